This design comes from an exercise in tuning for small area, a short achievable clock period and few clock cycles per item on the open sky130 flow, not from production work.
RTL that was checked went through simulation tests only; none was proved equivalent to the original.
Runs are listed by start time; runs that overlapped did not see each other's results, and the first one shown may already differ from the original design.
Some runs may be left out. An edit can pass the tests and still lose a function that they never use.
No functional check of the RTL was part of runs 2 to 6, 9 to 11, 15, 16, 21, 22, 35 and 41.

==> design.v <==
`timescale 1ns / 1ps
`default_nettype none
package kft_pkg;
   localparam logic [1:0] MODE_SMOOTH = 2'd0;
   localparam logic [1:0] MODE_LINEAR = 2'd1;
   localparam logic [1:0] MODE_CONST  = 2'd2;
   localparam logic [3:0] CODE_AUTO   = 4'd4;
   localparam logic [3:0] CODE_LINEAR = 4'd2;
   localparam logic [3:0] CODE_CONST  = 4'd3;
   localparam logic [31:0] TAN_INF = 32'h7FFF_FFFF;
   typedef struct packed {
      logic [31:0] older_time;
      logic [31:0] older_value;
      logic [31:0] newer_time;
      logic [31:0] newer_value;
      logic [31:0] cur_time;
      logic [31:0] cur_value;
      logic [1:0]  keys_seen;
      logic        last;
      logic [1:0]  mode;
   } task_type;
endpackage
`default_nettype wire
`timescale 1ns / 1ps
`default_nettype none
module kft_queue
(
   input  wire logic     clock,
   input  wire logic     reset,
   input  wire logic     push,
   input  wire kft_pkg::task_type push_task,
   output logic          ready,
   output logic          valid,
   output kft_pkg::task_type      head,
   input  wire logic     pop
);
   kft_pkg::task_type mem0_ff, mem1_ff;
   logic       wptr_ff, wptr_in, rptr_ff, rptr_in;
   logic [1:0] count_ff, count_in;
   always_comb begin
      ready = (count_ff != 2'd2);
      valid = (count_ff != 2'd0);
      head = rptr_ff ? mem1_ff : mem0_ff;
      wptr_in = push ? ~wptr_ff : wptr_ff;
      rptr_in = pop ? ~rptr_ff : rptr_ff;
      count_in = count_ff + {1'b0, push} - {1'b0, pop};
   end
   always_ff @(posedge clock) begin
      if (push && !wptr_ff) begin
         mem0_ff <= push_task;
      end
      if (push && wptr_ff) begin
         mem1_ff <= push_task;
      end
   end
   always_ff @(posedge clock) begin
      if (reset) begin
         wptr_ff <= 1'b0;
         rptr_ff <= 1'b0;
         count_ff <= '0;
      end else begin
         wptr_ff <= wptr_in;
         rptr_ff <= rptr_in;
         count_ff <= count_in;
      end
   end
endmodule
`default_nettype wire
`timescale 1ns / 1ps
`default_nettype none
module kft_front
(
   input  wire logic        clock,
   input  wire logic        reset,
   input  wire logic        csr_wen,
   input  wire logic [1:0]  csr_wdata,
   input  wire logic        req_tvalid,
   output logic             req_tready,
   input  wire logic [63:0] req_tdata,
   input  wire logic        req_tlast,
   input  wire logic        q_ready,
   output logic             q_push,
   output kft_pkg::task_type         q_task
);
   logic [1:0]  mode_ff, mode_in;
   logic [31:0] older_time_ff, older_time_in, older_value_ff, older_value_in;
   logic [31:0] newer_time_ff, newer_time_in, newer_value_ff, newer_value_in;
   logic [1:0]  keys_seen_ff, keys_seen_in;
   always_comb begin
      req_tready = q_ready;
      q_push = req_tvalid && q_ready;
      q_task.older_time = older_time_ff;
      q_task.older_value = older_value_ff;
      q_task.newer_time = newer_time_ff;
      q_task.newer_value = newer_value_ff;
      q_task.cur_time = req_tdata[31:0];
      q_task.cur_value = req_tdata[63:32];
      q_task.keys_seen = keys_seen_ff;
      q_task.last = req_tlast;
      q_task.mode = mode_ff;
      mode_in = csr_wen ? csr_wdata : mode_ff;
      older_time_in = older_time_ff;
      older_value_in = older_value_ff;
      newer_time_in = newer_time_ff;
      newer_value_in = newer_value_ff;
      keys_seen_in = keys_seen_ff;
      if (q_push) begin
         older_time_in = newer_time_ff;
         older_value_in = newer_value_ff;
         newer_time_in = req_tdata[31:0];
         newer_value_in = req_tdata[63:32];
         if (req_tlast) begin
            keys_seen_in = 2'd0;
         end else if (keys_seen_ff != 2'd2) begin
            keys_seen_in = keys_seen_ff + 2'd1;
         end
      end
   end
   always_ff @(posedge clock) begin
      if (reset) begin
         mode_ff <= kft_pkg::MODE_SMOOTH;
         older_time_ff <= '0;
         older_value_ff <= '0;
         newer_time_ff <= '0;
         newer_value_ff <= '0;
         keys_seen_ff <= '0;
      end else begin
         mode_ff <= mode_in;
         older_time_ff <= older_time_in;
         older_value_ff <= older_value_in;
         newer_time_ff <= newer_time_in;
         newer_value_ff <= newer_value_in;
         keys_seen_ff <= keys_seen_in;
      end
   end
endmodule
`default_nettype wire
`timescale 1ns / 1ps
`default_nettype none
module kft_back
#(
   parameter int FRAC_BITS = 16
)
(
   input  wire logic        clock,
   input  wire logic        reset,
   input  wire logic        q_valid,
   input  wire kft_pkg::task_type    q_head,
   output logic             q_pop,
   output logic             rsp_tvalid,
   input  wire logic        rsp_tready,
   output logic [63:0]      rsp_tdata,
   output logic [9:0]       rsp_tuser,
   output logic             rsp_tlast
);
   localparam int NW = ((36 + FRAC_BITS + 1) / 2) * 2;
   localparam int CW = $clog2(NW / 2 + 1);
   localparam logic [52:0] LIM1 = 53'd1 << FRAC_BITS;
   localparam logic [52:0] LIM4 = 53'd4 << FRAC_BITS;
   typedef enum logic [2:0] {
      S_IDLE, S_DIFF, S_FLAGS, S_PLAN, S_DIV, S_FIX, S_EMIT
   } state_type;
   function automatic logic [33:0] mag34(input logic [33:0] v);
      mag34 = v[33] ? (~v + 34'd1) : v;
   endfunction
   function automatic logic tiny(input logic [33:0] m, input logic [52:0] lim);
      tiny = ({19'd0, m} * 53'd100000) < lim;
   endfunction
   state_type         state_ff, state_in;
   logic              job_ff, job_in, step_ff, step_in;
   logic              hp_ff, hp_in, hn_ff, hn_in, lastj_ff, lastj_in;
   logic [32:0]       dx1_ff, dx1_in, dy1_ff, dy1_in, dx2_ff, dx2_in, dy2_ff, dy2_in;
   logic [33:0]       dx_ff, dx_in, dy_ff, dy_in;
   logic              tdx1_ff, tdx1_in, tdx2_ff, tdx2_in, tdx_ff, tdx_in;
   logic              tdy4_ff, tdy4_in;
   logic [34:0]       rem_ff, rem_in;
   logic [NW-1:0]     quo_ff, quo_in;
   logic [33:0]       den_ff, den_in;
   logic              neg_ff, neg_in;
   logic [CW-1:0]     cnt_ff, cnt_in;
   logic [31:0]       tin_ff, tin_in, tout_ff, tout_in;
   logic              ov_ff, ov_in;
   logic [63:0]       od_ff, od_in;
   logic [9:0]        ou_ff, ou_in;
   logic              ol_ff, ol_in;
   logic [31:0] pt, pv, kt, kv, nt, nv;
   logic        is_lin, is_const, go_div, smooth_ok, neg1, neg2, nz1, nz2;
   logic [35:0] num, num_mag, a1x4, adyx3;
   logic [33:0] den, ady;
   logic [34:0] r0, r1;
   logic [NW-1:0] q0;
   logic [31:0] sat;
   logic [3:0]  code;
   logic        out_free;
   always_comb begin
      is_lin = (q_head.mode == kft_pkg::MODE_LINEAR);
      is_const = (q_head.mode == kft_pkg::MODE_CONST);
      code = is_const ? kft_pkg::CODE_CONST : (is_lin ? kft_pkg::CODE_LINEAR : kft_pkg::CODE_AUTO);
      out_free = !ov_ff || rsp_tready;
      if (!job_ff) begin
         pt = q_head.older_time;  pv = q_head.older_value;
         kt = q_head.newer_time;  kv = q_head.newer_value;
         nt = q_head.cur_time;    nv = q_head.cur_value;
      end else begin
         pt = q_head.newer_time;  pv = q_head.newer_value;
         kt = q_head.cur_time;    kv = q_head.cur_value;
         nt = '0;                 nv = '0;
      end
      nz1 = !tdx1_ff && (dy1_ff != '0);
      nz2 = !tdx2_ff && (dy2_ff != '0);
      neg1 = dy1_ff[32] ^ dx1_ff[32];
      neg2 = dy2_ff[32] ^ dx2_ff[32];
      smooth_ok = hp_ff && hn_ff && nz1 && nz2 && (neg1 == neg2);
      ady = mag34(dy_ff);
      a1x4 = {1'b0, mag34({dy1_ff[32], dy1_ff}), 1'b0} << 1;
      adyx3 = {2'b00, ady} + {1'b0, ady, 1'b0};
      go_div = 1'b0;
      num = '0;
      den = dx_ff;
      if (is_lin) begin
         if (!step_ff) begin
            go_div = hp_ff && !tdx1_ff;
            num = {{3{dy1_ff[32]}}, dy1_ff};
            den = {dx1_ff[32], dx1_ff};
         end else begin
            go_div = hn_ff && !tdx2_ff;
            num = {{3{dy2_ff[32]}}, dy2_ff};
            den = {dx2_ff[32], dx2_ff};
         end
      end else if (smooth_ok && !tdx_ff) begin
         priority if (a1x4 >= adyx3) begin
            go_div = 1'b1;
            num = tdy4_ff ? {{2{dy_ff[33]}}, dy_ff} : {dy2_ff[32], dy2_ff, 2'b00};
         end else if (a1x4 < {2'b00, ady}) begin
            go_div = !tdy4_ff;
            num = {dy1_ff[32], dy1_ff, 2'b00};
         end else begin
            go_div = 1'b1;
            num = {{2{dy_ff[33]}}, dy_ff};
         end
      end
      num_mag = num[35] ? (~num + 36'd1) : num;
      r0 = {rem_ff[33:0], quo_ff[NW-1]};
      q0 = quo_ff << 1;
      if (r0 >= {1'b0, den_ff}) begin
         r0 = r0 - {1'b0, den_ff};
         q0[0] = 1'b1;
      end
      r1 = {r0[33:0], q0[NW-1]};
      q0 = q0 << 1;
      if (r1 >= {1'b0, den_ff}) begin
         r1 = r1 - {1'b0, den_ff};
         q0[0] = 1'b1;
      end
      if (neg_ff) begin
         sat = (quo_ff > NW'(33'h0_8000_0000)) ? 32'h8000_0000 : (~quo_ff[31:0] + 32'd1);
      end else begin
         sat = (quo_ff > NW'(32'h7FFF_FFFF)) ? kft_pkg::TAN_INF : quo_ff[31:0];
      end
   end
   always_comb begin
      state_in = state_ff;
      job_in = job_ff;   step_in = step_ff;
      hp_in = hp_ff;     hn_in = hn_ff;     lastj_in = lastj_ff;
      dx1_in = dx1_ff;   dy1_in = dy1_ff;   dx2_in = dx2_ff;   dy2_in = dy2_ff;
      dx_in = dx_ff;     dy_in = dy_ff;
      tdx1_in = tdx1_ff; tdx2_in = tdx2_ff; tdx_in = tdx_ff;   tdy4_in = tdy4_ff;
      rem_in = rem_ff;   quo_in = quo_ff;   den_in = den_ff;   neg_in = neg_ff;
      cnt_in = cnt_ff;   tin_in = tin_ff;   tout_in = tout_ff;
      ov_in = ov_ff && !rsp_tready;
      od_in = od_ff;     ou_in = ou_ff;     ol_in = ol_ff;
      q_pop = 1'b0;
      unique case (state_ff)
         S_IDLE: begin
            if (q_valid) begin
               if (q_head.keys_seen != 2'd0) begin
                  job_in = 1'b0;
                  state_in = S_DIFF;
               end else if (q_head.last) begin
                  job_in = 1'b1;
                  state_in = S_DIFF;
               end else begin
                  q_pop = 1'b1;
               end
            end
         end
         S_DIFF: begin
            dx1_in = {kt[31], kt} - {pt[31], pt};
            dy1_in = {kv[31], kv} - {pv[31], pv};
            dx2_in = {nt[31], nt} - {kt[31], kt};
            dy2_in = {nv[31], nv} - {kv[31], kv};
            hp_in = job_ff ? (q_head.keys_seen != 2'd0) : (q_head.keys_seen == 2'd2);
            hn_in = !job_ff;
            lastj_in = job_ff;
            state_in = S_FLAGS;
         end
         S_FLAGS: begin
            dx_in = {dx1_ff[32], dx1_ff} + {dx2_ff[32], dx2_ff};
            dy_in = {dy1_ff[32], dy1_ff} + {dy2_ff[32], dy2_ff};
            tdx1_in = tiny(mag34({dx1_ff[32], dx1_ff}), LIM1);
            tdx2_in = tiny(mag34({dx2_ff[32], dx2_ff}), LIM1);
            tdx_in = tiny(mag34({dx1_ff[32], dx1_ff} + {dx2_ff[32], dx2_ff}), LIM1);
            tdy4_in = tiny(mag34({dy1_ff[32], dy1_ff} + {dy2_ff[32], dy2_ff}), LIM4);
            step_in = 1'b0;
            tin_in = '0;
            tout_in = '0;
            state_in = S_PLAN;
         end
         S_PLAN: begin
            if (is_const) begin
               tin_in = kft_pkg::TAN_INF;
               tout_in = kft_pkg::TAN_INF;
               state_in = S_EMIT;
            end else if (go_div) begin
               quo_in = NW'(num_mag) << FRAC_BITS;
               rem_in = '0;
               den_in = mag34(den);
               neg_in = num[35] ^ den[33];
               cnt_in = CW'(NW / 2);
               state_in = S_DIV;
            end else if (is_lin && !step_ff) begin
               step_in = 1'b1;
            end else begin
               state_in = S_EMIT;
            end
         end
         S_DIV: begin
            rem_in = r1;
            quo_in = q0;
            cnt_in = cnt_ff - CW'(1);
            if (cnt_ff == CW'(1)) begin
               state_in = S_FIX;
            end
         end
         S_FIX: begin
            if (is_lin && !step_ff) begin
               tin_in = sat;
               step_in = 1'b1;
               state_in = S_PLAN;
            end else if (is_lin) begin
               tout_in = sat;
               state_in = S_EMIT;
            end else begin
               tin_in = sat;
               tout_in = sat;
               state_in = S_EMIT;
            end
         end
         S_EMIT: begin
            if (out_free) begin
               ov_in = 1'b1;
               od_in = {tout_ff, tin_ff};
               ou_in = {code, code, 1'b1, is_const};
               ol_in = lastj_ff;
               if (!job_ff && q_head.last) begin
                  job_in = 1'b1;
                  state_in = S_DIFF;
               end else begin
                  q_pop = 1'b1;
                  state_in = S_IDLE;
               end
            end
         end
         default: state_in = S_IDLE;
      endcase
   end
   always_ff @(posedge clock) begin
      if (reset) begin
         state_ff <= S_IDLE;
         job_ff <= 1'b0;
         step_ff <= 1'b0;
         ov_ff <= 1'b0;
      end else begin
         state_ff <= state_in;
         job_ff <= job_in;
         step_ff <= step_in;
         ov_ff <= ov_in;
      end
      hp_ff <= hp_in;     hn_ff <= hn_in;     lastj_ff <= lastj_in;
      dx1_ff <= dx1_in;   dy1_ff <= dy1_in;   dx2_ff <= dx2_in;   dy2_ff <= dy2_in;
      dx_ff <= dx_in;     dy_ff <= dy_in;
      tdx1_ff <= tdx1_in; tdx2_ff <= tdx2_in; tdx_ff <= tdx_in;   tdy4_ff <= tdy4_in;
      rem_ff <= rem_in;   quo_ff <= quo_in;   den_ff <= den_in;   neg_ff <= neg_in;
      cnt_ff <= cnt_in;   tin_ff <= tin_in;   tout_ff <= tout_in;
      od_ff <= od_in;     ou_ff <= ou_in;     ol_ff <= ol_in;
   end
   assign rsp_tvalid = ov_ff;
   assign rsp_tdata = od_ff;
   assign rsp_tuser = ou_ff;
   assign rsp_tlast = ol_ff;
endmodule
`default_nettype wire
`timescale 1ns / 1ps
`default_nettype none
module keyframe_tangent_unit
#(
   parameter int FRAC_BITS = 16
)
(
   input  wire logic        clock,
   input  wire logic        reset,
   input  wire logic        csr_wen,
   input  wire logic [1:0]  csr_wdata,    
   input  wire logic        req_tvalid,
   output logic             req_tready,
   input  wire logic [63:0] req_tdata,    
   input  wire logic        req_tlast,
   output logic             rsp_tvalid,
   input  wire logic        rsp_tready,
   output logic [63:0]      rsp_tdata,    
   output logic [9:0]       rsp_tuser,    
   output logic             rsp_tlast
);
   kft_pkg::task_type push_task, head;
   logic     q_push, q_ready, q_valid, q_pop;
   kft_front u_front (
      .clock(clock), .reset(reset), .csr_wen(csr_wen), .csr_wdata(csr_wdata),
      .req_tvalid(req_tvalid), .req_tready(req_tready), .req_tdata(req_tdata),
      .req_tlast(req_tlast), .q_ready(q_ready), .q_push(q_push), .q_task(push_task)
   );
   kft_queue u_queue (
      .clock(clock), .reset(reset), .push(q_push), .push_task(push_task),
      .ready(q_ready), .valid(q_valid), .head(head), .pop(q_pop)
   );
   kft_back #(.FRAC_BITS(FRAC_BITS)) u_back (
      .clock(clock), .reset(reset), .q_valid(q_valid), .q_head(head), .q_pop(q_pop),
      .rsp_tvalid(rsp_tvalid), .rsp_tready(rsp_tready), .rsp_tdata(rsp_tdata),
      .rsp_tuser(rsp_tuser), .rsp_tlast(rsp_tlast)
   );
endmodule
`default_nettype wire
==> run.sh <==
#!/bin/bash
# synth_recipe.tcl (not shown) runs the flow's synth.tcl, then flattens the netlist and writes it again
# the make line also repeats each setting of config.mk as NAME=value (left out here)
make -C /OpenROAD-flow-scripts/flow DESIGN_CONFIG=/design/flow/config.mk WORK_HOME=/design/flow/orfs CLKGATE_MAP_FILE= SYNTH_SCRIPT=/design/flow/synth_recipe.tcl finish
==> config.mk <==
export PLATFORM = sky130hd
export DESIGN_NAME = keyframe_tangent_unit
export DESIGN_NICKNAME = keyframe_tangent_unit
export VERILOG_FILES = /design/flow/design.v
export SDC_FILE = /design/flow/constraint.sdc
export NUM_CORES = 4
export LEC_CHECK = 0
export CAP_MARGIN = 20
export CORE_MARGIN = 2
export CORE_UTILIZATION = 40
export PLACE_DENSITY = 0.6
export SLEW_MARGIN = 20
==> constraint.sdc <==
create_clock -name core_clock -period 11.0 [get_ports {clock}]
set_input_delay 2.2000 -clock core_clock [delete_from_list [all_inputs] [get_ports {clock}]]
set_output_delay 2.2000 -clock core_clock [all_outputs]
set_load 0.01 [all_outputs]
==> impl_metrics.toml, run 1 <==
[outcome]
outcome = "no timing/DRC/antenna violations"

[finish]
final_cell_mix = "1068 x inv_1, 1066 x ha_1, 859 x edfxtp_1, 709 x nand2_1, 642 x a21oi_1"
design_area_um2 = 97300
syn_to_final_growth_pct = 10.9
final_common_cell = "inv_1"
nets = 10700
drive_gt1_share_pct = 5.94

[floorplan]
die-area_um2 = 223000
coreArea_um2 = 218000
chipHeight_um = 473
pin_count = 149
core.rowCount = 171
initial_core_util_pct = 40.4
die_x_um = 473

[drt]
via_per_inst = 5.55
firstDrtPassIters = 6
drt_wl_total_mm = 248
drcViolationCount = 0
ant_nets = 0
dr.first_iter.drc_count = 5334
wl_per_cell_um = 20.5
via_count = 67100

[sta]
fin_crit_ns = 10.55
fin_crit_sh_pct = 95.9
fin_worst_skew_ns = 0.0927
relSlewSlack_pct = 23.6
rsz0062_at_grt = "yes"
drv_slew = 0
layout_setup_ws_ns = 0.455
tightest_slew_ns = 1.13
max_clock_freq_ghz = 0.0948
setup_viol = 0
hold_viol = 0

[critical_path]
cp_max_fo = 7
rr_endpoint = "u_back.tdy4_ff"
required_ns = 11.55
max_stage_delay_ns = 0.65
start_kind = "flop"
critPathMostFrequentCell = "nor4_1"
ff2ff_setup_slack_ns = 0.45
crit_path_end = "u_back.tdy4_ff"
worstSetupEndpointType = "flop"
regToRegStartpoint = "u_back.dy1_ff[0]"
critPathSlowestCell = "or4b_2"
criticalPathCategory = "reg2reg"
worstPathArrival_ns = 11.09
cp-startpoint = "u_back.dy1_ff[0]"
reg2reg_depth = 36

[synthesis]
mappedNetlistArea_um2 = 87800
yosysWarnings = 3
yosysSeqAreaShare_pct = 32.6
synth_edf_count = 859
ys_types = 101
async_flop_share_pct = 0
synthCells = 8961
ys_seq_elements = 1001
yosysTopAreaCellShare_pct = 29.4
synth_top_cell_by_area = "edfxtp_1"
avgSynthCellArea_um2 = 9.80
ys.flop_type = "edfxtp_1"
yosys-top-cells-area = "edfxtp_1 29%, ha_1 15%, fa_1 10%, inv_1 4.6%, xnor2_1 4.4%"

[grt]
grt_max_degree = 147
overflow = 0
grt_pass1_wl_mm = 384
track_usage_pct = 21.8
grt_pass1_vias = 66100
antenna_found_initial = 13

[cts]
numCtsBuffers = 112
cts.sinks = 1001
post_cts_buffers = 0
clk_pin_slew_ns = 0.06
cts_root_buf = "clkbuf_16"
htreeDepth = 3
postCtsHoldBufs = 0
cts_tree = "built"
clock_latency_ns = 0.82
cts_max_path_buffers = 3

[hold_path]
hold_depth = 0
min_path_type = "reg2reg"

[place]
dp_hpwl_mm = 197
place_area_um2 = 93300
gp_congestion = 0.933
portBuffers = 145
dp_worst_setup_slack_ns = 0.277

[job]
maxCapViolCount = 0
[metrics by stage]
stage                     TNS, ns  utilization (%)  cells  hold WS [ns]
after floorplan                 0                -   8971         0.400
after global placement          0             42.9  11900         0.403
after detailed placement        0             42.9  11900         0.405
after CTS                       0             44.7  12100         0.385
after global routing      -0.0373             44.7  12100         0.402
final                           0             44.7  12100         0.388
[cell families after synthesis]
kind of cell               after synthesis  synth area share [%]
buffers and inverters                 1338                  5.78
and+or+nand+nor                       2175                  11.9
other                                    2               0.00855
DFF                                   1001                  32.6
adders and majority gates             1512                  25.4
xor gates and xnor gates               607                  6.05
muxes                                  334                  3.95
AOI/OAI and AO/OA                     1992                  14.4
[cell usage after synthesis (22+ instances only)]
| library cell | number |
|---|---|
| inv_1 | 1069 |
| ha_1 | 1067 |
| edfxtp_1 | 859 |
| nand2_1 | 711 |
| a21oi_1 | 642 |
| nor2_1 | 551 |
| xnor2_1 | 446 |
| fa_1 | 445 |
| o21ai_0 | 426 |
| mux2i_1 | 234 |
| clkbuf_1 | 219 |
| a21o_1 | 181 |
| xor2_1 | 161 |
| dfxtp_1 | 142 |
| nor3_1 | 139 |
| nand3_1 | 113 |
| mux2_2 | 99 |
| o21a_1 | 85 |
| or3_1 | 85 |
| nor4_1 | 80 |
| nor2b_1 | 76 |
| nand2b_1 | 73 |
| nand4_1 | 71 |
| a31oi_1 | 69 |
| and3_1 | 64 |
| o31ai_1 | 60 |
| o21bai_1 | 57 |
| o211ai_1 | 52 |
| a211oi_1 | 43 |
| and2_1 | 40 |
| or2_2 | 37 |
| a311oi_1 | 34 |
| buf_1 | 33 |
| or4_1 | 32 |
| o21ai_1 | 29 |
| o41ai_1 | 26 |
| a221oi_1 | 22 |
| nand3b_1 | 22 |
[state kept, by name, summed over array words and instances (netlist names), 33 cells and up]
name             flops
u_back.den_ff       34
u_back.dx1_ff       33
u_back.dx2_ff       33
u_back.dx_ff        34
u_back.dy1_ff       33
u_back.dy2_ff       33
u_back.dy_ff        34
u_back.od_ff        64
u_back.quo_ff       52
u_back.rem_ff       34
u_queue.mem0_ff    197
u_queue.mem1_ff    197
[critical path: cells and delay by family (launching register included)]
family          cells  cell delay (ns)
buf+inv             2             0.10
flops               1             0.50
simple gates       13             3.23
xor+xnor            2             0.55
compound gates     11             2.71
fa+ha+maj           8             3.23
[timing repair]
item | in CTS | in global routing
setup endpoints to repair | 0 | 2
gates resized for setup | 0 | 9
endpoints found under the hold margin | 0 | 0
[cell type report]
cell class | instances | area, um^2
multi-input cells | 6632 | 54300
inverters | 1071 | 4030
clock buffers | 143 | 3020
fillers | 20500 | 120000
flip-flops and latches | 1001 | 28600
diodes | 6 | 15.0
well taps | 2854 | 3570
clock inverters | 69 | 917
repair buffers | 310 | 2860
[metal layers]
layer,track usage [%],up-vias,routed length [um]
li1,-,32200,-
met1,31.9,32800,119000
met2,34.3,1812,110000
met3,2.78,285,14100
met4,4.59,2,4880
met5,0,-,13
[worst min path at each step]
stage	startpoint	to	slack, ns
6_report	u_back.tout_ff[19]	u_back.od_ff[51]	0.39
3_3_place_gp	u_back.lastj_ff	u_back.ol_ff	0.40
3_5_place_dp	u_back.tin_ff[15]	u_back.od_ff[15]	0.40
4_1_cts	u_back.tin_ff[19]	u_back.od_ff[19]	0.39
2_1_floorplan	u_back.tin_ff[0]	u_back.od_ff[0]	0.40
5_1_grt	u_back.tin_ff[19]	u_back.od_ff[19]	0.40
Testbench counts, summed over its fixed seeds: cycles 178,828, items 8,035.
Power of run 1 is not shown: default switching activity piles up to over one toggle a cycle in this logic, so the estimate is an artifact.
==> inputs of run 2 (changes only) <==
==> design.v (replaced) <==
`timescale 1ns / 1ps
`default_nettype none
package kft_pkg;
   localparam logic [1:0] MODE_SMOOTH = 2'd0;
   localparam logic [1:0] MODE_LINEAR = 2'd1;
   localparam logic [1:0] MODE_CONST  = 2'd2;
   localparam logic [31:0] TAN_INF = 32'h7FFF_FFFF;
endpackage
`default_nettype wire
`timescale 1ns / 1ps
`default_nettype none
module kft_absdiff
(
   input  wire logic [31:0] f,
   input  wire logic [31:0] s,
   output logic [31:0]      mag,
   output logic             neg,
   output logic             zero
);
   logic [32:0] x, y, p, g, gp, pp, c0, c1, sum0, sum1;
   always_comb begin
      x = {f[31], f};
      y = ~{s[31], s};
      p = x ^ y;
      g = x & y;
      gp = g;
      pp = p;
      for (int l = 0; l < 6; l++) begin
         for (int i = 0; i < 33; i++) begin
            if (((i >> l) & 1) == 1) begin
               gp[i] = gp[i] | (pp[i] & gp[((i >> l) << l) - 1]);
               pp[i] = pp[i] & pp[((i >> l) << l) - 1];
            end
         end
      end
      c0 = {gp[31:0], 1'b0};
      c1 = {gp[31:0] | pp[31:0], 1'b1};
      sum0 = p ^ c0;
      sum1 = p ^ c1;
      neg = sum1[32];
      mag = neg ? ~sum0[31:0] : sum1[31:0];
      zero = pp[32];
   end
endmodule
`default_nettype wire
`timescale 1ns / 1ps
`default_nettype none
module kft_divstep
(
   input  wire logic [31:0] rem,
   input  wire logic [31:0] quo,
   input  wire logic [31:0] den,
   output logic             can_skip,
   output logic             ge,
   output logic [31:0]      rem_step,
   output logic [31:0]      quo_step,
   output logic [31:0]      rem_skip,
   output logic [31:0]      quo_skip
);
   logic [31:0] lead;    
   logic [31:0] mask;
   logic [33:0] diff;
   always_comb begin
      lead[31] = den[31];
      for (int j = 30; j >= 0; j--) begin
         lead[j] = lead[j + 1] | den[j];
      end
      for (int i = 0; i < 32; i++) begin
         mask[i] = (i + 5 <= 31) ? ~lead[(i + 5 <= 31) ? i + 5 : 31] : 1'b1;
      end
      can_skip = lead[4] && ~|(rem & mask);
      diff = {1'b0, rem, quo[31]} - {2'b00, den};
      ge = ~diff[33];
      rem_step = ge ? diff[31:0] : {rem[30:0], quo[31]};
      quo_step = {quo[30:0], ge};
      rem_skip = {rem[27:0], quo[31:28]};
      quo_skip = {quo[27:0], 4'b0000};
   end
endmodule
`default_nettype wire
`timescale 1ns / 1ps
`default_nettype none
module keyframe_tangent_unit
#(
   parameter int FRAC_BITS = 16
)
(
   input  wire logic        clock,
   input  wire logic        reset,
   input  wire logic        csr_wen,
   input  wire logic [1:0]  csr_wdata,    
   input  wire logic        req_tvalid,
   output logic             req_tready,
   input  wire logic [63:0] req_tdata,    
   input  wire logic        req_tlast,
   output logic             rsp_tvalid,
   input  wire logic        rsp_tready,
   output logic [63:0]      rsp_tdata,    
   output logic [9:0]       rsp_tuser,    
   output logic             rsp_tlast
);
   typedef enum logic [2:0] {S_PLAN, S_TIN, S_M2, S_M3, S_M4, S_DIV, S_FIX} state_type;
   typedef enum logic [1:0] {K_TIN, K_LIN, K_SM, K_RAT} kind_type;
   localparam logic [1:0] SEL_NK = 2'd0, SEL_KP = 2'd1, SEL_NP = 2'd2;
   logic [1:0]  mode_ff;
   logic [31:0] pt_ff, pv_ff, kt_ff, kv_ff, nt_ff, nv_ff;
   logic        hasp_ff, hask_ff, hasn_ff;
   logic [1:0]  kmode_ff, nmode_ff;
   logic        klast_ff, nlast_ff;
   logic        sx1_ff, sy1_ff, zx1_ff, zy1_ff;    
   state_type   state_ff;
   kind_type    kind_ff;
   logic [31:0] rem_ff, den_ff;
   logic [5:0]  cnt_ff;
   logic        neg_ff, first_ff, ovf_ff, tin0_ff;
   logic        small_ff, c1_ff, c2_ff, sok_ff, dz_ff;
   logic        hiseg_ff;                          
   logic [31:0] odhi_ff, odlo_ff;
   logic        ov_ff, olast_ff;
   logic [1:0]  omode_ff;
   logic [1:0]  xsel, ysel;
   logic [31:0] xf, xs, yf, ys, xmag, ymag;
   logic        xneg, xzero, yneg, yzero;
   logic        can_skip, ge;
   logic [31:0] rem_step, quo_step, rem_skip, quo_skip;
   kft_absdiff u_x (.f(xf), .s(xs), .mag(xmag), .neg(xneg), .zero(xzero));
   kft_absdiff u_y (.f(yf), .s(ys), .mag(ymag), .neg(yneg), .zero(yzero));
   kft_divstep u_div (
      .rem(rem_ff), .quo(odlo_ff), .den(den_ff), .can_skip(can_skip), .ge(ge),
      .rem_step(rem_step), .quo_step(quo_step), .rem_skip(rem_skip), .quo_skip(quo_skip)
   );
   logic        hasn_eff, ready, wr_ok, is_lin, is_const, need_tin, smooth_ok;
   logic [1:0]  m;
   logic [31:0] tq, tin;
   always_comb begin
      hasn_eff = hasn_ff && !klast_ff;
      ready = hask_ff && (hasn_eff || klast_ff);
      wr_ok = !ov_ff;
      m = hasn_eff ? nmode_ff : kmode_ff;
      is_lin = (m == kft_pkg::MODE_LINEAR);
      is_const = (m == kft_pkg::MODE_CONST);
      need_tin = is_lin && hasp_ff && !hiseg_ff;
      xsel = SEL_NK;
      ysel = SEL_NK;
      unique case (state_ff)
         S_TIN: begin
            xsel = SEL_KP;
            ysel = SEL_KP;
         end
         S_M2: begin
            xsel = SEL_NP;
            ysel = SEL_NP;
         end
         S_M3: begin
            ysel = SEL_KP;
         end
         S_M4: begin
            xsel = SEL_NP;
            ysel = c1_ff ? (small_ff ? SEL_NP : SEL_NK) : (c2_ff ? SEL_KP : SEL_NP);
         end
         default: ;
      endcase
      xf = (xsel == SEL_KP) ? kt_ff : nt_ff;
      xs = (xsel == SEL_NK) ? kt_ff : pt_ff;
      yf = (ysel == SEL_KP) ? kv_ff : nv_ff;
      ys = (ysel == SEL_NK) ? kv_ff : pv_ff;
      smooth_ok = !zx1_ff && !zy1_ff && !xzero && !yzero && ((sx1_ff ^ sy1_ff) == (xneg ^ yneg));
      if (dz_ff) begin
         tq = 32'd0;
      end else if (ovf_ff) begin
         tq = neg_ff ? 32'h8000_0000 : kft_pkg::TAN_INF;
      end else begin
         tq = neg_ff ? (32'd0 - odlo_ff) : odlo_ff;
      end
      tin = tin0_ff ? 32'd0 : odhi_ff;
   end
   function automatic logic [63:0] align(input logic [31:0] mag, input logic x4);
      align = x4 ? {14'd0, mag, 18'd0} : {16'd0, mag, 16'd0};
   endfunction
   task automatic advance();
      if (klast_ff) begin
         hasp_ff <= 1'b0;
         if (hasn_ff) begin
            kt_ff <= nt_ff;  kv_ff <= nv_ff;
            kmode_ff <= nmode_ff;  klast_ff <= nlast_ff;
            hasn_ff <= 1'b0;
         end else begin
            hask_ff <= 1'b0;
         end
      end else begin
         pt_ff <= kt_ff;  pv_ff <= kv_ff;
         kt_ff <= nt_ff;  kv_ff <= nv_ff;
         kmode_ff <= nmode_ff;  klast_ff <= nlast_ff;
         hasp_ff <= 1'b1;  hasn_ff <= 1'b0;
      end
   endtask
   always_ff @(posedge clock) begin
      if (req_tvalid && !hasn_ff) begin
         nt_ff <= req_tdata[31:0];
         nv_ff <= req_tdata[63:32];
         nmode_ff <= mode_ff;
         nlast_ff <= req_tlast;
         hasn_ff <= 1'b1;
      end
      if (csr_wen) begin
         mode_ff <= csr_wdata;
      end
      if (ov_ff && rsp_tready) begin
         ov_ff <= 1'b0;
      end
      unique case (state_ff)
         S_PLAN: begin
            if (!hask_ff && hasn_ff) begin
               kt_ff <= nt_ff;  kv_ff <= nv_ff;
               kmode_ff <= nmode_ff;  klast_ff <= nlast_ff;
               hask_ff <= 1'b1;  hasp_ff <= 1'b0;  hasn_ff <= 1'b0;
            end else if (ready && wr_ok) begin
               if (hasn_eff && !need_tin) begin
                  sx1_ff <= xneg;  sy1_ff <= yneg;
                  zx1_ff <= xzero; zy1_ff <= yzero;
               end
               if (need_tin) begin
                  state_ff <= S_TIN;
               end else if (is_lin && hasn_eff) begin
                  {rem_ff, odlo_ff} <= align(ymag, 1'b0);
                  den_ff <= xmag;
                  dz_ff <= xzero;
                  neg_ff <= xneg ^ yneg;
                  cnt_ff <= 6'd32;
                  first_ff <= 1'b1;
                  ovf_ff <= 1'b0;
                  tin0_ff <= !hasp_ff;
                  kind_ff <= K_LIN;
                  state_ff <= S_DIV;
                  advance();
               end else if (!is_const && !is_lin && hasp_ff && hasn_eff) begin
                  sok_ff <= smooth_ok;
                  state_ff <= S_M2;
               end else begin
                  ov_ff <= 1'b1;
                  omode_ff <= is_const ? kft_pkg::MODE_CONST :
                              (is_lin ? kft_pkg::MODE_LINEAR : kft_pkg::MODE_SMOOTH);
                  olast_ff <= !hasn_eff;
                  if (is_const) begin
                     odhi_ff <= kft_pkg::TAN_INF;
                     odlo_ff <= kft_pkg::TAN_INF;
                  end else if (is_lin) begin
                     odhi_ff <= 32'd0;
                     odlo_ff <= hasp_ff ? odhi_ff : 32'd0;
                  end else begin
                     odhi_ff <= 32'd0;
                     odlo_ff <= 32'd0;
                  end
                  hiseg_ff <= 1'b0;
                  advance();
               end
            end
         end
         S_TIN: begin
            {rem_ff, odlo_ff} <= align(ymag, 1'b0);
            den_ff <= xmag;
            dz_ff <= xzero;
            neg_ff <= xneg ^ yneg;
            cnt_ff <= 6'd32;
            first_ff <= 1'b1;
            ovf_ff <= 1'b0;
            kind_ff <= K_TIN;
            state_ff <= S_DIV;
         end
         S_M2: begin
            if (!sok_ff) begin
               ov_ff <= 1'b1;
               omode_ff <= kft_pkg::MODE_SMOOTH;
               olast_ff <= 1'b0;
               odhi_ff <= 32'd0;
               odlo_ff <= 32'd0;
               hiseg_ff <= 1'b0;
               advance();
               state_ff <= S_PLAN;
            end else begin
               den_ff <= ymag;
               dz_ff <= xzero || yzero;
               small_ff <= (ymag[31:2] == 30'd0) && (ymag[1:0] != 2'b11);
               state_ff <= S_M3;
            end
         end
         S_M3: begin
            if (dz_ff) begin
               ov_ff <= 1'b1;
               omode_ff <= kft_pkg::MODE_SMOOTH;
               olast_ff <= 1'b0;
               odhi_ff <= 32'd0;
               odlo_ff <= 32'd0;
               hiseg_ff <= 1'b0;
               advance();
               state_ff <= S_PLAN;
            end else begin
               {rem_ff, odlo_ff} <= align(ymag, 1'b1);
               cnt_ff <= 6'd16;
               first_ff <= 1'b1;
               ovf_ff <= 1'b0;
               kind_ff <= K_RAT;
               state_ff <= S_DIV;
            end
         end
         S_M4: begin
            {rem_ff, odlo_ff} <= align(ymag, !(c1_ff && small_ff) && (c1_ff || c2_ff));
            den_ff <= xmag;
            dz_ff <= 1'b0;
            neg_ff <= xneg ^ yneg;
            cnt_ff <= 6'd32;
            first_ff <= 1'b1;
            ovf_ff <= 1'b0;
            kind_ff <= K_SM;
            state_ff <= S_DIV;
            advance();
         end
         S_DIV: begin
            first_ff <= 1'b0;
            if (can_skip && cnt_ff >= 6'd4) begin
               rem_ff <= rem_skip;
               odlo_ff <= quo_skip;
               cnt_ff <= cnt_ff - 6'd4;
               if (cnt_ff == 6'd4) begin
                  state_ff <= S_FIX;
               end
            end else begin
               rem_ff <= rem_step;
               odlo_ff <= quo_step;
               cnt_ff <= cnt_ff - 6'd1;
               if (first_ff && ge) begin
                  ovf_ff <= 1'b1;
                  state_ff <= S_FIX;
               end else if (cnt_ff == 6'd1) begin
                  state_ff <= S_FIX;
               end
            end
         end
         S_FIX: begin
            unique case (kind_ff)
               K_RAT: begin
                  c1_ff <= ovf_ff || (odlo_ff[15:2] != 14'd0) || (odlo_ff[1:0] == 2'b11);
                  c2_ff <= !ovf_ff && (odlo_ff[15:0] == 16'd0);
                  if (!ovf_ff && (odlo_ff[15:0] == 16'd0) && small_ff) begin
                     ov_ff <= 1'b1;
                     omode_ff <= kft_pkg::MODE_SMOOTH;
                     olast_ff <= 1'b0;
                     odhi_ff <= 32'd0;
                     odlo_ff <= 32'd0;
                     hiseg_ff <= 1'b0;
                     advance();
                     state_ff <= S_PLAN;
                  end else begin
                     state_ff <= S_M4;
                  end
               end
               K_TIN: begin
                  odhi_ff <= tq;
                  hiseg_ff <= 1'b1;
                  state_ff <= S_PLAN;
               end
               K_LIN: begin
                  ov_ff <= 1'b1;
                  omode_ff <= kft_pkg::MODE_LINEAR;
                  olast_ff <= 1'b0;
                  odhi_ff <= tq;
                  odlo_ff <= tin;
                  hiseg_ff <= 1'b1;
                  state_ff <= S_PLAN;
               end
               default: begin
                  ov_ff <= 1'b1;
                  omode_ff <= kft_pkg::MODE_SMOOTH;
                  olast_ff <= 1'b0;
                  odhi_ff <= tq;
                  odlo_ff <= tq;
                  hiseg_ff <= 1'b0;
                  state_ff <= S_PLAN;
               end
            endcase
         end
         default: state_ff <= S_PLAN;
      endcase
      if (reset) begin
         mode_ff <= kft_pkg::MODE_SMOOTH;
         hasp_ff <= 1'b0;
         hask_ff <= 1'b0;
         hasn_ff <= 1'b0;
         ov_ff <= 1'b0;
         hiseg_ff <= 1'b0;
         state_ff <= S_PLAN;
      end
   end
   always_comb begin
      req_tready = !hasn_ff;
      rsp_tvalid = ov_ff;
      rsp_tdata = {odhi_ff, odlo_ff};
      rsp_tlast = olast_ff;
      unique case (omode_ff)
         kft_pkg::MODE_LINEAR: rsp_tuser = {4'd2, 4'd2, 1'b1, 1'b0};
         kft_pkg::MODE_CONST:  rsp_tuser = {4'd3, 4'd3, 1'b1, 1'b1};
         default:              rsp_tuser = {4'd4, 4'd4, 1'b1, 1'b0};
      endcase
   end
endmodule
`default_nettype wire
==> run 2 against run 1 <==
Net effect: still clean on timing, DRC and antenna; die area is 71% lower; synthesized cell count down 73%; routed wire length decreased by 70%; area after synthesis is 72% lower; worst hold slack gained 0.042 ns; register-to-register slack better by 3.8 ns.
==> impl_metrics.toml, run 2 <==
[finish]
fin_cells = 3356
final_common_cell = "edfxtp_1"
nets = 2728
syn_to_final_growth_pct = 14.5
drive_gt1_share_pct = 10.6
final_cell_mix = "350 x edfxtp_1, 200 x a21oi_1, 191 x nor2_1, 181 x nand2_1, 154 x o21ai_0"

[place]
dp_hpwl_mm = 51.8
portBuffers = 145
dp_cells = 3279
gp_congestion = 0.949

[synthesis]
yosysTopAreaCellShare_pct = 42.5
ys_seq_elements = 360
ys.flop_type = "edfxtp_1"
synth_edf_count = 350
synth.most_common_cell = "edfxtp_1"
synth_common_cells = "350 x edfxtp_1, 200 x a21oi_1, 193 x nor2_1, 183 x nand2_1, 156 x o21ai_0"
mappedNetlistArea_um2 = 24700
yosys-top-cells-area = "edfxtp_1 43%, mux2_2 6.2%, mux2i_1 5.9%, ha_1 5.6%, a21oi_1 4.0%"
avgSynthCellArea_um2 = 10.1
yosysSeqAreaShare_pct = 43.3
yosysWarnings = 3
synthCells = 2455
synth_top_cell_by_area = "edfxtp_1"
ys_types = 85
async_flop_share_pct = 0

[critical_path]
cp-startpoint = "state_ff[1]"
cp_max_fo = 42
required_ns = 11.44
criticalPathCategory = "reg2reg"
ff2ff_setup_slack_ns = 4.29
rr_endpoint = "small_ff"
worstSetupEndpointType = "flop"
regToRegStartpoint = "state_ff[1]"
start_kind = "flop"
reg2reg_depth = 18
worstPathArrival_ns = 7.15

[cts]
post_cts_buffers = 0
cts_tree = "built"
postCtsHoldBufs = 0
numCtsBuffers = 43
clock_latency_ns = 0.59
cts_root_buf = "clkbuf_16"
htreeDepth = 2
cts.sinks = 360
post_cts_resized = 0
cts_max_path_buffers = 3
clk_pin_slew_ns = 0.06

[sta]
fin_crit_sh_pct = 61.0
rsz0062_at_grt = "no"
holdWs_ns = 0.430
drv_slew = 0
tightest_slew_ns = 1.09
fin_worst_skew_ns = 0.0315
hold_viol = 0
setup_tns_ns = 0
max_clock_freq_ghz = 0.149
setup_viol = 0
relSlewSlack_pct = 27.2
fin_crit_ns = 6.71

[grt]
overflow = 0
grt_max_degree = 64
track_usage_pct = 22.8
grt_pass1_vias = 19500
antenna_found_initial = 0
grt_pass1_wl_mm = 115

[floorplan]
chipHeight_um = 253
die_x_um = 253
die-area_um2 = 63800
pin_count = 149
core.rowCount = 91
coreArea_um2 = 61400
initial_core_util_pct = 40.3

[drt]
drt_wl_total_mm = 73.3
via_per_inst = 5.97
drcViolationCount = 0
ant_nets = 0
wl_per_cell_um = 21.8
dr.first_iter.drc_count = 1990
firstDrtPassIters = 6
via_count = 20000

[hold_path]
hp-start = "mode_ff[0]"
hold_depth = 0
min_path_type = "reg2reg"
hold-path-endpoint = "nmode_ff[0]"

[outcome]
outcome = "no timing/DRC/antenna violations"

[job]
maxCapViolCount = 0
run 2: cell types whose count changed after synthesis, sizes merged, moves of 111 or more:
cell	before	now
fa	445	11
xnor2	446	59
ha	1067	111
dfxtp	142	10
inv	1069	91
xor2	161	33
nor2	552	193
edfxtp	859	350
a21oi	642	201
a21o	181	39
clkbuf	219	108
nand2	711	183
o21ai	456	163
run 2: kinds of logic after synthesis:
| family | count (synthesis) | synth area share, % |
|---|---|---|
| AO/OA/AOI/OAI | 677 | 17.5 |
| XOR/XNOR | 92 | 3.26 |
| adder cells (fa/ha/maj) | 123 | 6.55 |
| buffers and inverters | 238 | 3.85 |
| flip-flops | 360 | 43.3 |
| multiplexers | 280 | 12.0 |
| other | 2 | 0.0304 |
| AND/OR/NAND/NOR | 683 | 13.5 |
run 2: worst max path at each step:
stage,to,depth (start not counted)
2_1_floorplan,nlast_ff,2
3_3_place_gp,den_ff[20],17
4_1_cts,small_ff,18
3_5_place_dp,small_ff,18
5_1_grt,small_ff,19
6_report,small_ff,18
run 2: final cells by class:
type                    count  area, um^2
diodes                      1        2.50
clock buffers              47        1110
clock inverters            29         254
fillers                  5697       33100
inverters                  94         353
multi-input cells        1858       13200
flip-flops and latches    360       10700
well taps                 790         988
repair buffers            177        1690
run 2: routing by layer:
metal / part of all wire [%] / global-route usage [%]
met5: 0 / 0
met1: 44 / 31.7
met4: 3.0 / 7.32
met2: 46 / 36.1
met3: 7.1 / 3.79
run 2: per-stage QoR:
stage               instance area [um^2]  setup slack [ns]  utilization (%)
floorplan                          24700              5.44                -
global placement                   26900              4.20             43.9
detailed placement                 26900              4.40             43.9
CTS                                28300              4.37             46.1
global route                       28300              3.92             46.1
finish                             28300              4.29             46.1
run 2: critical path, cell delays in order (launching register included):
cell       delay [ns]
dfxtp_1          0.30
buf_4            0.29
clkinv_1         0.53
nand2_1          0.44
o31ai_4          0.11
buf_4            0.27
mux2_2           0.33
ha_1             0.35
and2_1           0.20
a221o_1          0.39
a2111oi_4        0.47
nor4_2           0.12
nor3_4           0.42
buf_4            0.54
a21oi_1          0.16
xnor2_1          0.85
and4_1           0.35
nand4_1          0.10
and4b_1          0.29
Power of run 2 is not shown: the default activity estimate is doubtful for this run.
==> inputs of run 3 (changes only) <==
--- a/design.v
+++ b/design.v
@@ -113,7 +113,8 @@
    logic [31:0] rem_ff, den_ff;
    logic [5:0]  cnt_ff;
    logic        neg_ff, first_ff, ovf_ff, tin0_ff;
-   logic        small_ff, c1_ff, c2_ff, sok_ff, dz_ff;
+   logic        al4_ff, sok_ff, dz_ff;
+   logic [1:0]  xsel_ff, ysel_ff;
    logic        hiseg_ff;                          
    logic [31:0] odhi_ff, odlo_ff;
    logic        ov_ff, olast_ff;
@@ -132,6 +133,7 @@
    logic        hasn_eff, ready, wr_ok, is_lin, is_const, need_tin, smooth_ok;
    logic [1:0]  m;
    logic [31:0] tq, tin;
+   logic        dysmall, rc1, rc2;
    always_comb begin
       hasn_eff = hasn_ff && !klast_ff;
       ready = hask_ff && (hasn_eff || klast_ff);
@@ -140,26 +142,8 @@
       is_lin = (m == kft_pkg::MODE_LINEAR);
       is_const = (m == kft_pkg::MODE_CONST);
       need_tin = is_lin && hasp_ff && !hiseg_ff;
-      xsel = SEL_NK;
-      ysel = SEL_NK;
-      unique case (state_ff)
-         S_TIN: begin
-            xsel = SEL_KP;
-            ysel = SEL_KP;
-         end
-         S_M2: begin
-            xsel = SEL_NP;
-            ysel = SEL_NP;
-         end
-         S_M3: begin
-            ysel = SEL_KP;
-         end
-         S_M4: begin
-            xsel = SEL_NP;
-            ysel = c1_ff ? (small_ff ? SEL_NP : SEL_NK) : (c2_ff ? SEL_KP : SEL_NP);
-         end
-         default: ;
-      endcase
+      xsel = xsel_ff;
+      ysel = ysel_ff;
       xf = (xsel == SEL_KP) ? kt_ff : nt_ff;
       xs = (xsel == SEL_NK) ? kt_ff : pt_ff;
       yf = (ysel == SEL_KP) ? kv_ff : nv_ff;
@@ -173,9 +157,19 @@
          tq = neg_ff ? (32'd0 - odlo_ff) : odlo_ff;
       end
       tin = tin0_ff ? 32'd0 : odhi_ff;
+      dysmall = (den_ff[31:2] == 30'd0) && (den_ff[1:0] != 2'b11);
+      rc1 = ovf_ff || (odlo_ff[1:0] == 2'b11);
+      rc2 = !ovf_ff && (odlo_ff[1:0] == 2'b00);
    end
-   function automatic logic [63:0] align(input logic [31:0] mag, input logic x4);
-      align = x4 ? {14'd0, mag, 18'd0} : {16'd0, mag, 16'd0};
+   function automatic logic [63:0] align(input logic [31:0] mag, input logic x4,
+                                         input logic ratio);
+      if (ratio) begin
+         align = {1'b0, mag, 31'd0};
+      end else if (x4) begin
+         align = {14'd0, mag, 18'd0};
+      end else begin
+         align = {16'd0, mag, 16'd0};
+      end
    endfunction
    task automatic advance();
       if (klast_ff) begin
@@ -208,6 +202,8 @@
       if (ov_ff && rsp_tready) begin
          ov_ff <= 1'b0;
       end
+      xsel_ff <= SEL_NK;
+      ysel_ff <= SEL_NK;
       unique case (state_ff)
          S_PLAN: begin
             if (!hask_ff && hasn_ff) begin
@@ -221,8 +217,10 @@
                end
                if (need_tin) begin
                   state_ff <= S_TIN;
+                  xsel_ff <= SEL_KP;
+                  ysel_ff <= SEL_KP;
                end else if (is_lin && hasn_eff) begin
-                  {rem_ff, odlo_ff} <= align(ymag, 1'b0);
+                  {rem_ff, odlo_ff} <= align(ymag, 1'b0, 1'b0);
                   den_ff <= xmag;
                   dz_ff <= xzero;
                   neg_ff <= xneg ^ yneg;
@@ -236,6 +234,8 @@
                end else if (!is_const && !is_lin && hasp_ff && hasn_eff) begin
                   sok_ff <= smooth_ok;
                   state_ff <= S_M2;
+                  xsel_ff <= SEL_NP;
+                  ysel_ff <= SEL_NP;
                end else begin
                   ov_ff <= 1'b1;
                   omode_ff <= is_const ? kft_pkg::MODE_CONST :
@@ -257,7 +257,7 @@
             end
          end
          S_TIN: begin
-            {rem_ff, odlo_ff} <= align(ymag, 1'b0);
+            {rem_ff, odlo_ff} <= align(ymag, 1'b0, 1'b0);
             den_ff <= xmag;
             dz_ff <= xzero;
             neg_ff <= xneg ^ yneg;
@@ -280,8 +280,8 @@
             end else begin
                den_ff <= ymag;
                dz_ff <= xzero || yzero;
-               small_ff <= (ymag[31:2] == 30'd0) && (ymag[1:0] != 2'b11);
                state_ff <= S_M3;
+               ysel_ff <= SEL_KP;
             end
          end
          S_M3: begin
@@ -295,8 +295,8 @@
                advance();
                state_ff <= S_PLAN;
             end else begin
-               {rem_ff, odlo_ff} <= align(ymag, 1'b1);
-               cnt_ff <= 6'd16;
+               {rem_ff, odlo_ff} <= align(ymag, 1'b0, 1'b1);
+               cnt_ff <= 6'd3;
                first_ff <= 1'b1;
                ovf_ff <= 1'b0;
                kind_ff <= K_RAT;
@@ -304,7 +304,7 @@
             end
          end
          S_M4: begin
-            {rem_ff, odlo_ff} <= align(ymag, !(c1_ff && small_ff) && (c1_ff || c2_ff));
+            {rem_ff, odlo_ff} <= align(ymag, al4_ff, 1'b0);
             den_ff <= xmag;
             dz_ff <= 1'b0;
             neg_ff <= xneg ^ yneg;
@@ -339,9 +339,7 @@
          S_FIX: begin
             unique case (kind_ff)
                K_RAT: begin
-                  c1_ff <= ovf_ff || (odlo_ff[15:2] != 14'd0) || (odlo_ff[1:0] == 2'b11);
-                  c2_ff <= !ovf_ff && (odlo_ff[15:0] == 16'd0);
-                  if (!ovf_ff && (odlo_ff[15:0] == 16'd0) && small_ff) begin
+                  if (!ovf_ff && (odlo_ff[1:0] == 2'b00) && dysmall) begin
                      ov_ff <= 1'b1;
                      omode_ff <= kft_pkg::MODE_SMOOTH;
                      olast_ff <= 1'b0;
@@ -352,6 +350,9 @@
                      state_ff <= S_PLAN;
                   end else begin
                      state_ff <= S_M4;
+                     xsel_ff <= SEL_NP;
+                     ysel_ff <= rc1 ? (dysmall ? SEL_NP : SEL_NK) : (rc2 ? SEL_KP : SEL_NP);
+                     al4_ff <= !(rc1 && dysmall) && (rc1 || rc2);
                   end
                end
                K_TIN: begin
@@ -389,6 +390,8 @@
          ov_ff <= 1'b0;
          hiseg_ff <= 1'b0;
          state_ff <= S_PLAN;
+         xsel_ff <= SEL_NK;
+         ysel_ff <= SEL_NK;
       end
    end
    always_comb begin
--- a/config.mk
+++ b/config.mk
@@ -5,8 +5,10 @@
 export SDC_FILE = /design/flow/constraint.sdc
 export NUM_CORES = 4
 export LEC_CHECK = 0
+export ABC_CLOCK_PERIOD_IN_PS = 3000
 export CAP_MARGIN = 20
 export CORE_MARGIN = 2
 export CORE_UTILIZATION = 40
 export PLACE_DENSITY = 0.6
+export SETUP_SLACK_MARGIN = 5
 export SLEW_MARGIN = 20
==> run 3 against run 2 <==
Net effect: still clean; non-clock buffer count decreased by 1; critical path depth decreased by 3; routed wire length increased by 9.3%; via count increased by 5.2%; register-to-register slack improved by 1.1 ns; synthesized cell count increased by 3.5%; clock skew increased by 0.0013 ns; sequential share of layout area decreased by 0.61 points; die area increased by 2.2%; critical path type unchanged; highest routed layer unchanged.
==> impl_metrics.toml, run 3 <==
[grt]
track_usage_pct = 23.7
grt_pass1_wl_mm = 123
grt_max_degree = 59
grt_use_met3_pct = 3.81
use_met2_pct = 37.5
grtUsageMet1_pct = 33.5
antenna_found_initial = 1
grt.busiest_layer = "met2"
grt_pass1_vias = 20200
overflow = 0

[cts]
post_cts_buffers = 0
htreeDepth = 2
cts.sinks = 362
cts_root_buf = "clkbuf_16"
clk_pin_slew_ns = 0.06
cts_max_path_buffers = 3
numCtsBuffers = 43
postCtsHoldBufs = 0
cts_tree = "built"
clock_latency_ns = 0.59
post_cts_resized = 0

[synthesis]
mappedNetlistArea_um2 = 25300
synth_edf_count = 348
ys_seq_elements = 362
synthSimpleGateAreaFrac_pct = 13.1
synth.most_common_cell = "edfxtp_1"
yosysTopAreaCellShare_pct = 41.4
avgSynthCellArea_um2 = 9.94
yosys-top-cells-area = "edfxtp_1 41%, mux2_2 5.9%, ha_1 5.5%, mux2i_1 5.3%, a21oi_1 4.0%"
synth_compound_area_share_pct = 19.0
synth_fa_ha_area_share_pct = 6.41
ys_types = 109
ys.flop_type = "edfxtp_1"
synth.mux.area_fraction_pct = 11.2
synthCells = 2542
async_flop_share_pct = 0
yosysWarnings = 3
synth_xor_area_share_pct = 3.46
yosysSeqAreaShare_pct = 42.5
synth_top_cell_by_area = "edfxtp_1"
synth_comb_area_leader = "compound AO/OA/AOI/OAI gates"
synth_common_cells = "348 x edfxtp_1, 232 x nand2_1, 201 x a21oi_1, 177 x nor2_1, 163 x o21ai_0"

[sta]
drv_slew = 0
rsz0062_at_grt = "no"
tightest_slew_ns = 1.21
relSlewSlack_pct = 18.7
fin_crit_sh_pct = 50.8
fin_crit_ns = 5.58
setup_viol = 0
max_clock_freq_ghz = 0.179
fin_worst_skew_ns = 0.0328
setup_tns_ns = 0
hold_viol = 0

[finish]
final_cell_mix = "348 x edfxtp_1, 231 x nand2_1, 201 x a21oi_1, 173 x nor2_1, 161 x o21ai_0"
n_fill_cell = 5874
drive_gt1_share_pct = 11.3
multi_input_area_um2 = 13500
antenna-diode-count = 0
fin_cells = 3495
regArea_um2 = 10700
final_common_cell = "edfxtp_1"
design_area_um2 = 28800
nets = 2811
syn_to_final_growth_pct = 14.0

[drt]
drcViolationCount = 0
via_per_inst = 6.03
via_count = 21100
ant_nets = 0
dr.first_iter.drc_count = 2263
firstDrtPassIters = 6
drt_wl_total_mm = 80.1
wl_per_cell_um = 22.9

[place]
dp_hpwl_mm = 57.1
dp_cells = 3418
gp_congestion = 0.951
place_area_um2 = 27400
portBuffers = 145

[critical_path]
critPathMostFrequentCell = "buf_4"
cp_max_fo = 33
required_ns = 11.31
critPathSlowestCell = "o2111ai_4"
start_kind = "flop"
path_cells = "nor2_4 -> buf_4 -> mux2_2 -> ha_1 -> nand3_1 -> nor3_1 -> a311o_1 -> a22oi_2 -> o2111ai_4 -> buf_4 -> inv_4 -> mux2i_2 -> xor2_1 -> o22ai_1 -> or3_1"
worstSetupEndpointType = "flop"
worstPathArrival_ns = 5.90
max_stage_delay_ns = 0.66
criticalPathCategory = "reg2reg"

[job]
maxCapViolCount = 0

[floorplan]
chipHeight_um = 255
initial_core_util_pct = 40.3
pin_count = 149
die-area_um2 = 65200
coreArea_um2 = 62700
die_x_um = 255
core.rowCount = 92

[hold_path]
min_path_type = "reg2reg"

[outcome]
outcome = "no timing/DRC/antenna violations"
## run 3: cell types whose count changed after synthesis, moves of 8 or more
cell | previous run | this run
nand2b_1 | 46 | 30
a22oi_1 | 9 | 19
nor3_1 | 52 | 63
nor2_1 | 193 | 177
nand2_1 | 183 | 232
nand3_1 | 47 | 59
and3_1 | 24 | 14
o21ai_1 | 7 | 23
o211ai_1 | 12 | 28
a211oi_1 | 28 | 20
mux2i_1 | 145 | 134
clkbuf_1 | 106 | 95
## run 3: per-layer routing
layer	part of all wire [%]	up-vias	wire length, um
met2	45	916	36400
met5	0	-	0
met4	2.6	0	2080
li1	-	9701	-
met1	44	10300	35600
met3	7.5	150	6020
## run 3: path summary, 6_finish.rpt
path                    from           to  slack [ns]  cells after the start
setup / recovery  ysel_ff[0]   rem_ff[14]        5.42                     15
hold / removal    mode_ff[1]  nmode_ff[1]        0.45                      0
setup reg to reg  ysel_ff[0]   rem_ff[14]        5.42                     15
hold reg to reg   mode_ff[1]  nmode_ff[1]        0.45                      0
## run 3: cell type report
type	count	area share [%]
flip-flops and latches	362	37.2
inverters	103	1.35
well taps	846	3.67
clock inverters	24	0.790
repair buffers	176	5.84
clock buffers	53	4.12
multi-input cells	1931	47.0
## run 3: cells by family after synthesis
group / Yosys count
simple gates: 699
compound gates: 741
fa+ha+maj: 123
xor+xnor: 98
flops: 362
buf+inv: 250
other cells: 2
mux: 267
## run 3: per-stage QoR
stage                     worst slack, ns  hold WS (ns)  util (%)
after global routing                 5.04         0.455      45.9
after floorplan                      5.23         0.408         -
after global placement               5.56         0.420      43.7
after detailed placement             5.43         0.424      43.7
after CTS                            5.41         0.439      45.9
final                                5.42         0.447      45.9
## run 3: critical path: cells and delay by family, from the launching register on
kind | cells | cell delay (ns)
AO/OA/AOI/OAI | 4 | 1.21
AND/OR/NAND/NOR | 4 | 1.10
buffers and inverters | 3 | 1.06
multiplexers | 2 | 0.67
adder cells (fa/ha/maj) | 1 | 0.51
XOR/XNOR | 1 | 0.39
flip-flops | 1 | 0.33
Power of run 3 is not shown: the default activity estimate is doubtful for this run.
==> inputs of run 4 (changes only) <==
--- a/config.mk
+++ b/config.mk
@@ -5,10 +5,8 @@
 export SDC_FILE = /design/flow/constraint.sdc
 export NUM_CORES = 4
 export LEC_CHECK = 0
-export ABC_CLOCK_PERIOD_IN_PS = 3000
 export CAP_MARGIN = 20
 export CORE_MARGIN = 2
 export CORE_UTILIZATION = 40
 export PLACE_DENSITY = 0.6
-export SETUP_SLACK_MARGIN = 5
 export SLEW_MARGIN = 20
==> run 4 against run 3 <==
Net effect: flip-flop and latch count stayed put; area after synthesis did not move; via count stayed put; first-iteration DRC count stayed put; synthesized cell count unchanged; still clean on timing, DRC and antenna; routed wire length unchanged.
==> impl_metrics.toml, run 4 <==
[outcome]
outcome = "no timing/DRC/antenna violations"

[cts]
clk_pin_slew_ns = 0.06
cts_max_path_buffers = 3
clock_latency_ns = 0.59
post_cts_resized = 0
numCtsBuffers = 43
cts_root_buf = "clkbuf_16"
htreeDepth = 2
post_cts_buffers = 0
cts_tree = "built"
postCtsHoldBufs = 0
cts.sinks = 362

[sta]
setup_tns_ns = 0
fin_crit_sh_pct = 50.8
rsz0062_at_grt = "no"
hold_viol = 0
relSlewSlack_pct = 18.7
fin_crit_ns = 5.58
tightest_slew_ns = 1.21
drv_slew = 0
max_clock_freq_ghz = 0.179
holdWs_ns = 0.447
setup_viol = 0
fin_worst_skew_ns = 0.0328

[critical_path]
required_ns = 11.31
ff2ff_setup_slack_ns = 5.42
path_cells = "nor2_4 -> buf_4 -> mux2_2 -> ha_1 -> nand3_1 -> nor3_1 -> a311o_1 -> a22oi_2 -> o2111ai_4 -> buf_4 -> inv_4 -> mux2i_2 -> xor2_1 -> o22ai_1 -> or3_1"
criticalPathCategory = "reg2reg"
regToRegStartpoint = "ysel_ff[0]"
start_kind = "flop"
critPathSlowestCell = "o2111ai_4"
cp_max_fo = 33
worstPathArrival_ns = 5.90
critPathMostFrequentCell = "buf_4"
worstSetupEndpointType = "flop"
reg2reg_depth = 15
max_stage_delay_ns = 0.66
rr_endpoint = "rem_ff[14]"

[synthesis]
synth_common_cells = "348 x edfxtp_1, 232 x nand2_1, 201 x a21oi_1, 177 x nor2_1, 163 x o21ai_0"
avgSynthCellArea_um2 = 9.94
synthCells = 2542
yosysWarnings = 3
async_flop_share_pct = 0
ys_seq_elements = 362
ys.flop_type = "edfxtp_1"
synth.most_common_cell = "edfxtp_1"
yosys-top-cells-area = "edfxtp_1 41%, mux2_2 5.9%, ha_1 5.5%, mux2i_1 5.3%, a21oi_1 4.0%"
ys_types = 109
yosysTopAreaCellShare_pct = 41.4
mappedNetlistArea_um2 = 25300
synth_top_cell_by_area = "edfxtp_1"
yosysSeqAreaShare_pct = 42.5
synth_edf_count = 348

[floorplan]
coreArea_um2 = 62700
initial_core_util_pct = 40.3
pin_count = 149
die-area_um2 = 65200
die_x_um = 255
core.rowCount = 92
chipHeight_um = 255

[hold_path]
hold_depth = 0
hp-start = "mode_ff[1]"
min_path_type = "reg2reg"
hold-path-endpoint = "nmode_ff[1]"

[finish]
final_common_cell = "edfxtp_1"
design_area_um2 = 28800
n_fill_cell = 5874
syn_to_final_growth_pct = 14.0
antenna-diode-count = 0
final_cell_mix = "348 x edfxtp_1, 231 x nand2_1, 201 x a21oi_1, 173 x nor2_1, 161 x o21ai_0"
nets = 2811
drive_gt1_share_pct = 11.3

[grt]
track_usage_pct = 23.7
grt_pass1_wl_mm = 123
antenna_found_initial = 1
grt_pass1_vias = 20200
grt_max_degree = 59
overflow = 0

[drt]
ant_nets = 0
dr.first_iter.drc_count = 2263
firstDrtPassIters = 6
via_count = 21100
drt_wl_total_mm = 80.1
drcViolationCount = 0
via_per_inst = 6.03
wl_per_cell_um = 22.9

[place]
dp_hpwl_mm = 57.1
portBuffers = 145
gp_congestion = 0.951
place_area_um2 = 27400

[job]
maxCapViolCount = 0
## run 4: cell counts in the layout (fill, tap and decap cells not counted)
Identical to the previous run, type by type.
## run 4: kinds of logic (layout without fill, tap and decap cells)
group	count (synthesis)	count (layout)	synth area share, %
flops	362	362	42.5
simple gates	699	699	13.1
mux	267	267	11.2
xor+xnor	98	98	3.46
fa+ha+maj	123	123	6.41
compound gates	741	741	19.0
other cells	2	3	0.0297
buf+inv	250	356	4.23
## run 4: area by class of cell
cell class	count	area, um^2	share of cell area [%]
repair buffers	176	1680	5.84
flip-flops and latches	362	10700	37.2
clock buffers	53	1190	4.12
clock inverters	24	228	0.790
multi-input cells	1931	13500	47.0
inverters	103	389	1.35
well taps	846	1060	3.67
## run 4: worst max-delay path by stage
stage / startpoint / endpoint / cells past startpoint
after floorplan: req_tvalid / hasn_ff / 5
after global placement: xsel_ff[0] / den_ff[29] / 19
after detailed placement: xsel_ff[0] / den_ff[29] / 19
after CTS: xsel_ff[0] / den_ff[29] / 19
after global routing: xsel_ff[0] / den_ff[29] / 19
final: ysel_ff[0] / rem_ff[14] / 15
## run 4: per-stage QoR
step | util (%) | instances | setup WS [ns]
finish | 45.9 | 3495 | 5.42
global route | 45.9 | 3495 | 5.04
CTS | 45.9 | 3495 | 5.41
detailed placement | 43.7 | 3418 | 5.43
global placement | 43.7 | 3418 | 5.56
floorplan | - | 2543 | 5.23
## run 4: critical path: cells and delay by family, from the launching register on
family                     cells  cell delay [ns]
adders and majority gates      1             0.51
AOI/OAI and AO/OA              4             1.21
buffers and inverters          3             1.06
muxes                          2             0.67
xor gates and xnor gates       1             0.39
DFF                            1             0.33
and+or+nand+nor                4             1.10
## run 4: metal layers
metal | track usage, % | vias to the layer above | part of all wire, %
li1 | - | 9701 | -
met1 | 33.5 | 10300 | 44
met2 | 37.5 | 916 | 45
met3 | 3.81 | 150 | 7.5
met4 | 6.58 | 0 | 2.6
met5 | 0 | - | 0
Power of run 4 is not shown: the default activity estimate is doubtful for this run.
==> inputs of run 5 (changes only) <==
==> design.v (replaced) <==
`timescale 1ns / 1ps
`default_nettype none
package kft_pkg;
   localparam logic [1:0] MODE_SMOOTH = 2'd0;
   localparam logic [1:0] MODE_LINEAR = 2'd1;
   localparam logic [1:0] MODE_CONST  = 2'd2;
   localparam logic [31:0] TAN_INF = 32'h7FFF_FFFF;
endpackage
`default_nettype wire
`timescale 1ns / 1ps
`default_nettype none
module kft_absdiff
(
   input  wire logic [31:0] f,
   input  wire logic [31:0] s,
   output logic [31:0]      mag,
   output logic             neg,
   output logic             zero
);
   logic [32:0] x, y, p, g, gp, pp, c0, c1, sum0, sum1;
   always_comb begin
      x = {f[31], f};
      y = ~{s[31], s};
      p = x ^ y;
      g = x & y;
      gp = g;
      pp = p;
      for (int l = 0; l < 6; l++) begin
         for (int i = 0; i < 33; i++) begin
            if (((i >> l) & 1) == 1) begin
               gp[i] = gp[i] | (pp[i] & gp[((i >> l) << l) - 1]);
               pp[i] = pp[i] & pp[((i >> l) << l) - 1];
            end
         end
      end
      c0 = {gp[31:0], 1'b0};
      c1 = {gp[31:0] | pp[31:0], 1'b1};
      sum0 = p ^ c0;
      sum1 = p ^ c1;
      neg = sum1[32];
      mag = neg ? ~sum0[31:0] : sum1[31:0];
      zero = pp[32];
   end
endmodule
`default_nettype wire
`timescale 1ns / 1ps
`default_nettype none
module kft_divstep
(
   input  wire logic [31:0] rem,
   input  wire logic [31:0] quo,
   input  wire logic [31:0] den,
   output logic             can_skip,
   output logic             ge,
   output logic [31:0]      rem_step,
   output logic [31:0]      quo_step,
   output logic [31:0]      rem_skip,
   output logic [31:0]      quo_skip
);
   logic [31:0] lead;    
   logic [31:0] mask;
   logic [33:0] diff;
   always_comb begin
      lead[31] = den[31];
      for (int j = 30; j >= 0; j--) begin
         lead[j] = lead[j + 1] | den[j];
      end
      for (int i = 0; i < 32; i++) begin
         mask[i] = (i + 5 <= 31) ? ~lead[(i + 5 <= 31) ? i + 5 : 31] : 1'b1;
      end
      can_skip = lead[4] && ~|(rem & mask);
      diff = {1'b0, rem, quo[31]} - {2'b00, den};
      ge = ~diff[33];
      rem_step = ge ? diff[31:0] : {rem[30:0], quo[31]};
      quo_step = {quo[30:0], ge};
      rem_skip = {rem[27:0], quo[31:28]};
      quo_skip = {quo[27:0], 4'b0000};
   end
endmodule
`default_nettype wire
`timescale 1ns / 1ps
`default_nettype none
module keyframe_tangent_unit
#(
   parameter int FRAC_BITS = 16
)
(
   input  wire logic        clock,
   input  wire logic        reset,
   input  wire logic        csr_wen,
   input  wire logic [1:0]  csr_wdata,    
   input  wire logic        req_tvalid,
   output logic             req_tready,
   input  wire logic [63:0] req_tdata,    
   input  wire logic        req_tlast,
   output logic             rsp_tvalid,
   input  wire logic        rsp_tready,
   output logic [63:0]      rsp_tdata,    
   output logic [9:0]       rsp_tuser,    
   output logic             rsp_tlast
);
   typedef enum logic [2:0] {S_PLAN, S_TIN, S_M2, S_M3, S_M4, S_DIV} state_type;
   typedef enum logic [1:0] {K_TIN, K_LIN, K_SM, K_RAT} kind_type;
   localparam logic [1:0] SEL_NK = 2'd0, SEL_KP = 2'd1, SEL_NP = 2'd2;
   logic [1:0]  mode_ff;
   logic [31:0] pt_ff, pv_ff, kt_ff, kv_ff, nt_ff, nv_ff;
   logic        hasp_ff, hask_ff, hasn_ff;
   logic [1:0]  kmode_ff, nmode_ff;
   logic        klast_ff, nlast_ff;
   logic        sx1_ff, sy1_ff, zx1_ff, zy1_ff;    
   state_type   state_ff;
   kind_type    kind_ff;
   logic [1:0]  xsel_ff, ysel_ff;
   logic [31:0] rem_ff, den_ff;
   logic [5:0]  cnt_ff;
   logic        neg_ff, first_ff, dz_ff, tin0_ff;
   logic        sok_ff, al4_ff, zsm_ff;
   logic        hiseg_ff;                          
   logic [31:0] odhi_ff, odlo_ff;
   logic        ov_ff, olast_ff;
   logic [1:0]  omode_ff;
   logic [31:0] xf, xs, yf, ys, xmag, ymag;
   logic        xneg, xzero, yneg, yzero;
   logic        can_skip, ge;
   logic [31:0] rem_step, quo_step, rem_skip, quo_skip;
   kft_absdiff u_x (.f(xf), .s(xs), .mag(xmag), .neg(xneg), .zero(xzero));
   kft_absdiff u_y (.f(yf), .s(ys), .mag(ymag), .neg(yneg), .zero(yzero));
   kft_divstep u_div (
      .rem(rem_ff), .quo(odlo_ff), .den(den_ff), .can_skip(can_skip), .ge(ge),
      .rem_step(rem_step), .quo_step(quo_step), .rem_skip(rem_skip), .quo_skip(quo_skip)
   );
   logic        hasn_eff, ready, wr_ok, is_lin, is_const, need_tin, smooth_full, smooth_ok;
   logic [1:0]  m;
   logic        first_move, plan_go, plan_tin, plan_lin, plan_sm, plan_simple;
   logic        zero_res, adv, adv_r;
   logic        do_skip, ovf_now, div_last, rc1, rc2, dysmall;
   logic [30:0] nq;
   logic [31:0] tq, tin;
   always_comb begin
      hasn_eff = hasn_ff && !klast_ff;
      ready = hask_ff && (hasn_eff || klast_ff);
      wr_ok = !ov_ff || rsp_tready;
      m = hasn_eff ? nmode_ff : kmode_ff;
      is_lin = (m == kft_pkg::MODE_LINEAR);
      is_const = (m == kft_pkg::MODE_CONST);
      need_tin = is_lin && hasp_ff && !hiseg_ff;
      smooth_full = !is_lin && !is_const && hasp_ff && hasn_eff;
      first_move = (state_ff == S_PLAN) && !hask_ff && hasn_ff;
      plan_go = (state_ff == S_PLAN) && ready && wr_ok;
      plan_tin = plan_go && need_tin;
      plan_lin = plan_go && !need_tin && is_lin && hasn_eff;
      plan_sm = plan_go && !need_tin && smooth_full;
      plan_simple = plan_go && !need_tin && !(is_lin && hasn_eff) && !smooth_full;
      zero_res = ((state_ff == S_M2) && !sok_ff) || ((state_ff == S_M3) && dz_ff) ||
                 ((state_ff == S_M4) && zsm_ff);
      adv = plan_simple || plan_lin || zero_res || ((state_ff == S_M4) && !zsm_ff);
      adv_r = (plan_simple && !ov_ff) || (plan_lin && !ov_ff) || zero_res ||
              ((state_ff == S_M4) && !zsm_ff);
      xf = (xsel_ff == SEL_KP) ? kt_ff : nt_ff;
      xs = (xsel_ff == SEL_NK) ? kt_ff : pt_ff;
      yf = (ysel_ff == SEL_KP) ? kv_ff : nv_ff;
      ys = (ysel_ff == SEL_NK) ? kv_ff : pv_ff;
      smooth_ok = !zx1_ff && !zy1_ff && !xzero && !yzero && ((sx1_ff ^ sy1_ff) == (xneg ^ yneg));
      do_skip = can_skip && (cnt_ff >= 6'd5);
      ovf_now = first_ff && ge;
      div_last = !do_skip && ((cnt_ff == 6'd1) || ovf_now);
      nq = 31'd0 - odlo_ff[30:0];
      if (dz_ff) begin
         tq = 32'd0;
      end else if (ovf_now) begin
         tq = neg_ff ? 32'h8000_0000 : kft_pkg::TAN_INF;
      end else if (neg_ff) begin
         tq = ge ? {~odlo_ff[30:0], 1'b1} : {nq, 1'b0};
      end else begin
         tq = {odlo_ff[30:0], ge};
      end
      tin = tin0_ff ? 32'd0 : odhi_ff;
      dysmall = (den_ff[31:2] == 30'd0) && (den_ff[1:0] != 2'b11);
      rc1 = ovf_now || (odlo_ff[0] && ge);
      rc2 = !ovf_now && !odlo_ff[0] && !ge;
   end
   function automatic logic [63:0] align(input logic [31:0] mag, input logic x4,
                                         input logic ratio);
      if (ratio) begin
         align = {1'b0, mag, 31'd0};
      end else if (x4) begin
         align = {14'd0, mag, 18'd0};
      end else begin
         align = {16'd0, mag, 16'd0};
      end
   endfunction
   always_ff @(posedge clock) begin
      if (csr_wen) begin
         mode_ff <= csr_wdata;
      end
      if (ov_ff && rsp_tready) begin
         ov_ff <= 1'b0;
      end
      xsel_ff <= SEL_NK;
      ysel_ff <= SEL_NK;
      if (plan_go && !need_tin && hasn_eff) begin
         sx1_ff <= xneg;  sy1_ff <= yneg;
         zx1_ff <= xzero; zy1_ff <= yzero;
      end
      if (plan_simple || zero_res) begin
         ov_ff <= 1'b1;
         olast_ff <= plan_simple && !hasn_eff;
         hiseg_ff <= 1'b0;
         if (plan_simple && is_const) begin
            omode_ff <= kft_pkg::MODE_CONST;
            odhi_ff <= kft_pkg::TAN_INF;
            odlo_ff <= kft_pkg::TAN_INF;
         end else if (plan_simple && is_lin) begin
            omode_ff <= kft_pkg::MODE_LINEAR;
            odhi_ff <= 32'd0;
            odlo_ff <= hasp_ff ? odhi_ff : 32'd0;
         end else begin
            omode_ff <= kft_pkg::MODE_SMOOTH;
            odhi_ff <= 32'd0;
            odlo_ff <= 32'd0;
         end
      end
      if (first_move) begin
         kt_ff <= nt_ff;  kv_ff <= nv_ff;
         kmode_ff <= nmode_ff;  klast_ff <= nlast_ff;
         hask_ff <= 1'b1;  hasp_ff <= 1'b0;  hasn_ff <= 1'b0;
      end
      if (adv) begin
         if (klast_ff) begin
            hasp_ff <= 1'b0;
            if (hasn_ff) begin
               kt_ff <= nt_ff;  kv_ff <= nv_ff;
               kmode_ff <= nmode_ff;  klast_ff <= nlast_ff;
               hasn_ff <= 1'b0;
            end else begin
               hask_ff <= 1'b0;
            end
         end else begin
            pt_ff <= kt_ff;  pv_ff <= kv_ff;
            kt_ff <= nt_ff;  kv_ff <= nv_ff;
            kmode_ff <= nmode_ff;  klast_ff <= nlast_ff;
            hasp_ff <= 1'b1;  hasn_ff <= 1'b0;
         end
      end
      unique case (state_ff)
         S_PLAN: begin
            if (plan_tin) begin
               state_ff <= S_TIN;
               xsel_ff <= SEL_KP;
               ysel_ff <= SEL_KP;
            end else if (plan_lin) begin
               {rem_ff, odlo_ff} <= align(ymag, 1'b0, 1'b0);
               den_ff <= xmag;
               dz_ff <= xzero;
               neg_ff <= xneg ^ yneg;
               cnt_ff <= 6'd32;
               first_ff <= 1'b1;
               tin0_ff <= !hasp_ff;
               kind_ff <= K_LIN;
               state_ff <= S_DIV;
            end else if (plan_sm) begin
               sok_ff <= smooth_ok;
               state_ff <= S_M2;
               xsel_ff <= SEL_NP;
               ysel_ff <= SEL_NP;
            end
         end
         S_TIN: begin
            {rem_ff, odlo_ff} <= align(ymag, 1'b0, 1'b0);
            den_ff <= xmag;
            dz_ff <= xzero;
            neg_ff <= xneg ^ yneg;
            cnt_ff <= 6'd32;
            first_ff <= 1'b1;
            kind_ff <= K_TIN;
            state_ff <= S_DIV;
         end
         S_M2: begin
            if (!sok_ff) begin
               state_ff <= S_PLAN;
            end else begin
               den_ff <= ymag;
               dz_ff <= xzero || yzero;
               state_ff <= S_M3;
               ysel_ff <= SEL_KP;
            end
         end
         S_M3: begin
            if (dz_ff) begin
               state_ff <= S_PLAN;
            end else begin
               {rem_ff, odlo_ff} <= align(ymag, 1'b0, 1'b1);
               dz_ff <= 1'b0;
               cnt_ff <= 6'd3;
               first_ff <= 1'b1;
               kind_ff <= K_RAT;
               state_ff <= S_DIV;
            end
         end
         S_M4: begin
            if (!zsm_ff) begin
               {rem_ff, odlo_ff} <= align(ymag, al4_ff, 1'b0);
               den_ff <= xmag;
               dz_ff <= 1'b0;
               neg_ff <= xneg ^ yneg;
               cnt_ff <= 6'd32;
               first_ff <= 1'b1;
               kind_ff <= K_SM;
               state_ff <= S_DIV;
            end else begin
               state_ff <= S_PLAN;
            end
         end
         S_DIV: begin
            first_ff <= 1'b0;
            if (do_skip) begin
               rem_ff <= rem_skip;
               odlo_ff <= quo_skip;
               cnt_ff <= cnt_ff - 6'd4;
            end else begin
               rem_ff <= rem_step;
               odlo_ff <= quo_step;
               cnt_ff <= cnt_ff - 6'd1;
            end
            if (div_last) begin
               unique case (kind_ff)
                  K_RAT: begin
                     zsm_ff <= rc2 && dysmall;
                     al4_ff <= !(rc1 && dysmall) && (rc1 || rc2);
                     xsel_ff <= SEL_NP;
                     ysel_ff <= rc1 ? (dysmall ? SEL_NP : SEL_NK) : (rc2 ? SEL_KP : SEL_NP);
                     state_ff <= S_M4;
                  end
                  K_TIN: begin
                     odhi_ff <= tq;
                     hiseg_ff <= 1'b1;
                     state_ff <= S_PLAN;
                  end
                  K_LIN: begin
                     ov_ff <= 1'b1;
                     omode_ff <= kft_pkg::MODE_LINEAR;
                     olast_ff <= 1'b0;
                     odhi_ff <= tq;
                     odlo_ff <= tin;
                     hiseg_ff <= 1'b1;
                     state_ff <= S_PLAN;
                  end
                  default: begin
                     ov_ff <= 1'b1;
                     omode_ff <= kft_pkg::MODE_SMOOTH;
                     olast_ff <= 1'b0;
                     odhi_ff <= tq;
                     odlo_ff <= tq;
                     hiseg_ff <= 1'b0;
                     state_ff <= S_PLAN;
                  end
               endcase
            end
         end
         default: state_ff <= S_PLAN;
      endcase
      if (req_tvalid && req_tready) begin
         nt_ff <= req_tdata[31:0];
         nv_ff <= req_tdata[63:32];
         nmode_ff <= mode_ff;
         nlast_ff <= req_tlast;
         hasn_ff <= 1'b1;
      end
      if (reset) begin
         mode_ff <= kft_pkg::MODE_SMOOTH;
         hasp_ff <= 1'b0;
         hask_ff <= 1'b0;
         hasn_ff <= 1'b0;
         ov_ff <= 1'b0;
         hiseg_ff <= 1'b0;
         state_ff <= S_PLAN;
         xsel_ff <= SEL_NK;
         ysel_ff <= SEL_NK;
      end
   end
   always_comb begin
      req_tready = !hasn_ff || adv_r || first_move;
      rsp_tvalid = ov_ff;
      rsp_tdata = {odhi_ff, odlo_ff};
      rsp_tlast = olast_ff;
      unique case (omode_ff)
         kft_pkg::MODE_LINEAR: rsp_tuser = {4'd2, 4'd2, 1'b1, 1'b0};
         kft_pkg::MODE_CONST:  rsp_tuser = {4'd3, 4'd3, 1'b1, 1'b1};
         default:              rsp_tuser = {4'd4, 4'd4, 1'b1, 1'b0};
      endcase
   end
endmodule
`default_nettype wire
==> flow/run.sh (new file) <==
#!/bin/bash
# Standard layout, with repair_timing aiming below the design's period.
set -o pipefail
export SETUP_SLACK_MARGIN=7
bash standard.sh > standard.log 2>&1
==> standard.sh (new file) <==
#!/bin/bash
# synth_recipe.tcl (not shown) runs the flow's synth.tcl, then flattens the netlist and writes it again
# the make line also repeats each setting of config.mk as NAME=value (left out here)
make -C /OpenROAD-flow-scripts/flow DESIGN_CONFIG=/design/flow/config.mk WORK_HOME=/design/flow/orfs CLKGATE_MAP_FILE= SYNTH_SCRIPT=/design/flow/synth_recipe.tcl "${@:-finish}"
removed: run.sh
==> run 5 against run 4 <==
Net effect: die area down 3.3%; register-to-register slack better by 1.2 ns; highest routed layer unchanged; worst hold slack worse by 0.0059 ns; final cell count up 4.6%; clock-buffer cell count up 5; critical path type is now in2out; non-clock buffer count up 209.
==> impl_metrics.toml, run 5 <==
[outcome]
outcome = "no timing/DRC/antenna violations"

[synthesis]
ys.flop_type = "edfxtp_1"
yosysWarnings = 3
yosysTopAreaCellShare_pct = 34.5
yosys-top-cells-area = "edfxtp_1 35%, dfxtp_1 6.6%, ha_1 5.7%, mux2i_1 4.8%, a21oi_1 4.2%"
avgSynthCellArea_um2 = 9.53
ys_types = 90
mappedNetlistArea_um2 = 24400
synth_top_cell_by_area = "edfxtp_1"
synthCells = 2563
synth_common_cells = "281 x edfxtp_1, 212 x nand2_1, 207 x a21oi_1, 186 x nor2_1, 138 x o21ai_0"
synth_edf_count = 281
ys_seq_elements = 362
synth.most_common_cell = "edfxtp_1"
async_flop_share_pct = 0
yosysSeqAreaShare_pct = 41.2

[drt]
ant_nets = 0
firstDrtPassIters = 6
dr.first_iter.drc_count = 1894
drcViolationCount = 0
drt_wl_total_mm = 86.5
via_per_inst = 6.08
via_count = 22200
wl_per_cell_um = 23.7

[grt]
track_usage_pct = 26.2
grt_pass1_vias = 21300
overflow = 0
antenna_found_initial = 0
grt_max_degree = 69
grt_pass1_wl_mm = 129

[cts]
htreeDepth = 2
clock_latency_ns = 0.60
cts.sinks = 362
cts_max_path_buffers = 3
postCtsHoldBufs = 0
clk_pin_slew_ns = 0.05
cts_tree = "built"
numCtsBuffers = 44
cts_root_buf = "clkbuf_16"

[critical_path]
path_cells = "buf_6 -> nor2b_4 -> or3_4 -> or2_4 -> a21oi_2 -> and4b_2 -> inv_2 -> buf_6"
max_stage_delay_ns = 0.37
worstSetupEndpointType = "output port"
required_ns = 8.80
ff2ff_setup_slack_ns = 6.57
worstPathArrival_ns = 3.43
cp.depth = 8
critPathSlowestCell = "or3_4"
reg2reg_depth = 19
critPathMostFrequentCell = "buf_6"
cp_max_fo = 4
cp_top_family = "simple AND/OR/NAND/NOR gates"
rr_endpoint = "rem_ff[8]"
criticalPathCategory = "in2out"
start_kind = "primary input"
regToRegStartpoint = "ysel_ff[0]"
cp_num_buf_inv = 3

[finish]
antenna-diode-count = 0
final_common_cell = "edfxtp_1"
multi_input_area_um2 = 15900
nets = 3034
final_cell_mix = "281 x edfxtp_1, 196 x nand2_1, 180 x a21oi_1, 164 x nor2_1, 139 x clkdlybuf4s50_1"
syn_to_final_growth_pct = 35.3
drive_gt1_share_pct = 25.7
n_fill_cell = 5135
regArea_um2 = 10100

[sta]
hold_viol = 0
setup_tns_ns = 0
max_clock_freq_ghz = 0.178
fin_crit_ns = 5.63
fin_worst_skew_ns = 0.0249
setup_viol = 0
drv_slew = 0
fin_crit_sh_pct = 51.2
tightest_slew_ns = 1.37
relSlewSlack_pct = 8.50
rsz0062_at_grt = "yes"

[floorplan]
chipHeight_um = 251
die_x_um = 251
core.rowCount = 90
die-area_um2 = 63100
pin_count = 149
initial_core_util_pct = 40.5
coreArea_um2 = 60400

[hold_path]
hp-start = "mode_ff[0]"
hold_depth = 0
min_path_type = "reg2reg"
hold-path-endpoint = "nmode_ff[0]"

[place]
portBuffers = 145
dp_hpwl_mm = 55.4
gp_congestion = 0.923

[job]
maxCapViolCount = 0
-- run 5: changes by cell type in the layout (fill, tap and decap cells not counted), moves of 30 or more --
cell,before,now
and2_1,13,85
buf_12,0,30
buf_4,31,125
buf_6,0,63
dfxtp_1,14,61
edfxtp_1,348,281
ha_1,111,66
ha_4,0,39
mux2_2,132,52
mux2i_1,134,88
nand2_1,231,196
o21ai_0,161,105
-- run 5: logic make-up after synthesis --
logic type | count (synthesis) | synth area share, %
AO/OA/AOI/OAI | 794 | 21.6
AND/OR/NAND/NOR | 732 | 14.6
flip-flops | 362 | 41.2
buffers and inverters | 263 | 4.28
multiplexers | 185 | 7.93
adder cells (fa/ha/maj) | 123 | 6.64
XOR/XNOR | 102 | 3.66
other | 2 | 0.0307
-- run 5: layout make-up --
cell class	count	area share, %
clock buffer	58	3.68
timing repair buffer	385	12.8
multi-input combinational	1941	48.0
sequential	362	30.5
tap	782	2.96
inverter	104	1.26
timing repair inverter	1	0.0341
clock inverter	23	0.723
-- run 5: timing repair --
item,in CTS,in global routing
pin swaps,113,84
gates resized for setup,435,181
endpoints found under the setup margin,419,298
cloned,15,1
setup buffers,135,57
-- run 5: worst max-delay path by stage --
stage	startpoint	endpoint
after floorplan	rsp_tready	req_tready
after global placement	rsp_tready	req_tready
after detailed placement	rsp_tready	req_tready
after CTS	rsp_tready	req_tready
after global routing	rsp_tready	req_tready
final	rsp_tready	req_tready
-- run 5: metal layers --
metal	track usage, %	part of all wire (%)
met1	35.3	42
met2	42.9	47
met3	3.89	7.7
met4	9.64	4.0
met5	0	0
-- run 5: through the flow --
stage	hold WS [ns]	cell area [um^2]	util (%)	instances	worst slack, ns
final	0.441	33000	54.7	3656	5.37
after global routing	0.456	33000	54.7	3656	5.32
after CTS	0.450	31700	52.5	3598	5.36
after detailed placement	0.427	26700	44.2	3367	4.29
after global placement	0.430	26700	44.2	3367	4.39
after floorplan	0.408	24700	-	2564	5.44
Power of run 5 is not shown: the default activity estimate is doubtful for this run.
==> inputs of run 6 (changes only) <==
--- a/design.v
+++ b/design.v
@@ -80,6 +80,61 @@
 `default_nettype wire
 `timescale 1ns / 1ps
 `default_nettype none
+module kft_divstep4
+(
+   input  wire logic [31:0] rem,
+   input  wire logic [31:0] quo,
+   input  wire logic [31:0] den,
+   input  wire logic [33:0] den3,
+   output logic             can_skip,
+   output logic [1:0]       digit,
+   output logic [31:0]      rem_step,
+   output logic [31:0]      quo_step,
+   output logic [31:0]      rem_skip,
+   output logic [31:0]      quo_skip
+);
+   logic [31:0] lead;    
+   logic [31:0] mask;
+   logic [33:0] t;
+   logic [34:0] d1, d2, d3;
+   logic        ge1, ge2, ge3;
+   always_comb begin
+      lead[31] = den[31];
+      for (int j = 30; j >= 0; j--) begin
+         lead[j] = lead[j + 1] | den[j];
+      end
+      for (int i = 0; i < 32; i++) begin
+         mask[i] = (i + 5 <= 31) ? ~lead[(i + 5 <= 31) ? i + 5 : 31] : 1'b1;
+      end
+      can_skip = lead[4] && ~|(rem & mask);
+      t = {rem, quo[31:30]};
+      d1 = {1'b0, t} - {3'b000, den};
+      d2 = {1'b0, t} - {2'b00, den, 1'b0};
+      d3 = {1'b0, t} - {1'b0, den3};
+      ge1 = ~d1[34];
+      ge2 = ~d2[34];
+      ge3 = ~d3[34];
+      if (ge3) begin
+         digit = 2'd3;
+         rem_step = d3[31:0];
+      end else if (ge2) begin
+         digit = 2'd2;
+         rem_step = d2[31:0];
+      end else if (ge1) begin
+         digit = 2'd1;
+         rem_step = d1[31:0];
+      end else begin
+         digit = 2'd0;
+         rem_step = t[31:0];
+      end
+      quo_step = {quo[29:0], digit};
+      rem_skip = {rem[27:0], quo[31:28]};
+      quo_skip = {quo[27:0], 4'b0000};
+   end
+endmodule
+`default_nettype wire
+`timescale 1ns / 1ps
+`default_nettype none
 module keyframe_tangent_unit
 #(
    parameter int FRAC_BITS = 16
@@ -121,12 +176,16 @@
    logic [1:0]  omode_ff;
    logic [31:0] xf, xs, yf, ys, xmag, ymag;
    logic        xneg, xzero, yneg, yzero;
-   logic        can_skip, ge;
+   logic        can_skip;
+   logic [1:0]  digit;
    logic [31:0] rem_step, quo_step, rem_skip, quo_skip;
+   logic [33:0] den3_ff;
+   logic        den3ok_ff;
    kft_absdiff u_x (.f(xf), .s(xs), .mag(xmag), .neg(xneg), .zero(xzero));
    kft_absdiff u_y (.f(yf), .s(ys), .mag(ymag), .neg(yneg), .zero(yzero));
-   kft_divstep u_div (
-      .rem(rem_ff), .quo(odlo_ff), .den(den_ff), .can_skip(can_skip), .ge(ge),
+   kft_divstep4 u_div (
+      .rem(rem_ff), .quo(odlo_ff), .den(den_ff), .den3(den3_ff), .can_skip(can_skip),
+      .digit(digit),
       .rem_step(rem_step), .quo_step(quo_step), .rem_skip(rem_skip), .quo_skip(quo_skip)
    );
    logic        hasn_eff, ready, wr_ok, is_lin, is_const, need_tin, smooth_full, smooth_ok;
@@ -134,7 +193,8 @@
    logic        first_move, plan_go, plan_tin, plan_lin, plan_sm, plan_simple;
    logic        zero_res, adv, adv_r;
    logic        do_skip, ovf_now, div_last, rc1, rc2, dysmall;
-   logic [30:0] nq;
+   logic [29:0] nq;
+   logic        den_load, stall;
    logic [31:0] tq, tin;
    always_comb begin
       hasn_eff = hasn_ff && !klast_ff;
@@ -154,30 +214,33 @@
       zero_res = ((state_ff == S_M2) && !sok_ff) || ((state_ff == S_M3) && dz_ff) ||
                  ((state_ff == S_M4) && zsm_ff);
       adv = plan_simple || plan_lin || zero_res || ((state_ff == S_M4) && !zsm_ff);
-      adv_r = (plan_simple && !ov_ff) || (plan_lin && !ov_ff) || zero_res ||
-              ((state_ff == S_M4) && !zsm_ff);
+      adv_r = ((state_ff == S_PLAN) && ready && !ov_ff && !need_tin && !smooth_full) ||
+              zero_res || ((state_ff == S_M4) && !zsm_ff);
       xf = (xsel_ff == SEL_KP) ? kt_ff : nt_ff;
       xs = (xsel_ff == SEL_NK) ? kt_ff : pt_ff;
       yf = (ysel_ff == SEL_KP) ? kv_ff : nv_ff;
       ys = (ysel_ff == SEL_NK) ? kv_ff : pv_ff;
       smooth_ok = !zx1_ff && !zy1_ff && !xzero && !yzero && ((sx1_ff ^ sy1_ff) == (xneg ^ yneg));
-      do_skip = can_skip && (cnt_ff >= 6'd5);
-      ovf_now = first_ff && ge;
-      div_last = !do_skip && ((cnt_ff == 6'd1) || ovf_now);
-      nq = 31'd0 - odlo_ff[30:0];
+      do_skip = can_skip && (cnt_ff >= 6'd6);
+      stall = !do_skip && !den3ok_ff;
+      ovf_now = first_ff && digit[1];
+      div_last = !do_skip && !stall && ((cnt_ff == 6'd2) || ovf_now);
+      nq = 30'd0 - odlo_ff[29:0];
       if (dz_ff) begin
          tq = 32'd0;
       end else if (ovf_now) begin
          tq = neg_ff ? 32'h8000_0000 : kft_pkg::TAN_INF;
       end else if (neg_ff) begin
-         tq = ge ? {~odlo_ff[30:0], 1'b1} : {nq, 1'b0};
+         tq = (digit != 2'd0) ? {~odlo_ff[29:0], 2'd0 - digit} : {nq, 2'b00};
       end else begin
-         tq = {odlo_ff[30:0], ge};
+         tq = {odlo_ff[29:0], digit};
       end
       tin = tin0_ff ? 32'd0 : odhi_ff;
       dysmall = (den_ff[31:2] == 30'd0) && (den_ff[1:0] != 2'b11);
-      rc1 = ovf_now || (odlo_ff[0] && ge);
-      rc2 = !ovf_now && !odlo_ff[0] && !ge;
+      rc1 = ovf_now || ((odlo_ff[1:0] == 2'd1) && digit[1]);
+      rc2 = !ovf_now && (odlo_ff[1:0] == 2'd0) && !digit[1];
+      den_load = ((state_ff == S_PLAN) && plan_lin) || (state_ff == S_TIN) ||
+                 ((state_ff == S_M2) && sok_ff) || ((state_ff == S_M4) && !zsm_ff);
    end
    function automatic logic [63:0] align(input logic [31:0] mag, input logic x4,
                                          input logic ratio);
@@ -198,6 +261,8 @@
       end
       xsel_ff <= SEL_NK;
       ysel_ff <= SEL_NK;
+      den3_ff <= {2'b00, den_ff} + {1'b0, den_ff, 1'b0};
+      den3ok_ff <= !den_load;
       if (plan_go && !need_tin && hasn_eff) begin
          sx1_ff <= xneg;  sy1_ff <= yneg;
          zx1_ff <= xzero; zy1_ff <= yzero;
@@ -291,7 +356,7 @@
             end else begin
                {rem_ff, odlo_ff} <= align(ymag, 1'b0, 1'b1);
                dz_ff <= 1'b0;
-               cnt_ff <= 6'd3;
+               cnt_ff <= 6'd4;
                first_ff <= 1'b1;
                kind_ff <= K_RAT;
                state_ff <= S_DIV;
@@ -312,15 +377,16 @@
             end
          end
          S_DIV: begin
-            first_ff <= 1'b0;
             if (do_skip) begin
+               first_ff <= 1'b0;
                rem_ff <= rem_skip;
                odlo_ff <= quo_skip;
                cnt_ff <= cnt_ff - 6'd4;
-            end else begin
+            end else if (!stall) begin
+               first_ff <= 1'b0;
                rem_ff <= rem_step;
                odlo_ff <= quo_step;
-               cnt_ff <= cnt_ff - 6'd1;
+               cnt_ff <= cnt_ff - 6'd2;
             end
             if (div_last) begin
                unique case (kind_ff)
==> run 6 against run 5 <==
Net effect: still clean on timing, DRC and antenna; routed wire length up 43%; clock-buffer cell count is 2 higher; register-to-register slack worse by 0.31 ns; non-clock buffer count up 132.
==> impl_metrics.toml, run 6 <==
[outcome]
outcome = "no timing/DRC/antenna violations"

[grt]
grt_max_degree = 71
grt_pass1_vias = 29500
antenna_found_initial = 3
overflow = 0
grt_pass1_wl_mm = 182
track_usage_pct = 28.8

[drt]
wl_per_cell_um = 25.0
via_per_inst = 6.22
drcViolationCount = 0
via_count = 30900
ant_nets = 0
drt_wl_total_mm = 124
firstDrtPassIters = 6
dr.first_iter.drc_count = 3393

[floorplan]
chipHeight_um = 286
initial_core_util_pct = 40.3
die-area_um2 = 81700
pin_count = 149
core.rowCount = 103
die_x_um = 286
coreArea_um2 = 78900

[place]
portBuffers = 145
gp_congestion = 0.979
dp_worst_setup_slack_ns = 5.37
dp_hpwl_mm = 78.8

[synthesis]
synthSimpleGateAreaFrac_pct = 14.6
mappedNetlistArea_um2 = 31800
yosysWarnings = 3
synth_xor_area_share_pct = 5.21
synth_edf_count = 280
synth.most_common_cell = "edfxtp_1"
synth.mux.area_fraction_pct = 7.58
synth_fa_ha_area_share_pct = 9.82
yosys-top-cells-area = "edfxtp_1 26%, ha_1 8.9%, dfxtp_1 7.3%, mux2i_1 5.2%, a21oi_1 4.4%"
ys_types = 117
synthCells = 3499
async_flop_share_pct = 0
synth_compound_area_share_pct = 23.9
synth_top_cell_by_area = "edfxtp_1"
synth_common_cells = "280 x edfxtp_1, 279 x a21oi_1, 263 x nor2_1, 232 x nand2_1, 227 x ha_1"
yosysTopAreaCellShare_pct = 26.5
ys.flop_type = "edfxtp_1"
yosysSeqAreaShare_pct = 33.8
synth_comb_area_leader = "compound AO/OA/AOI/OAI gates"
ys_seq_elements = 396
avgSynthCellArea_um2 = 9.08

[cts]
cts_tree = "built"
cts_root_buf = "clkbuf_16"
cts.sinks = 396
clock_latency_ns = 0.63
numCtsBuffers = 50
htreeDepth = 2
postCtsHoldBufs = 0
cts_max_path_buffers = 3
clk_pin_slew_ns = 0.07

[finish]
final_cell_mix = "280 x edfxtp_1, 238 x buf_4, 235 x nor2_1, 233 x a21oi_1, 206 x nand2_1"
nets = 4187
n_fill_cell = 6812
drive_gt1_share_pct = 28.6
final_common_cell = "edfxtp_1"
syn_to_final_growth_pct = 35.9

[critical_path]
ff2ff_setup_slack_ns = 6.26
crit_path_end = "odlo_ff[19]"
cp-startpoint = "den_ff[8]"
regToRegStartpoint = "den_ff[8]"
criticalPathCategory = "reg2reg"
worstPathArrival_ns = 5.25
worstSetupEndpointType = "flop"
rr_endpoint = "odlo_ff[19]"
reg2reg_depth = 23
required_ns = 11.51
start_kind = "flop"
cp_max_fo = 3

[sta]
setup_viol = 0
fin_worst_skew_ns = 0.0430
fin_crit_sh_pct = 43.1
hold_viol = 0
tightest_slew_ns = 1.35
setup_tns_ns = 0
fin_crit_ns = 4.74
rsz0062_at_grt = "yes"
layout_setup_ws_ns = 6.26
drv_slew = 0
max_clock_freq_ghz = 0.211
relSlewSlack_pct = 9.45

[hold_path]
min_path_type = "reg2reg"

[job]
maxCapViolCount = 0
run 6: changes by cell type after synthesis, sizes merged, moves of 35 or more:
cell / before / now
a21oi: 207 / 281
mux2i: 117 / 164
o21ai: 149 / 235
xnor2: 61 / 127
a21o: 40 / 82
inv: 104 / 166
dfxtp: 81 / 116
nor2: 186 / 267
ha: 112 / 227
run 6: worst min path at each step:
stage / slack (ns) / endpoint / depth (start not counted) / start
2_1_floorplan: 0.41 / den3_ff[0] / 0 / den_ff[0]
3_3_place_gp: 0.42 / nmode_ff[1] / 0 / mode_ff[1]
3_5_place_dp: 0.42 / nmode_ff[1] / 0 / mode_ff[1]
4_1_cts: 0.43 / nmode_ff[1] / 0 / mode_ff[1]
5_1_grt: 0.44 / nmode_ff[1] / 0 / mode_ff[1]
6_report: 0.43 / nmode_ff[1] / 0 / mode_ff[1]
run 6: cell type report:
type	count	area, um^2	area share (%)
sequential	396	10800	24.9
timing repair buffer	517	5310	12.3
tap	1050	1310	3.04
antenna	2	5.00	0.0116
multi-input combinational	2741	23300	53.9
inverter	166	658	1.52
clock buffer	60	1300	3.01
clock inverter	33	518	1.20
timing repair inverter	2	13.8	0.0319
run 6: metal layers:
| layer | vias to the layer above | wire (um) | track usage [%] |
|---|---|---|---|
| met5 | - | 0 | 0 |
| met4 | 0 | 8010 | 16.8 |
| met3 | 399 | 10500 | 4.97 |
| met2 | 1616 | 55800 | 45.1 |
| met1 | 15000 | 49900 | 37.3 |
| li1 | 13900 | - | - |
run 6: timing repair:
action / in CTS / in global routing
gates cloned: 24 / 1
endpoints found under the setup margin: 445 / 178
resized for setup: 582 / 282
pin swaps: 155 / 183
setup buffers: 188 / 123
run 6: cell families after synthesis:
logic type / count (synthesis)
DFF: 396
other: 2
AOI/OAI and AO/OA: 1119
and+or+nand+nor: 952
buffers and inverters: 369
xor gates and xnor gates: 188
muxes: 232
adders and majority gates: 241
run 6: through the flow:
stage	area (um^2)	hold WS (ns)	util [%]	instances
floorplan	32200	0.405	-	3500
global placement	34200	0.415	43.4	4536
detailed placement	34200	0.417	43.4	4536
CTS	40900	0.434	51.9	4841
global route	43200	0.441	54.8	4966
finish	43200	0.432	54.8	4967
run 6: worst max-delay path, stage by stage (launching register included):
cell and delay [ns]:
edfxtp_1 0.43, inv_2 0.13, ha_4 0.21, a211o_1 0.30, or4_4 0.45, o21ai_4 0.22, o21ai_4 0.14, buf_6 0.18
a21o_4 0.23, a31oi_4 0.22, nand2_4 0.10, inv_8 0.08, ha_4 0.14, nand4_1 0.13, or3_4 0.47, buf_4 0.16
buf_6 0.10, buf_6 0.13, nor3_2 0.16, nor3_1 0.08, a21oi_2 0.18, o31ai_2 0.09, o211ai_1 0.19, a31oi_1 0.11
Power of run 6 is not shown: the default activity estimate is doubtful for this run.
==> inputs of run 7 (changes only) <==
--- a/design.v
+++ b/design.v
@@ -45,41 +45,6 @@
 `default_nettype wire
 `timescale 1ns / 1ps
 `default_nettype none
-module kft_divstep
-(
-   input  wire logic [31:0] rem,
-   input  wire logic [31:0] quo,
-   input  wire logic [31:0] den,
-   output logic             can_skip,
-   output logic             ge,
-   output logic [31:0]      rem_step,
-   output logic [31:0]      quo_step,
-   output logic [31:0]      rem_skip,
-   output logic [31:0]      quo_skip
-);
-   logic [31:0] lead;    
-   logic [31:0] mask;
-   logic [33:0] diff;
-   always_comb begin
-      lead[31] = den[31];
-      for (int j = 30; j >= 0; j--) begin
-         lead[j] = lead[j + 1] | den[j];
-      end
-      for (int i = 0; i < 32; i++) begin
-         mask[i] = (i + 5 <= 31) ? ~lead[(i + 5 <= 31) ? i + 5 : 31] : 1'b1;
-      end
-      can_skip = lead[4] && ~|(rem & mask);
-      diff = {1'b0, rem, quo[31]} - {2'b00, den};
-      ge = ~diff[33];
-      rem_step = ge ? diff[31:0] : {rem[30:0], quo[31]};
-      quo_step = {quo[30:0], ge};
-      rem_skip = {rem[27:0], quo[31:28]};
-      quo_skip = {quo[27:0], 4'b0000};
-   end
-endmodule
-`default_nettype wire
-`timescale 1ns / 1ps
-`default_nettype none
 module kft_divstep4
 (
    input  wire logic [31:0] rem,
@@ -87,17 +52,23 @@
    input  wire logic [31:0] den,
    input  wire logic [33:0] den3,
    output logic             can_skip,
+   output logic             can_skip8,
    output logic [1:0]       digit,
    output logic [31:0]      rem_step,
    output logic [31:0]      quo_step,
    output logic [31:0]      rem_skip,
-   output logic [31:0]      quo_skip
+   output logic [31:0]      quo_skip,
+   output logic [31:0]      rem_skip8,
+   output logic [31:0]      quo_skip8
 );
    logic [31:0] lead;    
-   logic [31:0] mask;
+   logic [31:0] mask, mask8;
    logic [33:0] t;
    logic [34:0] d1, d2, d3;
    logic        ge1, ge2, ge3;
+   kft_add #(.W(35)) u_s1 (.a({1'b0, rem, quo[31:30]}), .b(~{3'b000, den}), .cin(1'b1), .sum(d1));
+   kft_add #(.W(35)) u_s2 (.a({1'b0, rem, quo[31:30]}), .b(~{2'b00, den, 1'b0}), .cin(1'b1), .sum(d2));
+   kft_add #(.W(35)) u_s3 (.a({1'b0, rem, quo[31:30]}), .b(~{1'b0, den3}), .cin(1'b1), .sum(d3));
    always_comb begin
       lead[31] = den[31];
       for (int j = 30; j >= 0; j--) begin
@@ -107,10 +78,11 @@
          mask[i] = (i + 5 <= 31) ? ~lead[(i + 5 <= 31) ? i + 5 : 31] : 1'b1;
       end
       can_skip = lead[4] && ~|(rem & mask);
+      for (int i = 0; i < 32; i++) begin
+         mask8[i] = (i + 9 <= 31) ? ~lead[(i + 9 <= 31) ? i + 9 : 31] : 1'b1;
+      end
+      can_skip8 = lead[8] && ~|(rem & mask8);
       t = {rem, quo[31:30]};
-      d1 = {1'b0, t} - {3'b000, den};
-      d2 = {1'b0, t} - {2'b00, den, 1'b0};
-      d3 = {1'b0, t} - {1'b0, den3};
       ge1 = ~d1[34];
       ge2 = ~d2[34];
       ge3 = ~d3[34];
@@ -130,6 +102,39 @@
       quo_step = {quo[29:0], digit};
       rem_skip = {rem[27:0], quo[31:28]};
       quo_skip = {quo[27:0], 4'b0000};
+      rem_skip8 = {rem[23:0], quo[31:24]};
+      quo_skip8 = {quo[23:0], 8'h00};
+   end
+endmodule
+`default_nettype wire
+`timescale 1ns / 1ps
+`default_nettype none
+module kft_add
+#(
+   parameter int W = 35
+)
+(
+   input  wire logic [W-1:0] a,
+   input  wire logic [W-1:0] b,
+   input  wire logic         cin,
+   output logic [W-1:0]      sum
+);
+   logic [W-1:0] p, g, gp, pp;
+   always_comb begin
+      p = a ^ b;
+      g = a & b;
+      gp = g;
+      pp = p;
+      gp[0] = g[0] | (p[0] & cin);
+      for (int l = 0; l < $clog2(W); l++) begin
+         for (int i = 0; i < W; i++) begin
+            if (((i >> l) & 1) == 1) begin
+               gp[i] = gp[i] | (pp[i] & gp[((i >> l) << l) - 1]);
+               pp[i] = pp[i] & pp[((i >> l) << l) - 1];
+            end
+         end
+      end
+      sum = p ^ {gp[W-2:0], cin};
    end
 endmodule
 `default_nettype wire
@@ -176,15 +181,16 @@
    logic [1:0]  omode_ff;
    logic [31:0] xf, xs, yf, ys, xmag, ymag;
    logic        xneg, xzero, yneg, yzero;
-   logic        can_skip;
+   logic        can_skip, can_skip8, do_skip8;
    logic [1:0]  digit;
-   logic [31:0] rem_step, quo_step, rem_skip, quo_skip;
+   logic [31:0] rem_step, quo_step, rem_skip, quo_skip, rem_skip8, quo_skip8;
    logic [33:0] den3_ff;
    logic        den3ok_ff;
    kft_absdiff u_x (.f(xf), .s(xs), .mag(xmag), .neg(xneg), .zero(xzero));
    kft_absdiff u_y (.f(yf), .s(ys), .mag(ymag), .neg(yneg), .zero(yzero));
    kft_divstep4 u_div (
       .rem(rem_ff), .quo(odlo_ff), .den(den_ff), .den3(den3_ff), .can_skip(can_skip),
+      .can_skip8(can_skip8), .rem_skip8(rem_skip8), .quo_skip8(quo_skip8),
       .digit(digit),
       .rem_step(rem_step), .quo_step(quo_step), .rem_skip(rem_skip), .quo_skip(quo_skip)
    );
@@ -195,6 +201,9 @@
    logic        do_skip, ovf_now, div_last, rc1, rc2, dysmall;
    logic [29:0] nq;
    logic        den_load, stall;
+   logic [33:0] den3;
+   kft_add #(.W(34)) u_den3 (.a({2'b00, den_ff}), .b({1'b0, den_ff, 1'b0}), .cin(1'b0), .sum(den3));
+   kft_add #(.W(30)) u_nq (.a(~odlo_ff[29:0]), .b(30'd0), .cin(1'b1), .sum(nq));
    logic [31:0] tq, tin;
    always_comb begin
       hasn_eff = hasn_ff && !klast_ff;
@@ -221,11 +230,11 @@
       yf = (ysel_ff == SEL_KP) ? kv_ff : nv_ff;
       ys = (ysel_ff == SEL_NK) ? kv_ff : pv_ff;
       smooth_ok = !zx1_ff && !zy1_ff && !xzero && !yzero && ((sx1_ff ^ sy1_ff) == (xneg ^ yneg));
-      do_skip = can_skip && (cnt_ff >= 6'd6);
+      do_skip8 = can_skip8 && (cnt_ff >= 6'd10);
+      do_skip = do_skip8 || (can_skip && (cnt_ff >= 6'd6));
       stall = !do_skip && !den3ok_ff;
       ovf_now = first_ff && digit[1];
       div_last = !do_skip && !stall && ((cnt_ff == 6'd2) || ovf_now);
-      nq = 30'd0 - odlo_ff[29:0];
       if (dz_ff) begin
          tq = 32'd0;
       end else if (ovf_now) begin
@@ -261,7 +270,7 @@
       end
       xsel_ff <= SEL_NK;
       ysel_ff <= SEL_NK;
-      den3_ff <= {2'b00, den_ff} + {1'b0, den_ff, 1'b0};
+      den3_ff <= den3;
       den3ok_ff <= !den_load;
       if (plan_go && !need_tin && hasn_eff) begin
          sx1_ff <= xneg;  sy1_ff <= yneg;
@@ -377,7 +386,12 @@
             end
          end
          S_DIV: begin
-            if (do_skip) begin
+            if (do_skip8) begin
+               first_ff <= 1'b0;
+               rem_ff <= rem_skip8;
+               odlo_ff <= quo_skip8;
+               cnt_ff <= cnt_ff - 6'd8;
+            end else if (do_skip) begin
                first_ff <= 1'b0;
                rem_ff <= rem_skip;
                odlo_ff <= quo_skip;
==> run.sh (new file) <==
#!/bin/bash
# synth_recipe.tcl (not shown) runs the flow's synth.tcl, then flattens the netlist and writes it again
# the make line also repeats each setting of config.mk as NAME=value (left out here)
make -C /OpenROAD-flow-scripts/flow DESIGN_CONFIG=/design/flow/config.mk WORK_HOME=/design/flow/orfs CLKGATE_MAP_FILE= SYNTH_SCRIPT=/design/flow/synth_recipe.tcl finish
removed: flow/run.sh
removed: standard.sh
==> run 7 against run 6 <==
Net effect: setup slack got worse by 3.5 ns; die area shrank 3.8%; first-iteration DRC count decreased by 3.8%; clock skew down 0.026 ns; final cell count is 11% lower; utilization decreased by 9.0 points.
==> impl_metrics.toml, run 7 <==
[synthesis]
mappedNetlistArea_um2 = 30600
synth_top_cell_by_area = "edfxtp_1"
synth.most_common_cell = "a21oi_1"
yosysTopAreaCellShare_pct = 27.5
avgSynthCellArea_um2 = 9.13
synthCells = 3346
yosys-top-cells-area = "edfxtp_1 28%, ha_1 9.5%, dfxtp_1 7.6%, a21oi_1 4.9%, mux2i_1 4.1%"
synth_common_cells = "297 x a21oi_1, 280 x edfxtp_1, 242 x nand2_1, 240 x o21ai_0, 233 x nor2_1"
yosysSeqAreaShare_pct = 35.1
ys.flop_type = "edfxtp_1"
ys_types = 103
async_flop_share_pct = 0
synth_edf_count = 280
ys_seq_elements = 396
yosysWarnings = 6

[drt]
drt_wl_total_mm = 108
wl_per_cell_um = 24.4
via_per_inst = 6.19
firstDrtPassIters = 7
drcViolationCount = 0
via_count = 27400
dr.first_iter.drc_count = 3264
ant_nets = 0

[critical_path]
max_stage_delay_ns = 0.82
critPathMostFrequentCell = "inv_1"
path_cells = "inv_1 -> ha_1 -> inv_1 -> fa_1 -> a211oi_1 -> o21ai_0 -> or3b_1 -> a21oi_1 -> o22ai_1 -> o21a_1 -> buf_4 -> nand2_1 -> inv_1 -> ha_1 -> nand4b_1 -> or4_1 -> nor4_4 -> nand2_2 -> or4_4 -> o311ai_1 -> o2111ai_1 -> a211o_1 -> o21ai_0"
critPathSlowestCell = "inv_1"
start_kind = "flop"
criticalPathCategory = "reg2reg"
worstPathArrival_ns = 8.80
worstSetupEndpointType = "flop"
required_ns = 11.54
cp_max_fo = 24

[grt]
grt_pass1_wl_mm = 162
grt_max_degree = 85
track_usage_pct = 26.8
antenna_found_initial = 1
overflow = 0
grt_pass1_vias = 25500

[sta]
max_clock_freq_ghz = 0.121
relSlewSlack_pct = 18.8
hold_viol = 0
setup_tns_ns = 0
tightest_slew_ns = 1.21
rsz0062_at_grt = "no"
fin_crit_ns = 8.26
fin_crit_sh_pct = 75.1
fin_worst_skew_ns = 0.0172
drv_slew = 0
setup_viol = 0

[cts]
clock_latency_ns = 0.61
cts_max_path_buffers = 3
cts.sinks = 396
post_cts_buffers = 0
cts_root_buf = "clkbuf_16"
clk_pin_slew_ns = 0.06
htreeDepth = 2
postCtsHoldBufs = 0
numCtsBuffers = 49
cts_tree = "built"
post_cts_resized = 0

[finish]
n_fill_cell = 7344
final_common_cell = "a21oi_1"
nets = 3745
drive_gt1_share_pct = 7.65
syn_to_final_growth_pct = 13.4
final_cell_mix = "297 x a21oi_1, 280 x edfxtp_1, 242 x nand2_1, 238 x o21ai_0, 232 x ha_1"

[job]
maxCapViolCount = 0

[floorplan]
die_x_um = 280
pin_count = 149
coreArea_um2 = 75800
die-area_um2 = 78600
initial_core_util_pct = 40.3
chipHeight_um = 280
core.rowCount = 101

[outcome]
outcome = "no timing/DRC/antenna violations"

[hold_path]
min_path_type = "reg2reg"

[place]
dp_hpwl_mm = 77.3
gp_congestion = 0.988
portBuffers = 145
## run 7: cell types whose count changed after synthesis, sizes merged, moves of 15 or more
cell,previous run,this run
a31oi,49,34
o21bai,30,14
mux2i,164,125
nand2b,39,21
nor2,267,235
xnor2,127,106
a21oi,281,298
a221oi,31,48
## run 7: cell families (layout without fill, tap and decap cells)
group / count (synthesis) / count (layout) / synth area share (%)
AO/OA/AOI/OAI: 1088 / 1088 / 23.3
flip-flops: 396 / 396 / 35.1
other: 2 / 4 / 0.0246
adder cells (fa/ha/maj): 260 / 260 / 11.3
AND/OR/NAND/NOR: 890 / 890 / 14.4
XOR/XNOR: 159 / 159 / 4.56
multiplexers: 193 / 193 / 6.60
buffers and inverters: 358 / 463 / 4.66
## run 7: metal layers
layer,track usage (%),wire length (um),up-vias
met3,5.76,9970,287
met1,36.6,46100,13100
met2,41.0,47000,1322
li1,-,-,12700
met5,0,11,-
met4,11.0,4960,2
## run 7: final cells by class
class	instances	area, um^2	area share [%]
inverter	167	627	1.81
clock buffer	62	1320	3.80
sequential	396	10700	31.0
multi-input combinational	2593	18600	53.6
tap	978	1220	3.53
clock inverter	28	290	0.837
antenna	1	2.50	0.00722
timing repair buffer	206	1910	5.50
## run 7: final timing paths
kind                             startpoint           to  slack, ns  cells past startpoint
worst max-delay path            odlo_ff[30]  odlo_ff[30]       2.74                     23
worst min-delay path             mode_ff[0]  nmode_ff[0]       0.43                      0
worst max register to register  odlo_ff[30]  odlo_ff[30]       2.74                     23
worst min register to register   mode_ff[0]  nmode_ff[0]       0.43                      0
## run 7: worst max-delay path: cells and delay by family (launching register included)
family | cells | cell delay [ns]
AND/OR/NAND/NOR | 7 | 2.65
adder cells (fa/ha/maj) | 3 | 1.36
flip-flops | 1 | 0.36
buffers and inverters | 4 | 1.29
AO/OA/AOI/OAI | 9 | 2.47
## run 7: metrics by stage
step	util, %	std cells	worst slack [ns]	hold WS, ns	instance area, um^2
after floorplan	-	3347	4.58	0.408	30600
final	45.7	4431	2.74	0.429	34700
after detailed placement	43.6	4340	3.00	0.417	33000
after global routing	45.7	4430	2.43	0.459	34700
after CTS	45.7	4430	2.96	0.430	34600
after global placement	43.5	4339	3.18	0.418	33000
Testbench counts for the RTL of run 7, summed over its fixed seeds: cycles 54,370, items 8,035.
Power of run 7 is not shown: the default activity estimate is doubtful for this run.
==> inputs of run 8 (changes only) <==
==> flow/run.sh (new file) <==
#!/bin/bash
# Standard layout, with repair_timing aiming below the design's period.
set -o pipefail
export SETUP_SLACK_MARGIN=6
bash standard.sh > standard.log 2>&1
==> standard.sh (new file) <==
#!/bin/bash
# synth_recipe.tcl (not shown) runs the flow's synth.tcl, then flattens the netlist and writes it again
# the make line also repeats each setting of config.mk as NAME=value (left out here)
make -C /OpenROAD-flow-scripts/flow DESIGN_CONFIG=/design/flow/config.mk WORK_HOME=/design/flow/orfs CLKGATE_MAP_FILE= SYNTH_SCRIPT=/design/flow/synth_recipe.tcl "${@:-finish}"
removed: run.sh
==> run 8 against run 7 <==
Net effect: critical path depth down 3; highest routed layer unchanged; register-to-register slack better by 3.2 ns; via count increased by 3.7%; non-clock buffer count is 155 higher; synthesized cell count stayed put; still clean; cell area rose by 7.2%.
==> impl_metrics.toml, run 8 <==
[floorplan]
coreArea_um2 = 75800
die_x_um = 280
die-area_um2 = 78600
initial_core_util_pct = 40.3
core.rowCount = 101
chipHeight_um = 280
pin_count = 149

[drt]
dr.first_iter.drc_count = 3346
via_per_inst = 6.19
drt_wl_total_mm = 114
drcViolationCount = 0
via_count = 28400
wl_per_cell_um = 24.7
ant_nets = 0
firstDrtPassIters = 6

[place]
gp_congestion = 0.999
dp_worst_setup_slack_ns = 4.24
portBuffers = 145
dp_hpwl_mm = 76.8
dp_cells = 4337

[synthesis]
ys.flop_type = "edfxtp_1"
synth_common_cells = "297 x a21oi_1, 280 x edfxtp_1, 242 x nand2_1, 240 x o21ai_0, 233 x nor2_1"
async_flop_share_pct = 0
mappedNetlistArea_um2 = 30600
yosysWarnings = 6
synth_edf_count = 280
synth.most_common_cell = "a21oi_1"
ys_types = 103
avgSynthCellArea_um2 = 9.13
synthCells = 3346
synth_top_cell_by_area = "edfxtp_1"
yosys-top-cells-area = "edfxtp_1 28%, ha_1 9.5%, dfxtp_1 7.6%, a21oi_1 4.9%, mux2i_1 4.1%"
ys_seq_elements = 396
yosysTopAreaCellShare_pct = 27.5
yosysSeqAreaShare_pct = 35.1

[critical_path]
worstPathArrival_ns = 5.61
start_kind = "flop"
critPathSlowestCell = "edfxtp_1"
cp_max_fo = 4
required_ns = 11.53
criticalPathCategory = "reg2reg"
max_stage_delay_ns = 0.50
worstSetupEndpointType = "flop"
path_cells = "ha_1 -> and4_4 -> and2_4 -> a221oi_4 -> buf_6 -> a311oi_4 -> a31oi_2 -> o21ai_2 -> nand3_2 -> and2_4 -> ha_4 -> nand4b_1 -> or4_4 -> nor4_4 -> nand2_2 -> or4_4 -> o311ai_4 -> o2111ai_2 -> a211o_1 -> o21ai_1"

[sta]
fin_crit_ns = 5.07
drv_slew = 0
fin_crit_sh_pct = 46.1
layout_setup_ws_ns = 5.93
setup_tns_ns = 0
relSlewSlack_pct = 24.3
hold_viol = 0
rsz0062_at_grt = "yes"
max_clock_freq_ghz = 0.197
fin_worst_skew_ns = 0.0146
tightest_slew_ns = 1.13
setup_viol = 0

[finish]
fin_cells = 4591
drive_gt1_share_pct = 16.1
final_cell_mix = "287 x a21oi_1, 280 x edfxtp_1, 239 x nand2_1, 221 x nor2_1, 212 x o21ai_0"
final_common_cell = "a21oi_1"
nets = 3904
syn_to_final_growth_pct = 21.7

[cts]
clk_pin_slew_ns = 0.06
postCtsHoldBufs = 0
cts_tree = "built"
clock_latency_ns = 0.61
cts_root_buf = "clkbuf_16"
numCtsBuffers = 49
htreeDepth = 2
cts_max_path_buffers = 3
cts.sinks = 396

[job]
maxCapViolCount = 0

[grt]
grt_max_degree = 70
overflow = 0
grt_pass1_wl_mm = 167
track_usage_pct = 27.7
grt_pass1_vias = 26300
antenna_found_initial = 5

[outcome]
outcome = "no timing/DRC/antenna violations"

[hold_path]
min_path_type = "reg2reg"
-- run 8: cell counts after synthesis --
No cell type changed its count.
-- run 8: worst max-delay path: cells and delay by family (launching register included) --
kind / cells / cell delay, ns
flops: 1 / 0.50
buf+inv: 1 / 0.16
compound gates: 8 / 1.62
fa+ha+maj: 2 / 0.54
simple gates: 9 / 2.16
-- run 8: cells by family after synthesis --
family / after synthesis / share of synthesized area, %
buffers and inverters: 358 / 4.66
AOI/OAI and AO/OA: 1088 / 23.3
DFF: 396 / 35.1
adders and majority gates: 260 / 11.3
and+or+nand+nor: 890 / 14.4
muxes: 193 / 6.60
other: 2 / 0.0246
xor gates and xnor gates: 159 / 4.56
-- run 8: path summary, 6_finish.rpt --
kind / from / endpoint / slack (ns) / depth (start not counted)
setup / recovery: rem_ff[9] / odlo_ff[30] / 5.93 / 20
hold / removal: mode_ff[0] / nmode_ff[0] / 0.43 / 0
setup reg to reg: rem_ff[9] / odlo_ff[30] / 5.93 / 20
hold reg to reg: mode_ff[0] / nmode_ff[0] / 0.43 / 0
-- run 8: final cells by class --
class | count | area, um^2
Fill cell | 7074 | 38700
Multi-Input combinational cell | 2596 | 19600
Sequential cell | 396 | 10700
Timing Repair Buffer | 361 | 3340
Clock buffer | 62 | 1310
Tap cell | 978 | 1220
Inverter | 167 | 657
Clock inverter | 28 | 305
Timing Repair inverter | 1 | 7.51
Antenna cell | 2 | 5.00
-- run 8: per-layer routing --
layer	part of all wire, %	vias to the layer above	track usage [%]
li1	-	13000	-
met1	40	13500	36.5
met2	44	1600	42.4
met3	11	357	7.29
met4	5.1	10	12.4
met5	0.049	-	0
-- run 8: timing repair --
action,in CTS,in global routing
cloned,5,3
setup buffers,92,61
pin swaps,29,43
resized for setup,152,126
hold endpoints to repair,0,0
endpoints found under the setup margin,223,210
-- run 8: stage by stage --
| stage | hold slack (ns) | utilization (%) | instance area (um^2) |
|---|---|---|---|
| floorplan | 0.408 | - | 30600 |
| global placement | 0.421 | 43.6 | 33000 |
| detailed placement | 0.421 | 43.6 | 33000 |
| CTS | 0.437 | 47.6 | 36100 |
| global route | 0.441 | 49.0 | 37200 |
| finish | 0.435 | 49.0 | 37200 |
Power of run 8 is not shown: the default activity estimate is doubtful for this run.
==> inputs of run 9 (changes only) <==
--- a/design.v
+++ b/design.v
@@ -173,7 +173,7 @@
    logic [1:0]  xsel_ff, ysel_ff;
    logic [31:0] rem_ff, den_ff;
    logic [5:0]  cnt_ff;
-   logic        neg_ff, first_ff, dz_ff, tin0_ff;
+   logic        neg_ff, first_ff, ovf_ff, dz_ff, tin0_ff;
    logic        sok_ff, al4_ff, zsm_ff;
    logic        hiseg_ff;                          
    logic [31:0] odhi_ff, odlo_ff;
@@ -233,11 +233,11 @@
       do_skip8 = can_skip8 && (cnt_ff >= 6'd10);
       do_skip = do_skip8 || (can_skip && (cnt_ff >= 6'd6));
       stall = !do_skip && !den3ok_ff;
-      ovf_now = first_ff && digit[1];
-      div_last = !do_skip && !stall && ((cnt_ff == 6'd2) || ovf_now);
+      ovf_now = first_ff && digit[1] && !do_skip && !stall;
+      div_last = ovf_ff || (!do_skip && !stall && (cnt_ff == 6'd2));
       if (dz_ff) begin
          tq = 32'd0;
-      end else if (ovf_now) begin
+      end else if (ovf_ff) begin
          tq = neg_ff ? 32'h8000_0000 : kft_pkg::TAN_INF;
       end else if (neg_ff) begin
          tq = (digit != 2'd0) ? {~odlo_ff[29:0], 2'd0 - digit} : {nq, 2'b00};
@@ -246,8 +246,8 @@
       end
       tin = tin0_ff ? 32'd0 : odhi_ff;
       dysmall = (den_ff[31:2] == 30'd0) && (den_ff[1:0] != 2'b11);
-      rc1 = ovf_now || ((odlo_ff[1:0] == 2'd1) && digit[1]);
-      rc2 = !ovf_now && (odlo_ff[1:0] == 2'd0) && !digit[1];
+      rc1 = ovf_ff || ((odlo_ff[1:0] == 2'd1) && digit[1]);
+      rc2 = !ovf_ff && (odlo_ff[1:0] == 2'd0) && !digit[1];
       den_load = ((state_ff == S_PLAN) && plan_lin) || (state_ff == S_TIN) ||
                  ((state_ff == S_M2) && sok_ff) || ((state_ff == S_M4) && !zsm_ff);
    end
@@ -329,6 +329,7 @@
                neg_ff <= xneg ^ yneg;
                cnt_ff <= 6'd32;
                first_ff <= 1'b1;
+               ovf_ff <= 1'b0;
                tin0_ff <= !hasp_ff;
                kind_ff <= K_LIN;
                state_ff <= S_DIV;
@@ -346,6 +347,7 @@
             neg_ff <= xneg ^ yneg;
             cnt_ff <= 6'd32;
             first_ff <= 1'b1;
+               ovf_ff <= 1'b0;
             kind_ff <= K_TIN;
             state_ff <= S_DIV;
          end
@@ -367,6 +369,7 @@
                dz_ff <= 1'b0;
                cnt_ff <= 6'd4;
                first_ff <= 1'b1;
+               ovf_ff <= 1'b0;
                kind_ff <= K_RAT;
                state_ff <= S_DIV;
             end
@@ -379,6 +382,7 @@
                neg_ff <= xneg ^ yneg;
                cnt_ff <= 6'd32;
                first_ff <= 1'b1;
+               ovf_ff <= 1'b0;
                kind_ff <= K_SM;
                state_ff <= S_DIV;
             end else begin
@@ -386,6 +390,9 @@
             end
          end
          S_DIV: begin
+            if (ovf_now) begin
+               ovf_ff <= 1'b1;
+            end
             if (do_skip8) begin
                first_ff <= 1'b0;
                rem_ff <= rem_skip8;
==> run 9 against run 8 <==
Net effect: critical path depth increased by 2; non-clock buffer count decreased by 87; flip-flop and latch count increased by 1; sequential share of layout area increased by 0.87 points; global-route usage decreased by 1.5 points; critical endpoint is now odlo_ff[23]; highest routed layer is now met4.
==> impl_metrics.toml, run 9 <==
[floorplan]
pin_count = 149
die-area_um2 = 79100
die_x_um = 281
core.rowCount = 101
chipHeight_um = 281
coreArea_um2 = 75900
initial_core_util_pct = 40.5

[finish]
n_fill_cell = 7199
fin_cells = 4520
drive_gt1_share_pct = 12.8
postLayoutCoreUtil_pct = 47.6
syn_to_final_growth_pct = 17.7
final_cell_mix = "281 x edfxtp_1, 264 x a21oi_1, 236 x nor2_1, 234 x nand2_1, 221 x ha_1"
final_common_cell = "edfxtp_1"
nets = 3783

[critical_path]
cp_num_buf_inv = 3
regToRegStartpoint = "odlo_ff[30]"
reg2reg_depth = 22
worstPathArrival_ns = 5.59
worstSetupEndpointType = "flop"
critPathSlowestCell = "a311oi_2"
max_stage_delay_ns = 0.45
required_ns = 11.51
start_kind = "flop"
path_cells = "inv_4 -> ha_4 -> inv_2 -> fa_2 -> a211oi_4 -> o21ai_4 -> a21oi_4 -> a22oi_2 -> a22o_4 -> a21o_4 -> a21oi_4 -> ha_4 -> inv_2 -> or4_4 -> or4_4 -> nor2_4 -> nor4b_1 -> a311oi_2 -> o21ai_1 -> a221oi_1 -> o21ai_1 -> o22a_1"
ff2ff_setup_slack_ns = 5.92
rr_endpoint = "odlo_ff[23]"
cp.depth = 22
cp_max_fo = 4
cp_top_family = "compound AO/OA/AOI/OAI gates"
criticalPathCategory = "reg2reg"

[synthesis]
mappedNetlistArea_um2 = 30700
ys.flop_type = "edfxtp_1"
avgSynthCellArea_um2 = 9.24
synth.most_common_cell = "edfxtp_1"
yosys-top-cells-area = "edfxtp_1 27%, ha_1 9.4%, dfxtp_1 7.6%, a21oi_1 4.5%, mux2i_1 4.2%"
ys_types = 107
async_flop_share_pct = 0
synth_common_cells = "281 x edfxtp_1, 274 x a21oi_1, 248 x nor2_1, 240 x nand2_1, 232 x ha_1"
yosysTopAreaCellShare_pct = 27.5
synth_top_cell_by_area = "edfxtp_1"
synthCells = 3325
synth_edf_count = 281
ys_seq_elements = 397
yosysWarnings = 6
yosysSeqAreaShare_pct = 35.0

[sta]
rsz0062_at_grt = "yes"
layout_setup_ws_ns = 5.92
hold_viol = 0
setup_tns_ns = 0
fin_crit_sh_pct = 46.1
max_clock_freq_ghz = 0.197
drv_slew = 0
fin_crit_ns = 5.08
relSlewSlack_pct = 19.3
tightest_slew_ns = 1.21
fin_worst_skew_ns = 0.0536
setup_viol = 0

[grt]
antenna_found_initial = 2
grt_pass1_vias = 25300
track_usage_pct = 26.2
grt_pass1_wl_mm = 159
grt_max_degree = 77
overflow = 0

[hold_path]
min_path_type = "reg2reg"
hold_depth = 0
hp-start = "mode_ff[1]"
hold-path-endpoint = "nmode_ff[1]"

[cts]
cts_max_path_buffers = 3
clk_pin_slew_ns = 0.06
cts_root_buf = "clkbuf_16"
htreeDepth = 2
clock_latency_ns = 0.62
numCtsBuffers = 48
cts_tree = "built"
cts.sinks = 397

[drt]
drt_wl_total_mm = 107
via_per_inst = 6.07
drcViolationCount = 0
ant_nets = 0
via_count = 27400
firstDrtPassIters = 8
dr.first_iter.drc_count = 2840
wl_per_cell_um = 23.7

[place]
dp_hpwl_mm = 74.7
dp_cells = 4349
portBuffers = 145
gp_congestion = 0.981
dp_worst_setup_slack_ns = 4.49

[job]
maxCapViolCount = 0

[outcome]
outcome = "no timing/DRC/antenna violations"
-- run 9: kinds of logic (layout without fill, tap and decap cells) --
family                   count (synthesis)  in the layout  synth area share, %
buffers and inverters                  354            514                 4.73
XOR/XNOR                               155            155                 4.44
multiplexers                           193            193                 6.56
AO/OA/AOI/OAI                         1082           1082                 24.0
AND/OR/NAND/NOR                        882            884                 14.0
adder cells (fa/ha/maj)                260            260                 11.3
flip-flops                             397            397                 35.0
other                                    2              5               0.0244
-- run 9: layer usage --
metal | wire [um] | vias to the layer above | part of all wire (%) | global-route usage (%)
met5 | 0 | - | 0 | 0
met4 | 4310 | 0 | 4.0 | 9.58
met3 | 8650 | 252 | 8.1 | 4.21
met2 | 47900 | 1277 | 45 | 41.3
met1 | 46100 | 13200 | 43 | 36.2
li1 | - | 12800 | - | -
-- run 9: repair_timing --
item | 4_1_cts | 5_1_grt
hold buffers | 0 | 0
endpoints found under the hold margin | 0 | 0
cloned | 2 | 2
setup buffers | 56 | 22
gates resized for setup | 72 | 104
pin swaps | 13 | 20
endpoints found under the setup margin | 256 | 265
-- run 9: worst max-delay path by stage --
stage	start	end	slack, ns
after floorplan	rem_ff[0]	odlo_ff[26]	6.00
after global placement	den_ff[0]	odlo_ff[27]	4.53
after detailed placement	den_ff[0]	odlo_ff[27]	4.49
after CTS	ysel_ff[0]	den_ff[25]	5.93
after global routing	odlo_ff[30]	odlo_ff[26]	5.81
final	odlo_ff[30]	odlo_ff[23]	5.92
-- run 9: through the flow --
| stage | instance area (um^2) | hold WS [ns] |
|---|---|---|
| floorplan | 30800 | 0.408 |
| global placement | 33100 | 0.422 |
| detailed placement | 33200 | 0.423 |
| CTS | 35500 | 0.445 |
| global route | 36200 | 0.458 |
| finish | 36200 | 0.442 |
-- run 9: cell type report --
class | instances | area (um^2) | area share (%)
diodes | 2 | 5.00 | 0.0138
multi-input cells | 2577 | 19400 | 53.5
clock buffers | 58 | 1260 | 3.48
clock inverters | 29 | 317 | 0.875
repair buffers | 274 | 2570 | 7.11
repair inverters | 1 | 8.76 | 0.0242
inverters | 152 | 599 | 1.66
well taps | 1030 | 1290 | 3.56
flip-flops and latches | 397 | 10800 | 29.8
-- run 9: worst reg2reg max path, delay by kind of cell (launching register included) --
kind | cells | cell delay (ns)
compound gates | 12 | 2.65
fa+ha+maj | 3 | 0.73
buf+inv | 3 | 0.17
flops | 1 | 0.36
simple gates | 4 | 1.07
Power of run 9 is not shown: the default activity estimate is doubtful for this run.
==> inputs of run 10 (changes only) <==
==> flow/run.sh (replaced) <==
#!/bin/bash
# Standard layout, with repair_timing aiming below the design's period.
set -o pipefail
export SETUP_SLACK_MARGIN=6.5
bash standard.sh > standard.log 2>&1
==> run 10 against run 9 <==
Net effect: still clean; clock-buffer cell count grew 11; setup slack improved by 0.058 ns; die area stayed put; final cell count increased by 4.3%; via count rose by 5.6%; synthesized cell count unchanged; global-route usage increased by 1.8 points; worst hold slack worse by 0.0065 ns; first-iteration DRC count is 7.0% higher; clock skew is 0.013 ns lower; critical endpoint is now odlo_ff[30].
==> impl_metrics.toml, run 10 <==
[critical_path]
start_kind = "flop"
ff2ff_setup_slack_ns = 5.98
max_stage_delay_ns = 0.48
critPathMostFrequentCell = "buf_6"
required_ns = 11.57
worstPathArrival_ns = 5.59
reg2reg_depth = 23
critPathSlowestCell = "edfxtp_1"
cp_max_fo = 5
criticalPathCategory = "reg2reg"
regToRegStartpoint = "rem_ff[10]"
path_cells = "buf_6 -> buf_6 -> ha_4 -> a21o_1 -> or3_4 -> o221ai_4 -> a2111oi_4 -> o2111ai_2 -> nand2_4 -> a21oi_4 -> ha_4 -> inv_2 -> or4_4 -> or4_4 -> buf_4 -> buf_6 -> buf_8 -> nor4_2 -> o21ai_1 -> o311ai_1 -> nand2_1 -> a211o_1 -> nand4_1"
worstSetupEndpointType = "flop"
rr_endpoint = "odlo_ff[30]"

[place]
place_area_um2 = 33200
dp_hpwl_mm = 75.5
gp_congestion = 0.978
portBuffers = 145

[grt]
grt_pass1_vias = 26900
track_usage_pct = 28.0
antenna_found_initial = 3
overflow = 0
grt_max_degree = 79
grt_pass1_wl_mm = 170

[cts]
cts_tree = "built"
clk_pin_slew_ns = 0.07
postCtsHoldBufs = 0
htreeDepth = 2
cts_max_path_buffers = 3
cts_root_buf = "clkbuf_16"
cts.sinks = 397
numCtsBuffers = 49
clock_latency_ns = 0.64

[sta]
rsz0062_at_grt = "yes"
setup_tns_ns = 0
setup_viol = 0
fin_crit_sh_pct = 45.6
drv_slew = 0
fin_crit_ns = 5.02
relSlewSlack_pct = 31.2
max_clock_freq_ghz = 0.199
fin_worst_skew_ns = 0.0404
hold_viol = 0
tightest_slew_ns = 1.03

[finish]
nets = 3974
syn_to_final_growth_pct = 31.2
design_area_um2 = 40300
final_cell_mix = "281 x edfxtp_1, 233 x a21oi_1, 226 x nor2_1, 226 x nand2_1, 225 x buf_4"
regArea_um2 = 10800
n_fill_cell = 6689
final_common_cell = "edfxtp_1"
postLayoutCoreUtil_pct = 53.1
drive_gt1_share_pct = 23.5
multi_input_area_um2 = 21400

[drt]
via_per_inst = 6.15
drt_wl_total_mm = 116
wl_per_cell_um = 24.7
firstDrtPassIters = 6
ant_nets = 0
dr.first_iter.drc_count = 3038
via_count = 29000
drcViolationCount = 0

[synthesis]
synth_edf_count = 281
async_flop_share_pct = 0
ys.flop_type = "edfxtp_1"
ys_seq_elements = 397
mappedNetlistArea_um2 = 30700
avgSynthCellArea_um2 = 9.24
yosysWarnings = 6
yosysTopAreaCellShare_pct = 27.5
synth_common_cells = "281 x edfxtp_1, 274 x a21oi_1, 248 x nor2_1, 240 x nand2_1, 232 x ha_1"
yosysSeqAreaShare_pct = 35.0
synth.most_common_cell = "edfxtp_1"
synth_top_cell_by_area = "edfxtp_1"
yosys-top-cells-area = "edfxtp_1 27%, ha_1 9.4%, dfxtp_1 7.6%, a21oi_1 4.5%, mux2i_1 4.2%"
ys_types = 107
synthCells = 3325

[hold_path]
hold_depth = 0
hold-path-endpoint = "nmode_ff[0]"
hp-start = "mode_ff[0]"
min_path_type = "reg2reg"

[floorplan]
coreArea_um2 = 75900
die_x_um = 281
chipHeight_um = 281
pin_count = 149
die-area_um2 = 79100
core.rowCount = 101
initial_core_util_pct = 40.5

[outcome]
outcome = "no timing/DRC/antenna violations"

[job]
maxCapViolCount = 0
## run 10: cell types whose count changed in the layout (fill, tap and decap cells not counted), moves of 10 or more
cell | before | now
a21oi_1 | 264 | 233
a21oi_2 | 10 | 32
buf_12 | 7 | 19
buf_4 | 111 | 225
buf_6 | 7 | 54
ha_1 | 221 | 177
ha_4 | 3 | 44
mux2_2 | 63 | 53
mux2_4 | 0 | 10
mux2i_1 | 124 | 107
mux2i_4 | 0 | 15
nor2_1 | 236 | 226
o21ai_0 | 166 | 136
o21ai_2 | 3 | 21
## run 10: logic make-up (layout without fill, tap and decap cells)
group	after synthesis	in the layout	share of synthesized area, %
other cells	2	5	0.0244
simple gates	882	884	14.0
mux	193	193	6.56
compound gates	1082	1082	24.0
flops	397	397	35.0
buf+inv	354	708	4.73
xor+xnor	155	155	4.44
fa+ha+maj	260	260	11.3
## run 10: cell type report
cell class	count	area share, %
Multi-Input combinational cell	2577	53.0
Sequential cell	397	26.7
Timing Repair Buffer	462	11.4
Clock buffer	69	3.38
Tap cell	1030	3.20
Inverter	152	1.49
Clock inverter	22	0.711
Timing Repair inverter	3	0.102
Antenna cell	2	0.0124
## run 10: worst max path at each step
stage                     start          end
floorplan           odlo_ff[30]  odlo_ff[26]
global placement    odlo_ff[30]  odlo_ff[27]
detailed placement  odlo_ff[30]  odlo_ff[26]
CTS                 odlo_ff[30]  odlo_ff[27]
global route          den_ff[0]  odlo_ff[30]
finish               rem_ff[10]  odlo_ff[30]
## run 10: critical path, delay by kind of cell (launching register included)
family          cells  cell delay, ns
simple gates        7            1.79
compound gates      8            1.66
flops               1            0.48
buf+inv             6            0.72
fa+ha+maj           2            0.31
## run 10: metal layers
| layer | part of all wire (%) | GRT usage, % |
|---|---|---|
| met5 | 0.022 | 0 |
| met1 | 41 | 37.6 |
| met4 | 5.7 | 12.9 |
| met3 | 9.1 | 5.00 |
| met2 | 44 | 43.8 |
## run 10: through the flow
stage          worst slack (ns)  hold WS (ns)  cells
5_1_grt                    5.83         0.446   4712
2_1_floorplan              6.15         0.408   3326
3_5_place_dp               4.80         0.424   4348
3_3_place_gp               4.80         0.418   4348
4_1_cts                    6.03         0.440   4607
6_report                   5.98         0.435   4714
## run 10: repair_timing
item,in CTS,in global routing
endpoints found under the setup margin,293,242
resized for setup,320,309
pin swaps,103,150
cloned,13,5
setup buffers,155,100
hold endpoints to repair,0,0
Power of run 10 is not shown: the default activity estimate is doubtful for this run.
==> inputs of run 11 (changes only) <==
--- a/design.v
+++ b/design.v
@@ -159,7 +159,7 @@
    output logic [9:0]       rsp_tuser,    
    output logic             rsp_tlast
 );
-   typedef enum logic [2:0] {S_PLAN, S_TIN, S_M2, S_M3, S_M4, S_DIV} state_type;
+   typedef enum logic [2:0] {S_PLAN, S_TIN, S_M2, S_M3, S_M4, S_DIV, S_FIX} state_type;
    typedef enum logic [1:0] {K_TIN, K_LIN, K_SM, K_RAT} kind_type;
    localparam logic [1:0] SEL_NK = 2'd0, SEL_KP = 2'd1, SEL_NP = 2'd2;
    logic [1:0]  mode_ff;
@@ -199,11 +199,12 @@
    logic        first_move, plan_go, plan_tin, plan_lin, plan_sm, plan_simple;
    logic        zero_res, adv, adv_r;
    logic        do_skip, ovf_now, div_last, rc1, rc2, dysmall;
-   logic [29:0] nq;
+   logic [31:0] nq;
+   logic        fix_neg, fin;
    logic        den_load, stall;
    logic [33:0] den3;
    kft_add #(.W(34)) u_den3 (.a({2'b00, den_ff}), .b({1'b0, den_ff, 1'b0}), .cin(1'b0), .sum(den3));
-   kft_add #(.W(30)) u_nq (.a(~odlo_ff[29:0]), .b(30'd0), .cin(1'b1), .sum(nq));
+   kft_add #(.W(32)) u_nq (.a(~odlo_ff), .b(32'd0), .cin(1'b1), .sum(nq));
    logic [31:0] tq, tin;
    always_comb begin
       hasn_eff = hasn_ff && !klast_ff;
@@ -235,16 +236,19 @@
       stall = !do_skip && !den3ok_ff;
       ovf_now = first_ff && digit[1] && !do_skip && !stall;
       div_last = ovf_ff || (!do_skip && !stall && (cnt_ff == 6'd2));
-      if (dz_ff) begin
+      fix_neg = neg_ff && !dz_ff && !ovf_ff && (kind_ff != K_RAT);
+      if (state_ff == S_FIX) begin
+         tq = nq;
+      end else if (dz_ff) begin
          tq = 32'd0;
       end else if (ovf_ff) begin
          tq = neg_ff ? 32'h8000_0000 : kft_pkg::TAN_INF;
-      end else if (neg_ff) begin
-         tq = (digit != 2'd0) ? {~odlo_ff[29:0], 2'd0 - digit} : {nq, 2'b00};
       end else begin
          tq = {odlo_ff[29:0], digit};
       end
       tin = tin0_ff ? 32'd0 : odhi_ff;
+      fin = ((state_ff == S_DIV) && div_last && !fix_neg && (kind_ff != K_RAT)) ||
+            (state_ff == S_FIX);
       dysmall = (den_ff[31:2] == 30'd0) && (den_ff[1:0] != 2'b11);
       rc1 = ovf_ff || ((odlo_ff[1:0] == 2'd1) && digit[1]);
       rc2 = !ovf_ff && (odlo_ff[1:0] == 2'd0) && !digit[1];
@@ -409,43 +413,47 @@
                odlo_ff <= quo_step;
                cnt_ff <= cnt_ff - 6'd2;
             end
-            if (div_last) begin
-               unique case (kind_ff)
-                  K_RAT: begin
-                     zsm_ff <= rc2 && dysmall;
-                     al4_ff <= !(rc1 && dysmall) && (rc1 || rc2);
-                     xsel_ff <= SEL_NP;
-                     ysel_ff <= rc1 ? (dysmall ? SEL_NP : SEL_NK) : (rc2 ? SEL_KP : SEL_NP);
-                     state_ff <= S_M4;
-                  end
-                  K_TIN: begin
-                     odhi_ff <= tq;
-                     hiseg_ff <= 1'b1;
-                     state_ff <= S_PLAN;
-                  end
-                  K_LIN: begin
-                     ov_ff <= 1'b1;
-                     omode_ff <= kft_pkg::MODE_LINEAR;
-                     olast_ff <= 1'b0;
-                     odhi_ff <= tq;
-                     odlo_ff <= tin;
-                     hiseg_ff <= 1'b1;
-                     state_ff <= S_PLAN;
-                  end
-                  default: begin
-                     ov_ff <= 1'b1;
-                     omode_ff <= kft_pkg::MODE_SMOOTH;
-                     olast_ff <= 1'b0;
-                     odhi_ff <= tq;
-                     odlo_ff <= tq;
-                     hiseg_ff <= 1'b0;
-                     state_ff <= S_PLAN;
-                  end
-               endcase
+            if (div_last && fix_neg) begin
+               state_ff <= S_FIX;
+            end
+            if (div_last && (kind_ff == K_RAT)) begin
+               zsm_ff <= rc2 && dysmall;
+               al4_ff <= !(rc1 && dysmall) && (rc1 || rc2);
+               xsel_ff <= SEL_NP;
+               ysel_ff <= rc1 ? (dysmall ? SEL_NP : SEL_NK) : (rc2 ? SEL_KP : SEL_NP);
+               state_ff <= S_M4;
             end
          end
+         S_FIX: begin
+            state_ff <= S_PLAN;
+         end
          default: state_ff <= S_PLAN;
       endcase
+      if (fin) begin
+         state_ff <= S_PLAN;
+         unique case (kind_ff)
+            K_TIN: begin
+               odhi_ff <= tq;
+               hiseg_ff <= 1'b1;
+            end
+            K_LIN: begin
+               ov_ff <= 1'b1;
+               omode_ff <= kft_pkg::MODE_LINEAR;
+               olast_ff <= 1'b0;
+               odhi_ff <= tq;
+               odlo_ff <= tin;
+               hiseg_ff <= 1'b1;
+            end
+            default: begin
+               ov_ff <= 1'b1;
+               omode_ff <= kft_pkg::MODE_SMOOTH;
+               olast_ff <= 1'b0;
+               odhi_ff <= tq;
+               odlo_ff <= tq;
+               hiseg_ff <= 1'b0;
+            end
+         endcase
+      end
       if (req_tvalid && req_tready) begin
          nt_ff <= req_tdata[31:0];
          nv_ff <= req_tdata[63:32];
==> flow/run.sh (replaced) <==
#!/bin/bash
# Standard layout, with repair_timing aiming below the design's period.
set -o pipefail
export SETUP_SLACK_MARGIN=6
bash standard.sh > standard.log 2>&1
==> run 11 against run 10 <==
Net effect: flip-flop and latch count is the same; register-to-register slack better by 0.13 ns; clock skew is 0.0013 ns lower; first-iteration DRC count down 7.2%; cell area is 15% lower; global-route usage shrank 2.6 points; via count down 12%; die area shrank 3.4%; clock-buffer cell count fell by 3; area after synthesis is 3.5% lower; synthesized cell count shrank 5.5%; worst hold slack gained 0.0091 ns; critical endpoint is now rem_ff[13].
==> impl_metrics.toml, run 11 <==
[outcome]
outcome = "no timing/DRC/antenna violations"

[drt]
via_count = 25500
firstDrtPassIters = 8
via_per_inst = 6.00
dr.first_iter.drc_count = 2820
ant_nets = 0
wl_per_cell_um = 23.5
drt_wl_total_mm = 99.9
drcViolationCount = 0

[floorplan]
chipHeight_um = 276
initial_core_util_pct = 40.5
die-area_um2 = 76300
core.rowCount = 99
coreArea_um2 = 73200
pin_count = 149
die_x_um = 276

[finish]
postLayoutCoreUtil_pct = 46.9
n_fill_cell = 6974
nets = 3576
multi_input_area_um2 = 17700
final_common_cell = "edfxtp_1"
final_cell_mix = "313 x edfxtp_1, 249 x a21oi_1, 226 x ha_1, 222 x o21ai_0, 220 x nor2_1"
drive_gt1_share_pct = 10.1
syn_to_final_growth_pct = 15.9
regArea_um2 = 11100

[synthesis]
ys_seq_elements = 397
synthCells = 3141
synth_top_cell_by_area = "edfxtp_1"
yosys-top-cells-area = "edfxtp_1 32%, ha_1 9.6%, dfxtp_1 5.7%, a21oi_1 4.3%, o21ai_0 3.8%"
yosysWarnings = 6
ys_types = 95
avgSynthCellArea_um2 = 9.44
synth.most_common_cell = "edfxtp_1"
yosysTopAreaCellShare_pct = 31.7
synth_common_cells = "313 x edfxtp_1, 252 x a21oi_1, 227 x ha_1, 226 x o21ai_0, 224 x nor2_1"
synth_edf_count = 313
mappedNetlistArea_um2 = 29700
yosysSeqAreaShare_pct = 37.4
async_flop_share_pct = 0
ys.flop_type = "edfxtp_1"

[critical_path]
critPathMostFrequentCell = "a211oi_1"
critPathSlowestCell = "nor2_1"
cp_max_fo = 16
worstSetupEndpointType = "flop"
start_kind = "flop"
criticalPathCategory = "reg2reg"
path_cells = "inv_1 -> ha_1 -> nor4b_4 -> nand2_1 -> a221oi_1 -> a211oi_1 -> o21a_1 -> nor2_1 -> buf_4 -> nand2_2 -> a211oi_1 -> a211oi_1 -> or3_1"
max_stage_delay_ns = 0.55
worstPathArrival_ns = 5.23
required_ns = 11.34

[place]
dp_worst_setup_slack_ns = 4.90
gp_congestion = 0.963
portBuffers = 145
dp_hpwl_mm = 71.2

[sta]
fin_worst_skew_ns = 0.0390
holdWs_ns = 0.444
hold_viol = 0
layout_setup_ws_ns = 6.11
rsz0062_at_grt = "yes"
relSlewSlack_pct = 27.2
setup_viol = 0
max_clock_freq_ghz = 0.204
fin_crit_ns = 4.89
fin_crit_sh_pct = 44.5
setup_tns_ns = 0
drv_slew = 0
tightest_slew_ns = 1.08

[grt]
grtUsageMet1_pct = 35.4
overflow = 0
grt_pass1_vias = 24300
grt_max_degree = 93
use_met2_pct = 40.8
grt_pass1_wl_mm = 152
grt_use_met3_pct = 3.63
antenna_found_initial = 1
track_usage_pct = 25.4
grt.busiest_layer = "met2"

[cts]
cts_tree = "built"
cts_max_path_buffers = 3
cts_root_buf = "clkbuf_16"
cts.sinks = 397
postCtsHoldBufs = 0
htreeDepth = 2
numCtsBuffers = 48
clock_latency_ns = 0.62
clk_pin_slew_ns = 0.06

[hold_path]
min_path_type = "reg2reg"

[job]
maxCapViolCount = 0
## run 11: changes by cell type in the layout (fill, tap and decap cells not counted), moves of 22 or more
cell      delta
dfxtp_1     -28
a221o_1     -23
a21oi_2     -28
edfxtp_1    +32
o21ai_1     -22
buf_6       -53
ha_1        +49
ha_4        -44
a221oi_1    +22
buf_4      -165
inv_1       +33
o21ai_0     +86
## run 11: logic make-up after synthesis
kind of cell | share of synthesized area, %
buf+inv | 4.42
fa+ha+maj | 11.5
flops | 37.4
xor+xnor | 4.96
simple gates | 13.9
compound gates | 22.0
mux | 5.83
other cells | 0.0253
## run 11: critical path: cells and delay by family, from the launching register on
family	cells	cell delay [ns]
AO/OA/AOI/OAI	5	1.39
adder cells (fa/ha/maj)	1	0.34
buffers and inverters	2	0.54
flip-flops	1	0.54
AND/OR/NAND/NOR	5	1.81
## run 11: layer usage
layer | up-vias | wire [um] | part of all wire, %
li1 | 11900 | - | -
met1 | 12200 | 43400 | 43
met2 | 1127 | 45200 | 45
met3 | 203 | 8010 | 8.0
met4 | 0 | 3250 | 3.3
met5 | - | 0 | 0
## run 11: worst paths after layout
path                            depth (start not counted)        from           to  slack (ns)
worst max-delay path                                   13  den_ff[31]   rem_ff[13]        6.11
worst min register to register                          0  mode_ff[1]  nmode_ff[1]        0.44
worst max register to register                         13  den_ff[31]   rem_ff[13]        6.11
worst min-delay path                                    0  mode_ff[1]  nmode_ff[1]        0.44
## run 11: timing repair
action / 4_1_cts / 5_1_grt
gates resized for setup: 37 / 52
gates cloned: 1 / 2
setup buffers: 11 / 13
pin swaps: 7 / 7
setup endpoints to repair: 169 / 200
hold endpoints to repair: 0 / 0
## run 11: layout make-up
cell class	count	area share (%)
clock buffers	66	3.95
flip-flops and latches	397	32.3
diodes	1	0.00728
clock inverters	23	0.739
inverters	166	1.81
well taps	959	3.49
multi-input cells	2420	51.6
repair buffers	216	6.11
## run 11: through the flow
step / area, um^2 / std cells
2_1_floorplan: 29700 / 3142
3_3_place_gp: 32100 / 4131
3_5_place_dp: 32100 / 4131
4_1_cts: 34000 / 4232
5_1_grt: 34400 / 4247
6_report: 34400 / 4248
Power of run 11 is not shown: the default activity estimate is doubtful for this run.
==> inputs of run 12 (changes only) <==
--- a/design.v
+++ b/design.v
@@ -250,15 +250,15 @@
       fin = ((state_ff == S_DIV) && div_last && !fix_neg && (kind_ff != K_RAT)) ||
             (state_ff == S_FIX);
       dysmall = (den_ff[31:2] == 30'd0) && (den_ff[1:0] != 2'b11);
-      rc1 = ovf_ff || ((odlo_ff[1:0] == 2'd1) && digit[1]);
-      rc2 = !ovf_ff && (odlo_ff[1:0] == 2'd0) && !digit[1];
+      rc1 = (digit == 2'd3);
+      rc2 = (digit == 2'd0);
       den_load = ((state_ff == S_PLAN) && plan_lin) || (state_ff == S_TIN) ||
                  ((state_ff == S_M2) && sok_ff) || ((state_ff == S_M4) && !zsm_ff);
    end
    function automatic logic [63:0] align(input logic [31:0] mag, input logic x4,
                                          input logic ratio);
       if (ratio) begin
-         align = {1'b0, mag, 31'd0};
+         align = {mag, 32'd0};
       end else if (x4) begin
          align = {14'd0, mag, 18'd0};
       end else begin
@@ -371,7 +371,7 @@
             end else begin
                {rem_ff, odlo_ff} <= align(ymag, 1'b0, 1'b1);
                dz_ff <= 1'b0;
-               cnt_ff <= 6'd4;
+               cnt_ff <= 6'd2;
                first_ff <= 1'b1;
                ovf_ff <= 1'b0;
                kind_ff <= K_RAT;
==> flow/run.sh (replaced) <==
#!/bin/bash
# Standard layout, with repair_timing aiming below the design's period.
set -o pipefail
export SETUP_SLACK_MARGIN=5.5
bash standard.sh > standard.log 2>&1
==> run 12 against run 11 <==
Net effect: maximum frequency fell by 6.8%; global-route usage shrank 0.85 points; critical path type unchanged; synthesized cell count down 1.5%; non-clock buffer count fell by 15; critical path depth grew 5.
==> impl_metrics.toml, run 12 <==
[cts]
cts_tree = "built"
cts.sinks = 397
clk_pin_slew_ns = 0.07
cts_root_buf = "clkbuf_16"
numCtsBuffers = 47
htreeDepth = 2
clock_latency_ns = 0.62
postCtsHoldBufs = 0
cts_max_path_buffers = 3

[finish]
drive_gt1_share_pct = 8.94
syn_to_final_growth_pct = 14.0
multi_input_area_um2 = 17300
fin_cells = 4182
final_cell_mix = "313 x edfxtp_1, 260 x a21oi_1, 239 x nor2_1, 226 x ha_1, 192 x nand2_1"
design_area_um2 = 33700
antenna-diode-count = 0
nets = 3510
regArea_um2 = 11100
final_common_cell = "edfxtp_1"
n_fill_cell = 7024

[critical_path]
worstSetupEndpointType = "flop"
cp_max_fo = 22
worstPathArrival_ns = 5.68
critPathSlowestCell = "a21oi_1"
max_stage_delay_ns = 0.86
path_cells = "nor2_4 -> buf_4 -> mux2i_1 -> ha_1 -> inv_1 -> fa_1 -> nand2b_1 -> a211o_1 -> a21oi_2 -> a221o_1 -> o21bai_1 -> a21boi_1 -> o41ai_4 -> buf_4 -> a21oi_1 -> a22o_1 -> a221oi_1 -> o21ai_1"
critPathMostFrequentCell = "buf_4"
start_kind = "flop"
required_ns = 11.43
criticalPathCategory = "reg2reg"

[place]
dp_cells = 4083
place_area_um2 = 31800
dp_hpwl_mm = 69.3
dp_worst_setup_slack_ns = 5.01
gp_congestion = 0.957
portBuffers = 145

[sta]
layout_setup_ws_ns = 5.75
setup_viol = 0
fin_crit_sh_pct = 47.7
fin_crit_ns = 5.25
setup_tns_ns = 0
drv_slew = 0
max_clock_freq_ghz = 0.191
relSlewSlack_pct = 21.8
rsz0062_at_grt = "yes"
tightest_slew_ns = 1.17
fin_worst_skew_ns = 0.0427
hold_viol = 0

[drt]
via_per_inst = 5.94
wl_per_cell_um = 22.9
drcViolationCount = 0
firstDrtPassIters = 17
via_count = 24900
ant_nets = 0
dr.first_iter.drc_count = 2506
drt_wl_total_mm = 95.7

[grt]
antenna_found_initial = 2
grt_max_degree = 81
track_usage_pct = 24.6
grt_pass1_vias = 23200
overflow = 0
grt_pass1_wl_mm = 144

[synthesis]
ys_types = 105
synth_common_cells = "313 x edfxtp_1, 260 x a21oi_1, 245 x nor2_1, 226 x ha_1, 192 x nand2_1"
synth.most_common_cell = "edfxtp_1"
avgSynthCellArea_um2 = 9.56
ys.flop_type = "edfxtp_1"
ys_seq_elements = 397
yosys-top-cells-area = "edfxtp_1 32%, ha_1 9.6%, dfxtp_1 5.7%, a21oi_1 4.4%, mux2i_1 4.2%"
async_flop_share_pct = 0
synth_edf_count = 313
synthCells = 3095
mappedNetlistArea_um2 = 29600
yosysSeqAreaShare_pct = 37.5
yosysTopAreaCellShare_pct = 31.8
yosysWarnings = 6
synth_top_cell_by_area = "edfxtp_1"

[floorplan]
core.rowCount = 99
initial_core_util_pct = 40.5
pin_count = 149
coreArea_um2 = 73100
die-area_um2 = 76100
die_x_um = 276
chipHeight_um = 276

[job]
maxCapViolCount = 0

[outcome]
outcome = "no timing/DRC/antenna violations"

[hold_path]
min_path_type = "reg2reg"
[run 12: changes by cell type in the layout (fill, tap and decap cells not counted), moves of 17 or more]
cell,delta
nor2_1,+19
mux2i_1,+24
o21ai_0,-42
nand2_1,-26
nand2b_1,+26
o22ai_1,+17
[run 12: repair_timing]
item | CTS | global route
gates resized for setup | 14 | 12
endpoints found under the hold margin | 0 | 0
setup buffers | 1 | 8
gates cloned | 1 | 0
setup endpoints to repair | 48 | 58
pin swaps | 1 | 2
[run 12: path summary, 6_finish.rpt]
path / start / end / slack, ns / cells past startpoint
max: ysel_ff[1] / rem_ff[4] / 5.75 / 18
min: mode_ff[1] / nmode_ff[1] / 0.42 / 0
max reg2reg: ysel_ff[1] / rem_ff[4] / 5.75 / 18
min reg2reg: mode_ff[1] / nmode_ff[1] / 0.42 / 0
[run 12: layout make-up]
| class | instances | area share [%] |
|---|---|---|
| timing repair buffer | 201 | 5.59 |
| clock buffer | 59 | 3.86 |
| tap | 959 | 3.56 |
| inverter | 173 | 1.94 |
| multi-input combinational | 2364 | 51.2 |
| sequential | 397 | 32.8 |
| clock inverter | 29 | 0.964 |
[run 12: routing by layer]
layer | up-vias | wire length [um] | GRT usage (%)
met1 | 11900 | 41500 | 34.6
met2 | 1102 | 43500 | 39.2
li1 | 11600 | - | -
met5 | - | 12 | 0
met4 | 2 | 2810 | 6.93
met3 | 191 | 7920 | 3.82
[run 12: cells by family after synthesis]
kind of cell    Yosys count  synth area share, %
xor+xnor                165                 4.91
simple gates            833                 14.1
fa+ha+maj               254                 11.5
flops                   397                 37.5
buf+inv                 336                 5.07
mux                     189                 6.67
compound gates          919                 20.3
other cells               2               0.0254
[run 12: critical path, delay by kind of cell, from the launching register on]
kind,cells,cell delay (ns)
simple gates,2,0.37
buf+inv,3,0.65
fa+ha+maj,2,0.57
mux,1,0.29
compound gates,10,2.72
flops,1,0.45
[run 12: stage by stage]
stage / hold slack [ns] / utilization [%]
detailed placement: 0.415 / 43.6
floorplan: 0.408 / -
global placement: 0.417 / 43.6
CTS: 0.428 / 46.0
global route: 0.438 / 46.2
finish: 0.422 / 46.2
Testbench counts for the RTL of run 12, summed over its fixed seeds: cycles 54,347, items 8,035.
Power of run 12 is not shown: the default activity estimate is doubtful for this run.
==> inputs of run 13 (changes only) <==
==> flow/run.sh (replaced) <==
#!/bin/bash
# Standard layout, with repair_timing aiming below the design's period.
set -o pipefail
export SETUP_SLACK_MARGIN=6
bash standard.sh > standard.log 2>&1
==> run 13 against run 12 <==
Net effect: clock skew fell by 0.0076 ns; critical path depth increased by 1; routed wire length is 0.74% higher; cell area rose by 2.7%; die area is the same; critical endpoint is now rem_ff[10]; global-route usage hardly changed; non-clock buffer count is 38 higher; maximum frequency grew 5.7%; clock-buffer cell count is the same; synthesized cell count did not move; largest cell class unchanged.
==> impl_metrics.toml, run 13 <==
[outcome]
outcome = "no timing/DRC/antenna violations"

[critical_path]
path_cells = "nor2_4 -> buf_12 -> mux2i_2 -> ha_1 -> inv_1 -> fa_2 -> nand2b_1 -> a211o_1 -> a21oi_4 -> a221o_1 -> o21bai_2 -> a21boi_2 -> o41ai_4 -> buf_4 -> clkbuf_16 -> o31ai_1 -> xnor2_2 -> a221oi_1 -> o21ai_1"
cp_num_buf_inv = 4
worstSetupEndpointType = "flop"
criticalPathCategory = "reg2reg"
cp_top_family = "compound AO/OA/AOI/OAI gates"
cp-startpoint = "ysel_ff[1]"
cp_max_fo = 18
worstPathArrival_ns = 5.32
regToRegStartpoint = "ysel_ff[1]"
required_ns = 11.35
max_stage_delay_ns = 0.39
critPathSlowestCell = "dfxtp_2"
start_kind = "flop"

[sta]
setup_viol = 0
setup_tns_ns = 0
rsz0062_at_grt = "yes"
max_clock_freq_ghz = 0.201
relSlewSlack_pct = 20.7
drv_slew = 0
tightest_slew_ns = 1.19
fin_worst_skew_ns = 0.0351
fin_crit_ns = 4.96
fin_crit_sh_pct = 45.1
hold_viol = 0

[finish]
syn_to_final_growth_pct = 17.1
regArea_um2 = 11100
design_area_um2 = 34600
drive_gt1_share_pct = 11.7
nets = 3549
final_common_cell = "edfxtp_1"
n_fill_cell = 6919
antenna-diode-count = 0
final_cell_mix = "313 x edfxtp_1, 253 x a21oi_1, 237 x nor2_1, 222 x ha_1, 191 x nand2_1"
multi_input_area_um2 = 17700
fin_cells = 4220

[synthesis]
synth.most_common_cell = "edfxtp_1"
synth_top_cell_by_area = "edfxtp_1"
synthCells = 3095
yosysWarnings = 6
mappedNetlistArea_um2 = 29600
avgSynthCellArea_um2 = 9.56
synth_common_cells = "313 x edfxtp_1, 260 x a21oi_1, 245 x nor2_1, 226 x ha_1, 192 x nand2_1"
synth_edf_count = 313
ys_seq_elements = 397
yosysSeqAreaShare_pct = 37.5
yosys-top-cells-area = "edfxtp_1 32%, ha_1 9.6%, dfxtp_1 5.7%, a21oi_1 4.4%, mux2i_1 4.2%"
yosysTopAreaCellShare_pct = 31.8
ys.flop_type = "edfxtp_1"
async_flop_share_pct = 0
ys_types = 105

[floorplan]
chipHeight_um = 276
initial_core_util_pct = 40.5
pin_count = 149
core.rowCount = 99
die-area_um2 = 76100
coreArea_um2 = 73100
die_x_um = 276

[place]
dp_hpwl_mm = 68.4
dp_cells = 4084
gp_congestion = 0.960
portBuffers = 145
place_area_um2 = 31900

[hold_path]
min_path_type = "reg2reg"
hp-start = "mode_ff[1]"

[drt]
firstDrtPassIters = 17
via_per_inst = 5.93
via_count = 25000
dr.first_iter.drc_count = 2655
drt_wl_total_mm = 96.5
ant_nets = 0
drcViolationCount = 0
wl_per_cell_um = 22.9

[grt]
grt_max_degree = 87
grt_pass1_wl_mm = 144
track_usage_pct = 24.6
grt_pass1_vias = 23600
overflow = 0
antenna_found_initial = 0

[cts]
cts_root_buf = "clkbuf_16"
clock_latency_ns = 0.62
cts_max_path_buffers = 3
postCtsHoldBufs = 0
htreeDepth = 2
clk_pin_slew_ns = 0.06
numCtsBuffers = 48
cts_tree = "built"
cts.sinks = 397

[job]
maxCapViolCount = 0
-- run 13: cell counts after synthesis --
No cell type changed its count.
-- run 13: final timing paths --
| path | cells past startpoint | slack (ns) | to |
|---|---|---|---|
| worst max register to register | 19 | 6.04 | rem_ff[10] |
| worst min-delay path | 0 | 0.45 | nmode_ff[1] |
| worst max-delay path | 19 | 6.04 | rem_ff[10] |
| worst min register to register | 0 | 0.45 | nmode_ff[1] |
-- run 13: cell type report --
type / instances / share of cell area [%]
multi-input cells: 2364 / 51.1
repair buffers: 239 / 6.89
well taps: 959 / 3.46
clock buffers: 59 / 3.62
clock inverters: 29 / 1.00
inverters: 173 / 1.91
flip-flops and latches: 397 / 32.0
-- run 13: kinds of logic (layout without fill, tap and decap cells) --
logic type / count (synthesis) / count (layout) / synth area share, %
AOI/OAI and AO/OA: 919 / 919 / 20.3
and+or+nand+nor: 833 / 834 / 14.1
DFF: 397 / 397 / 37.5
adders and majority gates: 254 / 254 / 11.5
xor gates and xnor gates: 165 / 165 / 4.91
other: 2 / 3 / 0.0254
buffers and inverters: 336 / 500 / 5.07
muxes: 189 / 189 / 6.67
-- run 13: per-stage QoR --
stage	hold WS (ns)	util [%]	setup slack (ns)
3_5_place_dp	0.433	43.6	4.97
3_3_place_gp	0.429	43.6	5.07
6_report	0.451	47.4	6.04
5_1_grt	0.463	47.4	5.88
4_1_cts	0.447	46.4	6.01
2_1_floorplan	0.408	-	6.10
-- run 13: metal layers --
metal  up-vias  wire length, um  GRT usage [%]
met3       188             7560           3.34
li1      11700                -              -
met5         -                0              0
met4         0             3190           7.27
met1     12000            41800           34.6
met2      1073            43900           39.4
-- run 13: what timing repair did --
action                     CTS  global route
pin swaps                    5            14
gates cloned                 1             3
setup buffers               18            25
gates resized for setup     51            92
setup endpoints to repair  117           160
-- run 13: worst register-to-register path, delay by kind of cell (launching register included) --
family	cells	cell delay, ns
multiplexers	1	0.26
AND/OR/NAND/NOR	2	0.38
adder cells (fa/ha/maj)	2	0.51
buffers and inverters	4	0.62
XOR/XNOR	1	0.27
flip-flops	1	0.39
AO/OA/AOI/OAI	9	2.25
Power of run 13 is not shown: the default activity estimate is doubtful for this run.
==> inputs of run 14 (changes only) <==
--- a/config.mk
+++ b/config.mk
@@ -7,6 +7,6 @@
 export LEC_CHECK = 0
 export CAP_MARGIN = 20
 export CORE_MARGIN = 2
-export CORE_UTILIZATION = 40
-export PLACE_DENSITY = 0.6
+export CORE_UTILIZATION = 50
+export PLACE_DENSITY = 0.65
 export SLEW_MARGIN = 20
==> run 14 against run 13 <==
Net effect: via count increased by 2.0%; highest routed layer unchanged; sequential share of layout area is 0.41 points higher; final cell count down 4.6%; critical path type unchanged; first-iteration DRC count decreased by 3.3%; clock-buffer cell count down 6; still clean on timing, DRC and antenna.
==> impl_metrics.toml, run 14 <==
[grt]
antenna_found_initial = 5
grt_max_degree = 100
overflow = 0
grt_pass1_vias = 24800
track_usage_pct = 31.2
grt_pass1_wl_mm = 147

[sta]
holdWs_ns = 0.428
hold_viol = 0
max_clock_freq_ghz = 0.202
layout_setup_ws_ns = 6.05
fin_crit_ns = 4.95
drv_slew = 0
rsz0062_at_grt = "yes"
tightest_slew_ns = 1.12
fin_worst_skew_ns = 0.0266
fin_crit_sh_pct = 45.0
setup_viol = 0
setup_tns_ns = 0
relSlewSlack_pct = 24.6

[synthesis]
synthCells = 3095
yosysSeqAreaShare_pct = 37.5
synth.most_common_cell = "edfxtp_1"
async_flop_share_pct = 0
yosysWarnings = 6
avgSynthCellArea_um2 = 9.56
synth_edf_count = 313
mappedNetlistArea_um2 = 29600
ys.flop_type = "edfxtp_1"
ys_seq_elements = 397
ys_types = 105
synth_top_cell_by_area = "edfxtp_1"
synth_common_cells = "313 x edfxtp_1, 260 x a21oi_1, 245 x nor2_1, 226 x ha_1, 192 x nand2_1"
yosysTopAreaCellShare_pct = 31.8
yosys-top-cells-area = "edfxtp_1 32%, ha_1 9.6%, dfxtp_1 5.7%, a21oi_1 4.4%, mux2i_1 4.2%"

[drt]
firstDrtPassIters = 6
via_count = 25500
ant_nets = 0
via_per_inst = 6.34
dr.first_iter.drc_count = 2567
drt_wl_total_mm = 97.8
drcViolationCount = 0
wl_per_cell_um = 24.3

[critical_path]
worstPathArrival_ns = 5.29
cp_top_family = "simple AND/OR/NAND/NOR gates"
start_kind = "flop"
regToRegStartpoint = "ysel_ff[0]"
cp_num_buf_inv = 3
cp_max_fo = 13
critPathSlowestCell = "dfxtp_2"
ff2ff_setup_slack_ns = 6.05
reg2reg_depth = 17
max_stage_delay_ns = 0.41
path_cells = "nor2b_4 -> buf_12 -> mux2_2 -> ha_1 -> and3_1 -> and3_1 -> and2_1 -> a221o_1 -> o21bai_2 -> a21boi_2 -> o41ai_4 -> buf_4 -> buf_6 -> mux2i_4 -> xor2_4 -> o22ai_1 -> or3_1"
criticalPathCategory = "reg2reg"
worstSetupEndpointType = "flop"
required_ns = 11.34
rr_endpoint = "rem_ff[11]"
critPathMostFrequentCell = "and3_1"
cp-startpoint = "ysel_ff[0]"

[cts]
cts.sinks = 397
clk_pin_slew_ns = 0.06
htreeDepth = 2
cts_tree = "built"
postCtsHoldBufs = 0
numCtsBuffers = 45
cts_root_buf = "clkbuf_16"
clock_latency_ns = 0.61
cts_max_path_buffers = 3

[floorplan]
pin_count = 149
core.rowCount = 89
coreArea_um2 = 58800
chipHeight_um = 247
die_x_um = 247
initial_core_util_pct = 50.3
die-area_um2 = 61100

[finish]
nets = 3542
drive_gt1_share_pct = 11.4
syn_to_final_growth_pct = 15.6
final_cell_mix = "313 x edfxtp_1, 255 x a21oi_1, 237 x nor2_1, 224 x ha_1, 190 x nand2_1"
final_common_cell = "edfxtp_1"
fin_cells = 4025

[hold_path]
hold-path-endpoint = "nmode_ff[1]"
min_path_type = "reg2reg"
hp-start = "mode_ff[1]"
hold_depth = 0

[outcome]
outcome = "no timing/DRC/antenna violations"

[place]
portBuffers = 145
dp_worst_setup_slack_ns = 4.96
gp_congestion = 0.977
dp_hpwl_mm = 69.1
dp_cells = 3898

[job]
maxCapViolCount = 0
[run 14: changes by cell type in the layout (fill, tap and decap cells not counted), moves of 3 or more]
cell	delta
xnor2_2	-4
clkinv_1	+3
ha_4	-3
clkinv_4	-3
clkbuf_16	-3
clkbuf_1	-3
xor2_1	-3
clkinvlp_4	-3
buf_6	-4
buf_12	-5
[run 14: kinds of logic after synthesis]
logic type      after synthesis  share of synthesized area (%)
mux                         189                           6.67
buf+inv                     336                           5.07
simple gates                833                           14.1
flops                       397                           37.5
fa+ha+maj                   254                           11.5
other cells                   2                         0.0254
xor+xnor                    165                           4.91
compound gates              919                           20.3
[run 14: worst max path at each step]
stage / to / cells after the start
2_1_floorplan: pt_ff[0] / 5
3_3_place_gp: den_ff[30] / 17
3_5_place_dp: den_ff[30] / 17
4_1_cts: den_ff[30] / 19
5_1_grt: rem_ff[1] / 17
6_report: rem_ff[11] / 17
[run 14: final cells by class]
cell class / instances / area, um^2
sequential: 397 / 11100
tap: 773 / 967
antenna: 2 / 5.00
timing repair buffer: 234 / 2280
fill: 5164 / 24600
clock inverter: 28 / 302
multi-input combinational: 2365 / 17700
inverter: 173 / 657
clock buffer: 53 / 1170
[run 14: layer usage]
layer	global-route usage, %	routed length (um)	vias up
met2	50.6	45400	1182
met5	0	0	-
met1	42.2	40600	12400
li1	-	-	11700
met4	10.9	3690	0
met3	4.93	8170	225
[run 14: timing repair]
item	CTS	global route
setup endpoints to repair	132	170
hold endpoints to repair	0	0
pin swaps	5	11
cloned	1	5
setup buffers	23	14
resized for setup	58	84
[run 14: stage by stage]
stage	util [%]	cell area, um^2
floorplan	-	29600
global placement	53.8	31600
detailed placement	53.8	31600
CTS	57.2	33600
global route	58.2	34200
finish	58.2	34200
Power of run 14 is not shown: the default activity estimate is doubtful for this run.
==> inputs of run 15 (changes only) <==
--- a/design.v
+++ b/design.v
@@ -197,7 +197,7 @@
    logic        hasn_eff, ready, wr_ok, is_lin, is_const, need_tin, smooth_full, smooth_ok;
    logic [1:0]  m;
    logic        first_move, plan_go, plan_tin, plan_lin, plan_sm, plan_simple;
-   logic        zero_res, adv, adv_r;
+   logic        zero_res, adv, adv_r, adv_p;
    logic        do_skip, ovf_now, div_last, rc1, rc2, dysmall;
    logic [31:0] nq;
    logic        fix_neg, fin;
@@ -224,8 +224,9 @@
       zero_res = ((state_ff == S_M2) && !sok_ff) || ((state_ff == S_M3) && dz_ff) ||
                  ((state_ff == S_M4) && zsm_ff);
       adv = plan_simple || plan_lin || zero_res || ((state_ff == S_M4) && !zsm_ff);
-      adv_r = ((state_ff == S_PLAN) && ready && !ov_ff && !need_tin && !smooth_full) ||
-              zero_res || ((state_ff == S_M4) && !zsm_ff);
+      adv_p = (state_ff == S_PLAN) && ready && !need_tin && !smooth_full;
+      adv_r = (adv_p && !ov_ff) || zero_res || ((state_ff == S_M4) && !zsm_ff) ||
+              !hasn_ff || first_move;
       xf = (xsel_ff == SEL_KP) ? kt_ff : nt_ff;
       xs = (xsel_ff == SEL_NK) ? kt_ff : pt_ff;
       yf = (ysel_ff == SEL_KP) ? kv_ff : nv_ff;
@@ -474,7 +475,7 @@
       end
    end
    always_comb begin
-      req_tready = !hasn_ff || adv_r || first_move;
+      req_tready = adv_r || (adv_p && rsp_tready);
       rsp_tvalid = ov_ff;
       rsp_tdata = {odhi_ff, odlo_ff};
       rsp_tlast = olast_ff;
--- a/config.mk
+++ b/config.mk
@@ -7,6 +7,6 @@
 export LEC_CHECK = 0
 export CAP_MARGIN = 20
 export CORE_MARGIN = 2
-export CORE_UTILIZATION = 50
-export PLACE_DENSITY = 0.65
+export CORE_UTILIZATION = 40
+export PLACE_DENSITY = 0.6
 export SLEW_MARGIN = 20
==> run 15 against run 14 <==
Net effect: still clean; routed wire length up 1.7%; non-clock buffer count down 33; final cell count up 5.0%; cell area up 1.2%; via count up 0.39%; register-to-register slack about the same; clock-buffer cell count unchanged; critical path type is now in2out; critical endpoint is now req_tready.
==> impl_metrics.toml, run 15 <==
[outcome]
outcome = "no timing/DRC/antenna violations"

[synthesis]
synth.most_common_cell = "edfxtp_1"
yosysWarnings = 6
synth_edf_count = 313
synth_top_cell_by_area = "edfxtp_1"
synth_common_cells = "313 x edfxtp_1, 226 x ha_1, 224 x nor2_1, 220 x nand2_1, 192 x o21ai_0"
synthCells = 3128
ys_types = 99
ys_seq_elements = 397
yosys-top-cells-area = "edfxtp_1 31%, ha_1 9.4%, dfxtp_1 5.6%, mux2i_1 4.2%, o21ai_0 3.2%"
async_flop_share_pct = 0
ys.flop_type = "edfxtp_1"
yosysTopAreaCellShare_pct = 31.4
mappedNetlistArea_um2 = 29900
yosysSeqAreaShare_pct = 37.0
avgSynthCellArea_um2 = 9.57

[cts]
clock_latency_ns = 0.61
cts_max_path_buffers = 3
cts.sinks = 397
htreeDepth = 2
postCtsHoldBufs = 0
numCtsBuffers = 47
cts_root_buf = "clkbuf_16"
clk_pin_slew_ns = 0.06
cts_tree = "built"

[sta]
drv_slew = 0
fin_crit_sh_pct = 48.1
tightest_slew_ns = 1.18
setup_tns_ns = 0
fin_worst_skew_ns = 0.0131
max_clock_freq_ghz = 0.189
hold_viol = 0
setup_viol = 0
relSlewSlack_pct = 20.2
rsz0062_at_grt = "yes"
fin_crit_ns = 5.29
layout_setup_ws_ns = 5.71

[finish]
final_common_cell = "edfxtp_1"
multi_input_area_um2 = 18000
regArea_um2 = 11100
final_cell_mix = "313 x edfxtp_1, 225 x ha_1, 218 x nand2_1, 212 x nor2_1, 188 x o21ai_0"
syn_to_final_growth_pct = 15.6
n_fill_cell = 6985
drive_gt1_share_pct = 9.43
fin_cells = 4226
antenna-diode-count = 0
postLayoutCoreUtil_pct = 46.6
nets = 3544

[critical_path]
worstPathArrival_ns = 3.09
worstSetupEndpointType = "output port"
critPathSlowestCell = "or3_4"
cp_max_fo = 2
criticalPathCategory = "in2out"
path_cells = "buf_6 -> nor2b_2 -> or3_4 -> nor2_4 -> nand2_2 -> nand4_1 -> buf_2"
required_ns = 8.80
max_stage_delay_ns = 0.34
start_kind = "primary input"

[drt]
drt_wl_total_mm = 99.5
via_count = 25600
wl_per_cell_um = 23.6
via_per_inst = 6.06
drcViolationCount = 0
firstDrtPassIters = 9
ant_nets = 0
dr.first_iter.drc_count = 2644

[floorplan]
initial_core_util_pct = 40.3
chipHeight_um = 278
coreArea_um2 = 74300
pin_count = 149
die-area_um2 = 77100
core.rowCount = 100
die_x_um = 278

[grt]
grt_pass1_vias = 24400
grt_max_degree = 90
antenna_found_initial = 1
grt_pass1_wl_mm = 151
overflow = 0
track_usage_pct = 25.1

[place]
gp_congestion = 0.973
portBuffers = 145
dp_worst_setup_slack_ns = 4.73
dp_cells = 4127
dp_hpwl_mm = 71.3

[hold_path]
min_path_type = "reg2reg"

[job]
maxCapViolCount = 0
[run 15: critical path: cells and delay by family]
kind / cells / cell delay [ns]
buffers and inverters: 2 / 0.22
and+or+nand+nor: 5 / 0.67
[run 15: logic make-up (layout without fill, tap and decap cells)]
logic type | after synthesis | count (layout) | synth area share (%)
DFF | 397 | 397 | 37.0
adders and majority gates | 254 | 254 | 11.3
and+or+nand+nor | 864 | 865 | 14.5
muxes | 191 | 191 | 6.69
buffers and inverters | 324 | 451 | 4.34
xor gates and xnor gates | 165 | 165 | 4.83
AOI/OAI and AO/OA | 931 | 931 | 21.3
other | 2 | 3 | 0.0251
[run 15: what timing repair did]
item                                    CTS  global route
gates cloned                              1             1
resized for setup                        37            44
setup buffers                             8             1
pin swaps                                 4             2
endpoints found under the setup margin  164           188
[run 15: layout make-up]
type / count / area share [%]
Timing Repair Buffer: 201 / 5.70
Inverter: 161 / 1.79
Timing Repair inverter: 1 / 0.0181
Sequential cell: 397 / 32.0
Clock buffer: 53 / 3.46
Multi-Input combinational cell: 2409 / 52.0
Clock inverter: 35 / 1.56
Tap cell: 969 / 3.50
[run 15: through the flow]
| stage | hold slack (ns) | area (um^2) |
|---|---|---|
| finish | 0.437 | 34600 |
| CTS | 0.436 | 34400 |
| global placement | 0.417 | 32400 |
| floorplan | 0.408 | 30000 |
| detailed placement | 0.417 | 32400 |
| global route | 0.449 | 34600 |
[run 15: path summary, 6_finish.rpt]
path | slack, ns | startpoint | end | cells after the start
worst min register to register | 0.44 | mode_ff[0] | nmode_ff[0] | 0
worst min-delay path | 0.44 | mode_ff[0] | nmode_ff[0] | 0
worst max register to register | 6.04 | ysel_ff[0] | rem_ff[28] | 15
worst max-delay path | 5.71 | rsp_tready | req_tready | 7
[run 15: routing by layer]
layer | global-route usage (%) | vias to the layer above | share of wire [%]
met5 | 0 | - | 0
met1 | 33.0 | 12300 | 42
met4 | 10.7 | 0 | 4.6
li1 | - | 12000 | -
met2 | 40.5 | 1091 | 46
met3 | 4.43 | 251 | 7.9
Power of run 15 is not shown: the default activity estimate is doubtful for this run.
==> inputs of run 16 (changes only) <==
--- a/design.v
+++ b/design.v
@@ -52,17 +52,17 @@
    input  wire logic [31:0] den,
    input  wire logic [33:0] den3,
    output logic             can_skip,
-   output logic             can_skip8,
+   output logic             can_skipb,
    output logic [1:0]       digit,
    output logic [31:0]      rem_step,
    output logic [31:0]      quo_step,
    output logic [31:0]      rem_skip,
    output logic [31:0]      quo_skip,
-   output logic [31:0]      rem_skip8,
-   output logic [31:0]      quo_skip8
+   output logic [31:0]      rem_skipb,
+   output logic [31:0]      quo_skipb
 );
    logic [31:0] lead;    
-   logic [31:0] mask, mask8;
+   logic [31:0] mask, maskb;
    logic [33:0] t;
    logic [34:0] d1, d2, d3;
    logic        ge1, ge2, ge3;
@@ -79,9 +79,9 @@
       end
       can_skip = lead[4] && ~|(rem & mask);
       for (int i = 0; i < 32; i++) begin
-         mask8[i] = (i + 9 <= 31) ? ~lead[(i + 9 <= 31) ? i + 9 : 31] : 1'b1;
+         maskb[i] = (i + 15 <= 31) ? ~lead[(i + 15 <= 31) ? i + 15 : 31] : 1'b1;
       end
-      can_skip8 = lead[8] && ~|(rem & mask8);
+      can_skipb = lead[14] && ~|(rem & maskb);
       t = {rem, quo[31:30]};
       ge1 = ~d1[34];
       ge2 = ~d2[34];
@@ -101,9 +101,9 @@
       end
       quo_step = {quo[29:0], digit};
       rem_skip = {rem[27:0], quo[31:28]};
-      quo_skip = {quo[27:0], 4'b0000};
-      rem_skip8 = {rem[23:0], quo[31:24]};
-      quo_skip8 = {quo[23:0], 8'h00};
+      quo_skip = {quo[27:0], 4'd0};
+      rem_skipb = {rem[17:0], quo[31:18]};
+      quo_skipb = {quo[17:0], 14'd0};
    end
 endmodule
 `default_nettype wire
@@ -181,16 +181,16 @@
    logic [1:0]  omode_ff;
    logic [31:0] xf, xs, yf, ys, xmag, ymag;
    logic        xneg, xzero, yneg, yzero;
-   logic        can_skip, can_skip8, do_skip8;
+   logic        can_skip, can_skipb, do_skipb;
    logic [1:0]  digit;
-   logic [31:0] rem_step, quo_step, rem_skip, quo_skip, rem_skip8, quo_skip8;
+   logic [31:0] rem_step, quo_step, rem_skip, quo_skip, rem_skipb, quo_skipb;
    logic [33:0] den3_ff;
    logic        den3ok_ff;
    kft_absdiff u_x (.f(xf), .s(xs), .mag(xmag), .neg(xneg), .zero(xzero));
    kft_absdiff u_y (.f(yf), .s(ys), .mag(ymag), .neg(yneg), .zero(yzero));
    kft_divstep4 u_div (
       .rem(rem_ff), .quo(odlo_ff), .den(den_ff), .den3(den3_ff), .can_skip(can_skip),
-      .can_skip8(can_skip8), .rem_skip8(rem_skip8), .quo_skip8(quo_skip8),
+      .can_skipb(can_skipb), .rem_skipb(rem_skipb), .quo_skipb(quo_skipb),
       .digit(digit),
       .rem_step(rem_step), .quo_step(quo_step), .rem_skip(rem_skip), .quo_skip(quo_skip)
    );
@@ -232,8 +232,8 @@
       yf = (ysel_ff == SEL_KP) ? kv_ff : nv_ff;
       ys = (ysel_ff == SEL_NK) ? kv_ff : pv_ff;
       smooth_ok = !zx1_ff && !zy1_ff && !xzero && !yzero && ((sx1_ff ^ sy1_ff) == (xneg ^ yneg));
-      do_skip8 = can_skip8 && (cnt_ff >= 6'd10);
-      do_skip = do_skip8 || (can_skip && (cnt_ff >= 6'd6));
+      do_skipb = can_skipb && (cnt_ff >= 6'd16);
+      do_skip = do_skipb || (can_skip && (cnt_ff >= 6'd6));
       stall = !do_skip && !den3ok_ff;
       ovf_now = first_ff && digit[1] && !do_skip && !stall;
       div_last = ovf_ff || (!do_skip && !stall && (cnt_ff == 6'd2));
@@ -398,11 +398,11 @@
             if (ovf_now) begin
                ovf_ff <= 1'b1;
             end
-            if (do_skip8) begin
+            if (do_skipb) begin
                first_ff <= 1'b0;
-               rem_ff <= rem_skip8;
-               odlo_ff <= quo_skip8;
-               cnt_ff <= cnt_ff - 6'd8;
+               rem_ff <= rem_skipb;
+               odlo_ff <= quo_skipb;
+               cnt_ff <= cnt_ff - 6'd14;
             end else if (do_skip) begin
                first_ff <= 1'b0;
                rem_ff <= rem_skip;
==> run 16 against run 15 <==
Net effect: still clean; first-iteration DRC count increased by 11%; flip-flop and latch count did not move; routed wire length rose by 1.5%; setup slack worse by 0.00093 ns; final cell count increased by 0.66%; maximum frequency about the same; via count up 2.0%; clock-buffer cell count rose by 7; die area rose by 0.57%; cell area hardly changed; non-clock buffer count rose by 21.
==> impl_metrics.toml, run 16 <==
[sta]
tightest_slew_ns = 1.12
fin_crit_ns = 5.29
rsz0062_at_grt = "yes"
fin_crit_sh_pct = 48.1
setup_viol = 0
setup_tns_ns = 0
max_clock_freq_ghz = 0.189
relSlewSlack_pct = 23.1
fin_worst_skew_ns = 0.0205
drv_slew = 0
layout_setup_ws_ns = 5.71
hold_viol = 0

[synthesis]
synth_xor_area_share_pct = 5.03
yosysSeqAreaShare_pct = 36.8
avgSynthCellArea_um2 = 9.57
synthSimpleGateAreaFrac_pct = 13.8
yosysWarnings = 6
yosysTopAreaCellShare_pct = 31.2
ys_types = 98
yosys-top-cells-area = "edfxtp_1 31%, ha_1 9.3%, dfxtp_1 5.6%, mux2i_1 4.8%, a21oi_1 3.7%"
synth_top_cell_by_area = "edfxtp_1"
synth_compound_area_share_pct = 21.4
async_flop_share_pct = 0
mappedNetlistArea_um2 = 30100
synth.most_common_cell = "edfxtp_1"
synth_comb_area_leader = "compound AO/OA/AOI/OAI gates"
synth_common_cells = "313 x edfxtp_1, 225 x a21oi_1, 224 x ha_1, 222 x nor2_1, 190 x nand2_1"
synthCells = 3148
ys_seq_elements = 397
ys.flop_type = "edfxtp_1"
synth.mux.area_fraction_pct = 7.26
synth_edf_count = 313
synth_fa_ha_area_share_pct = 11.2

[finish]
regArea_um2 = 11100
fin_cells = 4254
multi_input_area_um2 = 18000
nets = 3569
drive_gt1_share_pct = 9.96
n_fill_cell = 6969
final_common_cell = "edfxtp_1"
postLayoutCoreUtil_pct = 46.5
final_cell_mix = "313 x edfxtp_1, 224 x a21oi_1, 222 x ha_1, 215 x nor2_1, 188 x nand2_1"
syn_to_final_growth_pct = 15.0

[cts]
numCtsBuffers = 46
clk_pin_slew_ns = 0.06
htreeDepth = 2
cts_tree = "built"
cts_max_path_buffers = 3
cts_root_buf = "clkbuf_16"
clock_latency_ns = 0.60
cts.sinks = 397

[drt]
drt_wl_total_mm = 101
firstDrtPassIters = 10
drcViolationCount = 0
dr.first_iter.drc_count = 2932
wl_per_cell_um = 23.7
ant_nets = 0
via_per_inst = 6.14
via_count = 26100

[critical_path]
worstSetupEndpointType = "output port"
path_cells = "buf_6 -> nand2b_4 -> nand3_4 -> or2_4 -> o211ai_1 -> buf_2"
cp_top_family = "simple AND/OR/NAND/NOR gates"
max_stage_delay_ns = 0.26
ff2ff_setup_slack_ns = 6.03
cp_num_buf_inv = 2
cp-startpoint = "rsp_tready"
criticalPathCategory = "in2out"
reg2reg_depth = 11
worstPathArrival_ns = 3.09
rr_endpoint = "odlo_ff[25]"
cp.depth = 6
start_kind = "primary input"
required_ns = 8.80
regToRegStartpoint = "den_ff[23]"
critPathSlowestCell = "or2_4"
cp_max_fo = 2
crit_path_end = "req_tready"

[grt]
overflow = 0
grt.busiest_layer = "met2"
use_met2_pct = 40.1
antenna_found_initial = 2
grt_use_met3_pct = 4.60
grtUsageMet1_pct = 34.1
grt_max_degree = 72
track_usage_pct = 25.3
grt_pass1_vias = 24400
grt_pass1_wl_mm = 153

[hold_path]
min_path_type = "reg2reg"
hp-start = "mode_ff[0]"

[place]
dp_hpwl_mm = 72.1
dp_cells = 4134
gp_congestion = 1.02
portBuffers = 145
dp_worst_setup_slack_ns = 4.80

[job]
maxCapViolCount = 0

[floorplan]
die-area_um2 = 77500
initial_core_util_pct = 40.5
pin_count = 149
core.rowCount = 100
die_x_um = 278
chipHeight_um = 278
coreArea_um2 = 74400

[outcome]
outcome = "no timing/DRC/antenna violations"
-- run 16: how the worst min path moves through the flow --
stage | cells past startpoint | end | slack, ns
final | 0 | nmode_ff[0] | 0.45
after detailed placement | 0 | nmode_ff[1] | 0.43
after global placement | 0 | nmode_ff[1] | 0.42
after global routing | 0 | nmode_ff[0] | 0.46
after floorplan | 0 | nmode_ff[0] | 0.41
after CTS | 0 | nmode_ff[0] | 0.45
-- run 16: per-stage QoR --
stage | instance area (um^2) | hold slack (ns)
floorplan | 30200 | 0.408
global placement | 32500 | 0.418
detailed placement | 32500 | 0.432
CTS | 34300 | 0.453
global route | 34600 | 0.457
finish | 34600 | 0.449
-- run 16: per-layer routing --
metal  vias to the layer above  wire, um
met3                       254      8940
met5                         -         0
li1                      12000         -
met4                         0      4490
met1                     12600     42200
met2                      1269     45400
-- run 16: cells by family (layout without fill, tap and decap cells) --
family | after synthesis | count (layout)
flops | 397 | 397
fa+ha+maj | 252 | 252
xor+xnor | 173 | 173
buf+inv | 333 | 466
simple gates | 838 | 839
mux | 210 | 210
other cells | 2 | 5
compound gates | 943 | 943
-- run 16: area by class of cell --
type                            instances  area share (%)
Multi-Input combinational cell       2420            52.1
Sequential cell                       397            32.0
Timing Repair Buffer                  222            6.21
Clock buffer                           60            3.57
Tap cell                              969            3.50
Inverter                              158            1.73
Clock inverter                         26           0.871
Antenna cell                            2          0.0145
-- run 16: repair_timing --
| action | in CTS | in global routing |
|---|---|---|
| resized for setup | 37 | 29 |
| hold buffers | 0 | 0 |
| setup buffers | 11 | 17 |
| pin swaps | 4 | 9 |
| endpoints found under the setup margin | 73 | 63 |
| endpoints found under the hold margin | 0 | 0 |
| gates cloned | 1 | 3 |
Power of run 16 is not shown: the default activity estimate is doubtful for this run.
==> inputs of run 17 (changes only) <==
--- a/design.v
+++ b/design.v
@@ -175,6 +175,7 @@
    logic [5:0]  cnt_ff;
    logic        neg_ff, first_ff, ovf_ff, dz_ff, tin0_ff;
    logic        sok_ff, al4_ff, zsm_ff;
+   logic        psok_ff, pok_ff;                   
    logic        hiseg_ff;                          
    logic [31:0] odhi_ff, odlo_ff;
    logic        ov_ff, olast_ff;
@@ -197,7 +198,7 @@
    logic        hasn_eff, ready, wr_ok, is_lin, is_const, need_tin, smooth_full, smooth_ok;
    logic [1:0]  m;
    logic        first_move, plan_go, plan_tin, plan_lin, plan_sm, plan_simple;
-   logic        zero_res, adv, adv_r, adv_p;
+   logic        zero_res, adv, adv_r;
    logic        do_skip, ovf_now, div_last, rc1, rc2, dysmall;
    logic [31:0] nq;
    logic        fix_neg, fin;
@@ -214,7 +215,7 @@
       is_lin = (m == kft_pkg::MODE_LINEAR);
       is_const = (m == kft_pkg::MODE_CONST);
       need_tin = is_lin && hasp_ff && !hiseg_ff;
-      smooth_full = !is_lin && !is_const && hasp_ff && hasn_eff;
+      smooth_full = !is_lin && !is_const && hasp_ff && hasn_eff && !(pok_ff && !psok_ff);
       first_move = (state_ff == S_PLAN) && !hask_ff && hasn_ff;
       plan_go = (state_ff == S_PLAN) && ready && wr_ok;
       plan_tin = plan_go && need_tin;
@@ -224,9 +225,8 @@
       zero_res = ((state_ff == S_M2) && !sok_ff) || ((state_ff == S_M3) && dz_ff) ||
                  ((state_ff == S_M4) && zsm_ff);
       adv = plan_simple || plan_lin || zero_res || ((state_ff == S_M4) && !zsm_ff);
-      adv_p = (state_ff == S_PLAN) && ready && !need_tin && !smooth_full;
-      adv_r = (adv_p && !ov_ff) || zero_res || ((state_ff == S_M4) && !zsm_ff) ||
-              !hasn_ff || first_move;
+      adv_r = ((state_ff == S_PLAN) && ready && !ov_ff && !need_tin && !smooth_full) ||
+              zero_res || ((state_ff == S_M4) && !zsm_ff);
       xf = (xsel_ff == SEL_KP) ? kt_ff : nt_ff;
       xs = (xsel_ff == SEL_NK) ? kt_ff : pt_ff;
       yf = (ysel_ff == SEL_KP) ? kv_ff : nv_ff;
@@ -277,6 +277,8 @@
       ysel_ff <= SEL_NK;
       den3_ff <= den3;
       den3ok_ff <= !den_load;
+      psok_ff <= smooth_ok;
+      pok_ff <= ((state_ff == S_DIV) || (state_ff == S_FIX)) && hask_ff && hasp_ff && hasn_eff;
       if (plan_go && !need_tin && hasn_eff) begin
          sx1_ff <= xneg;  sy1_ff <= yneg;
          zx1_ff <= xzero; zy1_ff <= yzero;
@@ -475,7 +477,7 @@
       end
    end
    always_comb begin
-      req_tready = adv_r || (adv_p && rsp_tready);
+      req_tready = !hasn_ff || adv_r || first_move;
       rsp_tvalid = ov_ff;
       rsp_tdata = {odhi_ff, odlo_ff};
       rsp_tlast = olast_ff;
==> run 17 against run 16 <==
Net effect: still clean on timing, DRC and antenna; clock skew up 0.035 ns; clock-buffer cell count down 4; sequential share of layout area up 0.088 points; non-clock buffer count up 1; register-to-register slack better by 0.12 ns; largest cell class unchanged.
==> impl_metrics.toml, run 17 <==
[sta]
drv_slew = 0
layout_setup_ws_ns = 6.15
hold_viol = 0
fin_crit_ns = 4.85
fin_crit_sh_pct = 44.1
tightest_slew_ns = 1.08
max_clock_freq_ghz = 0.206
fin_worst_skew_ns = 0.0550
rsz0062_at_grt = "yes"
setup_viol = 0
relSlewSlack_pct = 28.0
setup_tns_ns = 0

[synthesis]
synthCells = 3165
async_flop_share_pct = 0
yosysSeqAreaShare_pct = 37.1
ys_seq_elements = 399
ys_types = 94
synthSimpleGateAreaFrac_pct = 14.7
synth_comb_area_leader = "compound AO/OA/AOI/OAI gates"
synth_fa_ha_area_share_pct = 11.2
yosysTopAreaCellShare_pct = 31.3
synth.most_common_cell = "edfxtp_1"
synth_edf_count = 313
yosys-top-cells-area = "edfxtp_1 31%, ha_1 9.3%, dfxtp_1 5.7%, mux2i_1 4.3%, o21ai_0 3.4%"
synth_top_cell_by_area = "edfxtp_1"
avgSynthCellArea_um2 = 9.48
synth.mux.area_fraction_pct = 7.12
yosysWarnings = 6
synth_xor_area_share_pct = 4.93
synth_compound_area_share_pct = 20.6
mappedNetlistArea_um2 = 30000
synth_common_cells = "313 x edfxtp_1, 224 x ha_1, 214 x nor2_1, 204 x o21ai_0, 201 x a21oi_1"
ys.flop_type = "edfxtp_1"

[place]
gp_congestion = 1.01
portBuffers = 145
dp_worst_setup_slack_ns = 4.80
place_area_um2 = 32500
dp_cells = 4156
dp_hpwl_mm = 77.1

[finish]
drive_gt1_share_pct = 10.5
regArea_um2 = 11100
nets = 3603
final_common_cell = "edfxtp_1"
multi_input_area_um2 = 18100
fin_cells = 4286
syn_to_final_growth_pct = 15.6
design_area_um2 = 34700
n_fill_cell = 7130
final_cell_mix = "313 x edfxtp_1, 222 x ha_1, 203 x nor2_1, 199 x a21oi_1, 198 x o21ai_0"
antenna-diode-count = 0

[critical_path]
worstSetupEndpointType = "flop"
criticalPathCategory = "reg2reg"
cp_top_family = "compound AO/OA/AOI/OAI gates"
cp_num_buf_inv = 5
max_stage_delay_ns = 0.49
required_ns = 11.36
cp_max_fo = 15
critPathSlowestCell = "fa_1"
start_kind = "flop"
worstPathArrival_ns = 5.21
path_cells = "inv_1 -> ha_1 -> inv_1 -> fa_1 -> a211oi_2 -> o21ai_1 -> buf_4 -> a2111o_1 -> nand3_1 -> a21oi_1 -> o32ai_4 -> buf_6 -> o21ai_1 -> buf_4 -> or3_1 -> and3_1 -> a211o_1"

[grt]
grt_pass1_wl_mm = 160
track_usage_pct = 27.0
antenna_found_initial = 0
grt_pass1_vias = 24900
grt_max_degree = 70
overflow = 0

[drt]
drcViolationCount = 0
via_count = 26400
via_per_inst = 6.17
ant_nets = 0
dr.first_iter.drc_count = 3104
drt_wl_total_mm = 107
wl_per_cell_um = 25.1
firstDrtPassIters = 6

[cts]
clk_pin_slew_ns = 0.07
cts_max_path_buffers = 3
clock_latency_ns = 0.63
cts_tree = "built"
cts.sinks = 399
numCtsBuffers = 48
postCtsHoldBufs = 0
htreeDepth = 2
cts_root_buf = "clkbuf_16"

[floorplan]
die_x_um = 278
initial_core_util_pct = 40.4
pin_count = 149
core.rowCount = 100
chipHeight_um = 278
coreArea_um2 = 74300
die-area_um2 = 77200

[outcome]
outcome = "no timing/DRC/antenna violations"

[job]
maxCapViolCount = 0

[hold_path]
min_path_type = "reg2reg"
## run 17: cell families after synthesis
logic type / count (synthesis)
muxes: 204
and+or+nand+nor: 881
DFF: 399
other: 2
adders and majority gates: 252
buffers and inverters: 331
xor gates and xnor gates: 168
AOI/OAI and AO/OA: 928
## run 17: layout make-up
type	instances	area share (%)
clock buffers	56	3.58
flip-flops and latches	399	32.1
repair inverters	1	0.0216
multi-input cells	2441	52.2
well taps	969	3.50
clock inverters	32	0.750
inverters	165	1.81
repair buffers	223	6.03
## run 17: what timing repair did
action                     CTS  global route
resized for setup           53            39
setup buffers               28             8
setup endpoints to repair  191           198
pin swaps                    7             6
gates cloned                 6             0
hold endpoints to repair     0             0
## run 17: worst reg2reg max path, cell delays in order, from the launching register on
cell and delay [ns]:
dfxtp_1 0.35, inv_1 0.16, ha_1 0.17, inv_1 0.05, fa_1 0.49, a211oi_2 0.25, o21ai_1 0.10, buf_4 0.16
a2111o_1 0.47, nand3_1 0.22, a21oi_1 0.19, o32ai_4 0.31, buf_6 0.27, o21ai_1 0.22, buf_4 0.29, or3_1 0.36
and3_1 0.21, a211o_1 0.28
## run 17: stage by stage
step	util, %	hold slack [ns]
2_1_floorplan	-	0.408
3_3_place_gp	43.7	0.418
3_5_place_dp	43.7	0.423
4_1_cts	46.4	0.437
5_1_grt	46.7	0.451
6_report	46.7	0.432
## run 17: metal layers
layer / vias up / part of all wire (%) / wire (um) / track usage [%]
met5: - / 0 / 0 / 0
met1: 12700 / 42 / 45300 / 36.8
met4: 0 / 4.0 / 4270 / 10.1
li1: 12100 / - / - / -
met2: 1325 / 45 / 48200 / 42.5
met3: 274 / 8.9 / 9600 / 5.35
## run 17: worst paths after layout
path              cells after the start     endpoint  slack [ns]        start
setup / recovery                     17   rem_ff[15]        6.15  odlo_ff[30]
hold / removal                        0  nmode_ff[0]        0.43   mode_ff[0]
setup reg to reg                     17   rem_ff[15]        6.15  odlo_ff[30]
hold reg to reg                       0  nmode_ff[0]        0.43   mode_ff[0]
Testbench counts for the RTL of run 17, summed over its fixed seeds: cycles 52,702, items 8,035.
Power of run 17 is not shown: the default activity estimate is doubtful for this run.
==> inputs of run 18 (changes only) <==
==> flow/run.sh (replaced) <==
#!/bin/bash
# Standard layout, with repair_timing aiming below the design's period.
set -o pipefail
export SETUP_SLACK_MARGIN=6.3
bash standard.sh > standard.log 2>&1
==> run 18 against run 17 <==
Net effect: die area did not move; via count rose by 0.70%; register-to-register slack improved by 0.23 ns; critical path type unchanged; routed wire length rose by 1.3%; synthesized cell count did not move; highest routed layer is now met5; sequential share of layout area fell by 0.58 points; non-clock buffer count rose by 27; area after synthesis did not move; critical path depth fell by 2; maximum frequency rose by 5.0%.
==> impl_metrics.toml, run 18 <==
[grt]
antenna_found_initial = 2
track_usage_pct = 27.0
grt_pass1_vias = 25000
overflow = 0
grt_max_degree = 69
grt_pass1_wl_mm = 160

[job]
maxCapViolCount = 0

[finish]
final_cell_mix = "313 x edfxtp_1, 215 x ha_1, 201 x nor2_1, 198 x o21ai_0, 197 x a21oi_1"
final_common_cell = "edfxtp_1"
drive_gt1_share_pct = 12.5
nets = 3630
fin_cells = 4317
syn_to_final_growth_pct = 17.8

[critical_path]
path_cells = "nor2b_4 -> mux2_2 -> ha_1 -> and4_1 -> a2111oi_2 -> o21bai_1 -> a31o_2 -> a2111oi_4 -> buf_4 -> a21oi_4 -> buf_4 -> mux2i_1 -> xnor2_1 -> a22oi_1 -> o211ai_1"
worstPathArrival_ns = 5.07
cp-startpoint = "ysel_ff[0]"
required_ns = 11.45
cp_max_fo = 8
cp.depth = 15
start_kind = "flop"
rr_endpoint = "rem_ff[3]"
crit_path_end = "rem_ff[3]"
reg2reg_depth = 15
worstSetupEndpointType = "flop"
critPathMostFrequentCell = "buf_4"
regToRegStartpoint = "ysel_ff[0]"
cp_top_family = "compound AO/OA/AOI/OAI gates"
max_stage_delay_ns = 0.77
critPathSlowestCell = "xnor2_1"
criticalPathCategory = "reg2reg"
ff2ff_setup_slack_ns = 6.38
cp_num_buf_inv = 2

[cts]
cts_root_buf = "clkbuf_16"
htreeDepth = 2
clk_pin_slew_ns = 0.06
numCtsBuffers = 49
cts_tree = "built"
postCtsHoldBufs = 0
cts_max_path_buffers = 3
clock_latency_ns = 0.63
cts.sinks = 399

[synthesis]
synth.most_common_cell = "edfxtp_1"
mappedNetlistArea_um2 = 30000
yosysSeqAreaShare_pct = 37.1
synth_edf_count = 313
ys_types = 94
synth_common_cells = "313 x edfxtp_1, 224 x ha_1, 214 x nor2_1, 204 x o21ai_0, 201 x a21oi_1"
ys_seq_elements = 399
yosysTopAreaCellShare_pct = 31.3
yosysWarnings = 6
async_flop_share_pct = 0
synthCells = 3165
synth_top_cell_by_area = "edfxtp_1"
yosys-top-cells-area = "edfxtp_1 31%, ha_1 9.3%, dfxtp_1 5.7%, mux2i_1 4.3%, o21ai_0 3.4%"
ys.flop_type = "edfxtp_1"
avgSynthCellArea_um2 = 9.48

[sta]
max_clock_freq_ghz = 0.216
setup_viol = 0
setup_tns_ns = 0
tightest_slew_ns = 1.13
hold_viol = 0
relSlewSlack_pct = 24.4
fin_crit_sh_pct = 42.0
drv_slew = 0
rsz0062_at_grt = "no"
fin_worst_skew_ns = 0.0238
layout_setup_ws_ns = 6.38
fin_crit_ns = 4.62

[floorplan]
die_x_um = 278
initial_core_util_pct = 40.4
coreArea_um2 = 74300
die-area_um2 = 77200
chipHeight_um = 278
pin_count = 149
core.rowCount = 100

[drt]
dr.first_iter.drc_count = 3455
wl_per_cell_um = 25.2
drt_wl_total_mm = 109
via_count = 26600
drcViolationCount = 0
via_per_inst = 6.16
firstDrtPassIters = 6
ant_nets = 0

[place]
dp_hpwl_mm = 76.8
dp_worst_setup_slack_ns = 4.91
portBuffers = 145
gp_congestion = 1.01
dp_cells = 4156

[outcome]
outcome = "no timing/DRC/antenna violations"

[hold_path]
min_path_type = "reg2reg"
==> run 18: layer usage <==
metal / up-vias / track usage (%) / share of wire [%] / wire (um)
met5: - / 0 / 0.0092 / 10
met4: 2 / 9.37 / 3.8 / 4150
met3: 268 / 5.00 / 9.1 / 9940
met2: 1391 / 42.5 / 45 / 48800
met1: 12800 / 37.1 / 42 / 45800
li1: 12100 / - / - / -
==> run 18: how the worst min path moves through the flow <==
stage,startpoint,endpoint,cells after the start
3_5_place_dp,mode_ff[0],nmode_ff[0],0
4_1_cts,mode_ff[0],nmode_ff[0],0
2_1_floorplan,mode_ff[0],nmode_ff[0],0
6_report,mode_ff[1],nmode_ff[1],0
3_3_place_gp,mode_ff[0],nmode_ff[0],0
5_1_grt,mode_ff[0],nmode_ff[0],0
==> run 18: what timing repair did <==
action	4_1_cts	5_1_grt
gates cloned	4	2
setup buffers	37	25
endpoints found under the setup margin	196	184
gates resized for setup	87	72
pin swaps	11	15
==> run 18: cells by family after synthesis <==
group	count (synthesis)	share of synthesized area, %
other	2	0.0250
adders and majority gates	252	11.2
AOI/OAI and AO/OA	928	20.6
buffers and inverters	331	4.29
muxes	204	7.12
and+or+nand+nor	881	14.7
DFF	399	37.1
xor gates and xnor gates	168	4.93
==> run 18: stage by stage <==
stage / cell area (um^2) / hold WS [ns] / utilization, %
final: 35300 / 0.433 / 47.6
after global placement: 32500 / 0.418 / 43.7
after floorplan: 30100 / 0.408 / -
after detailed placement: 32500 / 0.421 / 43.7
after CTS: 34800 / 0.435 / 46.9
after global routing: 35300 / 0.461 / 47.5
==> run 18: cell type report <==
class                   instances  area [um^2]
well taps                     969         1210
clock buffers                  61         1300
diodes                          1         2.50
clock inverters                31          305
inverters                     165          633
repair inverters                1         7.51
multi-input cells            2440        18400
repair buffers                250         2370
fillers                      7086        39000
flip-flops and latches        399        11100
Power of run 18 is not shown: the default activity estimate is doubtful for this run.
==> inputs of run 19 (changes only) <==
==> flow/run.sh (replaced) <==
#!/bin/bash
# Standard layout, with repair_timing aiming below the design's period.
set -o pipefail
export SETUP_SLACK_MARGIN=6.9
bash standard.sh > standard.log 2>&1
==> run 19 against run 18 <==
Net effect: area after synthesis stayed put; first-iteration DRC count is 2.0% higher; die area stayed put; final cell count is 4.5% higher.
==> impl_metrics.toml, run 19 <==
[synthesis]
synthCells = 3165
ys_seq_elements = 399
ys_types = 94
yosysSeqAreaShare_pct = 37.1
synth_top_cell_by_area = "edfxtp_1"
synth_edf_count = 313
avgSynthCellArea_um2 = 9.48
async_flop_share_pct = 0
synth_common_cells = "313 x edfxtp_1, 224 x ha_1, 214 x nor2_1, 204 x o21ai_0, 201 x a21oi_1"
yosysTopAreaCellShare_pct = 31.3
ys.flop_type = "edfxtp_1"
mappedNetlistArea_um2 = 30000
yosys-top-cells-area = "edfxtp_1 31%, ha_1 9.3%, dfxtp_1 5.7%, mux2i_1 4.3%, o21ai_0 3.4%"
synth.most_common_cell = "edfxtp_1"
yosysWarnings = 6

[drt]
drt_wl_total_mm = 119
via_count = 28200
ant_nets = 0
dr.first_iter.drc_count = 3525
wl_per_cell_um = 26.3
drcViolationCount = 0
firstDrtPassIters = 9
via_per_inst = 6.25

[grt]
grt_pass1_wl_mm = 170
antenna_found_initial = 0
track_usage_pct = 28.8
overflow = 0
grt_max_degree = 59
grt_pass1_vias = 26500

[floorplan]
die_x_um = 278
coreArea_um2 = 74300
core.rowCount = 100
die-area_um2 = 77200
pin_count = 149
initial_core_util_pct = 40.4
chipHeight_um = 278

[critical_path]
cp_num_buf_inv = 8
criticalPathCategory = "reg2reg"
max_stage_delay_ns = 0.41
worstPathArrival_ns = 5.07
critPathSlowestCell = "ha_1"
critPathMostFrequentCell = "buf_4"
start_kind = "flop"
cp_max_fo = 5
required_ns = 11.37
regToRegStartpoint = "ysel_ff[0]"
worstSetupEndpointType = "flop"
ff2ff_setup_slack_ns = 6.30
path_cells = "buf_4 -> nor2b_4 -> buf_6 -> buf_4 -> mux2_2 -> ha_1 -> o21ai_0 -> o21bai_1 -> a31o_4 -> a2111oi_4 -> buf_4 -> a21oi_4 -> buf_12 -> buf_12 -> buf_16 -> mux2i_2 -> xor2_1 -> buf_6 -> o22ai_1 -> or3_1"
reg2reg_depth = 20
cp_top_family = "buffers and inverters"
rr_endpoint = "rem_ff[1]"

[outcome]
outcome = "no timing/DRC/antenna violations"

[job]
maxCapViolCount = 0

[sta]
relSlewSlack_pct = 11.9
setup_viol = 0
tightest_slew_ns = 1.32
max_clock_freq_ghz = 0.213
fin_crit_sh_pct = 42.7
hold_viol = 0
setup_tns_ns = 0
rsz0062_at_grt = "yes"
fin_worst_skew_ns = 0.0518
fin_crit_ns = 4.70
drv_slew = 0

[cts]
cts_max_path_buffers = 3
postCtsHoldBufs = 0
htreeDepth = 2
cts_tree = "built"
cts.sinks = 399
clock_latency_ns = 0.64
cts_root_buf = "clkbuf_16"
numCtsBuffers = 50
clk_pin_slew_ns = 0.06

[finish]
drive_gt1_share_pct = 23.2
n_fill_cell = 6430
final_cell_mix = "313 x edfxtp_1, 197 x ha_1, 187 x nor2_1, 175 x a21oi_1, 174 x buf_4"
antenna-diode-count = 0
nets = 3826
final_common_cell = "edfxtp_1"
syn_to_final_growth_pct = 31.7

[hold_path]
hold-path-endpoint = "nmode_ff[0]"
min_path_type = "reg2reg"
hp-start = "mode_ff[0]"
hold_depth = 0

[place]
dp_hpwl_mm = 75.2
portBuffers = 145
gp_congestion = 0.990
## run 19: layer usage
| metal | vias to the layer above | share of wire [%] | global-route usage, % |
|---|---|---|---|
| li1 | 12500 | - | - |
| met1 | 13600 | 40 | 38.4 |
| met2 | 1657 | 44 | 44.8 |
| met3 | 419 | 9.9 | 5.35 |
| met4 | 0 | 6.0 | 14.4 |
| met5 | - | 0 | 0 |
## run 19: how the worst max path moves through the flow
stage	startpoint	endpoint	cells past startpoint	slack (ns)
floorplan	rsp_tready	flop	8	5.97
global placement	rsp_tready	flop	10	4.74
detailed placement	rsp_tready	flop	10	4.64
CTS	flop	req_tready	10	6.35
global route	ysel_ff[0]	rem_ff[1]	20	6.20
finish	ysel_ff[0]	rem_ff[1]	20	6.30
## run 19: what timing repair did
| item | 4_1_cts | 5_1_grt |
|---|---|---|
| pin swaps | 95 | 89 |
| setup buffers | 147 | 92 |
| endpoints found under the setup margin | 386 | 290 |
| resized for setup | 369 | 217 |
| gates cloned | 17 | 2 |
## run 19: per-stage QoR
| stage | std cells | hold WS (ns) | instance area, um^2 | utilization, % | setup WS [ns] |
|---|---|---|---|---|---|
| 3_3_place_gp | 4160 | 0.419 | 32700 | 44.0 | 4.74 |
| 5_1_grt | 4513 | 0.449 | 39500 | 53.2 | 6.20 |
| 6_report | 4513 | 0.435 | 39500 | 53.2 | 6.30 |
| 4_1_cts | 4418 | 0.438 | 37800 | 50.8 | 6.35 |
| 2_1_floorplan | 3166 | 0.408 | 30400 | - | 5.97 |
| 3_5_place_dp | 4160 | 0.420 | 32700 | 44.1 | 4.64 |
## run 19: worst register-to-register path: cells and delay by family, from the launching register on
kind | cells | cell delay (ns)
AOI/OAI and AO/OA | 6 | 1.00
xor gates and xnor gates | 1 | 0.26
adders and majority gates | 1 | 0.41
buffers and inverters | 8 | 1.26
DFF | 1 | 0.37
muxes | 2 | 0.56
and+or+nand+nor | 2 | 0.57
## run 19: cells by family after synthesis
group,after synthesis,synth area share [%]
AO/OA/AOI/OAI,928,20.6
AND/OR/NAND/NOR,881,14.7
flip-flops,399,37.1
buffers and inverters,331,4.29
adder cells (fa/ha/maj),252,11.2
multiplexers,204,7.12
XOR/XNOR,168,4.93
other,2,0.0250
## run 19: final cells by class
| class | instances | area (um^2) | area share, % |
|---|---|---|---|
| Multi-Input combinational cell | 2440 | 20100 | 50.8 |
| Tap cell | 969 | 1210 | 3.07 |
| Clock inverter | 22 | 290 | 0.735 |
| Sequential cell | 399 | 11200 | 28.2 |
| Timing Repair Buffer | 444 | 4730 | 12.0 |
| Clock buffer | 72 | 1400 | 3.55 |
| Timing Repair inverter | 2 | 18.8 | 0.0475 |
| Inverter | 165 | 648 | 1.64 |
Power of run 19 is left out: the tool's default activity adds up to more than one toggle a clock period on the data nets, which glitch-free logic cannot reach.
==> inputs of run 20 (changes only) <==
==> flow/run.sh (replaced) <==
#!/bin/bash
# Standard layout, with repair_timing aiming below the design's period.
set -o pipefail
export SETUP_SLACK_MARGIN=6.6
bash standard.sh > standard.log 2>&1
==> run 20 against run 19 <==
Net effect: still clean on timing, DRC and antenna; synthesized cell count is the same; non-clock buffer count shrank 98; first-iteration DRC count down 2.9%; final cell count decreased by 2.3%; global-route usage fell by 0.89 points; register-to-register slack improved by 0.29 ns; flip-flop and latch count is the same.
==> impl_metrics.toml, run 20 <==
[outcome]
outcome = "no timing/DRC/antenna violations"

[sta]
setup_viol = 0
hold_viol = 0
drv_slew = 0
relSlewSlack_pct = 22.2
rsz0062_at_grt = "yes"
fin_crit_ns = 4.61
max_clock_freq_ghz = 0.217
fin_worst_skew_ns = 0.0272
tightest_slew_ns = 1.16
fin_crit_sh_pct = 41.9
setup_tns_ns = 0

[critical_path]
criticalPathCategory = "reg2out"
worstPathArrival_ns = 2.41
start_kind = "flop"
required_ns = 8.80
cp_max_fo = 5
worstSetupEndpointType = "output port"

[grt]
antenna_found_initial = 1
track_usage_pct = 27.9
grt_pass1_vias = 25800
grt_max_degree = 69
grt_pass1_wl_mm = 166
overflow = 0

[finish]
drive_gt1_share_pct = 17.3
final_common_cell = "edfxtp_1"
n_fill_cell = 6845
syn_to_final_growth_pct = 23.7
antenna-diode-count = 0
nets = 3726
final_cell_mix = "313 x edfxtp_1, 202 x ha_1, 199 x nor2_1, 193 x a21oi_1, 191 x o21ai_0"

[synthesis]
yosys-top-cells-area = "edfxtp_1 31%, ha_1 9.3%, dfxtp_1 5.7%, mux2i_1 4.3%, o21ai_0 3.4%"
ys_types = 94
yosysWarnings = 6
ys_seq_elements = 399
synth.most_common_cell = "edfxtp_1"
synthCells = 3165
yosysTopAreaCellShare_pct = 31.3
synth_edf_count = 313
async_flop_share_pct = 0
avgSynthCellArea_um2 = 9.48
synth_top_cell_by_area = "edfxtp_1"
yosysSeqAreaShare_pct = 37.1
synth_common_cells = "313 x edfxtp_1, 224 x ha_1, 214 x nor2_1, 204 x o21ai_0, 201 x a21oi_1"
mappedNetlistArea_um2 = 30000
ys.flop_type = "edfxtp_1"

[cts]
cts_tree = "built"
clk_pin_slew_ns = 0.06
htreeDepth = 2
cts_root_buf = "clkbuf_16"
numCtsBuffers = 48
clock_latency_ns = 0.63
cts.sinks = 399
cts_max_path_buffers = 3

[place]
dp_hpwl_mm = 76.7
portBuffers = 145
gp_congestion = 1.03

[job]
maxCapViolCount = 0

[drt]
dr.first_iter.drc_count = 3422
drt_wl_total_mm = 113
drcViolationCount = 0
via_per_inst = 6.24
via_count = 27500
firstDrtPassIters = 8
ant_nets = 0
wl_per_cell_um = 25.6

[floorplan]
chipHeight_um = 278
die-area_um2 = 77200
coreArea_um2 = 74300
pin_count = 149
core.rowCount = 100
die_x_um = 278
initial_core_util_pct = 40.4

[hold_path]
min_path_type = "reg2reg"
## run 20: repair_timing
item | CTS | global route
pin swaps | 36 | 59
setup buffers | 94 | 56
setup endpoints to repair | 270 | 269
resized for setup | 208 | 147
hold endpoints to repair | 0 | 0
hold buffers | 0 | 0
cloned | 8 | 5
## run 20: layout make-up
class                      instances  area (um^2)  share of cell area, %
clock inverter                    27          230                  0.620
sequential                       399        11100                   30.0
clock buffer                      60         1250                   3.36
timing repair buffer             346         3410                   9.19
multi-input combinational       2441        19200                   51.8
inverter                         165          646                   1.74
timing repair inverter             1         7.51                 0.0202
tap                              969         1210                   3.27
## run 20: through the flow
| stage | worst slack (ns) | instances | utilization, % | hold WS (ns) | cell area, um^2 |
|---|---|---|---|---|---|
| 2_1_floorplan | 5.97 | 3166 | - | 0.408 | 30100 |
| 3_3_place_gp | 4.85 | 4158 | 43.7 | 0.423 | 32500 |
| 3_5_place_dp | 4.69 | 4158 | 43.7 | 0.434 | 32500 |
| 4_1_cts | 6.40 | 4347 | 48.3 | 0.448 | 35900 |
| 5_1_grt | 6.27 | 4408 | 49.9 | 0.467 | 37100 |
| 6_report | 6.39 | 4408 | 49.9 | 0.441 | 37100 |
## run 20: routing by layer
metal	up-vias	GRT usage, %	share of wire (%)
met1	13300	37.9	41
met3	343	5.66	9.7
met4	2	11.3	4.8
met2	1504	43.5	44
li1	12300	-	-
met5	-	0	0.011
## run 20: worst paths after layout
| path | slack, ns | to | from | cells after the start |
|---|---|---|---|---|
| min reg2reg | 0.44 | nmode_ff[0] | mode_ff[0] | 0 |
| max reg2reg | 6.59 | rem_ff[1] | ysel_ff[1] | 18 |
| max | 6.39 | req_tready | flop | 12 |
| min | 0.44 | nmode_ff[0] | mode_ff[0] | 0 |
## run 20: cells by family after synthesis
kind of cell | share of synthesized area (%)
AO/OA/AOI/OAI | 20.6
XOR/XNOR | 4.93
adder cells (fa/ha/maj) | 11.2
buffers and inverters | 4.29
flip-flops | 37.1
multiplexers | 7.12
other | 0.0250
AND/OR/NAND/NOR | 14.7
## run 20: worst max-delay path, cell delays in order, from the launching register on
cell and delay (ns):
edfxtp_1 0.40, buf_6 0.14, nor2b_4 0.13, nand2_2 0.06
nand2_2 0.07, inv_2 0.06, ha_4 0.17, nand2_4 0.08
nor2_4 0.04, nor2_2 0.14, a21boi_2 0.08, o2111ai_2 0.23
buf_2 0.19
Power of run 20 is not shown: the default activity estimate is doubtful for this run.
==> inputs of run 21 (changes only) <==
--- a/design.v
+++ b/design.v
@@ -179,6 +179,8 @@
    logic        hiseg_ff;                          
    logic [31:0] odhi_ff, odlo_ff;
    logic        ov_ff, olast_ff;
+   logic [1:0]  fcnt_ff;
+   logic [2:0]  fq0_ff, fq1_ff;                   
    logic [1:0]  omode_ff;
    logic [31:0] xf, xs, yf, ys, xmag, ymag;
    logic        xneg, xzero, yneg, yzero;
@@ -199,6 +201,10 @@
    logic [1:0]  m;
    logic        first_move, plan_go, plan_tin, plan_lin, plan_sm, plan_simple;
    logic        zero_res, adv, adv_r;
+   logic        space, od_idle, od_idle_r, plan_base, m3_go, m4_go, push, pop;
+   logic        div_pend, ahead_ff;
+   logic [2:0]  fq_in;
+   localparam logic [1:0] R_ZERO = 2'd0, R_CONST = 2'd1, R_LINT = 2'd2, R_LIN0 = 2'd3;
    logic        do_skip, ovf_now, div_last, rc1, rc2, dysmall;
    logic [31:0] nq;
    logic        fix_neg, fin;
@@ -211,22 +217,40 @@
       hasn_eff = hasn_ff && !klast_ff;
       ready = hask_ff && (hasn_eff || klast_ff);
       wr_ok = !ov_ff || rsp_tready;
+      space = (fcnt_ff != 2'd2) || (!ov_ff && !div_pend);
+      od_idle = (fcnt_ff == 2'd0) && wr_ok;
+      od_idle_r = (fcnt_ff == 2'd0) && !ov_ff;
       m = hasn_eff ? nmode_ff : kmode_ff;
       is_lin = (m == kft_pkg::MODE_LINEAR);
       is_const = (m == kft_pkg::MODE_CONST);
       need_tin = is_lin && hasp_ff && !hiseg_ff;
       smooth_full = !is_lin && !is_const && hasp_ff && hasn_eff && !(pok_ff && !psok_ff);
       first_move = (state_ff == S_PLAN) && !hask_ff && hasn_ff;
-      plan_go = (state_ff == S_PLAN) && ready && wr_ok;
-      plan_tin = plan_go && need_tin;
-      plan_lin = plan_go && !need_tin && is_lin && hasn_eff;
-      plan_sm = plan_go && !need_tin && smooth_full;
-      plan_simple = plan_go && !need_tin && !(is_lin && hasn_eff) && !smooth_full;
+      div_pend = ((state_ff == S_DIV) || (state_ff == S_FIX)) &&
+                 ((kind_ff == K_LIN) || (kind_ff == K_SM));
+      plan_base = ((state_ff == S_PLAN) || div_pend) && ready;
+      plan_tin = (state_ff == S_PLAN) && plan_base && need_tin && od_idle;
+      plan_lin = (state_ff == S_PLAN) && plan_base && !need_tin && is_lin && hasn_eff && od_idle;
+      plan_sm = (state_ff == S_PLAN) && plan_base && !need_tin && smooth_full && space;
+      plan_simple = plan_base && !need_tin && !(is_lin && hasn_eff) && !smooth_full && space;
+      plan_go = plan_lin || plan_sm || plan_simple;
       zero_res = ((state_ff == S_M2) && !sok_ff) || ((state_ff == S_M3) && dz_ff) ||
                  ((state_ff == S_M4) && zsm_ff);
-      adv = plan_simple || plan_lin || zero_res || ((state_ff == S_M4) && !zsm_ff);
-      adv_r = ((state_ff == S_PLAN) && ready && !ov_ff && !need_tin && !smooth_full) ||
-              zero_res || ((state_ff == S_M4) && !zsm_ff);
+      m3_go = (state_ff == S_M3) && !dz_ff && od_idle;
+      m4_go = (state_ff == S_M4) && !zsm_ff && od_idle;
+      adv = plan_simple || plan_lin || zero_res || m4_go;
+      adv_r = (plan_base && !need_tin && !smooth_full &&
+               ((is_lin && hasn_eff) ? ((state_ff == S_PLAN) && od_idle_r) : space)) ||
+              zero_res || ((state_ff == S_M4) && !zsm_ff && od_idle_r);
+      push = plan_simple || zero_res;
+      if (plan_simple && is_const) begin
+         fq_in = {!hasn_eff, R_CONST};
+      end else if (plan_simple && is_lin) begin
+         fq_in = {!hasn_eff, hasp_ff ? R_LINT : R_LIN0};
+      end else begin
+         fq_in = {plan_simple && !hasn_eff, R_ZERO};
+      end
+      pop = (fcnt_ff != 2'd0) && wr_ok && !div_pend;
       xf = (xsel_ff == SEL_KP) ? kt_ff : nt_ff;
       xs = (xsel_ff == SEL_NK) ? kt_ff : pt_ff;
       yf = (ysel_ff == SEL_KP) ? kv_ff : nv_ff;
@@ -253,8 +277,7 @@
       dysmall = (den_ff[31:2] == 30'd0) && (den_ff[1:0] != 2'b11);
       rc1 = (digit == 2'd3);
       rc2 = (digit == 2'd0);
-      den_load = ((state_ff == S_PLAN) && plan_lin) || (state_ff == S_TIN) ||
-                 ((state_ff == S_M2) && sok_ff) || ((state_ff == S_M4) && !zsm_ff);
+      den_load = plan_lin || (state_ff == S_TIN) || ((state_ff == S_M2) && sok_ff) || m4_go;
    end
    function automatic logic [63:0] align(input logic [31:0] mag, input logic x4,
                                          input logic ratio);
@@ -278,29 +301,63 @@
       den3_ff <= den3;
       den3ok_ff <= !den_load;
       psok_ff <= smooth_ok;
-      pok_ff <= ((state_ff == S_DIV) || (state_ff == S_FIX)) && hask_ff && hasp_ff && hasn_eff;
-      if (plan_go && !need_tin && hasn_eff) begin
+      pok_ff <= ((state_ff == S_DIV) || (state_ff == S_FIX)) && hask_ff && hasp_ff && hasn_eff &&
+                !adv;
+      if (push && div_pend) begin
+         ahead_ff <= 1'b1;
+      end
+      if (plan_go && hasn_eff) begin
          sx1_ff <= xneg;  sy1_ff <= yneg;
          zx1_ff <= xzero; zy1_ff <= yzero;
       end
-      if (plan_simple || zero_res) begin
-         ov_ff <= 1'b1;
-         olast_ff <= plan_simple && !hasn_eff;
+      if (push) begin
          hiseg_ff <= 1'b0;
-         if (plan_simple && is_const) begin
-            omode_ff <= kft_pkg::MODE_CONST;
-            odhi_ff <= kft_pkg::TAN_INF;
-            odlo_ff <= kft_pkg::TAN_INF;
-         end else if (plan_simple && is_lin) begin
-            omode_ff <= kft_pkg::MODE_LINEAR;
-            odhi_ff <= 32'd0;
-            odlo_ff <= hasp_ff ? odhi_ff : 32'd0;
-         end else begin
-            omode_ff <= kft_pkg::MODE_SMOOTH;
-            odhi_ff <= 32'd0;
-            odlo_ff <= 32'd0;
-         end
       end
+      if (pop) begin
+         ov_ff <= 1'b1;
+         olast_ff <= fq0_ff[2];
+         unique case (fq0_ff[1:0])
+            R_CONST: begin
+               omode_ff <= kft_pkg::MODE_CONST;
+               odhi_ff <= kft_pkg::TAN_INF;
+               odlo_ff <= kft_pkg::TAN_INF;
+            end
+            R_LINT: begin
+               omode_ff <= kft_pkg::MODE_LINEAR;
+               odhi_ff <= 32'd0;
+               odlo_ff <= odhi_ff;
+            end
+            R_LIN0: begin
+               omode_ff <= kft_pkg::MODE_LINEAR;
+               odhi_ff <= 32'd0;
+               odlo_ff <= 32'd0;
+            end
+            default: begin
+               omode_ff <= kft_pkg::MODE_SMOOTH;
+               odhi_ff <= 32'd0;
+               odlo_ff <= 32'd0;
+            end
+         endcase
+      end
+      unique case ({push, pop})
+         2'b10: begin
+            if (fcnt_ff == 2'd0) fq0_ff <= fq_in;
+            else fq1_ff <= fq_in;
+            fcnt_ff <= fcnt_ff + 2'd1;
+         end
+         2'b01: begin
+            fq0_ff <= fq1_ff;
+            fcnt_ff <= fcnt_ff - 2'd1;
+         end
+         2'b11: begin
+            if (fcnt_ff == 2'd1) fq0_ff <= fq_in;
+            else begin
+               fq0_ff <= fq1_ff;
+               fq1_ff <= fq_in;
+            end
+         end
+         default: ;
+      endcase
       if (first_move) begin
          kt_ff <= nt_ff;  kv_ff <= nv_ff;
          kmode_ff <= nmode_ff;  klast_ff <= nlast_ff;
@@ -339,6 +396,7 @@
                ovf_ff <= 1'b0;
                tin0_ff <= !hasp_ff;
                kind_ff <= K_LIN;
+               ahead_ff <= 1'b0;
                state_ff <= S_DIV;
             end else if (plan_sm) begin
                sok_ff <= smooth_ok;
@@ -371,7 +429,7 @@
          S_M3: begin
             if (dz_ff) begin
                state_ff <= S_PLAN;
-            end else begin
+            end else if (m3_go) begin
                {rem_ff, odlo_ff} <= align(ymag, 1'b0, 1'b1);
                dz_ff <= 1'b0;
                cnt_ff <= 6'd2;
@@ -379,10 +437,12 @@
                ovf_ff <= 1'b0;
                kind_ff <= K_RAT;
                state_ff <= S_DIV;
+            end else begin
+               ysel_ff <= SEL_KP;
             end
          end
          S_M4: begin
-            if (!zsm_ff) begin
+            if (m4_go) begin
                {rem_ff, odlo_ff} <= align(ymag, al4_ff, 1'b0);
                den_ff <= xmag;
                dz_ff <= 1'b0;
@@ -391,9 +451,13 @@
                first_ff <= 1'b1;
                ovf_ff <= 1'b0;
                kind_ff <= K_SM;
+               ahead_ff <= 1'b0;
                state_ff <= S_DIV;
-            end else begin
+            end else if (zsm_ff) begin
                state_ff <= S_PLAN;
+            end else begin
+               xsel_ff <= xsel_ff;
+               ysel_ff <= ysel_ff;
             end
          end
          S_DIV: begin
@@ -445,7 +509,7 @@
                olast_ff <= 1'b0;
                odhi_ff <= tq;
                odlo_ff <= tin;
-               hiseg_ff <= 1'b1;
+               hiseg_ff <= !(ahead_ff || push);
             end
             default: begin
                ov_ff <= 1'b1;
@@ -470,6 +534,7 @@
          hask_ff <= 1'b0;
          hasn_ff <= 1'b0;
          ov_ff <= 1'b0;
+         fcnt_ff <= 2'd0;
          hiseg_ff <= 1'b0;
          state_ff <= S_PLAN;
          xsel_ff <= SEL_NK;
==> flow/run.sh (replaced) <==
#!/bin/bash
# Standard layout, with repair_timing aiming below the design's period.
set -o pipefail
export SETUP_SLACK_MARGIN=6.3
bash standard.sh > standard.log 2>&1
==> run 21 against run 20 <==
Net effect: clock skew is essentially flat; register-to-register slack worse by 0.27 ns; routed wire length fell by 4.8%; setup slack lost 0.48 ns; global-route usage shrank 1.3 points; critical endpoint unchanged.
==> impl_metrics.toml, run 21 <==
[grt]
antenna_found_initial = 2
overflow = 0
grt_pass1_vias = 25500
grt_pass1_wl_mm = 162
grt_max_degree = 89
track_usage_pct = 26.6

[sta]
fin_crit_sh_pct = 46.3
setup_viol = 0
fin_crit_ns = 5.09
fin_worst_skew_ns = 0.0276
hold_viol = 0
relSlewSlack_pct = 22.2
rsz0062_at_grt = "yes"
setup_tns_ns = 0
drv_slew = 0
tightest_slew_ns = 1.16
max_clock_freq_ghz = 0.196

[drt]
via_per_inst = 6.03
top_layer = "met5"
drt_wl_total_mm = 108
route.met2.wl_mm = 48.4
ant_nets = 0
via_count = 27000
firstDrtPassIters = 6
dr.first_iter.drc_count = 2810
drcViolationCount = 0
drt-met1-wl_mm = 45.5
wl_per_cell_um = 24.0
wl_met3_mm = 9.44

[synthesis]
yosys-top-cells-area = "edfxtp_1 31%, ha_1 9.6%, dfxtp_1 5.8%, a21oi_1 4.1%, mux2i_1 4.1%"
yosysWarnings = 6
avgSynthCellArea_um2 = 9.36
ys_seq_elements = 408
synth.most_common_cell = "edfxtp_1"
yosysSeqAreaShare_pct = 36.8
mappedNetlistArea_um2 = 30900
ys_types = 92
synth_edf_count = 319
async_flop_share_pct = 0
synth_top_cell_by_area = "edfxtp_1"
synthCells = 3302
synth_common_cells = "319 x edfxtp_1, 256 x a21oi_1, 242 x nand2_1, 238 x ha_1, 234 x nor2_1"
yosysTopAreaCellShare_pct = 31.0
ys.flop_type = "edfxtp_1"

[finish]
n_fill_cell = 7218
design_area_um2 = 36200
nets = 3745
multi_input_area_um2 = 18900
regArea_um2 = 11400
drive_gt1_share_pct = 11.3
final_cell_mix = "319 x edfxtp_1, 251 x a21oi_1, 236 x ha_1, 235 x nand2_1, 222 x nor2_1"
antenna-diode-count = 0
final_common_cell = "edfxtp_1"
syn_to_final_growth_pct = 17.2

[place]
dp_hpwl_mm = 78.8
gp_congestion = 1.00
portBuffers = 145
place_area_um2 = 33400

[critical_path]
criticalPathCategory = "reg2out"
required_ns = 8.80
worstPathArrival_ns = 2.89
cp_max_fo = 3
start_kind = "flop"
worstSetupEndpointType = "output port"
critPathSlowestCell = "edfxtp_1"
path_cells = "nor2b_4 -> mux2_4 -> ha_4 -> o2111ai_4 -> o2111ai_2 -> a21oi_2 -> a211o_2 -> or3_4 -> buf_6"
max_stage_delay_ns = 0.42

[outcome]
outcome = "no timing/DRC/antenna violations"

[cts]
clock_latency_ns = 0.62
htreeDepth = 2
numCtsBuffers = 49
cts_tree = "built"
cts.sinks = 408
cts_root_buf = "clkbuf_16"
cts_max_path_buffers = 3
postCtsHoldBufs = 0
clk_pin_slew_ns = 0.06

[floorplan]
pin_count = 149
coreArea_um2 = 76200
die-area_um2 = 79500
initial_core_util_pct = 40.5
die_x_um = 282
core.rowCount = 101
chipHeight_um = 282

[hold_path]
min_path_type = "reg2reg"

[job]
maxCapViolCount = 0
==> run 21: cell count changes in the layout (fill, tap and decap cells not counted), moves of 13 or more <==
cell,change
o21ai_0,+27
nand2_1,+61
xnor2_1,+28
o211ai_1,+16
nor3_1,-15
nand2b_1,-13
buf_4,-85
a221o_1,-14
a21oi_1,+58
ha_1,+34
a31oi_1,-13
nor2_1,+23
ha_4,-17
==> run 21: path summary, 6_finish.rpt <==
kind	startpoint	end	slack, ns	cells after the start
worst max-delay path	flop	req_tready	5.91	9
worst max register to register	den_ff[31]	rem_ff[17]	6.32	12
worst min-delay path	mode_ff[1]	nmode_ff[1]	0.44	0
worst min register to register	mode_ff[1]	nmode_ff[1]	0.44	0
==> run 21: kinds of logic (layout without fill, tap and decap cells) <==
| group | after synthesis | count (layout) | share of synthesized area [%] |
|---|---|---|---|
| simple gates | 922 | 923 | 14.7 |
| mux | 195 | 195 | 6.60 |
| compound gates | 986 | 986 | 21.0 |
| buf+inv | 341 | 484 | 4.32 |
| xor+xnor | 182 | 182 | 5.16 |
| flops | 408 | 408 | 36.8 |
| fa+ha+maj | 266 | 266 | 11.5 |
| other cells | 2 | 3 | 0.0243 |
==> run 21: repair_timing <==
action | 4_1_cts | 5_1_grt
setup endpoints to repair | 218 | 221
pin swaps | 10 | 12
setup buffers | 19 | 20
cloned | 1 | 1
gates resized for setup | 83 | 56
==> run 21: worst max-delay path, delay by kind of cell (launching register included) <==
| kind | cells | cell delay, ns |
|---|---|---|
| mux | 1 | 0.33 |
| flops | 1 | 0.42 |
| buf+inv | 1 | 0.13 |
| compound gates | 4 | 0.63 |
| simple gates | 2 | 0.51 |
| fa+ha+maj | 1 | 0.27 |
==> run 21: stage by stage <==
step | hold slack [ns] | instances | setup WS (ns) | util (%)
finish | 0.441 | 4477 | 5.91 | 47.5
global route | 0.471 | 4477 | 5.78 | 47.5
CTS | 0.444 | 4456 | 5.85 | 46.9
detailed placement | 0.424 | 4345 | 5.07 | 43.9
global placement | 0.420 | 4345 | 5.09 | 43.8
floorplan | 0.408 | 3303 | 6.22 | -
==> run 21: layout make-up <==
class | instances | share of cell area (%)
multi-input cells | 2555 | 52.2
flip-flops and latches | 408 | 31.4
repair buffers | 234 | 6.35
clock buffers | 65 | 3.78
well taps | 1030 | 3.56
inverters | 159 | 1.68
clock inverters | 26 | 1.02
==> run 21: metal layers <==
layer / vias up / track usage (%)
li1: 12500 / -
met1: 12900 / 36.6
met2: 1314 / 42.0
met3: 257 / 4.76
met4: 4 / 9.60
met5: - / 0
Power of run 21 is not shown: default switching activity piles up to over one toggle a cycle in this logic, so the estimate is an artifact.
==> inputs of run 22 (changes only) <==
--- a/design.v
+++ b/design.v
@@ -179,8 +179,9 @@
    logic        hiseg_ff;                          
    logic [31:0] odhi_ff, odlo_ff;
    logic        ov_ff, olast_ff;
-   logic [1:0]  fcnt_ff;
-   logic [2:0]  fq0_ff, fq1_ff;                   
+   localparam int QD = 4;
+   logic [2:0]  fcnt_ff;
+   logic [2:0]  fq_ff [QD];                       
    logic [1:0]  omode_ff;
    logic [31:0] xf, xs, yf, ys, xmag, ymag;
    logic        xneg, xzero, yneg, yzero;
@@ -202,7 +203,7 @@
    logic        first_move, plan_go, plan_tin, plan_lin, plan_sm, plan_simple;
    logic        zero_res, adv, adv_r;
    logic        space, od_idle, od_idle_r, plan_base, m3_go, m4_go, push, pop;
-   logic        div_pend, ahead_ff;
+   logic        div_pend, ahead_ff, sm_fast;
    logic [2:0]  fq_in;
    localparam logic [1:0] R_ZERO = 2'd0, R_CONST = 2'd1, R_LINT = 2'd2, R_LIN0 = 2'd3;
    logic        do_skip, ovf_now, div_last, rc1, rc2, dysmall;
@@ -217,9 +218,9 @@
       hasn_eff = hasn_ff && !klast_ff;
       ready = hask_ff && (hasn_eff || klast_ff);
       wr_ok = !ov_ff || rsp_tready;
-      space = (fcnt_ff != 2'd2) || (!ov_ff && !div_pend);
-      od_idle = (fcnt_ff == 2'd0) && wr_ok;
-      od_idle_r = (fcnt_ff == 2'd0) && !ov_ff;
+      space = (fcnt_ff != 3'(QD)) || (!ov_ff && !div_pend);
+      od_idle = (fcnt_ff == 3'd0) && wr_ok;
+      od_idle_r = (fcnt_ff == 3'd0) && !ov_ff;
       m = hasn_eff ? nmode_ff : kmode_ff;
       is_lin = (m == kft_pkg::MODE_LINEAR);
       is_const = (m == kft_pkg::MODE_CONST);
@@ -250,7 +251,8 @@
       end else begin
          fq_in = {plan_simple && !hasn_eff, R_ZERO};
       end
-      pop = (fcnt_ff != 2'd0) && wr_ok && !div_pend;
+      pop = (fcnt_ff != 3'd0) && wr_ok && !div_pend;
+      sm_fast = fin && div_pend && ready && smooth_full && pok_ff && psok_ff && space;
       xf = (xsel_ff == SEL_KP) ? kt_ff : nt_ff;
       xs = (xsel_ff == SEL_NK) ? kt_ff : pt_ff;
       yf = (ysel_ff == SEL_KP) ? kv_ff : nv_ff;
@@ -315,8 +317,8 @@
       end
       if (pop) begin
          ov_ff <= 1'b1;
-         olast_ff <= fq0_ff[2];
-         unique case (fq0_ff[1:0])
+         olast_ff <= fq_ff[0][2];
+         unique case (fq_ff[0][1:0])
             R_CONST: begin
                omode_ff <= kft_pkg::MODE_CONST;
                odhi_ff <= kft_pkg::TAN_INF;
@@ -339,25 +341,19 @@
             end
          endcase
       end
-      unique case ({push, pop})
-         2'b10: begin
-            if (fcnt_ff == 2'd0) fq0_ff <= fq_in;
-            else fq1_ff <= fq_in;
-            fcnt_ff <= fcnt_ff + 2'd1;
+      for (int i = 0; i < QD; i++) begin
+         if (pop) begin
+            if (i + 1 < QD) fq_ff[i] <= fq_ff[(i + 1 < QD) ? i + 1 : i];
+            if (push && (3'(i) + 3'd1 == fcnt_ff)) fq_ff[i] <= fq_in;
+         end else if (push && (3'(i) == fcnt_ff)) begin
+            fq_ff[i] <= fq_in;
          end
-         2'b01: begin
-            fq0_ff <= fq1_ff;
-            fcnt_ff <= fcnt_ff - 2'd1;
-         end
-         2'b11: begin
-            if (fcnt_ff == 2'd1) fq0_ff <= fq_in;
-            else begin
-               fq0_ff <= fq1_ff;
-               fq1_ff <= fq_in;
-            end
-         end
-         default: ;
-      endcase
+      end
+      if (push && !pop) begin
+         fcnt_ff <= fcnt_ff + 3'd1;
+      end else if (pop && !push) begin
+         fcnt_ff <= fcnt_ff - 3'd1;
+      end
       if (first_move) begin
          kt_ff <= nt_ff;  kv_ff <= nv_ff;
          kmode_ff <= nmode_ff;  klast_ff <= nlast_ff;
@@ -521,6 +517,14 @@
             end
          endcase
       end
+      if (sm_fast) begin
+         sx1_ff <= xneg;  sy1_ff <= yneg;
+         zx1_ff <= xzero; zy1_ff <= yzero;
+         sok_ff <= 1'b1;
+         state_ff <= S_M2;
+         xsel_ff <= SEL_NP;
+         ysel_ff <= SEL_NP;
+      end
       if (req_tvalid && req_tready) begin
          nt_ff <= req_tdata[31:0];
          nv_ff <= req_tdata[63:32];
@@ -534,7 +538,7 @@
          hask_ff <= 1'b0;
          hasn_ff <= 1'b0;
          ov_ff <= 1'b0;
-         fcnt_ff <= 2'd0;
+         fcnt_ff <= 3'd0;
          hiseg_ff <= 1'b0;
          state_ff <= S_PLAN;
          xsel_ff <= SEL_NK;
==> run 22 against run 21 <==
Net effect: critical endpoint unchanged; synthesized cell count up 0.33%; area after synthesis up 0.57%; largest cell class unchanged; critical path depth up 3; critical path type unchanged.
==> impl_metrics.toml, run 22 <==
[synthesis]
synth_common_cells = "320 x a21oi_1, 318 x edfxtp_1, 279 x nor2_1, 238 x ha_1, 219 x nand2_1"
yosysTopAreaCellShare_pct = 30.7
synth.most_common_cell = "a21oi_1"
synth_edf_count = 318
yosysWarnings = 7
mappedNetlistArea_um2 = 31100
avgSynthCellArea_um2 = 9.38
yosysSeqAreaShare_pct = 37.0
ys.flop_type = "edfxtp_1"
yosys-top-cells-area = "edfxtp_1 31%, ha_1 9.6%, dfxtp_1 6.2%, a21oi_1 5.2%, mux2i_1 3.7%"
ys_types = 102
ys_seq_elements = 415
synth_top_cell_by_area = "edfxtp_1"
async_flop_share_pct = 0
synthCells = 3313

[finish]
final_cell_mix = "318 x edfxtp_1, 313 x a21oi_1, 269 x nor2_1, 227 x ha_1, 214 x nand2_1"
syn_to_final_growth_pct = 17.2
antenna-diode-count = 0
final_common_cell = "edfxtp_1"
fin_cells = 4499
drive_gt1_share_pct = 11.8
nets = 3759

[sta]
fin_crit_ns = 5.04
hold_viol = 0
holdWs_ns = 0.427
setup_tns_ns = 0
setup_viol = 0
max_clock_freq_ghz = 0.199
relSlewSlack_pct = 30.6
rsz0062_at_grt = "yes"
fin_crit_sh_pct = 45.8
fin_worst_skew_ns = 0.0236
drv_slew = 0
tightest_slew_ns = 1.03

[critical_path]
criticalPathCategory = "reg2out"
cp_max_fo = 3
start_kind = "flop"
worstSetupEndpointType = "output port"
ff2ff_setup_slack_ns = 6.39
worstPathArrival_ns = 2.84
required_ns = 8.80

[floorplan]
initial_core_util_pct = 40.2
core.rowCount = 102
chipHeight_um = 283
die_x_um = 283
coreArea_um2 = 77200
pin_count = 149
die-area_um2 = 79900

[cts]
clk_pin_slew_ns = 0.06
numCtsBuffers = 48
cts_tree = "built"
cts.sinks = 415
clock_latency_ns = 0.61
htreeDepth = 2
cts_max_path_buffers = 3
cts_root_buf = "clkbuf_16"
postCtsHoldBufs = 0

[job]
maxCapViolCount = 0

[grt]
track_usage_pct = 25.6
grt_max_degree = 90
antenna_found_initial = 1
grt_pass1_vias = 24800
overflow = 0
grt_pass1_wl_mm = 156

[place]
portBuffers = 145
dp_hpwl_mm = 76.0
dp_cells = 4359
gp_congestion = 1.01

[drt]
drt_wl_total_mm = 106
drcViolationCount = 0
ant_nets = 0
dr.first_iter.drc_count = 3097
via_per_inst = 5.99
firstDrtPassIters = 6
wl_per_cell_um = 23.5
via_count = 27000

[hold_path]
min_path_type = "reg2reg"

[outcome]
outcome = "no timing/DRC/antenna violations"
run 22: cell count changes after synthesis, sizes merged, moves of 23 or more:
cell	delta
a21oi	+63
xnor2	-27
nand2	-23
nor2	+46
nand3	-25
nor3b	+25
run 22: layout make-up:
cell class	count	area (um^2)
Clock buffer	69	1440
Clock inverter	19	179
Fill cell	7292	40800
Inverter	152	571
Multi-Input combinational cell	2567	19000
Sequential cell	415	11500
Tap cell	1040	1300
Timing Repair Buffer	237	2390
run 22: final timing paths:
kind / startpoint / endpoint / cells past startpoint
min reg2reg: mode_ff[0] / nmode_ff[0] / 0
max: flop / req_tready / 12
max reg2reg: den_ff[31] / odlo_ff[27] / 14
min: mode_ff[0] / nmode_ff[0] / 0
run 22: through the flow:
stage | util [%] | worst slack (ns) | cell area, um^2
global placement | 43.4 | 5.39 | 33500
CTS | 46.2 | 5.87 | 35600
floorplan | - | 6.31 | 31100
global route | 47.2 | 5.83 | 36400
finish | 47.2 | 5.96 | 36400
detailed placement | 43.4 | 5.27 | 33500
run 22: what timing repair did:
action / in CTS / in global routing
pin swaps: 11 / 22
setup endpoints to repair: 203 / 170
gates cloned: 1 / 6
gates resized for setup: 90 / 82
setup buffers: 16 / 28
run 22: cell families after synthesis:
logic type / count (synthesis) / synth area share, %
adders and majority gates: 266 / 11.4
and+or+nand+nor: 910 / 14.5
muxes: 185 / 6.24
xor gates and xnor gates: 177 / 4.99
buffers and inverters: 334 / 4.34
other: 2 / 0.0242
DFF: 415 / 37.0
AOI/OAI and AO/OA: 1024 / 21.5
run 22: critical path, stage by stage, from the launching register on:
cell and delay (ns):
edfxtp_1 0.42, nor2b_4 0.17, buf_6 0.12, mux2i_4 0.24, ha_4 0.16, nand3b_1 0.10
nor2b_4 0.16, o21ai_2 0.10, or2_4 0.17, a21oi_4 0.04, a211oi_4 0.22, o2111ai_2 0.17
buf_2 0.17
run 22: layer usage:
metal | global-route usage, % | part of all wire, %
met4 | 8.93 | 3.8
met2 | 39.9 | 44
met3 | 4.43 | 9.4
met1 | 35.8 | 42
met5 | 0 | 0.010
Power of run 22 is not shown: the default activity estimate is doubtful for this run.
==> inputs of run 23 (changes only) <==
--- a/design.v
+++ b/design.v
@@ -165,7 +165,7 @@
    logic [1:0]  mode_ff;
    logic [31:0] pt_ff, pv_ff, kt_ff, kv_ff, nt_ff, nv_ff;
    logic        hasp_ff, hask_ff, hasn_ff;
-   logic [1:0]  kmode_ff, nmode_ff;
+   logic        klin_ff, kconst_ff, nlin_ff, nconst_ff;    
    logic        klast_ff, nlast_ff;
    logic        sx1_ff, sy1_ff, zx1_ff, zy1_ff;    
    state_type   state_ff;
@@ -199,7 +199,6 @@
       .rem_step(rem_step), .quo_step(quo_step), .rem_skip(rem_skip), .quo_skip(quo_skip)
    );
    logic        hasn_eff, ready, wr_ok, is_lin, is_const, need_tin, smooth_full, smooth_ok;
-   logic [1:0]  m;
    logic        first_move, plan_go, plan_tin, plan_lin, plan_sm, plan_simple;
    logic        zero_res, adv, adv_r;
    logic        space, od_idle, od_idle_r, plan_base, m3_go, m4_go, push, pop;
@@ -221,9 +220,8 @@
       space = (fcnt_ff != 3'(QD)) || (!ov_ff && !div_pend);
       od_idle = (fcnt_ff == 3'd0) && wr_ok;
       od_idle_r = (fcnt_ff == 3'd0) && !ov_ff;
-      m = hasn_eff ? nmode_ff : kmode_ff;
-      is_lin = (m == kft_pkg::MODE_LINEAR);
-      is_const = (m == kft_pkg::MODE_CONST);
+      is_lin = hasn_eff ? nlin_ff : klin_ff;
+      is_const = hasn_eff ? nconst_ff : kconst_ff;
       need_tin = is_lin && hasp_ff && !hiseg_ff;
       smooth_full = !is_lin && !is_const && hasp_ff && hasn_eff && !(pok_ff && !psok_ff);
       first_move = (state_ff == S_PLAN) && !hask_ff && hasn_ff;
@@ -240,8 +238,8 @@
       m3_go = (state_ff == S_M3) && !dz_ff && od_idle;
       m4_go = (state_ff == S_M4) && !zsm_ff && od_idle;
       adv = plan_simple || plan_lin || zero_res || m4_go;
-      adv_r = (plan_base && !need_tin && !smooth_full &&
-               ((is_lin && hasn_eff) ? ((state_ff == S_PLAN) && od_idle_r) : space)) ||
+      adv_r = ((state_ff == S_PLAN) && ready && !need_tin && !smooth_full &&
+               ((is_lin && hasn_eff) ? od_idle_r : space)) ||
               zero_res || ((state_ff == S_M4) && !zsm_ff && od_idle_r);
       push = plan_simple || zero_res;
       if (plan_simple && is_const) begin
@@ -356,7 +354,7 @@
       end
       if (first_move) begin
          kt_ff <= nt_ff;  kv_ff <= nv_ff;
-         kmode_ff <= nmode_ff;  klast_ff <= nlast_ff;
+         klin_ff <= nlin_ff;  kconst_ff <= nconst_ff;  klast_ff <= nlast_ff;
          hask_ff <= 1'b1;  hasp_ff <= 1'b0;  hasn_ff <= 1'b0;
       end
       if (adv) begin
@@ -364,7 +362,7 @@
             hasp_ff <= 1'b0;
             if (hasn_ff) begin
                kt_ff <= nt_ff;  kv_ff <= nv_ff;
-               kmode_ff <= nmode_ff;  klast_ff <= nlast_ff;
+               klin_ff <= nlin_ff;  kconst_ff <= nconst_ff;  klast_ff <= nlast_ff;
                hasn_ff <= 1'b0;
             end else begin
                hask_ff <= 1'b0;
@@ -372,7 +370,7 @@
          end else begin
             pt_ff <= kt_ff;  pv_ff <= kv_ff;
             kt_ff <= nt_ff;  kv_ff <= nv_ff;
-            kmode_ff <= nmode_ff;  klast_ff <= nlast_ff;
+            klin_ff <= nlin_ff;  kconst_ff <= nconst_ff;  klast_ff <= nlast_ff;
             hasp_ff <= 1'b1;  hasn_ff <= 1'b0;
          end
       end
@@ -528,7 +526,8 @@
       if (req_tvalid && req_tready) begin
          nt_ff <= req_tdata[31:0];
          nv_ff <= req_tdata[63:32];
-         nmode_ff <= mode_ff;
+         nlin_ff <= (mode_ff == kft_pkg::MODE_LINEAR);
+         nconst_ff <= (mode_ff == kft_pkg::MODE_CONST);
          nlast_ff <= req_tlast;
          hasn_ff <= 1'b1;
       end
==> flow/run.sh (replaced) <==
#!/bin/bash
# Standard layout, with repair_timing aiming below the design's period.
set -o pipefail
export SETUP_SLACK_MARGIN=6.0
bash standard.sh > standard.log 2>&1
==> run 23 against run 22 <==
Net effect: area after synthesis is 2.5% higher; clock-buffer cell count is 13 lower; clock skew is 0.0014 ns higher; global-route usage is 0.24 points lower; flip-flop and latch count stayed put; maximum frequency is 1.8% higher; via count is 3.2% higher; die area is 2.4% higher; largest cell class unchanged.
==> impl_metrics.toml, run 23 <==
[outcome]
outcome = "no timing/DRC/antenna violations"

[drt]
ant_nets = 0
via_per_inst = 6.03
drt_wl_total_mm = 108
dr.first_iter.drc_count = 3206
drcViolationCount = 0
via_count = 27800
firstDrtPassIters = 8
wl_per_cell_um = 23.4

[critical_path]
worstPathArrival_ns = 5.26
criticalPathCategory = "reg2reg"
start_kind = "flop"
worstSetupEndpointType = "flop"
cp_max_fo = 15
required_ns = 11.32

[synthesis]
synth.most_common_cell = "edfxtp_1"
synth_common_cells = "318 x edfxtp_1, 278 x a21oi_1, 266 x nor2_1, 242 x nand2_1, 236 x ha_1"
yosysSeqAreaShare_pct = 36.1
ys_seq_elements = 415
synthCells = 3448
mappedNetlistArea_um2 = 31800
ys.flop_type = "edfxtp_1"
yosysTopAreaCellShare_pct = 30.0
ys_types = 93
avgSynthCellArea_um2 = 9.24
yosys-top-cells-area = "edfxtp_1 30%, ha_1 9.3%, dfxtp_1 6.1%, a21oi_1 4.4%, mux2i_1 4.1%"
async_flop_share_pct = 0
synth_edf_count = 318
yosysWarnings = 7
synth_top_cell_by_area = "edfxtp_1"

[finish]
final_cell_mix = "318 x edfxtp_1, 274 x a21oi_1, 259 x nor2_1, 240 x nand2_1, 233 x ha_1"
n_fill_cell = 7533
regArea_um2 = 11500
syn_to_final_growth_pct = 15.0
antenna-diode-count = 0
drive_gt1_share_pct = 10.1
nets = 3858
final_common_cell = "edfxtp_1"
multi_input_area_um2 = 19400

[floorplan]
coreArea_um2 = 78900
core.rowCount = 103
initial_core_util_pct = 40.4
pin_count = 149
chipHeight_um = 286
die_x_um = 286
die-area_um2 = 81900

[sta]
drv_slew = 0
max_clock_freq_ghz = 0.202
holdWs_ns = 0.458
hold_viol = 0
relSlewSlack_pct = 21.8
rsz0062_at_grt = "yes"
setup_viol = 0
fin_worst_skew_ns = 0.0250
fin_crit_sh_pct = 45.0
fin_crit_ns = 4.95
setup_tns_ns = 0
tightest_slew_ns = 1.17

[cts]
clock_latency_ns = 0.63
cts_tree = "built"
clk_pin_slew_ns = 0.07
cts.sinks = 415
htreeDepth = 2
cts_max_path_buffers = 3
postCtsHoldBufs = 0
cts_root_buf = "clkbuf_16"
numCtsBuffers = 49

[grt]
antenna_found_initial = 1
track_usage_pct = 25.4
grt_pass1_vias = 26000
grt_max_degree = 75
overflow = 0
grt_pass1_wl_mm = 162

[job]
maxCapViolCount = 0

[place]
gp_congestion = 0.981
portBuffers = 145
dp_hpwl_mm = 77.6

[hold_path]
min_path_type = "reg2reg"
-- run 23: cell types whose count changed in the layout (fill, tap and decap cells not counted), moves of 13 or more --
cell and change:
nand3_1 +22, mux2i_1 +19, or3_1 +21, o221ai_1 -28, o2111ai_1 +19, and2_1 +13, nand2_1 +26, nor3_1 +28
a21oi_1 -39, a221oi_1 +19
-- run 23: path summary, 6_finish.rpt --
check                                 start          end  slack (ns)  cells past startpoint
worst max-delay path             den_ff[20]    rem_ff[8]        6.05                     13
worst min-delay path            omode_ff[1]  omode_ff[1]        0.46                      2
worst max register to register   den_ff[20]    rem_ff[8]        6.05                     13
worst min register to register  omode_ff[1]  omode_ff[1]        0.46                      2
-- run 23: what timing repair did --
action,4_1_cts,5_1_grt
cloned,3,1
endpoints found under the hold margin,0,0
resized for setup,50,40
pin swaps,3,3
setup buffers,9,17
setup endpoints to repair,159,189
-- run 23: kinds of logic (layout without fill, tap and decap cells) --
family,after synthesis,count (layout),share of synthesized area (%)
mux,211,211,6.95
buf+inv,354,462,4.38
xor+xnor,168,168,4.62
fa+ha+maj,264,264,11.0
compound gates,1019,1021,21.1
other cells,2,3,0.0236
flops,415,415,36.1
simple gates,1015,1016,15.9
-- run 23: critical path, stage by stage (launching register included) --
cell	delay, ns
edfxtp_1	0.64
inv_1	0.20
ha_1	0.41
a21oi_1	0.16
o21ai_0	0.18
a21o_1	0.23
a21o_1	0.19
a21o_1	0.23
o31ai_1	0.47
nand2_1	0.61
buf_4	0.44
o21a_1	0.21
o21ai_0	0.45
o211ai_1	0.20
-- run 23: per-stage QoR --
stage,std cells,setup WS [ns],utilization [%],instance area [um^2]
3_3_place_gp,4491,4.90,43.4,34300
3_5_place_dp,4491,4.79,43.4,34300
5_1_grt,4610,5.92,46.4,36600
4_1_cts,4592,6.00,46.0,36300
2_1_floorplan,3449,5.99,-,31900
6_report,4610,6.05,46.4,36600
-- run 23: metal layers --
layer	share of wire (%)	GRT usage [%]	up-vias
met5	0.012	0	-
met4	3.2	8.14	2
met3	8.7	4.66	228
met2	45	40.1	1270
met1	43	35.1	13300
li1	-	-	13000
-- run 23: layout make-up --
| type | count | share of cell area, % |
|---|---|---|
| Timing Repair Buffer | 220 | 5.81 |
| Clock inverter | 33 | 1.08 |
| Sequential cell | 415 | 31.4 |
| Inverter | 153 | 1.58 |
| Tap cell | 1050 | 3.59 |
| Multi-Input combinational cell | 2683 | 53.1 |
| Clock buffer | 56 | 3.50 |
Testbench counts for the RTL of run 23, summed over its fixed seeds: cycles 48,036, items 8,035.
Power of run 23 is not shown: the default activity estimate is doubtful for this run.
==> inputs of run 24 (changes only) <==
==> flow/run.sh (replaced) <==
#!/bin/bash
# Standard layout, with repair_timing aiming below the design's period.
set -o pipefail
export SETUP_SLACK_MARGIN=6.15
bash standard.sh > standard.log 2>&1
==> run 24 against run 23 <==
Net effect: utilization increased by 0.50 points; routed wire length increased by 1.8%; critical path depth increased by 3; global-route usage increased by 0.41 points; final cell count increased by 0.33%; synthesized cell count unchanged; worst hold slack improved by 0.0016 ns; non-clock buffer count increased by 9; clock skew decreased by 0.0046 ns; cell area increased by 1.1%; via count increased by 0.47%; critical endpoint is now rem_ff[21].
==> impl_metrics.toml, run 24 <==
[outcome]
outcome = "no timing/DRC/antenna violations"

[synthesis]
avgSynthCellArea_um2 = 9.24
ys.flop_type = "edfxtp_1"
synth_common_cells = "318 x edfxtp_1, 278 x a21oi_1, 266 x nor2_1, 242 x nand2_1, 236 x ha_1"
synth_top_cell_by_area = "edfxtp_1"
yosysWarnings = 7
yosysSeqAreaShare_pct = 36.1
synth_edf_count = 318
synthSimpleGateAreaFrac_pct = 15.9
mappedNetlistArea_um2 = 31800
synth.most_common_cell = "edfxtp_1"
async_flop_share_pct = 0
synth_fa_ha_area_share_pct = 11.0
yosys-top-cells-area = "edfxtp_1 30%, ha_1 9.3%, dfxtp_1 6.1%, a21oi_1 4.4%, mux2i_1 4.1%"
ys_seq_elements = 415
synth.mux.area_fraction_pct = 6.95
synth_compound_area_share_pct = 21.1
synth_xor_area_share_pct = 4.62
synth_comb_area_leader = "compound AO/OA/AOI/OAI gates"
ys_types = 93
synthCells = 3448
yosysTopAreaCellShare_pct = 30.0

[floorplan]
die_x_um = 286
coreArea_um2 = 78900
initial_core_util_pct = 40.4
die-area_um2 = 81900
chipHeight_um = 286
core.rowCount = 103
pin_count = 149

[drt]
firstDrtPassIters = 6
wl_per_cell_um = 23.7
via_per_inst = 6.04
dr.first_iter.drc_count = 2974
drt_wl_total_mm = 110
via_count = 27900
drcViolationCount = 0
ant_nets = 0

[cts]
cts_max_path_buffers = 3
clk_pin_slew_ns = 0.06
postCtsHoldBufs = 0
numCtsBuffers = 50
htreeDepth = 2
cts_tree = "built"
cts.sinks = 415
clock_latency_ns = 0.63
cts_root_buf = "clkbuf_16"

[sta]
tightest_slew_ns = 1.11
drv_slew = 0
setup_tns_ns = 0
max_clock_freq_ghz = 0.210
relSlewSlack_pct = 25.5
rsz0062_at_grt = "yes"
setup_viol = 0
hold_viol = 0
fin_worst_skew_ns = 0.0204
fin_crit_sh_pct = 43.3
fin_crit_ns = 4.76

[critical_path]
start_kind = "flop"
cp_num_buf_inv = 4
path_cells = "nor2b_4 -> buf_4 -> clkbuf_16 -> mux2_2 -> ha_1 -> and3_1 -> a211o_1 -> a221o_1 -> a311oi_4 -> a21oi_4 -> buf_4 -> buf_4 -> mux2_2 -> xnor2_1 -> nand2_1 -> o21ai_0"
worstSetupEndpointType = "flop"
worstPathArrival_ns = 5.22
cp_top_family = "compound AO/OA/AOI/OAI gates"
cp_max_fo = 16
critPathMostFrequentCell = "buf_4"
criticalPathCategory = "reg2reg"
critPathSlowestCell = "xnor2_1"
max_stage_delay_ns = 0.62
required_ns = 11.46

[place]
dp_hpwl_mm = 79.3
portBuffers = 145
gp_congestion = 0.982

[job]
maxCapViolCount = 0

[finish]
final_cell_mix = "318 x edfxtp_1, 272 x a21oi_1, 257 x nor2_1, 238 x nand2_1, 228 x ha_1"
drive_gt1_share_pct = 11.3
syn_to_final_growth_pct = 16.3
final_common_cell = "edfxtp_1"
n_fill_cell = 7588
regArea_um2 = 11500
multi_input_area_um2 = 19600
nets = 3868

[grt]
overflow = 0
track_usage_pct = 25.8
antenna_found_initial = 1
grt_max_degree = 71
grt_pass1_vias = 26100
grt_pass1_wl_mm = 164

[hold_path]
min_path_type = "reg2reg"
## run 24: layout make-up
class	instances	area share (%)
Tap cell	1050	3.55
Antenna cell	2	0.0135
Clock buffer	66	3.76
Multi-Input combinational cell	2683	53.0
Clock inverter	27	0.902
Inverter	153	1.56
Timing Repair Buffer	229	6.20
Sequential cell	415	31.1
## run 24: final timing paths
kind	startpoint	endpoint	slack, ns	cells past startpoint
hold reg to reg	omode_ff[1]	omode_ff[1]	0.46	2
hold / removal	omode_ff[1]	omode_ff[1]	0.46	2
setup reg to reg	ysel_ff[0]	rem_ff[21]	6.24	16
setup / recovery	ysel_ff[0]	rem_ff[21]	6.24	16
## run 24: timing repair
item	in CTS	in global routing
hold endpoints to repair	0	0
resized for setup	63	68
setup buffers	16	16
gates cloned	3	4
setup endpoints to repair	154	152
pin swaps	5	10
## run 24: logic make-up (layout without fill, tap and decap cells)
logic type               after synthesis  in the layout
multiplexers                         211            211
buffers and inverters                354            475
AND/OR/NAND/NOR                     1015           1016
other                                  2              5
flip-flops                           415            415
AO/OA/AOI/OAI                       1019           1021
XOR/XNOR                             168            168
adder cells (fa/ha/maj)              264            264
## run 24: per-layer routing
metal  part of all wire (%)  up-vias  GRT usage [%]  wire length, um
li1                       -    13000              -                -
met1                     43    13500           36.1            47700
met2                     45     1227           40.5            49400
met3                    7.8      247           3.99             8600
met4                    3.8        2           8.84             4120
met5                 0.0091        -              0               10
## run 24: worst register-to-register path: stages (launching register included)
cell       delay, ns
dfxtp_2         0.36
nor2b_4         0.16
buf_4           0.16
clkbuf_16       0.20
mux2_2          0.37
ha_1            0.41
and3_1          0.22
a211o_1         0.31
a221o_1         0.34
a311oi_4        0.41
a21oi_4         0.10
buf_4           0.18
buf_4           0.14
mux2_2          0.27
xnor2_1         0.62
nand2_1         0.23
o21ai_0         0.12
## run 24: stage by stage
stage          worst slack [ns]  cell area, um^2  hold slack (ns)  cells  util [%]
4_1_cts                    6.08            36500            0.462   4603      46.3
5_1_grt                    6.11            37000            0.484   4623      46.9
2_1_floorplan              6.10            31900            0.410   3449         -
3_3_place_gp               5.00            34300            0.448   4490      43.5
6_report                   6.24            37000            0.459   4625      46.9
3_5_place_dp               4.93            34300            0.453   4491      43.5
Power of run 24 is not shown: the default activity estimate is doubtful for this run.
==> inputs of run 25 (changes only) <==
==> flow/run.sh (replaced) <==
#!/bin/bash
# Standard layout, with repair_timing aiming below the design's period.
set -o pipefail
export SETUP_SLACK_MARGIN=6.3
bash standard.sh > standard.log 2>&1
==> run 25 against run 24 <==
Net effect: still clean; area after synthesis unchanged; routed wire length grew 0.25%; setup slack improved by 0.12 ns; register-to-register slack gained 0.12 ns; sequential share of layout area shrank 0.50 points; die area unchanged; utilization is 0.80 points higher; flip-flop and latch count unchanged; final cell count up 0.76%; cell area is 1.7% higher; critical endpoint is now rem_ff[20].
==> impl_metrics.toml, run 25 <==
[job]
maxCapViolCount = 0

[hold_path]
min_path_type = "reg2reg"
hp-start = "olast_ff"

[finish]
syn_to_final_growth_pct = 18.3
final_common_cell = "edfxtp_1"
drive_gt1_share_pct = 12.9
final_cell_mix = "318 x edfxtp_1, 271 x a21oi_1, 259 x nor2_1, 236 x nand2_1, 211 x ha_1"
multi_input_area_um2 = 20000
postLayoutCoreUtil_pct = 47.8
regArea_um2 = 11500
nets = 3903
n_fill_cell = 7434

[synthesis]
ys_seq_elements = 415
ys_types = 93
synth_top_cell_by_area = "edfxtp_1"
synth.most_common_cell = "edfxtp_1"
async_flop_share_pct = 0
yosysWarnings = 7
yosys-top-cells-area = "edfxtp_1 30%, ha_1 9.3%, dfxtp_1 6.1%, a21oi_1 4.4%, mux2i_1 4.1%"
ys.flop_type = "edfxtp_1"
yosysTopAreaCellShare_pct = 30.0
mappedNetlistArea_um2 = 31800
synthCells = 3448
synth_edf_count = 318
synth_common_cells = "318 x edfxtp_1, 278 x a21oi_1, 266 x nor2_1, 242 x nand2_1, 236 x ha_1"
yosysSeqAreaShare_pct = 36.1
avgSynthCellArea_um2 = 9.24

[cts]
clock_latency_ns = 0.63
cts_root_buf = "clkbuf_16"
htreeDepth = 2
numCtsBuffers = 52
cts.sinks = 415
postCtsHoldBufs = 0
cts_tree = "built"
cts_max_path_buffers = 3
clk_pin_slew_ns = 0.06

[sta]
drv_slew = 0
hold_viol = 0
fin_crit_ns = 4.64
fin_worst_skew_ns = 0.0286
rsz0062_at_grt = "yes"
setup_tns_ns = 0
setup_viol = 0
holdWs_ns = 0.453
tightest_slew_ns = 1.06
relSlewSlack_pct = 28.9
max_clock_freq_ghz = 0.215
fin_crit_sh_pct = 42.2

[outcome]
outcome = "no timing/DRC/antenna violations"

[grt]
grt_pass1_wl_mm = 163
track_usage_pct = 25.6
overflow = 0
antenna_found_initial = 2
grt_max_degree = 79
grt_pass1_vias = 26000

[drt]
drcViolationCount = 0
wl_per_cell_um = 23.6
firstDrtPassIters = 7
dr.first_iter.drc_count = 3094
ant_nets = 0
via_count = 28200
drt_wl_total_mm = 110
via_per_inst = 6.05

[critical_path]
cp-startpoint = "den_ff[28]"
required_ns = 11.36
criticalPathCategory = "reg2reg"
worstSetupEndpointType = "flop"
regToRegStartpoint = "den_ff[28]"
start_kind = "flop"
worstPathArrival_ns = 5.00
cp_max_fo = 78

[floorplan]
core.rowCount = 103
die-area_um2 = 81900
initial_core_util_pct = 40.4
chipHeight_um = 286
pin_count = 149
die_x_um = 286
coreArea_um2 = 78900

[place]
gp_congestion = 0.964
portBuffers = 145
dp_hpwl_mm = 77.9
run 25: logic make-up after synthesis:
logic type	share of synthesized area (%)
flops	36.1
compound gates	21.1
other cells	0.0236
buf+inv	4.38
simple gates	15.9
xor+xnor	4.62
mux	6.95
fa+ha+maj	11.0
run 25: critical path, stage by stage (launching register included):
cell and delay, ns:
edfxtp_1 0.61, or4_1 0.65, nor2_2 0.17, nand4_1 0.14, or4_1 0.68, o211ai_4 0.28
buf_12 0.35, nand2_2 0.49, nor2_1 0.23, buf_4 0.28, o21ai_0 0.24, o2111ai_1 0.15
o21ai_0 0.09
run 25: repair_timing:
item                       4_1_cts  5_1_grt
pin swaps                        5       29
setup endpoints to repair      306      190
gates cloned                     3        5
setup buffers                   18       49
resized for setup               94      112
run 25: layout make-up:
| type | count | area share [%] |
|---|---|---|
| antenna | 1 | 0.00664 |
| sequential | 415 | 30.6 |
| timing repair buffer | 261 | 6.99 |
| clock buffer | 67 | 3.66 |
| tap | 1050 | 3.49 |
| multi-input combinational | 2684 | 53.0 |
| clock inverter | 29 | 0.734 |
| inverter | 153 | 1.55 |
run 25: worst paths after layout:
kind / to / slack, ns / depth (start not counted)
setup / recovery: rem_ff[20] / 6.36 / 12
hold / removal: olast_ff / 0.45 / 2
setup reg to reg: rem_ff[20] / 6.36 / 12
hold reg to reg: olast_ff / 0.45 / 2
run 25: metrics by stage:
step / std cells / instance area (um^2) / setup WS, ns
2_1_floorplan: 3449 / 32000 / 6.10
3_3_place_gp: 4488 / 34300 / 5.04
3_5_place_dp: 4488 / 34300 / 4.96
4_1_cts: 4605 / 36600 / 6.27
5_1_grt: 4659 / 37700 / 6.21
6_report: 4660 / 37700 / 6.36
run 25: per-layer routing:
layer / vias up / share of wire, % / track usage [%]
li1: 13100 / - / -
met1: 13500 / 43 / 36.2
met2: 1380 / 45 / 39.9
met3: 245 / 8.5 / 3.61
met4: 0 / 3.7 / 8.95
met5: - / 0 / 0
Power of run 25 is not shown: the default activity estimate is doubtful for this run.
==> inputs of run 26 (changes only) <==
--- a/config.mk
+++ b/config.mk
@@ -8,5 +8,7 @@
 export CAP_MARGIN = 20
 export CORE_MARGIN = 2
 export CORE_UTILIZATION = 40
+export CTS_BUF_LIST = sky130_fd_sc_hd__clkbuf_4 sky130_fd_sc_hd__clkbuf_8
+export CTS_CLUSTER_SIZE = 30
 export PLACE_DENSITY = 0.6
 export SLEW_MARGIN = 20
==> run 26 against run 25 <==
Net effect: worst hold slack better by 0.00077 ns; largest cell class unchanged; via count is 0.50% higher; area after synthesis stayed put; register-to-register slack worse by 0.05 ns; final cell count is 0.97% higher; clock-buffer cell count is 39 higher; utilization is 0.063 points lower; first-iteration DRC count is 2.9% lower; clock skew is 0.011 ns higher; cell area is 0.13% lower; die area stayed put; non-clock buffer count is 1 lower.
==> impl_metrics.toml, run 26 <==
[hold_path]
hold-path-endpoint = "olast_ff"
min_path_type = "reg2reg"
hold_depth = 2
hp-start = "olast_ff"

[cts]
clock_latency_ns = 0.70
cts.sinks = 415
cts_max_path_buffers = 3
numCtsBuffers = 78
cts_root_buf = "clkbuf_8"
postCtsHoldBufs = 0
htreeDepth = 3
cts_tree = "built"
clk_pin_slew_ns = 0.06

[sta]
rsz0062_at_grt = "yes"
drv_slew = 0
fin_crit_sh_pct = 42.7
relSlewSlack_pct = 20.7
max_clock_freq_ghz = 0.213
fin_crit_ns = 4.69
tightest_slew_ns = 1.18
setup_viol = 0
hold_viol = 0
fin_worst_skew_ns = 0.0397
setup_tns_ns = 0

[grt]
grtUsageMet1_pct = 36.4
overflow = 0
grt.busiest_layer = "met2"
track_usage_pct = 25.9
grt_max_degree = 79
antenna_found_initial = 1
grt_use_met3_pct = 4.09
grt_pass1_wl_mm = 164
use_met2_pct = 40.1
grt_pass1_vias = 26400

[critical_path]
worstPathArrival_ns = 5.13
reg2reg_depth = 12
start_kind = "flop"
worstSetupEndpointType = "flop"
path_cells = "or4_1 -> nor2_2 -> nand4_1 -> or4_1 -> o211ai_4 -> buf_12 -> nand2_2 -> nor2_1 -> buf_4 -> o21ai_0 -> o2111ai_1 -> o21ai_0"
ff2ff_setup_slack_ns = 6.31
criticalPathCategory = "reg2reg"
required_ns = 11.43
cp_max_fo = 78
regToRegStartpoint = "den_ff[28]"
critPathSlowestCell = "or4_1"
rr_endpoint = "rem_ff[21]"
max_stage_delay_ns = 0.68

[drt]
wl_per_cell_um = 23.5
drt_wl_total_mm = 111
via_per_inst = 6.02
drcViolationCount = 0
dr.first_iter.drc_count = 3004
via_count = 28300
ant_nets = 0
firstDrtPassIters = 7

[synthesis]
ys.flop_type = "edfxtp_1"
synthCells = 3448
ys_types = 93
async_flop_share_pct = 0
synth_common_cells = "318 x edfxtp_1, 278 x a21oi_1, 266 x nor2_1, 242 x nand2_1, 236 x ha_1"
avgSynthCellArea_um2 = 9.24
synth.most_common_cell = "edfxtp_1"
yosysSeqAreaShare_pct = 36.1
yosys-top-cells-area = "edfxtp_1 30%, ha_1 9.3%, dfxtp_1 6.1%, a21oi_1 4.4%, mux2i_1 4.1%"
yosysWarnings = 7
synth_edf_count = 318
yosysTopAreaCellShare_pct = 30.0
synth_top_cell_by_area = "edfxtp_1"
ys_seq_elements = 415
mappedNetlistArea_um2 = 31800

[floorplan]
coreArea_um2 = 78900
initial_core_util_pct = 40.4
core.rowCount = 103
die_x_um = 286
pin_count = 149
chipHeight_um = 286
die-area_um2 = 81900

[job]
maxCapViolCount = 0

[finish]
final_common_cell = "edfxtp_1"
syn_to_final_growth_pct = 18.1
drive_gt1_share_pct = 14.4
nets = 3929
final_cell_mix = "318 x edfxtp_1, 269 x a21oi_1, 259 x nor2_1, 237 x nand2_1, 211 x ha_1"

[outcome]
outcome = "no timing/DRC/antenna violations"

[place]
dp_hpwl_mm = 77.9
portBuffers = 145
gp_congestion = 0.964
## run 26: cell counts after synthesis
Identical to the previous run, type by type.
## run 26: worst max-delay path: cells and delay by family (launching register included)
kind / cells / cell delay, ns
buf+inv: 2 / 0.66
compound gates: 4 / 0.77
simple gates: 6 / 2.39
flops: 1 / 0.61
## run 26: cell type report
type,count,area [um^2]
repair buffers,260,2550
fillers,7474,41300
multi-input cells,2685,20100
inverters,153,582
diodes,1,2.50
clock buffers,106,1300
flip-flops and latches,415,11500
well taps,1050,1310
clock inverters,35,283
## run 26: timing repair
action                                  4_1_cts  5_1_grt
endpoints found under the setup margin      246      187
resized for setup                            93      117
gates cloned                                  4        5
setup buffers                                22       44
pin swaps                                     9       25
## run 26: logic make-up (layout without fill, tap and decap cells)
group                    after synthesis  count (layout)  share of synthesized area, %
other                                  2               4                        0.0236
XOR/XNOR                             168             168                          4.62
flip-flops                           415             415                          36.1
AND/OR/NAND/NOR                     1015            1016                          15.9
AO/OA/AOI/OAI                       1019            1023                          21.1
multiplexers                         211             211                          6.95
buffers and inverters                354             554                          4.38
adder cells (fa/ha/maj)              264             264                          11.0
## run 26: how the worst max path moves through the flow
stage          startpoint         end  slack, ns
2_1_floorplan  rsp_tready        flop       6.10
3_3_place_gp   rsp_tready        flop       5.04
3_5_place_dp   rsp_tready        flop       4.96
4_1_cts        ysel_ff[1]  rem_ff[22]       6.30
5_1_grt        ysel_ff[0]   rem_ff[8]       6.23
6_report       den_ff[28]  rem_ff[21]       6.31
## run 26: metal layers
metal | wire (um) | up-vias
met4 | 4740 | 0
met3 | 9770 | 288
li1 | - | 13100
met2 | 49200 | 1417
met1 | 47000 | 13500
met5 | 0 | -
## run 26: stage by stage
step | area [um^2] | worst slack, ns | hold slack (ns) | util [%] | std cells
after floorplan | 32000 | 6.10 | 0.410 | - | 3449
after global placement | 34300 | 5.04 | 0.450 | 43.4 | 4488
after detailed placement | 34300 | 4.96 | 0.449 | 43.4 | 4488
after CTS | 36600 | 6.30 | 0.457 | 46.4 | 4655
after global routing | 37600 | 6.23 | 0.478 | 47.7 | 4705
final | 37600 | 6.31 | 0.454 | 47.7 | 4705
Power of run 26 is not shown: the default activity estimate is doubtful for this run.
==> inputs of run 27 (changes only) <==
--- a/design.v
+++ b/design.v
@@ -159,7 +159,7 @@
    output logic [9:0]       rsp_tuser,    
    output logic             rsp_tlast
 );
-   typedef enum logic [2:0] {S_PLAN, S_TIN, S_M2, S_M3, S_M4, S_DIV, S_FIX} state_type;
+   typedef enum logic [2:0] {S_PLAN, S_TIN, S_M2, S_M3, S_M4, S_DIV} state_type;
    typedef enum logic [1:0] {K_TIN, K_LIN, K_SM, K_RAT} kind_type;
    localparam logic [1:0] SEL_NK = 2'd0, SEL_KP = 2'd1, SEL_NP = 2'd2;
    logic [1:0]  mode_ff;
@@ -206,12 +206,11 @@
    logic [2:0]  fq_in;
    localparam logic [1:0] R_ZERO = 2'd0, R_CONST = 2'd1, R_LINT = 2'd2, R_LIN0 = 2'd3;
    logic        do_skip, ovf_now, div_last, rc1, rc2, dysmall;
-   logic [31:0] nq;
-   logic        fix_neg, fin;
+   logic [31:0] aq_ff;                            
+   logic        fin;
    logic        den_load, stall;
    logic [33:0] den3;
    kft_add #(.W(34)) u_den3 (.a({2'b00, den_ff}), .b({1'b0, den_ff, 1'b0}), .cin(1'b0), .sum(den3));
-   kft_add #(.W(32)) u_nq (.a(~odlo_ff), .b(32'd0), .cin(1'b1), .sum(nq));
    logic [31:0] tq, tin;
    always_comb begin
       hasn_eff = hasn_ff && !klast_ff;
@@ -225,7 +224,7 @@
       need_tin = is_lin && hasp_ff && !hiseg_ff;
       smooth_full = !is_lin && !is_const && hasp_ff && hasn_eff && !(pok_ff && !psok_ff);
       first_move = (state_ff == S_PLAN) && !hask_ff && hasn_ff;
-      div_pend = ((state_ff == S_DIV) || (state_ff == S_FIX)) &&
+      div_pend = (state_ff == S_DIV) &&
                  ((kind_ff == K_LIN) || (kind_ff == K_SM));
       plan_base = ((state_ff == S_PLAN) || div_pend) && ready;
       plan_tin = (state_ff == S_PLAN) && plan_base && need_tin && od_idle;
@@ -261,19 +260,17 @@
       stall = !do_skip && !den3ok_ff;
       ovf_now = first_ff && digit[1] && !do_skip && !stall;
       div_last = ovf_ff || (!do_skip && !stall && (cnt_ff == 6'd2));
-      fix_neg = neg_ff && !dz_ff && !ovf_ff && (kind_ff != K_RAT);
-      if (state_ff == S_FIX) begin
-         tq = nq;
-      end else if (dz_ff) begin
+      if (dz_ff) begin
          tq = 32'd0;
       end else if (ovf_ff) begin
          tq = neg_ff ? 32'h8000_0000 : kft_pkg::TAN_INF;
+      end else if (neg_ff) begin
+         tq = (digit == 2'd0) ? {aq_ff[29:0], 2'b00} : {~odlo_ff[29:0], 2'd0 - digit};
       end else begin
          tq = {odlo_ff[29:0], digit};
       end
       tin = tin0_ff ? 32'd0 : odhi_ff;
-      fin = ((state_ff == S_DIV) && div_last && !fix_neg && (kind_ff != K_RAT)) ||
-            (state_ff == S_FIX);
+      fin = (state_ff == S_DIV) && div_last && (kind_ff != K_RAT);
       dysmall = (den_ff[31:2] == 30'd0) && (den_ff[1:0] != 2'b11);
       rc1 = (digit == 2'd3);
       rc2 = (digit == 2'd0);
@@ -301,7 +298,7 @@
       den3_ff <= den3;
       den3ok_ff <= !den_load;
       psok_ff <= smooth_ok;
-      pok_ff <= ((state_ff == S_DIV) || (state_ff == S_FIX)) && hask_ff && hasp_ff && hasn_eff &&
+      pok_ff <= (state_ff == S_DIV) && hask_ff && hasp_ff && hasn_eff &&
                 !adv;
       if (push && div_pend) begin
          ahead_ff <= 1'b1;
@@ -459,6 +456,15 @@
                ovf_ff <= 1'b1;
             end
             if (do_skipb) begin
+               aq_ff <= {aq_ff[17:0], 14'd0};
+            end else if (do_skip) begin
+               aq_ff <= {aq_ff[27:0], 4'd0};
+            end else if (digit == 2'd0) begin
+               aq_ff <= {aq_ff[29:0], 2'b00};
+            end else begin
+               aq_ff <= {~odlo_ff[29:0], 2'd0 - digit};
+            end
+            if (do_skipb) begin
                first_ff <= 1'b0;
                rem_ff <= rem_skipb;
                odlo_ff <= quo_skipb;
@@ -474,9 +480,6 @@
                odlo_ff <= quo_step;
                cnt_ff <= cnt_ff - 6'd2;
             end
-            if (div_last && fix_neg) begin
-               state_ff <= S_FIX;
-            end
             if (div_last && (kind_ff == K_RAT)) begin
                zsm_ff <= rc2 && dysmall;
                al4_ff <= !(rc1 && dysmall) && (rc1 || rc2);
@@ -485,9 +488,6 @@
                state_ff <= S_M4;
             end
          end
-         S_FIX: begin
-            state_ff <= S_PLAN;
-         end
          default: state_ff <= S_PLAN;
       endcase
       if (fin) begin
==> flow/run.sh (replaced) <==
#!/bin/bash
# Standard layout, with repair_timing aiming below the design's period.
set -o pipefail
export SETUP_SLACK_MARGIN=6.15
bash standard.sh > standard.log 2>&1
--- a/config.mk
+++ b/config.mk
@@ -8,7 +8,5 @@
 export CAP_MARGIN = 20
 export CORE_MARGIN = 2
 export CORE_UTILIZATION = 40
-export CTS_BUF_LIST = sky130_fd_sc_hd__clkbuf_4 sky130_fd_sc_hd__clkbuf_8
-export CTS_CLUSTER_SIZE = 30
 export PLACE_DENSITY = 0.6
 export SLEW_MARGIN = 20
==> run 27 against run 26 <==
Net effect: still clean on timing, DRC and antenna; routed wire length grew 4.7%; via count grew 1.4%; critical endpoint is now rem_ff[9]; final cell count shrank 0.57%; clock-buffer cell count shrank 41; die area grew 2.1%; sequential share of layout area grew 2.0 points.
==> impl_metrics.toml, run 27 <==
[synthesis]
synth.mux.area_fraction_pct = 7.09
synth_compound_area_share_pct = 21.6
synth.most_common_cell = "edfxtp_1"
ys_types = 106
synth_edf_count = 348
synthCells = 3421
synth_fa_ha_area_share_pct = 10.7
synth_xor_area_share_pct = 4.08
async_flop_share_pct = 0
yosysTopAreaCellShare_pct = 32.1
synth_comb_area_leader = "compound AO/OA/AOI/OAI gates"
yosys-top-cells-area = "edfxtp_1 32%, ha_1 9.0%, dfxtp_1 6.0%, o21ai_0 4.7%, mux2i_1 4.6%"
avgSynthCellArea_um2 = 9.51
yosysWarnings = 6
ys_seq_elements = 445
yosysSeqAreaShare_pct = 38.1
synthSimpleGateAreaFrac_pct = 14.1
synth_top_cell_by_area = "edfxtp_1"
mappedNetlistArea_um2 = 32500
synth_common_cells = "348 x edfxtp_1, 307 x o21ai_0, 272 x nand2_1, 236 x nor2_1, 233 x ha_1"
ys.flop_type = "edfxtp_1"

[sta]
fin_crit_sh_pct = 44.7
relSlewSlack_pct = 26.5
tightest_slew_ns = 1.10
holdWs_ns = 0.461
setup_viol = 0
hold_viol = 0
rsz0062_at_grt = "no"
max_clock_freq_ghz = 0.204
fin_worst_skew_ns = 0.0366
fin_crit_ns = 4.91
setup_tns_ns = 0
drv_slew = 0

[finish]
syn_to_final_growth_pct = 17.1
final_cell_mix = "348 x edfxtp_1, 298 x o21ai_0, 268 x nand2_1, 230 x nor2_1, 230 x ha_1"
final_common_cell = "edfxtp_1"
drive_gt1_share_pct = 12.2
multi_input_area_um2 = 19300
regArea_um2 = 12400
n_fill_cell = 7590
nets = 3904

[drt]
via_per_inst = 6.14
drt_wl_total_mm = 116
drcViolationCount = 0
firstDrtPassIters = 7
wl_per_cell_um = 24.8
dr.first_iter.drc_count = 3651
via_count = 28700
ant_nets = 0

[grt]
antenna_found_initial = 4
grt_pass1_wl_mm = 170
grt_pass1_vias = 26700
track_usage_pct = 26.7
overflow = 0
grt_max_degree = 94

[place]
gp_congestion = 1.00
portBuffers = 145
dp_hpwl_mm = 82.3

[critical_path]
worstPathArrival_ns = 5.27
cp_max_fo = 10
criticalPathCategory = "reg2reg"
required_ns = 11.36
max_stage_delay_ns = 0.58
path_cells = "inv_1 -> ha_1 -> nor3b_2 -> nand3_2 -> or4_4 -> nor2_4 -> a211o_2 -> nand2_2 -> buf_4 -> nor2_4 -> nand2_1 -> o211ai_1 -> o2111ai_1"
cp_top_family = "simple AND/OR/NAND/NOR gates"
cp_num_buf_inv = 2
critPathMostFrequentCell = "nor2_4"
critPathSlowestCell = "edfxtp_1"
worstSetupEndpointType = "flop"
start_kind = "flop"

[floorplan]
pin_count = 149
die_x_um = 289
chipHeight_um = 289
core.rowCount = 104
initial_core_util_pct = 40.4
coreArea_um2 = 80500
die-area_um2 = 83600

[cts]
cts.sinks = 445
cts_max_path_buffers = 3
cts_root_buf = "clkbuf_16"
htreeDepth = 2
numCtsBuffers = 54
cts_tree = "built"
clock_latency_ns = 0.64
clk_pin_slew_ns = 0.06
postCtsHoldBufs = 0

[hold_path]
min_path_type = "reg2reg"

[job]
maxCapViolCount = 0

[outcome]
outcome = "no timing/DRC/antenna violations"
==> run 27: changes by cell type after synthesis, moves of 16 or more <==
cell      previous run  this run
o21ai_0            209       307
a21oi_1            278       231
a221o_1             10        40
a22oi_1             38        17
nor2_1             266       236
nand2b_1            59        43
clkbuf_1           148       107
nor3b_1             22         5
nand2_1            242       272
mux2i_1            130       148
edfxtp_1           318       348
==> run 27: tightest hold or removal path, cell delays in order, from the launching register on <==
cell and delay, ns:
dfxtp_1 0.31, nand2_1 0.05, a21oi_1 0.05
==> run 27: metrics by stage <==
| stage | setup WS, ns | cell area [um^2] | utilization (%) | instances |
|---|---|---|---|---|
| finish | 6.09 | 38100 | 47.3 | 4678 |
| detailed placement | 4.93 | 34900 | 43.4 | 4494 |
| CTS | 6.13 | 37200 | 46.1 | 4613 |
| floorplan | 6.25 | 32500 | - | 3422 |
| global route | 6.10 | 38100 | 47.3 | 4677 |
| global placement | 4.83 | 34900 | 43.4 | 4494 |
==> run 27: kinds of logic after synthesis <==
kind of cell / Yosys count
AO/OA/AOI/OAI: 1062
XOR/XNOR: 150
adder cells (fa/ha/maj): 261
buffers and inverters: 342
flip-flops: 445
multiplexers: 221
other: 2
AND/OR/NAND/NOR: 938
==> run 27: timing repair <==
item                       in CTS  in global routing
gates resized for setup        63                 69
gates cloned                    1                  7
setup endpoints to repair     225                209
setup buffers                  16                 56
pin swaps                       5                 12
==> run 27: layout make-up <==
class                           count  area share, %
Clock buffer                       65           3.79
Multi-Input combinational cell   2637           50.8
Sequential cell                   445           32.6
Inverter                          163           1.65
Tap cell                         1060           3.48
Clock inverter                     37          0.795
Antenna cell                        1        0.00657
Timing Repair Buffer              270           6.93
==> run 27: path summary, 6_finish.rpt <==
check	from	endpoint	slack, ns	cells after the start
setup / recovery	den_ff[31]	rem_ff[9]	6.09	13
hold / removal	olast_ff	olast_ff	0.46	2
setup reg to reg	den_ff[31]	rem_ff[9]	6.09	13
hold reg to reg	olast_ff	olast_ff	0.46	2
==> run 27: layer usage <==
metal,up-vias,part of all wire (%),global-route usage (%)
met1,13600,41,37.0
met3,316,11,6.81
met5,-,0.048,0
met4,8,4.2,9.85
met2,1654,43,40.2
li1,13100,-,-
Testbench counts for the RTL of run 27, summed over its fixed seeds: cycles 46,414, items 8,035.
Power of run 27 is left out: the tool's default activity adds up to more than one toggle a clock period on the data nets, which glitch-free logic cannot reach.
==> inputs of run 28 (changes only) <==
==> flow/run.sh (replaced) <==
#!/bin/bash
# Standard layout, with repair_timing aiming below the design's period.
set -o pipefail
export SETUP_SLACK_MARGIN=6.3
bash standard.sh > standard.log 2>&1
==> run 28 against run 27 <==
Net effect: critical path depth fell by 2; final cell count rose by 0.51%; clock skew fell by 0.0016 ns; via count is essentially flat; synthesized cell count stayed put; area after synthesis did not move; register-to-register slack improved by 0.28 ns; flip-flop and latch count unchanged; cell area is 1.8% higher; critical path type unchanged; highest routed layer unchanged.
==> impl_metrics.toml, run 28 <==
[grt]
grt_pass1_wl_mm = 172
antenna_found_initial = 1
grt_pass1_vias = 26800
track_usage_pct = 27.0
grt_max_degree = 75
overflow = 0

[hold_path]
min_path_type = "reg2reg"

[sta]
rsz0062_at_grt = "no"
fin_worst_skew_ns = 0.0350
setup_tns_ns = 0
layout_setup_ws_ns = 6.37
max_clock_freq_ghz = 0.216
fin_crit_ns = 4.63
relSlewSlack_pct = 17.7
fin_crit_sh_pct = 42.1
hold_viol = 0
drv_slew = 0
tightest_slew_ns = 1.23
setup_viol = 0

[synthesis]
yosys-top-cells-area = "edfxtp_1 32%, ha_1 9.0%, dfxtp_1 6.0%, o21ai_0 4.7%, mux2i_1 4.6%"
ys_seq_elements = 445
ys.flop_type = "edfxtp_1"
yosysWarnings = 6
synthCells = 3421
synth.most_common_cell = "edfxtp_1"
avgSynthCellArea_um2 = 9.51
mappedNetlistArea_um2 = 32500
synth_edf_count = 348
yosysSeqAreaShare_pct = 38.1
synth_top_cell_by_area = "edfxtp_1"
async_flop_share_pct = 0
ys_types = 106
synth_common_cells = "348 x edfxtp_1, 307 x o21ai_0, 272 x nand2_1, 236 x nor2_1, 233 x ha_1"
yosysTopAreaCellShare_pct = 32.1

[outcome]
outcome = "no timing/DRC/antenna violations"

[drt]
drcViolationCount = 0
via_count = 28700
via_per_inst = 6.10
firstDrtPassIters = 7
drt_wl_total_mm = 117
dr.first_iter.drc_count = 3527
ant_nets = 0
wl_per_cell_um = 24.8

[finish]
final_common_cell = "edfxtp_1"
final_cell_mix = "348 x edfxtp_1, 285 x o21ai_0, 266 x nand2_1, 230 x nor2_1, 224 x a21oi_1"
nets = 3930
n_fill_cell = 7565
drive_gt1_share_pct = 13.9
regArea_um2 = 12400
multi_input_area_um2 = 19600
syn_to_final_growth_pct = 19.1

[cts]
cts_max_path_buffers = 3
clk_pin_slew_ns = 0.06
clock_latency_ns = 0.64
htreeDepth = 2
cts_root_buf = "clkbuf_16"
numCtsBuffers = 53
cts.sinks = 445
cts_tree = "built"

[place]
gp_congestion = 0.994
portBuffers = 145
dp_hpwl_mm = 81.5
dp_worst_setup_slack_ns = 4.92

[critical_path]
cp_max_fo = 54
required_ns = 11.36
criticalPathCategory = "reg2reg"
worstPathArrival_ns = 4.99
start_kind = "flop"
worstSetupEndpointType = "flop"

[floorplan]
die_x_um = 289
initial_core_util_pct = 40.4
coreArea_um2 = 80500
chipHeight_um = 289
pin_count = 149
die-area_um2 = 83600
core.rowCount = 104

[job]
maxCapViolCount = 0
## run 28: cell types whose count changed in the layout (fill, tap and decap cells not counted), moves of 5 or more
cell / change
o21ai_0: -13
clkinv_2: -12
ha_2: +8
o21ai_2: +9
buf_4: +22
inv_2: +5
ha_1: -10
bufinv_16: +10
inv_1: -7
## run 28: area by class of cell
class / instances / area share, %
multi-input combinational: 2639 / 50.5
sequential: 445 / 32.0
timing repair buffer: 295 / 7.40
clock buffer: 59 / 3.53
tap: 1060 / 3.42
inverter: 163 / 1.65
clock inverter: 39 / 1.42
antenna: 2 / 0.0129
## run 28: per-stage QoR
| stage | cells | area [um^2] | utilization [%] | hold WS [ns] |
|---|---|---|---|---|
| after global routing | 4700 | 38700 | 48.1 | 0.482 |
| after detailed placement | 4496 | 34900 | 43.4 | 0.460 |
| final | 4702 | 38700 | 48.1 | 0.468 |
| after global placement | 4496 | 34900 | 43.4 | 0.445 |
| after CTS | 4649 | 37800 | 47.0 | 0.470 |
| after floorplan | 3422 | 32500 | - | 0.410 |
## run 28: cells by family (layout without fill, tap and decap cells)
group | Yosys count | count (layout) | synth area share (%)
simple gates | 938 | 941 | 14.1
mux | 221 | 221 | 7.09
compound gates | 1062 | 1063 | 21.6
buf+inv | 342 | 556 | 4.39
fa+ha+maj | 261 | 261 | 10.7
xor+xnor | 150 | 150 | 4.08
flops | 445 | 445 | 38.1
other cells | 2 | 5 | 0.0231
## run 28: timing repair
item,in CTS,in global routing
pin swaps,6,22
hold buffers,0,0
cloned,6,5
resized for setup,110,105
setup buffers,49,46
endpoints found under the setup margin,278,225
## run 28: path summary, 6_finish.rpt
kind | startpoint | to | slack [ns] | cells after the start
worst max-delay path | den_ff[31] | rem_ff[10] | 6.37 | 11
worst min-delay path | omode_ff[1] | omode_ff[1] | 0.47 | 2
worst min register to register | omode_ff[1] | omode_ff[1] | 0.47 | 2
worst max register to register | den_ff[31] | rem_ff[10] | 6.37 | 11
## run 28: critical path: stages (launching register included)
cell	delay (ns)
edfxtp_1	0.58
inv_1	0.23
ha_1	0.39
nor3b_2	0.33
nand3_2	0.25
or4_4	0.56
nor2_4	0.14
a211o_2	0.16
buf_4	0.55
buf_6	0.45
a21oi_1	0.26
or3_1	0.43
## run 28: metal layers
layer | vias to the layer above | global-route usage, % | part of all wire, %
met5 | - | 0 | 0.011
met4 | 2 | 9.88 | 3.9
met3 | 302 | 6.10 | 11
met2 | 1528 | 40.4 | 43
met1 | 13700 | 37.9 | 42
li1 | 13200 | - | -
Power of run 28 is left out for the same reason.
==> inputs of run 29 (changes only) <==
--- a/design.v
+++ b/design.v
@@ -223,7 +223,7 @@
       is_const = hasn_eff ? nconst_ff : kconst_ff;
       need_tin = is_lin && hasp_ff && !hiseg_ff;
       smooth_full = !is_lin && !is_const && hasp_ff && hasn_eff && !(pok_ff && !psok_ff);
-      first_move = (state_ff == S_PLAN) && !hask_ff && hasn_ff;
+      first_move = !hask_ff && hasn_ff;
       div_pend = (state_ff == S_DIV) &&
                  ((kind_ff == K_LIN) || (kind_ff == K_SM));
       plan_base = ((state_ff == S_PLAN) || div_pend) && ready;
==> flow/run.sh (replaced) <==
#!/bin/bash
# Standard layout, with repair_timing aiming below the design's period.
set -o pipefail
export SETUP_SLACK_MARGIN=6.45
bash standard.sh > standard.log 2>&1
==> run 29 against run 28 <==
Net effect: routed wire length up 4.0%; critical path type unchanged; non-clock buffer count up 55; utilization up 1.0 points; worst hold slack worse by 0.014 ns; area after synthesis up 0.15%; clock skew down 0.022 ns; largest cell class unchanged; first-iteration DRC count down 2.4%; highest routed layer is now met4; via count up 0.65%.
==> impl_metrics.toml, run 29 <==
[outcome]
outcome = "no timing/DRC/antenna violations"

[place]
portBuffers = 145
gp_congestion = 1.02
dp_hpwl_mm = 84.4

[synthesis]
async_flop_share_pct = 0
yosys-top-cells-area = "edfxtp_1 32%, ha_1 9.0%, dfxtp_1 6.3%, mux2i_1 5.0%, a21oi_1 4.8%"
yosysTopAreaCellShare_pct = 31.6
synth_top_cell_by_area = "edfxtp_1"
synth_edf_count = 343
avgSynthCellArea_um2 = 9.62
synth.most_common_cell = "edfxtp_1"
ys_types = 107
mappedNetlistArea_um2 = 32600
ys_seq_elements = 445
synth_common_cells = "343 x edfxtp_1, 315 x a21oi_1, 253 x o21ai_0, 233 x ha_1, 230 x nand2_1"
yosysSeqAreaShare_pct = 37.9
synthCells = 3387
ys.flop_type = "edfxtp_1"
yosysWarnings = 6

[finish]
syn_to_final_growth_pct = 21.5
drive_gt1_share_pct = 16.7
postLayoutCoreUtil_pct = 49.1
nets = 3951
n_fill_cell = 7370
final_common_cell = "edfxtp_1"
final_cell_mix = "343 x edfxtp_1, 303 x a21oi_1, 237 x o21ai_0, 222 x nand2_1, 216 x nor2_1"

[cts]
htreeDepth = 2
numCtsBuffers = 54
postCtsHoldBufs = 0
cts_tree = "built"
clk_pin_slew_ns = 0.06
clock_latency_ns = 0.64
cts_max_path_buffers = 3
cts_root_buf = "clkbuf_16"
cts.sinks = 445

[floorplan]
die-area_um2 = 83700
coreArea_um2 = 80500
chipHeight_um = 289
core.rowCount = 104
die_x_um = 289
initial_core_util_pct = 40.4
pin_count = 149

[critical_path]
critPathSlowestCell = "or4_1"
start_kind = "flop"
criticalPathCategory = "reg2reg"
max_stage_delay_ns = 0.56
path_cells = "buf_4 -> or4_1 -> nor3_2 -> a21boi_0 -> o31a_1 -> or4_1 -> buf_4 -> and2_0 -> buf_4 -> nand2_1 -> a21o_1 -> o21ai_0 -> o211ai_1"
required_ns = 11.33
worstPathArrival_ns = 4.96
worstSetupEndpointType = "flop"
critPathMostFrequentCell = "buf_4"
cp_max_fo = 13

[sta]
relSlewSlack_pct = 33.4
setup_tns_ns = 0
fin_crit_sh_pct = 42.0
fin_worst_skew_ns = 0.0129
fin_crit_ns = 4.62
rsz0062_at_grt = "yes"
max_clock_freq_ghz = 0.216
tightest_slew_ns = 0.998
hold_viol = 0
setup_viol = 0
drv_slew = 0

[drt]
drt_wl_total_mm = 121
ant_nets = 0
drcViolationCount = 0
via_count = 28900
firstDrtPassIters = 8
dr.first_iter.drc_count = 3444
wl_per_cell_um = 25.7
via_per_inst = 6.11

[grt]
antenna_found_initial = 0
grt_pass1_wl_mm = 177
grt_max_degree = 68
track_usage_pct = 28.0
grt_pass1_vias = 27200
overflow = 0

[job]
maxCapViolCount = 0

[hold_path]
min_path_type = "reg2reg"
[run 29: critical path, delay by kind of cell, from the launching register on]
| family | cells | cell delay, ns |
|---|---|---|
| AND/OR/NAND/NOR | 5 | 1.56 |
| AO/OA/AOI/OAI | 5 | 1.42 |
| buffers and inverters | 3 | 0.77 |
| flip-flops | 1 | 0.53 |
[run 29: layer usage]
| metal | global-route usage [%] | routed length [um] |
|---|---|---|
| met1 | 38.2 | 50600 |
| met2 | 43.4 | 54100 |
| met3 | 5.92 | 11600 |
| met4 | 10.5 | 5160 |
| met5 | 0 | 0 |
[run 29: kinds of logic after synthesis]
| logic type | synth area share (%) |
|---|---|
| compound gates | 21.8 |
| simple gates | 12.5 |
| flops | 37.9 |
| buf+inv | 4.28 |
| fa+ha+maj | 10.7 |
| mux | 7.98 |
| xor+xnor | 4.81 |
| other cells | 0.0231 |
[run 29: timing repair]
| item | CTS | global route |
|---|---|---|
| gates resized for setup | 145 | 113 |
| cloned | 6 | 7 |
| setup buffers | 82 | 57 |
| pin swaps | 21 | 34 |
| endpoints found under the setup margin | 267 | 213 |
[run 29: path summary, 6_finish.rpt]
path              start         end  slack [ns]  cells past startpoint
max          den_ff[18]  rem_ff[11]        6.38                     13
min            olast_ff    olast_ff        0.45                      2
max reg2reg  den_ff[18]  rem_ff[11]        6.38                     13
min reg2reg    olast_ff    olast_ff        0.45                      2
[run 29: cell type report]
type | instances | area (um^2) | share of cell area, %
Multi-Input combinational cell | 2612 | 20000 | 50.7
Sequential cell | 445 | 12400 | 31.3
Timing Repair Buffer | 350 | 3370 | 8.51
Clock buffer | 60 | 1380 | 3.50
Tap cell | 1060 | 1330 | 3.35
Inverter | 154 | 617 | 1.56
Clock inverter | 41 | 449 | 1.14
Timing Repair inverter | 1 | 8.76 | 0.0221
Antenna cell | 2 | 5.00 | 0.0126
[run 29: through the flow]
step / cell area [um^2] / instances / setup slack, ns / hold slack [ns]
4_1_cts: 38400 / 4659 / 6.42 / 0.455
3_5_place_dp: 35100 / 4470 / 4.94 / 0.446
2_1_floorplan: 32600 / 3388 / 5.80 / 0.410
6_report: 39600 / 4725 / 6.38 / 0.454
5_1_grt: 39600 / 4723 / 6.33 / 0.480
3_3_place_gp: 35100 / 4470 / 4.90 / 0.446
Testbench counts for the RTL of run 29, summed over its fixed seeds: cycles 45,596, items 8,035.
Power of run 29 is not shown: the default activity estimate is doubtful for this run.
==> inputs of run 30 (changes only) <==
==> flow/run.sh (replaced) <==
#!/bin/bash
# Standard layout, with repair_timing aiming below the design's period.
set -o pipefail
export SETUP_SLACK_MARGIN=6.3
bash standard.sh > standard.log 2>&1
==> run 30 against run 29 <==
Net effect: still clean; area after synthesis did not move; final cell count fell by 1.4%; global-route usage fell by 0.40 points; sequential share of layout area rose by 0.74 points; clock skew rose by 0.0050 ns; maximum frequency fell by 1.5%; critical path depth rose by 1; largest cell class unchanged.
==> impl_metrics.toml, run 30 <==
[synthesis]
yosysTopAreaCellShare_pct = 31.6
ys_seq_elements = 445
mappedNetlistArea_um2 = 32600
synth.most_common_cell = "edfxtp_1"
yosysSeqAreaShare_pct = 37.9
synth_common_cells = "343 x edfxtp_1, 315 x a21oi_1, 253 x o21ai_0, 233 x ha_1, 230 x nand2_1"
synthCells = 3387
yosys-top-cells-area = "edfxtp_1 32%, ha_1 9.0%, dfxtp_1 6.3%, mux2i_1 5.0%, a21oi_1 4.8%"
ys.flop_type = "edfxtp_1"
ys_types = 107
avgSynthCellArea_um2 = 9.62
yosysWarnings = 6
synth_top_cell_by_area = "edfxtp_1"
async_flop_share_pct = 0
synth_edf_count = 343

[critical_path]
criticalPathCategory = "reg2reg"
regToRegStartpoint = "den_ff[31]"
crit_path_end = "rem_ff[8]"
rr_endpoint = "rem_ff[8]"
ff2ff_setup_slack_ns = 6.31
cp-startpoint = "den_ff[31]"
worstPathArrival_ns = 5.03
worstSetupEndpointType = "flop"
start_kind = "flop"
cp_max_fo = 25
required_ns = 11.34
reg2reg_depth = 14

[cts]
cts_tree = "built"
postCtsHoldBufs = 0
clock_latency_ns = 0.63
numCtsBuffers = 53
htreeDepth = 2
clk_pin_slew_ns = 0.06
cts_max_path_buffers = 3
cts.sinks = 445
cts_root_buf = "clkbuf_16"

[drt]
dr.first_iter.drc_count = 3129
drcViolationCount = 0
ant_nets = 0
wl_per_cell_um = 25.5
via_per_inst = 6.13
via_count = 28600
firstDrtPassIters = 7
drt_wl_total_mm = 119

[finish]
n_fill_cell = 7547
antenna-diode-count = 0
nets = 3891
syn_to_final_growth_pct = 18.6
drive_gt1_share_pct = 14.1
final_common_cell = "edfxtp_1"
final_cell_mix = "343 x edfxtp_1, 310 x a21oi_1, 243 x o21ai_0, 223 x nand2_1, 220 x ha_1"

[sta]
max_clock_freq_ghz = 0.213
setup_viol = 0
fin_crit_sh_pct = 42.6
drv_slew = 0
relSlewSlack_pct = 26.0
rsz0062_at_grt = "no"
tightest_slew_ns = 1.10
fin_worst_skew_ns = 0.0179
setup_tns_ns = 0
hold_viol = 0
fin_crit_ns = 4.69

[job]
maxCapViolCount = 0

[grt]
antenna_found_initial = 2
track_usage_pct = 27.6
grt_max_degree = 68
grt_pass1_vias = 27100
grt_pass1_wl_mm = 174
overflow = 0

[floorplan]
core.rowCount = 104
initial_core_util_pct = 40.4
die_x_um = 289
pin_count = 149
die-area_um2 = 83700
coreArea_um2 = 80500
chipHeight_um = 289

[hold_path]
hp-start = "ahead_ff"
min_path_type = "reg2reg"

[place]
dp_hpwl_mm = 84.0
portBuffers = 145
gp_congestion = 0.985

[outcome]
outcome = "no timing/DRC/antenna violations"
## run 30: kinds of logic after synthesis
family	after synthesis	synth area share (%)
muxes	249	7.98
buffers and inverters	335	4.28
xor gates and xnor gates	178	4.81
adders and majority gates	261	10.7
AOI/OAI and AO/OA	1092	21.8
other	2	0.0231
DFF	445	37.9
and+or+nand+nor	825	12.5
## run 30: what timing repair did
action                     CTS  global route
cloned                       4             4
setup buffers               55            31
pin swaps                   14            19
resized for setup          104            93
setup endpoints to repair  228           262
## run 30: metal layers
metal  GRT usage (%)  part of all wire, %  up-vias
li1                -                    -    13000
met1            37.8                   42    13800
met2            42.2                   44     1398
met3            6.15                  9.5      312
met4            10.6                  4.3        6
met5           0.682                0.090        -
## run 30: cell type report
| cell class | count | area, um^2 | share of cell area, % |
|---|---|---|---|
| multi-input combinational | 2612 | 19800 | 51.2 |
| tap | 1060 | 1330 | 3.43 |
| timing repair inverter | 1 | 8.76 | 0.0227 |
| inverter | 154 | 617 | 1.60 |
| clock buffer | 67 | 1400 | 3.62 |
| sequential | 445 | 12400 | 32.0 |
| timing repair buffer | 291 | 2800 | 7.25 |
| clock inverter | 31 | 328 | 0.848 |
## run 30: per-stage QoR
step / hold slack, ns / util [%] / worst slack (ns) / cell area [um^2] / std cells
after detailed placement: 0.446 / 43.6 / 4.74 / 35100 / 4469
after CTS: 0.463 / 47.1 / 6.30 / 37900 / 4626
final: 0.460 / 48.0 / 6.31 / 38600 / 4661
after global placement: 0.441 / 43.6 / 4.81 / 35100 / 4469
after floorplan: 0.410 / - / 5.80 / 32600 / 3388
after global routing: 0.488 / 48.0 / 6.29 / 38600 / 4661
## run 30: critical path, stage by stage (launching register included)
cell       delay (ns)
edfxtp_1         0.49
inv_1            0.23
ha_1             0.37
nor3b_2          0.44
and4_1           0.42
nand4_1          0.13
a221o_1          0.45
nand3_4          0.25
nand2_1          0.12
buf_4            0.32
nor2_4           0.33
buf_4            0.28
a21oi_1          0.10
o211ai_1         0.25
o2111ai_1        0.19
## run 30: worst min-delay path by stage
stage / endpoint / slack [ns] / cells after the start
3_3_place_gp: ahead_ff / 0.44 / 2
5_1_grt: pt_ff[14] / 0.49 / 0
4_1_cts: ahead_ff / 0.46 / 2
3_5_place_dp: ahead_ff / 0.45 / 2
6_report: ahead_ff / 0.46 / 2
2_1_floorplan: den3_ff[0] / 0.41 / 0
Power of run 30 is not shown: the default activity estimate is doubtful for this run.
==> inputs of run 31 (changes only) <==
==> flow/run.sh (replaced) <==
#!/bin/bash
# Standard layout, with repair_timing aiming below the design's period.
set -o pipefail
export SETUP_SLACK_MARGIN=6.3
export TNS_END_PERCENT=5
bash standard.sh > standard.log 2>&1
==> run 31 against run 30 <==
Net effect: critical path depth decreased by 1; setup slack got worse by 0.20 ns; critical endpoint is now rem_ff[9]; clock-buffer cell count increased by 5; final cell count decreased by 0.73%; die area unchanged; routed wire length decreased by 1.6%; flip-flop and latch count unchanged; cell area decreased by 1.4%; via count decreased by 1.0%; global-route usage decreased by 0.36 points; maximum frequency decreased by 4.1%; clock skew increased by 0.0051 ns.
==> impl_metrics.toml, run 31 <==
[synthesis]
yosysSeqAreaShare_pct = 37.9
yosysWarnings = 6
synth_top_cell_by_area = "edfxtp_1"
synth_common_cells = "343 x edfxtp_1, 315 x a21oi_1, 253 x o21ai_0, 233 x ha_1, 230 x nand2_1"
ys.flop_type = "edfxtp_1"
mappedNetlistArea_um2 = 32600
avgSynthCellArea_um2 = 9.62
yosysTopAreaCellShare_pct = 31.6
ys_seq_elements = 445
yosys-top-cells-area = "edfxtp_1 32%, ha_1 9.0%, dfxtp_1 6.3%, mux2i_1 5.0%, a21oi_1 4.8%"
synthCells = 3387
synth.most_common_cell = "edfxtp_1"
ys_types = 107
async_flop_share_pct = 0
synth_edf_count = 343

[critical_path]
rr_endpoint = "rem_ff[9]"
criticalPathCategory = "reg2reg"
worstSetupEndpointType = "flop"
required_ns = 11.38
critPathMostFrequentCell = "buf_4"
cp_max_fo = 13
reg2reg_depth = 13
critPathSlowestCell = "edfxtp_1"
worstPathArrival_ns = 5.27
start_kind = "flop"
cp_num_buf_inv = 3
cp.depth = 13
path_cells = "inv_1 -> ha_1 -> nor3b_2 -> and4_1 -> o31a_1 -> or4_1 -> buf_4 -> and2_1 -> nand2_1 -> nor2_2 -> buf_4 -> a221oi_1 -> a211o_1"
crit_path_end = "rem_ff[9]"
ff2ff_setup_slack_ns = 6.11
max_stage_delay_ns = 0.49
cp_top_family = "simple AND/OR/NAND/NOR gates"
cp-startpoint = "den_ff[31]"
regToRegStartpoint = "den_ff[31]"

[grt]
grt_max_degree = 68
overflow = 0
track_usage_pct = 27.2
antenna_found_initial = 2
grt_pass1_wl_mm = 172
grt_pass1_vias = 26600

[floorplan]
pin_count = 149
die-area_um2 = 83700
coreArea_um2 = 80500
die_x_um = 289
core.rowCount = 104
initial_core_util_pct = 40.4
chipHeight_um = 289

[drt]
ant_nets = 0
drcViolationCount = 0
route.met2.wl_mm = 51.0
dr.first_iter.drc_count = 3298
via_count = 28300
drt-met1-wl_mm = 49.3
firstDrtPassIters = 8
wl_met3_mm = 11.7
wl_per_cell_um = 25.2
drt_wl_total_mm = 117
top_layer = "met5"
via_per_inst = 6.11

[hold_path]
hp-start = "olast_ff"
min_path_type = "reg2reg"

[place]
dp_hpwl_mm = 83.0
portBuffers = 145
gp_congestion = 1.04

[sta]
holdWs_ns = 0.459
setup_tns_ns = 0
tightest_slew_ns = 1.13
setup_viol = 0
rsz0062_at_grt = "yes"
drv_slew = 0
fin_crit_sh_pct = 44.4
relSlewSlack_pct = 23.8
max_clock_freq_ghz = 0.205
fin_worst_skew_ns = 0.0229
fin_crit_ns = 4.89
hold_viol = 0

[cts]
clock_latency_ns = 0.63
cts_max_path_buffers = 3
cts_root_buf = "clkbuf_16"
clk_pin_slew_ns = 0.06
cts_tree = "built"
cts.sinks = 445
numCtsBuffers = 53
htreeDepth = 2

[job]
maxCapViolCount = 0

[finish]
final_common_cell = "edfxtp_1"
n_fill_cell = 7510
drive_gt1_share_pct = 12.5
nets = 3855
final_cell_mix = "343 x edfxtp_1, 311 x a21oi_1, 243 x o21ai_0, 225 x ha_1, 224 x nand2_1"
syn_to_final_growth_pct = 16.9

[outcome]
outcome = "no timing/DRC/antenna violations"
run 31: final cells by class:
| cell class | instances | area (um^2) | area share (%) |
|---|---|---|---|
| inverters | 154 | 599 | 1.57 |
| repair buffers | 257 | 2490 | 6.54 |
| flip-flops and latches | 445 | 12400 | 32.4 |
| well taps | 1060 | 1330 | 3.48 |
| multi-input cells | 2611 | 19600 | 51.4 |
| diodes | 1 | 2.50 | 0.00657 |
| clock inverters | 27 | 269 | 0.706 |
| clock buffers | 72 | 1460 | 3.83 |
run 31: worst min path at each step:
stage,to,slack [ns],depth (start not counted)
finish,olast_ff,0.46,2
global placement,ahead_ff,0.45,2
floorplan,den3_ff[0],0.41,0
global route,olast_ff,0.49,2
detailed placement,klast_ff,0.45,1
CTS,olast_ff,0.47,2
run 31: what timing repair did:
item                                    CTS  global route
gates cloned                              3             2
pin swaps                                10            11
setup buffers                            34            20
endpoints found under the setup margin  265           223
hold buffers                              0             0
resized for setup                        78            80
run 31: worst min-delay path: cells and delay by family (launching register included):
family / cells / cell delay [ns]
compound gates: 1 / 0.05
flops: 1 / 0.31
simple gates: 1 / 0.05
run 31: kinds of logic after synthesis:
group / Yosys count / share of synthesized area, %
xor gates and xnor gates: 178 / 4.81
other: 2 / 0.0231
adders and majority gates: 261 / 10.7
muxes: 249 / 7.98
AOI/OAI and AO/OA: 1092 / 21.8
and+or+nand+nor: 825 / 12.5
DFF: 445 / 37.9
buffers and inverters: 335 / 4.28
run 31: routing by layer:
layer  GRT usage (%)  vias up
met5               0        -
met4            9.74        4
met3            5.36      296
met2            41.5     1450
met1            38.2    13600
li1                -    12900
run 31: through the flow:
stage	utilization [%]	area, um^2	worst slack (ns)	cells
after floorplan	-	32600	5.80	3388
after global placement	43.6	35100	4.93	4468
after CTS	46.7	37600	6.11	4604
after detailed placement	43.6	35100	4.90	4468
after global routing	47.3	38100	6.15	4626
final	47.3	38100	6.11	4627
Power of run 31 is not shown: the default activity estimate is doubtful for this run.
==> inputs of run 32 (changes only) <==
==> flow/run.sh (replaced) <==
#!/bin/bash
# Standard layout, with repair_timing aiming below the design's period.
set -o pipefail
export SETUP_SLACK_MARGIN=6.3
export BUFFER_PORTS_ARGS="-buffer_cell sky130_fd_sc_hd__buf_2"
bash standard.sh > standard.log 2>&1
==> run 32 against run 31 <==
Net effect: first-iteration DRC count shrank 7.6%; worst hold slack got worse by 0.0044 ns; flip-flop and latch count stayed put; critical path type unchanged; highest routed layer unchanged.
==> impl_metrics.toml, run 32 <==
[synthesis]
synth.mux.area_fraction_pct = 7.98
yosysTopAreaCellShare_pct = 31.6
synth_fa_ha_area_share_pct = 10.7
synthSimpleGateAreaFrac_pct = 12.5
ys_types = 107
synthCells = 3387
synth_compound_area_share_pct = 21.8
synth_xor_area_share_pct = 4.81
synth_common_cells = "343 x edfxtp_1, 315 x a21oi_1, 253 x o21ai_0, 233 x ha_1, 230 x nand2_1"
yosysWarnings = 6
ys.flop_type = "edfxtp_1"
synth.most_common_cell = "edfxtp_1"
ys_seq_elements = 445
mappedNetlistArea_um2 = 32600
yosysSeqAreaShare_pct = 37.9
synth_comb_area_leader = "compound AO/OA/AOI/OAI gates"
async_flop_share_pct = 0
yosys-top-cells-area = "edfxtp_1 32%, ha_1 9.0%, dfxtp_1 6.3%, mux2i_1 5.0%, a21oi_1 4.8%"
avgSynthCellArea_um2 = 9.62
synth_top_cell_by_area = "edfxtp_1"
synth_edf_count = 343

[finish]
drive_gt1_share_pct = 18.4
final_common_cell = "edfxtp_1"
final_cell_mix = "343 x edfxtp_1, 308 x a21oi_1, 244 x o21ai_0, 223 x nand2_1, 217 x nor2_1"
postLayoutCoreUtil_pct = 47.0
nets = 3895
syn_to_final_growth_pct = 16.1

[sta]
setup_tns_ns = 0
fin_crit_sh_pct = 42.4
fin_crit_ns = 4.67
drv_slew = 0
relSlewSlack_pct = 22.1
tightest_slew_ns = 1.17
setup_viol = 0
fin_worst_skew_ns = 0.0267
max_clock_freq_ghz = 0.214
rsz0062_at_grt = "yes"
hold_viol = 0

[cts]
clock_latency_ns = 0.63
cts_tree = "built"
clk_pin_slew_ns = 0.07
htreeDepth = 2
cts_root_buf = "clkbuf_16"
numCtsBuffers = 52
cts.sinks = 445
postCtsHoldBufs = 0
cts_max_path_buffers = 3

[hold_path]
min_path_type = "reg2reg"

[place]
dp_hpwl_mm = 83.7
portBuffers = 145
gp_congestion = 1.01

[drt]
via_per_inst = 6.09
drcViolationCount = 0
dr.first_iter.drc_count = 3048
wl_per_cell_um = 25.2
via_count = 28400
drt_wl_total_mm = 117
ant_nets = 0
firstDrtPassIters = 6

[grt]
overflow = 0
track_usage_pct = 27.0
grt_pass1_vias = 26800
grt_pass1_wl_mm = 171
antenna_found_initial = 3
grt_max_degree = 68

[floorplan]
die_x_um = 289
coreArea_um2 = 80500
pin_count = 149
initial_core_util_pct = 40.4
die-area_um2 = 83700
core.rowCount = 104
chipHeight_um = 289

[critical_path]
start_kind = "flop"
cp-startpoint = "ysel_ff[0]"
ff2ff_setup_slack_ns = 6.33
worstSetupEndpointType = "flop"
worstPathArrival_ns = 5.02
crit_path_end = "den_ff[4]"
regToRegStartpoint = "ysel_ff[0]"
required_ns = 11.36
rr_endpoint = "den_ff[4]"
cp_max_fo = 16
reg2reg_depth = 14
criticalPathCategory = "reg2reg"

[outcome]
outcome = "no timing/DRC/antenna violations"

[job]
maxCapViolCount = 0
## run 32: cell counts after synthesis
Identical to the previous run, type by type.
## run 32: kinds of logic (layout without fill, tap and decap cells)
group           after synthesis  count (layout)
simple gates                825             827
buf+inv                     335             548
fa+ha+maj                   261             261
other cells                   2               5
flops                       445             445
xor+xnor                    178             178
compound gates             1092            1092
mux                         249             249
## run 32: routing by layer
layer  routed length (um)  GRT usage, %
met5                   11             0
met4                 4810          9.32
met3                12000          6.28
met2                51500          41.5
met1                49100          37.1
## run 32: what timing repair did
action / CTS / global route
setup buffers: 50 / 47
pin swaps: 11 / 23
setup endpoints to repair: 240 / 240
cloned: 2 / 5
gates resized for setup: 101 / 82
## run 32: how the worst min path moves through the flow
stage / from / cells after the start / end
finish: flop / 0 / pt_ff[4]
global route: flop / 0 / pt_ff[2]
detailed placement: den_ff[0] / 0 / den3_ff[0]
CTS: flop / 0 / pt_ff[4]
global placement: ahead_ff / 2 / ahead_ff
floorplan: den_ff[0] / 0 / den3_ff[0]
## run 32: layout make-up
type	count	area, um^2
Tap cell	1060	1330
Inverter	154	608
Multi-Input combinational cell	2610	19700
Timing Repair Buffer	298	2130
Fill cell	7497	42700
Sequential cell	445	12400
Antenna cell	2	5.00
Clock buffer	66	1430
Timing Repair inverter	1	8.76
Clock inverter	29	248
## run 32: critical path, cell delays in order (launching register included)
cell	delay [ns]
dfxtp_2	0.37
nor2b_4	0.23
buf_12	0.19
mux2_2	0.38
ha_1	0.36
nor2b_1	0.16
o31a_1	0.34
o211a_1	0.27
and4bb_2	0.35
o311ai_4	0.12
and2_4	0.21
buf_12	0.14
o21ai_1	0.78
nor2_1	0.07
a21oi_1	0.42
## run 32: through the flow
step / cells / hold WS, ns / setup slack [ns] / cell area [um^2]
6_report: 4665 / 0.455 / 6.33 / 37800
3_5_place_dp: 4464 / 0.447 / 5.08 / 34300
2_1_floorplan: 3388 / 0.410 / 5.80 / 32600
5_1_grt: 4663 / 0.461 / 6.26 / 37800
3_3_place_gp: 4464 / 0.444 / 5.18 / 34300
4_1_cts: 4611 / 0.443 / 6.25 / 37000
Power of run 32 is not shown: the default activity estimate is doubtful for this run.
==> inputs of run 33 (changes only) <==
==> flow/run.sh (replaced) <==
#!/bin/bash
# Standard layout, with repair_timing aiming below the design's period.
set -o pipefail
export SETUP_SLACK_MARGIN=6.3
export BUFFER_PORTS_ARGS="-buffer_cell sky130_fd_sc_hd__buf_1"
bash standard.sh > standard.log 2>&1
==> run 33 against run 32 <==
Net effect: via count fell by 0.29%; global-route usage rose by 0.43 points; critical endpoint is now rem_ff[8]; maximum frequency fell by 1.2%; still clean on timing, DRC and antenna; highest routed layer unchanged; synthesized cell count did not move.
==> impl_metrics.toml, run 33 <==
[outcome]
outcome = "no timing/DRC/antenna violations"

[sta]
drv_slew = 0
tightest_slew_ns = 1.14
setup_viol = 0
max_clock_freq_ghz = 0.212
fin_crit_sh_pct = 42.9
hold_viol = 0
relSlewSlack_pct = 23.9
holdWs_ns = 0.459
fin_crit_ns = 4.72
fin_worst_skew_ns = 0.0267
setup_tns_ns = 0
rsz0062_at_grt = "yes"

[floorplan]
chipHeight_um = 289
initial_core_util_pct = 40.4
die_x_um = 289
coreArea_um2 = 80500
pin_count = 149
core.rowCount = 104
die-area_um2 = 83700

[synthesis]
yosys-top-cells-area = "edfxtp_1 32%, ha_1 9.0%, dfxtp_1 6.3%, mux2i_1 5.0%, a21oi_1 4.8%"
yosysSeqAreaShare_pct = 37.9
async_flop_share_pct = 0
mappedNetlistArea_um2 = 32600
ys_types = 107
yosysTopAreaCellShare_pct = 31.6
avgSynthCellArea_um2 = 9.62
synthCells = 3387
ys_seq_elements = 445
yosysWarnings = 6
synth.most_common_cell = "edfxtp_1"
synth_common_cells = "343 x edfxtp_1, 315 x a21oi_1, 253 x o21ai_0, 233 x ha_1, 230 x nand2_1"
ys.flop_type = "edfxtp_1"
synth_top_cell_by_area = "edfxtp_1"
synth_edf_count = 343

[finish]
final_common_cell = "edfxtp_1"
postLayoutCoreUtil_pct = 46.5
drive_gt1_share_pct = 13.3
final_cell_mix = "343 x edfxtp_1, 310 x a21oi_1, 244 x o21ai_0, 224 x ha_1, 223 x nand2_1"
n_fill_cell = 7540
regArea_um2 = 12400
nets = 3875
syn_to_final_growth_pct = 15.0
multi_input_area_um2 = 19700

[grt]
track_usage_pct = 27.4
overflow = 0
antenna_found_initial = 2
grt_pass1_wl_mm = 173
grt_max_degree = 66
grt_pass1_vias = 26700

[cts]
cts_root_buf = "clkbuf_16"
cts_tree = "built"
clock_latency_ns = 0.63
cts_max_path_buffers = 3
numCtsBuffers = 53
clk_pin_slew_ns = 0.07
htreeDepth = 2
cts.sinks = 445

[hold_path]
min_path_type = "reg2reg"

[critical_path]
worstPathArrival_ns = 5.08
required_ns = 11.35
rr_endpoint = "rem_ff[8]"
critPathSlowestCell = "o211ai_1"
max_stage_delay_ns = 0.57
cp_max_fo = 26
reg2reg_depth = 12
criticalPathCategory = "reg2reg"
worstSetupEndpointType = "flop"
ff2ff_setup_slack_ns = 6.28
path_cells = "inv_1 -> ha_1 -> nor3b_2 -> and4_1 -> nand4_1 -> a221o_1 -> nand3_4 -> nand2_8 -> nor2_1 -> nand2_2 -> o211ai_1 -> o2111ai_1"
crit_path_end = "rem_ff[8]"
cp-startpoint = "den_ff[31]"
start_kind = "flop"
regToRegStartpoint = "den_ff[31]"

[job]
maxCapViolCount = 0

[drt]
wl_per_cell_um = 25.4
via_count = 28300
ant_nets = 0
dr.first_iter.drc_count = 2950
drt_wl_total_mm = 118
drcViolationCount = 0
firstDrtPassIters = 6
via_per_inst = 6.10

[place]
gp_congestion = 0.973
dp_hpwl_mm = 83.9
portBuffers = 145
[run 33: logic make-up after synthesis]
family | count (synthesis) | share of synthesized area, %
multiplexers | 249 | 7.98
AO/OA/AOI/OAI | 1092 | 21.8
AND/OR/NAND/NOR | 825 | 12.5
flip-flops | 445 | 37.9
buffers and inverters | 335 | 4.28
XOR/XNOR | 178 | 4.81
adder cells (fa/ha/maj) | 261 | 10.7
other | 2 | 0.0231
[run 33: worst max-delay path, delay by kind of cell, from the launching register on]
kind,cells,cell delay [ns]
AO/OA/AOI/OAI,3,1.23
buffers and inverters,1,0.20
AND/OR/NAND/NOR,7,2.20
flip-flops,1,0.49
adder cells (fa/ha/maj),1,0.33
[run 33: worst min path at each step]
stage / cells after the start / endpoint / start
after floorplan: 0 / den3_ff[0] / den_ff[0]
after global placement: 2 / ahead_ff / ahead_ff
after detailed placement: 2 / omode_ff[1] / omode_ff[1]
after CTS: 2 / omode_ff[1] / omode_ff[1]
after global routing: 2 / omode_ff[1] / omode_ff[1]
final: 2 / omode_ff[1] / omode_ff[1]
[run 33: layout make-up]
class                           instances  area share [%]
Antenna cell                            1         0.00668
Inverter                              154            1.62
Timing Repair Buffer                  276            4.66
Multi-Input combinational cell       2611            52.6
Clock inverter                         33           0.745
Sequential cell                       445            33.0
Tap cell                             1060            3.54
Timing Repair inverter                  1          0.0234
Clock buffer                           67            3.82
[run 33: what timing repair did]
item / CTS / global route
setup buffers: 38 / 37
resized for setup: 93 / 67
gates cloned: 5 / 2
setup endpoints to repair: 316 / 202
hold buffers: 0 / 0
pin swaps: 14 / 14
[run 33: stage by stage]
step / instance area (um^2) / worst slack (ns) / std cells
CTS: 36800 / 6.24 / 4608
detailed placement: 34200 / 4.79 / 4465
global placement: 34200 / 4.79 / 4464
global route: 37400 / 6.29 / 4647
finish: 37400 / 6.28 / 4648
floorplan: 32600 / 5.80 / 3388
[run 33: metal layers]
| metal | track usage (%) | wire, um | vias to the layer above | part of all wire, % |
|---|---|---|---|---|
| met1 | 37.6 | 50400 | 13700 | 43 |
| met3 | 5.99 | 10900 | 278 | 9.2 |
| met5 | 0 | 13 | - | 0.011 |
| met2 | 42.1 | 51700 | 1358 | 44 |
| li1 | - | - | 13000 | - |
| met4 | 10.4 | 5080 | 2 | 4.3 |
Power of run 33 is not shown: the default activity estimate is doubtful for this run.
==> inputs of run 34 (changes only) <==
==> flow/run.sh (replaced) <==
#!/bin/bash
# Standard layout, with repair_timing aiming below the design's period.
set -o pipefail
export SETUP_SLACK_MARGIN=6.3
export BUFFER_PORTS_ARGS="-buffer_cell sky130_fd_sc_hd__buf_2"
bash standard.sh > standard.log 2>&1
--- a/config.mk
+++ b/config.mk
@@ -8,5 +8,6 @@
 export CAP_MARGIN = 20
 export CORE_MARGIN = 2
 export CORE_UTILIZATION = 40
+export GPL_ROUTABILITY_DRIVEN = 0
 export PLACE_DENSITY = 0.6
 export SLEW_MARGIN = 20
==> run 34 against run 33 <==
Net effect: maximum frequency down 2.1%; critical path depth unchanged; flip-flop and latch count unchanged; register-to-register slack lost 0.10 ns; utilization grew 0.54 points; sequential share of layout area decreased by 0.38 points.
==> impl_metrics.toml, run 34 <==
[synthesis]
synthCells = 3387
yosys-top-cells-area = "edfxtp_1 32%, ha_1 9.0%, dfxtp_1 6.3%, mux2i_1 5.0%, a21oi_1 4.8%"
yosysTopAreaCellShare_pct = 31.6
synth_top_cell_by_area = "edfxtp_1"
synth.mux.area_fraction_pct = 7.98
async_flop_share_pct = 0
synth_xor_area_share_pct = 4.81
ys_types = 107
ys_seq_elements = 445
synth_common_cells = "343 x edfxtp_1, 315 x a21oi_1, 253 x o21ai_0, 233 x ha_1, 230 x nand2_1"
avgSynthCellArea_um2 = 9.62
mappedNetlistArea_um2 = 32600
synth.most_common_cell = "edfxtp_1"
ys.flop_type = "edfxtp_1"
yosysWarnings = 6
synthSimpleGateAreaFrac_pct = 12.5
synth_fa_ha_area_share_pct = 10.7
yosysSeqAreaShare_pct = 37.9
synth_comb_area_leader = "compound AO/OA/AOI/OAI gates"
synth_compound_area_share_pct = 21.8
synth_edf_count = 343

[drt]
ant_nets = 0
via_count = 28500
drt_wl_total_mm = 115
firstDrtPassIters = 5
dr.first_iter.drc_count = 3147
wl_per_cell_um = 24.7
via_per_inst = 6.11
drcViolationCount = 0

[cts]
cts_root_buf = "clkbuf_16"
numCtsBuffers = 53
clock_latency_ns = 0.64
postCtsHoldBufs = 0
cts_max_path_buffers = 3
clk_pin_slew_ns = 0.07
cts_tree = "built"
cts.sinks = 445
htreeDepth = 2

[place]
portBuffers = 145
dp_hpwl_mm = 81.8
dp_cells = 4463

[critical_path]
criticalPathCategory = "reg2reg"
rr_endpoint = "rem_ff[9]"
cp_max_fo = 10
start_kind = "flop"
worstPathArrival_ns = 5.21
worstSetupEndpointType = "flop"
regToRegStartpoint = "den_ff[31]"
ff2ff_setup_slack_ns = 6.17
reg2reg_depth = 12
required_ns = 11.39

[sta]
fin_crit_sh_pct = 43.9
fin_worst_skew_ns = 0.0259
drv_slew = 0
rsz0062_at_grt = "yes"
fin_crit_ns = 4.83
relSlewSlack_pct = 20.2
tightest_slew_ns = 1.19
setup_tns_ns = 0
setup_viol = 0
hold_viol = 0
max_clock_freq_ghz = 0.207

[finish]
final_cell_mix = "343 x edfxtp_1, 309 x a21oi_1, 244 x o21ai_0, 222 x nand2_1, 217 x ha_1"
postLayoutCoreUtil_pct = 47.0
nets = 3896
drive_gt1_share_pct = 18.4
final_common_cell = "edfxtp_1"
antenna-diode-count = 0
fin_cells = 4667
syn_to_final_growth_pct = 16.3

[grt]
grt_pass1_vias = 27000
grt_pass1_wl_mm = 170
grt_max_degree = 67
track_usage_pct = 26.7
overflow = 0
antenna_found_initial = 2

[hold_path]
hold_depth = 2
hold-path-endpoint = "olast_ff"
hp-start = "olast_ff"
min_path_type = "reg2reg"

[floorplan]
die_x_um = 289
coreArea_um2 = 80500
chipHeight_um = 289
initial_core_util_pct = 40.4
die-area_um2 = 83700
pin_count = 149
core.rowCount = 104

[job]
maxCapViolCount = 0

[outcome]
outcome = "no timing/DRC/antenna violations"
## run 34: critical path, stage by stage, from the launching register on
cell,delay (ns)
edfxtp_1,0.48
inv_1,0.24
ha_1,0.40
nor3b_2,0.38
and4_1,0.39
o31a_1,0.27
or4_1,0.35
buf_4,0.28
and2_1,0.43
nand2_1,0.40
nor2_4,0.44
a221oi_2,0.20
a211o_1,0.31
## run 34: final cells by class
class / count / area, um^2
multi-input cells: 2611 / 19700
well taps: 1060 / 1330
repair buffers: 297 / 2060
clock buffers: 63 / 1370
fillers: 7547 / 42700
inverters: 154 / 613
repair inverters: 1 / 8.76
flip-flops and latches: 445 / 12400
clock inverters: 36 / 400
## run 34: cell families after synthesis
| kind of cell | count (synthesis) |
|---|---|
| compound gates | 1092 |
| simple gates | 825 |
| mux | 249 |
| buf+inv | 335 |
| other cells | 2 |
| fa+ha+maj | 261 |
| xor+xnor | 178 |
| flops | 445 |
## run 34: per-stage QoR
stage,hold WS (ns),cell area (um^2),setup WS (ns)
floorplan,0.410,32600,5.80
global placement,0.439,34300,5.19
detailed placement,0.445,34300,5.22
CTS,0.457,37100,6.31
global route,0.470,37900,6.18
finish,0.451,37900,6.17
## run 34: routing by layer
metal / wire (um) / global-route usage (%) / part of all wire (%)
met2: 50200 / 40.8 / 44
met5: 23 / 0 / 0.020
met3: 11600 / 5.78 / 10
met1: 47200 / 36.0 / 41
met4: 6070 / 12.2 / 5.3
## run 34: worst max path at each step
stage                startpoint          end  slack, ns  depth (start not counted)
floorplan            rsp_tready         flop       5.80                         10
detailed placement  odlo_ff[30]  odlo_ff[31]       5.22                         20
CTS                  xsel_ff[0]   den_ff[17]       6.31                         16
finish               den_ff[31]    rem_ff[9]       6.17                         12
global route          rem_ff[1]   odlo_ff[2]       6.18                         19
global placement      den_ff[3]  odlo_ff[31]       5.19                         17
## run 34: what timing repair did
action                     4_1_cts  5_1_grt
setup endpoints to repair      160      207
pin swaps                       12       18
setup buffers                   67       32
cloned                           3        3
resized for setup               88       97
Power of run 34 is not shown: the default activity estimate is doubtful for this run.
==> inputs of run 35 (changes only) <==
--- a/design.v
+++ b/design.v
@@ -159,7 +159,7 @@
    output logic [9:0]       rsp_tuser,    
    output logic             rsp_tlast
 );
-   typedef enum logic [2:0] {S_PLAN, S_TIN, S_M2, S_M3, S_M4, S_DIV} state_type;
+   typedef enum logic [2:0] {S_PLAN, S_TIN, S_M2, S_M3, S_M4, S_DIV, S_OUT} state_type;
    typedef enum logic [1:0] {K_TIN, K_LIN, K_SM, K_RAT} kind_type;
    localparam logic [1:0] SEL_NK = 2'd0, SEL_KP = 2'd1, SEL_NP = 2'd2;
    logic [1:0]  mode_ff;
@@ -171,7 +171,7 @@
    state_type   state_ff;
    kind_type    kind_ff;
    logic [1:0]  xsel_ff, ysel_ff;
-   logic [31:0] rem_ff, den_ff;
+   logic [31:0] rem_ff, den_ff, q_ff;               
    logic [5:0]  cnt_ff;
    logic        neg_ff, first_ff, ovf_ff, dz_ff, tin0_ff;
    logic        sok_ff, al4_ff, zsm_ff;
@@ -180,7 +180,7 @@
    logic [31:0] odhi_ff, odlo_ff;
    logic        ov_ff, olast_ff;
    localparam int QD = 4;
-   logic [2:0]  fcnt_ff;
+   logic [2:0]  fcnt_ff, early_ff;                 
    logic [2:0]  fq_ff [QD];                       
    logic [1:0]  omode_ff;
    logic [31:0] xf, xs, yf, ys, xmag, ymag;
@@ -193,7 +193,7 @@
    kft_absdiff u_x (.f(xf), .s(xs), .mag(xmag), .neg(xneg), .zero(xzero));
    kft_absdiff u_y (.f(yf), .s(ys), .mag(ymag), .neg(yneg), .zero(yzero));
    kft_divstep4 u_div (
-      .rem(rem_ff), .quo(odlo_ff), .den(den_ff), .den3(den3_ff), .can_skip(can_skip),
+      .rem(rem_ff), .quo(q_ff), .den(den_ff), .den3(den3_ff), .can_skip(can_skip),
       .can_skipb(can_skipb), .rem_skipb(rem_skipb), .quo_skipb(quo_skipb),
       .digit(digit),
       .rem_step(rem_step), .quo_step(quo_step), .rem_skip(rem_skip), .quo_skip(quo_skip)
@@ -201,8 +201,8 @@
    logic        hasn_eff, ready, wr_ok, is_lin, is_const, need_tin, smooth_full, smooth_ok;
    logic        first_move, plan_go, plan_tin, plan_lin, plan_sm, plan_simple;
    logic        zero_res, adv, adv_r;
-   logic        space, od_idle, od_idle_r, plan_base, m3_go, m4_go, push, pop;
-   logic        div_pend, ahead_ff, sm_fast;
+   logic        space, pop_ok, can_write, plan_base, m3_go, m4_go, push, pop;
+   logic        div_pend, ahead_ff, sm_fast, lin_fast;
    logic [2:0]  fq_in;
    localparam logic [1:0] R_ZERO = 2'd0, R_CONST = 2'd1, R_LINT = 2'd2, R_LIN0 = 2'd3;
    logic        do_skip, ovf_now, div_last, rc1, rc2, dysmall;
@@ -216,30 +216,30 @@
       hasn_eff = hasn_ff && !klast_ff;
       ready = hask_ff && (hasn_eff || klast_ff);
       wr_ok = !ov_ff || rsp_tready;
-      space = (fcnt_ff != 3'(QD)) || (!ov_ff && !div_pend);
-      od_idle = (fcnt_ff == 3'd0) && wr_ok;
-      od_idle_r = (fcnt_ff == 3'd0) && !ov_ff;
+      pop_ok = !div_pend || (early_ff != 3'd0);
+      space = (fcnt_ff != 3'(QD)) || (!ov_ff && pop_ok);
+      can_write = wr_ok && (div_pend ? (early_ff == 3'd0) : (fcnt_ff == 3'd0));
       is_lin = hasn_eff ? nlin_ff : klin_ff;
       is_const = hasn_eff ? nconst_ff : kconst_ff;
       need_tin = is_lin && hasp_ff && !hiseg_ff;
       smooth_full = !is_lin && !is_const && hasp_ff && hasn_eff && !(pok_ff && !psok_ff);
       first_move = !hask_ff && hasn_ff;
-      div_pend = (state_ff == S_DIV) &&
+      div_pend = ((state_ff == S_DIV) || (state_ff == S_OUT)) &&
                  ((kind_ff == K_LIN) || (kind_ff == K_SM));
       plan_base = ((state_ff == S_PLAN) || div_pend) && ready;
-      plan_tin = (state_ff == S_PLAN) && plan_base && need_tin && od_idle;
-      plan_lin = (state_ff == S_PLAN) && plan_base && !need_tin && is_lin && hasn_eff && od_idle;
+      plan_tin = (state_ff == S_PLAN) && plan_base && need_tin;
+      plan_lin = (state_ff == S_PLAN) && plan_base && !need_tin && is_lin && hasn_eff;
       plan_sm = (state_ff == S_PLAN) && plan_base && !need_tin && smooth_full && space;
       plan_simple = plan_base && !need_tin && !(is_lin && hasn_eff) && !smooth_full && space;
-      plan_go = plan_lin || plan_sm || plan_simple;
+      plan_go = plan_lin || plan_sm || plan_simple || lin_fast;
       zero_res = ((state_ff == S_M2) && !sok_ff) || ((state_ff == S_M3) && dz_ff) ||
                  ((state_ff == S_M4) && zsm_ff);
-      m3_go = (state_ff == S_M3) && !dz_ff && od_idle;
-      m4_go = (state_ff == S_M4) && !zsm_ff && od_idle;
-      adv = plan_simple || plan_lin || zero_res || m4_go;
+      m3_go = (state_ff == S_M3) && !dz_ff;
+      m4_go = (state_ff == S_M4) && !zsm_ff;
+      adv = plan_simple || plan_lin || zero_res || m4_go || lin_fast;
       adv_r = ((state_ff == S_PLAN) && ready && !need_tin && !smooth_full &&
-               ((is_lin && hasn_eff) ? od_idle_r : space)) ||
-              zero_res || ((state_ff == S_M4) && !zsm_ff && od_idle_r);
+               ((is_lin && hasn_eff) || (fcnt_ff != 3'(QD)) || (!ov_ff && pop_ok))) ||
+              zero_res || ((state_ff == S_M4) && !zsm_ff);
       push = plan_simple || zero_res;
       if (plan_simple && is_const) begin
          fq_in = {!hasn_eff, R_CONST};
@@ -248,8 +248,10 @@
       end else begin
          fq_in = {plan_simple && !hasn_eff, R_ZERO};
       end
-      pop = (fcnt_ff != 3'd0) && wr_ok && !div_pend;
+      pop = (fcnt_ff != 3'd0) && wr_ok && pop_ok;
       sm_fast = fin && div_pend && ready && smooth_full && pok_ff && psok_ff && space;
+      lin_fast = fin && div_pend && ready && is_lin && hasn_eff &&
+                 (!hasp_ff || ((kind_ff == K_LIN) && !ahead_ff));
       xf = (xsel_ff == SEL_KP) ? kt_ff : nt_ff;
       xs = (xsel_ff == SEL_NK) ? kt_ff : pt_ff;
       yf = (ysel_ff == SEL_KP) ? kv_ff : nv_ff;
@@ -264,17 +266,21 @@
          tq = 32'd0;
       end else if (ovf_ff) begin
          tq = neg_ff ? 32'h8000_0000 : kft_pkg::TAN_INF;
+      end else if (state_ff == S_OUT) begin
+         tq = neg_ff ? aq_ff : q_ff;
       end else if (neg_ff) begin
-         tq = (digit == 2'd0) ? {aq_ff[29:0], 2'b00} : {~odlo_ff[29:0], 2'd0 - digit};
+         tq = (digit == 2'd0) ? {aq_ff[29:0], 2'b00} : {~q_ff[29:0], 2'd0 - digit};
       end else begin
-         tq = {odlo_ff[29:0], digit};
+         tq = {q_ff[29:0], digit};
       end
       tin = tin0_ff ? 32'd0 : odhi_ff;
-      fin = (state_ff == S_DIV) && div_last && (kind_ff != K_RAT);
+      fin = (((state_ff == S_DIV) && div_last && (kind_ff != K_RAT)) ||
+             (state_ff == S_OUT)) && can_write;
       dysmall = (den_ff[31:2] == 30'd0) && (den_ff[1:0] != 2'b11);
       rc1 = (digit == 2'd3);
       rc2 = (digit == 2'd0);
-      den_load = plan_lin || (state_ff == S_TIN) || ((state_ff == S_M2) && sok_ff) || m4_go;
+      den_load = plan_lin || lin_fast || (state_ff == S_TIN) || ((state_ff == S_M2) && sok_ff) ||
+                 m4_go;
    end
    function automatic logic [63:0] align(input logic [31:0] mag, input logic x4,
                                          input logic ratio);
@@ -298,7 +304,7 @@
       den3_ff <= den3;
       den3ok_ff <= !den_load;
       psok_ff <= smooth_ok;
-      pok_ff <= (state_ff == S_DIV) && hask_ff && hasp_ff && hasn_eff &&
+      pok_ff <= ((state_ff == S_DIV) || (state_ff == S_OUT)) && hask_ff && hasp_ff && hasn_eff &&
                 !adv;
       if (push && div_pend) begin
          ahead_ff <= 1'b1;
@@ -307,6 +313,11 @@
          sx1_ff <= xneg;  sy1_ff <= yneg;
          zx1_ff <= xzero; zy1_ff <= yzero;
       end
+      if (plan_lin || lin_fast || (state_ff == S_TIN) || m4_go) begin
+         early_ff <= fcnt_ff - 3'(pop);
+      end else if (pop && (early_ff != 3'd0)) begin
+         early_ff <= early_ff - 3'd1;
+      end
       if (push) begin
          hiseg_ff <= 1'b0;
       end
@@ -378,7 +389,7 @@
                xsel_ff <= SEL_KP;
                ysel_ff <= SEL_KP;
             end else if (plan_lin) begin
-               {rem_ff, odlo_ff} <= align(ymag, 1'b0, 1'b0);
+               {rem_ff, q_ff} <= align(ymag, 1'b0, 1'b0);
                den_ff <= xmag;
                dz_ff <= xzero;
                neg_ff <= xneg ^ yneg;
@@ -397,7 +408,7 @@
             end
          end
          S_TIN: begin
-            {rem_ff, odlo_ff} <= align(ymag, 1'b0, 1'b0);
+            {rem_ff, q_ff} <= align(ymag, 1'b0, 1'b0);
             den_ff <= xmag;
             dz_ff <= xzero;
             neg_ff <= xneg ^ yneg;
@@ -421,7 +432,7 @@
             if (dz_ff) begin
                state_ff <= S_PLAN;
             end else if (m3_go) begin
-               {rem_ff, odlo_ff} <= align(ymag, 1'b0, 1'b1);
+               {rem_ff, q_ff} <= align(ymag, 1'b0, 1'b1);
                dz_ff <= 1'b0;
                cnt_ff <= 6'd2;
                first_ff <= 1'b1;
@@ -434,7 +445,7 @@
          end
          S_M4: begin
             if (m4_go) begin
-               {rem_ff, odlo_ff} <= align(ymag, al4_ff, 1'b0);
+               {rem_ff, q_ff} <= align(ymag, al4_ff, 1'b0);
                den_ff <= xmag;
                dz_ff <= 1'b0;
                neg_ff <= xneg ^ yneg;
@@ -462,24 +473,27 @@
             end else if (digit == 2'd0) begin
                aq_ff <= {aq_ff[29:0], 2'b00};
             end else begin
-               aq_ff <= {~odlo_ff[29:0], 2'd0 - digit};
+               aq_ff <= {~q_ff[29:0], 2'd0 - digit};
             end
             if (do_skipb) begin
                first_ff <= 1'b0;
                rem_ff <= rem_skipb;
-               odlo_ff <= quo_skipb;
+               q_ff <= quo_skipb;
                cnt_ff <= cnt_ff - 6'd14;
             end else if (do_skip) begin
                first_ff <= 1'b0;
                rem_ff <= rem_skip;
-               odlo_ff <= quo_skip;
+               q_ff <= quo_skip;
                cnt_ff <= cnt_ff - 6'd4;
             end else if (!stall) begin
                first_ff <= 1'b0;
                rem_ff <= rem_step;
-               odlo_ff <= quo_step;
+               q_ff <= quo_step;
                cnt_ff <= cnt_ff - 6'd2;
             end
+            if (div_last && (kind_ff != K_RAT) && !can_write) begin
+               state_ff <= S_OUT;
+            end
             if (div_last && (kind_ff == K_RAT)) begin
                zsm_ff <= rc2 && dysmall;
                al4_ff <= !(rc1 && dysmall) && (rc1 || rc2);
@@ -488,6 +502,7 @@
                state_ff <= S_M4;
             end
          end
+         S_OUT: ;    
          default: state_ff <= S_PLAN;
       endcase
       if (fin) begin
@@ -515,6 +530,19 @@
             end
          endcase
       end
+      if (lin_fast) begin
+         {rem_ff, q_ff} <= align(ymag, 1'b0, 1'b0);
+         den_ff <= xmag;
+         dz_ff <= xzero;
+         neg_ff <= xneg ^ yneg;
+         cnt_ff <= 6'd32;
+         first_ff <= 1'b1;
+         ovf_ff <= 1'b0;
+         tin0_ff <= !hasp_ff;
+         kind_ff <= K_LIN;
+         ahead_ff <= 1'b0;
+         state_ff <= S_DIV;
+      end
       if (sm_fast) begin
          sx1_ff <= xneg;  sy1_ff <= yneg;
          zx1_ff <= xzero; zy1_ff <= yzero;
--- a/config.mk
+++ b/config.mk
@@ -8,6 +8,5 @@
 export CAP_MARGIN = 20
 export CORE_MARGIN = 2
 export CORE_UTILIZATION = 40
-export GPL_ROUTABILITY_DRIVEN = 0
 export PLACE_DENSITY = 0.6
 export SLEW_MARGIN = 20
==> run 35 against run 34 <==
Net effect: still clean; worst hold slack improved by 0.0058 ns; maximum frequency rose by 1.7%; utilization hardly changed; critical path depth is 4 lower; via count up 1.8%; final cell count increased by 4.3%; routed wire length shrank 1.9%; cell area up 3.8%; synthesized cell count increased by 5.1%; area after synthesis grew 3.6%.
==> impl_metrics.toml, run 35 <==
[synthesis]
yosys-top-cells-area = "edfxtp_1 30%, ha_1 8.8%, dfxtp_1 8.5%, mux2i_1 5.1%, a21oi_1 4.7%"
synth_top_cell_by_area = "edfxtp_1"
yosysTopAreaCellShare_pct = 30.2
synth_edf_count = 339
ys_types = 93
async_flop_share_pct = 0
synth.most_common_cell = "edfxtp_1"
ys_seq_elements = 482
yosysWarnings = 6
ys.flop_type = "edfxtp_1"
synth_common_cells = "339 x edfxtp_1, 314 x a21oi_1, 299 x nor2_1, 268 x nand2_1, 238 x ha_1"
mappedNetlistArea_um2 = 33700
avgSynthCellArea_um2 = 9.47
yosysSeqAreaShare_pct = 38.7
synthCells = 3561

[cts]
postCtsHoldBufs = 0
htreeDepth = 2
clk_pin_slew_ns = 0.06
cts.sinks = 482
cts_tree = "built"
cts_max_path_buffers = 3
numCtsBuffers = 57
cts_root_buf = "clkbuf_16"
clock_latency_ns = 0.63

[sta]
setup_viol = 0
fin_crit_sh_pct = 43.1
hold_viol = 0
fin_crit_ns = 4.75
tightest_slew_ns = 1.12
max_clock_freq_ghz = 0.211
rsz0062_at_grt = "yes"
setup_tns_ns = 0
relSlewSlack_pct = 25.6
drv_slew = 0
fin_worst_skew_ns = 0.0182

[finish]
nets = 4074
final_common_cell = "edfxtp_1"
final_cell_mix = "339 x edfxtp_1, 308 x a21oi_1, 283 x nor2_1, 260 x nand2_1, 233 x ha_1"
syn_to_final_growth_pct = 16.6
postLayoutCoreUtil_pct = 47.0
drive_gt1_share_pct = 17.5

[place]
gp_congestion = 1.00
portBuffers = 145
dp_hpwl_mm = 79.4

[critical_path]
reg2reg_depth = 11
criticalPathCategory = "reg2out"
required_ns = 8.80
regToRegStartpoint = "den_ff[31]"
start_kind = "flop"
worstSetupEndpointType = "output port"
ff2ff_setup_slack_ns = 6.27
worstPathArrival_ns = 2.55
cp_max_fo = 4
rr_endpoint = "q_ff[19]"

[drt]
dr.first_iter.drc_count = 3230
drt_wl_total_mm = 113
ant_nets = 0
firstDrtPassIters = 6
via_per_inst = 5.97
via_count = 29000
drcViolationCount = 0
wl_per_cell_um = 23.2

[floorplan]
die-area_um2 = 86700
pin_count = 149
core.rowCount = 106
initial_core_util_pct = 40.4
coreArea_um2 = 83600
die_x_um = 294
chipHeight_um = 294

[hold_path]
hold_depth = 2
hold-path-endpoint = "olast_ff"
hp-start = "olast_ff"
min_path_type = "reg2reg"

[grt]
grt_pass1_wl_mm = 169
track_usage_pct = 25.2
grt_pass1_vias = 27000
grt_max_degree = 91
overflow = 0
antenna_found_initial = 1

[job]
maxCapViolCount = 0

[outcome]
outcome = "no timing/DRC/antenna violations"
run 35: changes by cell type after synthesis, moves of 29 or more:
cell	before	now
a221oi_1	36	7
and2_1	20	77
dfxtp_1	102	143
nand2_1	230	268
nor2_1	226	299
nor2b_1	89	30
run 35: kinds of logic after synthesis:
| logic type | share of synthesized area, % |
|---|---|
| muxes | 8.64 |
| xor gates and xnor gates | 4.09 |
| adders and majority gates | 10.5 |
| other | 0.0223 |
| AOI/OAI and AO/OA | 19.6 |
| DFF | 38.7 |
| buffers and inverters | 4.16 |
| and+or+nand+nor | 14.3 |
run 35: layer usage:
layer	vias up	GRT usage, %	routed length, um
li1	13500	-	-
met1	13900	34.8	48300
met2	1305	38.9	50200
met3	237	5.25	9950
met4	0	9.07	4490
met5	-	0	0
run 35: stage by stage:
step	instance area (um^2)	setup slack [ns]	cells	hold WS, ns
5_1_grt	39300	6.16	4865	0.469
3_5_place_dp	35500	4.84	4641	0.443
6_report	39300	6.25	4866	0.457
3_3_place_gp	35500	5.06	4641	0.432
2_1_floorplan	33800	6.16	3562	0.410
4_1_cts	38400	6.25	4791	0.457
run 35: cell type report:
type                       count  area [um^2]
clock buffer                  84         1630
inverter                     162          614
multi-input combinational   2725        20100
tap                         1080         1350
antenna                        1         2.50
sequential                   482        13100
timing repair buffer         308         2250
fill                        7808        44200
clock inverter                24          275
run 35: how the worst max path moves through the flow:
stage                      from          to  slack, ns
floorplan            rsp_tready        flop       6.16
global placement     ysel_ff[0]   rem_ff[0]       5.06
detailed placement   ysel_ff[0]   rem_ff[0]       4.84
CTS                  kind_ff[1]  req_tready       6.25
global route        early_ff[0]  req_tready       6.16
finish               kind_ff[0]  req_tready       6.25
run 35: what timing repair did:
item | CTS | global route
cloned | 5 | 2
setup endpoints to repair | 279 | 236
setup buffers | 37 | 72
pin swaps | 17 | 23
endpoints found under the hold margin | 0 | 0
gates resized for setup | 111 | 88
run 35: critical path, cell delays in order (launching register included):
cell	delay, ns
dfxtp_4	0.36
inv_1	0.06
ha_4	0.26
nand2_2	0.06
nor3b_4	0.25
o21ba_4	0.18
a211oi_2	0.06
or4_4	0.53
buf_6	0.15
Power of run 35 is not shown: the default activity estimate is doubtful for this run.
==> inputs of run 36 (changes only) <==
--- a/design.v
+++ b/design.v
@@ -202,7 +202,7 @@
    logic        first_move, plan_go, plan_tin, plan_lin, plan_sm, plan_simple;
    logic        zero_res, adv, adv_r;
    logic        space, pop_ok, can_write, plan_base, m3_go, m4_go, push, pop;
-   logic        div_pend, ahead_ff, sm_fast, lin_fast;
+   logic        div_pend, ahead_ff, sm_fast;
    logic [2:0]  fq_in;
    localparam logic [1:0] R_ZERO = 2'd0, R_CONST = 2'd1, R_LINT = 2'd2, R_LIN0 = 2'd3;
    logic        do_skip, ovf_now, div_last, rc1, rc2, dysmall;
@@ -231,12 +231,12 @@
       plan_lin = (state_ff == S_PLAN) && plan_base && !need_tin && is_lin && hasn_eff;
       plan_sm = (state_ff == S_PLAN) && plan_base && !need_tin && smooth_full && space;
       plan_simple = plan_base && !need_tin && !(is_lin && hasn_eff) && !smooth_full && space;
-      plan_go = plan_lin || plan_sm || plan_simple || lin_fast;
+      plan_go = plan_lin || plan_sm || plan_simple;
       zero_res = ((state_ff == S_M2) && !sok_ff) || ((state_ff == S_M3) && dz_ff) ||
                  ((state_ff == S_M4) && zsm_ff);
       m3_go = (state_ff == S_M3) && !dz_ff;
       m4_go = (state_ff == S_M4) && !zsm_ff;
-      adv = plan_simple || plan_lin || zero_res || m4_go || lin_fast;
+      adv = plan_simple || plan_lin || zero_res || m4_go;
       adv_r = ((state_ff == S_PLAN) && ready && !need_tin && !smooth_full &&
                ((is_lin && hasn_eff) || (fcnt_ff != 3'(QD)) || (!ov_ff && pop_ok))) ||
               zero_res || ((state_ff == S_M4) && !zsm_ff);
@@ -250,8 +250,6 @@
       end
       pop = (fcnt_ff != 3'd0) && wr_ok && pop_ok;
       sm_fast = fin && div_pend && ready && smooth_full && pok_ff && psok_ff && space;
-      lin_fast = fin && div_pend && ready && is_lin && hasn_eff &&
-                 (!hasp_ff || ((kind_ff == K_LIN) && !ahead_ff));
       xf = (xsel_ff == SEL_KP) ? kt_ff : nt_ff;
       xs = (xsel_ff == SEL_NK) ? kt_ff : pt_ff;
       yf = (ysel_ff == SEL_KP) ? kv_ff : nv_ff;
@@ -279,8 +277,7 @@
       dysmall = (den_ff[31:2] == 30'd0) && (den_ff[1:0] != 2'b11);
       rc1 = (digit == 2'd3);
       rc2 = (digit == 2'd0);
-      den_load = plan_lin || lin_fast || (state_ff == S_TIN) || ((state_ff == S_M2) && sok_ff) ||
-                 m4_go;
+      den_load = plan_lin || (state_ff == S_TIN) || ((state_ff == S_M2) && sok_ff) || m4_go;
    end
    function automatic logic [63:0] align(input logic [31:0] mag, input logic x4,
                                          input logic ratio);
@@ -313,7 +310,7 @@
          sx1_ff <= xneg;  sy1_ff <= yneg;
          zx1_ff <= xzero; zy1_ff <= yzero;
       end
-      if (plan_lin || lin_fast || (state_ff == S_TIN) || m4_go) begin
+      if (plan_lin || (state_ff == S_TIN) || m4_go) begin
          early_ff <= fcnt_ff - 3'(pop);
       end else if (pop && (early_ff != 3'd0)) begin
          early_ff <= early_ff - 3'd1;
@@ -530,19 +527,6 @@
             end
          endcase
       end
-      if (lin_fast) begin
-         {rem_ff, q_ff} <= align(ymag, 1'b0, 1'b0);
-         den_ff <= xmag;
-         dz_ff <= xzero;
-         neg_ff <= xneg ^ yneg;
-         cnt_ff <= 6'd32;
-         first_ff <= 1'b1;
-         ovf_ff <= 1'b0;
-         tin0_ff <= !hasp_ff;
-         kind_ff <= K_LIN;
-         ahead_ff <= 1'b0;
-         state_ff <= S_DIV;
-      end
       if (sm_fast) begin
          sx1_ff <= xneg;  sy1_ff <= yneg;
          zx1_ff <= xzero; zy1_ff <= yzero;
==> run 36 against run 35 <==
Net effect: register-to-register slack improved by 0.15 ns; cell area is 1.4% lower; critical path depth up 7; critical path type is now reg2reg.
==> impl_metrics.toml, run 36 <==
[drt]
firstDrtPassIters = 6
dr.first_iter.drc_count = 2531
via_per_inst = 5.95
wl_per_cell_um = 23.6
ant_nets = 0
drt_wl_total_mm = 110
drcViolationCount = 0
via_count = 27900

[synthesis]
synth_top_cell_by_area = "edfxtp_1"
yosysTopAreaCellShare_pct = 33.7
mappedNetlistArea_um2 = 33800
avgSynthCellArea_um2 = 10.0
yosysSeqAreaShare_pct = 39.8
yosysWarnings = 6
ys.flop_type = "edfxtp_1"
ys_types = 99
async_flop_share_pct = 0
yosys-top-cells-area = "edfxtp_1 34%, ha_1 8.8%, dfxtp_1 6.0%, mux2i_1 6.0%, a21oi_1 3.9%"
ys_seq_elements = 482
synthCells = 3373
synth.most_common_cell = "edfxtp_1"
synth_edf_count = 380
synth_common_cells = "380 x edfxtp_1, 266 x a21oi_1, 239 x nor2_1, 238 x ha_1, 233 x nand2_1"

[finish]
final_common_cell = "edfxtp_1"
drive_gt1_share_pct = 15.9
n_fill_cell = 7904
nets = 3838
final_cell_mix = "380 x edfxtp_1, 259 x a21oi_1, 231 x nor2_1, 231 x nand2_1, 231 x ha_1"
design_area_um2 = 38700
syn_to_final_growth_pct = 14.6
fin_cells = 4681

[cts]
cts_root_buf = "clkbuf_16"
numCtsBuffers = 57
cts_max_path_buffers = 3
postCtsHoldBufs = 0
cts_tree = "built"
clock_latency_ns = 0.63
clk_pin_slew_ns = 0.06
cts.sinks = 482
htreeDepth = 2

[critical_path]
worstPathArrival_ns = 4.94
worstSetupEndpointType = "flop"
start_kind = "flop"
required_ns = 11.36
ff2ff_setup_slack_ns = 6.42
criticalPathCategory = "reg2reg"
cp_max_fo = 16

[sta]
rsz0062_at_grt = "no"
max_clock_freq_ghz = 0.218
drv_slew = 0
fin_crit_sh_pct = 41.6
hold_viol = 0
tightest_slew_ns = 1.08
relSlewSlack_pct = 27.7
setup_tns_ns = 0
layout_setup_ws_ns = 6.42
fin_crit_ns = 4.58
setup_viol = 0
fin_worst_skew_ns = 0.0336

[grt]
antenna_found_initial = 2
grt_max_degree = 67
grt.busiest_layer = "met2"
overflow = 0
grt_use_met3_pct = 4.00
use_met2_pct = 39.2
track_usage_pct = 24.5
grt_pass1_vias = 26100
grtUsageMet1_pct = 33.4
grt_pass1_wl_mm = 163

[floorplan]
pin_count = 149
chipHeight_um = 295
initial_core_util_pct = 40.4
coreArea_um2 = 83700
die-area_um2 = 86900
core.rowCount = 106
die_x_um = 295

[place]
dp_worst_setup_slack_ns = 4.97
portBuffers = 145
gp_congestion = 1.06
place_area_um2 = 35600
dp_cells = 4525
dp_hpwl_mm = 78.8

[outcome]
outcome = "no timing/DRC/antenna violations"

[hold_path]
min_path_type = "reg2reg"

[job]
maxCapViolCount = 0
## run 36: area by class of cell
cell class	instances	area [um^2]	area share [%]
multi-input combinational	2564	19600	50.7
sequential	482	13500	34.8
timing repair buffer	236	1640	4.24
clock buffer	77	1590	4.11
tap	1134	1420	3.66
inverter	159	617	1.59
clock inverter	28	365	0.943
antenna	1	2.50	0.00646
## run 36: cell families after synthesis
family / after synthesis / share of synthesized area [%]
AND/OR/NAND/NOR: 884 / 12.9
multiplexers: 308 / 10.4
buffers and inverters: 329 / 4.04
adder cells (fa/ha/maj): 266 / 10.5
AO/OA/AOI/OAI: 944 / 18.2
other: 2 / 0.0222
flip-flops: 482 / 39.8
XOR/XNOR: 158 / 4.15
## run 36: worst paths after layout
check | endpoint | start | depth (start not counted)
hold reg to reg | olast_ff | olast_ff | 2
hold / removal | olast_ff | olast_ff | 2
setup reg to reg | q_ff[31] | ysel_ff[0] | 15
setup / recovery | q_ff[31] | ysel_ff[0] | 15
## run 36: routing by layer
metal,wire length [um],up-vias,part of all wire [%]
met5,16,-,0.015
met3,9100,264,8.3
met4,4960,2,4.5
met1,46800,13500,42
met2,49400,1284,45
li1,-,12900,-
## run 36: repair_timing
action | in CTS | in global routing
resized for setup | 83 | 45
pin swaps | 5 | 17
gates cloned | 1 | 4
endpoints found under the setup margin | 220 | 175
setup buffers | 15 | 29
## run 36: worst max-delay path, stage by stage, from the launching register on
cell and delay [ns]:
dfxtp_2 0.35, nor2b_4 0.18, buf_4 0.18, clkbuf_16 0.20, mux2_2 0.35, ha_1 0.35
a21o_1 0.19, a21oi_1 0.19, o21ai_2 0.13, a211o_1 0.35, a31oi_1 0.36, o21ai_0 0.18
a211oi_1 0.43, xor2_2 0.28, buf_4 0.24, a221o_1 0.36
## run 36: metrics by stage
stage | hold slack, ns | utilization (%)
finish | 0.463 | 46.3
detailed placement | 0.454 | 42.6
global placement | 0.448 | 42.6
global route | 0.478 | 46.3
floorplan | 0.410 | -
CTS | 0.462 | 45.6
Testbench counts for the RTL of run 36, summed over its fixed seeds: cycles 44,517, items 8,035.
Power of run 36 is not shown: the default activity estimate is doubtful for this run.
==> inputs of run 37 (changes only) <==
--- a/design.v
+++ b/design.v
@@ -202,7 +202,7 @@
    logic        first_move, plan_go, plan_tin, plan_lin, plan_sm, plan_simple;
    logic        zero_res, adv, adv_r;
    logic        space, pop_ok, can_write, plan_base, m3_go, m4_go, push, pop;
-   logic        div_pend, ahead_ff, sm_fast;
+   logic        div_pend, ahead_ff, sm_fast, lin_fast;
    logic [2:0]  fq_in;
    localparam logic [1:0] R_ZERO = 2'd0, R_CONST = 2'd1, R_LINT = 2'd2, R_LIN0 = 2'd3;
    logic        do_skip, ovf_now, div_last, rc1, rc2, dysmall;
@@ -231,12 +231,12 @@
       plan_lin = (state_ff == S_PLAN) && plan_base && !need_tin && is_lin && hasn_eff;
       plan_sm = (state_ff == S_PLAN) && plan_base && !need_tin && smooth_full && space;
       plan_simple = plan_base && !need_tin && !(is_lin && hasn_eff) && !smooth_full && space;
-      plan_go = plan_lin || plan_sm || plan_simple;
+      plan_go = plan_lin || plan_sm || plan_simple || lin_fast;
       zero_res = ((state_ff == S_M2) && !sok_ff) || ((state_ff == S_M3) && dz_ff) ||
                  ((state_ff == S_M4) && zsm_ff);
       m3_go = (state_ff == S_M3) && !dz_ff;
       m4_go = (state_ff == S_M4) && !zsm_ff;
-      adv = plan_simple || plan_lin || zero_res || m4_go;
+      adv = plan_simple || plan_lin || zero_res || m4_go || lin_fast;
       adv_r = ((state_ff == S_PLAN) && ready && !need_tin && !smooth_full &&
                ((is_lin && hasn_eff) || (fcnt_ff != 3'(QD)) || (!ov_ff && pop_ok))) ||
               zero_res || ((state_ff == S_M4) && !zsm_ff);
@@ -250,6 +250,8 @@
       end
       pop = (fcnt_ff != 3'd0) && wr_ok && pop_ok;
       sm_fast = fin && div_pend && ready && smooth_full && pok_ff && psok_ff && space;
+      lin_fast = fin && div_pend && ready && is_lin && hasn_eff &&
+                 (!hasp_ff || ((kind_ff == K_LIN) && !ahead_ff));
       xf = (xsel_ff == SEL_KP) ? kt_ff : nt_ff;
       xs = (xsel_ff == SEL_NK) ? kt_ff : pt_ff;
       yf = (ysel_ff == SEL_KP) ? kv_ff : nv_ff;
@@ -259,7 +261,7 @@
       do_skip = do_skipb || (can_skip && (cnt_ff >= 6'd6));
       stall = !do_skip && !den3ok_ff;
       ovf_now = first_ff && digit[1] && !do_skip && !stall;
-      div_last = ovf_ff || (!do_skip && !stall && (cnt_ff == 6'd2));
+      div_last = ovf_ff || ((cnt_ff == 6'd2) && den3ok_ff);
       if (dz_ff) begin
          tq = 32'd0;
       end else if (ovf_ff) begin
@@ -277,7 +279,8 @@
       dysmall = (den_ff[31:2] == 30'd0) && (den_ff[1:0] != 2'b11);
       rc1 = (digit == 2'd3);
       rc2 = (digit == 2'd0);
-      den_load = plan_lin || (state_ff == S_TIN) || ((state_ff == S_M2) && sok_ff) || m4_go;
+      den_load = plan_lin || lin_fast || (state_ff == S_TIN) || ((state_ff == S_M2) && sok_ff) ||
+                 m4_go;
    end
    function automatic logic [63:0] align(input logic [31:0] mag, input logic x4,
                                          input logic ratio);
@@ -310,7 +313,7 @@
          sx1_ff <= xneg;  sy1_ff <= yneg;
          zx1_ff <= xzero; zy1_ff <= yzero;
       end
-      if (plan_lin || (state_ff == S_TIN) || m4_go) begin
+      if (plan_lin || lin_fast || (state_ff == S_TIN) || m4_go) begin
          early_ff <= fcnt_ff - 3'(pop);
       end else if (pop && (early_ff != 3'd0)) begin
          early_ff <= early_ff - 3'd1;
@@ -527,6 +530,19 @@
             end
          endcase
       end
+      if (lin_fast) begin
+         {rem_ff, q_ff} <= align(ymag, 1'b0, 1'b0);
+         den_ff <= xmag;
+         dz_ff <= xzero;
+         neg_ff <= xneg ^ yneg;
+         cnt_ff <= 6'd32;
+         first_ff <= 1'b1;
+         ovf_ff <= 1'b0;
+         tin0_ff <= !hasp_ff;
+         kind_ff <= K_LIN;
+         ahead_ff <= 1'b0;
+         state_ff <= S_DIV;
+      end
       if (sm_fast) begin
          sx1_ff <= xneg;  sy1_ff <= yneg;
          zx1_ff <= xzero; zy1_ff <= yzero;
==> run 37 against run 36 <==
Net effect: still clean; register-to-register slack about the same; synthesized cell count up 4.2%; cell area up 1.7%; clock-buffer cell count up 3; final cell count up 3.4%; critical path type is now reg2out; critical endpoint is now req_tready; largest cell class unchanged.
==> impl_metrics.toml, run 37 <==
[outcome]
outcome = "no timing/DRC/antenna violations"

[finish]
drive_gt1_share_pct = 17.9
antenna-diode-count = 0
final_cell_mix = "339 x edfxtp_1, 269 x nor2_1, 235 x nand2_1, 228 x a21oi_1, 223 x ha_1"
nets = 3996
multi_input_area_um2 = 20500
final_common_cell = "edfxtp_1"
fin_cells = 4838
n_fill_cell = 7841
regArea_um2 = 13100
design_area_um2 = 39400
syn_to_final_growth_pct = 15.8

[synthesis]
yosys-top-cells-area = "edfxtp_1 30%, ha_1 8.8%, dfxtp_1 8.4%, mux2i_1 5.8%, a21oi_1 3.5%"
synth.most_common_cell = "edfxtp_1"
async_flop_share_pct = 0
ys_types = 109
ys_seq_elements = 482
synth_top_cell_by_area = "edfxtp_1"
yosysTopAreaCellShare_pct = 29.9
avgSynthCellArea_um2 = 9.68
synthSimpleGateAreaFrac_pct = 13.2
synth_compound_area_share_pct = 20.2
mappedNetlistArea_um2 = 34000
yosysWarnings = 6
ys.flop_type = "edfxtp_1"
synth.mux.area_fraction_pct = 9.34
synth_comb_area_leader = "compound AO/OA/AOI/OAI gates"
synth_fa_ha_area_share_pct = 10.4
synth_xor_area_share_pct = 4.11
synth_common_cells = "339 x edfxtp_1, 281 x nor2_1, 240 x nand2_1, 238 x ha_1, 236 x a21oi_1"
synth_edf_count = 339
synthCells = 3513
yosysSeqAreaShare_pct = 38.3

[sta]
rsz0062_at_grt = "yes"
fin_crit_ns = 4.63
drv_slew = 0
relSlewSlack_pct = 23.2
hold_viol = 0
setup_tns_ns = 0
setup_viol = 0
layout_setup_ws_ns = 6.37
fin_crit_sh_pct = 42.1
tightest_slew_ns = 1.14
max_clock_freq_ghz = 0.216
fin_worst_skew_ns = 0.0404

[grt]
antenna_found_initial = 2
grt_pass1_vias = 27000
grt_pass1_wl_mm = 167
grt_max_degree = 72
overflow = 0
track_usage_pct = 24.8

[place]
place_area_um2 = 35900
dp_worst_setup_slack_ns = 5.11
dp_hpwl_mm = 79.6
dp_cells = 4658
portBuffers = 145
gp_congestion = 0.959

[hold_path]
min_path_type = "reg2reg"
hold-path-endpoint = "olast_ff"
hold_depth = 2
hp-start = "olast_ff"

[drt]
via_count = 28800
dr.first_iter.drc_count = 2808
wl_per_cell_um = 23.2
ant_nets = 0
firstDrtPassIters = 6
via_per_inst = 5.94
drt_wl_total_mm = 112
drcViolationCount = 0

[floorplan]
die_x_um = 296
core.rowCount = 106
chipHeight_um = 296
pin_count = 149
coreArea_um2 = 84000
initial_core_util_pct = 40.5
die-area_um2 = 87400

[critical_path]
criticalPathCategory = "reg2out"
max_stage_delay_ns = 0.43
cp_max_fo = 8
cp_num_buf_inv = 1
cp_top_family = "compound AO/OA/AOI/OAI gates"
ff2ff_setup_slack_ns = 6.41
worstSetupEndpointType = "output port"
regToRegStartpoint = "den_ff[31]"
path_cells = "nor2b_4 -> mux2i_1 -> o2111ai_1 -> o31ai_2 -> o311ai_2 -> buf_2"
start_kind = "flop"
critPathSlowestCell = "dfxtp_2"
reg2reg_depth = 13
worstPathArrival_ns = 2.43
rr_endpoint = "rem_ff[6]"
required_ns = 8.80

[cts]
cts_root_buf = "clkbuf_16"
clock_latency_ns = 0.64
clk_pin_slew_ns = 0.06
htreeDepth = 2
cts.sinks = 482
cts_max_path_buffers = 3
cts_tree = "built"
numCtsBuffers = 55

[job]
maxCapViolCount = 0
run 37: cell types whose count changed after synthesis, sizes merged, moves of 14 or more:
cell | before | now
a21oi | 269 | 238
a221oi | 12 | 44
a22oi | 11 | 37
a31oi | 21 | 48
dfxtp | 102 | 143
edfxtp | 380 | 339
inv | 159 | 173
nand3 | 33 | 63
nor2 | 239 | 283
nor3 | 58 | 84
nor3b | 35 | 5
o221ai | 64 | 22
run 37: worst max path at each step:
stage          startpoint          end  slack (ns)  cells past startpoint
5_1_grt        den_ff[31]   rem_ff[18]        6.26                     16
3_3_place_gp     q_ff[30]  odlo_ff[29]        5.23                     21
3_5_place_dp     q_ff[30]  odlo_ff[16]        5.11                     21
2_1_floorplan  rsp_tready         flop        5.53                     10
4_1_cts         den_ff[1]  odlo_ff[16]        6.30                     20
6_report          hasn_ff   req_tready        6.37                      6
run 37: final cells by class:
cell class                      count  area share (%)
Multi-Input combinational cell   2669            51.9
Sequential cell                   482            33.1
Inverter                          175            1.69
Timing Repair Buffer              275            4.96
Clock buffer                       80            4.01
Tap cell                         1134            3.60
Clock inverter                     23           0.695
run 37: timing repair:
item / 4_1_cts / 5_1_grt
setup buffers: 26 / 45
hold buffers: 0 / 0
gates cloned: 3 / 3
pin swaps: 8 / 14
gates resized for setup: 115 / 87
endpoints found under the setup margin: 240 / 200
run 37: stage by stage:
stage,utilization (%),hold slack (ns)
global route,46.9,0.482
detailed placement,42.8,0.449
floorplan,-,0.410
CTS,46.0,0.456
global placement,42.8,0.443
finish,46.9,0.461
run 37: tightest hold or removal path, stage by stage, from the launching register on:
cell and delay (ns):
dfxtp_1 0.31, nand2_1 0.05, a21oi_1 0.05
run 37: logic make-up after synthesis:
group | after synthesis
other | 2
buffers and inverters | 364
AOI/OAI and AO/OA | 1017
DFF | 482
xor gates and xnor gates | 157
and+or+nand+nor | 938
muxes | 287
adders and majority gates | 266
run 37: per-layer routing:
metal / up-vias / routed length [um] / track usage [%]
met5: - / 32 / 0
met1: 13800 / 47000 / 33.4
met2: 1276 / 52300 / 40.8
li1: 13400 / - / -
met3: 236 / 8610 / 3.58
met4: 4 / 4380 / 8.75
Testbench counts for the RTL of run 37, summed over its fixed seeds: cycles 42,897, items 8,035.
Power of run 37 is not shown: default switching activity piles up to over one toggle a cycle in this logic, so the estimate is an artifact.
==> inputs of run 38 (changes only) <==
--- a/config.mk
+++ b/config.mk
@@ -5,6 +5,7 @@
 export SDC_FILE = /design/flow/constraint.sdc
 export NUM_CORES = 4
 export LEC_CHECK = 0
+export ABC_AREA = 1
 export CAP_MARGIN = 20
 export CORE_MARGIN = 2
 export CORE_UTILIZATION = 40
==> run 38 against run 37 <==
Net effect: synthesized cell count rose by 38%; first-iteration DRC count rose by 24%; die area rose by 4.2%; setup slack improved by 0.057 ns; sequential share of layout area fell by 0.68 points; register-to-register slack improved by 0.09 ns; highest routed layer unchanged.
==> impl_metrics.toml, run 38 <==
[outcome]
outcome = "no timing/DRC/antenna violations"

[floorplan]
die_x_um = 302
die-area_um2 = 91100
pin_count = 149
initial_core_util_pct = 40.3
core.rowCount = 109
chipHeight_um = 302
coreArea_um2 = 88100

[synthesis]
synth.most_common_cell = "nand2_1"
yosysTopAreaCellShare_pct = 28.7
synth_edf_count = 339
ys_types = 60
synthCells = 4834
yosysSeqAreaShare_pct = 36.8
ys.flop_type = "edfxtp_1"
yosysWarnings = 6
ys_seq_elements = 482
async_flop_share_pct = 0
avgSynthCellArea_um2 = 7.34
synth_common_cells = "1272 x nand2_1, 655 x inv_1, 415 x nand3_1, 386 x o21ai_0, 345 x nor2_1"
synth_top_cell_by_area = "edfxtp_1"
yosys-top-cells-area = "edfxtp_1 29%, nand2_1 13%, ha_1 8.4%, dfxtp_1 8.1%, inv_1 6.9%"
mappedNetlistArea_um2 = 35500

[critical_path]
worstSetupEndpointType = "output port"
rr_endpoint = "cnt_ff[1]"
path_cells = "inv_2 -> nor2_1 -> nand2_1 -> nor2_1 -> inv_1 -> nand2_1 -> nor3_1 -> nand4_1 -> buf_2"
regToRegStartpoint = "den_ff[30]"
criticalPathCategory = "reg2out"
cp.depth = 9
max_stage_delay_ns = 0.36
worstPathArrival_ns = 2.37
cp_num_buf_inv = 3
critPathSlowestCell = "dfxtp_4"
reg2reg_depth = 21
start_kind = "flop"
cp_top_family = "simple AND/OR/NAND/NOR gates"
cp_max_fo = 9
crit_path_end = "req_tready"
ff2ff_setup_slack_ns = 6.50
required_ns = 8.80
cp-startpoint = "state_ff[1]"

[drt]
ant_nets = 0
drt_wl_total_mm = 114
via_count = 33000
wl_per_cell_um = 18.5
firstDrtPassIters = 8
via_per_inst = 5.36
dr.first_iter.drc_count = 3471
drcViolationCount = 0

[grt]
antenna_found_initial = 1
grt_max_degree = 73
grt_pass1_vias = 30000
grt_pass1_wl_mm = 172
track_usage_pct = 24.0
overflow = 0

[place]
gp_congestion = 0.947
portBuffers = 145
dp_hpwl_mm = 82.1

[finish]
final_cell_mix = "1253 x nand2_1, 638 x inv_1, 411 x nand3_1, 372 x o21ai_0, 339 x edfxtp_1"
syn_to_final_growth_pct = 13.4
nets = 5276
final_common_cell = "nand2_1"
antenna-diode-count = 0
drive_gt1_share_pct = 9.59

[sta]
fin_worst_skew_ns = 0.0321
max_clock_freq_ghz = 0.219
relSlewSlack_pct = 29.7
hold_viol = 0
setup_tns_ns = 0
fin_crit_ns = 4.57
setup_viol = 0
fin_crit_sh_pct = 41.5
drv_slew = 0
rsz0062_at_grt = "yes"
tightest_slew_ns = 1.05

[cts]
cts_root_buf = "clkbuf_16"
numCtsBuffers = 57
clock_latency_ns = 0.64
cts_tree = "built"
htreeDepth = 2
cts.sinks = 482
cts_max_path_buffers = 3
clk_pin_slew_ns = 0.07

[hold_path]
min_path_type = "reg2reg"

[job]
maxCapViolCount = 0
-- run 38: cell types whose count changed after synthesis, moves of 88 or more --
cell,change
mux2i_1,-190
inv_1,+483
nor2b_1,-88
nand3_1,+353
o21ai_0,+167
nand2_1,+1032
-- run 38: cell type report --
type | instances | area, um^2
fill | 8918 | 47900
multi-input combinational | 3497 | 19500
sequential | 482 | 13100
inverter | 673 | 2590
timing repair buffer | 226 | 1620
clock buffer | 73 | 1590
tap | 1165 | 1460
clock inverter | 34 | 404
timing repair inverter | 1 | 7.51
-- run 38: per-layer routing --
layer  up-vias  part of all wire, %  GRT usage, %
met5         -                0.011             0
met3       196                  8.2          4.04
li1      16300                    -             -
met1     15200                   45          34.5
met2      1275                   43          36.9
met4         2                  3.1          7.28
-- run 38: how the worst min path moves through the flow --
stage / startpoint / endpoint / slack [ns] / depth (start not counted)
after floorplan: kt_ff[31] / pt_ff[31] / 0.41 / 0
after global placement: kv_ff[31] / pv_ff[31] / 0.42 / 0
after detailed placement: flop / pv_ff[6] / 0.43 / 0
after CTS: flop / pv_ff[7] / 0.44 / 0
after global routing: flop / pt_ff[15] / 0.45 / 0
final: flop / pt_ff[19] / 0.43 / 0
-- run 38: metrics by stage --
stage | std cells | worst slack (ns) | utilization, % | hold slack [ns] | instance area, um^2
floorplan | 4835 | 6.06 | - | 0.408 | 35500
global placement | 5987 | 4.82 | 42.1 | 0.423 | 37100
detailed placement | 5988 | 4.68 | 42.2 | 0.432 | 37100
CTS | 6113 | 6.27 | 44.9 | 0.435 | 39600
global route | 6151 | 6.26 | 45.7 | 0.453 | 40200
finish | 6151 | 6.43 | 45.7 | 0.433 | 40200
-- run 38: cells by family after synthesis --
| kind of cell | count (synthesis) | synth area share (%) |
|---|---|---|
| compound gates | 892 | 14.4 |
| xor+xnor | 136 | 3.36 |
| fa+ha+maj | 266 | 9.97 |
| buf+inv | 862 | 9.50 |
| flops | 482 | 36.8 |
| mux | 6 | 0.169 |
| other cells | 2 | 0.0212 |
| simple gates | 2188 | 25.8 |
-- run 38: what timing repair did --
item | in CTS | in global routing
setup endpoints to repair | 420 | 317
resized for setup | 70 | 84
setup buffers | 13 | 30
cloned | 5 | 7
hold buffers | 0 | 0
pin swaps | 9 | 15
-- run 38: worst register-to-register path: cells and delay by family, from the launching register on --
kind	cells	cell delay [ns]
flip-flops	1	0.55
buffers and inverters	4	1.00
AND/OR/NAND/NOR	15	2.30
AO/OA/AOI/OAI	1	0.27
adder cells (fa/ha/maj)	1	0.30
Power of run 38 is not shown: the default activity estimate is doubtful for this run.
==> inputs of run 39 (changes only) <==
==> flow/run.sh (replaced) <==
#!/bin/bash
# Standard layout, with repair_timing aiming below the design's period.
set -o pipefail
export SETUP_SLACK_MARGIN=6.6
export BUFFER_PORTS_ARGS="-buffer_cell sky130_fd_sc_hd__buf_2"
bash standard.sh > standard.log 2>&1
--- a/config.mk
+++ b/config.mk
@@ -5,7 +5,6 @@
 export SDC_FILE = /design/flow/constraint.sdc
 export NUM_CORES = 4
 export LEC_CHECK = 0
-export ABC_AREA = 1
 export CAP_MARGIN = 20
 export CORE_MARGIN = 2
 export CORE_UTILIZATION = 40
==> run 39 against run 38 <==
Net effect: final cell count fell by 19%; maximum frequency grew 1.7%; sequential share of layout area decreased by 0.90 points; global-route usage rose by 1.6 points; area after synthesis shrank 4.1%; critical path depth rose by 11; first-iteration DRC count down 14%; die area shrank 4.1%; largest cell class unchanged; highest routed layer unchanged.
==> impl_metrics.toml, run 39 <==
[sta]
tightest_slew_ns = 1.14
hold_viol = 0
rsz0062_at_grt = "yes"
setup_viol = 0
setup_tns_ns = 0
fin_crit_ns = 4.49
fin_worst_skew_ns = 0.0472
fin_crit_sh_pct = 40.9
max_clock_freq_ghz = 0.223
relSlewSlack_pct = 23.7
drv_slew = 0

[finish]
final_cell_mix = "339 x edfxtp_1, 251 x nor2_1, 231 x nand2_1, 223 x a21oi_1, 203 x ha_1"
nets = 4111
multi_input_area_um2 = 21200
n_fill_cell = 7731
drive_gt1_share_pct = 23.2
syn_to_final_growth_pct = 21.8
final_common_cell = "edfxtp_1"
regArea_um2 = 13100

[cts]
cts_max_path_buffers = 3
clk_pin_slew_ns = 0.06
cts_tree = "built"
htreeDepth = 2
numCtsBuffers = 57
postCtsHoldBufs = 0
cts_root_buf = "clkbuf_16"
clock_latency_ns = 0.66
cts.sinks = 482

[grt]
antenna_found_initial = 1
grt_max_degree = 81
grt_pass1_vias = 27800
track_usage_pct = 25.7
grt_pass1_wl_mm = 173
overflow = 0

[drt]
drt_wl_total_mm = 117
wl_per_cell_um = 23.6
firstDrtPassIters = 6
via_per_inst = 5.96
drcViolationCount = 0
ant_nets = 0
via_count = 29500
dr.first_iter.drc_count = 2972

[synthesis]
yosysTopAreaCellShare_pct = 29.9
yosysWarnings = 6
synth_fa_ha_area_share_pct = 10.4
synth_edf_count = 339
synthCells = 3513
ys_types = 109
async_flop_share_pct = 0
ys.flop_type = "edfxtp_1"
synth_compound_area_share_pct = 20.2
mappedNetlistArea_um2 = 34000
synth_comb_area_leader = "compound AO/OA/AOI/OAI gates"
synthSimpleGateAreaFrac_pct = 13.2
synth_common_cells = "339 x edfxtp_1, 281 x nor2_1, 240 x nand2_1, 238 x ha_1, 236 x a21oi_1"
synth_xor_area_share_pct = 4.11
ys_seq_elements = 482
yosysSeqAreaShare_pct = 38.3
synth_top_cell_by_area = "edfxtp_1"
avgSynthCellArea_um2 = 9.68
yosys-top-cells-area = "edfxtp_1 30%, ha_1 8.8%, dfxtp_1 8.4%, mux2i_1 5.8%, a21oi_1 3.5%"
synth.mux.area_fraction_pct = 9.34
synth.most_common_cell = "edfxtp_1"

[floorplan]
pin_count = 149
die-area_um2 = 87400
initial_core_util_pct = 40.5
die_x_um = 296
coreArea_um2 = 84000
chipHeight_um = 296
core.rowCount = 106

[critical_path]
worstPathArrival_ns = 4.95
cp_max_fo = 13
criticalPathCategory = "reg2reg"
worstSetupEndpointType = "flop"
max_stage_delay_ns = 0.61
critPathMostFrequentCell = "buf_12"
critPathSlowestCell = "xnor2_2"
start_kind = "flop"
required_ns = 11.46
path_cells = "nor2b_4 -> buf_12 -> buf_12 -> mux2i_4 -> inv_2 -> ha_4 -> inv_2 -> fa_2 -> nand2b_4 -> a211oi_4 -> o21ai_2 -> o21a_2 -> o41ai_4 -> o22ai_4 -> buf_12 -> buf_12 -> mux2i_1 -> xnor2_2 -> a32oi_2 -> o221ai_2"

[place]
dp_hpwl_mm = 79.3
gp_congestion = 0.953
portBuffers = 145

[job]
maxCapViolCount = 0

[hold_path]
min_path_type = "reg2reg"

[outcome]
outcome = "no timing/DRC/antenna violations"
## run 39: cell families after synthesis
group | after synthesis
compound gates | 1017
simple gates | 938
flops | 482
buf+inv | 364
mux | 287
fa+ha+maj | 266
xor+xnor | 157
other cells | 2
## run 39: through the flow
step,utilization [%],worst slack [ns],hold WS (ns),instances,instance area (um^2)
after detailed placement,42.8,5.19,0.454,4657,35900
after CTS,47.3,6.58,0.462,4845,39700
after floorplan,-,5.57,0.410,3514,34200
after global routing,49.3,6.36,0.480,4955,41400
final,49.3,6.51,0.458,4956,41400
after global placement,42.8,5.25,0.451,4656,35900
## run 39: cell type report
| class | count | share of cell area, % |
|---|---|---|
| antenna | 1 | 0.00604 |
| clock buffer | 72 | 3.75 |
| clock inverter | 35 | 0.864 |
| inverter | 175 | 1.62 |
| multi-input combinational | 2669 | 51.2 |
| sequential | 482 | 31.6 |
| tap | 1134 | 3.43 |
| timing repair buffer | 388 | 7.58 |
## run 39: worst max-delay path, delay by kind of cell, from the launching register on
| family | cells | cell delay, ns |
|---|---|---|
| compound gates | 7 | 1.48 |
| buf+inv | 6 | 0.74 |
| xor+xnor | 1 | 0.61 |
| fa+ha+maj | 2 | 0.48 |
| mux | 2 | 0.35 |
| flops | 1 | 0.33 |
| simple gates | 2 | 0.30 |
## run 39: path summary, 6_finish.rpt
path	startpoint	end	slack, ns	cells after the start
worst max register to register	ysel_ff[0]	q_ff[29]	6.51	20
worst min register to register	olast_ff	olast_ff	0.46	2
worst max-delay path	ysel_ff[0]	q_ff[29]	6.51	20
worst min-delay path	olast_ff	olast_ff	0.46	2
## run 39: timing repair
| action | 4_1_cts | 5_1_grt |
|---|---|---|
| resized for setup | 223 | 189 |
| setup endpoints to repair | 347 | 229 |
| gates cloned | 8 | 10 |
| hold endpoints to repair | 0 | 0 |
| pin swaps | 36 | 60 |
| setup buffers | 73 | 100 |
## run 39: layer usage
| metal | global-route usage, % | vias up | wire [um] | share of wire (%) |
|---|---|---|---|---|
| met3 | 4.05 | 256 | 9490 | 8.1 |
| met1 | 34.2 | 14300 | 48400 | 41 |
| met5 | 0 | - | 13 | 0.011 |
| met2 | 42.2 | 1343 | 54300 | 46 |
| met4 | 8.98 | 2 | 4850 | 4.1 |
| li1 | - | 13700 | - | - |
Power of run 39 is not shown: default switching activity piles up to over one toggle a cycle in this logic, so the estimate is an artifact.
==> inputs of run 40 (changes only) <==
==> flow/run.sh (replaced) <==
#!/bin/bash
# Standard layout, with repair_timing aiming below the design's period.
set -o pipefail
export SETUP_SLACK_MARGIN=6.45
export BUFFER_PORTS_ARGS="-buffer_cell sky130_fd_sc_hd__buf_2"
bash standard.sh > standard.log 2>&1
==> run 40 against run 39 <==
Net effect: critical path depth is 5 lower; worst hold slack worse by 0.0062 ns; setup slack worse by 0.036 ns; routed wire length is 2.4% lower.
==> impl_metrics.toml, run 40 <==
[floorplan]
pin_count = 149
die-area_um2 = 87400
chipHeight_um = 296
initial_core_util_pct = 40.5
core.rowCount = 106
die_x_um = 296
coreArea_um2 = 84000

[critical_path]
worstSetupEndpointType = "flop"
required_ns = 11.33
criticalPathCategory = "reg2reg"
reg2reg_depth = 15
max_stage_delay_ns = 0.62
ff2ff_setup_slack_ns = 6.47
path_cells = "buf_4 -> ha_1 -> and3_1 -> and3_1 -> a221o_2 -> a21o_4 -> nand3_4 -> and2_1 -> nand2_4 -> inv_2 -> ha_4 -> bufbuf_16 -> a21oi_1 -> a221oi_1 -> o21ai_0"
critPathSlowestCell = "a221oi_1"
cp_max_fo = 19
worstPathArrival_ns = 4.86
start_kind = "flop"
critPathMostFrequentCell = "and3_1"

[outcome]
outcome = "no timing/DRC/antenna violations"

[drt]
ant_nets = 0
via_count = 29000
dr.first_iter.drc_count = 2991
via_per_inst = 5.95
drt_wl_total_mm = 114
wl_per_cell_um = 23.4
firstDrtPassIters = 6
drcViolationCount = 0

[synthesis]
mappedNetlistArea_um2 = 34000
avgSynthCellArea_um2 = 9.68
async_flop_share_pct = 0
synth_common_cells = "339 x edfxtp_1, 281 x nor2_1, 240 x nand2_1, 238 x ha_1, 236 x a21oi_1"
synth_top_cell_by_area = "edfxtp_1"
yosysSeqAreaShare_pct = 38.3
ys_seq_elements = 482
ys_types = 109
ys.flop_type = "edfxtp_1"
synthCells = 3513
synth.most_common_cell = "edfxtp_1"
yosysTopAreaCellShare_pct = 29.9
yosys-top-cells-area = "edfxtp_1 30%, ha_1 8.8%, dfxtp_1 8.4%, mux2i_1 5.8%, a21oi_1 3.5%"
yosysWarnings = 6
synth_edf_count = 339

[cts]
postCtsHoldBufs = 0
cts_root_buf = "clkbuf_16"
cts_max_path_buffers = 3
clock_latency_ns = 0.63
clk_pin_slew_ns = 0.07
cts_tree = "built"
cts.sinks = 482
numCtsBuffers = 55
htreeDepth = 2

[sta]
fin_crit_sh_pct = 41.2
max_clock_freq_ghz = 0.221
fin_crit_ns = 4.53
relSlewSlack_pct = 27.0
setup_tns_ns = 0
fin_worst_skew_ns = 0.0257
hold_viol = 0
rsz0062_at_grt = "yes"
setup_viol = 0
tightest_slew_ns = 1.08
drv_slew = 0

[place]
portBuffers = 145
gp_congestion = 0.965
dp_hpwl_mm = 78.2

[grt]
overflow = 0
antenna_found_initial = 2
grt_max_degree = 72
track_usage_pct = 24.8
grt_pass1_vias = 27100
grt_pass1_wl_mm = 167

[finish]
final_common_cell = "edfxtp_1"
syn_to_final_growth_pct = 18.4
drive_gt1_share_pct = 19.8
nets = 4033
final_cell_mix = "339 x edfxtp_1, 262 x nor2_1, 232 x nand2_1, 228 x a21oi_1, 211 x ha_1"

[job]
maxCapViolCount = 0

[hold_path]
hold_depth = 2
min_path_type = "reg2reg"
-- run 40: metal layers --
metal  GRT usage [%]  wire length, um  vias to the layer above
met5               0                0                        -
met4            8.15             4290                        0
met3            3.68             9450                      252
met2            40.3            52500                     1336
met1            33.9            47900                    14000
li1                -                -                    13500
-- run 40: final cells by class --
class                      instances  area [um^2]
clock inverter                    31          363
sequential                       482        13100
clock buffer                      73         1560
fill                            7877        43700
timing repair buffer             312         2440
antenna                            3         7.51
multi-input combinational       2669        20700
inverter                         175          674
tap                             1134         1420
-- run 40: final timing paths --
| check | start | endpoint |
|---|---|---|
| worst max-delay path | rem_ff[7] | odhi_ff[0] |
| worst max register to register | rem_ff[7] | odhi_ff[0] |
| worst min-delay path | olast_ff | olast_ff |
| worst min register to register | olast_ff | olast_ff |
-- run 40: logic make-up after synthesis --
kind of cell	share of synthesized area, %
AO/OA/AOI/OAI	20.2
AND/OR/NAND/NOR	13.2
flip-flops	38.3
buffers and inverters	4.43
multiplexers	9.34
adder cells (fa/ha/maj)	10.4
XOR/XNOR	4.11
other	0.0221
-- run 40: worst max-delay path, delay by kind of cell, from the launching register on --
family / cells / cell delay, ns
and+or+nand+nor: 5 / 0.84
buffers and inverters: 3 / 0.65
DFF: 1 / 0.51
AOI/OAI and AO/OA: 5 / 1.59
adders and majority gates: 2 / 0.62
-- run 40: what timing repair did --
| action | in CTS | in global routing |
|---|---|---|
| endpoints found under the hold margin | 0 | 0 |
| pin swaps | 11 | 37 |
| setup buffers | 43 | 57 |
| cloned | 6 | 9 |
| endpoints found under the setup margin | 324 | 253 |
| resized for setup | 139 | 166 |
-- run 40: stage by stage --
stage	worst slack [ns]	utilization, %	cells	hold slack [ns]	cell area, um^2
2_1_floorplan	5.57	-	3514	0.410	34100
3_3_place_gp	5.06	42.7	4656	0.445	35900
3_5_place_dp	4.99	42.8	4657	0.446	35900
4_1_cts	6.41	46.4	4810	0.454	39000
5_1_grt	6.42	48.0	4876	0.480	40300
6_report	6.47	48.0	4879	0.451	40300
Power of run 40 is left out for the same reason.
==> inputs of run 41 (changes only) <==
--- a/design.v
+++ b/design.v
@@ -179,7 +179,7 @@
    logic        hiseg_ff;                          
    logic [31:0] odhi_ff, odlo_ff;
    logic        ov_ff, olast_ff;
-   localparam int QD = 4;
+   localparam int QD = 7;
    logic [2:0]  fcnt_ff, early_ff;                 
    logic [2:0]  fq_ff [QD];                       
    logic [1:0]  omode_ff;
==> run 41 against run 40 <==
Net effect: flip-flop and latch count increased by 9; area after synthesis grew 1.6%; final cell count grew 2.0%; synthesized cell count rose by 1.6%; clock skew grew 0.021 ns; worst hold slack about the same; via count is 1.7% higher; utilization increased by 0.38 points; cell area grew 2.5%; non-clock buffer count rose by 40; maximum frequency decreased by 0.19%.
==> impl_metrics.toml, run 41 <==
[synthesis]
synth.mux.area_fraction_pct = 9.60
avgSynthCellArea_um2 = 9.68
yosysTopAreaCellShare_pct = 29.5
mappedNetlistArea_um2 = 34600
yosysWarnings = 6
synth.most_common_cell = "edfxtp_1"
synth_xor_area_share_pct = 3.82
async_flop_share_pct = 0
ys_types = 105
synth_top_cell_by_area = "edfxtp_1"
yosys-top-cells-area = "edfxtp_1 29%, dfxtp_1 8.8%, ha_1 8.7%, mux2i_1 6.1%, nor2_1 3.6%"
synth_comb_area_leader = "compound AO/OA/AOI/OAI gates"
synth_compound_area_share_pct = 19.5
ys.flop_type = "edfxtp_1"
synth_common_cells = "339 x edfxtp_1, 331 x nor2_1, 241 x a21oi_1, 239 x ha_1, 217 x nand2_1"
synthSimpleGateAreaFrac_pct = 14.1
yosysSeqAreaShare_pct = 38.3
synth_edf_count = 339
ys_seq_elements = 491
synth_fa_ha_area_share_pct = 10.3
synthCells = 3568

[critical_path]
required_ns = 8.80
cp_top_family = "simple AND/OR/NAND/NOR gates"
cp_max_fo = 4
criticalPathCategory = "reg2out"
critPathSlowestCell = "dfxtp_2"
worstPathArrival_ns = 2.34
start_kind = "flop"
path_cells = "inv_2 -> ha_1 -> nand2_2 -> nor3b_4 -> o21a_1 -> nor2b_4 -> o311ai_2 -> buf_4 -> buf_6"
worstSetupEndpointType = "output port"
max_stage_delay_ns = 0.34
cp_num_buf_inv = 3

[grt]
grt_max_degree = 76
grt_pass1_wl_mm = 173
antenna_found_initial = 0
grt.busiest_layer = "met2"
grt_use_met3_pct = 4.00
track_usage_pct = 24.9
overflow = 0
grt_pass1_vias = 28100
use_met2_pct = 39.8
grtUsageMet1_pct = 33.4

[sta]
relSlewSlack_pct = 15.2
setup_viol = 0
rsz0062_at_grt = "yes"
fin_crit_ns = 4.54
setup_tns_ns = 0
drv_slew = 0
fin_worst_skew_ns = 0.0471
fin_crit_sh_pct = 41.3
hold_viol = 0
max_clock_freq_ghz = 0.220
tightest_slew_ns = 1.24

[place]
dp_cells = 4706
portBuffers = 145
dp_hpwl_mm = 79.5
gp_congestion = 0.955

[floorplan]
die-area_um2 = 88700
coreArea_um2 = 85400
die_x_um = 298
initial_core_util_pct = 40.5
core.rowCount = 107
chipHeight_um = 298
pin_count = 149

[cts]
cts_max_path_buffers = 3
cts_tree = "built"
cts_root_buf = "clkbuf_16"
clk_pin_slew_ns = 0.06
cts.sinks = 491
htreeDepth = 2
numCtsBuffers = 57
clock_latency_ns = 0.65

[hold_path]
min_path_type = "reg2reg"

[outcome]
outcome = "no timing/DRC/antenna violations"

[finish]
final_cell_mix = "339 x edfxtp_1, 303 x nor2_1, 228 x a21oi_1, 212 x nand2_1, 203 x ha_1"
n_fill_cell = 8030
drive_gt1_share_pct = 21.1
fin_cells = 4975
syn_to_final_growth_pct = 19.5
nets = 4120
final_common_cell = "edfxtp_1"

[drt]
wl_per_cell_um = 23.3
drcViolationCount = 0
dr.first_iter.drc_count = 3069
ant_nets = 0
via_count = 29500
via_per_inst = 5.93
drt_wl_total_mm = 116
firstDrtPassIters = 6

[job]
maxCapViolCount = 0
-- run 41: changes by cell type after synthesis, moves of 15 or more --
cell	change
o21ai_0	-30
mux2i_1	+15
nor2_1	+50
nand2b_1	+15
nand2_1	-23
a221o_1	+22
-- run 41: layout make-up --
cell class | count | area (um^2) | share of cell area [%]
diodes | 2 | 5.00 | 0.0121
multi-input cells | 2717 | 21400 | 51.7
flip-flops and latches | 491 | 13200 | 32.0
well taps | 1144 | 1430 | 3.47
clock buffers | 76 | 1590 | 3.85
inverters | 162 | 619 | 1.50
clock inverters | 31 | 287 | 0.694
repair buffers | 352 | 2770 | 6.70
-- run 41: timing repair --
item                       4_1_cts  5_1_grt
hold buffers                     0        0
setup buffers                   78       66
setup endpoints to repair      363      234
cloned                           6        9
pin swaps                       31       57
gates resized for setup        178      168
-- run 41: logic make-up (layout without fill, tap and decap cells) --
logic type	after synthesis	count (layout)
other cells	2	5
buf+inv	362	621
fa+ha+maj	268	268
xor+xnor	150	150
simple gates	1007	1008
flops	491	491
compound gates	987	987
mux	301	301
-- run 41: stage by stage --
stage	util [%]	hold WS [ns]	worst slack (ns)	area [um^2]
after CTS	46.6	0.453	6.40	39800
after floorplan	-	0.410	5.42	34600
after detailed placement	42.5	0.445	5.19	36300
final	48.4	0.451	6.46	41300
after global placement	42.5	0.443	5.33	36300
after global routing	48.3	0.486	6.32	41300
-- run 41: path summary, 6_finish.rpt --
check             startpoint           to  slack [ns]  cells after the start
setup reg to reg    q_ff[30]  odlo_ff[21]        6.49                     21
setup / recovery  kind_ff[1]   req_tready        6.46                      9
hold reg to reg     olast_ff     olast_ff        0.45                      2
hold / removal      olast_ff     olast_ff        0.45                      2
-- run 41: per-layer routing --
metal	routed length (um)	share of wire, %
met1	48700	42
met2	52300	45
met3	9170	7.9
met4	5830	5.0
met5	0	0
-- run 41: worst reg2reg max path, stage by stage (launching register included) --
cell	delay [ns]
edfxtp_1	0.44
inv_2	0.11
ha_4	0.13
inv_2	0.03
fa_2	0.39
a211oi_4	0.27
o21bai_2	0.12
a2111oi_4	0.34
buf_4	0.20
nor3_4	0.06
o21ai_4	0.22
a2111oi_4	0.15
nor2_4	0.20
o21ai_4	0.10
inv_2	0.10
ha_4	0.29
clkbuf_16	0.21
o21ai_0	0.10
mux4_2	0.49
nor2_2	0.12
nor2_1	0.05
a221o_1	0.32
Power of run 41 is not shown: the default activity estimate is doubtful for this run.

==> re-timing with driven ports <==
No port has a modelled driver above. Below, the same layouts with a new extraction and two added sets of constraints. Step 1: set_driving_cell puts a clkbuf_16 on clock and a buf_2 on each other input, an assumption about the parent block. Step 2 adds t to the input delays and takes it off the output delays; t is the mean of the earliest and latest rising clock arrival at the registers after step 1. Input paths then give back, and output paths get back, about the clock's delay inside the block. Three values: no drivers, after step 1, after step 2; two values: the first two.
| run | t, ns | slack for setup (ns) | hold slack, ns | latest minus earliest clock arrival (ns) | pins driven straight from the clock port |
|---|---|---|---|---|---|
| run 1 | 0.857 | 0.455 / 0.455 / 0.455 | 0.388 / 0.388 / 0.388 | 0.093 / 0.094 | 1 |
| run 2 | 0.633 | 4.294 / 4.294 / 4.294 | 0.430 / 0.430 / 0.430 | 0.032 / 0.031 | 1 |
| run 3 | 0.634 | 5.416 / 5.416 / 5.416 | 0.447 / 0.447 / 0.447 | 0.033 / 0.032 | 1 |
| run 4 | 0.634 | 5.416 / 5.416 / 5.416 | 0.447 / 0.447 / 0.447 | 0.033 / 0.032 | 1 |
| run 5 | 0.648 | 5.370 / 5.332 / 5.332 | 0.441 / 0.441 / 0.441 | 0.025 / 0.024 | 1 |
| run 6 | 0.677 | 6.261 / 6.242 / 6.070 | 0.432 / 0.432 / 0.432 | 0.043 / 0.044 | 1 |
| run 7 | 0.669 | 2.740 / 2.740 / 2.740 | 0.429 / 0.429 / 0.429 | 0.017 / 0.017 | 1 |
| run 8 | 0.675 | 5.926 / 5.926 / 5.555 | 0.435 / 0.435 / 0.435 | 0.015 / 0.015 | 1 |
| run 9 | 0.664 | 5.924 / 5.924 / 5.556 | 0.442 / 0.442 / 0.442 | 0.053 / 0.053 | 1 |
| run 10 | 0.686 | 5.981 / 5.981 / 5.981 | 0.435 / 0.435 / 0.435 | 0.040 / 0.041 | 1 |
| run 11 | 0.663 | 6.110 / 6.110 / 5.559 | 0.444 / 0.444 / 0.444 | 0.039 / 0.039 | 1 |
| run 12 | 0.666 | 5.754 / 5.735 / 5.303 | 0.422 / 0.422 / 0.422 | 0.043 / 0.043 | 1 |
| run 13 | 0.665 | 6.035 / 6.035 / 5.628 | 0.451 / 0.451 / 0.451 | 0.036 / 0.035 | 1 |
| run 14 | 0.661 | 6.051 / 6.051 / 5.606 | 0.428 / 0.428 / 0.428 | 0.026 / 0.027 | 1 |
| run 15 | 0.661 | 5.709 / 5.669 / 5.562 | 0.437 / 0.437 / 0.437 | 0.013 / 0.013 | 1 |
| run 16 | 0.655 | 5.708 / 5.661 / 5.661 | 0.449 / 0.449 / 0.449 | 0.021 / 0.020 | 1 |
| run 17 | 0.671 | 6.147 / 6.117 / 5.534 | 0.432 / 0.432 / 0.432 | 0.055 / 0.055 | 1 |
| run 18 | 0.682 | 6.378 / 6.345 / 5.757 | 0.433 / 0.433 / 0.433 | 0.025 / 0.024 | 1 |
| run 19 | 0.683 | 6.300 / 6.300 / 6.300 | 0.435 / 0.435 / 0.435 | 0.052 / 0.052 | 1 |
| run 20 | 0.676 | 6.388 / 6.324 / 6.028 | 0.441 / 0.441 / 0.441 | 0.028 / 0.029 | 1 |
| run 21 | 0.664 | 5.906 / 5.846 / 5.755 | 0.441 / 0.441 / 0.441 | 0.028 / 0.028 | 1 |
| run 22 | 0.666 | 5.964 / 5.897 / 5.823 | 0.427 / 0.427 / 0.427 | 0.023 / 0.024 | 1 |
| run 23 | 0.678 | 6.054 / 6.054 / 5.581 | 0.458 / 0.458 / 0.458 | 0.026 / 0.027 | 1 |
| run 24 | 0.677 | 6.239 / 6.220 / 5.704 | 0.459 / 0.459 / 0.459 | 0.020 / 0.021 | 1 |
| run 25 | 0.675 | 6.355 / 6.355 / 5.855 | 0.453 / 0.453 / 0.453 | 0.029 / 0.029 | 1 |
| run 26 | 0.746 | 6.306 / 6.306 / 5.732 | 0.454 / 0.454 / 0.454 | 0.040 / 0.040 | 1 |
| run 27 | 0.686 | 6.087 / 6.087 / 5.692 | 0.461 / 0.461 / 0.461 | 0.036 / 0.037 | 1 |
| run 28 | 0.695 | 6.365 / 6.330 / 5.729 | 0.468 / 0.468 / 0.468 | 0.037 / 0.037 | 1 |
| run 29 | 0.696 | 6.380 / 6.372 / 5.894 | 0.454 / 0.454 / 0.454 | 0.013 / 0.013 | 1 |
| run 30 | 0.690 | 6.311 / 6.311 / 5.806 | 0.460 / 0.460 / 0.460 | 0.018 / 0.018 | 1 |
| run 31 | 0.689 | 6.112 / 6.112 / 5.738 | 0.459 / 0.459 / 0.459 | 0.025 / 0.024 | 1 |
| run 32 | 0.683 | 6.334 / 6.305 / 5.908 | 0.455 / 0.455 / 0.455 | 0.027 / 0.027 | 1 |
| run 33 | 0.684 | 6.277 / 6.277 / 5.860 | 0.459 / 0.459 / 0.459 | 0.026 / 0.027 | 1 |
| run 34 | 0.688 | 6.174 / 6.174 / 5.962 | 0.451 / 0.451 / 0.451 | 0.025 / 0.026 | 1 |
| run 35 | 0.693 | 6.254 / 6.184 / 6.262 | 0.457 / 0.457 / 0.457 | 0.018 / 0.018 | 1 |
| run 36 | 0.685 | 6.421 / 6.379 / 6.106 | 0.463 / 0.463 / 0.463 | 0.033 / 0.034 | 1 |
| run 37 | 0.691 | 6.374 / 6.306 / 5.817 | 0.461 / 0.461 / 0.461 | 0.040 / 0.040 | 1 |
| run 38 | 0.694 | 6.431 / 6.366 / 5.898 | 0.433 / 0.433 / 0.433 | 0.033 / 0.033 | 1 |
| run 39 | 0.707 | 6.506 / 6.506 / 5.936 | 0.458 / 0.458 / 0.458 | 0.048 / 0.047 | 1 |
| run 40 | 0.683 | 6.470 / 6.459 / 6.061 | 0.451 / 0.451 / 0.451 | 0.026 / 0.026 | 1 |
| run 41 | 0.696 | 6.461 / 6.392 / 5.961 | 0.451 / 0.451 / 0.451 | 0.047 / 0.047 | 1 |
After both steps every run listed still meets setup and hold. The setup slack of run 28, which loses most, moves by -0.035 ns with the drivers and by -0.636 ns with both steps.
